Source: an optimization exercise on an open RTL-to-GDS flow (aim: small area and a short achievable clock period). Production flows keep margins and buffers that such runs may drop.
At most, simulation tests tie the RTL to the original design; equivalence was not proved.
Runs are listed by start time; runs that overlapped did not see each other's results, and the first one shown may already differ from the original design.
Some runs may be left out. An edit can pass the tests and still lose a function that they never use.
Function not checked in runs 12 to 21, 27, 28 and 31: the RTL went through the layout flow alone.

==> flow/design.v <==
`default_nettype none
package pixel_pkg;
	typedef logic [7:0] sample_t;
	typedef logic signed [19:0] tap_sum_t;
	typedef logic signed [31:0] product_t;
	typedef logic [7:0] channel_t;
endpackage
`default_nettype wire
`default_nettype none
package ctrl_pkg;
	typedef enum logic [1:0] {
		UPS_FILL,
		UPS_RUN,
		UPS_FLUSH
	} ups_state_t;
endpackage
`default_nettype wire
`timescale 1ns/1ps
`default_nettype none
module chroma_upsampler (
	input  logic               CLOCK_50_I,
	input  logic               resetn,
	input  logic               pair_strobe,
	input  pixel_pkg::sample_t chroma_in,
	output logic               out_strobe,
	output pixel_pkg::sample_t chroma_even,
	output pixel_pkg::sample_t chroma_odd
);
	localparam int CNT_W = $clog2(160 + 3 + 1);
	ctrl_pkg::ups_state_t state;
	logic [CNT_W-1:0] pair_cnt;
	pixel_pkg::sample_t win [6];
	pixel_pkg::sample_t win_next [6];
	pixel_pkg::sample_t shift_sample;
	logic shift_en;
	logic emit;
	pixel_pkg::tap_sum_t outer_sum;
	pixel_pkg::tap_sum_t mid_sum;
	pixel_pkg::tap_sum_t inner_sum;
	pixel_pkg::tap_sum_t filt_sum;
	pixel_pkg::tap_sum_t filt_shifted;
	pixel_pkg::sample_t odd_clipped;
	always_comb begin
		shift_en = 1'b0;
		shift_sample = chroma_in;
		case (state)
			ctrl_pkg::UPS_FILL, ctrl_pkg::UPS_RUN: shift_en = pair_strobe;
			ctrl_pkg::UPS_FLUSH: begin
				shift_en = 1'b1;
				shift_sample = win[0];
			end
			default: shift_en = 1'b0;
		endcase
		emit = (state == ctrl_pkg::UPS_RUN && pair_strobe) || state == ctrl_pkg::UPS_FLUSH;
	end
	always_comb begin
		for (int i = 0; i < 6; i++) begin
			win_next[i] = win[i];
		end
		if (shift_en) begin
			win_next[0] = shift_sample;
			for (int i = 1; i < 6; i++) begin
				if (state == ctrl_pkg::UPS_FILL && pair_cnt == '0)
					win_next[i] = shift_sample;
				else
					win_next[i] = win[i-1];
			end
		end
	end
	always_comb begin
		outer_sum = pixel_pkg::tap_sum_t'(win_next[5]) + pixel_pkg::tap_sum_t'(win_next[0]);
		mid_sum = pixel_pkg::tap_sum_t'(win_next[4]) + pixel_pkg::tap_sum_t'(win_next[1]);
		inner_sum = pixel_pkg::tap_sum_t'(win_next[3]) + pixel_pkg::tap_sum_t'(win_next[2]);
		filt_sum = pixel_pkg::tap_sum_t'(21 * outer_sum - 52 * mid_sum
			+ 159 * inner_sum + 128);
		filt_shifted = filt_sum >>> 8;
		if (filt_shifted < 0)
			odd_clipped = '0;
		else if (filt_shifted > 255)
			odd_clipped = pixel_pkg::sample_t'(255);
		else
			odd_clipped = filt_shifted[7:0];
	end
	always_ff @(posedge CLOCK_50_I or negedge resetn) begin
		if (!resetn) begin
			state <= ctrl_pkg::UPS_FILL;
			pair_cnt <= '0;
			out_strobe <= 1'b0;
		end else begin
			out_strobe <= emit;
			case (state)
				ctrl_pkg::UPS_FILL: begin
					if (pair_strobe) begin
						pair_cnt <= pair_cnt + 1'b1;
						if (pair_cnt == CNT_W'(3 - 1))
							state <= ctrl_pkg::UPS_RUN;
					end
				end
				ctrl_pkg::UPS_RUN: begin
					if (pair_strobe) begin
						pair_cnt <= pair_cnt + 1'b1;
						if (pair_cnt == CNT_W'(160 - 1))
							state <= ctrl_pkg::UPS_FLUSH;
					end
				end
				ctrl_pkg::UPS_FLUSH: begin
					if (pair_cnt == CNT_W'(160 + 3 - 1)) begin
						pair_cnt <= '0;
						state <= ctrl_pkg::UPS_FILL;
					end else begin
						pair_cnt <= pair_cnt + 1'b1;
					end
				end
				default: state <= ctrl_pkg::UPS_FILL;
			endcase
		end
	end
	always_ff @(posedge CLOCK_50_I) begin
		for (int i = 0; i < 6; i++)
			win[i] <= win_next[i];
		if (emit) begin
			chroma_even <= win_next[3];
			chroma_odd <= odd_clipped;
		end
	end
endmodule
`default_nettype wire
`timescale 1ns/1ps
`default_nettype none
module rgb_converter (
	input  logic                CLOCK_50_I,
	input  logic                resetn,
	input  logic                pair_strobe,
	input  logic                chroma_strobe,
	input  pixel_pkg::sample_t  y_even,
	input  pixel_pkg::sample_t  y_odd,
	input  pixel_pkg::sample_t  u_even,
	input  pixel_pkg::sample_t  u_odd,
	input  pixel_pkg::sample_t  v_even,
	input  pixel_pkg::sample_t  v_odd,
	output logic                rgb_strobe,
	output pixel_pkg::channel_t r_even,
	output pixel_pkg::channel_t g_even,
	output pixel_pkg::channel_t b_even,
	output pixel_pkg::channel_t r_odd,
	output pixel_pkg::channel_t g_odd,
	output pixel_pkg::channel_t b_odd
);
	pixel_pkg::sample_t ly_even [4];
	pixel_pkg::sample_t ly_odd [4];
	logic [1:0] wr_ptr;
	logic [1:0] rd_ptr;
	pixel_pkg::sample_t pix_y [2];
	pixel_pkg::sample_t pix_u [2];
	pixel_pkg::sample_t pix_v [2];
	logic s1_valid;
	pixel_pkg::product_t y_term [2];
	pixel_pkg::product_t rv_term [2];
	pixel_pkg::product_t gu_term [2];
	pixel_pkg::product_t gv_term [2];
	pixel_pkg::product_t bu_term [2];
	function automatic pixel_pkg::channel_t clip_channel(input pixel_pkg::product_t sum);
		pixel_pkg::product_t shifted;
		shifted = sum >>> 16;
		if (shifted < 0)
			clip_channel = '0;
		else if (shifted > 255)
			clip_channel = pixel_pkg::channel_t'(255);
		else
			clip_channel = shifted[7:0];
	endfunction
	always_ff @(posedge CLOCK_50_I or negedge resetn) begin
		if (!resetn) begin
			wr_ptr <= '0;
			rd_ptr <= '0;
		end else begin
			if (pair_strobe)
				wr_ptr <= wr_ptr + 1'b1;
			if (chroma_strobe)
				rd_ptr <= rd_ptr + 1'b1;
		end
	end
	always_ff @(posedge CLOCK_50_I) begin
		if (pair_strobe) begin
			ly_even[wr_ptr] <= y_even;
			ly_odd[wr_ptr] <= y_odd;
		end
	end
	assign pix_y[0] = ly_even[rd_ptr];
	assign pix_y[1] = ly_odd[rd_ptr];
	assign pix_u[0] = u_even;
	assign pix_u[1] = u_odd;
	assign pix_v[0] = v_even;
	assign pix_v[1] = v_odd;
	always_ff @(posedge CLOCK_50_I) begin
		if (chroma_strobe) begin
			for (int p = 0; p < 2; p++) begin
				y_term[p] <= 76284 * (pixel_pkg::product_t'(pix_y[p]) - 16);
				rv_term[p] <= 104595 * (pixel_pkg::product_t'(pix_v[p]) - 128);
				gu_term[p] <= 25624 * (pixel_pkg::product_t'(pix_u[p]) - 128);
				gv_term[p] <= 53281 * (pixel_pkg::product_t'(pix_v[p]) - 128);
				bu_term[p] <= 132251 * (pixel_pkg::product_t'(pix_u[p]) - 128);
			end
		end
	end
	always_ff @(posedge CLOCK_50_I) begin
		if (s1_valid) begin
			r_even <= clip_channel(y_term[0] + rv_term[0]);
			g_even <= clip_channel(y_term[0] - gu_term[0] - gv_term[0]);
			b_even <= clip_channel(y_term[0] + bu_term[0]);
			r_odd <= clip_channel(y_term[1] + rv_term[1]);
			g_odd <= clip_channel(y_term[1] - gu_term[1] - gv_term[1]);
			b_odd <= clip_channel(y_term[1] + bu_term[1]);
		end
	end
	always_ff @(posedge CLOCK_50_I or negedge resetn) begin
		if (!resetn) begin
			s1_valid <= 1'b0;
			rgb_strobe <= 1'b0;
		end else begin
			s1_valid <= chroma_strobe;
			rgb_strobe <= s1_valid;
		end
	end
endmodule
`default_nettype wire
`timescale 1ns/1ps
`default_nettype none
module yuv_to_rgb_core (
	input  logic                CLOCK_50_I,
	input  logic                resetn,
	input  logic                pair_strobe,
	input  pixel_pkg::sample_t  y_even,
	input  pixel_pkg::sample_t  y_odd,
	input  pixel_pkg::sample_t  u_in,
	input  pixel_pkg::sample_t  v_in,
	output logic                rgb_strobe,
	output pixel_pkg::channel_t r_even,
	output pixel_pkg::channel_t g_even,
	output pixel_pkg::channel_t b_even,
	output pixel_pkg::channel_t r_odd,
	output pixel_pkg::channel_t g_odd,
	output pixel_pkg::channel_t b_odd
);
	logic chroma_strobe;
	pixel_pkg::sample_t u_even;
	pixel_pkg::sample_t u_odd;
	pixel_pkg::sample_t v_even;
	pixel_pkg::sample_t v_odd;
	chroma_upsampler u_upsampler (
		.CLOCK_50_I  (CLOCK_50_I),
		.resetn      (resetn),
		.pair_strobe (pair_strobe),
		.chroma_in   (u_in),
		.out_strobe  (chroma_strobe),
		.chroma_even (u_even),
		.chroma_odd  (u_odd)
	);
	chroma_upsampler v_upsampler (
		.CLOCK_50_I  (CLOCK_50_I),
		.resetn      (resetn),
		.pair_strobe (pair_strobe),
		.chroma_in   (v_in),
		.out_strobe  (),
		.chroma_even (v_even),
		.chroma_odd  (v_odd)
	);
	rgb_converter converter (
		.CLOCK_50_I    (CLOCK_50_I),
		.resetn        (resetn),
		.pair_strobe   (pair_strobe),
		.chroma_strobe (chroma_strobe),
		.y_even        (y_even),
		.y_odd         (y_odd),
		.u_even        (u_even),
		.u_odd         (u_odd),
		.v_even        (v_even),
		.v_odd         (v_odd),
		.rgb_strobe    (rgb_strobe),
		.r_even        (r_even),
		.g_even        (g_even),
		.b_even        (b_even),
		.r_odd         (r_odd),
		.g_odd         (g_odd),
		.b_odd         (b_odd)
	);
endmodule
`default_nettype wire
==> flow/run.sh <==
#!/bin/bash
# synth_recipe.tcl (not shown) runs the flow's synth.tcl, then flattens the netlist and writes it again
# the make line also repeats each setting of config.mk as NAME=value (left out here)
make -C /OpenROAD-flow-scripts/flow DESIGN_CONFIG=/design/flow/config.mk WORK_HOME=/design/flow/orfs CLKGATE_MAP_FILE= SYNTH_SCRIPT=/design/flow/synth_recipe.tcl finish
==> flow/config.mk <==
export PLATFORM = sky130hd
export DESIGN_NAME = yuv_to_rgb_core
export DESIGN_NICKNAME = yuv_to_rgb_core
export VERILOG_FILES = /design/flow/design.v
export SDC_FILE = /design/flow/constraint.sdc
export NUM_CORES = 4
export LEC_CHECK = 0
export CAP_MARGIN = 20
export CORE_MARGIN = 2
export CORE_UTILIZATION = 40
export SLEW_MARGIN = 20
==> flow/constraint.sdc <==
create_clock -name core_clock -period 11.5 [get_ports {CLOCK_50_I}]
set_input_delay 2.3000 -clock core_clock [delete_from_list [all_inputs] [get_ports {CLOCK_50_I}]]
set_output_delay 2.3000 -clock core_clock [all_outputs]
set_load 0.01 [all_outputs]
==> results.txt, run 1 <==
Worst-Margin Slew=0.996 ns; final net count=7652; largest net degree at the start of global routing=156; Max Root-Sink Buffers=3; Max Fclk=90.3 MHz; die area=0.151 mm²; Routed WL per cell=17.0 µm; largest area contributor in the netlist=ha_1; Setup Skew=0.0459 ns; placed cell areas=0.0636 mm²; Synth Cell Area=0.0592 mm²; CP bufs+invs=11; hold slack=0.478 ns; fin util=0.448; clk sink count=557; layout cell share with drive strength beyond 1=0.0676; Placeable Area=0.147 mm²; Main synth FF type=edfxtp_1; CTS tree=built; Post-Synthesis Cells=5714; max-cap violations=0; Yosys cell types=95; complex-gate fraction of the synthesized area=0.114; Seq cells post-synth=557; post-synthesis sequential area ratio=0.264; most area-consuming cells after synthesis=ha_1, edfxtp_1, fa_1; Inserted Clock Buffers=69; initial antenna violation count=11; Worst Path Arrival=11.46 ns; internal reg-to-reg setup slack=0.88 ns; main combinational cell family by area after synthesis=adder cells; simple-gate share of the synthesized area=0.0752; Final Hold Fails=0; 1st-iter DRT viols=2219; crit share post-route=0.963; Fillers=13800; adder-cell share of the synthesized area=0.402; Stages on worst setup path=40; CTS root buf=clkbuf_16; yosys warns=12; min Tclk post-route=11.08 ns; synth-to-layout area growth=11.4%; vias after detailed routing=40700; Pre-antenna DRT Iters=5; post-route design area=0.0659 mm²; Max Slew Vio Count=0; htree depth=3; vias per cell=5.11; Std-Cell Rows=141; Hold Path Cell Cnt=2; # IOs=84; asr flop ratio synth=0.0485; CP endpoint kind=flip-flop; CP most frequent cell=inv_1; final WL=136 mm; first-pass GRT wire length=219 mm; status=finished clean; clock slew at reported path FFs=0.06 ns; XOR/XNOR Fraction of Synth Area=0.0651; commonest cells after routing, fill and taps aside=ha_1, inv_1, fa_1, edfxtp_1, a21oi_1; grt ovf=0; GRT Total Usage=0.182; vias in the first global route=41200; # setup viols final=0; Syn Nets=7379; Horiz. Die Dim=389 µm; reg2reg path depth=41; Final HPWL DP=110 mm; Die Ht=389 µm; PortBufs=83; Initial Util=0.402; Crit path max-delay family=adder cells; worst-path fanout max=8; clk latency of the worst-skew pair=0.67 ns; startpoint types=input pin; Yosys top cell area share=0.249; Largest stage delay, worst path=0.55 ns; GP Congestion=0.857; Hold WC Path Type=flip-flop to flip-flop; ANT nets after route=0; Worst EP required=11.88 ns; number of flops mapped to enable cells by yosys=434; CP max stage cell=fa_1; post-synthesis mux area share=0.0125; Worst slew margin=0.336; Avg Inst Size Synth=10.4 µm²; commonest non-fill, non-tap cell in the layout=ha_1; DR DRC count=0; kind of critical path=input pin to flip-flop
==> worst paths after layout <==
path                                            start                   endpoint
worst min-delay path            v_upsampler.win[5][7]      v_upsampler.win[5][7]
min in group asynchronous                      resetn    u_upsampler.pair_cnt[7]
worst min register to register  v_upsampler.win[5][7]      v_upsampler.win[5][7]
worst max-delay path                          v_in[0]  v_upsampler.chroma_odd[0]
worst max register to register   v_upsampler.state[1]  v_upsampler.chroma_odd[0]
max in group asynchronous                      resetn     u_upsampler.out_strobe
==> through the flow <==
step	TNS [ns]	worst slack, ns	std cells
floorplan	0	0.0513	5714
global placement	-7.54	-0.542	7844
detailed placement	-10.56	-0.761	7844
CTS	0	0.247	7966
global route	-0.0144	-0.00857	7969
finish	0	0.420	7970
==> logic make-up (layout without fill, tap and decap cells) <==
group,count (synthesis),in the layout
simple gates,927,927
fa+ha+maj,1630,1630
mux,52,52
buf+inv,1059,1383
other cells,0,2
compound gates,1050,1050
xor+xnor,439,439
flops,557,557
==> final cells by class <==
| cell class | count | area [µm²] | share of cell area |
|---|---|---|---|
| inverters | 999 | 3750 | 0.0569 |
| clock inverters | 40 | 450 | 0.00683 |
| clock buffers | 82 | 1810 | 0.0274 |
| well taps | 1930 | 2410 | 0.0366 |
| multi-input cells | 4098 | 39700 | 0.602 |
| flip-flops and latches | 557 | 15600 | 0.237 |
| diodes | 2 | 5.00 | 0.0000759 |
| repair buffers | 262 | 2180 | 0.0330 |
==> what timing repair did <==
item / CTS / global route
hold buffers: 0 / 0
setup buffers: 0 / 2
gates resized for setup: 3 / 25
pin swaps: 0 / 10
endpoints found under the setup margin: 8 / 16
==> sequential cells by signal, indices dropped and copies added (netlist names), 32 cells and up <==
| register | flops |
|---|---|
| u_upsampler.win | 48 |
| converter.gv_term | 64 |
| converter.gu_term | 52 |
| converter.y_term | 60 |
| v_upsampler.win | 48 |
| converter.ly_odd | 32 |
| converter.rv_term | 50 |
| converter.ly_even | 32 |
| converter.bu_term | 64 |
==> layer usage <==
| metal | track usage | vias to the layer above | share of wire |
|---|---|---|---|
| li1 | - | 20200 | - |
| met1 | 0.257 | 19700 | 0.48 |
| met2 | 0.292 | 674 | 0.45 |
| met3 | 0.0235 | 165 | 0.045 |
| met4 | 0.0525 | 12 | 0.024 |
| met5 | 0.00638 | - | 0.0015 |
==> Yosys cell counts, types with 19 or more instances <==
master / number
nand2b_1: 37
a21oi_1: 366
a211oi_1: 25
or2_2: 27
dfrtp_1: 27
or3_1: 30
nor3_1: 78
and2_1: 20
a21o_1: 106
mux2i_1: 22
o211ai_1: 19
o21a_1: 90
o21bai_1: 64
inv_1: 996
o31ai_1: 26
nand4_1: 23
xor2_1: 109
nand3_1: 64
dfxtp_1: 96
edfxtp_1: 434
o21ai_0: 172
ha_1: 1177
nor2_1: 289
clkbuf_1: 51
and3_1: 35
xnor2_1: 329
fa_1: 453
nand2_1: 229
nor2b_1: 47
==> tightest hold or removal path, stage by stage (launching register included) <==
cell	delay [ns]
dfxtp_1	0.31
nand2_1	0.04
o31ai_1	0.08
Power of run 1 is not shown: default switching activity piles up to over one toggle a cycle in this logic, so the estimate is an artifact.
==> run 2: too many edits to list; what changed since run 1 <==
flow/design.v: 288 -> 4003 lines; modules unchanged: 0
  chroma_upsampler: edited, 107 -> 33 lines
  chroma_taps: new, 711 lines, not shown
  chroma_interp: new, 461 lines, not shown
  rgb_converter: edited, 96 -> 2145 lines, shown in part
  luma_scale: new, 446 lines, not shown
  yuv_to_rgb_core: edited, 59 -> 180 lines
  code outside the modules changed too, not shown
==> module chroma_upsampler as of run 2 <==
module chroma_upsampler (
	input  logic               CLOCK_50_I,
	input  logic               shift,
	input  logic               fill,
	input  pixel_pkg::sample_t newest,
	output pixel_pkg::sample_t even_next,
	output logic [9:0]         tap_q,
	output logic [9:0]         tap_r,
	output logic [8:0]         tap_s
);
	pixel_pkg::sample_t win [5];
	assign even_next = win[3];
	always_ff @(posedge CLOCK_50_I) begin
		if (shift) begin
			win[0] <= newest;
			win[1] <= fill ? newest : win[0];
			win[2] <= fill ? newest : win[1];
			win[3] <= win[2];
			win[4] <= win[3];
		end
	end
	chroma_taps taps (
		.c_m2 (win[4]),
		.c_m1 (win[3]),
		.c_0  (win[2]),
		.c_p1 (win[1]),
		.c_p2 (win[0]),
		.c_p3 (newest),
		.q    (tap_q),
		.r    (tap_r),
		.s    (tap_s)
	);
endmodule
==> module rgb_converter, changes in run 2, first 57 of 2239 lines <==
@@ -1,96 +1,2145 @@
 module rgb_converter (
-	input  logic                CLOCK_50_I,
-	input  logic                resetn,
-	input  logic                pair_strobe,
-	input  logic                chroma_strobe,
-	input  pixel_pkg::sample_t  y_even,
-	input  pixel_pkg::sample_t  y_odd,
-	input  pixel_pkg::sample_t  u_even,
-	input  pixel_pkg::sample_t  u_odd,
-	input  pixel_pkg::sample_t  v_even,
-	input  pixel_pkg::sample_t  v_odd,
-	output logic                rgb_strobe,
-	output pixel_pkg::channel_t r_even,
-	output pixel_pkg::channel_t g_even,
-	output pixel_pkg::channel_t b_even,
-	output pixel_pkg::channel_t r_odd,
-	output pixel_pkg::channel_t g_odd,
-	output pixel_pkg::channel_t b_odd
+	input  logic [24:2] l,
+	input  logic [7:0] u,
+	input  logic [7:0] v,
+	output logic [7:0] r,
+	output logic [7:0] g,
+	output logic [7:0] b
 );
-	pixel_pkg::sample_t ly_even [4];
-	pixel_pkg::sample_t ly_odd [4];
-	logic [1:0] wr_ptr;
-	logic [1:0] rd_ptr;
-	pixel_pkg::sample_t pix_y [2];
-	pixel_pkg::sample_t pix_u [2];
-	pixel_pkg::sample_t pix_v [2];
-	logic s1_valid;
-	pixel_pkg::product_t y_term [2];
-	pixel_pkg::product_t rv_term [2];
-	pixel_pkg::product_t gu_term [2];
-	pixel_pkg::product_t gv_term [2];
-	pixel_pkg::product_t bu_term [2];
-	function automatic pixel_pkg::channel_t clip_channel(input pixel_pkg::product_t sum);
-		pixel_pkg::product_t shifted;
-		shifted = sum >>> 16;
-		if (shifted < 0)
-			clip_channel = '0;
-		else if (shifted > 255)
-			clip_channel = pixel_pkg::channel_t'(255);
-		else
-			clip_channel = shifted[7:0];
-	endfunction
-	always_ff @(posedge CLOCK_50_I or negedge resetn) begin
-		if (!resetn) begin
-			wr_ptr <= '0;
-			rd_ptr <= '0;
-		end else begin
-			if (pair_strobe)
-				wr_ptr <= wr_ptr + 1'b1;
-			if (chroma_strobe)
==> module yuv_to_rgb_core as of run 2 <==
module yuv_to_rgb_core (
	input  logic                CLOCK_50_I,
	input  logic                resetn,
	input  logic                pair_strobe,
	input  pixel_pkg::sample_t  y_even,
	input  pixel_pkg::sample_t  y_odd,
	input  pixel_pkg::sample_t  u_in,
	input  pixel_pkg::sample_t  v_in,
	output logic                rgb_strobe,
	output pixel_pkg::channel_t r_even,
	output pixel_pkg::channel_t g_even,
	output pixel_pkg::channel_t b_even,
	output pixel_pkg::channel_t r_odd,
	output pixel_pkg::channel_t g_odd,
	output pixel_pkg::channel_t b_odd
);
	logic [7:0] idx;
	logic in_valid;
	logic [1:0] flush_cnt;
	logic flush;
	logic shift;
	logic fill;
	logic emit;
	logic s1_valid;
	logic s2_valid;
	pixel_pkg::sample_t u_in_q;
	pixel_pkg::sample_t v_in_q;
	pixel_pkg::sample_t ye_in_q;
	pixel_pkg::sample_t yo_in_q;
	pixel_pkg::sample_t ly_even [3];
	pixel_pkg::sample_t ly_odd [3];
	logic [9:0] u_q_next, v_q_next, u_q_s1, v_q_s1;
	logic [9:0] u_r_next, v_r_next, u_r_s1, v_r_s1;
	logic [8:0] u_s_next, v_s_next, u_s_s1, v_s_s1;
	pixel_pkg::sample_t y_even_s1;
	pixel_pkg::sample_t y_odd_s1;
	pixel_pkg::sample_t u_win;
	pixel_pkg::sample_t v_win;
	pixel_pkg::sample_t u_odd_next;
	pixel_pkg::sample_t v_odd_next;
	logic [24:2] l_even_next;
	logic [24:2] l_odd_next;
	pixel_pkg::sample_t u_even_s2;
	pixel_pkg::sample_t v_even_s2;
	pixel_pkg::sample_t u_odd_s2;
	pixel_pkg::sample_t v_odd_s2;
	logic [24:2] l_even_s2;
	logic [24:2] l_odd_s2;
	pixel_pkg::channel_t r_even_d;
	pixel_pkg::channel_t g_even_d;
	pixel_pkg::channel_t b_even_d;
	pixel_pkg::channel_t r_odd_d;
	pixel_pkg::channel_t g_odd_d;
	pixel_pkg::channel_t b_odd_d;
	assign flush = flush_cnt != 2'd0;
	assign shift = in_valid || flush;
	assign fill = in_valid && idx == 8'd0;
	assign emit = (in_valid && idx >= 8'd3) || flush;
	always_ff @(posedge CLOCK_50_I or negedge resetn) begin
		if (!resetn) begin
			idx <= 8'(ctrl_pkg::LAST_PAIR);
			in_valid <= 1'b0;
			flush_cnt <= 2'd0;
			s1_valid <= 1'b0;
			s2_valid <= 1'b0;
			rgb_strobe <= 1'b0;
		end else begin
			in_valid <= pair_strobe;
			if (pair_strobe)
				idx <= (idx == 8'(ctrl_pkg::LAST_PAIR)) ? 8'd0 : idx + 8'd1;
			if (in_valid && idx == 8'(ctrl_pkg::LAST_PAIR))
				flush_cnt <= 2'd3;
			else if (flush)
				flush_cnt <= flush_cnt - 2'd1;
			s1_valid <= emit;
			s2_valid <= s1_valid;
			rgb_strobe <= s2_valid;
		end
	end
	always_ff @(posedge CLOCK_50_I) begin
		if (pair_strobe) begin
			u_in_q <= u_in;
			v_in_q <= v_in;
		end
		ye_in_q <= y_even;
		yo_in_q <= y_odd;
	end
	always_ff @(posedge CLOCK_50_I) begin
		if (shift) begin
			ly_even[0] <= ye_in_q;
			ly_odd[0] <= yo_in_q;
			for (int i = 1; i < 3; i++) begin
				ly_even[i] <= ly_even[i-1];
				ly_odd[i] <= ly_odd[i-1];
			end
		end
	end
	chroma_upsampler u_upsampler (
		.CLOCK_50_I (CLOCK_50_I),
		.shift      (shift),
		.fill       (fill),
		.newest     (u_in_q),
		.even_next  (u_win),
		.tap_q      (u_q_next),
		.tap_r      (u_r_next),
		.tap_s      (u_s_next)
	);
	chroma_upsampler v_upsampler (
		.CLOCK_50_I (CLOCK_50_I),
		.shift      (shift),
		.fill       (fill),
		.newest     (v_in_q),
		.even_next  (v_win),
		.tap_q      (v_q_next),
		.tap_r      (v_r_next),
		.tap_s      (v_s_next)
	);
	always_ff @(posedge CLOCK_50_I) begin
		u_q_s1 <= u_q_next;
		u_r_s1 <= u_r_next;
		u_s_s1 <= u_s_next;
		v_q_s1 <= v_q_next;
		v_r_s1 <= v_r_next;
		v_s_s1 <= v_s_next;
		y_even_s1 <= ly_even[2];
		y_odd_s1 <= ly_odd[2];
	end
	chroma_interp u_interp (
		.q   (u_q_s1),
		.r   (u_r_s1),
		.s   (u_s_s1),
		.odd (u_odd_next)
	);
	chroma_interp v_interp (
		.q   (v_q_s1),
		.r   (v_r_s1),
		.s   (v_s_s1),
		.odd (v_odd_next)
	);
	luma_scale even_luma (
		.y (y_even_s1),
		.l (l_even_next)
	);
	luma_scale odd_luma (
		.y (y_odd_s1),
		.l (l_odd_next)
	);
	always_ff @(posedge CLOCK_50_I) begin
		u_even_s2 <= u_win;
		v_even_s2 <= v_win;
		u_odd_s2 <= u_odd_next;
		v_odd_s2 <= v_odd_next;
		l_even_s2 <= l_even_next;
		l_odd_s2 <= l_odd_next;
	end
	rgb_converter even_conv (
		.l (l_even_s2),
		.u (u_even_s2),
		.v (v_even_s2),
		.r (r_even_d),
		.g (g_even_d),
		.b (b_even_d)
	);
	rgb_converter odd_conv (
		.l (l_odd_s2),
		.u (u_odd_s2),
		.v (v_odd_s2),
		.r (r_odd_d),
		.g (g_odd_d),
		.b (b_odd_d)
	);
	always_ff @(posedge CLOCK_50_I) begin
		r_even <= r_even_d;
		g_even <= g_even_d;
		b_even <= b_even_d;
		r_odd <= r_odd_d;
		g_odd <= g_odd_d;
		b_odd <= b_odd_d;
	end
endmodule
==> run 2 against run 1 <==
Largest cell class unchanged. Critical path type is now flip-flop to flip-flop. First-iteration DRC count down 64%. Global-route usage is 1.2 points lower. Register-to-register slack improved by 5.1 ns. Critical endpoint is now g_odd[6]. Die area down 49%. Area after synthesis fell by 49%. Still clean. Final cell count is 52% lower. Sequential cell count down 183. Sequential share of layout area rose by 3.1 points.
==> results.txt, run 2 <==
CP most frequent cell=fa_1 (was inv_1); PortBufs=83 (unchanged); Worst Path Arrival=6.07 ns (was 11.46 ns); min Tclk post-route=5.56 ns (was 11.08 ns); layout cell share with drive strength beyond 1=0.0506 (was 0.0676); 1st-iter DRT viols=792 (was 2219); yosys warns=6 (was 12); Cells after DPL=3714 (was 7844); RSZ-0062 raised after global routing=false; vias per cell=4.73 (was 5.11); Setup Skew=0.0235 ns (was 0.0459 ns); number of flops mapped to enable cells by yosys=144 (was 434); post-synthesis sequential area ratio=0.301 (was 0.264); most area-consuming cells after synthesis=fa_1, ha_1, dfxtp_1 (was ha_1, edfxtp_1, fa_1); ANT nets after route=0 (unchanged); Pre-antenna DRT Iters=7 (was 5); simple-gate share of the synthesized area=0.0497 (was 0.0752); vias after detailed routing=18000 (was 40700); max-cap violations=0 (unchanged); Largest regs=u_upsampler.win x40, v_upsampler.win x40 (was converter.bu_term x64, converter.gv_term x64, converter.y_term x60); reg2reg path depth=15 (was 41); Routed WL per cell=16.4 µm (was 17.0 µm); largest net degree at the start of global routing=81 (was 156); Synth Cell Area=0.0299 mm² (was 0.0592 mm²); Post-Synthesis Cells=2665 (was 5714); Placeable Area=0.0742 mm² (was 0.147 mm²); die area=0.0770 mm² (was 0.151 mm²); Syn Nets=3507 (was 7379); GRT Total Usage=0.170 (was 0.182); post-CTS setup buffers=0 (unchanged); status=finished clean (unchanged); GR Layer Usage met1=0.219 (was 0.257); grt ovf=0 (unchanged); Worst slew margin=0.316 (was 0.336); Max Root-Sink Buffers=3 (unchanged); GRT Max-Usage Layer=met2 (unchanged); Largest stage delay, worst path=0.62 ns (was 0.55 ns); Setup TNS Final=0 ns (unchanged); complex-gate fraction of the synthesized area=0.0743 (was 0.114); # setup viols final=0 (unchanged); hold slack=0.338 ns (was 0.478 ns); XOR/XNOR Fraction of Synth Area=0.0346 (was 0.0651); worst-path fanout max=8 (unchanged); met3 GRT Util=0.0280 (was 0.0235); Stages on worst setup path=15 (was 40); vias in the first global route=20200 (was 41200); Resized Gates After CTS=0 (was 3); Horiz. Die Dim=277 µm (was 389 µm); clk sink count=374 (was 557); Final HPWL DP=51.4 mm (was 110 mm); Std-Cell Rows=100 (was 141); CTS tree=built (unchanged); ANT cells=0 (was 2); post-synthesis mux area share=0.0142 (was 0.0125); met2 usage=0.298 (was 0.292); kind of critical path=flip-flop to flip-flop (was input pin to flip-flop); clock slew at reported path FFs=0.06 ns (about the same); Seq cells post-synth=374 (was 557); Hold Path Cell Cnt=0 (was 2); Post-CTS Hold Buffers=0 (unchanged); Avg Inst Size Synth=11.2 µm² (was 10.4 µm²); htree depth=2 (was 3); post-route design area=0.0336 mm² (was 0.0659 mm²); DR DRC count=0 (unchanged); Yosys cell types=85 (was 95); Main synth FF type=dfxtp_1 (was edfxtp_1); fin cells=3796 (was 7970); Inserted Clock Buffers=44 (was 69); final net count=3633 (was 7652); largest area contributor in the netlist=fa_1 (was ha_1); final WL=62.4 mm (was 136 mm); Worst EP required=12.01 ns (was 11.88 ns); CP endpoint kind=flip-flop (unchanged); CTS root buf=clkbuf_16 (unchanged); first-pass GRT wire length=105 mm (was 219 mm); commonest cells after routing, fill and taps aside=inv_1, ha_1, fa_1, dfxtp_1, edfxtp_1 (was ha_1, inv_1, fa_1, edfxtp_1, a21oi_1); Yosys top cell area share=0.266 (was 0.249); commonest non-fill, non-tap cell in the layout=inv_1 (was ha_1); CP bufs+invs=2 (was 11); Hold WC Path Type=flip-flop to flip-flop (unchanged); crit-path cells=inv_1 > fa_1 > inv_1 > fa_1 > fa_1 > fa_1 > ha_1 > a21o_1 > a21o_1 > a21oi_1 > o21ai_0 > a211oi_1 > o2bb2ai_1 > mux2i_1 > o21a_1; Max Fclk=180 MHz (was 90.3 MHz); GP Congestion=0.941 (was 0.857); synth-to-layout area growth=12.4% (was 11.4%); Synth top cells by count=inv_1, ha_1, fa_1 (was ha_1, inv_1, fa_1); CP max stage cell=fa_1 (unchanged); Initial Util=0.403 (was 0.402); clk latency of the worst-skew pair=0.59 ns (was 0.67 ns); most frequent cell after synthesis=inv_1 (was ha_1); Fillers=6788 (was 13800); initial antenna violation count=0 (was 11); main combinational cell family by area after synthesis=adder cells (unchanged); # IOs=84 (unchanged); Die Ht=277 µm (was 389 µm); placed cell areas=0.0320 mm² (was 0.0636 mm²); adder-cell share of the synthesized area=0.438 (was 0.402); Max Slew Vio Count=0 (unchanged); startpoint types=flip-flop (was input pin); Worst-Margin Slew=1.03 ns (was 0.996 ns); Crit path max-delay family=adder cells (unchanged); asr flop ratio synth=0.0374 (was 0.0485); crit share post-route=0.483 (was 0.963); Final Hold Fails=0 (unchanged)
-- run 2: cell types whose count changed after synthesis, sizes merged, moves of 69 or more --
cell / change
dfxtp: +120
inv: -303
a21oi: -233
a21o: -69
xnor2: -260
ha: -768
nand2: -166
edfxtp: -290
o21ai: -140
nor2: -213
-- run 2: through the flow --
stage,util,setup WS [ns]
2_1_floorplan,-,6.56
3_3_place_gp,0.431,6.17
3_5_place_dp,0.431,5.93
6_report,0.453,5.94
4_1_cts,0.453,5.91
5_1_grt,0.453,5.55
-- run 2: worst paths after layout --
kind                               start            to  slack (ns)
min in group asynchronous         resetn      in_valid        2.11
max in group asynchronous         resetn      s2_valid        8.98
max reg2reg                  u_odd_s2[4]      g_odd[6]        5.94
min                        ly_even[2][3]  y_even_s1[3]        0.34
max                          u_odd_s2[4]      g_odd[6]        5.94
min reg2reg                ly_even[2][3]  y_even_s1[3]        0.34
-- run 2: per-layer routing --
layer	vias to the layer above	wire length, µm
li1	8774	-
met1	8873	28300
met2	231	30700
met3	73	2060
met4	0	1320
met5	-	0
-- run 2: worst register-to-register path, delay by kind of cell, from the launching register on --
| kind | cells | cell delay (ns) |
|---|---|---|
| adder cells (fa/ha/maj) | 5 | 2.50 |
| AO/OA/AOI/OAI | 7 | 1.50 |
| buffers and inverters | 2 | 0.39 |
| multiplexers | 1 | 0.58 |
| flip-flops | 1 | 0.50 |
-- run 2: logic make-up after synthesis --
logic type      Yosys count
simple gates            288
compound gates          337
fa+ha+maj               807
mux                      37
buf+inv                 704
flops                   374
xor+xnor                118
-- run 2: final cells by class --
type / instances / area (µm²) / area share
clock buffers: 54 / 1190 / 0.0354
clock inverters: 28 / 439 / 0.0131
inverters: 694 / 2610 / 0.0775
multi-input cells: 1587 / 18300 / 0.544
flip-flops and latches: 374 / 9010 / 0.268
well taps: 969 / 1210 / 0.0361
repair buffers: 90 / 883 / 0.0263
Power of run 2 is left out for the same reason.
==> run 3: changes to the inputs <==
--- a/flow/config.mk
+++ b/flow/config.mk
@@ -5,6 +5,7 @@
 export SDC_FILE = /design/flow/constraint.sdc
 export NUM_CORES = 4
 export LEC_CHECK = 0
+export ABC_AREA = 1
 export CAP_MARGIN = 20
 export CORE_MARGIN = 2
 export CORE_UTILIZATION = 40
==> run 3 against run 2 <==
Synthesized cell count up 25%. Register-to-register slack better by 0.98 ns. Worst setup slack better by 0.98 ns. Sequential share of layout area down 1.3 points. Critical endpoint is now g_even[6].
==> results.txt, run 3 <==
GP Congestion=0.880 (was 0.941); synth-to-layout area growth=11.7% (was 12.4%); Hold Path Cell Cnt=0 (unchanged); crit share post-route=0.398 (was 0.483); die area=0.0813 mm² (was 0.0770 mm²); Pre-antenna DRT Iters=5 (was 7); startpoint types=flip-flop (unchanged); number of flops mapped to enable cells by yosys=144 (unchanged); Std-Cell Rows=103 (was 100); clk sink count=374 (unchanged); yosys warns=6 (unchanged); CTS tree=built (unchanged); CTS root buf=clkbuf_16 (unchanged); Hold EP=y_even_s1[3] (unchanged); max-cap violations=0 (unchanged); Final HPWL DP=51.8 mm (was 51.4 mm); 1st-iter DRT viols=893 (was 792); Hold WC Path Type=flip-flop to flip-flop (unchanged); htree depth=2 (unchanged); Max Fclk=218 MHz (was 180 MHz); first-pass GRT wire length=106 mm (was 105 mm); vias per cell=4.49 (was 4.73); # setup viols final=0 (unchanged); RSZ-0062 raised after global routing=false (unchanged); final net count=4307 (was 3633); Horiz. Die Dim=285 µm (was 277 µm); Resized Gates After CTS=0 (unchanged); post-CTS setup buffers=0 (unchanged); Final Hold Fails=0 (unchanged); Die Ht=285 µm (was 277 µm); commonest non-fill, non-tap cell in the layout=inv_1 (unchanged); vias after detailed routing=20400 (was 18000); Synth top cells by count=inv_1, nand2_1, ha_1 (was inv_1, ha_1, fa_1); most frequent cell after synthesis=inv_1 (unchanged); layout cell share with drive strength beyond 1=0.0488 (was 0.0506); most area-consuming cells after synthesis=fa_1, ha_1, dfxtp_1 (unchanged); clock slew at reported path FFs=0.06 ns (about the same); commonest cells after routing, fill and taps aside=inv_1, nand2_1, ha_1, fa_1, dfxtp_1 (was inv_1, ha_1, fa_1, dfxtp_1, edfxtp_1); hold slack=0.339 ns (was 0.338 ns); Initial Util=0.402 (was 0.403); kind of critical path=flip-flop to flip-flop (unchanged); Max Root-Sink Buffers=3 (unchanged); largest area contributor in the netlist=fa_1 (unchanged); Setup TNS Final=0 ns (unchanged); Worst Path Arrival=5.03 ns (was 6.07 ns); Seq cells post-synth=374 (unchanged); CP endpoint kind=flip-flop (unchanged); Avg Inst Size Synth=9.47 µm² (was 11.2 µm²); clk latency of the worst-skew pair=0.59 ns (about the same); vias in the first global route=20900 (was 20200); Inserted Clock Buffers=45 (was 44); Yosys cell types=45 (was 85); r2r endpoint=g_even[6] (was g_odd[6]); internal reg-to-reg setup slack=6.92 ns (was 5.94 ns); Setup Skew=0.0497 ns (was 0.0235 ns); Yosys top cell area share=0.252 (was 0.266); Worst EP required=11.95 ns (was 12.01 ns); Routed WL per cell=13.7 µm (was 16.4 µm); Worst-Margin Slew=0.963 ns (was 1.03 ns); reg2reg path depth=18 (was 15); status=finished clean (unchanged); Post-Synthesis Cells=3336 (was 2665); hold path start=ly_even[2][3] (unchanged); GRT Total Usage=0.161 (was 0.170); largest net degree at the start of global routing=68 (was 81); Main synth FF type=dfxtp_1 (unchanged); # IOs=84 (unchanged); R2R Path Start=u_even_s2[3] (was u_odd_s2[4]); grt ovf=0 (unchanged); PortBufs=83 (unchanged); asr flop ratio synth=0.0374 (unchanged); min Tclk post-route=4.58 ns (was 5.56 ns); final WL=62.3 mm (was 62.4 mm); DR DRC count=0 (unchanged); Max Slew Vio Count=0 (unchanged); Synth Cell Area=0.0316 mm² (was 0.0299 mm²); Syn Nets=4178 (was 3507); Placeable Area=0.0786 mm² (was 0.0742 mm²); ANT nets after route=0 (unchanged); Worst slew margin=0.357 (was 0.316); initial antenna violation count=2 (was 0); ANT cells=0 (unchanged); Post-CTS Hold Buffers=0 (unchanged); worst-path fanout max=8 (unchanged); Largest regs=u_upsampler.win x40, v_upsampler.win x40 (unchanged); post-synthesis sequential area ratio=0.285 (was 0.301)
[run 3: layout make-up]
cell class              instances  area [µm²]
well taps                    1050        1310
repair buffers                 91         891
fillers                      7545       43300
clock buffers                  54        1210
multi-input cells            2046       19200
clock inverters                29         315
inverters                     907        3400
flip-flops and latches        374        9010
[run 3: metal layers]
metal / GRT usage / part of all wire / up-vias
met1: 0.221 / 0.48 / 9583
met4: 0.0513 / 0.032 / 0
met5: 0 / 0 / -
li1: - / - / 10500
met3: 0.0198 / 0.035 / 103
met2: 0.264 / 0.45 / 294
[run 3: stage by stage]
step | setup slack (ns) | area [µm²] | utilization | cells
global placement | 6.91 | 33800 | 0.430 | 4468
finish | 6.92 | 35300 | 0.449 | 4551
floorplan | 7.30 | 31600 | - | 3336
CTS | 6.87 | 35300 | 0.449 | 4551
global route | 6.56 | 35300 | 0.449 | 4551
detailed placement | 6.88 | 33800 | 0.430 | 4468
[run 3: worst max path at each step]
stage                            start  cells past startpoint     endpoint  slack (ns)
after global routing      u_even_s2[4]                     18    g_even[6]        6.56
after floorplan              u_q_s1[8]                     20  u_odd_s2[1]        7.30
after global placement    u_even_s2[3]                     18    g_even[0]        6.91
after detailed placement   u_odd_s2[3]                     18     g_odd[6]        6.88
final                     u_even_s2[3]                     18    g_even[6]        6.92
after CTS                 u_even_s2[3]                     18    g_even[6]        6.87
[run 3: cells by family (layout without fill, tap and decap cells)]
kind of cell               count (synthesis)  after routing  share of synthesized area
and+or+nand+nor                          923            923                      0.126
DFF                                      374            374                      0.285
buffers and inverters                    916           1081                      0.109
adders and majority gates                807            807                      0.414
xor gates and xnor gates                  70             70                     0.0194
AOI/OAI and AO/OA                        246            246                     0.0468
[run 3: critical path, stage by stage, from the launching register on]
cell	delay, ns
dfxtp_1	0.57
inv_1	0.37
fa_1	0.62
inv_1	0.05
fa_1	0.46
fa_1	0.52
fa_1	0.54
ha_1	0.30
nand2_1	0.11
nor2_4	0.15
inv_2	0.07
nor4_4	0.17
nand2_1	0.11
nand2_1	0.08
nand2_2	0.06
nand2_4	0.09
nand2_2	0.06
nor2_2	0.09
nor2_2	0.03
Power of run 3 is left out for the same reason.
==> run 4: changes to the inputs <==
--- a/flow/config.mk
+++ b/flow/config.mk
@@ -8,5 +8,6 @@
 export ABC_AREA = 1
 export CAP_MARGIN = 20
 export CORE_MARGIN = 2
-export CORE_UTILIZATION = 40
+export CORE_UTILIZATION = 65
+export PLACE_DENSITY = 0.75
 export SLEW_MARGIN = 20
==> run 4 against run 3 <==
Clock skew decreased by 0.022 ns. First-iteration DRC count increased by 27%. Largest cell class unchanged. Critical path type unchanged. Sequential share of layout area increased by 0.47 points. Final cell count decreased by 9.7%. Die area decreased by 38%.
==> results.txt, run 4 <==
status=finished clean (unchanged); Worst slew margin=0.351 (was 0.357); met2 usage=0.495 (was 0.264); CTS tree=built (unchanged); main combinational cell family by area after synthesis=adder cells (unchanged); simple-gate share of the synthesized area=0.126 (unchanged); Final HPWL DP=53.8 mm (was 51.8 mm); Fillers=3466 (was 7545); layout cell share with drive strength beyond 1=0.0458 (was 0.0488); GRT Max-Usage Layer=met2 (unchanged); htree depth=2 (unchanged); XOR/XNOR Fraction of Synth Area=0.0194 (unchanged); worst-path fanout max=8 (unchanged); Seq cells post-synth=374 (unchanged); grt ovf=0 (unchanged); dpl ws=6.82 ns (was 6.88 ns); post-route design area=0.0347 mm² (was 0.0353 mm²); initial antenna violation count=0 (was 2); min Tclk post-route=4.69 ns (was 4.58 ns); max-cap violations=0 (unchanged); Inserted Clock Buffers=42 (was 45); RSZ-0062 raised after global routing=false (unchanged); synth-to-layout area growth=9.70% (was 11.7%); post-synthesis sequential area ratio=0.285 (unchanged); CTS root buf=clkbuf_16 (unchanged); Max Fclk=213 MHz (was 218 MHz); Synth top cells by count=inv_1, nand2_1, ha_1 (unchanged); vias in the first global route=23200 (was 20900); clock slew at reported path FFs=0.06 ns (about the same); Worst Path Arrival=5.17 ns (was 5.03 ns); Main synth FF type=dfxtp_1 (unchanged); Yosys top cell area share=0.252 (unchanged); complex-gate fraction of the synthesized area=0.0468 (unchanged); area occupied by multi-input gates=0.0192 mm² (unchanged); final net count=4302 (was 4307); worst setup margin=6.81 ns (was 6.92 ns); vias after detailed routing=21500 (was 20400); Horiz. Die Dim=224 µm (was 285 µm); number of flops mapped to enable cells by yosys=144 (unchanged); asr flop ratio synth=0.0374 (unchanged); kind of critical path=flip-flop to flip-flop (unchanged); Avg Inst Size Synth=9.47 µm² (unchanged); Worst EP required=11.99 ns (was 11.95 ns); Placeable Area=0.0478 mm² (was 0.0786 mm²); placed cell areas=0.0332 mm² (was 0.0338 mm²); Setup TNS Final=0 ns (unchanged); GRT Total Usage=0.279 (was 0.161); Sequential cell area=0.00901 mm² (unchanged); clk latency of the worst-skew pair=0.60 ns (was 0.59 ns); yosys warns=6 (unchanged); fin util=0.725 (was 0.449); Resized Gates After CTS=0 (unchanged); post-synthesis mux area share=0 (unchanged); GR Layer Usage met1=0.345 (was 0.221); CP endpoint kind=flip-flop (unchanged); Routed WL per cell=16.2 µm (was 13.7 µm); die area=0.0504 mm² (was 0.0813 mm²); Pre-antenna DRT Iters=6 (was 5); Max Slew Vio Count=0 (unchanged); most frequent cell after synthesis=inv_1 (unchanged); GP Congestion=0.952 (was 0.880); Synth Cell Area=0.0316 mm² (unchanged); largest area contributor in the netlist=fa_1 (unchanged); Hold WC Path Type=flip-flop to flip-flop (unchanged); post-CTS setup buffers=0 (unchanged); final WL=66.7 mm (was 62.3 mm); vias per cell=5.24 (was 4.49); most area-consuming cells after synthesis=fa_1, ha_1, dfxtp_1 (unchanged); Max Root-Sink Buffers=3 (unchanged); DR DRC count=0 (unchanged); Syn Nets=4178 (unchanged); met3 GRT Util=0.0384 (was 0.0198); ANT nets after route=0 (unchanged); Std-Cell Rows=80 (was 103); Worst-Margin Slew=0.974 ns (was 0.963 ns); crit share post-route=0.408 (was 0.398); Setup Skew=0.0276 ns (was 0.0497 ns); commonest non-fill, non-tap cell in the layout=inv_1 (unchanged); Final Hold Fails=0 (unchanged); # IOs=84 (unchanged); clk sink count=374 (unchanged); Yosys cell types=45 (unchanged); 1st-iter DRT viols=1135 (was 893); startpoint types=flip-flop (unchanged); Largest regs=u_upsampler.win x40, v_upsampler.win x40 (unchanged); Post-CTS Hold Buffers=0 (unchanged); largest net degree at the start of global routing=69 (was 68); first-pass GRT wire length=112 mm (was 106 mm); Post-Synthesis Cells=3336 (unchanged); Initial Util=0.660 (was 0.402); Die Ht=224 µm (was 285 µm); # setup viols final=0 (unchanged); ANT cells=0 (unchanged); PortBufs=83 (unchanged); commonest cells after routing, fill and taps aside=inv_1, nand2_1, ha_1, fa_1, dfxtp_1 (unchanged); adder-cell share of the synthesized area=0.414 (unchanged)
-- run 4: cells by family (layout without fill, tap and decap cells) --
| group | count (synthesis) | after routing |
|---|---|---|
| simple gates | 923 | 923 |
| buf+inv | 916 | 1074 |
| fa+ha+maj | 807 | 807 |
| flops | 374 | 374 |
| compound gates | 246 | 246 |
| xor+xnor | 70 | 70 |
-- run 4: layout make-up --
type                    count  share of cell area
repair buffers             89              0.0253
inverters                 907              0.0982
well taps                 615              0.0222
clock buffers              55              0.0342
clock inverters            23             0.00751
multi-input cells        2046               0.553
flip-flops and latches    374               0.260
-- run 4: routing by layer --
layer	vias up	part of all wire
met4	0	0.038
met2	458	0.51
met1	10500	0.41
met5	-	0
met3	154	0.042
li1	10400	-
-- run 4: through the flow --
step	hold slack (ns)	instances
2_1_floorplan	0.323	3336
3_3_place_gp	0.327	4031
3_5_place_dp	0.327	4031
4_1_cts	0.341	4109
5_1_grt	0.349	4109
6_report	0.339	4109
-- run 4: final timing paths --
check | cells past startpoint | to | slack, ns | startpoint
min in group asynchronous | 1 | idx[6] | 2.09 | resetn
worst max-delay path | 18 | g_even[6] | 6.81 | u_even_s2[3]
worst min register to register | 0 | y_even_s1[2] | 0.34 | ly_even[2][2]
worst max register to register | 18 | g_even[6] | 6.81 | u_even_s2[3]
worst min-delay path | 0 | y_even_s1[2] | 0.34 | ly_even[2][2]
max in group asynchronous | 1 | in_valid | 9.00 | resetn
-- run 4: critical path: stages, from the launching register on --
cell,delay [ns]
dfxtp_1,0.61
inv_1,0.38
fa_1,0.63
inv_1,0.06
fa_1,0.46
fa_1,0.52
fa_1,0.56
ha_1,0.31
nand2_1,0.11
nor2_4,0.15
inv_2,0.07
nor4_4,0.18
nand2_1,0.11
nand2_1,0.08
nand2_2,0.06
nand2_4,0.09
nand2_2,0.06
nor2_2,0.09
nor2_2,0.04
Power of run 4 is left out for the same reason.
==> run 5: changes to the inputs <==
==> flow/flow/run.sh (new file) <==
#!/bin/bash
# Standard layout, with one extra step between synthesis and floorplan:
# flow/polarity.py re-polarises the full-adder cells of the standard
# synthesis netlist to drop the inverters synthesis leaves between them.
# Each tool's output goes to a log of its own in this folder.
set -e
R=orfs/results/$FLOW_PLATFORM/yuv_to_rgb_core/base
bash standard.sh synth > 1_synth_std.log 2>&1
cp $R/1_2_yosys.v 1_2_yosys_std.v
python3 flow/polarity.py 1_2_yosys_std.v $R/1_2_yosys.v > polarity.log 2>&1
export SETUP_SLACK_MARGIN=7.5
bash standard.sh finish > finish.log 2>&1
==> flow/flow/polarity.py (new file) <==
#!/usr/bin/env python3
"""Re-polarise full adders in a flat Yosys netlist of sky130 cells.

A full adder is self-dual: FA(~a, ~b, ~c) = (~sum, ~cout).  Synthesis leaves
many inverters between adder cells; this pass chooses, for every fa cell,
whether it computes its signals true or complemented, so that as few nets as
possible need an inverter, then rebuilds the inverters.  The logic function
of every port and register input is unchanged.

usage: polarity.py IN.v OUT.v"""
import re
import sys

INV_RE = re.compile(r"^sky130_fd_sc_hd__inv_\d+$")
FA_RE = re.compile(r"^sky130_fd_sc_hd__fa_\d+$")
OUT_PINS = {"X", "Y", "Q", "Q_N", "SUM", "COUT", "HI", "LO", "GCLK"}

src = open(sys.argv[1]).read()

mod_start = src.index("module ")
body_start = src.index(";", mod_start) + 1
end_idx = src.rindex("endmodule")
header = src[:body_start]
body = src[body_start:end_idx]

# statements of the module body, split on ';' outside of parentheses is not
# needed: yosys writes one statement per ';'
stmts = [s for s in body.split(";")]
cell_re = re.compile(r"^\s*(sky130_fd_sc_hd__\w+)\s+(\S+)\s*\((.*)\)\s*$", re.S)
pin_re = re.compile(r"\.(\w+)\(\s*(.*?)\s*\)\s*(?:,|$)", re.S)

cells = []      # [type, name, {pin: net}]
other = []      # statements kept verbatim (declarations, assigns)
port_nets = set()
for s in stmts:
    st = s.strip()
    if not st:
        continue
    m = cell_re.match(st)
    if m:
        pins = {}
        for p, n in pin_re.findall(m.group(3)):
            pins[p] = n.strip()
        cells.append([m.group(1), m.group(2), pins])
    else:
        other.append(s)
        mm = re.match(r"^\s*(input|output|inout)\s+(\[[^\]]*\]\s*)?(.+)$", st, re.S)
        if mm:
            port_nets.add(mm.group(3).strip())

def base(net):
    # port 'foo' referenced as 'foo[3]'
    b = re.sub(r"\s*\[\d+\]$", "", net)
    return b

# nets named in assigns are left alone
assign_nets = set()
for s in other:
    if s.strip().startswith("assign"):
        for tok in re.findall(r"(\\\S+|[A-Za-z_][\w$.]*(?:\s*\[\d+\])?)", s.strip()[6:]):
            assign_nets.add(tok.strip())
            assign_nets.add(base(tok.strip()))

def fixed_net(net):
    return net in port_nets or base(net) in port_nets or net in assign_nets or base(net) in assign_nets

driver = {}
for ci, (t, name, pins) in enumerate(cells):
    for p, n in pins.items():
        if p in OUT_PINS:
            driver[n] = (ci, p)

# inverters that can be dissolved: input and output are plain internal nets
inv_of = {}   # output net -> input net
dissolve = set()
for ci, (t, name, pins) in enumerate(cells):
    if INV_RE.match(t) and "A" in pins and "Y" in pins and not fixed_net(pins["Y"]):
        inv_of[pins["Y"]] = pins["A"]
        dissolve.add(ci)

def root_of(net):
    par = 0
    seen = 0
    while net in inv_of and seen < 100:
        net = inv_of[net]
        par ^= 1
        seen += 1
    return net, par

fa_cells = [ci for ci, c in enumerate(cells) if FA_RE.match(c[0])]
is_fa = set(fa_cells)
fa_in = ("A", "B", "CIN")
fa_out = ("SUM", "COUT")

# consumer pins: (cell, pin) -> (root, parity)
cons = {}
for ci, (t, name, pins) in enumerate(cells):
    if ci in dissolve:
        continue
    for p, n in pins.items():
        if p in OUT_PINS:
            continue
        cons[(ci, p)] = root_of(n)
# inverters kept (fixed outputs) consume as normal cells: already covered

# polarity per fa cell
pol = {ci: 0 for ci in fa_cells}

def drv_pol(root):
    d = driver.get(root)
    if d and d[0] in is_fa:
        return pol[d[0]]
    return 0

# the FA outputs root nets: which roots does each FA drive
fa_roots = {ci: [cells[ci][2][p] for p in fa_out if p in cells[ci][2]] for ci in fa_cells}
root_cons = {}
for k, (r, par) in cons.items():
    root_cons.setdefault(r, []).append(k)

def need(k):
    ci, p = k
    r, par = cons[k]
    if ci in is_fa and p in fa_in:
        return par ^ pol[ci]
    return par

def root_cost(r):
    dp = drv_pol(r)
    for k in root_cons.get(r, []):
        if need(k) != dp:
            return 1
    return 0

def fa_touch(ci):
    rs = set(fa_roots[ci])
    for p in fa_in:
        if (ci, p) in cons:
            rs.add(cons[(ci, p)][0])
    return rs

def total():
    return sum(root_cost(r) for r in root_cons)

before = total()
touch = {ci: fa_touch(ci) for ci in fa_cells}


def delta(ci):
    rs = touch[ci]
    c0 = sum(root_cost(r) for r in rs)
    pol[ci] ^= 1
    c1 = sum(root_cost(r) for r in rs)
    pol[ci] ^= 1
    return c1 - c0


def descend():
    improved = True
    while improved:
        improved = False
        for ci in fa_cells:
            if delta(ci) < 0:
                pol[ci] ^= 1
                improved = True


# greedy descent, then annealing that accepts sideways and rare uphill moves
import random
rng = random.Random(1)
descend()
best_cost = total()
best = dict(pol)
cur = best_cost
temp = 1.0
for step in range(200000):
    ci = fa_cells[rng.randrange(len(fa_cells))]
    d = delta(ci)
    if d <= 0 or rng.random() < pow(2.718, -d / temp):
        pol[ci] ^= 1
        cur += d
        if cur < best_cost:
            best_cost = cur
            best = dict(pol)
    temp = max(0.05, 1.0 - step / 150000.0)
pol.update(best)
descend()
after = total()

# rebuild: FA polarity flip means its logical output root now carries the
# complement on the same net; every consumer pin gets the net or a shared
# inverter of it
new_inv = {}
out_cells = []
ninv = 0
def inv_net(r):
    global ninv
    if r not in new_inv:
        nm = f"_pol_n{ninv}_"
        new_inv[r] = nm
        ninv += 1
    return new_inv[r]

for ci, (t, name, pins) in enumerate(cells):
    if ci in dissolve:
        continue
    newpins = dict(pins)
    for p in pins:
        if p in OUT_PINS:
            continue
        r, par = cons[(ci, p)]
        if need((ci, p)) == drv_pol(r):
            newpins[p] = r
        else:
            newpins[p] = inv_net(r)
    out_cells.append((t, name, newpins))

def esc(n):
    # escaped identifiers end at white space
    return n + " " if n.startswith("\\") else n


lines = [header]
for s in other:
    lines.append(s + ";")
for r, nm in new_inv.items():
    lines.append(f"\n  wire {nm};")
for i, (r, nm) in enumerate(new_inv.items()):
    lines.append(f"\n  sky130_fd_sc_hd__inv_1 _pol_i{i}_ (\n    .A({esc(r)}),\n    .Y({nm})\n  );")
for t, name, pins in out_cells:
    pl = ",\n".join(f"    .{p}({esc(n)})" for p, n in pins.items())
    lines.append(f"\n  {t} {name} (\n{pl}\n  );")
lines.append("\nendmodule\n")
open(sys.argv[2], "w").write("".join(lines))
flipped = sum(pol.values())
sys.stderr.write(f"polarity: {len(fa_cells)} fa cells, {flipped} flipped; "
                 f"inverters {len(dissolve)} dissolved, {len(new_inv)} rebuilt "
                 f"(complemented nets {before} -> {after})\n")
==> flow/standard.sh (new file) <==
#!/bin/bash
# synth_recipe.tcl (not shown) runs the flow's synth.tcl, then flattens the netlist and writes it again
# the make line also repeats each setting of config.mk as NAME=value (left out here)
make -C /OpenROAD-flow-scripts/flow DESIGN_CONFIG=/design/flow/config.mk WORK_HOME=/design/flow/orfs CLKGATE_MAP_FILE= SYNTH_SCRIPT=/design/flow/synth_recipe.tcl "${@:-finish}"
--- a/flow/config.mk
+++ b/flow/config.mk
@@ -8,6 +8,5 @@
 export ABC_AREA = 1
 export CAP_MARGIN = 20
 export CORE_MARGIN = 2
-export CORE_UTILIZATION = 65
-export PLACE_DENSITY = 0.75
+export CORE_UTILIZATION = 40
 export SLEW_MARGIN = 20
removed: flow/run.sh
==> run 5 against run 4 <==
Final cell count grew 2.3%. Global-route usage down 11 points. Via count decreased by 7.4%. Maximum frequency is 15% higher. Sequential cell count did not move. Clock skew up 0.0038 ns. Sequential share of layout area fell by 0.26 points. Critical path depth is 3 lower. Critical path type unchanged. Highest routed layer unchanged.
==> results.txt, run 5 <==
status=finished clean (unchanged); CP most frequent cell=fa_2 (was fa_1); Final HPWL DP=51.5 mm (was 53.8 mm); reg2reg path depth=15 (was 18); kind of critical path=flip-flop to flip-flop (unchanged); area occupied by multi-input gates=0.0197 mm² (was 0.0192 mm²); Hold Path Cell Cnt=0 (unchanged); crit share post-route=0.354 (was 0.408); Hold EP=y_odd_s1[1] (was y_even_s1[2]); Max Fclk=246 MHz (was 213 MHz); 1st-iter DRT viols=816 (was 1135); Final Hold Fails=0 (unchanged); CTS root buf=clkbuf_16 (unchanged); Worst-Margin Slew=1.03 ns (was 0.974 ns); Inserted Clock Buffers=46 (was 42); hold path start=ly_odd[2][1] (was ly_even[2][2]); CP endpoint kind=flip-flop (unchanged); Die Ht=278 µm (was 224 µm); CP max stage cell=fa_2 (was fa_1); dpl ws=6.95 ns (was 6.82 ns); Avg Inst Size Synth=10.3 µm² (was 9.47 µm²); # setup viols final=0 (unchanged); Fillers=6753 (was 3466); Largest regs=u_upsampler.win x40, v_upsampler.win x40 (unchanged); Horiz. Die Dim=278 µm (was 224 µm); final WL=64.9 mm (was 66.7 mm); Setup TNS Final=0 ns (unchanged); crit-path cells=clkinvlp_4 > fa_1 > fa_2 > fa_2 > fa_2 > ha_4 > nand2_4 > nor2_4 > inv_2 > nor4_4 > buf_4 > a21oi_4 > o21ai_4 > nand2_1 > inv_1 (was inv_1 > fa_1 > inv_1 > fa_1 > fa_1 > fa_1 > ha_1 > nand2_1 > nor2_4 > inv_2 > nor4_4 > nand2_1 > nand2_1 > nand2_2 > nand2_4 > nand2_2 > nor2_2 > nor2_2); Sequential cell area=0.00914 mm² (was 0.00901 mm²); Std-Cell Rows=100 (was 80); Routed WL per cell=15.4 µm (was 16.2 µm); Largest stage delay, worst path=0.60 ns (was 0.63 ns); Worst EP required=12.02 ns (was 11.99 ns); first-pass GRT wire length=106 mm (was 112 mm); worst setup margin=7.43 ns (was 6.81 ns); Worst Path Arrival=4.59 ns (was 5.17 ns); max-cap violations=0 (unchanged); clock slew at reported path FFs=0.06 ns (about the same); clk latency of the worst-skew pair=0.60 ns (about the same); htree depth=2 (unchanged); Placeable Area=0.0744 mm² (was 0.0478 mm²); CTS tree=built (unchanged); Initial Util=0.404 (was 0.660); startpoint types=flip-flop (unchanged); R2R Path Start=u_even_s2[6] (was u_even_s2[3]); commonest non-fill, non-tap cell in the layout=nand2_1 (was inv_1); die area=0.0775 mm² (was 0.0504 mm²); min Tclk post-route=4.07 ns (was 4.69 ns); PortBufs=83 (unchanged); Setup Skew=0.0314 ns (was 0.0276 ns); vias per cell=4.74 (was 5.24); Hold WC Path Type=flip-flop to flip-flop (unchanged); commonest cells after routing, fill and taps aside=nand2_1, inv_1, fa_1, ha_1, dfxtp_1 (was inv_1, nand2_1, ha_1, fa_1, dfxtp_1); Worst slew margin=0.312 (was 0.351); yosys warns=6 (unchanged); vias in the first global route=20400 (was 23200); synth-to-layout area growth=18.1% (was 9.70%); Post-CTS Hold Buffers=0 (unchanged); worst-path fanout max=8 (unchanged); Pre-antenna DRT Iters=5 (was 6); Max Slew Vio Count=0 (unchanged); layout cell share with drive strength beyond 1=0.142 (was 0.0458); GRT Total Usage=0.171 (was 0.279); grt ovf=0 (unchanged); largest net degree at the start of global routing=72 (was 69); Post-Synthesis Cells=2936 (was 3336); final net count=4041 (was 4302); DR DRC count=0 (unchanged); clk sink count=374 (unchanged); internal reg-to-reg setup slack=7.43 ns (was 6.81 ns); GP Congestion=0.915 (was 0.952); vias after detailed routing=19900 (was 21500); ANT nets after route=0 (unchanged); initial antenna violation count=1 (was 0); r2r endpoint=g_even[4] (was g_even[6]); RSZ-0062 raised after global routing=true (was false); # IOs=84 (unchanged); ANT cells=0 (unchanged); Max Root-Sink Buffers=3 (unchanged); Syn Nets=3778 (was 4178); Synth Cell Area=0.0301 mm² (was 0.0316 mm²)
-- run 5: what timing repair did --
item | 4_1_cts | 5_1_grt
endpoints found under the setup margin | 70 | 64
resized for setup | 78 | 139
pin swaps | 9 | 88
setup buffers | 38 | 99
-- run 5: cell type report --
class	instances	share of cell area
repair buffers	224	0.0537
flip-flops and latches	374	0.257
inverters	507	0.0565
clock buffers	55	0.0351
well taps	969	0.0341
clock inverters	30	0.00897
multi-input cells	2046	0.554
-- run 5: how the worst max path moves through the flow --
stage            startpoint  slack, ns  cells past startpoint     endpoint
6_report       u_even_s2[6]       7.43                     15    g_even[4]
5_1_grt        u_even_s2[6]       7.28                     15    g_even[7]
4_1_cts         u_odd_s2[6]       7.40                     17     g_odd[0]
3_5_place_dp    v_odd_s2[3]       6.95                     14     g_odd[1]
3_3_place_gp    v_odd_s2[3]       6.97                     14     g_odd[1]
2_1_floorplan     u_q_s1[8]       7.52                     18  u_odd_s2[1]
-- run 5: metrics by stage --
stage                     hold WS (ns)   util  instance area [µm²]  cells
after floorplan                  0.323      -                30100   2936
after global placement           0.324  0.432                32200   3983
after detailed placement         0.327  0.432                32200   3983
final                            0.337  0.478                35600   4205
after global routing             0.344  0.478                35600   4205
after CTS                        0.336  0.460                34200   4106
-- run 5: critical path, delay by kind of cell, from the launching register on --
family	cells	cell delay (ns)
simple gates	4	0.54
compound gates	2	0.31
buf+inv	4	0.37
fa+ha+maj	5	2.37
flops	1	0.38
-- run 5: per-layer routing --
| layer | vias up | routed length, µm | track usage |
|---|---|---|---|
| met5 | - | 0 | 0 |
| met4 | 0 | 1880 | 0.0503 |
| met3 | 98 | 2440 | 0.0256 |
| met2 | 330 | 31000 | 0.291 |
| met1 | 9567 | 29500 | 0.227 |
| li1 | 9930 | - | - |
Power of run 5 is left out for the same reason.
==> run 6: changes to the inputs <==
--- a/flow/flow/run.sh
+++ b/flow/flow/run.sh
@@ -8,5 +8,4 @@
 bash standard.sh synth > 1_synth_std.log 2>&1
 cp $R/1_2_yosys.v 1_2_yosys_std.v
 python3 flow/polarity.py 1_2_yosys_std.v $R/1_2_yosys.v > polarity.log 2>&1
-export SETUP_SLACK_MARGIN=7.5
 bash standard.sh finish > finish.log 2>&1
==> run 6 against run 5 <==
Non-clock buffer count decreased by 136. Sequential cell count unchanged. Core utilization is 2.5 points lower. Count of clock-buffer cells in the layout is 9 higher. Synthesized cell count unchanged. Area after synthesis unchanged. Design area shrank 5.3%. Critical path type unchanged. Largest cell class unchanged. Still clean.
==> results.txt, run 6 <==
status=finished clean (unchanged); Final Hold Fails=0 (unchanged); Syn Nets=3778 (unchanged); met3 GRT Util=0.0226 (was 0.0256); final WL=61.3 mm (was 64.9 mm); vias in the first global route=19900 (was 20400); Largest stage delay, worst path=0.81 ns (was 0.60 ns); 1st-iter DRT viols=879 (was 816); Max Slew Vio Count=0 (unchanged); commonest cells after routing, fill and taps aside=nand2_1, inv_1, ha_1, fa_1, dfxtp_1 (was nand2_1, inv_1, fa_1, ha_1, dfxtp_1); DR DRC count=0 (unchanged); post-CTS setup buffers=0 (was 38); GRT Max-Usage Layer=met2 (unchanged); htree depth=2 (unchanged); vias per cell=4.69 (was 4.74); Std-Cell Rows=100 (unchanged); worst setup path start=u_odd_s2[7] (was u_even_s2[6]); first-pass GRT wire length=103 mm (was 106 mm); Avg Inst Size Synth=10.3 µm² (unchanged); Placeable Area=0.0744 mm² (unchanged); Worst-Margin Slew=0.932 ns (was 1.03 ns); Worst Path Arrival=5.02 ns (was 4.59 ns); die area=0.0775 mm² (unchanged); crit-path cells=inv_1 > fa_1 > fa_1 > fa_1 > fa_1 > ha_1 > nand2_1 > nor2_4 > inv_1 > nor4_4 > nand2_1 > nand2_1 > nand2_2 > nand2_4 > nand3_1 > nand2_1 > inv_1 (was clkinvlp_4 > fa_1 > fa_2 > fa_2 > fa_2 > ha_4 > nand2_4 > nor2_4 > inv_2 > nor4_4 > buf_4 > a21oi_4 > o21ai_4 > nand2_1 > inv_1); CP endpoint kind=flip-flop (unchanged); ANT nets after route=0 (unchanged); layout cell share with drive strength beyond 1=0.0500 (was 0.142); reg2reg path depth=17 (was 15); CTS root buf=clkbuf_16 (unchanged); Inserted Clock Buffers=45 (was 46); Final HPWL DP=50.4 mm (was 51.5 mm); final net count=3904 (was 4041); largest net degree at the start of global routing=70 (was 72); CP max stage cell=dfxtp_1 (was fa_2); GR Layer Usage met1=0.221 (was 0.227); Pre-antenna DRT Iters=5 (unchanged); Horiz. Die Dim=278 µm (unchanged); clk latency of the worst-skew pair=0.60 ns (about the same); Largest regs=u_upsampler.win x40, v_upsampler.win x40 (unchanged); startpoint types=flip-flop (unchanged); # setup viols final=0 (unchanged); met2 usage=0.283 (was 0.291); vias after detailed routing=19100 (was 19900); Setup TNS Final=0 ns (unchanged); min Tclk post-route=4.56 ns (was 4.07 ns); r2r endpoint=g_odd[7] (was g_even[4]); critical path endpoint=g_odd[7] (was g_even[4]); R2R Path Start=u_odd_s2[7] (was u_even_s2[6]); grt ovf=0 (unchanged); commonest non-fill, non-tap cell in the layout=nand2_1 (unchanged); Synth Cell Area=0.0301 mm² (unchanged); Worst slew margin=0.379 (was 0.312); GP Congestion=0.874 (was 0.915); Setup Skew=0.0401 ns (was 0.0314 ns); PortBufs=83 (unchanged); synth-to-layout area growth=11.8% (was 18.1%); clock slew at reported path FFs=0.05 ns (was 0.06 ns); Post-Synthesis Cells=2936 (unchanged); Routed WL per cell=15.1 µm (was 15.4 µm); GRT Total Usage=0.165 (was 0.171); Initial Util=0.404 (unchanged); Fillers=6999 (was 6753); internal reg-to-reg setup slack=6.94 ns (was 7.43 ns); fin util=0.452 (was 0.478); # IOs=84 (unchanged); yosys warns=6 (unchanged); clk sink count=374 (unchanged); Hold WC Path Type=flip-flop to flip-flop (unchanged); Worst EP required=11.96 ns (was 12.02 ns); Max Fclk=219 MHz (was 246 MHz); initial antenna violation count=1 (unchanged); RSZ-0062 raised after global routing=false (was true); Max Root-Sink Buffers=3 (unchanged); kind of critical path=flip-flop to flip-flop (unchanged); CTS tree=built (unchanged); Post-CTS Hold Buffers=0 (unchanged); Die Ht=278 µm (unchanged); Resized Gates After CTS=0 (was 78); crit share post-route=0.396 (was 0.354); worst-path fanout max=11 (was 8); max-cap violations=0 (unchanged); hold path start=ly_odd[2][3] (was ly_odd[2][1])
run 6: routing by layer:
metal,wire length (µm),vias to the layer above,part of all wire
li1,-,9665,-
met1,28900,9066,0.47
met2,29000,267,0.47
met3,2080,74,0.034
met4,1270,0,0.021
met5,0,-,0
run 6: worst min-delay path by stage:
stage / endpoint / depth (start not counted)
2_1_floorplan: y_even_s1[0] / 0
3_3_place_gp: y_odd_s1[1] / 0
3_5_place_dp: y_odd_s1[4] / 0
4_1_cts: y_odd_s1[3] / 0
5_1_grt: y_odd_s1[3] / 0
6_report: y_odd_s1[3] / 0
run 6: final cells by class:
cell class | count | area, µm² | share of cell area
Tap cell | 969 | 1210 | 0.0360
Clock inverter | 20 | 216 | 0.00643
Inverter | 507 | 1900 | 0.0565
Multi-Input combinational cell | 2046 | 19200 | 0.569
Timing Repair Buffer | 88 | 868 | 0.0258
Antenna cell | 1 | 2.50 | 0.0000743
Sequential cell | 374 | 9010 | 0.268
Clock buffer | 64 | 1290 | 0.0384
run 6: worst max-delay path, delay by kind of cell, from the launching register on:
kind | cells | cell delay (ns)
fa+ha+maj | 5 | 2.36
simple gates | 9 | 0.90
flops | 1 | 0.81
buf+inv | 3 | 0.34
run 6: per-stage QoR:
step / worst slack [ns] / instance area (µm²) / hold WS, ns / std cells
floorplan: 7.42 / 30100 / 0.323 / 2936
global placement: 6.99 / 32200 / 0.325 / 3984
detailed placement: 6.91 / 32200 / 0.327 / 3984
CTS: 6.89 / 33700 / 0.340 / 4068
global route: 6.53 / 33700 / 0.345 / 4068
finish: 6.94 / 33700 / 0.338 / 4069
Power of run 6 is left out for the same reason.
==> run 7: changes to the inputs <==
--- a/flow/flow/run.sh
+++ b/flow/flow/run.sh
@@ -8,4 +8,5 @@
 bash standard.sh synth > 1_synth_std.log 2>&1
 cp $R/1_2_yosys.v 1_2_yosys_std.v
 python3 flow/polarity.py 1_2_yosys_std.v $R/1_2_yosys.v > polarity.log 2>&1
+export SETUP_SLACK_MARGIN=9.0
 bash standard.sh finish > finish.log 2>&1
==> run 7 against run 6 <==
Wire length up 13%. Die area stayed put. Critical path depth increased by 2. Register-to-register slack improved by 0.66 ns. Maximum frequency grew 17%. Core utilization increased by 6.5 points. Highest routed layer unchanged.
==> results.txt, run 7 <==
Avg Inst Size Synth=10.3 µm² (unchanged); Max Fclk=256 MHz (was 219 MHz); Post-Synthesis Cells=2936 (unchanged); Initial Util=0.404 (unchanged); Syn Nets=3778 (unchanged); GP Congestion=0.890 (was 0.874); internal reg-to-reg setup slack=7.60 ns (was 6.94 ns); Worst Path Arrival=4.38 ns (was 5.02 ns); GRT Max-Usage Layer=met2 (unchanged); GR Layer Usage met1=0.232 (was 0.221); Synth Cell Area=0.0301 mm² (unchanged); placed cell areas=0.0333 mm² (was 0.0322 mm²); die area=0.0775 mm² (unchanged); Die Ht=278 µm (unchanged); commonest cells after routing, fill and taps aside=nand2_1, inv_1, fa_1, ha_1, buf_4 (was nand2_1, inv_1, ha_1, fa_1, dfxtp_1); reg2reg path depth=19 (was 17); vias after detailed routing=20400 (was 19100); Std-Cell Rows=100 (unchanged); Worst-Margin Slew=0.978 ns (was 0.932 ns); Max Slew Vio Count=0 (unchanged); r2r endpoint=g_odd[0] (was g_odd[7]); ANT nets after route=0 (unchanged); htree depth=2 (unchanged); # IOs=84 (unchanged); Fillers=6500 (was 6999); Post-CTS Hold Buffers=0 (unchanged); Inserted Clock Buffers=45 (unchanged); CTS tree=built (unchanged); Final Hold Fails=0 (unchanged); initial antenna violation count=0 (was 1); ANT cells=0 (was 1); worst-path fanout max=8 (was 11); met3 GRT Util=0.0249 (was 0.0226); Placeable Area=0.0744 mm² (unchanged); area occupied by multi-input gates=0.0214 mm² (was 0.0192 mm²); Max Root-Sink Buffers=3 (unchanged); status=finished clean (unchanged); Largest regs=u_upsampler.win x40, v_upsampler.win x40 (unchanged); fin util=0.517 (was 0.452); RSZ-0062 raised after global routing=true (was false); yosys warns=6 (unchanged); max-cap violations=0 (unchanged); kind of critical path=flip-flop to flip-flop (unchanged); Hold WC Path Type=flip-flop to flip-flop (unchanged); Worst slew margin=0.348 (was 0.379); min Tclk post-route=3.90 ns (was 4.56 ns); vias in the first global route=21800 (was 19900); Final HPWL DP=52.8 mm (was 50.4 mm); dpl ws=7.44 ns (was 6.91 ns); met2 usage=0.327 (was 0.283); first-pass GRT wire length=113 mm (was 103 mm); final net count=4144 (was 3904); grt ovf=0 (unchanged); startpoint types=flip-flop (unchanged); Setup TNS Final=0 ns (unchanged); post-route design area=0.0385 mm² (was 0.0337 mm²); clock slew at reported path FFs=0.06 ns (was 0.05 ns); Hold EP=y_odd_s1[7] (was y_odd_s1[3]); hold path start=ly_odd[2][7] (was ly_odd[2][3]); vias per cell=4.74 (was 4.69); GRT Total Usage=0.184 (was 0.165); synth-to-layout area growth=27.9% (was 11.8%); Worst EP required=11.98 ns (was 11.96 ns); Hold Path Cell Cnt=0 (unchanged); CP endpoint kind=flip-flop (unchanged); Setup Skew=0.0269 ns (was 0.0401 ns); Sequential cell area=0.00927 mm² (was 0.00901 mm²); R2R Path Start=u_odd_s2[7] (unchanged); DR DRC count=0 (unchanged); Horiz. Die Dim=278 µm (unchanged); commonest non-fill, non-tap cell in the layout=nand2_1 (unchanged); clk latency of the worst-skew pair=0.60 ns (about the same); PortBufs=83 (unchanged); layout cell share with drive strength beyond 1=0.302 (was 0.0500); worst setup margin=7.60 ns (was 6.94 ns); Routed WL per cell=16.1 µm (was 15.1 µm); crit share post-route=0.339 (was 0.396); clk sink count=374 (unchanged); CTS root buf=clkbuf_16 (unchanged); 1st-iter DRT viols=823 (was 879); final WL=69.2 mm (was 61.3 mm); largest net degree at the start of global routing=129 (was 70); # setup viols final=0 (unchanged); Pre-antenna DRT Iters=5 (unchanged)
[run 7: how the worst max path moves through the flow]
stage            startpoint        end  slack [ns]
2_1_floorplan   u_odd_s2[7]   g_odd[6]        7.75
3_3_place_gp   u_even_s2[0]  g_even[1]        7.49
3_5_place_dp   u_even_s2[0]  g_even[1]        7.44
4_1_cts         u_odd_s2[6]   g_odd[0]        7.59
5_1_grt         u_odd_s2[7]   g_odd[0]        7.43
6_report        u_odd_s2[7]   g_odd[0]        7.60
[run 7: through the flow]
step                      instances  hold WS [ns]
final                          4308         0.328
after global routing           4308         0.345
after CTS                      4237         0.326
after detailed placement       3982         0.326
after global placement         3982         0.323
after floorplan                2936         0.322
[run 7: area by class of cell]
cell class,count,share of cell area
Clock buffer,55,0.0305
Sequential cell,374,0.241
Tap cell,969,0.0315
Multi-Input combinational cell,2046,0.557
Inverter,507,0.0540
Timing Repair Buffer,328,0.0780
Clock inverter,29,0.00842
[run 7: critical path: stages, from the launching register on]
cell and delay, ns:
dfxtp_4 0.38, inv_4 0.05, fa_1 0.56, fa_1 0.44
fa_1 0.51, fa_1 0.54, ha_4 0.31, nand2_2 0.05
nand2_2 0.09, nand2_2 0.07, nand2_4 0.09, nand2_4 0.06
a21oi_4 0.14, nor2_2 0.05, nand2_1 0.07, nand2_2 0.07
nand2_4 0.12, nand3b_1 0.09, nand2_1 0.06, inv_1 0.03
[run 7: per-layer routing]
metal | share of wire | vias to the layer above
met3 | 0.033 | 117
met4 | 0.032 | 0
met5 | 0 | -
li1 | - | 10100
met1 | 0.43 | 9861
met2 | 0.50 | 296
[run 7: timing repair]
action                                  CTS  global route
endpoints found under the setup margin  199           185
hold endpoints to repair                  0             0
gates cloned                              1             0
gates resized for setup                 470           229
pin swaps                               163           189
setup buffers                           170            71
Power of run 7 is left out for the same reason.
==> run 8: changes to the inputs <==
--- a/flow/flow/run.sh
+++ b/flow/flow/run.sh
@@ -8,5 +8,5 @@
 bash standard.sh synth > 1_synth_std.log 2>&1
 cp $R/1_2_yosys.v 1_2_yosys_std.v
 python3 flow/polarity.py 1_2_yosys_std.v $R/1_2_yosys.v > polarity.log 2>&1
-export SETUP_SLACK_MARGIN=9.0
+export SETUP_SLACK_MARGIN=8.0
 bash standard.sh finish > finish.log 2>&1
==> run 8 against run 7 <==
Clock skew fell by 0.0035 ns. First-iteration DRC count rose by 12%. Hold slack improved by 0.010 ns. Maximum frequency rose by 0.97%. Critical endpoint is now g_odd[6].
==> results.txt, run 8 <==
placed cell areas=0.0325 mm² (was 0.0333 mm²); Setup Skew=0.0234 ns (was 0.0269 ns); Initial Util=0.404 (unchanged); die area=0.0775 mm² (unchanged); htree depth=2 (unchanged); clk latency of the worst-skew pair=0.60 ns (about the same); Routed WL per cell=16.0 µm (was 16.1 µm); yosys warns=6 (unchanged); Max Root-Sink Buffers=3 (unchanged); # IOs=84 (unchanged); final net count=4096 (was 4144); Max Fclk=259 MHz (was 256 MHz); Worst EP required=11.97 ns (was 11.98 ns); Worst Path Arrival=4.33 ns (was 4.38 ns); CP endpoint kind=flip-flop (unchanged); RSZ-0062 raised after global routing=true (unchanged); largest net degree at the start of global routing=129 (unchanged); Post-Synthesis Cells=2936 (unchanged); Inserted Clock Buffers=45 (unchanged); dpl ws=7.26 ns (was 7.44 ns); startpoint types=flip-flop (unchanged); Synth Cell Area=0.0301 mm² (unchanged); CP max stage cell=fa_2 (was fa_1); synth-to-layout area growth=23.6% (was 27.9%); # setup viols final=0 (unchanged); Max Slew Vio Count=0 (unchanged); kind of critical path=flip-flop to flip-flop (unchanged); clk sink count=374 (unchanged); Largest regs=u_upsampler.win x40, v_upsampler.win x40 (unchanged); post-route design area=0.0372 mm² (was 0.0385 mm²); ANT nets after route=0 (unchanged); initial antenna violation count=0 (unchanged); Final HPWL DP=51.9 mm (was 52.8 mm); Post-CTS Hold Buffers=0 (unchanged); commonest non-fill, non-tap cell in the layout=nand2_1 (unchanged); Std-Cell Rows=100 (unchanged); DR DRC count=0 (unchanged); final WL=68.1 mm (was 69.2 mm); GRT Total Usage=0.181 (was 0.184); vias in the first global route=21400 (was 21800); Worst-Margin Slew=1.04 ns (was 0.978 ns); Avg Inst Size Synth=10.3 µm² (unchanged); Die Ht=278 µm (unchanged); crit-path cells=inv_6 > fa_2 > fa_2 > fa_1 > fa_1 > ha_4 > nand2_2 > nand2_2 > nand2_2 > nand2_2 > nand2_2 > a21oi_4 > nor2_2 > nand2_2 > nand2_2 > nand2_4 > nand2_1 > nor2_2 > nor2_2 (was inv_4 > fa_1 > fa_1 > fa_1 > fa_1 > ha_4 > nand2_2 > nand2_2 > nand2_2 > nand2_4 > nand2_4 > a21oi_4 > nor2_2 > nand2_1 > nand2_2 > nand2_4 > nand3b_1 > nand2_1 > inv_1); ANT cells=0 (unchanged); vias after detailed routing=20300 (was 20400); Placeable Area=0.0744 mm² (unchanged); crit share post-route=0.336 (was 0.339); Horiz. Die Dim=278 µm (unchanged); min Tclk post-route=3.86 ns (was 3.90 ns); status=finished clean (unchanged); worst setup margin=7.64 ns (was 7.60 ns); Syn Nets=3778 (unchanged); worst-path fanout max=8 (unchanged); 1st-iter DRT viols=925 (was 823); vias per cell=4.77 (was 4.74); max-cap violations=0 (unchanged); first-pass GRT wire length=111 mm (was 113 mm); Pre-antenna DRT Iters=7 (was 5); PortBufs=83 (unchanged); clock slew at reported path FFs=0.06 ns (about the same); CTS root buf=clkbuf_16 (unchanged); Largest stage delay, worst path=0.58 ns (was 0.56 ns); Hold WC Path Type=flip-flop to flip-flop (unchanged); Final Hold Fails=0 (unchanged); Setup TNS Final=0 ns (unchanged); commonest cells after routing, fill and taps aside=nand2_1, inv_1, ha_1, fa_1, dfxtp_1 (was nand2_1, inv_1, fa_1, ha_1, buf_4); CP most frequent cell=nand2_2; Worst slew margin=0.310 (was 0.348); layout cell share with drive strength beyond 1=0.224 (was 0.302); GP Congestion=0.897 (was 0.890); grt ovf=0 (unchanged); CTS tree=built (unchanged)
run 8: cell type report:
class                           count  area, µm²
Inverter                          507       2050
Tap cell                          969       1210
Timing Repair Buffer              280       2470
Sequential cell                   374       9170
Fill cell                        6691      37200
Clock inverter                     25        278
Clock buffer                       57       1260
Multi-Input combinational cell   2046      20800
run 8: repair_timing:
action | 4_1_cts | 5_1_grt
gates cloned | 0 | 1
gates resized for setup | 302 | 199
endpoints found under the setup margin | 125 | 90
setup buffers | 145 | 48
pin swaps | 137 | 162
run 8: through the flow:
step           std cells  hold WS (ns)  utilization
4_1_cts             4209         0.340        0.484
2_1_floorplan       2936         0.323            -
6_report            4258         0.338        0.500
5_1_grt             4258         0.345        0.500
3_3_place_gp        3982         0.325        0.437
3_5_place_dp        3982         0.327        0.437
run 8: path summary, 6_finish.rpt:
path / cells past startpoint / end / slack (ns) / startpoint
max: 19 / g_odd[6] / 7.64 / u_odd_s2[7]
min: 0 / y_even_s1[0] / 0.34 / ly_even[2][0]
max reg2reg: 19 / g_odd[6] / 7.64 / u_odd_s2[7]
min reg2reg: 0 / y_even_s1[0] / 0.34 / ly_even[2][0]
max in group asynchronous: 1 / idx[6] / 8.97 / resetn
min in group asynchronous: 1 / flush_cnt[0] / 2.11 / resetn
run 8: per-layer routing:
layer | global-route usage | wire, µm | vias up
li1 | - | - | 10000
met1 | 0.234 | 30200 | 9798
met2 | 0.306 | 32500 | 358
met3 | 0.0343 | 3320 | 106
met4 | 0.0549 | 2040 | 0
met5 | 0 | 0 | -
run 8: worst max-delay path, delay by kind of cell, from the launching register on:
family / cells / cell delay, ns
flops: 1 / 0.39
compound gates: 1 / 0.14
fa+ha+maj: 5 / 2.29
simple gates: 12 / 0.87
buf+inv: 1 / 0.04
Power of run 8 is left out for the same reason.
==> run 9: changes to the inputs <==
--- a/flow/design.v
+++ b/flow/design.v
@@ -20,7 +20,7 @@
 	output pixel_pkg::sample_t even_next,
 	output logic [9:0]         tap_q,
 	output logic [9:0]         tap_r,
-	output logic [8:0]         tap_s
+	output logic [9:0]         tap_s
 );
 	pixel_pkg::sample_t win [5];
 	assign even_next = win[3];
@@ -56,7 +56,7 @@
 	input  logic [7:0] c_p3,
 	output logic [9:0] q,
 	output logic [9:0] r,
-	output logic [8:0] s
+	output logic [9:0] s
 );
 	logic [8:0] s2;
 	logic s2_0;
@@ -177,26 +177,26 @@
 	logic s3_115;
 	logic s3_116;
 	logic s3_117;
-	logic q_118;
-	logic q_119;
-	logic q_120;
-	logic q_121;
-	logic q_122;
-	logic q_123;
-	logic q_124;
-	logic q_125;
-	logic q_126;
-	logic q_127;
-	logic q_128;
-	logic q_129;
-	logic q_130;
-	logic q_131;
-	logic q_132;
-	logic q_133;
-	logic q_134;
-	logic q_135;
-	logic q_136;
-	logic q_137;
+	logic s3_118;
+	logic s3_119;
+	logic s3_120;
+	logic s3_121;
+	logic s3_122;
+	logic s3_123;
+	logic s3_124;
+	logic s3_125;
+	logic s3_126;
+	logic s3_127;
+	logic s3_128;
+	logic s3_129;
+	logic s3_130;
+	logic s3_131;
+	logic s3_132;
+	logic s3_133;
+	logic s3_134;
+	logic s3_135;
+	logic s3_136;
+	logic s3_137;
 	logic q_138;
 	logic q_139;
 	logic q_140;
@@ -283,24 +283,24 @@
 	logic q_221;
 	logic q_222;
 	logic q_223;
-	logic r_224;
-	logic r_225;
-	logic r_226;
-	logic r_227;
-	logic r_228;
-	logic r_229;
-	logic r_230;
-	logic r_231;
-	logic r_232;
-	logic r_233;
-	logic r_234;
-	logic r_235;
-	logic r_236;
-	logic r_237;
-	logic r_238;
-	logic r_239;
-	logic r_240;
-	logic r_241;
+	logic q_224;
+	logic q_225;
+	logic q_226;
+	logic q_227;
+	logic q_228;
+	logic q_229;
+	logic q_230;
+	logic q_231;
+	logic q_232;
+	logic q_233;
+	logic q_234;
+	logic q_235;
+	logic q_236;
+	logic q_237;
+	logic q_238;
+	logic q_239;
+	logic q_240;
+	logic q_241;
 	logic r_242;
 	logic r_243;
 	logic r_244;
@@ -389,6 +389,22 @@
 	logic r_327;
 	logic r_328;
 	logic r_329;
+	logic r_330;
+	logic r_331;
+	logic r_332;
+	logic r_333;
+	logic r_334;
+	logic r_335;
+	logic r_336;
+	logic r_337;
+	logic r_338;
+	logic r_339;
+	logic r_340;
+	logic r_341;
+	logic r_342;
+	logic r_343;
+	logic r_344;
+	logic r_345;
 	assign s2_0 = c_m1[0] & c_p2[0];
 	assign s2_1 = c_m1[0] ^ c_p2[0];
 	assign s2_2 = c_m1[1] & c_p2[1];
@@ -448,277 +464,293 @@
 	assign s2_56 = s2_11 ^ s2_41;
 	assign s2_57 = s2_13 ^ s2_44;
 	assign s2_58 = s2_15 ^ s2_47;
-	assign s3_59 = c_0[0] & c_p1[0];
-	assign s3_60 = c_0[0] ^ c_p1[0];
+	assign s3_59 = ~c_0[0];
+	assign s3_60 = c_0[1] ^ c_p1[1];
 	assign s3_61 = c_0[1] & c_p1[1];
-	assign s3_62 = c_0[1] ^ c_p1[1];
+	assign s3_62 = c_0[2] ^ c_p1[2];
 	assign s3_63 = c_0[2] & c_p1[2];
-	assign s3_64 = c_0[2] ^ c_p1[2];
-	assign s3_65 = c_0[3] & c_p1[3];
-	assign s3_66 = c_0[3] ^ c_p1[3];
+	assign s3_64 = ~(c_0[3] ^ c_p1[3]);
+	assign s3_65 = c_0[3] | c_p1[3];
+	assign s3_66 = c_0[4] ^ c_p1[4];
 	assign s3_67 = c_0[4] & c_p1[4];
-	assign s3_68 = c_0[4] ^ c_p1[4];
-	assign s3_69 = c_0[5] & c_p1[5];
-	assign s3_70 = c_0[5] ^ c_p1[5];
+	assign s3_68 = ~(c_0[5] ^ c_p1[5]);
+	assign s3_69 = c_0[5] | c_p1[5];
+	assign s3_70 = c_0[6] ^ c_p1[6];
 	assign s3_71 = c_0[6] & c_p1[6];
-	assign s3_72 = c_0[6] ^ c_p1[6];
+	assign s3_72 = c_0[7] ^ c_p1[7];
 	assign s3_73 = c_0[7] & c_p1[7];
-	assign s3_74 = c_0[7] ^ c_p1[7];
-	assign s3_75 = s3_62 & s3_59;
-	assign s3_76 = s3_61 | s3_75;
-	assign s3_77 = s3_62 & s3_60;
-	assign s3_78 = s3_66 & s3_63;
-	assign s3_79 = s3_65 | s3_78;
-	assign s3_80 = s3_66 & s3_64;
-	assign s3_81 = s3_70 & s3_67;
-	assign s3_82 = s3_69 | s3_81;
-	assign s3_83 = s3_70 & s3_68;
-	assign s3_84 = s3_74 & s3_71;
-	assign s3_85 = s3_73 | s3_84;
-	assign s3_86 = s3_74 & s3_72;
-	assign s3_87 = s3_64 & s3_76;
-	assign s3_88 = s3_63 | s3_87;
-	assign s3_89 = s3_64 & s3_77;
-	assign s3_90 = s3_80 & s3_76;
-	assign s3_91 = s3_79 | s3_90;
-	assign s3_92 = s3_80 & s3_77;
-	assign s3_93 = s3_72 & s3_82;
-	assign s3_94 = s3_71 | s3_93;
-	assign s3_95 = s3_72 & s3_83;
-	assign s3_96 = s3_86 & s3_82;
-	assign s3_97 = s3_85 | s3_96;
-	assign s3_98 = s3_86 & s3_83;
-	assign s3_99 = s3_68 & s3_91;
-	assign s3_100 = s3_67 | s3_99;
-	assign s3_101 = s3_68 & s3_92;
-	assign s3_102 = s3_83 & s3_91;
-	assign s3_103 = s3_82 | s3_102;
-	assign s3_104 = s3_83 & s3_92;
-	assign s3_105 = s3_95 & s3_91;
-	assign s3_106 = s3_94 | s3_105;
-	assign s3_107 = s3_95 & s3_92;
-	assign s3_108 = s3_98 & s3_91;
-	assign s3_109 = s3_97 | s3_108;
-	assign s3_110 = s3_98 & s3_92;
-	assign s3_111 = s3_62 ^ s3_59;
-	assign s3_112 = s3_64 ^ s3_76;
-	assign s3_113 = s3_66 ^ s3_88;
-	assign s3_114 = s3_68 ^ s3_91;
-	assign s3_115 = s3_70 ^ s3_100;
-	assign s3_116 = s3_72 ^ s3_103;
-	assign s3_117 = s3_74 ^ s3_106;
-	assign q_118 = ~c_m2[0];
-	assign q_119 = c_m2[1] ^ c_p3[1];
-	assign q_120 = c_m2[1] & c_p3[1];
-	assign q_121 = c_m2[2] ^ c_p3[2];
-	assign q_122 = c_m2[2] & c_p3[2];
-	assign q_123 = c_m2[3] ^ c_p3[3];
-	assign q_124 = c_m2[3] & c_p3[3];
-	assign q_125 = c_m2[4] ^ c_p3[4];
-	assign q_126 = c_m2[4] & c_p3[4];
-	assign q_127 = c_m2[5] ^ c_p3[5];
-	assign q_128 = c_m2[5] & c_p3[5];
-	assign q_129 = c_m2[6] ^ c_p3[6];
-	assign q_130 = c_m2[6] & c_p3[6];
-	assign q_131 = c_m2[7] ^ c_p3[7];
-	assign q_132 = c_m2[7] & c_p3[7];
-	assign q_133 = q_118 ^ c_p3[0];
-	assign q_134 = q_118 & c_p3[0];
-	assign q_135 = q_119 ^ ~s2[1] ^ c_m2[0];
-	assign q_136 = (q_119 & ~s2[1]) | (q_119 & c_m2[0]) | (~s2[1] & c_m2[0]);
-	assign q_137 = q_121 ^ ~s2[2] ^ q_120;
-	assign q_138 = (q_121 & ~s2[2]) | (q_121 & q_120) | (~s2[2] & q_120);
-	assign q_139 = q_123 ^ ~s2[3] ^ q_122;
-	assign q_140 = (q_123 & ~s2[3]) | (q_123 & q_122) | (~s2[3] & q_122);
-	assign q_141 = q_125 ^ ~s2[4] ^ q_124;
-	assign q_142 = (q_125 & ~s2[4]) | (q_125 & q_124) | (~s2[4] & q_124);
-	assign q_143 = q_127 ^ ~s2[5] ^ q_126;
-	assign q_144 = (q_127 & ~s2[5]) | (q_127 & q_126) | (~s2[5] & q_126);
-	assign q_145 = q_129 ^ ~s2[6] ^ q_128;
-	assign q_146 = (q_129 & ~s2[6]) | (q_129 & q_128) | (~s2[6] & q_128);
-	assign q_147 = q_131 ^ ~s2[7] ^ q_130;
-	assign q_148 = (q_131 & ~s2[7]) | (q_131 & q_130) | (~s2[7] & q_130);
-	assign q_149 = ~s2[8] ^ q_132;
-	assign q_150 = ~s2[8] & q_132;
-	assign q_151 = q_133 & ~s2[0];
-	assign q_152 = q_133 ^ ~s2[0];
-	assign q_153 = q_135 & q_134;
-	assign q_154 = q_135 ^ q_134;
-	assign q_155 = q_137 & q_136;
-	assign q_156 = q_137 ^ q_136;
-	assign q_157 = q_139 & q_138;
-	assign q_158 = q_139 ^ q_138;
-	assign q_159 = q_141 & q_140;
-	assign q_160 = q_141 ^ q_140;
-	assign q_161 = q_143 & q_142;
-	assign q_162 = q_143 ^ q_142;
-	assign q_163 = q_145 & q_144;
-	assign q_164 = q_145 ^ q_144;
-	assign q_165 = q_147 & q_146;
-	assign q_166 = q_147 ^ q_146;
-	assign q_167 = q_149 & q_148;
-	assign q_168 = q_149 ^ q_148;
-	assign q_169 = ~q_150;
-	assign q_170 = q_154 & q_151;
-	assign q_171 = q_153 | q_170;
-	assign q_172 = q_154 & q_152;
-	assign q_173 = q_158 & q_155;
-	assign q_174 = q_157 | q_173;
-	assign q_175 = q_158 & q_156;
-	assign q_176 = q_162 & q_159;
-	assign q_177 = q_161 | q_176;
-	assign q_178 = q_162 & q_160;
-	assign q_179 = q_166 & q_163;
-	assign q_180 = q_165 | q_179;
-	assign q_181 = q_166 & q_164;
-	assign q_182 = q_169 & q_167;
-	assign q_183 = q_150 | q_182;
-	assign q_184 = q_169 & q_168;
-	assign q_185 = q_156 & q_171;
-	assign q_186 = q_155 | q_185;
-	assign q_187 = q_156 & q_172;
-	assign q_188 = q_175 & q_171;
-	assign q_189 = q_174 | q_188;
-	assign q_190 = q_175 & q_172;
-	assign q_191 = q_164 & q_177;
-	assign q_192 = q_163 | q_191;
-	assign q_193 = q_164 & q_178;
-	assign q_194 = q_181 & q_177;
-	assign q_195 = q_180 | q_194;
-	assign q_196 = q_181 & q_178;
-	assign q_197 = q_160 & q_189;
-	assign q_198 = q_159 | q_197;
-	assign q_199 = q_160 & q_190;
-	assign q_200 = q_178 & q_189;
-	assign q_201 = q_177 | q_200;
-	assign q_202 = q_178 & q_190;
-	assign q_203 = q_193 & q_189;
-	assign q_204 = q_192 | q_203;
-	assign q_205 = q_193 & q_190;
-	assign q_206 = q_196 & q_189;
-	assign q_207 = q_195 | q_206;
-	assign q_208 = q_196 & q_190;
-	assign q_209 = q_168 & q_207;
-	assign q_210 = q_167 | q_209;
-	assign q_211 = q_168 & q_208;
-	assign q_212 = q_184 & q_207;
-	assign q_213 = q_183 | q_212;
-	assign q_214 = q_184 & q_208;
-	assign q_215 = q_154 ^ q_151;
-	assign q_216 = q_156 ^ q_171;
-	assign q_217 = q_158 ^ q_186;
-	assign q_218 = q_160 ^ q_189;
-	assign q_219 = q_162 ^ q_198;
-	assign q_220 = q_164 ^ q_201;
-	assign q_221 = q_166 ^ q_204;
-	assign q_222 = q_168 ^ q_207;
-	assign q_223 = q_169 ^ q_210;
-	assign r_224 = ~c_0[0];
-	assign r_225 = c_0[1] ^ c_p1[1];
-	assign r_226 = c_0[1] & c_p1[1];
-	assign r_227 = c_0[2] ^ c_p1[2];
-	assign r_228 = c_0[2] & c_p1[2];
-	assign r_229 = c_0[3] ^ c_p1[3];
-	assign r_230 = c_0[3] & c_p1[3];
-	assign r_231 = c_0[4] ^ c_p1[4];
-	assign r_232 = c_0[4] & c_p1[4];
-	assign r_233 = c_0[5] ^ c_p1[5];
-	assign r_234 = c_0[5] & c_p1[5];
-	assign r_235 = c_0[6] ^ c_p1[6];
-	assign r_236 = c_0[6] & c_p1[6];
-	assign r_237 = c_0[7] ^ c_p1[7];
-	assign r_238 = c_0[7] & c_p1[7];
-	assign r_239 = r_224 ^ c_p1[0];
-	assign r_240 = r_224 & c_p1[0];
-	assign r_241 = r_225 ^ ~s2[1] ^ c_0[0];
-	assign r_242 = (r_225 & ~s2[1]) | (r_225 & c_0[0]) | (~s2[1] & c_0[0]);
-	assign r_243 = r_227 ^ ~s2[2] ^ r_226;
-	assign r_244 = (r_227 & ~s2[2]) | (r_227 & r_226) | (~s2[2] & r_226);
-	assign r_245 = r_229 ^ ~s2[3] ^ r_228;
-	assign r_246 = (r_229 & ~s2[3]) | (r_229 & r_228) | (~s2[3] & r_228);
-	assign r_247 = r_231 ^ ~s2[4] ^ r_230;
-	assign r_248 = (r_231 & ~s2[4]) | (r_231 & r_230) | (~s2[4] & r_230);
-	assign r_249 = r_233 ^ ~s2[5] ^ r_232;
-	assign r_250 = (r_233 & ~s2[5]) | (r_233 & r_232) | (~s2[5] & r_232);
-	assign r_251 = r_235 ^ ~s2[6] ^ r_234;
-	assign r_252 = (r_235 & ~s2[6]) | (r_235 & r_234) | (~s2[6] & r_234);
-	assign r_253 = r_237 ^ ~s2[7] ^ r_236;
-	assign r_254 = (r_237 & ~s2[7]) | (r_237 & r_236) | (~s2[7] & r_236);
-	assign r_255 = ~s2[8] ^ r_238;
-	assign r_256 = ~s2[8] & r_238;
-	assign r_257 = r_239 & ~s2[0];
-	assign r_258 = r_239 ^ ~s2[0];
-	assign r_259 = r_241 & r_240;
-	assign r_260 = r_241 ^ r_240;
-	assign r_261 = r_243 & r_242;
-	assign r_262 = r_243 ^ r_242;
-	assign r_263 = r_245 & r_244;
-	assign r_264 = r_245 ^ r_244;
-	assign r_265 = r_247 & r_246;
-	assign r_266 = r_247 ^ r_246;
-	assign r_267 = r_249 & r_248;
-	assign r_268 = r_249 ^ r_248;
-	assign r_269 = r_251 & r_250;
-	assign r_270 = r_251 ^ r_250;
-	assign r_271 = r_253 & r_252;
-	assign r_272 = r_253 ^ r_252;
-	assign r_273 = r_255 & r_254;
-	assign r_274 = r_255 ^ r_254;
-	assign r_275 = ~r_256;
-	assign r_276 = r_260 & r_257;
-	assign r_277 = r_259 | r_276;
-	assign r_278 = r_260 & r_258;
-	assign r_279 = r_264 & r_261;
-	assign r_280 = r_263 | r_279;
-	assign r_281 = r_264 & r_262;
-	assign r_282 = r_268 & r_265;
-	assign r_283 = r_267 | r_282;
-	assign r_284 = r_268 & r_266;
-	assign r_285 = r_272 & r_269;
-	assign r_286 = r_271 | r_285;
-	assign r_287 = r_272 & r_270;
-	assign r_288 = r_275 & r_273;
-	assign r_289 = r_256 | r_288;
-	assign r_290 = r_275 & r_274;
-	assign r_291 = r_262 & r_277;
-	assign r_292 = r_261 | r_291;
-	assign r_293 = r_262 & r_278;
-	assign r_294 = r_281 & r_277;
-	assign r_295 = r_280 | r_294;
-	assign r_296 = r_281 & r_278;
-	assign r_297 = r_270 & r_283;
-	assign r_298 = r_269 | r_297;
-	assign r_299 = r_270 & r_284;
-	assign r_300 = r_287 & r_283;
-	assign r_301 = r_286 | r_300;
-	assign r_302 = r_287 & r_284;
-	assign r_303 = r_266 & r_295;
-	assign r_304 = r_265 | r_303;
-	assign r_305 = r_266 & r_296;
-	assign r_306 = r_284 & r_295;
-	assign r_307 = r_283 | r_306;
-	assign r_308 = r_284 & r_296;
-	assign r_309 = r_299 & r_295;
-	assign r_310 = r_298 | r_309;
-	assign r_311 = r_299 & r_296;
-	assign r_312 = r_302 & r_295;
-	assign r_313 = r_301 | r_312;
-	assign r_314 = r_302 & r_296;
-	assign r_315 = r_274 & r_313;
-	assign r_316 = r_273 | r_315;
-	assign r_317 = r_274 & r_314;
-	assign r_318 = r_290 & r_313;
-	assign r_319 = r_289 | r_318;
-	assign r_320 = r_290 & r_314;
-	assign r_321 = r_260 ^ r_257;
-	assign r_322 = r_262 ^ r_277;
-	assign r_323 = r_264 ^ r_292;
-	assign r_324 = r_266 ^ r_295;
-	assign r_325 = r_268 ^ r_304;
-	assign r_326 = r_270 ^ r_307;
-	assign r_327 = r_272 ^ r_310;
-	assign r_328 = r_274 ^ r_313;
-	assign r_329 = r_275 ^ r_316;
+	assign s3_74 = s3_59 & c_p1[0];
+	assign s3_75 = s3_59 ^ c_p1[0];
+	assign s3_76 = s3_60 & c_0[0];
+	assign s3_77 = s3_60 ^ c_0[0];
+	assign s3_78 = s3_62 & s3_61;
+	assign s3_79 = s3_62 ^ s3_61;
+	assign s3_80 = s3_64 & s3_63;
+	assign s3_81 = s3_64 ^ s3_63;
+	assign s3_82 = s3_66 & s3_65;
+	assign s3_83 = s3_66 ^ s3_65;
+	assign s3_84 = s3_68 & s3_67;
+	assign s3_85 = s3_68 ^ s3_67;
+	assign s3_86 = s3_70 & s3_69;
+	assign s3_87 = s3_70 ^ s3_69;
+	assign s3_88 = s3_72 & s3_71;
+	assign s3_89 = s3_72 ^ s3_71;
+	assign s3_90 = ~s3_73;
+	assign s3_91 = s3_77 & s3_74;
+	assign s3_92 = s3_76 | s3_91;
+	assign s3_93 = s3_77 & s3_75;
+	assign s3_94 = s3_81 & s3_78;
+	assign s3_95 = s3_80 | s3_94;
+	assign s3_96 = s3_81 & s3_79;
+	assign s3_97 = s3_85 & s3_82;
+	assign s3_98 = s3_84 | s3_97;
+	assign s3_99 = s3_85 & s3_83;
+	assign s3_100 = s3_89 & s3_86;
+	assign s3_101 = s3_88 | s3_100;
+	assign s3_102 = s3_89 & s3_87;
+	assign s3_103 = s3_79 & s3_92;
+	assign s3_104 = s3_78 | s3_103;
+	assign s3_105 = s3_79 & s3_93;
+	assign s3_106 = s3_96 & s3_92;
+	assign s3_107 = s3_95 | s3_106;
+	assign s3_108 = s3_96 & s3_93;
+	assign s3_109 = s3_87 & s3_98;
+	assign s3_110 = s3_86 | s3_109;
+	assign s3_111 = s3_87 & s3_99;
+	assign s3_112 = s3_102 & s3_98;
+	assign s3_113 = s3_101 | s3_112;
+	assign s3_114 = s3_102 & s3_99;
+	assign s3_115 = s3_83 & s3_107;
+	assign s3_116 = s3_82 | s3_115;
+	assign s3_117 = s3_83 & s3_108;
+	assign s3_118 = s3_99 & s3_107;
+	assign s3_119 = s3_98 | s3_118;
+	assign s3_120 = s3_99 & s3_108;
+	assign s3_121 = s3_111 & s3_107;
+	assign s3_122 = s3_110 | s3_121;
+	assign s3_123 = s3_111 & s3_108;
+	assign s3_124 = s3_114 & s3_107;
+	assign s3_125 = s3_113 | s3_124;
+	assign s3_126 = s3_114 & s3_108;
+	assign s3_127 = s3_90 & s3_125;
+	assign s3_128 = s3_73 | s3_127;
+	assign s3_129 = s3_90 & s3_126;
+	assign s3_130 = s3_77 ^ s3_74;
+	assign s3_131 = s3_79 ^ s3_92;
+	assign s3_132 = s3_81 ^ s3_104;
+	assign s3_133 = s3_83 ^ s3_107;
+	assign s3_134 = s3_85 ^ s3_116;
+	assign s3_135 = s3_87 ^ s3_119;
+	assign s3_136 = s3_89 ^ s3_122;
+	assign s3_137 = s3_90 ^ s3_125;
+	assign q_138 = ~c_m2[0];
+	assign q_139 = c_m2[1] ^ c_p3[1];
+	assign q_140 = c_m2[1] & c_p3[1];
+	assign q_141 = c_m2[2] ^ c_p3[2];
+	assign q_142 = c_m2[2] & c_p3[2];
+	assign q_143 = c_m2[3] ^ c_p3[3];
+	assign q_144 = c_m2[3] & c_p3[3];
+	assign q_145 = c_m2[4] ^ c_p3[4];
+	assign q_146 = c_m2[4] & c_p3[4];
+	assign q_147 = c_m2[5] ^ c_p3[5];
+	assign q_148 = c_m2[5] & c_p3[5];
+	assign q_149 = c_m2[6] ^ c_p3[6];
+	assign q_150 = c_m2[6] & c_p3[6];
+	assign q_151 = c_m2[7] ^ c_p3[7];
+	assign q_152 = c_m2[7] & c_p3[7];
+	assign q_153 = q_138 ^ c_p3[0];
+	assign q_154 = q_138 & c_p3[0];
+	assign q_155 = q_139 ^ ~s2[1] ^ c_m2[0];
+	assign q_156 = (q_139 & ~s2[1]) | (q_139 & c_m2[0]) | (~s2[1] & c_m2[0]);
+	assign q_157 = q_141 ^ ~s2[2] ^ q_140;
+	assign q_158 = (q_141 & ~s2[2]) | (q_141 & q_140) | (~s2[2] & q_140);
+	assign q_159 = q_143 ^ ~s2[3] ^ q_142;
+	assign q_160 = (q_143 & ~s2[3]) | (q_143 & q_142) | (~s2[3] & q_142);
+	assign q_161 = q_145 ^ ~s2[4] ^ q_144;
+	assign q_162 = (q_145 & ~s2[4]) | (q_145 & q_144) | (~s2[4] & q_144);
+	assign q_163 = q_147 ^ ~s2[5] ^ q_146;
+	assign q_164 = (q_147 & ~s2[5]) | (q_147 & q_146) | (~s2[5] & q_146);
+	assign q_165 = q_149 ^ ~s2[6] ^ q_148;
+	assign q_166 = (q_149 & ~s2[6]) | (q_149 & q_148) | (~s2[6] & q_148);
+	assign q_167 = q_151 ^ ~s2[7] ^ q_150;
+	assign q_168 = (q_151 & ~s2[7]) | (q_151 & q_150) | (~s2[7] & q_150);
+	assign q_169 = ~s2[8] ^ q_152;
+	assign q_170 = ~s2[8] & q_152;
+	assign q_171 = q_153 & ~s2[0];
+	assign q_172 = q_153 ^ ~s2[0];
+	assign q_173 = q_155 & q_154;
+	assign q_174 = q_155 ^ q_154;
+	assign q_175 = q_157 & q_156;
+	assign q_176 = q_157 ^ q_156;
+	assign q_177 = q_159 & q_158;
+	assign q_178 = q_159 ^ q_158;
+	assign q_179 = q_161 & q_160;
+	assign q_180 = q_161 ^ q_160;
+	assign q_181 = q_163 & q_162;
+	assign q_182 = q_163 ^ q_162;
+	assign q_183 = q_165 & q_164;
+	assign q_184 = q_165 ^ q_164;
+	assign q_185 = q_167 & q_166;
+	assign q_186 = q_167 ^ q_166;
+	assign q_187 = q_169 & q_168;
+	assign q_188 = q_169 ^ q_168;
+	assign q_189 = q_174 & q_171;
+	assign q_190 = q_173 | q_189;
+	assign q_191 = q_174 & q_172;
+	assign q_192 = q_178 & q_175;
+	assign q_193 = q_177 | q_192;
+	assign q_194 = q_178 & q_176;
+	assign q_195 = q_182 & q_179;
+	assign q_196 = q_181 | q_195;
+	assign q_197 = q_182 & q_180;
+	assign q_198 = q_186 & q_183;
+	assign q_199 = q_185 | q_198;
+	assign q_200 = q_186 & q_184;
+	assign q_201 = q_170 & q_187;
+	assign q_202 = q_170 & q_188;
+	assign q_203 = q_176 & q_190;
+	assign q_204 = q_175 | q_203;
+	assign q_205 = q_176 & q_191;
+	assign q_206 = q_194 & q_190;
+	assign q_207 = q_193 | q_206;
+	assign q_208 = q_194 & q_191;
+	assign q_209 = q_184 & q_196;
+	assign q_210 = q_183 | q_209;
+	assign q_211 = q_184 & q_197;
+	assign q_212 = q_200 & q_196;
+	assign q_213 = q_199 | q_212;
+	assign q_214 = q_200 & q_197;
+	assign q_215 = q_180 & q_207;
+	assign q_216 = q_179 | q_215;
+	assign q_217 = q_180 & q_208;
+	assign q_218 = q_197 & q_207;
+	assign q_219 = q_196 | q_218;
+	assign q_220 = q_197 & q_208;
+	assign q_221 = q_211 & q_207;
+	assign q_222 = q_210 | q_221;
+	assign q_223 = q_211 & q_208;
+	assign q_224 = q_214 & q_207;
+	assign q_225 = q_213 | q_224;
+	assign q_226 = q_214 & q_208;
+	assign q_227 = q_188 & q_225;
+	assign q_228 = q_187 | q_227;
+	assign q_229 = q_188 & q_226;
+	assign q_230 = q_202 & q_225;
+	assign q_231 = q_201 | q_230;
+	assign q_232 = q_202 & q_226;
+	assign q_233 = q_174 ^ q_171;
+	assign q_234 = q_176 ^ q_190;
+	assign q_235 = q_178 ^ q_204;
+	assign q_236 = q_180 ^ q_207;
+	assign q_237 = q_182 ^ q_216;
+	assign q_238 = q_184 ^ q_219;
+	assign q_239 = q_186 ^ q_222;
+	assign q_240 = q_188 ^ q_225;
+	assign q_241 = q_170 ^ q_228;
+	assign r_242 = ~c_0[0];
+	assign r_243 = c_0[1] ^ c_p1[1];
+	assign r_244 = c_0[1] & c_p1[1];
+	assign r_245 = c_0[2] ^ c_p1[2];
+	assign r_246 = c_0[2] & c_p1[2];
+	assign r_247 = c_0[3] ^ c_p1[3];
+	assign r_248 = c_0[3] & c_p1[3];
+	assign r_249 = c_0[4] ^ c_p1[4];
+	assign r_250 = c_0[4] & c_p1[4];
+	assign r_251 = c_0[5] ^ c_p1[5];
+	assign r_252 = c_0[5] & c_p1[5];
+	assign r_253 = c_0[6] ^ c_p1[6];
+	assign r_254 = c_0[6] & c_p1[6];
+	assign r_255 = c_0[7] ^ c_p1[7];
+	assign r_256 = c_0[7] & c_p1[7];
+	assign r_257 = r_242 ^ c_p1[0];
+	assign r_258 = r_242 & c_p1[0];
+	assign r_259 = r_243 ^ ~s2[1] ^ c_0[0];
+	assign r_260 = (r_243 & ~s2[1]) | (r_243 & c_0[0]) | (~s2[1] & c_0[0]);
+	assign r_261 = r_245 ^ ~s2[2] ^ r_244;
+	assign r_262 = (r_245 & ~s2[2]) | (r_245 & r_244) | (~s2[2] & r_244);
+	assign r_263 = r_247 ^ ~s2[3] ^ r_246;
+	assign r_264 = (r_247 & ~s2[3]) | (r_247 & r_246) | (~s2[3] & r_246);
+	assign r_265 = r_249 ^ ~s2[4] ^ r_248;
+	assign r_266 = (r_249 & ~s2[4]) | (r_249 & r_248) | (~s2[4] & r_248);
+	assign r_267 = r_251 ^ ~s2[5] ^ r_250;
+	assign r_268 = (r_251 & ~s2[5]) | (r_251 & r_250) | (~s2[5] & r_250);
+	assign r_269 = r_253 ^ ~s2[6] ^ r_252;
+	assign r_270 = (r_253 & ~s2[6]) | (r_253 & r_252) | (~s2[6] & r_252);
+	assign r_271 = r_255 ^ ~s2[7] ^ r_254;
+	assign r_272 = (r_255 & ~s2[7]) | (r_255 & r_254) | (~s2[7] & r_254);
+	assign r_273 = ~s2[8] ^ r_256;
+	assign r_274 = ~s2[8] & r_256;
+	assign r_275 = r_257 & ~s2[0];
+	assign r_276 = r_257 ^ ~s2[0];
+	assign r_277 = r_259 & r_258;
+	assign r_278 = r_259 ^ r_258;
+	assign r_279 = r_261 & r_260;
+	assign r_280 = r_261 ^ r_260;
+	assign r_281 = r_263 & r_262;
+	assign r_282 = r_263 ^ r_262;
+	assign r_283 = r_265 & r_264;
+	assign r_284 = r_265 ^ r_264;
+	assign r_285 = r_267 & r_266;
+	assign r_286 = r_267 ^ r_266;
+	assign r_287 = r_269 & r_268;
+	assign r_288 = r_269 ^ r_268;
+	assign r_289 = r_271 & r_270;
+	assign r_290 = r_271 ^ r_270;
+	assign r_291 = r_273 & r_272;
+	assign r_292 = r_273 ^ r_272;
+	assign r_293 = r_278 & r_275;
+	assign r_294 = r_277 | r_293;
+	assign r_295 = r_278 & r_276;
+	assign r_296 = r_282 & r_279;
+	assign r_297 = r_281 | r_296;
+	assign r_298 = r_282 & r_280;
+	assign r_299 = r_286 & r_283;
+	assign r_300 = r_285 | r_299;
+	assign r_301 = r_286 & r_284;
+	assign r_302 = r_290 & r_287;
+	assign r_303 = r_289 | r_302;
+	assign r_304 = r_290 & r_288;
+	assign r_305 = r_274 & r_291;
+	assign r_306 = r_274 & r_292;
+	assign r_307 = r_280 & r_294;
+	assign r_308 = r_279 | r_307;
+	assign r_309 = r_280 & r_295;
+	assign r_310 = r_298 & r_294;
+	assign r_311 = r_297 | r_310;
+	assign r_312 = r_298 & r_295;
+	assign r_313 = r_288 & r_300;
+	assign r_314 = r_287 | r_313;
+	assign r_315 = r_288 & r_301;
+	assign r_316 = r_304 & r_300;
+	assign r_317 = r_303 | r_316;
+	assign r_318 = r_304 & r_301;
+	assign r_319 = r_284 & r_311;
+	assign r_320 = r_283 | r_319;
+	assign r_321 = r_284 & r_312;
+	assign r_322 = r_301 & r_311;
+	assign r_323 = r_300 | r_322;
+	assign r_324 = r_301 & r_312;
+	assign r_325 = r_315 & r_311;
+	assign r_326 = r_314 | r_325;
+	assign r_327 = r_315 & r_312;
+	assign r_328 = r_318 & r_311;
+	assign r_329 = r_317 | r_328;
+	assign r_330 = r_318 & r_312;
+	assign r_331 = r_292 & r_329;
+	assign r_332 = r_291 | r_331;
+	assign r_333 = r_292 & r_330;
+	assign r_334 = r_306 & r_329;
+	assign r_335 = r_305 | r_334;
+	assign r_336 = r_306 & r_330;
+	assign r_337 = r_278 ^ r_275;
+	assign r_338 = r_280 ^ r_294;
+	assign r_339 = r_282 ^ r_308;
+	assign r_340 = r_284 ^ r_311;
+	assign r_341 = r_286 ^ r_320;
+	assign r_342 = r_288 ^ r_323;
+	assign r_343 = r_290 ^ r_326;
+	assign r_344 = r_292 ^ r_329;
+	assign r_345 = r_274 ^ r_332;
 	assign s2[0] = s2_1;
 	assign s2[1] = s2_52;
 	assign s2[2] = s2_53;
@@ -728,42 +760,43 @@
 	assign s2[6] = s2_57;
 	assign s2[7] = s2_58;
 	assign s2[8] = s2_50;
-	assign q[0] = q_152;
-	assign q[1] = q_215;
-	assign q[2] = q_216;
-	assign q[3] = q_217;
-	assign q[4] = q_218;
-	assign q[5] = q_219;
-	assign q[6] = q_220;
-	assign q[7] = q_221;
-	assign q[8] = q_222;
-	assign q[9] = q_223;
-	assign r[0] = r_258;
-	assign r[1] = r_321;
-	assign r[2] = r_322;
-	assign r[3] = r_323;
-	assign r[4] = r_324;
-	assign r[5] = r_325;
-	assign r[6] = r_326;
-	assign r[7] = r_327;
-	assign r[8] = r_328;
-	assign r[9] = r_329;
-	assign s[0] = s3_60;
-	assign s[1] = s3_111;
-	assign s[2] = s3_112;
-	assign s[3] = s3_113;
-	assign s[4] = s3_114;
-	assign s[5] = s3_115;
-	assign s[6] = s3_116;
-	assign s[7] = s3_117;
-	assign s[8] = s3_109;
+	assign q[0] = q_172;
+	assign q[1] = q_233;
+	assign q[2] = q_234;
+	assign q[3] = q_235;
+	assign q[4] = q_236;
+	assign q[5] = q_237;
+	assign q[6] = q_238;
+	assign q[7] = q_239;
+	assign q[8] = q_240;
+	assign q[9] = q_241;
+	assign r[0] = r_276;
+	assign r[1] = r_337;
+	assign r[2] = r_338;
+	assign r[3] = r_339;
+	assign r[4] = r_340;
+	assign r[5] = r_341;
+	assign r[6] = r_342;
+	assign r[7] = r_343;
+	assign r[8] = r_344;
+	assign r[9] = r_345;
+	assign s[0] = s3_75;
+	assign s[1] = s3_130;
+	assign s[2] = s3_131;
+	assign s[3] = s3_132;
+	assign s[4] = s3_133;
+	assign s[5] = s3_134;
+	assign s[6] = s3_135;
+	assign s[7] = s3_136;
+	assign s[8] = s3_137;
+	assign s[9] = s3_128;
 endmodule
 `default_nettype wire
 `default_nettype none
 module chroma_interp (
 	input  logic [9:0] q,
 	input  logic [9:0] r,
-	input  logic [8:0] s,
+	input  logic [9:0] s,
 	output logic [7:0] odd
 );
 	logic t_0;
@@ -980,246 +1013,228 @@
 	logic t_211;
 	logic t_212;
 	logic t_213;
-	logic t_214;
-	logic t_215;
-	logic t_216;
-	logic t_217;
-	logic t_218;
-	logic t_219;
-	logic t_220;
-	logic t_221;
-	logic t_222;
-	assign t_0 = ~q[7];
-	assign t_1 = q[8] ^ q[6];
-	assign t_2 = q[8] & q[6];
-	assign t_3 = ~q[9] ^ q[7];
-	assign t_4 = ~q[9] & q[7];
-	assign t_5 = q[5] ^ q[3];
-	assign t_6 = q[5] & q[3];
-	assign t_7 = q[6] ^ q[4] ^ q[2];
-	assign t_8 = (q[6] & q[4]) | (q[6] & q[2]) | (q[4] & q[2]);
-	assign t_9 = t_0 ^ q[5] ^ q[3];
-	assign t_10 = (t_0 & q[5]) | (t_0 & q[3]) | (q[5] & q[3]);
-	assign t_11 = ~r[7] ^ r[2];
-	assign t_12 = ~r[7] & r[2];
-	assign t_13 = t_1 ^ q[4] ^ ~r[8];
-	assign t_14 = (t_1 & q[4]) | (t_1 & ~r[8]) | (q[4] & ~r[8]);
-	assign t_15 = r[3] ^ s[1] ^ q[7];
-	assign t_16 = (r[3] & s[1]) | (r[3] & q[7]) | (s[1] & q[7]);
-	assign t_17 = t_3 ^ q[5] ^ r[9];
-	assign t_18 = (t_3 & q[5]) | (t_3 & r[9]) | (q[5] & r[9]);
-	assign t_19 = r[4] ^ s[2] ^ t_2;
-	assign t_20 = (r[4] & s[2]) | (r[4] & t_2) | (s[2] & t_2);
-	assign t_21 = ~(q[8] ^ q[6]);
-	assign t_22 = q[8] | q[6];
-	assign t_23 = r[5] ^ s[3] ^ t_4;
-	assign t_24 = (r[5] & s[3]) | (r[5] & t_4) | (s[3] & t_4);
-	assign t_25 = ~q[9] ^ q[7] ^ r[6];
-	assign t_26 = (~q[9] & q[7]) | (~q[9] & r[6]) | (q[7] & r[6]);
-	assign t_27 = ~q[8];
-	assign t_28 = q[4] ^ q[2];
-	assign t_29 = q[4] & q[2];
-	assign t_30 = t_5 ^ q[1] ^ ~r[5];
-	assign t_31 = (t_5 & q[1]) | (t_5 & ~r[5]) | (q[1] & ~r[5]);
-	assign t_32 = t_7 ^ ~r[6] ^ r[1];
-	assign t_33 = (t_7 & ~r[6]) | (t_7 & r[1]) | (~r[6] & r[1]);
-	assign t_34 = t_9 ^ t_11 ^ s[0];
-	assign t_35 = (t_9 & t_11) | (t_9 & s[0]) | (t_11 & s[0]);
-	assign t_36 = t_13 ^ t_15 ^ t_10;
-	assign t_37 = (t_13 & t_15) | (t_13 & t_10) | (t_15 & t_10);
-	assign t_38 = t_17 ^ t_19 ^ t_14;
-	assign t_39 = (t_17 & t_19) | (t_17 & t_14) | (t_19 & t_14);
-	assign t_40 = t_21 ^ t_23 ^ t_18;
-	assign t_41 = (t_21 & t_23) | (t_21 & t_18) | (t_23 & t_18);
-	assign t_42 = t_25 ^ s[4] ^ t_22;
-	assign t_43 = (t_25 & s[4]) | (t_25 & t_22) | (s[4] & t_22);
-	assign t_44 = t_27 ^ r[7] ^ s[5];
-	assign t_45 = (t_27 & r[7]) | (t_27 & s[5]) | (r[7] & s[5]);
-	assign t_46 = ~q[9] ^ r[8] ^ s[6];
-	assign t_47 = (~q[9] & r[8]) | (~q[9] & s[6]) | (r[8] & s[6]);
-	assign t_48 = ~q[0];
-	assign t_49 = q[1] ^ ~r[1];
-	assign t_50 = q[1] & ~r[1];
-	assign t_51 = q[2] ^ q[0] ^ ~r[2];
-	assign t_52 = (q[2] & q[0]) | (q[2] & ~r[2]) | (q[0] & ~r[2]);
-	assign t_53 = q[3] ^ q[1] ^ ~r[3];
-	assign t_54 = (q[3] & q[1]) | (q[3] & ~r[3]) | (q[1] & ~r[3]);
-	assign t_55 = t_28 ^ q[0] ^ ~r[4];
-	assign t_56 = (t_28 & q[0]) | (t_28 & ~r[4]) | (q[0] & ~r[4]);
-	assign t_57 = t_30 ^ r[0] ^ t_29;
-	assign t_58 = (t_30 & r[0]) | (t_30 & t_29) | (r[0] & t_29);
-	assign t_59 = t_32 ^ t_6 ^ t_31;
-	assign t_60 = (t_32 & t_6) | (t_32 & t_31) | (t_6 & t_31);
-	assign t_61 = t_34 ^ t_8 ^ t_33;
-	assign t_62 = (t_34 & t_8) | (t_34 & t_33) | (t_8 & t_33);
-	assign t_63 = t_36 ^ t_12 ^ t_35;
-	assign t_64 = (t_36 & t_12) | (t_36 & t_35) | (t_12 & t_35);
-	assign t_65 = t_38 ^ t_16 ^ t_37;
-	assign t_66 = (t_38 & t_16) | (t_38 & t_37) | (t_16 & t_37);
-	assign t_67 = t_40 ^ t_20 ^ t_39;
-	assign t_68 = (t_40 & t_20) | (t_40 & t_39) | (t_20 & t_39);
-	assign t_69 = t_42 ^ t_24 ^ t_41;
-	assign t_70 = (t_42 & t_24) | (t_42 & t_41) | (t_24 & t_41);
-	assign t_71 = t_44 ^ t_26 ^ t_43;
-	assign t_72 = (t_44 & t_26) | (t_44 & t_43) | (t_26 & t_43);
-	assign t_73 = t_46 ^ q[8] ^ t_45;
-	assign t_74 = (t_46 & q[8]) | (t_46 & t_45) | (q[8] & t_45);
-	assign t_75 = ~r[9] ^ s[7] ^ t_47;
-	assign t_76 = (~r[9] & s[7]) | (~r[9] & t_47) | (s[7] & t_47);
-	assign t_77 = ~s[8];
-	assign t_78 = t_48 & ~r[0];
-	assign t_79 = t_48 ^ ~r[0];
-	assign t_80 = t_49 & q[0];
-	assign t_81 = t_49 ^ q[0];
-	assign t_82 = t_51 & t_50;
-	assign t_83 = t_51 ^ t_50;
-	assign t_84 = t_53 & t_52;
-	assign t_85 = t_53 ^ t_52;
-	assign t_86 = t_55 & t_54;
-	assign t_87 = t_55 ^ t_54;
-	assign t_88 = t_57 & t_56;
-	assign t_89 = t_57 ^ t_56;
-	assign t_90 = t_59 & t_58;
-	assign t_91 = t_59 ^ t_58;
-	assign t_92 = t_61 & t_60;
-	assign t_93 = t_61 ^ t_60;
-	assign t_94 = t_63 & t_62;
-	assign t_95 = t_63 ^ t_62;
-	assign t_96 = t_65 & t_64;
-	assign t_97 = t_65 ^ t_64;
-	assign t_98 = t_67 & t_66;
-	assign t_99 = t_67 ^ t_66;
-	assign t_100 = t_69 & t_68;
-	assign t_101 = t_69 ^ t_68;
-	assign t_102 = t_71 & t_70;
-	assign t_103 = t_71 ^ t_70;
-	assign t_104 = t_73 & t_72;
-	assign t_105 = t_73 ^ t_72;
-	assign t_106 = t_75 & t_74;
-	assign t_107 = t_75 ^ t_74;
-	assign t_108 = t_77 & t_76;
-	assign t_109 = t_77 ^ t_76;
-	assign t_110 = ~s[8];
-	assign t_111 = t_81 & t_78;
-	assign t_112 = t_80 | t_111;
-	assign t_113 = t_81 & t_79;
-	assign t_114 = t_85 & t_82;
-	assign t_115 = t_84 | t_114;
-	assign t_116 = t_85 & t_83;
-	assign t_117 = t_89 & t_86;
-	assign t_118 = t_88 | t_117;
-	assign t_119 = t_89 & t_87;
-	assign t_120 = t_93 & t_90;
-	assign t_121 = t_92 | t_120;
-	assign t_122 = t_93 & t_91;
-	assign t_123 = t_97 & t_94;
-	assign t_124 = t_96 | t_123;
-	assign t_125 = t_97 & t_95;
-	assign t_126 = t_101 & t_98;
-	assign t_127 = t_100 | t_126;
-	assign t_128 = t_101 & t_99;
-	assign t_129 = t_105 & t_102;
-	assign t_130 = t_104 | t_129;
-	assign t_131 = t_105 & t_103;
-	assign t_132 = t_109 & t_106;
-	assign t_133 = t_108 | t_132;
-	assign t_134 = t_109 & t_107;
-	assign t_135 = t_83 & t_112;
-	assign t_136 = t_82 | t_135;
-	assign t_137 = t_83 & t_113;
-	assign t_138 = t_116 & t_112;
-	assign t_139 = t_115 | t_138;
-	assign t_140 = t_116 & t_113;
-	assign t_141 = t_91 & t_118;
-	assign t_142 = t_90 | t_141;
-	assign t_143 = t_91 & t_119;
-	assign t_144 = t_122 & t_118;
-	assign t_145 = t_121 | t_144;
-	assign t_146 = t_122 & t_119;
-	assign t_147 = t_99 & t_124;
-	assign t_148 = t_98 | t_147;
-	assign t_149 = t_99 & t_125;
-	assign t_150 = t_128 & t_124;
-	assign t_151 = t_127 | t_150;
-	assign t_152 = t_128 & t_125;
-	assign t_153 = t_107 & t_130;
-	assign t_154 = t_106 | t_153;
-	assign t_155 = t_107 & t_131;
+	assign t_0 = q[5] ^ q[3];
+	assign t_1 = q[5] & q[3];
+	assign t_2 = q[6] ^ q[4] ^ q[2];
+	assign t_3 = (q[6] & q[4]) | (q[6] & q[2]) | (q[4] & q[2]);
+	assign t_4 = q[7] ^ q[5] ^ q[3];
+	assign t_5 = (q[7] & q[5]) | (q[7] & q[3]) | (q[5] & q[3]);
+	assign t_6 = ~r[7] ^ r[2];
+	assign t_7 = ~r[7] & r[2];
+	assign t_8 = q[8] ^ q[6] ^ q[4];
+	assign t_9 = (q[8] & q[6]) | (q[8] & q[4]) | (q[6] & q[4]);
+	assign t_10 = ~r[8] ^ r[3] ^ s[1];
+	assign t_11 = (~r[8] & r[3]) | (~r[8] & s[1]) | (r[3] & s[1]);
+	assign t_12 = q[9] ^ q[7] ^ q[5];
+	assign t_13 = (q[9] & q[7]) | (q[9] & q[5]) | (q[7] & q[5]);
+	assign t_14 = ~r[9] ^ r[4] ^ s[2];
+	assign t_15 = (~r[9] & r[4]) | (~r[9] & s[2]) | (r[4] & s[2]);
+	assign t_16 = q[8] ^ q[6] ^ r[5];
+	assign t_17 = (q[8] & q[6]) | (q[8] & r[5]) | (q[6] & r[5]);
+	assign t_18 = q[9] ^ q[7];
+	assign t_19 = q[9] & q[7];
+	assign t_20 = q[4] ^ q[2];
+	assign t_21 = q[4] & q[2];
+	assign t_22 = t_0 ^ q[1] ^ ~r[5];
+	assign t_23 = (t_0 & q[1]) | (t_0 & ~r[5]) | (q[1] & ~r[5]);
+	assign t_24 = t_2 ^ ~r[6] ^ r[1];
+	assign t_25 = (t_2 & ~r[6]) | (t_2 & r[1]) | (~r[6] & r[1]);
+	assign t_26 = t_4 ^ t_6 ^ s[0];
+	assign t_27 = (t_4 & t_6) | (t_4 & s[0]) | (t_6 & s[0]);
+	assign t_28 = t_8 ^ t_10 ^ t_5;
+	assign t_29 = (t_8 & t_10) | (t_8 & t_5) | (t_10 & t_5);
+	assign t_30 = t_12 ^ t_14 ^ t_9;
+	assign t_31 = (t_12 & t_14) | (t_12 & t_9) | (t_14 & t_9);
+	assign t_32 = t_16 ^ s[3] ^ t_13;
+	assign t_33 = (t_16 & s[3]) | (t_16 & t_13) | (s[3] & t_13);
+	assign t_34 = t_18 ^ r[6] ^ s[4];
+	assign t_35 = (t_18 & r[6]) | (t_18 & s[4]) | (r[6] & s[4]);
+	assign t_36 = q[8] ^ r[7] ^ s[5];
+	assign t_37 = (q[8] & r[7]) | (q[8] & s[5]) | (r[7] & s[5]);
+	assign t_38 = q[9] ^ r[8];
+	assign t_39 = q[9] & r[8];
+	assign t_40 = ~q[0];
+	assign t_41 = q[1] ^ ~r[1];
+	assign t_42 = q[1] & ~r[1];
+	assign t_43 = q[2] ^ q[0] ^ ~r[2];
+	assign t_44 = (q[2] & q[0]) | (q[2] & ~r[2]) | (q[0] & ~r[2]);
+	assign t_45 = q[3] ^ q[1] ^ ~r[3];
+	assign t_46 = (q[3] & q[1]) | (q[3] & ~r[3]) | (q[1] & ~r[3]);
+	assign t_47 = t_20 ^ q[0] ^ ~r[4];
+	assign t_48 = (t_20 & q[0]) | (t_20 & ~r[4]) | (q[0] & ~r[4]);
+	assign t_49 = t_22 ^ r[0] ^ t_21;
+	assign t_50 = (t_22 & r[0]) | (t_22 & t_21) | (r[0] & t_21);
+	assign t_51 = t_24 ^ t_1 ^ t_23;
+	assign t_52 = (t_24 & t_1) | (t_24 & t_23) | (t_1 & t_23);
+	assign t_53 = t_26 ^ t_3 ^ t_25;
+	assign t_54 = (t_26 & t_3) | (t_26 & t_25) | (t_3 & t_25);
+	assign t_55 = t_28 ^ t_7 ^ t_27;
+	assign t_56 = (t_28 & t_7) | (t_28 & t_27) | (t_7 & t_27);
+	assign t_57 = t_30 ^ t_11 ^ t_29;
+	assign t_58 = (t_30 & t_11) | (t_30 & t_29) | (t_11 & t_29);
+	assign t_59 = t_32 ^ t_15 ^ t_31;
+	assign t_60 = (t_32 & t_15) | (t_32 & t_31) | (t_15 & t_31);
+	assign t_61 = t_34 ^ t_17 ^ t_33;
+	assign t_62 = (t_34 & t_17) | (t_34 & t_33) | (t_17 & t_33);
+	assign t_63 = t_36 ^ t_19 ^ t_35;
+	assign t_64 = (t_36 & t_19) | (t_36 & t_35) | (t_19 & t_35);
+	assign t_65 = t_38 ^ s[6] ^ t_37;
+	assign t_66 = (t_38 & s[6]) | (t_38 & t_37) | (s[6] & t_37);
+	assign t_67 = r[9] ^ s[7] ^ t_39;
+	assign t_68 = (r[9] & s[7]) | (r[9] & t_39) | (s[7] & t_39);
+	assign t_69 = t_40 & ~r[0];
+	assign t_70 = t_40 ^ ~r[0];
+	assign t_71 = t_41 & q[0];
+	assign t_72 = t_41 ^ q[0];
+	assign t_73 = t_43 & t_42;
+	assign t_74 = t_43 ^ t_42;
+	assign t_75 = t_45 & t_44;
+	assign t_76 = t_45 ^ t_44;
+	assign t_77 = t_47 & t_46;
+	assign t_78 = t_47 ^ t_46;
+	assign t_79 = t_49 & t_48;
+	assign t_80 = t_49 ^ t_48;
+	assign t_81 = t_51 & t_50;
+	assign t_82 = t_51 ^ t_50;
+	assign t_83 = t_53 & t_52;
+	assign t_84 = t_53 ^ t_52;
+	assign t_85 = t_55 & t_54;
+	assign t_86 = t_55 ^ t_54;
+	assign t_87 = t_57 & t_56;
+	assign t_88 = t_57 ^ t_56;
+	assign t_89 = t_59 & t_58;
+	assign t_90 = t_59 ^ t_58;
+	assign t_91 = t_61 & t_60;
+	assign t_92 = t_61 ^ t_60;
+	assign t_93 = t_63 & t_62;
+	assign t_94 = t_63 ^ t_62;
+	assign t_95 = t_65 & t_64;
+	assign t_96 = t_65 ^ t_64;
+	assign t_97 = t_67 & t_66;
+	assign t_98 = t_67 ^ t_66;
+	assign t_99 = s[8] & t_68;
+	assign t_100 = s[8] ^ t_68;
+	assign t_101 = ~s[9];
+	assign t_102 = t_72 & t_69;
+	assign t_103 = t_71 | t_102;
+	assign t_104 = t_72 & t_70;
+	assign t_105 = t_76 & t_73;
+	assign t_106 = t_75 | t_105;
+	assign t_107 = t_76 & t_74;
+	assign t_108 = t_80 & t_77;
+	assign t_109 = t_79 | t_108;
+	assign t_110 = t_80 & t_78;
+	assign t_111 = t_84 & t_81;
+	assign t_112 = t_83 | t_111;
+	assign t_113 = t_84 & t_82;
+	assign t_114 = t_88 & t_85;
+	assign t_115 = t_87 | t_114;
+	assign t_116 = t_88 & t_86;
+	assign t_117 = t_92 & t_89;
+	assign t_118 = t_91 | t_117;
+	assign t_119 = t_92 & t_90;
+	assign t_120 = t_96 & t_93;
+	assign t_121 = t_95 | t_120;
+	assign t_122 = t_96 & t_94;
+	assign t_123 = t_100 & t_97;
+	assign t_124 = t_99 | t_123;
+	assign t_125 = t_100 & t_98;
+	assign t_126 = t_74 & t_103;
+	assign t_127 = t_73 | t_126;
+	assign t_128 = t_74 & t_104;
+	assign t_129 = t_107 & t_103;
+	assign t_130 = t_106 | t_129;
+	assign t_131 = t_107 & t_104;
+	assign t_132 = t_82 & t_109;
+	assign t_133 = t_81 | t_132;
+	assign t_134 = t_82 & t_110;
+	assign t_135 = t_113 & t_109;
+	assign t_136 = t_112 | t_135;
+	assign t_137 = t_113 & t_110;
+	assign t_138 = t_90 & t_115;
+	assign t_139 = t_89 | t_138;
+	assign t_140 = t_90 & t_116;
+	assign t_141 = t_119 & t_115;
+	assign t_142 = t_118 | t_141;
+	assign t_143 = t_119 & t_116;
+	assign t_144 = t_98 & t_121;
+	assign t_145 = t_97 | t_144;
+	assign t_146 = t_98 & t_122;
+	assign t_147 = t_125 & t_121;
+	assign t_148 = t_124 | t_147;
+	assign t_149 = t_125 & t_122;
+	assign t_150 = t_78 & t_130;
+	assign t_151 = t_77 | t_150;
+	assign t_152 = t_78 & t_131;
+	assign t_153 = t_110 & t_130;
+	assign t_154 = t_109 | t_153;
+	assign t_155 = t_110 & t_131;
 	assign t_156 = t_134 & t_130;
 	assign t_157 = t_133 | t_156;
 	assign t_158 = t_134 & t_131;
-	assign t_159 = t_87 & t_139;
-	assign t_160 = t_86 | t_159;
-	assign t_161 = t_87 & t_140;
-	assign t_162 = t_119 & t_139;
-	assign t_163 = t_118 | t_162;
-	assign t_164 = t_119 & t_140;
-	assign t_165 = t_143 & t_139;
-	assign t_166 = t_142 | t_165;
-	assign t_167 = t_143 & t_140;
-	assign t_168 = t_146 & t_139;
+	assign t_159 = t_137 & t_130;
+	assign t_160 = t_136 | t_159;
+	assign t_161 = t_137 & t_131;
+	assign t_162 = t_94 & t_142;
+	assign t_163 = t_93 | t_162;
+	assign t_164 = t_94 & t_143;
+	assign t_165 = t_122 & t_142;
+	assign t_166 = t_121 | t_165;
+	assign t_167 = t_122 & t_143;
+	assign t_168 = t_146 & t_142;
 	assign t_169 = t_145 | t_168;
-	assign t_170 = t_146 & t_140;
-	assign t_171 = t_103 & t_151;
-	assign t_172 = t_102 | t_171;
-	assign t_173 = t_103 & t_152;
-	assign t_174 = t_131 & t_151;
-	assign t_175 = t_130 | t_174;
-	assign t_176 = t_131 & t_152;
-	assign t_177 = t_155 & t_151;
-	assign t_178 = t_154 | t_177;
-	assign t_179 = t_155 & t_152;
-	assign t_180 = t_158 & t_151;
-	assign t_181 = t_157 | t_180;
-	assign t_182 = t_158 & t_152;
-	assign t_183 = t_95 & t_169;
-	assign t_184 = t_94 | t_183;
-	assign t_185 = t_95 & t_170;
-	assign t_186 = t_125 & t_169;
-	assign t_187 = t_124 | t_186;
-	assign t_188 = t_125 & t_170;
-	assign t_189 = t_149 & t_169;
-	assign t_190 = t_148 | t_189;
-	assign t_191 = t_149 & t_170;
-	assign t_192 = t_152 & t_169;
-	assign t_193 = t_151 | t_192;
-	assign t_194 = t_152 & t_170;
-	assign t_195 = t_173 & t_169;
+	assign t_170 = t_146 & t_143;
+	assign t_171 = t_149 & t_142;
+	assign t_172 = t_148 | t_171;
+	assign t_173 = t_149 & t_143;
+	assign t_174 = t_86 & t_160;
+	assign t_175 = t_85 | t_174;
+	assign t_176 = t_86 & t_161;
+	assign t_177 = t_116 & t_160;
+	assign t_178 = t_115 | t_177;
+	assign t_179 = t_116 & t_161;
+	assign t_180 = t_140 & t_160;
+	assign t_181 = t_139 | t_180;
+	assign t_182 = t_140 & t_161;
+	assign t_183 = t_143 & t_160;
+	assign t_184 = t_142 | t_183;
+	assign t_185 = t_143 & t_161;
+	assign t_186 = t_164 & t_160;
+	assign t_187 = t_163 | t_186;
+	assign t_188 = t_164 & t_161;
+	assign t_189 = t_167 & t_160;
+	assign t_190 = t_166 | t_189;
+	assign t_191 = t_167 & t_161;
+	assign t_192 = t_170 & t_160;
+	assign t_193 = t_169 | t_192;
+	assign t_194 = t_170 & t_161;
+	assign t_195 = t_173 & t_160;
 	assign t_196 = t_172 | t_195;
-	assign t_197 = t_173 & t_170;
-	assign t_198 = t_176 & t_169;
-	assign t_199 = t_175 | t_198;
-	assign t_200 = t_176 & t_170;
-	assign t_201 = t_179 & t_169;
-	assign t_202 = t_178 | t_201;
-	assign t_203 = t_179 & t_170;
-	assign t_204 = t_182 & t_169;
-	assign t_205 = t_181 | t_204;
-	assign t_206 = t_182 & t_170;
-	assign t_207 = t_110 & t_205;
-	assign t_208 = s[8] | t_207;
-	assign t_209 = t_110 & t_206;
-	assign t_210 = t_110 & t_205;
-	assign t_211 = s[8] | t_210;
-	assign t_212 = t_110 & t_206;
-	assign t_213 = t_95 ^ t_169;
-	assign t_214 = t_97 ^ t_184;
-	assign t_215 = t_99 ^ t_187;
-	assign t_216 = t_101 ^ t_190;
-	assign t_217 = t_103 ^ t_193;
-	assign t_218 = t_105 ^ t_196;
-	assign t_219 = t_107 ^ t_199;
-	assign t_220 = t_109 ^ t_202;
-	assign t_221 = t_110 ^ t_205;
-	assign t_222 = ~t_208;
-	assign odd[0] = ~t_222 & (t_221 | t_213);
-	assign odd[1] = ~t_222 & (t_221 | t_214);
-	assign odd[2] = ~t_222 & (t_221 | t_215);
-	assign odd[3] = ~t_222 & (t_221 | t_216);
-	assign odd[4] = ~t_222 & (t_221 | t_217);
-	assign odd[5] = ~t_222 & (t_221 | t_218);
-	assign odd[6] = ~t_222 & (t_221 | t_219);
-	assign odd[7] = ~t_222 & (t_221 | t_220);
+	assign t_197 = t_173 & t_161;
+	assign t_198 = t_101 & t_196;
+	assign t_199 = s[9] | t_198;
+	assign t_200 = t_101 & t_197;
+	assign t_201 = t_101 & t_196;
+	assign t_202 = s[9] | t_201;
+	assign t_203 = t_101 & t_197;
+	assign t_204 = t_86 ^ t_160;
+	assign t_205 = t_88 ^ t_175;
+	assign t_206 = t_90 ^ t_178;
+	assign t_207 = t_92 ^ t_181;
+	assign t_208 = t_94 ^ t_184;
+	assign t_209 = t_96 ^ t_187;
+	assign t_210 = t_98 ^ t_190;
+	assign t_211 = t_100 ^ t_193;
+	assign t_212 = t_101 ^ t_196;
+	assign t_213 = ~t_199;
+	assign odd[0] = ~t_213 & (t_212 | t_204);
+	assign odd[1] = ~t_213 & (t_212 | t_205);
+	assign odd[2] = ~t_213 & (t_212 | t_206);
+	assign odd[3] = ~t_213 & (t_212 | t_207);
+	assign odd[4] = ~t_213 & (t_212 | t_208);
+	assign odd[5] = ~t_213 & (t_212 | t_209);
+	assign odd[6] = ~t_213 & (t_212 | t_210);
+	assign odd[7] = ~t_213 & (t_212 | t_211);
 endmodule
 `default_nettype wire
 `timescale 1ns/1ps
@@ -3853,7 +3868,7 @@
 	pixel_pkg::sample_t ly_odd [3];
 	logic [9:0] u_q_next, v_q_next, u_q_s1, v_q_s1;
 	logic [9:0] u_r_next, v_r_next, u_r_s1, v_r_s1;
-	logic [8:0] u_s_next, v_s_next, u_s_s1, v_s_s1;
+	logic [9:0] u_s_next, v_s_next, u_s_s1, v_s_s1;
 	pixel_pkg::sample_t y_even_s1;
 	pixel_pkg::sample_t y_odd_s1;
 	pixel_pkg::sample_t u_win;
==> run 9 against run 8 <==
Still clean on timing, DRC and antenna. Hold slack got worse by 0.0072 ns. Sequential share of layout area fell by 0.13 points. Sequential cell count rose by 2. Non-clock buffer count increased by 6. First-iteration DRC count up 1.6%. Largest cell class unchanged.
==> results.txt, run 9 <==
Fillers=6710 (was 6691); clock slew at reported path FFs=0.07 ns (was 0.06 ns); RSZ-0062 raised after global routing=true (unchanged); GRT Total Usage=0.181 (about the same); final WL=69.6 mm (was 68.1 mm); first-pass GRT wire length=112 mm (was 111 mm); ANT nets after route=0 (unchanged); htree depth=2 (unchanged); vias after detailed routing=20600 (was 20300); Max Fclk=259 MHz (about the same); DR DRC count=0 (unchanged); 1st-iter DRT viols=940 (was 925); CTS tree=built (unchanged); Max Root-Sink Buffers=3 (unchanged); reg2reg path depth=17 (was 19); Worst-Margin Slew=0.997 ns (was 1.04 ns); Pre-antenna DRT Iters=5 (was 7); status=finished clean (unchanged); Setup TNS Final=0 ns (unchanged); Worst Path Arrival=4.35 ns (was 4.33 ns); CP endpoint kind=flip-flop (unchanged); Placeable Area=0.0746 mm² (was 0.0744 mm²); commonest non-fill, non-tap cell in the layout=inv_1 (was nand2_1); grt ovf=0 (unchanged); Die Ht=279 µm (was 278 µm); GRT Max-Usage Layer=met2 (unchanged); worst-path fanout max=8 (unchanged); final net count=4113 (was 4096); Inserted Clock Buffers=45 (unchanged); die area=0.0777 mm² (was 0.0775 mm²); vias per cell=4.83 (was 4.77); clk latency of the worst-skew pair=0.60 ns (about the same); min Tclk post-route=3.87 ns (was 3.86 ns); yosys warns=6 (unchanged); largest net degree at the start of global routing=129 (unchanged); kind of critical path=flip-flop to flip-flop (unchanged); Max Slew Vio Count=0 (unchanged); Std-Cell Rows=100 (unchanged); Largest regs=u_upsampler.win x40, v_upsampler.win x40 (unchanged); Post-Synthesis Cells=2935 (was 2936); initial antenna violation count=1 (was 0); Hold Path Cell Cnt=0 (unchanged); Worst EP required=11.98 ns (was 11.97 ns); met3 GRT Util=0.0286 (was 0.0343); Routed WL per cell=16.3 µm (was 16.0 µm); met2 usage=0.313 (was 0.306); Worst slew margin=0.336 (was 0.310); Syn Nets=3791 (was 3778); vias in the first global route=21500 (was 21400); commonest cells after routing, fill and taps aside=inv_1, nand2_1, ha_1, fa_1, buf_4 (was nand2_1, inv_1, ha_1, fa_1, dfxtp_1); GR Layer Usage met1=0.233 (was 0.234); # IOs=84 (unchanged); layout cell share with drive strength beyond 1=0.249 (was 0.224); Horiz. Die Dim=279 µm (was 278 µm); max-cap violations=0 (unchanged); Final Hold Fails=0 (unchanged); Synth Cell Area=0.0302 mm² (was 0.0301 mm²); Setup Skew=0.0351 ns (was 0.0234 ns); synth-to-layout area growth=24.8% (was 23.6%); Avg Inst Size Synth=10.3 µm² (about the same); startpoint types=flip-flop (unchanged); crit share post-route=0.336 (about the same); clk sink count=376 (was 374); # setup viols final=0 (unchanged); Initial Util=0.405 (was 0.404); PortBufs=83 (unchanged); Sequential cell area=0.00923 mm² (was 0.00917 mm²); CTS root buf=clkbuf_16 (unchanged); area occupied by multi-input gates=0.0212 mm² (was 0.0208 mm²); Hold WC Path Type=flip-flop to flip-flop (unchanged); Final HPWL DP=52.4 mm (was 51.9 mm); GP Congestion=0.918 (was 0.897)
-- run 9: cell types whose count changed in the layout (fill, tap and decap cells not counted), moves of 11 or more --
| cell | previous run | this run |
|---|---|---|
| nand2_1 | 471 | 432 |
| inv_1 | 452 | 433 |
| buf_4 | 156 | 173 |
| nand2_2 | 80 | 97 |
| nand3_1 | 114 | 100 |
| inv_2 | 21 | 34 |
| ha_4 | 40 | 51 |
| nand3_2 | 49 | 60 |
-- run 9: area by class of cell --
type                    count  area share
clock buffers              65      0.0354
multi-input cells        2050       0.563
flip-flops and latches    376       0.245
well taps                 969      0.0322
repair buffers            286      0.0655
diodes                      2    0.000133
clock inverters            16     0.00531
inverters                 498      0.0531
-- run 9: metal layers --
layer	share of wire	wire, µm
met1	0.44	30600
met3	0.041	2840
met2	0.49	33900
met4	0.033	2300
met5	0	0
-- run 9: stage by stage --
step | util | hold slack [ns] | setup WS (ns) | cells | cell area [µm²]
3_5_place_dp | 0.436 | 0.328 | 7.28 | 3979 | 32500
6_report | 0.505 | 0.331 | 7.63 | 4262 | 37700
2_1_floorplan | - | 0.323 | 7.71 | 2935 | 30500
5_1_grt | 0.505 | 0.344 | 7.47 | 4260 | 37700
3_3_place_gp | 0.436 | 0.323 | 7.28 | 3979 | 32500
4_1_cts | 0.482 | 0.339 | 7.64 | 4182 | 36000
-- run 9: worst paths after layout --
check	from	to	slack, ns
setup reg to reg	u_odd_s2[6]	g_odd[0]	7.63
min in group asynchronous	resetn	s1_valid	2.10
setup / recovery	u_odd_s2[6]	g_odd[0]	7.63
hold / removal	ly_odd[2][6]	y_odd_s1[6]	0.33
hold reg to reg	ly_odd[2][6]	y_odd_s1[6]	0.33
max in group asynchronous	resetn	idx[6]	9.00
-- run 9: critical path, stage by stage, from the launching register on --
cell	delay, ns
dfxtp_4	0.40
inv_8	0.05
fa_1	0.53
fa_1	0.45
fa_2	0.59
fa_2	0.47
ha_4	0.29
nand2_4	0.06
nor2_4	0.09
inv_2	0.06
nor4_4	0.16
nand2_1	0.12
nand2_1	0.10
nand2_2	0.06
nand2_4	0.12
nand3_2	0.09
nand2_2	0.06
inv_1	0.03
-- run 9: timing repair --
action / 4_1_cts / 5_1_grt
resized for setup: 351 / 282
hold buffers: 0 / 0
setup buffers: 122 / 78
endpoints found under the setup margin: 122 / 80
pin swaps: 146 / 190
Power of run 9 is left out for the same reason.
==> run 10: changes to the inputs <==
--- a/flow/flow/run.sh
+++ b/flow/flow/run.sh
@@ -9,4 +9,6 @@
 cp $R/1_2_yosys.v 1_2_yosys_std.v
 python3 flow/polarity.py 1_2_yosys_std.v $R/1_2_yosys.v > polarity.log 2>&1
 export SETUP_SLACK_MARGIN=8.0
+# Port buffers: a plain buffer rather than the delay cell buffer_ports picks
+export BUFFER_PORTS_ARGS="-buffer_cell sky130_fd_sc_hd__buf_2"
 bash standard.sh finish > finish.log 2>&1
==> run 10 against run 9 <==
Die area did not move. Via count fell by 0.98%. Wire length fell by 1.7%. Register-to-register slack barely moved. Design area fell by 1.0%. First-iteration DRC count fell by 2.6%. Area after synthesis did not move. Synthesized cell count did not move. Critical path depth rose by 1. Maximum frequency fell by 0.26%. Largest cell class unchanged.
==> results.txt, run 10 <==
Horiz. Die Dim=279 µm (unchanged); status=finished clean (unchanged); vias per cell=4.79 (was 4.83); CTS tree=built (unchanged); Placeable Area=0.0746 mm² (unchanged); grt ovf=0 (unchanged); RSZ-0062 raised after global routing=true (unchanged); clk latency of the worst-skew pair=0.61 ns (was 0.60 ns); Max Slew Vio Count=0 (unchanged); Cells after DPL=3978 (was 3979); synth-to-layout area growth=23.5% (was 24.8%); R2R Path Start=u_odd_s2[6] (unchanged); commonest cells after routing, fill and taps aside=nand2_1, inv_1, ha_1, fa_1, buf_4 (was inv_1, nand2_1, ha_1, fa_1, buf_4); final net count=4108 (was 4113); Max Fclk=258 MHz (was 259 MHz); Fillers=6608 (was 6710); GRT Total Usage=0.180 (was 0.181); worst-path fanout max=8 (unchanged); critical path endpoint=g_odd[3] (was g_odd[0]); max-cap violations=0 (unchanged); # setup viols final=0 (unchanged); commonest non-fill, non-tap cell in the layout=nand2_1 (was inv_1); die area=0.0777 mm² (unchanged); CP max stage cell=fa_1 (was fa_2); fin cells=4258 (was 4262); r2r endpoint=g_odd[3] (was g_odd[0]); Final HPWL DP=52.2 mm (was 52.4 mm); Largest regs=u_upsampler.win x40, v_upsampler.win x40 (unchanged); Worst-Margin Slew=0.984 ns (was 0.997 ns); Worst EP required=11.98 ns (about the same); ANT nets after route=0 (unchanged); dpl ws=7.23 ns (was 7.28 ns); DR DRC count=0 (unchanged); Worst slew margin=0.344 (was 0.336); Syn Nets=3791 (unchanged); internal reg-to-reg setup slack=7.62 ns (was 7.63 ns); yosys warns=6 (unchanged); GP Congestion=0.897 (was 0.918); Routed WL per cell=16.1 µm (was 16.3 µm); PortBufs=83 (unchanged); largest net degree at the start of global routing=129 (unchanged); Initial Util=0.405 (unchanged); Largest stage delay, worst path=0.58 ns (was 0.59 ns); Hold WC Path Type=flip-flop to flip-flop (unchanged); Synth Cell Area=0.0302 mm² (unchanged); 1st-iter DRT viols=916 (was 940); initial antenna violation count=3 (was 1); crit-path cells=inv_8 > fa_1 > fa_1 > fa_2 > fa_1 > ha_4 > nand2_2 > nand2_2 > nand2_2 > nand2_4 > nand2_2 > nand3_4 > a21oi_2 > nand3_2 > nand2_4 > nand3_2 > nand2_2 > inv_2 (was inv_8 > fa_1 > fa_1 > fa_2 > fa_2 > ha_4 > nand2_4 > nor2_4 > inv_2 > nor4_4 > nand2_1 > nand2_1 > nand2_2 > nand2_4 > nand3_2 > nand2_2 > inv_1); vias in the first global route=21200 (was 21500); Die Ht=279 µm (unchanged); Max Root-Sink Buffers=3 (unchanged); reg2reg path depth=18 (was 17); htree depth=2 (unchanged); CP endpoint kind=flip-flop (unchanged); # IOs=84 (unchanged); Std-Cell Rows=100 (unchanged); clock slew at reported path FFs=0.06 ns (was 0.07 ns); ANT cells=0 (was 2); clk sink count=376 (unchanged); Post-CTS Hold Buffers=0 (unchanged); worst setup margin=7.62 ns (was 7.63 ns); CTS root buf=clkbuf_16 (unchanged); Setup TNS Final=0 ns (unchanged); worst setup path start=u_odd_s2[6] (unchanged); crit share post-route=0.337 (was 0.336); Worst Path Arrival=4.36 ns (was 4.35 ns); Post-Synthesis Cells=2935 (unchanged); first-pass GRT wire length=111 mm (was 112 mm); Final Hold Fails=0 (unchanged); CP most frequent cell=nand2_2; Setup Skew=0.0378 ns (was 0.0351 ns); Pre-antenna DRT Iters=7 (was 5); min Tclk post-route=3.88 ns (was 3.87 ns); startpoint types=flip-flop (unchanged); final WL=68.4 mm (was 69.6 mm); Inserted Clock Buffers=45 (unchanged); vias after detailed routing=20400 (was 20600); Avg Inst Size Synth=10.3 µm² (unchanged); kind of critical path=flip-flop to flip-flop (unchanged); layout cell share with drive strength beyond 1=0.265 (was 0.249)
[run 10: worst min-delay path by stage]
stage,slack (ns),endpoint,cells past startpoint,start
global route,0.35,y_even_s1[6],0,ly_even[2][6]
floorplan,0.32,y_even_s1[0],0,ly_even[2][0]
detailed placement,0.33,y_even_s1[1],0,ly_even[2][1]
CTS,0.34,y_odd_s1[7],0,ly_odd[2][7]
finish,0.34,y_even_s1[2],0,ly_even[2][2]
global placement,0.32,y_odd_s1[7],0,ly_odd[2][7]
[run 10: area by class of cell]
type	count	area (µm²)	area share
timing repair buffer	281	2060	0.0553
multi-input combinational	2050	21200	0.569
sequential	376	9230	0.248
inverter	498	2000	0.0537
tap	969	1210	0.0325
clock buffer	51	1180	0.0316
clock inverter	33	365	0.00980
[run 10: critical path, delay by kind of cell, from the launching register on]
family          cells  cell delay, ns
buf+inv             2            0.07
compound gates      1            0.17
fa+ha+maj           5            2.28
flops               1            0.41
simple gates       10            0.85
[run 10: metal layers]
layer  up-vias  global-route usage  wire length (µm)
met5         -                   0                13
met4         2              0.0616              2510
met3       139              0.0307              3340
met2       400               0.305             32800
met1      9794               0.232             29800
li1      10000                   -                 -
[run 10: what timing repair did]
item                       in CTS  in global routing
setup endpoints to repair      72                 75
cloned                          0                  1
gates resized for setup       275                250
pin swaps                     138                169
setup buffers                 123                 72
[run 10: stage by stage]
stage	area (µm²)	hold WS, ns	utilization
2_1_floorplan	30500	0.323	-
3_3_place_gp	32100	0.324	0.430
3_5_place_dp	32100	0.327	0.430
4_1_cts	35600	0.340	0.477
5_1_grt	37300	0.346	0.500
6_report	37300	0.339	0.500
Power of run 10 is left out for the same reason.
==> run 11: changes to the inputs <==
--- a/flow/flow/run.sh
+++ b/flow/flow/run.sh
@@ -8,7 +8,7 @@
 bash standard.sh synth > 1_synth_std.log 2>&1
 cp $R/1_2_yosys.v 1_2_yosys_std.v
 python3 flow/polarity.py 1_2_yosys_std.v $R/1_2_yosys.v > polarity.log 2>&1
-export SETUP_SLACK_MARGIN=8.0
+export SETUP_SLACK_MARGIN=7.7
 # Port buffers: a plain buffer rather than the delay cell buffer_ports picks
 export BUFFER_PORTS_ARGS="-buffer_cell sky130_fd_sc_hd__buf_2"
 bash standard.sh finish > finish.log 2>&1
==> run 11 against run 10 <==
Critical path depth is 1 lower. Worst setup slack worse by 0.015 ns. Core utilization is 2.1 points lower. First-iteration DRC count is 7.9% lower. Synthesized cell count stayed put. Wire length is 3.5% lower. Clock skew is 0.016 ns lower. Critical path type unchanged.
==> results.txt, run 11 <==
status=finished clean (unchanged); Max Fclk=257 MHz (was 258 MHz); clk latency of the worst-skew pair=0.59 ns (was 0.61 ns); 1st-iter DRT viols=844 (was 916); clk sink count=376 (unchanged); synth-to-layout area growth=18.2% (was 23.5%); CTS root buf=clkbuf_16 (unchanged); CP bufs+invs=3 (was 2); vias per cell=4.72 (was 4.79); # setup viols final=0 (unchanged); Worst EP required=11.97 ns (was 11.98 ns); RSZ-0062 raised after global routing=true (unchanged); Post-CTS Hold Buffers=0 (unchanged); kind of critical path=flip-flop to flip-flop (unchanged); Fillers=6840 (was 6608); startpoint types=flip-flop (unchanged); htree depth=2 (unchanged); Crit path max-delay family=adder cells (unchanged); Largest regs=u_upsampler.win x40, v_upsampler.win x40 (unchanged); Setup TNS Final=0 ns (unchanged); commonest cells after routing, fill and taps aside=nand2_1, inv_1, ha_1, fa_1, dfxtp_1 (was nand2_1, inv_1, ha_1, fa_1, buf_4); first-pass GRT wire length=107 mm (was 111 mm); Largest stage delay, worst path=0.60 ns (was 0.58 ns); ANT nets after route=0 (unchanged); Synth Cell Area=0.0302 mm² (unchanged); Sequential cell area=0.00920 mm² (was 0.00923 mm²); GP Congestion=0.906 (was 0.897); Max Slew Vio Count=0 (unchanged); ANT cells=0 (unchanged); Post-Synthesis Cells=2935 (unchanged); Final Hold Fails=0 (unchanged); commonest non-fill, non-tap cell in the layout=nand2_1 (unchanged); Worst-Margin Slew=0.981 ns (was 0.984 ns); clock slew at reported path FFs=0.06 ns (about the same); crit-path cells=inv_8 > fa_2 > fa_1 > fa_2 > fa_2 > ha_4 > nand2_4 > nor2_4 > inv_4 > nor4_4 > nand2_1 > nand2_1 > nand2_2 > nand2_4 > nand3_2 > nand2_1 > inv_1 (was inv_8 > fa_1 > fa_1 > fa_2 > fa_1 > ha_4 > nand2_2 > nand2_2 > nand2_2 > nand2_4 > nand2_2 > nand3_4 > a21oi_2 > nand3_2 > nand2_4 > nand3_2 > nand2_2 > inv_2); Worst slew margin=0.346 (was 0.344); Avg Inst Size Synth=10.3 µm² (unchanged); area occupied by multi-input gates=0.0202 mm² (was 0.0212 mm²); worst-path fanout max=8 (unchanged); Placeable Area=0.0746 mm² (unchanged); Worst Path Arrival=4.37 ns (was 4.36 ns); vias in the first global route=20400 (was 21200); Hold WC Path Type=flip-flop to flip-flop (unchanged); Pre-antenna DRT Iters=4 (was 7); CTS tree=built (unchanged); Horiz. Die Dim=279 µm (unchanged); Std-Cell Rows=100 (unchanged); # IOs=84 (unchanged); Syn Nets=3791 (unchanged); vias after detailed routing=19900 (was 20400); layout cell share with drive strength beyond 1=0.190 (was 0.265); yosys warns=6 (unchanged); initial antenna violation count=1 (was 3); crit share post-route=0.338 (was 0.337); Setup Skew=0.0216 ns (was 0.0378 ns); largest net degree at the start of global routing=129 (unchanged); final WL=66.0 mm (was 68.4 mm); PortBufs=83 (unchanged); die area=0.0777 mm² (unchanged); DR DRC count=0 (unchanged); Routed WL per cell=15.7 µm (was 16.1 µm); Inserted Clock Buffers=43 (was 45); min Tclk post-route=3.89 ns (was 3.88 ns); Die Ht=279 µm (unchanged); CP max stage cell=fa_2 (was fa_1); CP endpoint kind=flip-flop (unchanged); Final HPWL DP=51.1 mm (was 52.2 mm); grt ovf=0 (unchanged); Initial Util=0.405 (unchanged); Max Root-Sink Buffers=3 (unchanged); final net count=4065 (was 4108); GRT Total Usage=0.174 (was 0.180); max-cap violations=0 (unchanged)
run 11: worst paths after layout:
kind	cells after the start	slack, ns	end	startpoint
max	17	7.61	g_odd[2]	u_odd_s2[6]
min	0	0.33	y_odd_s1[6]	ly_odd[2][6]
max reg2reg	17	7.61	g_odd[2]	u_odd_s2[6]
min reg2reg	0	0.33	y_odd_s1[6]	ly_odd[2][6]
max in group asynchronous	1	9.58	idx[2]	resetn
min in group asynchronous	1	1.61	rgb_strobe	resetn
run 11: metrics by stage:
| stage | hold WS, ns | cell area, µm² | worst slack, ns | std cells | utilization |
|---|---|---|---|---|---|
| final | 0.334 | 35700 | 7.61 | 4212 | 0.479 |
| after global routing | 0.342 | 35700 | 7.47 | 4212 | 0.479 |
| after CTS | 0.333 | 34500 | 7.62 | 4134 | 0.462 |
| after detailed placement | 0.327 | 31900 | 7.06 | 3979 | 0.427 |
| after global placement | 0.324 | 31900 | 7.09 | 3979 | 0.427 |
| after floorplan | 0.323 | 30200 | 7.70 | 2935 | - |
run 11: cell type report:
type / count / area share
multi-input cells: 2050 / 0.564
clock buffers: 56 / 0.0335
clock inverters: 23 / 0.00781
flip-flops and latches: 376 / 0.258
inverters: 498 / 0.0555
well taps: 969 / 0.0340
repair buffers: 240 / 0.0470
run 11: timing repair:
item	CTS	global route
setup endpoints to repair	72	72
setup buffers	76	78
resized for setup	152	140
pin swaps	36	94
run 11: per-layer routing:
metal / track usage / wire [µm] / vias to the layer above
li1: - / - / 9976
met1: 0.227 / 29900 / 9533
met2: 0.301 / 32100 / 304
met3: 0.0260 / 2380 / 87
met4: 0.0455 / 1680 / 0
met5: 0 / 0 / -
Power of run 11 is left out for the same reason.
==> run 12: changes to the inputs <==
--- a/flow/design.v
+++ b/flow/design.v
@@ -3565,40 +3565,6 @@
 	logic l_172;
 	logic l_173;
 	logic l_174;
-	logic l_175;
-	logic l_176;
-	logic l_177;
-	logic l_178;
-	logic l_179;
-	logic l_180;
-	logic l_181;
-	logic l_182;
-	logic l_183;
-	logic l_184;
-	logic l_185;
-	logic l_186;
-	logic l_187;
-	logic l_188;
-	logic l_189;
-	logic l_190;
-	logic l_191;
-	logic l_192;
-	logic l_193;
-	logic l_194;
-	logic l_195;
-	logic l_196;
-	logic l_197;
-	logic l_198;
-	logic l_199;
-	logic l_200;
-	logic l_201;
-	logic l_202;
-	logic l_203;
-	logic l_204;
-	logic l_205;
-	logic l_206;
-	logic l_207;
-	logic l_208;
 	assign l_0 = ~y[7];
 	assign l_1 = ~y[6];
 	assign l_2 = ~y[7];
@@ -3696,141 +3662,107 @@
 	assign l_94 = l_69 & l_66;
 	assign l_95 = l_68 | l_94;
 	assign l_96 = l_69 & l_67;
-	assign l_97 = ~y[4] & l_73;
-	assign l_98 = l_74 & l_73;
-	assign l_99 = l_43 & l_41;
-	assign l_100 = y[1] | l_99;
-	assign l_101 = l_43 & l_75;
-	assign l_102 = l_78 & l_41;
-	assign l_103 = l_77 | l_102;
-	assign l_104 = l_78 & l_75;
-	assign l_105 = l_51 & l_80;
-	assign l_106 = l_50 | l_105;
-	assign l_107 = l_51 & l_81;
-	assign l_108 = l_84 & l_80;
-	assign l_109 = l_83 | l_108;
-	assign l_110 = l_84 & l_81;
-	assign l_111 = l_59 & l_86;
-	assign l_112 = l_58 | l_111;
-	assign l_113 = l_59 & l_87;
-	assign l_114 = l_90 & l_86;
-	assign l_115 = l_89 | l_114;
-	assign l_116 = l_90 & l_87;
-	assign l_117 = l_67 & l_92;
-	assign l_118 = l_66 | l_117;
-	assign l_119 = l_67 & l_93;
-	assign l_120 = l_96 & l_92;
-	assign l_121 = l_95 | l_120;
-	assign l_122 = l_96 & l_93;
-	assign l_123 = ~y[2] & l_71;
-	assign l_124 = l_73 & l_71;
-	assign l_125 = l_97 & l_71;
-	assign l_126 = l_98 & l_71;
-	assign l_127 = l_47 & l_103;
-	assign l_128 = l_46 | l_127;
-	assign l_129 = l_47 & l_104;
-	assign l_130 = l_81 & l_103;
-	assign l_131 = l_80 | l_130;
-	assign l_132 = l_81 & l_104;
-	assign l_133 = l_107 & l_103;
-	assign l_134 = l_106 | l_133;
-	assign l_135 = l_107 & l_104;
-	assign l_136 = l_110 & l_103;
-	assign l_137 = l_109 | l_136;
-	assign l_138 = l_110 & l_104;
-	assign l_139 = l_63 & l_115;
-	assign l_140 = l_62 | l_139;
-	assign l_141 = l_63 & l_116;
-	assign l_142 = l_93 & l_115;
-	assign l_143 = l_92 | l_142;
-	assign l_144 = l_93 & l_116;
-	assign l_145 = l_119 & l_115;
-	assign l_146 = l_118 | l_145;
-	assign l_147 = l_119 & l_116;
-	assign l_148 = l_122 & l_115;
-	assign l_149 = l_121 | l_148;
-	assign l_150 = l_122 & l_116;
-	assign l_151 = ~y[6] & l_126;
-	assign l_152 = l_75 & l_126;
-	assign l_153 = l_41 | l_152;
-	assign l_154 = l_101 & l_126;
-	assign l_155 = l_100 | l_154;
-	assign l_156 = l_104 & l_126;
-	assign l_157 = l_103 | l_156;
-	assign l_158 = l_129 & l_126;
-	assign l_159 = l_128 | l_158;
-	assign l_160 = l_132 & l_126;
-	assign l_161 = l_131 | l_160;
-	assign l_162 = l_135 & l_126;
-	assign l_163 = l_134 | l_162;
-	assign l_164 = l_138 & l_126;
-	assign l_165 = l_137 | l_164;
-	assign l_166 = l_70 & l_149;
-	assign l_167 = y[7] | l_166;
-	assign l_168 = l_70 & l_150;
-	assign l_169 = l_55 & l_165;
-	assign l_170 = l_54 | l_169;
-	assign l_171 = l_87 & l_165;
-	assign l_172 = l_86 | l_171;
-	assign l_173 = l_113 & l_165;
-	assign l_174 = l_112 | l_173;
-	assign l_175 = l_116 & l_165;
-	assign l_176 = l_115 | l_175;
-	assign l_177 = l_141 & l_165;
-	assign l_178 = l_140 | l_177;
-	assign l_179 = l_144 & l_165;
-	assign l_180 = l_143 | l_179;
-	assign l_181 = l_147 & l_165;
-	assign l_182 = l_146 | l_181;
-	assign l_183 = l_150 & l_165;
-	assign l_184 = l_149 | l_183;
-	assign l_185 = l_168 & l_165;
-	assign l_186 = l_167 | l_185;
-	assign l_187 = ~y[1] ^ ~y[0];
-	assign l_188 = ~y[2] ^ l_71;
-	assign l_189 = ~y[3] ^ l_123;
-	assign l_190 = ~y[4] ^ l_124;
-	assign l_191 = ~y[5] ^ l_125;
-	assign l_192 = ~y[6] ^ l_126;
-	assign l_193 = l_42 ^ l_151;
-	assign l_194 = l_43 ^ l_153;
-	assign l_195 = l_45 ^ l_155;
-	assign l_196 = l_47 ^ l_157;
-	assign l_197 = l_49 ^ l_159;
-	assign l_198 = l_51 ^ l_161;
-	assign l_199 = l_53 ^ l_163;
-	assign l_200 = l_55 ^ l_165;
-	assign l_201 = l_57 ^ l_170;
-	assign l_202 = l_59 ^ l_172;
-	assign l_203 = l_61 ^ l_174;
-	assign l_204 = l_63 ^ l_176;
-	assign l_205 = l_65 ^ l_178;
-	assign l_206 = l_67 ^ l_180;
-	assign l_207 = l_69 ^ l_182;
-	assign l_208 = l_70 ^ l_184;
+	assign l_97 = l_74 & l_73;
+	assign l_98 = l_78 & l_41;
+	assign l_99 = l_77 | l_98;
+	assign l_100 = l_78 & l_75;
+	assign l_101 = l_84 & l_80;
+	assign l_102 = l_83 | l_101;
+	assign l_103 = l_84 & l_81;
+	assign l_104 = l_90 & l_86;
+	assign l_105 = l_89 | l_104;
+	assign l_106 = l_90 & l_87;
+	assign l_107 = l_96 & l_92;
+	assign l_108 = l_95 | l_107;
+	assign l_109 = l_96 & l_93;
+	assign l_110 = l_97 & l_71;
+	assign l_111 = l_103 & l_99;
+	assign l_112 = l_102 | l_111;
+	assign l_113 = l_103 & l_100;
+	assign l_114 = l_109 & l_105;
+	assign l_115 = l_108 | l_114;
+	assign l_116 = l_109 & l_106;
+	assign l_117 = l_113 & l_110;
+	assign l_118 = l_112 | l_117;
+	assign l_119 = l_116 & l_118;
+	assign l_120 = l_115 | l_119;
+	assign l_121 = l_100 & l_110;
+	assign l_122 = l_99 | l_121;
+	assign l_123 = l_106 & l_118;
+	assign l_124 = l_105 | l_123;
+	assign l_125 = l_73 & l_71;
+	assign l_126 = l_75 & l_110;
+	assign l_127 = l_41 | l_126;
+	assign l_128 = l_81 & l_122;
+	assign l_129 = l_80 | l_128;
+	assign l_130 = l_87 & l_118;
+	assign l_131 = l_86 | l_130;
+	assign l_132 = l_93 & l_124;
+	assign l_133 = l_92 | l_132;
+	assign l_134 = ~y[2] & l_71;
+	assign l_135 = ~y[4] & l_125;
+	assign l_136 = ~y[6] & l_110;
+	assign l_137 = l_43 & l_127;
+	assign l_138 = y[1] | l_137;
+	assign l_139 = l_47 & l_122;
+	assign l_140 = l_46 | l_139;
+	assign l_141 = l_51 & l_129;
+	assign l_142 = l_50 | l_141;
+	assign l_143 = l_55 & l_118;
+	assign l_144 = l_54 | l_143;
+	assign l_145 = l_59 & l_131;
+	assign l_146 = l_58 | l_145;
+	assign l_147 = l_63 & l_124;
+	assign l_148 = l_62 | l_147;
+	assign l_149 = l_67 & l_133;
+	assign l_150 = l_66 | l_149;
+	assign l_151 = l_70 & l_120;
+	assign l_152 = y[7] | l_151;
+	assign l_153 = ~y[1] ^ ~y[0];
+	assign l_154 = ~y[2] ^ l_71;
+	assign l_155 = ~y[3] ^ l_134;
+	assign l_156 = ~y[4] ^ l_125;
+	assign l_157 = ~y[5] ^ l_135;
+	assign l_158 = ~y[6] ^ l_110;
+	assign l_159 = l_42 ^ l_136;
+	assign l_160 = l_43 ^ l_127;
+	assign l_161 = l_45 ^ l_138;
+	assign l_162 = l_47 ^ l_122;
+	assign l_163 = l_49 ^ l_140;
+	assign l_164 = l_51 ^ l_129;
+	assign l_165 = l_53 ^ l_142;
+	assign l_166 = l_55 ^ l_118;
+	assign l_167 = l_57 ^ l_144;
+	assign l_168 = l_59 ^ l_131;
+	assign l_169 = l_61 ^ l_146;
+	assign l_170 = l_63 ^ l_124;
+	assign l_171 = l_65 ^ l_148;
+	assign l_172 = l_67 ^ l_133;
+	assign l_173 = l_69 ^ l_150;
+	assign l_174 = l_70 ^ l_120;
 	assign l[2] = l_40;
-	assign l[3] = l_187;
-	assign l[4] = l_188;
-	assign l[5] = l_189;
-	assign l[6] = l_190;
-	assign l[7] = l_191;
-	assign l[8] = l_192;
-	assign l[9] = l_193;
-	assign l[10] = l_194;
-	assign l[11] = l_195;
-	assign l[12] = l_196;
-	assign l[13] = l_197;
-	assign l[14] = l_198;
-	assign l[15] = l_199;
-	assign l[16] = l_200;
-	assign l[17] = l_201;
-	assign l[18] = l_202;
-	assign l[19] = l_203;
-	assign l[20] = l_204;
-	assign l[21] = l_205;
-	assign l[22] = l_206;
-	assign l[23] = l_207;
-	assign l[24] = l_208;
+	assign l[3] = l_153;
+	assign l[4] = l_154;
+	assign l[5] = l_155;
+	assign l[6] = l_156;
+	assign l[7] = l_157;
+	assign l[8] = l_158;
+	assign l[9] = l_159;
+	assign l[10] = l_160;
+	assign l[11] = l_161;
+	assign l[12] = l_162;
+	assign l[13] = l_163;
+	assign l[14] = l_164;
+	assign l[15] = l_165;
+	assign l[16] = l_166;
+	assign l[17] = l_167;
+	assign l[18] = l_168;
+	assign l[19] = l_169;
+	assign l[20] = l_170;
+	assign l[21] = l_171;
+	assign l[22] = l_172;
+	assign l[23] = l_173;
+	assign l[24] = l_174;
 endmodule
 `default_nettype wire
 `timescale 1ns/1ps
--- a/flow/flow/polarity.py
+++ b/flow/flow/polarity.py
@@ -87,7 +87,9 @@
         seen += 1
     return net, par
 
-fa_cells = [ci for ci, c in enumerate(cells) if FA_RE.match(c[0])]
+# an adder whose output is a port or named in an assign keeps its polarity
+fa_cells = [ci for ci, c in enumerate(cells) if FA_RE.match(c[0])
+            and not any(fixed_net(n) for p, n in c[2].items() if p in OUT_PINS)]
 is_fa = set(fa_cells)
 fa_in = ("A", "B", "CIN")
 fa_out = ("SUM", "COUT")
--- a/flow/config.mk
+++ b/flow/config.mk
@@ -9,4 +9,5 @@
 export CAP_MARGIN = 20
 export CORE_MARGIN = 2
 export CORE_UTILIZATION = 40
+export CTS_BUF_LIST = sky130_fd_sc_hd__clkbuf_4 sky130_fd_sc_hd__clkbuf_8
 export SLEW_MARGIN = 20
==> run 12 against run 11 <==
Register-to-register slack lost 0.06 ns. First-iteration DRC count grew 21%. Via count increased by 1.9%. Global-route usage rose by 0.69 points. Area after synthesis up 0.38%. Highest routed layer is now met5. Sequential cell count stayed put. Wire length up 4.2%. Maximum frequency down 1.5%. Worst setup slack lost 0.058 ns. Hold slack got worse by 0.0036 ns. Core utilization grew 0.69 points.
==> results.txt, run 12 <==
Largest regs=u_upsampler.win x40, v_upsampler.win x40 (unchanged); Worst Path Arrival=4.56 ns (was 4.37 ns); Syn Nets=3793 (was 3791); placed cell areas=0.0320 mm² (was 0.0319 mm²); GP Congestion=0.885 (was 0.906); Fillers=6743 (was 6840); Crit path max-delay family=adder cells (unchanged); Avg Inst Size Synth=10.4 µm² (was 10.3 µm²); GR Layer Usage met1=0.240 (was 0.227); GRT Max-Usage Layer=met2 (unchanged); Synth Cell Area=0.0303 mm² (was 0.0302 mm²); grt ovf=0 (unchanged); vias after detailed routing=20300 (was 19900); Die Ht=279 µm (about the same); final WL=68.8 mm (was 66.0 mm); CP bufs+invs=4 (was 3); clock slew at reported path FFs=0.06 ns (about the same); # setup viols final=0 (unchanged); clk latency of the worst-skew pair=0.69 ns (was 0.59 ns); Max Slew Vio Count=0 (unchanged); Routed WL per cell=16.1 µm (was 15.7 µm); Horiz. Die Dim=279 µm (about the same); Inserted Clock Buffers=74 (was 43); ANT nets after route=0 (unchanged); startpoint types=flip-flop (unchanged); Max Fclk=253 MHz (was 257 MHz); layout cell share with drive strength beyond 1=0.228 (was 0.190); Worst-Margin Slew=1.04 ns (was 0.981 ns); htree depth=3 (was 2); vias per cell=4.75 (was 4.72); RSZ-0062 raised after global routing=true (unchanged); CP most frequent cell=fa_1; Post-CTS Hold Buffers=0 (unchanged); Worst slew margin=0.305 (was 0.346); CTS tree=built (unchanged); clk sink count=376 (unchanged); commonest non-fill, non-tap cell in the layout=nand2_1 (unchanged); first-pass GRT wire length=110 mm (was 107 mm); worst-path fanout max=8 (unchanged); area occupied by multi-input gates=0.0205 mm² (was 0.0202 mm²); commonest cells after routing, fill and taps aside=nand2_1, inv_1, ha_1, fa_1, dfxtp_1 (unchanged); 1st-iter DRT viols=1025 (was 844); final net count=4108 (was 4065); yosys warns=6 (unchanged); # IOs=84 (unchanged); crit share post-route=0.343 (was 0.338); crit-path cells=inv_4 > fa_1 > fa_1 > fa_1 > fa_1 > ha_4 > nand2_2 > nor2_4 > inv_2 > nor4_4 > buf_4 > a21boi_4 > o21ai_4 > nand2_1 > inv_1 (was inv_8 > fa_2 > fa_1 > fa_2 > fa_2 > ha_4 > nand2_4 > nor2_4 > inv_4 > nor4_4 > nand2_1 > nand2_1 > nand2_2 > nand2_4 > nand3_2 > nand2_1 > inv_1); Final HPWL DP=52.1 mm (was 51.1 mm); CTS root buf=clkbuf_8 (was clkbuf_16); largest net degree at the start of global routing=129 (unchanged); Setup TNS Final=0 ns (unchanged); synth-to-layout area growth=19.7% (was 18.2%); GRT Total Usage=0.181 (was 0.174); Worst EP required=12.11 ns (was 11.97 ns); Hold WC Path Type=flip-flop to flip-flop (unchanged); CP max stage cell=fa_1 (was fa_2); Sequential cell area=0.00919 mm² (was 0.00920 mm²); kind of critical path=flip-flop to flip-flop (unchanged); die area=0.0780 mm² (was 0.0777 mm²); Post-Synthesis Cells=2923 (was 2935); DR DRC count=0 (unchanged); status=finished clean (unchanged); Final Hold Fails=0 (unchanged); Std-Cell Rows=100 (unchanged); Initial Util=0.406 (was 0.405); Max Root-Sink Buffers=3 (unchanged); hold slack=0.330 ns (was 0.334 ns); Largest stage delay, worst path=0.56 ns (was 0.60 ns); vias in the first global route=21000 (was 20400); Setup Skew=0.0468 ns (was 0.0216 ns); met3 GRT Util=0.0393 (was 0.0260); max-cap violations=0 (unchanged); initial antenna violation count=2 (was 1); CP endpoint kind=flip-flop (unchanged); PortBufs=83 (unchanged); min Tclk post-route=3.95 ns (was 3.89 ns); post-route design area=0.0363 mm² (was 0.0357 mm²); Pre-antenna DRT Iters=5 (was 4); met2 usage=0.290 (was 0.301); Placeable Area=0.0747 mm² (was 0.0746 mm²)
==> run 12: final timing paths <==
check	startpoint	endpoint	slack [ns]	cells after the start
worst min register to register	ly_even[2][6]	y_even_s1[6]	0.33	0
min in group asynchronous	resetn	rgb_strobe	1.50	1
max in group asynchronous	resetn	idx[3]	9.71	1
worst max register to register	u_odd_s2[7]	g_odd[0]	7.55	15
worst min-delay path	ly_even[2][6]	y_even_s1[6]	0.33	0
worst max-delay path	u_odd_s2[7]	g_odd[0]	7.55	15
==> run 12: final cells by class <==
class	instances	share of cell area
flip-flops and latches	376	0.253
inverters	505	0.0553
clock buffers	105	0.0367
repair buffers	249	0.0470
clock inverters	31	0.00862
multi-input cells	2032	0.566
diodes	1	0.0000690
well taps	969	0.0334
==> run 12: per-layer routing <==
metal | vias to the layer above | wire length (µm) | share of wire
met3 | 139 | 3650 | 0.053
met4 | 2 | 2400 | 0.035
met1 | 9727 | 31400 | 0.46
met2 | 443 | 31400 | 0.46
met5 | - | 7 | 0.00010
li1 | 9974 | - | -
==> run 12: through the flow <==
step / util / instances / setup slack, ns
after floorplan: - / 2923 / 7.70
after CTS: 0.464 / 4181 / 7.53
after global placement: 0.428 / 3969 / 6.91
final: 0.486 / 4268 / 7.55
after detailed placement: 0.428 / 3969 / 6.86
after global routing: 0.486 / 4268 / 7.40
==> run 12: repair_timing <==
action	4_1_cts	5_1_grt
endpoints found under the setup margin	72	73
gates cloned	0	0
resized for setup	132	227
setup buffers	76	86
pin swaps	47	162
==> run 12: worst reg2reg max path: stages (launching register included) <==
cell and delay (ns):
dfxtp_4 0.39, inv_4 0.06, fa_1 0.56, fa_1 0.44, fa_1 0.48, fa_1 0.51, ha_4 0.30, nand2_2 0.07
nor2_4 0.10, inv_2 0.06, nor4_4 0.29, buf_4 0.17, a21boi_4 0.07, o21ai_4 0.25, nand2_1 0.08, inv_1 0.05
Power of run 12 is left out for the same reason.
==> run 13: too many edits to list; what changed since run 12 <==
flow/design.v: 3950 -> 3996 lines; modules unchanged: 4
  rgb_converter: edited, 2145 -> 2171 lines, shown in part
  luma_scale: edited, 378 -> 398 lines
==> module rgb_converter, changes in run 13, first 87 of 2078 lines <==
@@ -357,10 +357,10 @@
 	logic r_348;
 	logic r_349;
 	logic r_350;
-	logic g_351;
-	logic g_352;
-	logic g_353;
-	logic g_354;
+	logic r_351;
+	logic r_352;
+	logic r_353;
+	logic r_354;
 	logic g_355;
 	logic g_356;
 	logic g_357;
@@ -738,20 +738,20 @@
 	logic g_729;
 	logic g_730;
 	logic g_731;
-	logic b_732;
-	logic b_733;
-	logic b_734;
-	logic b_735;
-	logic b_736;
-	logic b_737;
-	logic b_738;
-	logic b_739;
-	logic b_740;
-	logic b_741;
-	logic b_742;
-	logic b_743;
-	logic b_744;
-	logic b_745;
+	logic g_732;
+	logic g_733;
+	logic g_734;
+	logic g_735;
+	logic g_736;
+	logic g_737;
+	logic g_738;
+	logic g_739;
+	logic g_740;
+	logic g_741;
+	logic g_742;
+	logic g_743;
+	logic g_744;
+	logic g_745;
 	logic b_746;
 	logic b_747;
 	logic b_748;
@@ -1062,6 +1062,19 @@
 	logic b_1053;
 	logic b_1054;
 	logic b_1055;
+	logic b_1056;
+	logic b_1057;
+	logic b_1058;
+	logic b_1059;
+	logic b_1060;
+	logic b_1061;
+	logic b_1062;
+	logic b_1063;
+	logic b_1064;
+	logic b_1065;
+	logic b_1066;
+	logic b_1067;
+	logic b_1068;
 	assign r_0 = ~l[6];
 	assign r_1 = ~(l[7] ^ ~v[7]);
 	assign r_2 = l[7] | ~v[7];
@@ -1085,106 +1098,106 @@
 	assign r_20 = l[15] | ~v[4];
 	assign r_21 = ~(l[16] ^ ~v[5]);
 	assign r_22 = l[16] | ~v[5];
-	assign r_23 = l[17] ^ ~v[6] ^ v[4];
-	assign r_24 = (l[17] & ~v[6]) | (l[17] & v[4]) | (~v[6] & v[4]);
-	assign r_25 = l[18] ^ ~v[7] ^ v[5];
-	assign r_26 = (l[18] & ~v[7]) | (l[18] & v[5]) | (~v[7] & v[5]);
-	assign r_27 = ~(l[19] ^ v[6]);
-	assign r_28 = l[19] | v[6];
-	assign r_29 = ~(l[20] ^ v[7]);
-	assign r_30 = l[20] | v[7];
-	assign r_31 = l[4] ^ ~v[4];
-	assign r_32 = l[4] & ~v[4];
-	assign r_33 = l[5] ^ ~v[5] ^ v[3];
-	assign r_34 = (l[5] & ~v[5]) | (l[5] & v[3]) | (~v[5] & v[3]);
-	assign r_35 = r_0 ^ ~v[6] ^ v[4];
==> module luma_scale as of run 13 <==
module luma_scale (
	input  logic [7:0] y,
	output logic [24:2] l
);
	logic l_0;
	logic l_1;
	logic l_2;
	logic l_3;
	logic l_4;
	logic l_5;
	logic l_6;
	logic l_7;
	logic l_8;
	logic l_9;
	logic l_10;
	logic l_11;
	logic l_12;
	logic l_13;
	logic l_14;
	logic l_15;
	logic l_16;
	logic l_17;
	logic l_18;
	logic l_19;
	logic l_20;
	logic l_21;
	logic l_22;
	logic l_23;
	logic l_24;
	logic l_25;
	logic l_26;
	logic l_27;
	logic l_28;
	logic l_29;
	logic l_30;
	logic l_31;
	logic l_32;
	logic l_33;
	logic l_34;
	logic l_35;
	logic l_36;
	logic l_37;
	logic l_38;
	logic l_39;
	logic l_40;
	logic l_41;
	logic l_42;
	logic l_43;
	logic l_44;
	logic l_45;
	logic l_46;
	logic l_47;
	logic l_48;
	logic l_49;
	logic l_50;
	logic l_51;
	logic l_52;
	logic l_53;
	logic l_54;
	logic l_55;
	logic l_56;
	logic l_57;
	logic l_58;
	logic l_59;
	logic l_60;
	logic l_61;
	logic l_62;
	logic l_63;
	logic l_64;
	logic l_65;
	logic l_66;
	logic l_67;
	logic l_68;
	logic l_69;
	logic l_70;
	logic l_71;
	logic l_72;
	logic l_73;
	logic l_74;
	logic l_75;
	logic l_76;
	logic l_77;
	logic l_78;
	logic l_79;
	logic l_80;
	logic l_81;
	logic l_82;
	logic l_83;
	logic l_84;
	logic l_85;
	logic l_86;
	logic l_87;
	logic l_88;
	logic l_89;
	logic l_90;
	logic l_91;
	logic l_92;
	logic l_93;
	logic l_94;
	logic l_95;
	logic l_96;
	logic l_97;
	logic l_98;
	logic l_99;
	logic l_100;
	logic l_101;
	logic l_102;
	logic l_103;
	logic l_104;
	logic l_105;
	logic l_106;
	logic l_107;
	logic l_108;
	logic l_109;
	logic l_110;
	logic l_111;
	logic l_112;
	logic l_113;
	logic l_114;
	logic l_115;
	logic l_116;
	logic l_117;
	logic l_118;
	logic l_119;
	logic l_120;
	logic l_121;
	logic l_122;
	logic l_123;
	logic l_124;
	logic l_125;
	logic l_126;
	logic l_127;
	logic l_128;
	logic l_129;
	logic l_130;
	logic l_131;
	logic l_132;
	logic l_133;
	logic l_134;
	logic l_135;
	logic l_136;
	logic l_137;
	logic l_138;
	logic l_139;
	logic l_140;
	logic l_141;
	logic l_142;
	logic l_143;
	logic l_144;
	logic l_145;
	logic l_146;
	logic l_147;
	logic l_148;
	logic l_149;
	logic l_150;
	logic l_151;
	logic l_152;
	logic l_153;
	logic l_154;
	logic l_155;
	logic l_156;
	logic l_157;
	logic l_158;
	logic l_159;
	logic l_160;
	logic l_161;
	logic l_162;
	logic l_163;
	logic l_164;
	logic l_165;
	logic l_166;
	logic l_167;
	logic l_168;
	logic l_169;
	logic l_170;
	logic l_171;
	logic l_172;
	logic l_173;
	logic l_174;
	logic l_175;
	logic l_176;
	logic l_177;
	logic l_178;
	logic l_179;
	logic l_180;
	logic l_181;
	logic l_182;
	logic l_183;
	logic l_184;
	assign l_0 = ~y[7];
	assign l_1 = ~y[4];
	assign l_2 = ~(y[5] ^ y[3]);
	assign l_3 = y[5] | y[3];
	assign l_4 = ~(y[6] ^ y[4]);
	assign l_5 = y[6] | y[4];
	assign l_6 = l_0 ^ y[5] ^ y[3];
	assign l_7 = (l_0 & y[5]) | (l_0 & y[3]) | (y[5] & y[3]);
	assign l_8 = y[6] ^ y[4] ^ y[1];
	assign l_9 = (y[6] & y[4]) | (y[6] & y[1]) | (y[4] & y[1]);
	assign l_10 = ~(y[7] ^ y[5]);
	assign l_11 = y[7] | y[5];
	assign l_12 = ~y[2];
	assign l_13 = ~(y[3] ^ y[1]);
	assign l_14 = y[3] | y[1];
	assign l_15 = l_1 ^ y[2] ^ y[0];
	assign l_16 = (l_1 & y[2]) | (l_1 & y[0]) | (y[2] & y[0]);
	assign l_17 = l_2 ^ y[1] ^ y[4];
	assign l_18 = (l_2 & y[1]) | (l_2 & y[4]) | (y[1] & y[4]);
	assign l_19 = l_4 ^ y[2] ^ l_3;
	assign l_20 = (l_4 & y[2]) | (l_4 & l_3) | (y[2] & l_3);
	assign l_21 = l_6 ^ y[0] ^ l_5;
	assign l_22 = (l_6 & y[0]) | (l_6 & l_5) | (y[0] & l_5);
	assign l_23 = l_8 ^ y[7] ^ l_7;
	assign l_24 = (l_8 & y[7]) | (l_8 & l_7) | (y[7] & l_7);
	assign l_25 = l_10 ^ y[2] ^ l_9;
	assign l_26 = (l_10 & y[2]) | (l_10 & l_9) | (y[2] & l_9);
	assign l_27 = y[6] ^ y[3] ^ l_11;
	assign l_28 = (y[6] & y[3]) | (y[6] & l_11) | (y[3] & l_11);
	assign l_29 = y[7] ^ y[4];
	assign l_30 = y[7] & y[4];
	assign l_31 = ~~y[0];
	assign l_32 = ~y[7] & y[0];
	assign l_33 = ~y[7] ^ y[0];
	assign l_34 = ~y[1];
	assign l_35 = l_12 & y[0];
	assign l_36 = l_12 ^ y[0];
	assign l_37 = l_13 & y[2];
	assign l_38 = l_13 ^ y[2];
	assign l_39 = l_15 & l_14;
	assign l_40 = l_15 ^ l_14;
	assign l_41 = l_17 & l_16;
	assign l_42 = l_17 ^ l_16;
	assign l_43 = l_19 & l_18;
	assign l_44 = l_19 ^ l_18;
	assign l_45 = l_21 & l_20;
	assign l_46 = l_21 ^ l_20;
	assign l_47 = l_23 & l_22;
	assign l_48 = l_23 ^ l_22;
	assign l_49 = l_25 & l_24;
	assign l_50 = l_25 ^ l_24;
	assign l_51 = l_27 & l_26;
	assign l_52 = l_27 ^ l_26;
	assign l_53 = l_29 & l_28;
	assign l_54 = l_29 ^ l_28;
	assign l_55 = y[5] & l_30;
	assign l_56 = y[5] ^ l_30;
	assign l_57 = ~y[1] & ~y[0];
	assign l_58 = ~y[1] & l_31;
	assign l_59 = ~y[3] & ~y[2];
	assign l_60 = ~y[5] & ~y[4];
	assign l_61 = l_33 & ~y[6];
	assign l_62 = l_36 & y[1];
	assign l_63 = l_35 | l_62;
	assign l_64 = l_36 & l_34;
	assign l_65 = l_40 & l_37;
	assign l_66 = l_39 | l_65;
	assign l_67 = l_40 & l_38;
	assign l_68 = l_44 & l_41;
	assign l_69 = l_43 | l_68;
	assign l_70 = l_44 & l_42;
	assign l_71 = l_48 & l_45;
	assign l_72 = l_47 | l_71;
	assign l_73 = l_48 & l_46;
	assign l_74 = l_52 & l_49;
	assign l_75 = l_51 | l_74;
	assign l_76 = l_52 & l_50;
	assign l_77 = l_56 & l_53;
	assign l_78 = l_55 | l_77;
	assign l_79 = l_56 & l_54;
	assign l_80 = y[7] & y[6];
	assign l_81 = ~y[4] & l_59;
	assign l_82 = l_60 & l_59;
	assign l_83 = l_34 & l_32;
	assign l_84 = y[1] | l_83;
	assign l_85 = l_34 & l_61;
	assign l_86 = l_64 & l_32;
	assign l_87 = l_63 | l_86;
	assign l_88 = l_64 & l_61;
	assign l_89 = l_42 & l_66;
	assign l_90 = l_41 | l_89;
	assign l_91 = l_42 & l_67;
	assign l_92 = l_70 & l_66;
	assign l_93 = l_69 | l_92;
	assign l_94 = l_70 & l_67;
	assign l_95 = l_50 & l_72;
	assign l_96 = l_49 | l_95;
	assign l_97 = l_50 & l_73;
	assign l_98 = l_76 & l_72;
	assign l_99 = l_75 | l_98;
	assign l_100 = l_76 & l_73;
	assign l_101 = y[6] & l_78;
	assign l_102 = y[6] & l_79;
	assign l_103 = l_80 & l_78;
	assign l_104 = l_80 & l_79;
	assign l_105 = ~y[2] & l_57;
	assign l_106 = l_59 & l_57;
	assign l_107 = l_81 & l_57;
	assign l_108 = l_82 & l_57;
	assign l_109 = l_38 & l_87;
	assign l_110 = l_37 | l_109;
	assign l_111 = l_38 & l_88;
	assign l_112 = l_67 & l_87;
	assign l_113 = l_66 | l_112;
	assign l_114 = l_67 & l_88;
	assign l_115 = l_91 & l_87;
	assign l_116 = l_90 | l_115;
	assign l_117 = l_91 & l_88;
	assign l_118 = l_94 & l_87;
	assign l_119 = l_93 | l_118;
	assign l_120 = l_94 & l_88;
	assign l_121 = l_54 & l_99;
	assign l_122 = l_53 | l_121;
	assign l_123 = l_54 & l_100;
	assign l_124 = l_79 & l_99;
	assign l_125 = l_78 | l_124;
	assign l_126 = l_79 & l_100;
	assign l_127 = l_102 & l_99;
	assign l_128 = l_101 | l_127;
	assign l_129 = l_102 & l_100;
	assign l_130 = l_104 & l_99;
	assign l_131 = l_103 | l_130;
	assign l_132 = l_104 & l_100;
	assign l_133 = ~y[6] & l_108;
	assign l_134 = l_61 & l_108;
	assign l_135 = l_32 | l_134;
	assign l_136 = l_85 & l_108;
	assign l_137 = l_84 | l_136;
	assign l_138 = l_88 & l_108;
	assign l_139 = l_87 | l_138;
	assign l_140 = l_111 & l_108;
	assign l_141 = l_110 | l_140;
	assign l_142 = l_114 & l_108;
	assign l_143 = l_113 | l_142;
	assign l_144 = l_117 & l_108;
	assign l_145 = l_116 | l_144;
	assign l_146 = l_120 & l_108;
	assign l_147 = l_119 | l_146;
	assign l_148 = l_46 & l_147;
	assign l_149 = l_45 | l_148;
	assign l_150 = l_73 & l_147;
	assign l_151 = l_72 | l_150;
	assign l_152 = l_97 & l_147;
	assign l_153 = l_96 | l_152;
	assign l_154 = l_100 & l_147;
	assign l_155 = l_99 | l_154;
	assign l_156 = l_123 & l_147;
	assign l_157 = l_122 | l_156;
	assign l_158 = l_126 & l_147;
	assign l_159 = l_125 | l_158;
	assign l_160 = l_129 & l_147;
	assign l_161 = l_128 | l_160;
	assign l_162 = l_132 & l_147;
	assign l_163 = l_131 | l_162;
	assign l_164 = ~y[1] ^ ~y[0];
	assign l_165 = ~y[2] ^ l_57;
	assign l_166 = ~y[3] ^ l_105;
	assign l_167 = ~y[4] ^ l_106;
	assign l_168 = ~y[5] ^ l_107;
	assign l_169 = ~y[6] ^ l_108;
	assign l_170 = l_33 ^ l_133;
	assign l_171 = l_34 ^ l_135;
	assign l_172 = l_36 ^ l_137;
	assign l_173 = l_38 ^ l_139;
	assign l_174 = l_40 ^ l_141;
	assign l_175 = l_42 ^ l_143;
	assign l_176 = l_44 ^ l_145;
	assign l_177 = l_46 ^ l_147;
	assign l_178 = l_48 ^ l_149;
	assign l_179 = l_50 ^ l_151;
	assign l_180 = l_52 ^ l_153;
	assign l_181 = l_54 ^ l_155;
	assign l_182 = l_56 ^ l_157;
	assign l_183 = y[6] ^ l_159;
	assign l_184 = y[7] ^ l_161;
	assign l[2] = l_31;
	assign l[3] = l_164;
	assign l[4] = l_165;
	assign l[5] = l_166;
	assign l[6] = l_167;
	assign l[7] = l_168;
	assign l[8] = l_169;
	assign l[9] = l_170;
	assign l[10] = l_171;
	assign l[11] = l_172;
	assign l[12] = l_173;
	assign l[13] = l_174;
	assign l[14] = l_175;
	assign l[15] = l_176;
	assign l[16] = l_177;
	assign l[17] = l_178;
	assign l[18] = l_179;
	assign l[19] = l_180;
	assign l[20] = l_181;
	assign l[21] = l_182;
	assign l[22] = l_183;
	assign l[23] = l_184;
	assign l[24] = l_163;
endmodule
--- a/flow/flow/run.sh
+++ b/flow/flow/run.sh
@@ -8,7 +8,7 @@
 bash standard.sh synth > 1_synth_std.log 2>&1
 cp $R/1_2_yosys.v 1_2_yosys_std.v
 python3 flow/polarity.py 1_2_yosys_std.v $R/1_2_yosys.v > polarity.log 2>&1
-export SETUP_SLACK_MARGIN=7.7
+export SETUP_SLACK_MARGIN=8.0
 # Port buffers: a plain buffer rather than the delay cell buffer_ports picks
 export BUFFER_PORTS_ARGS="-buffer_cell sky130_fd_sc_hd__buf_2"
 bash standard.sh finish > finish.log 2>&1
--- a/flow/config.mk
+++ b/flow/config.mk
@@ -9,5 +9,4 @@
 export CAP_MARGIN = 20
 export CORE_MARGIN = 2
 export CORE_UTILIZATION = 40
-export CTS_BUF_LIST = sky130_fd_sc_hd__clkbuf_4 sky130_fd_sc_hd__clkbuf_8
 export SLEW_MARGIN = 20
==> run 13 against run 12 <==
Critical path depth is 1 lower. Worst setup slack better by 0.17 ns. Non-clock buffer count is 14 higher. Design area is 3.2% higher. Global-route usage hardly changed. Sequential share of layout area is 0.71 points lower. Area after synthesis hardly changed. Critical endpoint is now v_q_s1[9]. Hold slack worse by 0.0019 ns. Register-to-register slack better by 0.17 ns. Still clean. Maximum frequency is 4.4% higher. Wire length is 0.78% higher. Sequential cell count stayed put.
==> results.txt, run 13 <==
status=finished clean (unchanged); startpoint types=flip-flop (unchanged); Syn Nets=3805 (was 3793); clk latency of the worst-skew pair=0.60 ns (was 0.69 ns); Inserted Clock Buffers=44 (was 74); RSZ-0062 raised after global routing=true (unchanged); clock slew at reported path FFs=0.06 ns (about the same); Worst EP required=11.97 ns (was 12.11 ns); final WL=69.3 mm (was 68.8 mm); Avg Inst Size Synth=10.3 µm² (was 10.4 µm²); Die Ht=279 µm (about the same); Synth Cell Area=0.0303 mm² (about the same); Post-Synthesis Cells=2943 (was 2923); Setup TNS Final=0 ns (unchanged); layout cell share with drive strength beyond 1=0.279 (was 0.228); ANT nets after route=0 (unchanged); Max Slew Vio Count=0 (unchanged); area occupied by multi-input gates=0.0215 mm² (was 0.0205 mm²); worst setup path start=v_upsampler.win[3][0] (was u_odd_s2[7]); final net count=4105 (was 4108); kind of critical path=flip-flop to flip-flop (unchanged); PortBufs=83 (unchanged); vias per cell=4.82 (was 4.75); synth-to-layout area growth=23.6% (was 19.7%); Hold WC Path Type=flip-flop to flip-flop (unchanged); # IOs=84 (unchanged); hold path start=ly_even[2][7] (was ly_even[2][6]); fin cells=4246 (was 4268); first-pass GRT wire length=112 mm (was 110 mm); CTS root buf=clkbuf_16 (was clkbuf_8); min Tclk post-route=3.78 ns (was 3.95 ns); GP Congestion=0.860 (was 0.885); grt ovf=0 (unchanged); worst-path fanout max=2 (was 8); Max Fclk=264 MHz (was 253 MHz); initial antenna violation count=0 (was 2); DR DRC count=0 (unchanged); largest net degree at the start of global routing=129 (unchanged); htree depth=2 (was 3); CTS tree=built (unchanged); crit share post-route=0.329 (was 0.343); Worst-Margin Slew=1.02 ns (was 1.04 ns); CP endpoint kind=flip-flop (unchanged); R2R Path Start=v_upsampler.win[3][0] (was u_odd_s2[7]); Routed WL per cell=16.3 µm (was 16.1 µm); max-cap violations=0 (unchanged); # setup viols final=0 (unchanged); GRT Total Usage=0.181 (about the same); 1st-iter DRT viols=897 (was 1025); yosys warns=6 (unchanged); vias after detailed routing=20500 (was 20300); Fillers=6535 (was 6743); Largest regs=u_upsampler.win x40, v_upsampler.win x40 (unchanged); Post-CTS Hold Buffers=0 (unchanged); Final HPWL DP=52.4 mm (was 52.1 mm); Std-Cell Rows=100 (unchanged); Initial Util=0.405 (was 0.406); Final Hold Fails=0 (unchanged); vias in the first global route=21400 (was 21000); die area=0.0779 mm² (was 0.0780 mm²); Worst Path Arrival=4.25 ns (was 4.56 ns); clk sink count=376 (unchanged); commonest non-fill, non-tap cell in the layout=inv_1 (was nand2_1); Sequential cell area=0.00922 mm² (was 0.00919 mm²); Horiz. Die Dim=279 µm (about the same); ANT cells=0 (was 1); commonest cells after routing, fill and taps aside=inv_1, nand2_1, ha_1, fa_1, dfxtp_1 (was nand2_1, inv_1, ha_1, fa_1, dfxtp_1); Setup Skew=0.0306 ns (was 0.0468 ns); Placeable Area=0.0747 mm² (unchanged); Cells after DPL=3989 (was 3969); Pre-antenna DRT Iters=5 (unchanged); Max Root-Sink Buffers=3 (unchanged); Worst slew margin=0.321 (was 0.305)
==> run 13: cell count changes in the layout (fill, tap and decap cells not counted), sizes merged, moves of 4 or more <==
cell / previous run / this run
inv: 485 / 516
o21ai: 51 / 55
xor2: 50 / 54
buf: 249 / 261
clkbuf: 105 / 70
clkinvlp: 26 / 7
nor2: 143 / 152
clkinv: 22 / 11
a211oi: 4 / 8
nand2: 574 / 548
fa: 404 / 396
nand3b: 9 / 4
a21o: 11 / 29
==> run 13: worst paths after layout <==
check | endpoint | slack [ns] | cells after the start
max | v_q_s1[9] | 7.72 | 14
max reg2reg | v_q_s1[9] | 7.72 | 14
min in group asynchronous | in_valid | 1.60 | 1
min | y_even_s1[7] | 0.33 | 0
min reg2reg | y_even_s1[7] | 0.33 | 0
max in group asynchronous | idx[4] | 9.61 | 1
==> run 13: what timing repair did <==
item                       4_1_cts  5_1_grt
gates resized for setup        231      356
setup buffers                  130       46
pin swaps                      202      273
setup endpoints to repair       81       81
gates cloned                     0        1
==> run 13: through the flow <==
step                setup WS [ns]   util  hold WS (ns)  cell area [µm²]
floorplan                    7.83      -         0.323            30600
detailed placement           7.34  0.431         0.327            32200
finish                       7.72  0.501         0.328            37400
global route                 7.59  0.501         0.342            37400
CTS                          7.70  0.476         0.333            35600
global placement             7.32  0.431         0.325            32200
==> run 13: area by class of cell <==
type,instances,share of cell area
Multi-Input combinational cell,2036,0.574
Timing Repair Buffer,263,0.0546
Sequential cell,376,0.246
Clock buffer,68,0.0346
Inverter,522,0.0558
Clock inverter,12,0.00294
Tap cell,969,0.0324
==> run 13: routing by layer <==
layer | up-vias | track usage | part of all wire
met5 | - | 0 | 0
met1 | 9942 | 0.235 | 0.44
met3 | 124 | 0.0292 | 0.044
met4 | 0 | 0.0618 | 0.034
li1 | 10000 | - | -
met2 | 376 | 0.305 | 0.48
==> run 13: critical path, stage by stage (launching register included) <==
cell,delay [ns]
edfxtp_1,0.41
ha_2,0.22
fa_2,0.38
inv_2,0.07
nor2_2,0.04
a211oi_2,0.23
fa_2,0.53
fa_1,0.54
ha_2,0.28
nand2_1,0.07
o21ai_2,0.07
a21o_1,0.17
a21o_1,0.17
fa_2,0.33
xor2_1,0.16
Power of run 13 is left out for the same reason.
==> run 14: changes to the inputs <==
--- a/flow/flow/run.sh
+++ b/flow/flow/run.sh
@@ -8,7 +8,7 @@
 bash standard.sh synth > 1_synth_std.log 2>&1
 cp $R/1_2_yosys.v 1_2_yosys_std.v
 python3 flow/polarity.py 1_2_yosys_std.v $R/1_2_yosys.v > polarity.log 2>&1
-export SETUP_SLACK_MARGIN=8.0
+export SETUP_SLACK_MARGIN=7.7
 # Port buffers: a plain buffer rather than the delay cell buffer_ports picks
 export BUFFER_PORTS_ARGS="-buffer_cell sky130_fd_sc_hd__buf_2"
 bash standard.sh finish > finish.log 2>&1
==> run 14 against run 13 <==
Still clean. Critical path depth fell by 1. Worst setup slack got worse by 0.13 ns. Via count fell by 0.54%. Global-route usage fell by 0.37 points. Critical path type unchanged. First-iteration DRC count rose by 6.8%. Maximum frequency fell by 3.3%. Synthesized cell count did not move. Area after synthesis did not move. Final cell count rose by 0.82%.
==> results.txt, run 14 <==
status=finished clean (unchanged); Max Fclk=256 MHz (was 264 MHz); commonest non-fill, non-tap cell in the layout=nand2_1 (was inv_1); die area=0.0779 mm² (unchanged); initial antenna violation count=0 (unchanged); Fillers=6717 (was 6535); R2R Path Start=v_upsampler.win[3][0] (unchanged); yosys warns=6 (unchanged); reg2reg path depth=13 (was 14); Final HPWL DP=51.8 mm (was 52.4 mm); met2 usage=0.306 (was 0.305); final net count=4135 (was 4105); htree depth=2 (unchanged); largest net degree at the start of global routing=129 (unchanged); 1st-iter DRT viols=958 (was 897); Setup TNS Final=0 ns (unchanged); Std-Cell Rows=100 (unchanged); worst-path fanout max=2 (unchanged); Syn Nets=3805 (unchanged); Hold WC Path Type=flip-flop to flip-flop (unchanged); PortBufs=83 (unchanged); max-cap violations=0 (unchanged); vias after detailed routing=20400 (was 20500); ANT nets after route=0 (unchanged); Worst Path Arrival=4.36 ns (was 4.25 ns); commonest cells after routing, fill and taps aside=nand2_1, inv_1, ha_1, fa_1, buf_4 (was inv_1, nand2_1, ha_1, fa_1, dfxtp_1); startpoint types=flip-flop (unchanged); Setup Skew=0.0445 ns (was 0.0306 ns); Sequential cell area=0.00919 mm² (was 0.00922 mm²); Post-Synthesis Cells=2943 (unchanged); hold path start=ly_odd[2][3] (was ly_even[2][7]); Max Root-Sink Buffers=3 (unchanged); Synth Cell Area=0.0303 mm² (unchanged); # IOs=84 (unchanged); Hold EP=y_odd_s1[3] (was y_even_s1[7]); Horiz. Die Dim=279 µm (unchanged); Inserted Clock Buffers=47 (was 44); vias per cell=4.76 (was 4.82); grt ovf=0 (unchanged); Worst slew margin=0.336 (was 0.321); r2r endpoint=v_q_s1[9] (unchanged); Initial Util=0.405 (unchanged); layout cell share with drive strength beyond 1=0.217 (was 0.279); Max Slew Vio Count=0 (unchanged); crit share post-route=0.340 (was 0.329); Routed WL per cell=15.8 µm (was 16.3 µm); Die Ht=279 µm (unchanged); Largest regs=u_upsampler.win x40, v_upsampler.win x40 (unchanged); final WL=67.6 mm (was 69.3 mm); clk latency of the worst-skew pair=0.60 ns (about the same); Hold Path Cell Cnt=0 (unchanged); CTS tree=built (unchanged); CTS root buf=clkbuf_16 (unchanged); area occupied by multi-input gates=0.0204 mm² (was 0.0215 mm²); GR Layer Usage met1=0.228 (was 0.235); Post-CTS Hold Buffers=0 (unchanged); CP endpoint kind=flip-flop (unchanged); Final Hold Fails=0 (unchanged); kind of critical path=flip-flop to flip-flop (unchanged); # setup viols final=0 (unchanged); Worst EP required=11.95 ns (was 11.97 ns); Worst-Margin Slew=0.996 ns (was 1.02 ns); GP Congestion=0.895 (was 0.860); first-pass GRT wire length=109 mm (was 112 mm); GRT Total Usage=0.177 (was 0.181); Avg Inst Size Synth=10.3 µm² (unchanged); fin util=0.490 (was 0.501); met3 GRT Util=0.0254 (was 0.0292); RSZ-0062 raised after global routing=true (unchanged); ANT cells=0 (unchanged); clock slew at reported path FFs=0.06 ns (about the same); synth-to-layout area growth=20.9% (was 23.6%); vias in the first global route=21200 (was 21400); clk sink count=376 (unchanged); internal reg-to-reg setup slack=7.59 ns (was 7.72 ns); DR DRC count=0 (unchanged); Placeable Area=0.0747 mm² (unchanged); GRT Max-Usage Layer=met2 (unchanged); Pre-antenna DRT Iters=5 (unchanged); min Tclk post-route=3.91 ns (was 3.78 ns)
-- run 14: final cells by class --
type,instances,share of cell area
Tap cell,969,0.0331
Sequential cell,376,0.251
Multi-Input combinational cell,2036,0.558
Inverter,522,0.0566
Clock inverter,24,0.00643
Clock buffer,64,0.0375
Timing Repair Buffer,290,0.0570
-- run 14: how the worst max path moves through the flow --
stage | start | endpoint | slack, ns
finish | v_upsampler.win[3][0] | v_q_s1[9] | 7.59
global route | v_upsampler.win[3][0] | v_q_s1[9] | 7.45
CTS | u_upsampler.win[0][0] | u_r_s1[9] | 7.58
detailed placement | u_odd_s2[2] | g_odd[0] | 7.04
global placement | u_even_s2[2] | g_even[1] | 7.07
floorplan | u_even_s2[2] | g_even[1] | 7.70
-- run 14: metal layers --
metal | vias up | wire length (µm)
li1 | 10100 | -
met1 | 9851 | 29900
met2 | 329 | 33200
met3 | 90 | 2500
met4 | 0 | 1940
met5 | - | 0
-- run 14: per-stage QoR --
stage               worst slack, ns  hold slack (ns)  instance area [µm²]  instances
floorplan                      7.70            0.323                30300       2943
global placement               7.07            0.325                31900       3990
CTS                            7.58            0.334                35000       4203
detailed placement             7.04            0.327                31900       3990
global route                   7.45            0.347                36600       4281
finish                         7.59            0.334                36600       4281
-- run 14: timing repair --
action / 4_1_cts / 5_1_grt
cloned: 0 / 0
setup endpoints to repair: 72 / 72
hold endpoints to repair: 0 / 0
setup buffers: 125 / 78
pin swaps: 57 / 195
gates resized for setup: 152 / 209
-- run 14: worst max-delay path: stages, from the launching register on --
cell and delay (ns):
edfxtp_1 0.42, ha_2 0.21, fa_2 0.42, fa_1 0.54, inv_2 0.06, fa_1 0.57
ha_1 0.24, a21o_1 0.18, a21oi_4 0.16, o21ai_2 0.08, a21o_1 0.18, a21o_1 0.20
fa_2 0.39, xor2_1 0.14
Power of run 14 is left out for the same reason.
==> run 15: changes to the inputs <==
--- a/flow/design.v
+++ b/flow/design.v
@@ -58,66 +58,65 @@
 	output logic [9:0] r,
 	output logic [9:0] s
 );
-	logic [8:0] s2;
-	logic s2_0;
-	logic s2_1;
-	logic s2_2;
-	logic s2_3;
-	logic s2_4;
-	logic s2_5;
-	logic s2_6;
-	logic s2_7;
-	logic s2_8;
-	logic s2_9;
-	logic s2_10;
-	logic s2_11;
-	logic s2_12;
-	logic s2_13;
-	logic s2_14;
-	logic s2_15;
-	logic s2_16;
-	logic s2_17;
-	logic s2_18;
-	logic s2_19;
-	logic s2_20;
-	logic s2_21;
-	logic s2_22;
-	logic s2_23;
-	logic s2_24;
-	logic s2_25;
-	logic s2_26;
-	logic s2_27;
-	logic s2_28;
-	logic s2_29;
-	logic s2_30;
-	logic s2_31;
-	logic s2_32;
-	logic s2_33;
-	logic s2_34;
-	logic s2_35;
-	logic s2_36;
-	logic s2_37;
-	logic s2_38;
-	logic s2_39;
-	logic s2_40;
-	logic s2_41;
-	logic s2_42;
-	logic s2_43;
-	logic s2_44;
-	logic s2_45;
-	logic s2_46;
-	logic s2_47;
-	logic s2_48;
-	logic s2_49;
-	logic s2_50;
-	logic s2_51;
-	logic s2_52;
-	logic s2_53;
-	logic s2_54;
-	logic s2_55;
-	logic s2_56;
-	logic s2_57;
-	logic s2_58;
+	logic s3_0;
+	logic s3_1;
+	logic s3_2;
+	logic s3_3;
+	logic s3_4;
+	logic s3_5;
+	logic s3_6;
+	logic s3_7;
+	logic s3_8;
+	logic s3_9;
+	logic s3_10;
+	logic s3_11;
+	logic s3_12;
+	logic s3_13;
+	logic s3_14;
+	logic s3_15;
+	logic s3_16;
+	logic s3_17;
+	logic s3_18;
+	logic s3_19;
+	logic s3_20;
+	logic s3_21;
+	logic s3_22;
+	logic s3_23;
+	logic s3_24;
+	logic s3_25;
+	logic s3_26;
+	logic s3_27;
+	logic s3_28;
+	logic s3_29;
+	logic s3_30;
+	logic s3_31;
+	logic s3_32;
+	logic s3_33;
+	logic s3_34;
+	logic s3_35;
+	logic s3_36;
+	logic s3_37;
+	logic s3_38;
+	logic s3_39;
+	logic s3_40;
+	logic s3_41;
+	logic s3_42;
+	logic s3_43;
+	logic s3_44;
+	logic s3_45;
+	logic s3_46;
+	logic s3_47;
+	logic s3_48;
+	logic s3_49;
+	logic s3_50;
+	logic s3_51;
+	logic s3_52;
+	logic s3_53;
+	logic s3_54;
+	logic s3_55;
+	logic s3_56;
+	logic s3_57;
+	logic s3_58;
 	logic s3_59;
 	logic s3_60;
 	logic s3_61;
@@ -138,65 +137,65 @@
 	logic s3_76;
 	logic s3_77;
 	logic s3_78;
-	logic s3_79;
-	logic s3_80;
-	logic s3_81;
-	logic s3_82;
-	logic s3_83;
-	logic s3_84;
-	logic s3_85;
-	logic s3_86;
-	logic s3_87;
-	logic s3_88;
-	logic s3_89;
-	logic s3_90;
-	logic s3_91;
-	logic s3_92;
-	logic s3_93;
-	logic s3_94;
-	logic s3_95;
-	logic s3_96;
-	logic s3_97;
-	logic s3_98;
-	logic s3_99;
-	logic s3_100;
-	logic s3_101;
-	logic s3_102;
-	logic s3_103;
-	logic s3_104;
-	logic s3_105;
-	logic s3_106;
-	logic s3_107;
-	logic s3_108;
-	logic s3_109;
-	logic s3_110;
-	logic s3_111;
-	logic s3_112;
-	logic s3_113;
-	logic s3_114;
-	logic s3_115;
-	logic s3_116;
-	logic s3_117;
-	logic s3_118;
-	logic s3_119;
-	logic s3_120;
-	logic s3_121;
-	logic s3_122;
-	logic s3_123;
-	logic s3_124;
-	logic s3_125;
-	logic s3_126;
-	logic s3_127;
-	logic s3_128;
-	logic s3_129;
-	logic s3_130;
-	logic s3_131;
-	logic s3_132;
-	logic s3_133;
-	logic s3_134;
-	logic s3_135;
-	logic s3_136;
-	logic s3_137;
+	logic q_79;
+	logic q_80;
+	logic q_81;
+	logic q_82;
+	logic q_83;
+	logic q_84;
+	logic q_85;
+	logic q_86;
+	logic q_87;
+	logic q_88;
+	logic q_89;
+	logic q_90;
+	logic q_91;
+	logic q_92;
+	logic q_93;
+	logic q_94;
+	logic q_95;
+	logic q_96;
+	logic q_97;
+	logic q_98;
+	logic q_99;
+	logic q_100;
+	logic q_101;
+	logic q_102;
+	logic q_103;
+	logic q_104;
+	logic q_105;
+	logic q_106;
+	logic q_107;
+	logic q_108;
+	logic q_109;
+	logic q_110;
+	logic q_111;
+	logic q_112;
+	logic q_113;
+	logic q_114;
+	logic q_115;
+	logic q_116;
+	logic q_117;
+	logic q_118;
+	logic q_119;
+	logic q_120;
+	logic q_121;
+	logic q_122;
+	logic q_123;
+	logic q_124;
+	logic q_125;
+	logic q_126;
+	logic q_127;
+	logic q_128;
+	logic q_129;
+	logic q_130;
+	logic q_131;
+	logic q_132;
+	logic q_133;
+	logic q_134;
+	logic q_135;
+	logic q_136;
+	logic q_137;
 	logic q_138;
 	logic q_139;
 	logic q_140;
@@ -256,51 +255,51 @@
 	logic q_194;
 	logic q_195;
 	logic q_196;
-	logic q_197;
-	logic q_198;
-	logic q_199;
-	logic q_200;
-	logic q_201;
-	logic q_202;
-	logic q_203;
-	logic q_204;
-	logic q_205;
-	logic q_206;
-	logic q_207;
-	logic q_208;
-	logic q_209;
-	logic q_210;
-	logic q_211;
-	logic q_212;
-	logic q_213;
-	logic q_214;
-	logic q_215;
-	logic q_216;
-	logic q_217;
-	logic q_218;
-	logic q_219;
-	logic q_220;
-	logic q_221;
-	logic q_222;
-	logic q_223;
-	logic q_224;
-	logic q_225;
-	logic q_226;
-	logic q_227;
-	logic q_228;
-	logic q_229;
-	logic q_230;
-	logic q_231;
-	logic q_232;
-	logic q_233;
-	logic q_234;
-	logic q_235;
-	logic q_236;
-	logic q_237;
-	logic q_238;
-	logic q_239;
-	logic q_240;
-	logic q_241;
+	logic r_197;
+	logic r_198;
+	logic r_199;
+	logic r_200;
+	logic r_201;
+	logic r_202;
+	logic r_203;
+	logic r_204;
+	logic r_205;
+	logic r_206;
+	logic r_207;
+	logic r_208;
+	logic r_209;
+	logic r_210;
+	logic r_211;
+	logic r_212;
+	logic r_213;
+	logic r_214;
+	logic r_215;
+	logic r_216;
+	logic r_217;
+	logic r_218;
+	logic r_219;
+	logic r_220;
+	logic r_221;
+	logic r_222;
+	logic r_223;
+	logic r_224;
+	logic r_225;
+	logic r_226;
+	logic r_227;
+	logic r_228;
+	logic r_229;
+	logic r_230;
+	logic r_231;
+	logic r_232;
+	logic r_233;
+	logic r_234;
+	logic r_235;
+	logic r_236;
+	logic r_237;
+	logic r_238;
+	logic r_239;
+	logic r_240;
+	logic r_241;
 	logic r_242;
 	logic r_243;
 	logic r_244;
@@ -374,422 +373,351 @@
 	logic r_312;
 	logic r_313;
 	logic r_314;
-	logic r_315;
-	logic r_316;
-	logic r_317;
-	logic r_318;
-	logic r_319;
-	logic r_320;
-	logic r_321;
-	logic r_322;
-	logic r_323;
-	logic r_324;
-	logic r_325;
-	logic r_326;
-	logic r_327;
-	logic r_328;
-	logic r_329;
-	logic r_330;
-	logic r_331;
-	logic r_332;
-	logic r_333;
-	logic r_334;
-	logic r_335;
-	logic r_336;
-	logic r_337;
-	logic r_338;
-	logic r_339;
-	logic r_340;
-	logic r_341;
-	logic r_342;
-	logic r_343;
-	logic r_344;
-	logic r_345;
-	assign s2_0 = c_m1[0] & c_p2[0];
-	assign s2_1 = c_m1[0] ^ c_p2[0];
-	assign s2_2 = c_m1[1] & c_p2[1];
-	assign s2_3 = c_m1[1] ^ c_p2[1];
-	assign s2_4 = c_m1[2] & c_p2[2];
-	assign s2_5 = c_m1[2] ^ c_p2[2];
-	assign s2_6 = c_m1[3] & c_p2[3];
-	assign s2_7 = c_m1[3] ^ c_p2[3];
-	assign s2_8 = c_m1[4] & c_p2[4];
-	assign s2_9 = c_m1[4] ^ c_p2[4];
-	assign s2_10 = c_m1[5] & c_p2[5];
-	assign s2_11 = c_m1[5] ^ c_p2[5];
-	assign s2_12 = c_m1[6] & c_p2[6];
-	assign s2_13 = c_m1[6] ^ c_p2[6];
-	assign s2_14 = c_m1[7] & c_p2[7];
-	assign s2_15 = c_m1[7] ^ c_p2[7];
-	assign s2_16 = s2_3 & s2_0;
-	assign s2_17 = s2_2 | s2_16;
-	assign s2_18 = s2_3 & s2_1;
-	assign s2_19 = s2_7 & s2_4;
-	assign s2_20 = s2_6 | s2_19;
-	assign s2_21 = s2_7 & s2_5;
-	assign s2_22 = s2_11 & s2_8;
-	assign s2_23 = s2_10 | s2_22;
-	assign s2_24 = s2_11 & s2_9;
-	assign s2_25 = s2_15 & s2_12;
-	assign s2_26 = s2_14 | s2_25;
-	assign s2_27 = s2_15 & s2_13;
-	assign s2_28 = s2_5 & s2_17;
-	assign s2_29 = s2_4 | s2_28;
-	assign s2_30 = s2_5 & s2_18;
-	assign s2_31 = s2_21 & s2_17;
-	assign s2_32 = s2_20 | s2_31;
-	assign s2_33 = s2_21 & s2_18;
-	assign s2_34 = s2_13 & s2_23;
-	assign s2_35 = s2_12 | s2_34;
-	assign s2_36 = s2_13 & s2_24;
-	assign s2_37 = s2_27 & s2_23;
-	assign s2_38 = s2_26 | s2_37;
-	assign s2_39 = s2_27 & s2_24;
-	assign s2_40 = s2_9 & s2_32;
-	assign s2_41 = s2_8 | s2_40;
-	assign s2_42 = s2_9 & s2_33;
-	assign s2_43 = s2_24 & s2_32;
-	assign s2_44 = s2_23 | s2_43;
-	assign s2_45 = s2_24 & s2_33;
-	assign s2_46 = s2_36 & s2_32;
-	assign s2_47 = s2_35 | s2_46;
-	assign s2_48 = s2_36 & s2_33;
-	assign s2_49 = s2_39 & s2_32;
-	assign s2_50 = s2_38 | s2_49;
-	assign s2_51 = s2_39 & s2_33;
-	assign s2_52 = s2_3 ^ s2_0;
-	assign s2_53 = s2_5 ^ s2_17;
-	assign s2_54 = s2_7 ^ s2_29;
-	assign s2_55 = s2_9 ^ s2_32;
-	assign s2_56 = s2_11 ^ s2_41;
-	assign s2_57 = s2_13 ^ s2_44;
-	assign s2_58 = s2_15 ^ s2_47;
-	assign s3_59 = ~c_0[0];
-	assign s3_60 = c_0[1] ^ c_p1[1];
-	assign s3_61 = c_0[1] & c_p1[1];
-	assign s3_62 = c_0[2] ^ c_p1[2];
-	assign s3_63 = c_0[2] & c_p1[2];
-	assign s3_64 = ~(c_0[3] ^ c_p1[3]);
-	assign s3_65 = c_0[3] | c_p1[3];
-	assign s3_66 = c_0[4] ^ c_p1[4];
-	assign s3_67 = c_0[4] & c_p1[4];
-	assign s3_68 = ~(c_0[5] ^ c_p1[5]);
-	assign s3_69 = c_0[5] | c_p1[5];
-	assign s3_70 = c_0[6] ^ c_p1[6];
-	assign s3_71 = c_0[6] & c_p1[6];
-	assign s3_72 = c_0[7] ^ c_p1[7];
-	assign s3_73 = c_0[7] & c_p1[7];
-	assign s3_74 = s3_59 & c_p1[0];
-	assign s3_75 = s3_59 ^ c_p1[0];
-	assign s3_76 = s3_60 & c_0[0];
-	assign s3_77 = s3_60 ^ c_0[0];
-	assign s3_78 = s3_62 & s3_61;
-	assign s3_79 = s3_62 ^ s3_61;
-	assign s3_80 = s3_64 & s3_63;
-	assign s3_81 = s3_64 ^ s3_63;
-	assign s3_82 = s3_66 & s3_65;
-	assign s3_83 = s3_66 ^ s3_65;
-	assign s3_84 = s3_68 & s3_67;
-	assign s3_85 = s3_68 ^ s3_67;
-	assign s3_86 = s3_70 & s3_69;
-	assign s3_87 = s3_70 ^ s3_69;
-	assign s3_88 = s3_72 & s3_71;
-	assign s3_89 = s3_72 ^ s3_71;
-	assign s3_90 = ~s3_73;
-	assign s3_91 = s3_77 & s3_74;
-	assign s3_92 = s3_76 | s3_91;
-	assign s3_93 = s3_77 & s3_75;
-	assign s3_94 = s3_81 & s3_78;
-	assign s3_95 = s3_80 | s3_94;
-	assign s3_96 = s3_81 & s3_79;
-	assign s3_97 = s3_85 & s3_82;
-	assign s3_98 = s3_84 | s3_97;
-	assign s3_99 = s3_85 & s3_83;
-	assign s3_100 = s3_89 & s3_86;
-	assign s3_101 = s3_88 | s3_100;
-	assign s3_102 = s3_89 & s3_87;
-	assign s3_103 = s3_79 & s3_92;
-	assign s3_104 = s3_78 | s3_103;
-	assign s3_105 = s3_79 & s3_93;
-	assign s3_106 = s3_96 & s3_92;
-	assign s3_107 = s3_95 | s3_106;
-	assign s3_108 = s3_96 & s3_93;
-	assign s3_109 = s3_87 & s3_98;
-	assign s3_110 = s3_86 | s3_109;
-	assign s3_111 = s3_87 & s3_99;
-	assign s3_112 = s3_102 & s3_98;
-	assign s3_113 = s3_101 | s3_112;
-	assign s3_114 = s3_102 & s3_99;
-	assign s3_115 = s3_83 & s3_107;
-	assign s3_116 = s3_82 | s3_115;
-	assign s3_117 = s3_83 & s3_108;
-	assign s3_118 = s3_99 & s3_107;
-	assign s3_119 = s3_98 | s3_118;
-	assign s3_120 = s3_99 & s3_108;
-	assign s3_121 = s3_111 & s3_107;
-	assign s3_122 = s3_110 | s3_121;
-	assign s3_123 = s3_111 & s3_108;
-	assign s3_124 = s3_114 & s3_107;
-	assign s3_125 = s3_113 | s3_124;
-	assign s3_126 = s3_114 & s3_108;
-	assign s3_127 = s3_90 & s3_125;
-	assign s3_128 = s3_73 | s3_127;
-	assign s3_129 = s3_90 & s3_126;
-	assign s3_130 = s3_77 ^ s3_74;
-	assign s3_131 = s3_79 ^ s3_92;
-	assign s3_132 = s3_81 ^ s3_104;
-	assign s3_133 = s3_83 ^ s3_107;
-	assign s3_134 = s3_85 ^ s3_116;
-	assign s3_135 = s3_87 ^ s3_119;
-	assign s3_136 = s3_89 ^ s3_122;
-	assign s3_137 = s3_90 ^ s3_125;
-	assign q_138 = ~c_m2[0];
-	assign q_139 = c_m2[1] ^ c_p3[1];
-	assign q_140 = c_m2[1] & c_p3[1];
-	assign q_141 = c_m2[2] ^ c_p3[2];
-	assign q_142 = c_m2[2] & c_p3[2];
-	assign q_143 = c_m2[3] ^ c_p3[3];
-	assign q_144 = c_m2[3] & c_p3[3];
-	assign q_145 = c_m2[4] ^ c_p3[4];
-	assign q_146 = c_m2[4] & c_p3[4];
-	assign q_147 = c_m2[5] ^ c_p3[5];
-	assign q_148 = c_m2[5] & c_p3[5];
-	assign q_149 = c_m2[6] ^ c_p3[6];
-	assign q_150 = c_m2[6] & c_p3[6];
-	assign q_151 = c_m2[7] ^ c_p3[7];
-	assign q_152 = c_m2[7] & c_p3[7];
-	assign q_153 = q_138 ^ c_p3[0];
-	assign q_154 = q_138 & c_p3[0];
-	assign q_155 = q_139 ^ ~s2[1] ^ c_m2[0];
-	assign q_156 = (q_139 & ~s2[1]) | (q_139 & c_m2[0]) | (~s2[1] & c_m2[0]);
-	assign q_157 = q_141 ^ ~s2[2] ^ q_140;
-	assign q_158 = (q_141 & ~s2[2]) | (q_141 & q_140) | (~s2[2] & q_140);
-	assign q_159 = q_143 ^ ~s2[3] ^ q_142;
-	assign q_160 = (q_143 & ~s2[3]) | (q_143 & q_142) | (~s2[3] & q_142);
-	assign q_161 = q_145 ^ ~s2[4] ^ q_144;
-	assign q_162 = (q_145 & ~s2[4]) | (q_145 & q_144) | (~s2[4] & q_144);
-	assign q_163 = q_147 ^ ~s2[5] ^ q_146;
-	assign q_164 = (q_147 & ~s2[5]) | (q_147 & q_146) | (~s2[5] & q_146);
-	assign q_165 = q_149 ^ ~s2[6] ^ q_148;
-	assign q_166 = (q_149 & ~s2[6]) | (q_149 & q_148) | (~s2[6] & q_148);
-	assign q_167 = q_151 ^ ~s2[7] ^ q_150;
-	assign q_168 = (q_151 & ~s2[7]) | (q_151 & q_150) | (~s2[7] & q_150);
-	assign q_169 = ~s2[8] ^ q_152;
-	assign q_170 = ~s2[8] & q_152;
-	assign q_171 = q_153 & ~s2[0];
-	assign q_172 = q_153 ^ ~s2[0];
-	assign q_173 = q_155 & q_154;
-	assign q_174 = q_155 ^ q_154;
-	assign q_175 = q_157 & q_156;
-	assign q_176 = q_157 ^ q_156;
-	assign q_177 = q_159 & q_158;
-	assign q_178 = q_159 ^ q_158;
-	assign q_179 = q_161 & q_160;
-	assign q_180 = q_161 ^ q_160;
-	assign q_181 = q_163 & q_162;
-	assign q_182 = q_163 ^ q_162;
-	assign q_183 = q_165 & q_164;
-	assign q_184 = q_165 ^ q_164;
-	assign q_185 = q_167 & q_166;
-	assign q_186 = q_167 ^ q_166;
-	assign q_187 = q_169 & q_168;
-	assign q_188 = q_169 ^ q_168;
-	assign q_189 = q_174 & q_171;
-	assign q_190 = q_173 | q_189;
-	assign q_191 = q_174 & q_172;
-	assign q_192 = q_178 & q_175;
-	assign q_193 = q_177 | q_192;
-	assign q_194 = q_178 & q_176;
-	assign q_195 = q_182 & q_179;
-	assign q_196 = q_181 | q_195;
-	assign q_197 = q_182 & q_180;
-	assign q_198 = q_186 & q_183;
-	assign q_199 = q_185 | q_198;
-	assign q_200 = q_186 & q_184;
-	assign q_201 = q_170 & q_187;
-	assign q_202 = q_170 & q_188;
-	assign q_203 = q_176 & q_190;
-	assign q_204 = q_175 | q_203;
-	assign q_205 = q_176 & q_191;
-	assign q_206 = q_194 & q_190;
-	assign q_207 = q_193 | q_206;
-	assign q_208 = q_194 & q_191;
-	assign q_209 = q_184 & q_196;
-	assign q_210 = q_183 | q_209;
-	assign q_211 = q_184 & q_197;
-	assign q_212 = q_200 & q_196;
-	assign q_213 = q_199 | q_212;
-	assign q_214 = q_200 & q_197;
-	assign q_215 = q_180 & q_207;
-	assign q_216 = q_179 | q_215;
-	assign q_217 = q_180 & q_208;
-	assign q_218 = q_197 & q_207;
-	assign q_219 = q_196 | q_218;
-	assign q_220 = q_197 & q_208;
-	assign q_221 = q_211 & q_207;
-	assign q_222 = q_210 | q_221;
-	assign q_223 = q_211 & q_208;
-	assign q_224 = q_214 & q_207;
-	assign q_225 = q_213 | q_224;
-	assign q_226 = q_214 & q_208;
-	assign q_227 = q_188 & q_225;
-	assign q_228 = q_187 | q_227;
-	assign q_229 = q_188 & q_226;
-	assign q_230 = q_202 & q_225;
-	assign q_231 = q_201 | q_230;
-	assign q_232 = q_202 & q_226;
-	assign q_233 = q_174 ^ q_171;
-	assign q_234 = q_176 ^ q_190;
-	assign q_235 = q_178 ^ q_204;
-	assign q_236 = q_180 ^ q_207;
-	assign q_237 = q_182 ^ q_216;
-	assign q_238 = q_184 ^ q_219;
-	assign q_239 = q_186 ^ q_222;
-	assign q_240 = q_188 ^ q_225;
-	assign q_241 = q_170 ^ q_228;
-	assign r_242 = ~c_0[0];
-	assign r_243 = c_0[1] ^ c_p1[1];
-	assign r_244 = c_0[1] & c_p1[1];
-	assign r_245 = c_0[2] ^ c_p1[2];
-	assign r_246 = c_0[2] & c_p1[2];
-	assign r_247 = c_0[3] ^ c_p1[3];
-	assign r_248 = c_0[3] & c_p1[3];
-	assign r_249 = c_0[4] ^ c_p1[4];
-	assign r_250 = c_0[4] & c_p1[4];
-	assign r_251 = c_0[5] ^ c_p1[5];
-	assign r_252 = c_0[5] & c_p1[5];
-	assign r_253 = c_0[6] ^ c_p1[6];
-	assign r_254 = c_0[6] & c_p1[6];
-	assign r_255 = c_0[7] ^ c_p1[7];
-	assign r_256 = c_0[7] & c_p1[7];
-	assign r_257 = r_242 ^ c_p1[0];
-	assign r_258 = r_242 & c_p1[0];
-	assign r_259 = r_243 ^ ~s2[1] ^ c_0[0];
-	assign r_260 = (r_243 & ~s2[1]) | (r_243 & c_0[0]) | (~s2[1] & c_0[0]);
-	assign r_261 = r_245 ^ ~s2[2] ^ r_244;
-	assign r_262 = (r_245 & ~s2[2]) | (r_245 & r_244) | (~s2[2] & r_244);
-	assign r_263 = r_247 ^ ~s2[3] ^ r_246;
-	assign r_264 = (r_247 & ~s2[3]) | (r_247 & r_246) | (~s2[3] & r_246);
-	assign r_265 = r_249 ^ ~s2[4] ^ r_248;
-	assign r_266 = (r_249 & ~s2[4]) | (r_249 & r_248) | (~s2[4] & r_248);
-	assign r_267 = r_251 ^ ~s2[5] ^ r_250;
-	assign r_268 = (r_251 & ~s2[5]) | (r_251 & r_250) | (~s2[5] & r_250);
-	assign r_269 = r_253 ^ ~s2[6] ^ r_252;
-	assign r_270 = (r_253 & ~s2[6]) | (r_253 & r_252) | (~s2[6] & r_252);
-	assign r_271 = r_255 ^ ~s2[7] ^ r_254;
-	assign r_272 = (r_255 & ~s2[7]) | (r_255 & r_254) | (~s2[7] & r_254);
-	assign r_273 = ~s2[8] ^ r_256;
-	assign r_274 = ~s2[8] & r_256;
-	assign r_275 = r_257 & ~s2[0];
-	assign r_276 = r_257 ^ ~s2[0];
-	assign r_277 = r_259 & r_258;
-	assign r_278 = r_259 ^ r_258;
-	assign r_279 = r_261 & r_260;
-	assign r_280 = r_261 ^ r_260;
-	assign r_281 = r_263 & r_262;
-	assign r_282 = r_263 ^ r_262;
-	assign r_283 = r_265 & r_264;
-	assign r_284 = r_265 ^ r_264;
-	assign r_285 = r_267 & r_266;
-	assign r_286 = r_267 ^ r_266;
-	assign r_287 = r_269 & r_268;
-	assign r_288 = r_269 ^ r_268;
-	assign r_289 = r_271 & r_270;
-	assign r_290 = r_271 ^ r_270;
-	assign r_291 = r_273 & r_272;
-	assign r_292 = r_273 ^ r_272;
-	assign r_293 = r_278 & r_275;
-	assign r_294 = r_277 | r_293;
-	assign r_295 = r_278 & r_276;
-	assign r_296 = r_282 & r_279;
-	assign r_297 = r_281 | r_296;
-	assign r_298 = r_282 & r_280;
-	assign r_299 = r_286 & r_283;
-	assign r_300 = r_285 | r_299;
-	assign r_301 = r_286 & r_284;
-	assign r_302 = r_290 & r_287;
-	assign r_303 = r_289 | r_302;
-	assign r_304 = r_290 & r_288;
-	assign r_305 = r_274 & r_291;
-	assign r_306 = r_274 & r_292;
-	assign r_307 = r_280 & r_294;
-	assign r_308 = r_279 | r_307;
-	assign r_309 = r_280 & r_295;
-	assign r_310 = r_298 & r_294;
-	assign r_311 = r_297 | r_310;
-	assign r_312 = r_298 & r_295;
-	assign r_313 = r_288 & r_300;
-	assign r_314 = r_287 | r_313;
-	assign r_315 = r_288 & r_301;
-	assign r_316 = r_304 & r_300;
-	assign r_317 = r_303 | r_316;
-	assign r_318 = r_304 & r_301;
-	assign r_319 = r_284 & r_311;
-	assign r_320 = r_283 | r_319;
-	assign r_321 = r_284 & r_312;
-	assign r_322 = r_301 & r_311;
-	assign r_323 = r_300 | r_322;
-	assign r_324 = r_301 & r_312;
-	assign r_325 = r_315 & r_311;
-	assign r_326 = r_314 | r_325;
-	assign r_327 = r_315 & r_312;
-	assign r_328 = r_318 & r_311;
-	assign r_329 = r_317 | r_328;
-	assign r_330 = r_318 & r_312;
-	assign r_331 = r_292 & r_329;
-	assign r_332 = r_291 | r_331;
-	assign r_333 = r_292 & r_330;
-	assign r_334 = r_306 & r_329;
-	assign r_335 = r_305 | r_334;
-	assign r_336 = r_306 & r_330;
-	assign r_337 = r_278 ^ r_275;
-	assign r_338 = r_280 ^ r_294;
-	assign r_339 = r_282 ^ r_308;
-	assign r_340 = r_284 ^ r_311;
-	assign r_341 = r_286 ^ r_320;
-	assign r_342 = r_288 ^ r_323;
-	assign r_343 = r_290 ^ r_326;
-	assign r_344 = r_292 ^ r_329;
-	assign r_345 = r_274 ^ r_332;
-	assign s2[0] = s2_1;
-	assign s2[1] = s2_52;
-	assign s2[2] = s2_53;
-	assign s2[3] = s2_54;
-	assign s2[4] = s2_55;
-	assign s2[5] = s2_56;
-	assign s2[6] = s2_57;
-	assign s2[7] = s2_58;
-	assign s2[8] = s2_50;
-	assign q[0] = q_172;
-	assign q[1] = q_233;
-	assign q[2] = q_234;
-	assign q[3] = q_235;
-	assign q[4] = q_236;
-	assign q[5] = q_237;
-	assign q[6] = q_238;
-	assign q[7] = q_239;
-	assign q[8] = q_240;
-	assign q[9] = q_241;
-	assign r[0] = r_276;
-	assign r[1] = r_337;
-	assign r[2] = r_338;
-	assign r[3] = r_339;
-	assign r[4] = r_340;
-	assign r[5] = r_341;
-	assign r[6] = r_342;
-	assign r[7] = r_343;
-	assign r[8] = r_344;
-	assign r[9] = r_345;
-	assign s[0] = s3_75;
-	assign s[1] = s3_130;
-	assign s[2] = s3_131;
-	assign s[3] = s3_132;
-	assign s[4] = s3_133;
-	assign s[5] = s3_134;
-	assign s[6] = s3_135;
-	assign s[7] = s3_136;
-	assign s[8] = s3_137;
-	assign s[9] = s3_128;
+	assign s3_0 = ~c_0[0];
+	assign s3_1 = c_0[1] ^ c_p1[1];
+	assign s3_2 = c_0[1] & c_p1[1];
+	assign s3_3 = c_0[2] ^ c_p1[2];
+	assign s3_4 = c_0[2] & c_p1[2];
+	assign s3_5 = ~(c_0[3] ^ c_p1[3]);
+	assign s3_6 = c_0[3] | c_p1[3];
+	assign s3_7 = c_0[4] ^ c_p1[4];
+	assign s3_8 = c_0[4] & c_p1[4];
+	assign s3_9 = ~(c_0[5] ^ c_p1[5]);
+	assign s3_10 = c_0[5] | c_p1[5];
+	assign s3_11 = c_0[6] ^ c_p1[6];
+	assign s3_12 = c_0[6] & c_p1[6];
+	assign s3_13 = c_0[7] ^ c_p1[7];
+	assign s3_14 = c_0[7] & c_p1[7];
+	assign s3_15 = s3_0 & c_p1[0];
+	assign s3_16 = s3_0 ^ c_p1[0];
+	assign s3_17 = s3_1 & c_0[0];
+	assign s3_18 = s3_1 ^ c_0[0];
+	assign s3_19 = s3_3 & s3_2;
+	assign s3_20 = s3_3 ^ s3_2;
+	assign s3_21 = s3_5 & s3_4;
+	assign s3_22 = s3_5 ^ s3_4;
+	assign s3_23 = s3_7 & s3_6;
+	assign s3_24 = s3_7 ^ s3_6;
+	assign s3_25 = s3_9 & s3_8;
+	assign s3_26 = s3_9 ^ s3_8;
+	assign s3_27 = s3_11 & s3_10;
+	assign s3_28 = s3_11 ^ s3_10;
+	assign s3_29 = s3_13 & s3_12;
+	assign s3_30 = s3_13 ^ s3_12;
+	assign s3_31 = ~s3_14;
+	assign s3_32 = s3_18 & s3_15;
+	assign s3_33 = s3_17 | s3_32;
+	assign s3_34 = s3_18 & s3_16;
+	assign s3_35 = s3_22 & s3_19;
+	assign s3_36 = s3_21 | s3_35;
+	assign s3_37 = s3_22 & s3_20;
+	assign s3_38 = s3_26 & s3_23;
+	assign s3_39 = s3_25 | s3_38;
+	assign s3_40 = s3_26 & s3_24;
+	assign s3_41 = s3_30 & s3_27;
+	assign s3_42 = s3_29 | s3_41;
+	assign s3_43 = s3_30 & s3_28;
+	assign s3_44 = s3_20 & s3_33;
+	assign s3_45 = s3_19 | s3_44;
+	assign s3_46 = s3_20 & s3_34;
+	assign s3_47 = s3_37 & s3_33;
+	assign s3_48 = s3_36 | s3_47;
+	assign s3_49 = s3_37 & s3_34;
+	assign s3_50 = s3_28 & s3_39;
+	assign s3_51 = s3_27 | s3_50;
+	assign s3_52 = s3_28 & s3_40;
+	assign s3_53 = s3_43 & s3_39;
+	assign s3_54 = s3_42 | s3_53;
+	assign s3_55 = s3_43 & s3_40;
+	assign s3_56 = s3_24 & s3_48;
+	assign s3_57 = s3_23 | s3_56;
+	assign s3_58 = s3_24 & s3_49;
+	assign s3_59 = s3_40 & s3_48;
+	assign s3_60 = s3_39 | s3_59;
+	assign s3_61 = s3_40 & s3_49;
+	assign s3_62 = s3_52 & s3_48;
+	assign s3_63 = s3_51 | s3_62;
+	assign s3_64 = s3_52 & s3_49;
+	assign s3_65 = s3_55 & s3_48;
+	assign s3_66 = s3_54 | s3_65;
+	assign s3_67 = s3_55 & s3_49;
+	assign s3_68 = s3_31 & s3_66;
+	assign s3_69 = s3_14 | s3_68;
+	assign s3_70 = s3_31 & s3_67;
+	assign s3_71 = s3_18 ^ s3_15;
+	assign s3_72 = s3_20 ^ s3_33;
+	assign s3_73 = s3_22 ^ s3_45;
+	assign s3_74 = s3_24 ^ s3_48;
+	assign s3_75 = s3_26 ^ s3_57;
+	assign s3_76 = s3_28 ^ s3_60;
+	assign s3_77 = s3_30 ^ s3_63;
+	assign s3_78 = s3_31 ^ s3_66;
+	assign q_79 = ~c_m2[1];
+	assign q_80 = c_m2[2] ^ c_p3[2];
+	assign q_81 = c_m2[2] & c_p3[2];
+	assign q_82 = c_m2[3] ^ c_p3[3];
+	assign q_83 = c_m2[3] & c_p3[3];
+	assign q_84 = c_m2[4] ^ c_p3[4];
+	assign q_85 = c_m2[4] & c_p3[4];
+	assign q_86 = c_m2[5] ^ c_p3[5];
+	assign q_87 = c_m2[5] & c_p3[5];
+	assign q_88 = c_m2[6] ^ c_p3[6];
+	assign q_89 = c_m2[6] & c_p3[6];
+	assign q_90 = c_m2[7] ^ c_p3[7];
+	assign q_91 = c_m2[7] & c_p3[7];
+	assign q_92 = c_m2[0] ^ c_p3[0];
+	assign q_93 = c_m2[0] & c_p3[0];
+	assign q_94 = q_79 ^ c_p3[1] ^ ~c_m1[1];
+	assign q_95 = (q_79 & c_p3[1]) | (q_79 & ~c_m1[1]) | (c_p3[1] & ~c_m1[1]);
+	assign q_96 = q_80 ^ ~c_m1[2] ^ ~c_p2[2];
+	assign q_97 = (q_80 & ~c_m1[2]) | (q_80 & ~c_p2[2]) | (~c_m1[2] & ~c_p2[2]);
+	assign q_98 = q_82 ^ ~c_m1[3] ^ ~c_p2[3];
+	assign q_99 = (q_82 & ~c_m1[3]) | (q_82 & ~c_p2[3]) | (~c_m1[3] & ~c_p2[3]);
+	assign q_100 = q_84 ^ ~c_m1[4] ^ ~c_p2[4];
+	assign q_101 = (q_84 & ~c_m1[4]) | (q_84 & ~c_p2[4]) | (~c_m1[4] & ~c_p2[4]);
+	assign q_102 = q_86 ^ ~c_m1[5] ^ ~c_p2[5];
+	assign q_103 = (q_86 & ~c_m1[5]) | (q_86 & ~c_p2[5]) | (~c_m1[5] & ~c_p2[5]);
+	assign q_104 = q_88 ^ ~c_m1[6] ^ ~c_p2[6];
+	assign q_105 = (q_88 & ~c_m1[6]) | (q_88 & ~c_p2[6]) | (~c_m1[6] & ~c_p2[6]);
+	assign q_106 = q_90 ^ ~c_m1[7] ^ ~c_p2[7];
+	assign q_107 = (q_90 & ~c_m1[7]) | (q_90 & ~c_p2[7]) | (~c_m1[7] & ~c_p2[7]);
+	assign q_108 = q_92 ^ ~c_m1[0];
+	assign q_109 = q_92 & ~c_m1[0];
+	assign q_110 = q_94 ^ ~c_p2[1] ^ q_93;
+	assign q_111 = (q_94 & ~c_p2[1]) | (q_94 & q_93) | (~c_p2[1] & q_93);
+	assign q_112 = q_96 ^ c_m2[1] ^ q_95;
+	assign q_113 = (q_96 & c_m2[1]) | (q_96 & q_95) | (c_m2[1] & q_95);
+	assign q_114 = q_98 ^ q_81 ^ q_97;
+	assign q_115 = (q_98 & q_81) | (q_98 & q_97) | (q_81 & q_97);
+	assign q_116 = q_100 ^ q_83 ^ q_99;
+	assign q_117 = (q_100 & q_83) | (q_100 & q_99) | (q_83 & q_99);
+	assign q_118 = q_102 ^ q_85 ^ q_101;
+	assign q_119 = (q_102 & q_85) | (q_102 & q_101) | (q_85 & q_101);
+	assign q_120 = q_104 ^ q_87 ^ q_103;
+	assign q_121 = (q_104 & q_87) | (q_104 & q_103) | (q_87 & q_103);
+	assign q_122 = q_106 ^ q_89 ^ q_105;
+	assign q_123 = (q_106 & q_89) | (q_106 & q_105) | (q_89 & q_105);
+	assign q_124 = q_91 ^ q_107;
+	assign q_125 = q_91 & q_107;
+	assign q_126 = q_108 & ~c_p2[0];
+	assign q_127 = q_108 ^ ~c_p2[0];
+	assign q_128 = q_110 & q_109;
+	assign q_129 = q_110 ^ q_109;
+	assign q_130 = q_112 & q_111;
+	assign q_131 = q_112 ^ q_111;
+	assign q_132 = q_114 & q_113;
+	assign q_133 = q_114 ^ q_113;
+	assign q_134 = q_116 & q_115;
+	assign q_135 = q_116 ^ q_115;
+	assign q_136 = q_118 & q_117;
+	assign q_137 = q_118 ^ q_117;
+	assign q_138 = q_120 & q_119;
+	assign q_139 = q_120 ^ q_119;
+	assign q_140 = q_122 & q_121;
+	assign q_141 = q_122 ^ q_121;
+	assign q_142 = q_124 & q_123;
+	assign q_143 = q_124 ^ q_123;
+	assign q_144 = q_129 & q_126;
+	assign q_145 = q_128 | q_144;
+	assign q_146 = q_129 & q_127;
+	assign q_147 = q_133 & q_130;
+	assign q_148 = q_132 | q_147;
+	assign q_149 = q_133 & q_131;
+	assign q_150 = q_137 & q_134;
+	assign q_151 = q_136 | q_150;
+	assign q_152 = q_137 & q_135;
+	assign q_153 = q_141 & q_138;
+	assign q_154 = q_140 | q_153;
+	assign q_155 = q_141 & q_139;
+	assign q_156 = q_125 & q_142;
+	assign q_157 = q_125 & q_143;
+	assign q_158 = q_131 & q_145;
+	assign q_159 = q_130 | q_158;
+	assign q_160 = q_131 & q_146;
+	assign q_161 = q_149 & q_145;
+	assign q_162 = q_148 | q_161;
+	assign q_163 = q_149 & q_146;
+	assign q_164 = q_139 & q_151;
+	assign q_165 = q_138 | q_164;
+	assign q_166 = q_139 & q_152;
+	assign q_167 = q_155 & q_151;
+	assign q_168 = q_154 | q_167;
+	assign q_169 = q_155 & q_152;
+	assign q_170 = q_135 & q_162;
+	assign q_171 = q_134 | q_170;
+	assign q_172 = q_135 & q_163;
+	assign q_173 = q_152 & q_162;
+	assign q_174 = q_151 | q_173;
+	assign q_175 = q_152 & q_163;
+	assign q_176 = q_166 & q_162;
+	assign q_177 = q_165 | q_176;
+	assign q_178 = q_166 & q_163;
+	assign q_179 = q_169 & q_162;
+	assign q_180 = q_168 | q_179;
+	assign q_181 = q_169 & q_163;
+	assign q_182 = q_143 & q_180;
+	assign q_183 = q_142 | q_182;
+	assign q_184 = q_143 & q_181;
+	assign q_185 = q_157 & q_180;
+	assign q_186 = q_156 | q_185;
+	assign q_187 = q_157 & q_181;
+	assign q_188 = q_129 ^ q_126;
+	assign q_189 = q_131 ^ q_145;
+	assign q_190 = q_133 ^ q_159;
+	assign q_191 = q_135 ^ q_162;
+	assign q_192 = q_137 ^ q_171;
+	assign q_193 = q_139 ^ q_174;
+	assign q_194 = q_141 ^ q_177;
+	assign q_195 = q_143 ^ q_180;
+	assign q_196 = q_125 ^ q_183;
+	assign r_197 = ~c_0[1];
+	assign r_198 = c_0[2] ^ c_p1[2];
+	assign r_199 = c_0[2] & c_p1[2];
+	assign r_200 = c_0[3] ^ c_p1[3];
+	assign r_201 = c_0[3] & c_p1[3];
+	assign r_202 = c_0[4] ^ c_p1[4];
+	assign r_203 = c_0[4] & c_p1[4];
+	assign r_204 = c_0[5] ^ c_p1[5];
+	assign r_205 = c_0[5] & c_p1[5];
+	assign r_206 = c_0[6] ^ c_p1[6];
+	assign r_207 = c_0[6] & c_p1[6];
+	assign r_208 = c_0[7] ^ c_p1[7];
+	assign r_209 = c_0[7] & c_p1[7];
+	assign r_210 = c_0[0] ^ c_p1[0];
+	assign r_211 = c_0[0] & c_p1[0];
+	assign r_212 = r_197 ^ c_p1[1] ^ ~c_m1[1];
+	assign r_213 = (r_197 & c_p1[1]) | (r_197 & ~c_m1[1]) | (c_p1[1] & ~c_m1[1]);
+	assign r_214 = r_198 ^ ~c_m1[2] ^ ~c_p2[2];
+	assign r_215 = (r_198 & ~c_m1[2]) | (r_198 & ~c_p2[2]) | (~c_m1[2] & ~c_p2[2]);
+	assign r_216 = r_200 ^ ~c_m1[3] ^ ~c_p2[3];
+	assign r_217 = (r_200 & ~c_m1[3]) | (r_200 & ~c_p2[3]) | (~c_m1[3] & ~c_p2[3]);
+	assign r_218 = r_202 ^ ~c_m1[4] ^ ~c_p2[4];
+	assign r_219 = (r_202 & ~c_m1[4]) | (r_202 & ~c_p2[4]) | (~c_m1[4] & ~c_p2[4]);
+	assign r_220 = r_204 ^ ~c_m1[5] ^ ~c_p2[5];
+	assign r_221 = (r_204 & ~c_m1[5]) | (r_204 & ~c_p2[5]) | (~c_m1[5] & ~c_p2[5]);
+	assign r_222 = r_206 ^ ~c_m1[6] ^ ~c_p2[6];
+	assign r_223 = (r_206 & ~c_m1[6]) | (r_206 & ~c_p2[6]) | (~c_m1[6] & ~c_p2[6]);
+	assign r_224 = r_208 ^ ~c_m1[7] ^ ~c_p2[7];
+	assign r_225 = (r_208 & ~c_m1[7]) | (r_208 & ~c_p2[7]) | (~c_m1[7] & ~c_p2[7]);
+	assign r_226 = r_210 ^ ~c_m1[0];
+	assign r_227 = r_210 & ~c_m1[0];
+	assign r_228 = r_212 ^ ~c_p2[1] ^ r_211;
+	assign r_229 = (r_212 & ~c_p2[1]) | (r_212 & r_211) | (~c_p2[1] & r_211);
+	assign r_230 = r_214 ^ c_0[1] ^ r_213;
+	assign r_231 = (r_214 & c_0[1]) | (r_214 & r_213) | (c_0[1] & r_213);
+	assign r_232 = r_216 ^ r_199 ^ r_215;
+	assign r_233 = (r_216 & r_199) | (r_216 & r_215) | (r_199 & r_215);
+	assign r_234 = r_218 ^ r_201 ^ r_217;
+	assign r_235 = (r_218 & r_201) | (r_218 & r_217) | (r_201 & r_217);
+	assign r_236 = r_220 ^ r_203 ^ r_219;
+	assign r_237 = (r_220 & r_203) | (r_220 & r_219) | (r_203 & r_219);
+	assign r_238 = r_222 ^ r_205 ^ r_221;
+	assign r_239 = (r_222 & r_205) | (r_222 & r_221) | (r_205 & r_221);
+	assign r_240 = r_224 ^ r_207 ^ r_223;
+	assign r_241 = (r_224 & r_207) | (r_224 & r_223) | (r_207 & r_223);
+	assign r_242 = r_209 ^ r_225;
+	assign r_243 = r_209 & r_225;
+	assign r_244 = r_226 & ~c_p2[0];
+	assign r_245 = r_226 ^ ~c_p2[0];
+	assign r_246 = r_228 & r_227;
+	assign r_247 = r_228 ^ r_227;
+	assign r_248 = r_230 & r_229;
+	assign r_249 = r_230 ^ r_229;
+	assign r_250 = r_232 & r_231;
+	assign r_251 = r_232 ^ r_231;
+	assign r_252 = r_234 & r_233;
+	assign r_253 = r_234 ^ r_233;
+	assign r_254 = r_236 & r_235;
+	assign r_255 = r_236 ^ r_235;
+	assign r_256 = r_238 & r_237;
+	assign r_257 = r_238 ^ r_237;
+	assign r_258 = r_240 & r_239;
+	assign r_259 = r_240 ^ r_239;
+	assign r_260 = r_242 & r_241;
+	assign r_261 = r_242 ^ r_241;
+	assign r_262 = r_247 & r_244;
+	assign r_263 = r_246 | r_262;
+	assign r_264 = r_247 & r_245;
+	assign r_265 = r_251 & r_248;
+	assign r_266 = r_250 | r_265;
+	assign r_267 = r_251 & r_249;
+	assign r_268 = r_255 & r_252;
+	assign r_269 = r_254 | r_268;
+	assign r_270 = r_255 & r_253;
+	assign r_271 = r_259 & r_256;
+	assign r_272 = r_258 | r_271;
+	assign r_273 = r_259 & r_257;
+	assign r_274 = r_243 & r_260;
+	assign r_275 = r_243 & r_261;
+	assign r_276 = r_249 & r_263;
+	assign r_277 = r_248 | r_276;
+	assign r_278 = r_249 & r_264;
+	assign r_279 = r_267 & r_263;
+	assign r_280 = r_266 | r_279;
+	assign r_281 = r_267 & r_264;
+	assign r_282 = r_257 & r_269;
+	assign r_283 = r_256 | r_282;
+	assign r_284 = r_257 & r_270;
+	assign r_285 = r_273 & r_269;
+	assign r_286 = r_272 | r_285;
+	assign r_287 = r_273 & r_270;
+	assign r_288 = r_253 & r_280;
+	assign r_289 = r_252 | r_288;
+	assign r_290 = r_253 & r_281;
+	assign r_291 = r_270 & r_280;
+	assign r_292 = r_269 | r_291;
+	assign r_293 = r_270 & r_281;
+	assign r_294 = r_284 & r_280;
+	assign r_295 = r_283 | r_294;
+	assign r_296 = r_284 & r_281;
+	assign r_297 = r_287 & r_280;
+	assign r_298 = r_286 | r_297;
+	assign r_299 = r_287 & r_281;
+	assign r_300 = r_261 & r_298;
+	assign r_301 = r_260 | r_300;
+	assign r_302 = r_261 & r_299;
+	assign r_303 = r_275 & r_298;
+	assign r_304 = r_274 | r_303;
+	assign r_305 = r_275 & r_299;
+	assign r_306 = r_247 ^ r_244;
+	assign r_307 = r_249 ^ r_263;
+	assign r_308 = r_251 ^ r_277;
+	assign r_309 = r_253 ^ r_280;
+	assign r_310 = r_255 ^ r_289;
+	assign r_311 = r_257 ^ r_292;
+	assign r_312 = r_259 ^ r_295;
+	assign r_313 = r_261 ^ r_298;
+	assign r_314 = r_243 ^ r_301;
+	assign q[0] = q_127;
+	assign q[1] = q_188;
+	assign q[2] = q_189;
+	assign q[3] = q_190;
+	assign q[4] = q_191;
+	assign q[5] = q_192;
+	assign q[6] = q_193;
+	assign q[7] = q_194;
+	assign q[8] = q_195;
+	assign q[9] = q_196;
+	assign r[0] = r_245;
+	assign r[1] = r_306;
+	assign r[2] = r_307;
+	assign r[3] = r_308;
+	assign r[4] = r_309;
+	assign r[5] = r_310;
+	assign r[6] = r_311;
+	assign r[7] = r_312;
+	assign r[8] = r_313;
+	assign r[9] = r_314;
+	assign s[0] = s3_16;
+	assign s[1] = s3_71;
+	assign s[2] = s3_72;
+	assign s[3] = s3_73;
+	assign s[4] = s3_74;
+	assign s[5] = s3_75;
+	assign s[6] = s3_76;
+	assign s[7] = s3_77;
+	assign s[8] = s3_78;
+	assign s[9] = s3_69;
 endmodule
 `default_nettype wire
 `default_nettype none
--- a/flow/flow/run.sh
+++ b/flow/flow/run.sh
@@ -8,7 +8,7 @@
 bash standard.sh synth > 1_synth_std.log 2>&1
 cp $R/1_2_yosys.v 1_2_yosys_std.v
 python3 flow/polarity.py 1_2_yosys_std.v $R/1_2_yosys.v > polarity.log 2>&1
-export SETUP_SLACK_MARGIN=7.7
+export SETUP_SLACK_MARGIN=8.2
 # Port buffers: a plain buffer rather than the delay cell buffer_ports picks
 export BUFFER_PORTS_ARGS="-buffer_cell sky130_fd_sc_hd__buf_2"
 bash standard.sh finish > finish.log 2>&1
==> run 15 against run 14 <==
Largest cell class unchanged. Core utilization increased by 1.0 points. First-iteration DRC count increased by 1.9%. Still clean. Highest routed layer unchanged. Synthesized cell count increased by 0.10%. Global-route usage increased by 0.092 points. Sequential share of layout area decreased by 0.67 points. Via count about the same.
==> results.txt, run 15 <==
status=finished clean (unchanged); Final HPWL DP=51.1 mm (was 51.8 mm); Largest stage delay, worst path=0.57 ns (about the same); max-cap violations=0 (unchanged); fin cells=4286 (was 4281); GP Congestion=0.899 (was 0.895); Worst Path Arrival=4.18 ns (was 4.36 ns); Routed WL per cell=15.7 µm (was 15.8 µm); vias in the first global route=21400 (was 21200); Pre-antenna DRT Iters=5 (unchanged); yosys warns=6 (unchanged); ANT nets after route=0 (unchanged); # setup viols final=0 (unchanged); placed cell areas=0.0325 mm² (was 0.0319 mm²); kind of critical path=flip-flop to flip-flop (unchanged); ANT cells=0 (unchanged); vias after detailed routing=20400 (about the same); htree depth=2 (unchanged); grt ovf=0 (unchanged); CTS tree=built (unchanged); post-route design area=0.0379 mm² (was 0.0366 mm²); commonest non-fill, non-tap cell in the layout=inv_1 (was nand2_1); CP endpoint kind=flip-flop (unchanged); Die Ht=280 µm (was 279 µm); worst-path fanout max=6 (was 2); first-pass GRT wire length=111 mm (was 109 mm); commonest cells after routing, fill and taps aside=inv_1, nand2_1, fa_1, ha_1, buf_4 (was nand2_1, inv_1, ha_1, fa_1, buf_4); Fillers=6652 (was 6717); Synth Cell Area=0.0305 mm² (was 0.0303 mm²); vias per cell=4.75 (was 4.76); 1st-iter DRT viols=976 (was 958); min Tclk post-route=3.64 ns (was 3.91 ns); Post-CTS Hold Buffers=0 (unchanged); Worst slew margin=0.363 (was 0.336); Worst-Margin Slew=0.956 ns (was 0.996 ns); Hold WC Path Type=flip-flop to flip-flop (unchanged); clk latency of the worst-skew pair=0.60 ns (about the same); startpoint types=flip-flop (unchanged); # IOs=84 (unchanged); clk sink count=376 (unchanged); Horiz. Die Dim=280 µm (was 279 µm); final net count=4141 (was 4135); Max Root-Sink Buffers=3 (unchanged); Avg Inst Size Synth=10.3 µm² (about the same); CP max stage cell=fa_1 (unchanged); CP most frequent cell=fa_1 (was a21o_1); PortBufs=83 (unchanged); crit-path cells=buf_12 > fa_1 > fa_1 > fa_1 > ha_1 > nand2_1 > nor2_1 > a21oi_2 > nand2_4 > fa_2 > inv_1 > nand3_1 > nand2_1 > inv_1 (was ha_2 > fa_2 > fa_1 > inv_2 > fa_1 > ha_1 > a21o_1 > a21oi_4 > o21ai_2 > a21o_1 > a21o_1 > fa_2 > xor2_1); largest net degree at the start of global routing=129 (unchanged); GRT Total Usage=0.178 (was 0.177); Max Fclk=275 MHz (was 256 MHz); die area=0.0784 mm² (was 0.0779 mm²); Setup Skew=0.0213 ns (was 0.0445 ns); Max Slew Vio Count=0 (unchanged); synth-to-layout area growth=24.2% (was 20.9%); Cells after DPL=4001 (was 3990); initial antenna violation count=1 (was 0); crit share post-route=0.317 (was 0.340); Final Hold Fails=0 (unchanged); clock slew at reported path FFs=0.06 ns (about the same); CTS root buf=clkbuf_16 (unchanged); Syn Nets=3818 (was 3805); DR DRC count=0 (unchanged); Std-Cell Rows=101 (was 100); Largest regs=u_upsampler.win x40, v_upsampler.win x40 (unchanged); layout cell share with drive strength beyond 1=0.269 (was 0.217); Setup TNS Final=0 ns (unchanged); RSZ-0062 raised after global routing=true (unchanged); Placeable Area=0.0757 mm² (was 0.0747 mm²); Inserted Clock Buffers=47 (unchanged); Post-Synthesis Cells=2946 (was 2943); Worst EP required=12.04 ns (was 11.95 ns); final WL=67.4 mm (was 67.6 mm); Initial Util=0.403 (was 0.405)
## run 15: layer usage
layer / vias to the layer above / GRT usage / part of all wire
met5: - / 0 / 0
met4: 0 / 0.0469 / 0.025
met3: 97 / 0.0308 / 0.043
met2: 315 / 0.298 / 0.48
met1: 9895 / 0.238 / 0.45
li1: 10100 / - / -
## run 15: repair_timing
action / in CTS / in global routing
pin swaps: 234 / 201
setup buffers: 157 / 39
endpoints found under the hold margin: 0 / 0
endpoints found under the setup margin: 121 / 123
cloned: 1 / 0
resized for setup: 329 / 189
## run 15: path summary, 6_finish.rpt
| check | from | end | slack, ns | cells past startpoint |
|---|---|---|---|---|
| worst max-delay path | u_odd_s2[2] | g_odd[0] | 7.86 | 14 |
| worst min-delay path | ly_even[2][5] | y_even_s1[5] | 0.34 | 0 |
| worst max register to register | u_odd_s2[2] | g_odd[0] | 7.86 | 14 |
| worst min register to register | ly_even[2][5] | y_even_s1[5] | 0.34 | 0 |
| max in group asynchronous | resetn | idx[4] | 9.59 | 1 |
| min in group asynchronous | resetn | rgb_strobe | 1.60 | 1 |
## run 15: layout make-up
class / count / area (µm²) / share of cell area
multi-input combinational: 2027 / 21400 / 0.567
sequential: 376 / 9240 / 0.244
timing repair buffer: 283 / 2280 / 0.0601
inverter: 534 / 2120 / 0.0561
clock buffer: 62 / 1260 / 0.0334
tap: 978 / 1220 / 0.0323
clock inverter: 26 / 278 / 0.00734
## run 15: worst max-delay path, delay by kind of cell (launching register included)
family	cells	cell delay, ns
adders and majority gates	5	2.37
and+or+nand+nor	5	0.40
DFF	1	0.38
buffers and inverters	3	0.24
AOI/OAI and AO/OA	1	0.17
## run 15: through the flow
step	util	hold WS, ns	setup slack, ns
floorplan	-	0.323	7.93
global placement	0.429	0.324	7.63
detailed placement	0.429	0.327	7.58
CTS	0.486	0.341	7.87
global route	0.500	0.349	7.70
finish	0.500	0.338	7.86
Power of run 15 is left out for the same reason.
==> run 16: changes to the inputs <==
--- a/flow/flow/run.sh
+++ b/flow/flow/run.sh
@@ -8,7 +8,7 @@
 bash standard.sh synth > 1_synth_std.log 2>&1
 cp $R/1_2_yosys.v 1_2_yosys_std.v
 python3 flow/polarity.py 1_2_yosys_std.v $R/1_2_yosys.v > polarity.log 2>&1
-export SETUP_SLACK_MARGIN=8.2
+export SETUP_SLACK_MARGIN=8.0
 # Port buffers: a plain buffer rather than the delay cell buffer_ports picks
 export BUFFER_PORTS_ARGS="-buffer_cell sky130_fd_sc_hd__buf_2"
 bash standard.sh finish > finish.log 2>&1
==> run 16 against run 15 <==
Global-route usage up 0.50 points. Critical path depth up 1. Worst setup slack worse by 0.076 ns. Die area unchanged. Area after synthesis unchanged. Synthesized cell count unchanged. Non-clock buffer count down 20. Critical endpoint is now g_even[0].
==> results.txt, run 16 <==
1st-iter DRT viols=1079 (was 976); Largest stage delay, worst path=0.52 ns (was 0.57 ns); met3 GRT Util=0.0266 (was 0.0308); GRT Total Usage=0.183 (was 0.178); startpoint types=flip-flop (unchanged); vias after detailed routing=20400 (about the same); crit share post-route=0.323 (was 0.317); die area=0.0784 mm² (unchanged); clock slew at reported path FFs=0.07 ns (was 0.06 ns); CTS tree=built (unchanged); met2 usage=0.306 (was 0.298); Post-Synthesis Cells=2946 (unchanged); Final HPWL DP=53.2 mm (was 51.1 mm); GP Congestion=0.920 (was 0.899); CP max stage cell=fa_1 (unchanged); Max Fclk=269 MHz (was 275 MHz); max-cap violations=0 (unchanged); # setup viols final=0 (unchanged); yosys warns=6 (unchanged); Setup Skew=0.0378 ns (was 0.0213 ns); internal reg-to-reg setup slack=7.78 ns (was 7.86 ns); Die Ht=280 µm (unchanged); vias per cell=4.79 (was 4.75); first-pass GRT wire length=113 mm (was 111 mm); clk latency of the worst-skew pair=0.61 ns (was 0.60 ns); Stages on worst setup path=15 (was 14); DR DRC count=0 (unchanged); commonest non-fill, non-tap cell in the layout=inv_1 (unchanged); Sequential cell area=0.00923 mm² (was 0.00924 mm²); Hold EP=y_odd_s1[4] (was y_even_s1[5]); Hold Path Cell Cnt=0 (unchanged); initial antenna violation count=0 (was 1); synth-to-layout area growth=22.9% (was 24.2%); vias in the first global route=21300 (was 21400); Placeable Area=0.0757 mm² (unchanged); r2r endpoint=g_even[0] (was g_odd[0]); reg2reg path depth=15 (was 14); GR Layer Usage met1=0.246 (was 0.238); worst-path fanout max=4 (was 6); layout cell share with drive strength beyond 1=0.250 (was 0.269); Max Root-Sink Buffers=3 (unchanged); R2R Path Start=u_even_s2[1] (was u_odd_s2[2]); largest net degree at the start of global routing=129 (unchanged); final net count=4120 (was 4141); GRT Max-Usage Layer=met2 (unchanged); Avg Inst Size Synth=10.3 µm² (unchanged); RSZ-0062 raised after global routing=true (unchanged); # IOs=84 (unchanged); Max Slew Vio Count=0 (unchanged); Hold WC Path Type=flip-flop to flip-flop (unchanged); commonest cells after routing, fill and taps aside=inv_1, nand2_1, fa_1, ha_1, dfxtp_1 (was inv_1, nand2_1, fa_1, ha_1, buf_4); Largest regs=u_upsampler.win x40, v_upsampler.win x40 (unchanged); Inserted Clock Buffers=45 (was 47); Synth Cell Area=0.0305 mm² (unchanged); status=finished clean (unchanged); hold path start=ly_odd[2][4] (was ly_even[2][5]); CP bufs+invs=2 (was 3); Routed WL per cell=16.4 µm (was 15.7 µm); CP most frequent cell=fa_1 (unchanged); Horiz. Die Dim=280 µm (unchanged); htree depth=2 (unchanged); Final Hold Fails=0 (unchanged); min Tclk post-route=3.72 ns (was 3.64 ns); Fillers=6656 (was 6652); grt ovf=0 (unchanged); kind of critical path=flip-flop to flip-flop (unchanged); Initial Util=0.403 (unchanged); Pre-antenna DRT Iters=5 (unchanged); Worst-Margin Slew=1.01 ns (was 0.956 ns); final WL=70.0 mm (was 67.4 mm); clk sink count=376 (unchanged); Setup TNS Final=0 ns (unchanged); Worst Path Arrival=4.20 ns (was 4.18 ns); Syn Nets=3818 (unchanged); Worst slew margin=0.326 (was 0.363); CTS root buf=clkbuf_16 (unchanged); ANT nets after route=0 (unchanged); Crit path max-delay family=adder cells (unchanged); PortBufs=83 (unchanged); crit-path cells=buf_8 > fa_1 > fa_1 > fa_1 > ha_1 > nand2_1 > nor2_2 > nand3_2 > nor2_2 > nor2_4 > nand2_4 > fa_2 > nand3b_1 > nand2_1 > inv_1 (was buf_12 > fa_1 > fa_1 > fa_1 > ha_1 > nand2_1 > nor2_1 > a21oi_2 > nand2_4 > fa_2 > inv_1 > nand3_1 > nand2_1 > inv_1); CP endpoint kind=flip-flop (unchanged); area occupied by multi-input gates=0.0212 mm² (was 0.0214 mm²); Std-Cell Rows=101 (unchanged); Worst EP required=11.98 ns (was 12.04 ns); ANT cells=0 (unchanged)
run 16: changes by cell type in the layout (fill, tap and decap cells not counted), sizes merged:
cell	before	now
clkinv	16	12
bufinv	3	5
nand2	562	563
inv	536	530
clkinvlp	5	8
buf	282	263
run 16: repair_timing:
item | CTS | global route
pin swaps | 209 | 191
setup buffers | 137 | 40
hold buffers | 0 | 0
endpoints found under the setup margin | 70 | 72
resized for setup | 239 | 250
cloned | 1 | 0
run 16: worst max-delay path by stage:
stage,startpoint,endpoint
6_report,u_even_s2[1],g_even[0]
3_3_place_gp,u_odd_s2[6],b_odd[1]
3_5_place_dp,u_odd_s2[6],b_odd[1]
5_1_grt,u_even_s2[1],g_even[0]
4_1_cts,u_even_s2[6],g_even[6]
2_1_floorplan,u_odd_s2[4],g_odd[1]
run 16: per-layer routing:
layer  vias to the layer above  part of all wire
met5                         -                 0
met4                         0             0.029
met3                       121             0.040
met2                       360              0.48
met1                      9917              0.46
li1                      10000                 -
run 16: per-stage QoR:
stage	util	cell area (µm²)	std cells	setup WS [ns]	hold WS, ns
finish	0.495	37400	4263	7.78	0.334
global route	0.495	37400	4263	7.59	0.342
CTS	0.475	36000	4223	7.85	0.330
detailed placement	0.426	32300	4001	7.45	0.327
global placement	0.426	32300	4001	7.44	0.324
floorplan	-	30700	2946	7.91	0.323
run 16: layout make-up:
class                           instances  area share
Tap cell                              978      0.0327
Inverter                              534      0.0559
Sequential cell                       376       0.246
Timing Repair Buffer                  263      0.0551
Clock buffer                           63      0.0349
Multi-Input combinational cell       2028       0.567
Clock inverter                         21     0.00825
Power of run 16 is left out for the same reason.
==> run 17: changes to the inputs <==
--- a/flow/flow/run.sh
+++ b/flow/flow/run.sh
@@ -8,7 +8,7 @@
 bash standard.sh synth > 1_synth_std.log 2>&1
 cp $R/1_2_yosys.v 1_2_yosys_std.v
 python3 flow/polarity.py 1_2_yosys_std.v $R/1_2_yosys.v > polarity.log 2>&1
-export SETUP_SLACK_MARGIN=8.0
+export SETUP_SLACK_MARGIN=8.2
 # Port buffers: a plain buffer rather than the delay cell buffer_ports picks
 export BUFFER_PORTS_ARGS="-buffer_cell sky130_fd_sc_hd__buf_2"
 bash standard.sh finish > finish.log 2>&1
--- a/flow/config.mk
+++ b/flow/config.mk
@@ -6,7 +6,7 @@
 export NUM_CORES = 4
 export LEC_CHECK = 0
 export ABC_AREA = 1
-export CAP_MARGIN = 20
+export CAP_MARGIN = 0
 export CORE_MARGIN = 2
 export CORE_UTILIZATION = 40
-export SLEW_MARGIN = 20
+export SLEW_MARGIN = 0
==> run 17 against run 16 <==
Wire length fell by 3.8%. Critical path type unchanged. First-iteration DRC count down 9.5%. Design area increased by 1.1%. Largest cell class unchanged. Critical path depth decreased by 1. Still clean. Worst setup slack better by 0.076 ns. Final cell count rose by 0.54%. Global-route usage decreased by 0.50 points. Via count down 0.23%.
==> results.txt, run 17 <==
status=finished clean (unchanged); # setup viols final=0 (unchanged); htree depth=2 (unchanged); layout cell share with drive strength beyond 1=0.269 (was 0.250); Syn Nets=3818 (unchanged); vias per cell=4.75 (was 4.79); Setup Skew=0.0213 ns (was 0.0378 ns); area occupied by multi-input gates=0.0214 mm² (was 0.0212 mm²); commonest non-fill, non-tap cell in the layout=inv_1 (unchanged); GRT Total Usage=0.178 (was 0.183); final net count=4141 (was 4120); Max Root-Sink Buffers=3 (unchanged); Fillers=6652 (was 6656); Worst-Margin Slew=0.956 ns (was 1.01 ns); Horiz. Die Dim=280 µm (unchanged); vias in the first global route=21400 (was 21300); Hold WC Path Type=flip-flop to flip-flop (unchanged); Worst EP required=12.04 ns (was 11.98 ns); Initial Util=0.403 (unchanged); final WL=67.4 mm (was 70.0 mm); hold slack=0.338 ns (was 0.334 ns); Avg Inst Size Synth=10.3 µm² (unchanged); RSZ-0062 raised after global routing=true (unchanged); startpoint types=flip-flop (unchanged); vias after detailed routing=20400 (about the same); # IOs=84 (unchanged); Max Fclk=275 MHz (was 269 MHz); Max Slew Vio Count=0 (unchanged); Die Ht=280 µm (unchanged); Worst Path Arrival=4.18 ns (was 4.20 ns); yosys warns=6 (unchanged); Setup TNS Final=0 ns (unchanged); crit share post-route=0.317 (was 0.323); Final HPWL DP=51.1 mm (was 53.2 mm); 1st-iter DRT viols=976 (was 1079); ANT nets after route=0 (unchanged); clk sink count=376 (unchanged); ANT cells=0 (unchanged); DR DRC count=0 (unchanged); Final Hold Fails=0 (unchanged); GP Congestion=0.899 (was 0.920); max-cap violations=0 (unchanged); commonest cells after routing, fill and taps aside=inv_1, nand2_1, fa_1, ha_1, buf_4 (was inv_1, nand2_1, fa_1, ha_1, dfxtp_1); min Tclk post-route=3.64 ns (was 3.72 ns); CTS root buf=clkbuf_16 (unchanged); clk latency of the worst-skew pair=0.60 ns (was 0.61 ns); PortBufs=83 (unchanged); Inserted Clock Buffers=47 (was 45); Pre-antenna DRT Iters=5 (unchanged); largest net degree at the start of global routing=129 (unchanged); kind of critical path=flip-flop to flip-flop (unchanged); Synth Cell Area=0.0305 mm² (unchanged); Sequential cell area=0.00924 mm² (was 0.00923 mm²); first-pass GRT wire length=111 mm (was 113 mm); Largest regs=u_upsampler.win x40, v_upsampler.win x40 (unchanged); synth-to-layout area growth=24.2% (was 22.9%); worst-path fanout max=6 (was 4); Std-Cell Rows=101 (unchanged); grt ovf=0 (unchanged); CP endpoint kind=flip-flop (unchanged); clock slew at reported path FFs=0.06 ns (was 0.07 ns); die area=0.0784 mm² (unchanged); Worst slew margin=0.363 (was 0.326); Post-Synthesis Cells=2946 (unchanged); Placeable Area=0.0757 mm² (unchanged); Routed WL per cell=15.7 µm (was 16.4 µm); initial antenna violation count=1 (was 0); CTS tree=built (unchanged)
run 17: metrics by stage:
stage                     utilization  cells  setup WS [ns]  cell area [µm²]
final                           0.500   4286           7.86            37900
after detailed placement        0.429   4001           7.58            32500
after CTS                       0.486   4247           7.87            36800
after global routing            0.500   4286           7.70            37900
after global placement          0.429   4001           7.63            32500
after floorplan                     -   2946           7.93            30900
run 17: routing by layer:
layer  GRT usage  part of all wire  vias up
met5           0                 0        -
met4      0.0469             0.025        0
met3      0.0308             0.043       97
met2       0.298              0.48      315
met1       0.238              0.45     9895
li1            -                 -    10100
run 17: timing repair:
item | CTS | global route
pin swaps | 234 | 201
setup endpoints to repair | 121 | 123
gates resized for setup | 329 | 189
cloned | 1 | 0
hold buffers | 0 | 0
setup buffers | 157 | 39
run 17: final cells by class:
class / instances / share of cell area
clock buffers: 62 / 0.0334
clock inverters: 26 / 0.00734
well taps: 978 / 0.0323
repair buffers: 283 / 0.0601
inverters: 534 / 0.0561
multi-input cells: 2027 / 0.567
flip-flops and latches: 376 / 0.244
run 17: worst paths after layout:
| path | start | endpoint | slack, ns | depth (start not counted) |
|---|---|---|---|---|
| max in group asynchronous | resetn | idx[4] | 9.59 | 1 |
| worst max register to register | u_odd_s2[2] | g_odd[0] | 7.86 | 14 |
| worst min-delay path | ly_even[2][5] | y_even_s1[5] | 0.34 | 0 |
| worst min register to register | ly_even[2][5] | y_even_s1[5] | 0.34 | 0 |
| worst max-delay path | u_odd_s2[2] | g_odd[0] | 7.86 | 14 |
| min in group asynchronous | resetn | rgb_strobe | 1.60 | 1 |
run 17: worst max-delay path, stage by stage, from the launching register on:
cell     delay (ns)
dfxtp_4        0.38
buf_12         0.15
fa_1           0.51
fa_1           0.57
fa_1           0.44
ha_1           0.32
nand2_1        0.12
nor2_1         0.07
a21oi_2        0.17
nand2_4        0.09
fa_2           0.53
inv_1          0.04
nand3_1        0.07
nand2_1        0.05
inv_1          0.05
Power of run 17 is left out for the same reason.
==> run 18: changes to the inputs <==
--- a/flow/config.mk
+++ b/flow/config.mk
@@ -5,8 +5,7 @@
 export SDC_FILE = /design/flow/constraint.sdc
 export NUM_CORES = 4
 export LEC_CHECK = 0
-export ABC_AREA = 1
-export CAP_MARGIN = 0
+export CAP_MARGIN = 20
 export CORE_MARGIN = 2
 export CORE_UTILIZATION = 40
-export SLEW_MARGIN = 0
+export SLEW_MARGIN = 20
==> run 18 against run 17 <==
Still clean. Sequential cell count unchanged. Maximum frequency decreased by 16%. Count of clock-buffer cells in the layout is 4 higher. Final cell count is 16% lower. Critical path depth did not move. Via count down 13%. Synthesized cell count is 21% lower. First-iteration DRC count fell by 30%. Register-to-register slack worse by 0.68 ns. Wire length fell by 5.4%. Hold slack improved by 0.00053 ns. Core utilization shrank 0.99 points. Critical path type unchanged.
==> results.txt, run 18 <==
Setup TNS Final=0 ns (unchanged); Max Root-Sink Buffers=3 (unchanged); CP endpoint kind=flip-flop (unchanged); dpl ws=6.87 ns (was 7.58 ns); vias per cell=4.93 (was 4.75); Final Hold Fails=0 (unchanged); crit-path cells=fa_1 > fa_1 > fa_1 > ha_4 > a21o_1 > a2111oi_2 > and3b_2 > o31ai_4 > o41a_1 > a21oi_2 > ha_4 > or3b_4 > mux2i_1 > a311oi_1 (was buf_12 > fa_1 > fa_1 > fa_1 > ha_1 > nand2_1 > nor2_1 > a21oi_2 > nand2_4 > fa_2 > inv_1 > nand3_1 > nand2_1 > inv_1); Worst Path Arrival=4.79 ns (was 4.18 ns); placed cell areas=0.0310 mm² (was 0.0325 mm²); Horiz. Die Dim=273 µm (was 280 µm); DR DRC count=0 (unchanged); RSZ-0062 raised after global routing=true (unchanged); 1st-iter DRT viols=688 (was 976); grt ovf=0 (unchanged); yosys warns=6 (unchanged); CP most frequent cell=fa_1 (unchanged); clk latency of the worst-skew pair=0.60 ns (about the same); Post-CTS Hold Buffers=0 (unchanged); worst setup margin=7.17 ns (was 7.86 ns); final net count=3477 (was 4141); worst-path fanout max=3 (was 6); ANT cells=0 (unchanged); commonest cells after routing, fill and taps aside=fa_1, ha_1, inv_1, dfxtp_1, buf_4 (was inv_1, nand2_1, fa_1, ha_1, buf_4); ANT nets after route=0 (unchanged); Pre-antenna DRT Iters=6 (was 5); kind of critical path=flip-flop to flip-flop (unchanged); # IOs=84 (unchanged); PortBufs=83 (unchanged); Hold WC Path Type=flip-flop to flip-flop (unchanged); layout cell share with drive strength beyond 1=0.253 (was 0.269); startpoint types=flip-flop (unchanged); Die Ht=273 µm (was 280 µm); max-cap violations=0 (unchanged); GRT Total Usage=0.174 (was 0.178); CTS tree=built (unchanged); # setup viols final=0 (unchanged); vias after detailed routing=17700 (was 20400); GP Congestion=0.897 (was 0.899); min Tclk post-route=4.33 ns (was 3.64 ns); Largest stage delay, worst path=0.55 ns (was 0.57 ns); post-route design area=0.0351 mm² (was 0.0379 mm²); Avg Inst Size Synth=12.5 µm² (was 10.3 µm²); Max Fclk=231 MHz (was 275 MHz); vias in the first global route=19500 (was 21400); Worst-Margin Slew=1.04 ns (was 0.956 ns); Initial Util=0.404 (was 0.403); Synth Cell Area=0.0289 mm² (was 0.0305 mm²); htree depth=2 (unchanged); Worst EP required=11.96 ns (was 12.04 ns); Routed WL per cell=17.7 µm (was 15.7 µm); first-pass GRT wire length=103 mm (was 111 mm); final WL=63.7 mm (was 67.4 mm); status=finished clean (unchanged); Inserted Clock Buffers=46 (was 47); Syn Nets=3192 (was 3818); Setup Skew=0.0542 ns (was 0.0213 ns); initial antenna violation count=0 (was 1); Largest regs=u_upsampler.win x40, v_upsampler.win x40 (unchanged); synth-to-layout area growth=21.3% (was 24.2%); CTS root buf=clkbuf_16 (unchanged); commonest non-fill, non-tap cell in the layout=fa_1 (was inv_1); CP max stage cell=fa_1 (unchanged); Worst slew margin=0.307 (was 0.363); Final HPWL DP=49.2 mm (was 51.1 mm); largest net degree at the start of global routing=129 (unchanged); Post-Synthesis Cells=2320 (was 2946); clock slew at reported path FFs=0.06 ns (about the same); die area=0.0745 mm² (was 0.0784 mm²); Max Slew Vio Count=0 (unchanged); clk sink count=376 (unchanged); Std-Cell Rows=98 (was 101); Placeable Area=0.0716 mm² (was 0.0757 mm²); crit share post-route=0.376 (was 0.317)
==> run 18: final cells by class <==
cell class | instances | area (µm²)
Timing Repair Buffer | 249 | 1900
Clock buffer | 66 | 1360
Fill cell | 6277 | 36500
Clock inverter | 20 | 138
Sequential cell | 376 | 9230
Multi-Input combinational cell | 1597 | 19900
Inverter | 335 | 1350
Tap cell | 950 | 1190
==> run 18: repair_timing <==
item | CTS | global route
gates resized for setup | 133 | 161
endpoints found under the setup margin | 122 | 129
pin swaps | 85 | 142
setup buffers | 84 | 82
==> run 18: layer usage <==
layer / routed length, µm / up-vias / global-route usage / share of wire
met1: 28600 / 8880 / 0.229 / 0.45
met3: 2800 / 89 / 0.0325 / 0.044
met5: 0 / - / 0 / 0
met2: 30300 / 273 / 0.292 / 0.47
met4: 2090 / 0 / 0.0554 / 0.033
li1: - / 8477 / - / -
==> run 18: critical path, delay by kind of cell (launching register included) <==
family,cells,cell delay [ns]
and+or+nand+nor,2,0.50
AOI/OAI and AO/OA,6,1.35
muxes,1,0.06
DFF,1,0.36
adders and majority gates,5,1.98
==> run 18: path summary, 6_finish.rpt <==
path	startpoint	endpoint	slack, ns	cells after the start
min	ly_even[2][7]	y_even_s1[7]	0.34	0
min reg2reg	ly_even[2][7]	y_even_s1[7]	0.34	0
max	u_q_s1[4]	u_odd_s2[6]	7.17	14
min in group asynchronous	resetn	idx[6]	1.60	1
max reg2reg	u_q_s1[4]	u_odd_s2[6]	7.17	14
max in group asynchronous	resetn	idx[1]	9.61	1
==> run 18: per-stage QoR <==
step / hold WS, ns / cells / util
floorplan: 0.323 / 2320 / -
global placement: 0.327 / 3341 / 0.433
detailed placement: 0.327 / 3341 / 0.433
CTS: 0.341 / 3511 / 0.471
global route: 0.347 / 3593 / 0.490
finish: 0.339 / 3593 / 0.490
Power of run 18 is left out for the same reason.
==> run 19: changes to the inputs <==
--- a/flow/design.v
+++ b/flow/design.v
@@ -1011,21 +1011,21 @@
 	assign t_67 = r[9] ^ s[7] ^ t_39;
 	assign t_68 = (r[9] & s[7]) | (r[9] & t_39) | (s[7] & t_39);
 	assign t_69 = t_40 & ~r[0];
-	assign t_70 = t_40 ^ ~r[0];
+	assign t_70 = t_40 | ~r[0];
 	assign t_71 = t_41 & q[0];
-	assign t_72 = t_41 ^ q[0];
+	assign t_72 = t_41 | q[0];
 	assign t_73 = t_43 & t_42;
-	assign t_74 = t_43 ^ t_42;
+	assign t_74 = t_43 | t_42;
 	assign t_75 = t_45 & t_44;
-	assign t_76 = t_45 ^ t_44;
+	assign t_76 = t_45 | t_44;
 	assign t_77 = t_47 & t_46;
-	assign t_78 = t_47 ^ t_46;
+	assign t_78 = t_47 | t_46;
 	assign t_79 = t_49 & t_48;
-	assign t_80 = t_49 ^ t_48;
+	assign t_80 = t_49 | t_48;
 	assign t_81 = t_51 & t_50;
-	assign t_82 = t_51 ^ t_50;
+	assign t_82 = t_51 | t_50;
 	assign t_83 = t_53 & t_52;
-	assign t_84 = t_53 ^ t_52;
+	assign t_84 = t_53 | t_52;
 	assign t_85 = t_55 & t_54;
 	assign t_86 = t_55 ^ t_54;
 	assign t_87 = t_57 & t_56;
@@ -2366,33 +2366,33 @@
 	assign r_119 = (l[24] & v[7]) | (l[24] & l[23]) | (v[7] & l[23]);
 	assign r_120 = ~~v[0];
 	assign r_121 = r_74 & v[0];
-	assign r_122 = r_74 ^ v[0];
+	assign r_122 = r_74 | v[0];
 	assign r_123 = r_76 & r_75;
-	assign r_124 = r_76 ^ r_75;
+	assign r_124 = r_76 | r_75;
 	assign r_125 = r_78 & r_77;
-	assign r_126 = r_78 ^ r_77;
+	assign r_126 = r_78 | r_77;
 	assign r_127 = r_80 & r_79;
-	assign r_128 = r_80 ^ r_79;
+	assign r_128 = r_80 | r_79;
 	assign r_129 = r_82 & r_81;
-	assign r_130 = r_82 ^ r_81;
+	assign r_130 = r_82 | r_81;
 	assign r_131 = r_84 & r_83;
-	assign r_132 = r_84 ^ r_83;
+	assign r_132 = r_84 | r_83;
 	assign r_133 = r_86 & r_85;
-	assign r_134 = r_86 ^ r_85;
+	assign r_134 = r_86 | r_85;
 	assign r_135 = r_88 & r_87;
-	assign r_136 = r_88 ^ r_87;
+	assign r_136 = r_88 | r_87;
 	assign r_137 = r_90 & r_89;
-	assign r_138 = r_90 ^ r_89;
+	assign r_138 = r_90 | r_89;
 	assign r_139 = r_92 & r_91;
-	assign r_140 = r_92 ^ r_91;
+	assign r_140 = r_92 | r_91;
 	assign r_141 = r_94 & r_93;
-	assign r_142 = r_94 ^ r_93;
+	assign r_142 = r_94 | r_93;
 	assign r_143 = r_96 & r_95;
-	assign r_144 = r_96 ^ r_95;
+	assign r_144 = r_96 | r_95;
 	assign r_145 = r_98 & r_97;
-	assign r_146 = r_98 ^ r_97;
+	assign r_146 = r_98 | r_97;
 	assign r_147 = r_100 & r_99;
-	assign r_148 = r_100 ^ r_99;
+	assign r_148 = r_100 | r_99;
 	assign r_149 = r_102 & r_101;
 	assign r_150 = r_102 ^ r_101;
 	assign r_151 = r_104 & r_103;
@@ -2757,33 +2757,33 @@
 	assign g_510 = l[24] & g_466;
 	assign g_511 = ~~v[0];
 	assign g_512 = l[2] & ~v[2];
-	assign g_513 = l[2] ^ ~v[2];
+	assign g_513 = l[2] | ~v[2];
 	assign g_514 = g_467 & ~v[3];
-	assign g_515 = g_467 ^ ~v[3];
+	assign g_515 = g_467 | ~v[3];
 	assign g_516 = g_469 & g_468;
-	assign g_517 = g_469 ^ g_468;
+	assign g_517 = g_469 | g_468;
 	assign g_518 = g_471 & g_470;
-	assign g_519 = g_471 ^ g_470;
+	assign g_519 = g_471 | g_470;
 	assign g_520 = g_473 & g_472;
-	assign g_521 = g_473 ^ g_472;
+	assign g_521 = g_473 | g_472;
 	assign g_522 = g_475 & g_474;
-	assign g_523 = g_475 ^ g_474;
+	assign g_523 = g_475 | g_474;
 	assign g_524 = g_477 & g_476;
-	assign g_525 = g_477 ^ g_476;
+	assign g_525 = g_477 | g_476;
 	assign g_526 = g_479 & g_478;
-	assign g_527 = g_479 ^ g_478;
+	assign g_527 = g_479 | g_478;
 	assign g_528 = g_481 & g_480;
-	assign g_529 = g_481 ^ g_480;
+	assign g_529 = g_481 | g_480;
 	assign g_530 = g_483 & g_482;
-	assign g_531 = g_483 ^ g_482;
+	assign g_531 = g_483 | g_482;
 	assign g_532 = g_485 & g_484;
-	assign g_533 = g_485 ^ g_484;
+	assign g_533 = g_485 | g_484;
 	assign g_534 = g_487 & g_486;
-	assign g_535 = g_487 ^ g_486;
+	assign g_535 = g_487 | g_486;
 	assign g_536 = g_489 & g_488;
-	assign g_537 = g_489 ^ g_488;
+	assign g_537 = g_489 | g_488;
 	assign g_538 = g_491 & g_490;
-	assign g_539 = g_491 ^ g_490;
+	assign g_539 = g_491 | g_490;
 	assign g_540 = g_493 & g_492;
 	assign g_541 = g_493 ^ g_492;
 	assign g_542 = g_495 & g_494;
@@ -3080,33 +3080,33 @@
 	assign b_833 = l[24] & u[7];
 	assign b_834 = ~~u[0];
 	assign b_835 = b_788 & ~u[0];
-	assign b_836 = b_788 ^ ~u[0];
+	assign b_836 = b_788 | ~u[0];
 	assign b_837 = b_790 & b_789;
-	assign b_838 = b_790 ^ b_789;
+	assign b_838 = b_790 | b_789;
 	assign b_839 = b_792 & b_791;
-	assign b_840 = b_792 ^ b_791;
+	assign b_840 = b_792 | b_791;
 	assign b_841 = b_794 & b_793;
-	assign b_842 = b_794 ^ b_793;
+	assign b_842 = b_794 | b_793;
 	assign b_843 = b_796 & b_795;
-	assign b_844 = b_796 ^ b_795;
+	assign b_844 = b_796 | b_795;
 	assign b_845 = b_798 & b_797;
-	assign b_846 = b_798 ^ b_797;
+	assign b_846 = b_798 | b_797;
 	assign b_847 = b_800 & b_799;
-	assign b_848 = b_800 ^ b_799;
+	assign b_848 = b_800 | b_799;
 	assign b_849 = b_802 & b_801;
-	assign b_850 = b_802 ^ b_801;
+	assign b_850 = b_802 | b_801;
 	assign b_851 = b_804 & b_803;
-	assign b_852 = b_804 ^ b_803;
+	assign b_852 = b_804 | b_803;
 	assign b_853 = b_806 & b_805;
-	assign b_854 = b_806 ^ b_805;
+	assign b_854 = b_806 | b_805;
 	assign b_855 = b_808 & b_807;
-	assign b_856 = b_808 ^ b_807;
+	assign b_856 = b_808 | b_807;
 	assign b_857 = b_810 & b_809;
-	assign b_858 = b_810 ^ b_809;
+	assign b_858 = b_810 | b_809;
 	assign b_859 = b_812 & b_811;
-	assign b_860 = b_812 ^ b_811;
+	assign b_860 = b_812 | b_811;
 	assign b_861 = b_814 & b_813;
-	assign b_862 = b_814 ^ b_813;
+	assign b_862 = b_814 | b_813;
 	assign b_863 = b_816 & b_815;
 	assign b_864 = b_816 ^ b_815;
 	assign b_865 = b_818 & b_817;
--- a/flow/flow/run.sh
+++ b/flow/flow/run.sh
@@ -8,7 +8,7 @@
 bash standard.sh synth > 1_synth_std.log 2>&1
 cp $R/1_2_yosys.v 1_2_yosys_std.v
 python3 flow/polarity.py 1_2_yosys_std.v $R/1_2_yosys.v > polarity.log 2>&1
-export SETUP_SLACK_MARGIN=8.2
+export SETUP_SLACK_MARGIN=7.9
 # Port buffers: a plain buffer rather than the delay cell buffer_ports picks
 export BUFFER_PORTS_ARGS="-buffer_cell sky130_fd_sc_hd__buf_2"
 bash standard.sh finish > finish.log 2>&1
--- a/flow/config.mk
+++ b/flow/config.mk
@@ -5,6 +5,7 @@
 export SDC_FILE = /design/flow/constraint.sdc
 export NUM_CORES = 4
 export LEC_CHECK = 0
+export ABC_AREA = 1
 export CAP_MARGIN = 20
 export CORE_MARGIN = 2
 export CORE_UTILIZATION = 40
==> run 19 against run 18 <==
Synthesized cell count rose by 27%. Wire length grew 7.1%. Core utilization is 0.74 points higher. First-iteration DRC count up 51%. Worst setup slack gained 0.55 ns. Hold slack is essentially flat.
==> results.txt, run 19 <==
status=finished clean (unchanged); Worst EP required=11.98 ns (was 11.96 ns); largest net degree at the start of global routing=129 (unchanged); Die Ht=277 µm (was 273 µm); vias in the first global route=21100 (was 19500); Pre-antenna DRT Iters=5 (was 6); Max Slew Vio Count=0 (unchanged); die area=0.0766 mm² (was 0.0745 mm²); Syn Nets=3723 (was 3192); kind of critical path=flip-flop to flip-flop (unchanged); clk latency of the worst-skew pair=0.61 ns (was 0.60 ns); max-cap violations=0 (unchanged); # setup viols final=0 (unchanged); min Tclk post-route=3.77 ns (was 4.33 ns); Hold WC Path Type=flip-flop to flip-flop (unchanged); Max Fclk=265 MHz (was 231 MHz); Sequential cell area=0.00921 mm² (was 0.00923 mm²); Worst slew margin=0.344 (was 0.307); CP endpoint kind=flip-flop (unchanged); hold slack=0.339 ns (about the same); Routed WL per cell=16.0 µm (was 17.7 µm); worst setup margin=7.73 ns (was 7.17 ns); DR DRC count=0 (unchanged); Largest regs=u_upsampler.win x40, v_upsampler.win x40 (unchanged); RSZ-0062 raised after global routing=true (unchanged); first-pass GRT wire length=110 mm (was 103 mm); final net count=4039 (was 3477); crit-path cells=inv_2 > fa_1 > fa_1 > fa_1 > ha_4 > a21oi_4 > nor2_2 > nor2_2 > nor2_1 > nor2_2 > o21a_1 > nand2_2 > a31oi_4 > ha_4 > buf_4 > a31oi_4 (was fa_1 > fa_1 > fa_1 > ha_4 > a21o_1 > a2111oi_2 > and3b_2 > o31ai_4 > o41a_1 > a21oi_2 > ha_4 > or3b_4 > mux2i_1 > a311oi_1); Post-Synthesis Cells=2945 (was 2320); area occupied by multi-input gates=0.0203 mm² (was 0.0199 mm²); ANT nets after route=0 (unchanged); GP Congestion=0.916 (was 0.897); # IOs=84 (unchanged); initial antenna violation count=0 (unchanged); vias per cell=4.79 (was 4.93); Placeable Area=0.0733 mm² (was 0.0716 mm²); Setup Skew=0.0624 ns (was 0.0542 ns); layout cell share with drive strength beyond 1=0.234 (was 0.253); Worst Path Arrival=4.25 ns (was 4.79 ns); Final HPWL DP=50.9 mm (was 49.2 mm); Setup TNS Final=0 ns (unchanged); commonest non-fill, non-tap cell in the layout=inv_1 (was fa_1); Fillers=6652 (was 6277); commonest cells after routing, fill and taps aside=inv_1, nand2_1, fa_1, ha_1, dfxtp_1 (was fa_1, ha_1, inv_1, dfxtp_1, buf_4); ANT cells=0 (unchanged); clock slew at reported path FFs=0.06 ns (about the same); clk sink count=376 (unchanged); synth-to-layout area growth=22.7% (was 21.3%); Final Hold Fails=0 (unchanged); Inserted Clock Buffers=47 (was 46); final WL=68.3 mm (was 63.7 mm); Initial Util=0.406 (was 0.404); htree depth=2 (unchanged); Largest stage delay, worst path=0.58 ns (was 0.55 ns); Synth Cell Area=0.0297 mm² (was 0.0289 mm²); Max Root-Sink Buffers=3 (unchanged); Horiz. Die Dim=277 µm (was 273 µm); Worst-Margin Slew=0.984 ns (was 1.04 ns); worst-path fanout max=8 (was 3); 1st-iter DRT viols=1042 (was 688); grt ovf=0 (unchanged); Std-Cell Rows=99 (was 98); CP max stage cell=fa_1 (unchanged); yosys warns=6 (unchanged); dpl ws=7.26 ns (was 6.87 ns); crit share post-route=0.328 (was 0.376); Avg Inst Size Synth=10.1 µm² (was 12.5 µm²); vias after detailed routing=20400 (was 17700); PortBufs=83 (unchanged); startpoint types=flip-flop (unchanged); CTS root buf=clkbuf_16 (unchanged); CTS tree=built (unchanged); Post-CTS Hold Buffers=0 (unchanged); GRT Total Usage=0.180 (was 0.174)
## run 19: changes by cell type in the layout (fill, tap and decap cells not counted), moves of 28 or more
cell	previous run	this run
nor2_1	80	147
xnor2_1	67	10
nand3_1	18	120
inv_1	301	487
nand2_2	3	54
nand2_1	59	465
nand3_2	1	49
a21o_1	40	12
a21oi_2	51	18
ha_1	379	289
## run 19: final cells by class
| class | count | share of cell area |
|---|---|---|
| clock inverters | 30 | 0.00878 |
| multi-input cells | 2024 | 0.556 |
| flip-flops and latches | 376 | 0.252 |
| well taps | 959 | 0.0329 |
| clock buffers | 57 | 0.0341 |
| inverters | 537 | 0.0583 |
| repair buffers | 275 | 0.0576 |
## run 19: worst paths after layout
| path | start | end | slack [ns] | depth (start not counted) |
|---|---|---|---|---|
| worst min register to register | ly_odd[2][1] | y_odd_s1[1] | 0.34 | 0 |
| max in group asynchronous | resetn | idx[2] | 9.63 | 1 |
| worst max register to register | v_r_s1[9] | v_odd_s2[3] | 7.73 | 16 |
| min in group asynchronous | resetn | flush_cnt[0] | 1.58 | 1 |
| worst min-delay path | ly_odd[2][1] | y_odd_s1[1] | 0.34 | 0 |
| worst max-delay path | v_r_s1[9] | v_odd_s2[3] | 7.73 | 16 |
## run 19: per-layer routing
metal	GRT usage	share of wire	vias to the layer above
li1	-	-	9997
met1	0.235	0.44	9874
met2	0.307	0.49	396
met3	0.0287	0.046	116
met4	0.0585	0.031	0
met5	0	0	-
## run 19: metrics by stage
step	utilization	instance area [µm²]	std cells
4_1_cts	0.477	35000	4209
3_3_place_gp	0.429	31500	3982
6_report	0.498	36500	4258
5_1_grt	0.498	36500	4258
2_1_floorplan	-	29800	2945
3_5_place_dp	0.429	31500	3982
## run 19: critical path: cells and delay by family, from the launching register on
kind	cells	cell delay, ns
AOI/OAI and AO/OA	4	0.59
adders and majority gates	5	2.07
buffers and inverters	2	0.20
DFF	1	0.35
and+or+nand+nor	5	0.43
## run 19: what timing repair did
| item | 4_1_cts | 5_1_grt |
|---|---|---|
| setup endpoints to repair | 66 | 69 |
| resized for setup | 204 | 256 |
| cloned | 1 | 1 |
| setup buffers | 139 | 48 |
| pin swaps | 129 | 202 |
| endpoints found under the hold margin | 0 | 0 |
Power of run 19 is left out for the same reason.
==> run 20: changes to the inputs <==
--- a/flow/flow/run.sh
+++ b/flow/flow/run.sh
@@ -8,7 +8,7 @@
 bash standard.sh synth > 1_synth_std.log 2>&1
 cp $R/1_2_yosys.v 1_2_yosys_std.v
 python3 flow/polarity.py 1_2_yosys_std.v $R/1_2_yosys.v > polarity.log 2>&1
-export SETUP_SLACK_MARGIN=7.9
+export SETUP_SLACK_MARGIN=8.2
 # Port buffers: a plain buffer rather than the delay cell buffer_ports picks
 export BUFFER_PORTS_ARGS="-buffer_cell sky130_fd_sc_hd__buf_2"
 bash standard.sh finish > finish.log 2>&1
==> run 20 against run 19 <==
Non-clock buffer count grew 21. Design area grew 2.1%. Wire length is essentially flat. Core utilization grew 1.1 points. Still clean on timing, DRC and antenna.
==> results.txt, run 20 <==
status=finished clean (unchanged); Syn Nets=3723 (unchanged); Worst slew margin=0.313 (was 0.344); yosys warns=6 (unchanged); GRT Total Usage=0.180 (about the same); clk latency of the worst-skew pair=0.58 ns (was 0.61 ns); Worst Path Arrival=4.21 ns (was 4.25 ns); Die Ht=277 µm (unchanged); htree depth=2 (unchanged); Worst EP required=12.00 ns (was 11.98 ns); crit share post-route=0.322 (was 0.328); Post-Synthesis Cells=2945 (unchanged); 1st-iter DRT viols=1030 (was 1042); initial antenna violation count=0 (unchanged); clock slew at reported path FFs=0.06 ns (about the same); Setup TNS Final=0 ns (unchanged); GP Congestion=0.904 (was 0.916); Final HPWL DP=50.7 mm (was 50.9 mm); startpoint types=flip-flop (unchanged); Inserted Clock Buffers=46 (was 47); Hold WC Path Type=flip-flop to flip-flop (unchanged); synth-to-layout area growth=25.3% (was 22.7%); kind of critical path=flip-flop to flip-flop (unchanged); first-pass GRT wire length=111 mm (was 110 mm); final WL=68.3 mm (about the same); commonest cells after routing, fill and taps aside=inv_1, nand2_1, fa_1, ha_1, buf_4 (was inv_1, nand2_1, fa_1, ha_1, dfxtp_1); Final Hold Fails=0 (unchanged); Placeable Area=0.0733 mm² (unchanged); worst-path fanout max=8 (unchanged); grt ovf=0 (unchanged); Setup Skew=0.0217 ns (was 0.0624 ns); DR DRC count=0 (unchanged); max-cap violations=0 (unchanged); Horiz. Die Dim=277 µm (unchanged); vias per cell=4.78 (was 4.79); Max Fclk=270 MHz (was 265 MHz); # setup viols final=0 (unchanged); Avg Inst Size Synth=10.1 µm² (unchanged); Largest regs=u_upsampler.win x40, v_upsampler.win x40 (unchanged); Worst-Margin Slew=1.03 ns (was 0.984 ns); Max Slew Vio Count=0 (unchanged); CTS tree=built (unchanged); final net count=4059 (was 4039); Std-Cell Rows=99 (unchanged); Pre-antenna DRT Iters=5 (unchanged); CP endpoint kind=flip-flop (unchanged); # IOs=84 (unchanged); vias in the first global route=21300 (was 21100); largest net degree at the start of global routing=129 (unchanged); Initial Util=0.406 (unchanged); layout cell share with drive strength beyond 1=0.275 (was 0.234); clk sink count=376 (unchanged); Synth Cell Area=0.0297 mm² (unchanged); RSZ-0062 raised after global routing=true (unchanged); PortBufs=83 (unchanged); min Tclk post-route=3.71 ns (was 3.77 ns); CTS root buf=clkbuf_16 (unchanged); ANT nets after route=0 (unchanged); Max Root-Sink Buffers=3 (unchanged); Routed WL per cell=16.0 µm (about the same); vias after detailed routing=20500 (was 20400); die area=0.0766 mm² (unchanged); commonest non-fill, non-tap cell in the layout=inv_1 (unchanged)
run 20: repair_timing:
item | 4_1_cts | 5_1_grt
cloned | 0 | 1
resized for setup | 278 | 235
pin swaps | 187 | 175
endpoints found under the setup margin | 122 | 127
hold buffers | 0 | 0
setup buffers | 164 | 46
run 20: final cells by class:
type | count | area, µm²
clock inverters | 29 | 302
flip-flops and latches | 376 | 9250
inverters | 537 | 2130
diodes | 1 | 2.50
fillers | 6488 | 36100
repair buffers | 296 | 2460
well taps | 959 | 1200
clock buffers | 56 | 1290
multi-input cells | 2024 | 20600
run 20: per-stage QoR:
| stage | cells | setup slack [ns] | hold slack (ns) | instance area (µm²) | util |
|---|---|---|---|---|---|
| after floorplan | 2945 | 7.93 | 0.323 | 30200 | - |
| after global placement | 3981 | 7.62 | 0.323 | 31800 | 0.434 |
| after detailed placement | 3981 | 7.56 | 0.327 | 31800 | 0.434 |
| after CTS | 4230 | 7.78 | 0.343 | 35900 | 0.490 |
| after global routing | 4277 | 7.60 | 0.348 | 37300 | 0.508 |
| final | 4278 | 7.79 | 0.340 | 37300 | 0.508 |
run 20: final timing paths:
path                                    start           end  slack, ns  depth (start not counted)
worst max-delay path                v_q_s1[7]   v_odd_s2[4]       7.79                         17
worst min-delay path            ly_even[2][7]  y_even_s1[7]       0.34                          0
worst max register to register      v_q_s1[7]   v_odd_s2[4]       7.79                         17
min in group asynchronous              resetn        idx[5]       1.62                          1
worst min register to register  ly_even[2][7]  y_even_s1[7]       0.34                          0
max in group asynchronous              resetn        idx[4]       9.59                          1
run 20: worst max-delay path, cell delays in order (launching register included):
cell and delay (ns):
dfxtp_4 0.35, fa_1 0.56, fa_1 0.45, fa_1 0.60, ha_4 0.23, a21oi_4 0.17, nor2_2 0.05, nor2_2 0.10
nor2_1 0.06, nor2_2 0.13, o21a_1 0.15, nand2_2 0.08, a31oi_4 0.20, ha_4 0.25, buf_4 0.14, nand3_2 0.04
nand2_1 0.04, inv_1 0.04
run 20: metal layers:
| layer | GRT usage | share of wire |
|---|---|---|
| met5 | 0 | 0 |
| met3 | 0.0314 | 0.048 |
| met4 | 0.0563 | 0.033 |
| met1 | 0.235 | 0.44 |
| met2 | 0.305 | 0.48 |
Power of run 20 is left out for the same reason.
==> run 21: changes to the inputs <==
--- a/flow/flow/run.sh
+++ b/flow/flow/run.sh
@@ -8,7 +8,7 @@
 bash standard.sh synth > 1_synth_std.log 2>&1
 cp $R/1_2_yosys.v 1_2_yosys_std.v
 python3 flow/polarity.py 1_2_yosys_std.v $R/1_2_yosys.v > polarity.log 2>&1
-export SETUP_SLACK_MARGIN=8.2
+export SETUP_SLACK_MARGIN=7.9
 # Port buffers: a plain buffer rather than the delay cell buffer_ports picks
 export BUFFER_PORTS_ARGS="-buffer_cell sky130_fd_sc_hd__buf_2"
 bash standard.sh finish > finish.log 2>&1
--- a/flow/config.mk
+++ b/flow/config.mk
@@ -9,4 +9,5 @@
 export CAP_MARGIN = 20
 export CORE_MARGIN = 2
 export CORE_UTILIZATION = 40
+export CTS_BUF_LIST = sky130_fd_sc_hd__clkbuf_8
 export SLEW_MARGIN = 20
==> run 21 against run 20 <==
Via count increased by 0.18%. Count of clock-buffer cells in the layout increased by 24. Critical path depth unchanged. Sequential share of layout area increased by 0.77 points. Global-route usage about the same. Sequential cell count unchanged. Worst setup slack about the same. Wire length decreased by 0.30%. Register-to-register slack about the same. Die area unchanged. Non-clock buffer count decreased by 24. Design area decreased by 3.5%. Highest routed layer unchanged.
==> results.txt, run 21 <==
Setup Skew=0.0383 ns (was 0.0217 ns); DR DRC count=0 (unchanged); min Tclk post-route=3.71 ns (about the same); Max Root-Sink Buffers=3 (unchanged); Largest stage delay, worst path=0.56 ns (was 0.60 ns); Worst EP required=12.05 ns (was 12.00 ns); PortBufs=83 (unchanged); vias in the first global route=21200 (was 21300); first-pass GRT wire length=110 mm (was 111 mm); GRT Total Usage=0.180 (about the same); clk sink count=376 (unchanged); final WL=68.1 mm (was 68.3 mm); Fillers=6752 (was 6488); commonest non-fill, non-tap cell in the layout=inv_1 (unchanged); Post-Synthesis Cells=2945 (unchanged); Hold WC Path Type=flip-flop to flip-flop (unchanged); Max Fclk=270 MHz (about the same); CP endpoint kind=flip-flop (unchanged); initial antenna violation count=1 (was 0); Placeable Area=0.0733 mm² (unchanged); # IOs=84 (unchanged); clk latency of the worst-skew pair=0.65 ns (was 0.58 ns); Largest regs=u_upsampler.win x40, v_upsampler.win x40 (unchanged); ANT nets after route=0 (unchanged); clock slew at reported path FFs=0.06 ns (about the same); fin cells=4301 (was 4278); crit share post-route=0.322 (about the same); synth-to-layout area growth=20.9% (was 25.3%); Routed WL per cell=15.8 µm (was 16.0 µm); GP Congestion=0.916 (was 0.904); Cells after DPL=3982 (was 3981); yosys warns=6 (unchanged); Synth Cell Area=0.0297 mm² (unchanged); startpoint types=flip-flop (unchanged); Final Hold Fails=0 (unchanged); worst-path fanout max=8 (unchanged); Final HPWL DP=50.9 mm (was 50.7 mm); CP most frequent cell=nor2_2; Setup TNS Final=0 ns (unchanged); CP max stage cell=fa_1 (unchanged); CTS tree=built (unchanged); status=finished clean (unchanged); # setup viols final=0 (unchanged); largest net degree at the start of global routing=129 (unchanged); commonest cells after routing, fill and taps aside=inv_1, nand2_1, fa_1, ha_1, dfxtp_1 (was inv_1, nand2_1, fa_1, ha_1, buf_4); Initial Util=0.406 (unchanged); Avg Inst Size Synth=10.1 µm² (unchanged); RSZ-0062 raised after global routing=true (unchanged); Horiz. Die Dim=277 µm (unchanged); Syn Nets=3723 (unchanged); max-cap violations=0 (unchanged); Worst slew margin=0.330 (was 0.313); Crit path max-delay family=adder cells (unchanged); vias after detailed routing=20500 (about the same); final net count=4061 (was 4059); Worst Path Arrival=4.25 ns (was 4.21 ns); Pre-antenna DRT Iters=5 (unchanged); grt ovf=0 (unchanged); Max Slew Vio Count=0 (unchanged); Std-Cell Rows=99 (unchanged); Die Ht=277 µm (unchanged); kind of critical path=flip-flop to flip-flop (unchanged); 1st-iter DRT viols=1137 (was 1030); vias per cell=4.76 (was 4.78); htree depth=3 (was 2); crit-path cells=inv_2 > fa_1 > fa_1 > fa_1 > ha_4 > a21oi_4 > nor2_2 > nor2_2 > nor2_2 > nor2_2 > o21a_1 > nand2_2 > a31oi_4 > ha_4 > nand2_2 > nor2_2 > nor2_2 (was fa_1 > fa_1 > fa_1 > ha_4 > a21oi_4 > nor2_2 > nor2_2 > nor2_1 > nor2_2 > o21a_1 > nand2_2 > a31oi_4 > ha_4 > buf_4 > nand3_2 > nand2_1 > inv_1); CTS root buf=clkbuf_8 (was clkbuf_16); Worst-Margin Slew=1.00 ns (was 1.03 ns); Inserted Clock Buffers=72 (was 46); layout cell share with drive strength beyond 1=0.225 (was 0.275); die area=0.0766 mm² (unchanged); CP bufs+invs=1 (was 2)
-- run 21: final cells by class --
cell class | instances | area (µm²) | area share
Antenna cell | 1 | 2.50 | 0.0000696
Sequential cell | 376 | 9200 | 0.256
Clock inverter | 52 | 367 | 0.0102
Multi-Input combinational cell | 2024 | 20000 | 0.556
Tap cell | 959 | 1200 | 0.0334
Inverter | 537 | 2130 | 0.0591
Timing Repair Buffer | 272 | 1980 | 0.0549
Clock buffer | 80 | 1100 | 0.0306
-- run 21: worst paths after layout --
path                               endpoint         start  slack, ns  cells past startpoint
worst max register to register  u_odd_s2[7]     u_r_s1[9]       7.79                     17
worst min register to register  y_odd_s1[7]  ly_odd[2][7]       0.34                      0
worst max-delay path            u_odd_s2[7]     u_r_s1[9]       7.79                     17
min in group asynchronous            idx[6]        resetn       1.55                      1
worst min-delay path            y_odd_s1[7]  ly_odd[2][7]       0.34                      0
max in group asynchronous            idx[3]        resetn       9.64                      1
-- run 21: repair_timing --
item	4_1_cts	5_1_grt
setup endpoints to repair	66	70
cloned	1	0
pin swaps	101	173
setup buffers	133	52
gates resized for setup	188	203
hold buffers	0	0
-- run 21: stage by stage --
stage / hold slack, ns / area, µm² / utilization / setup WS (ns)
final: 0.335 / 36000 / 0.490 / 7.79
after floorplan: 0.323 / 29800 / - / 7.87
after global placement: 0.324 / 31500 / 0.429 / 7.28
after detailed placement: 0.327 / 31500 / 0.429 / 7.26
after global routing: 0.345 / 36000 / 0.490 / 7.63
after CTS: 0.334 / 34600 / 0.472 / 7.76
-- run 21: worst reg2reg max path: cells and delay by family, from the launching register on --
kind                       cells  cell delay, ns
adders and majority gates      5            2.09
DFF                            1            0.33
and+or+nand+nor                8            0.70
buffers and inverters          1            0.05
AOI/OAI and AO/OA              3            0.45
-- run 21: per-layer routing --
layer | vias up | global-route usage | part of all wire
met5 | - | 0 | 0
met4 | 0 | 0.0665 | 0.033
met3 | 135 | 0.0302 | 0.047
met2 | 394 | 0.302 | 0.48
met1 | 9900 | 0.235 | 0.44
li1 | 10100 | - | -
Power of run 21 is left out for the same reason.
--- run 22: outline of the changes from run 21 ---
flow/design.v: 3924 -> 3900 lines; modules unchanged: 4
  rgb_converter: edited, 2171 -> 2131 lines, shown in part
  luma_scale: edited, 398 -> 414 lines
==> module rgb_converter, changes in run 22, first 102 of 2238 lines <==
@@ -350,17 +350,17 @@
 	logic r_341;
 	logic r_342;
 	logic r_343;
-	logic r_344;
-	logic r_345;
-	logic r_346;
-	logic r_347;
-	logic r_348;
-	logic r_349;
-	logic r_350;
-	logic r_351;
-	logic r_352;
-	logic r_353;
-	logic r_354;
+	logic g_344;
+	logic g_345;
+	logic g_346;
+	logic g_347;
+	logic g_348;
+	logic g_349;
+	logic g_350;
+	logic g_351;
+	logic g_352;
+	logic g_353;
+	logic g_354;
 	logic g_355;
 	logic g_356;
 	logic g_357;
@@ -737,21 +737,21 @@
 	logic g_728;
 	logic g_729;
 	logic g_730;
-	logic g_731;
-	logic g_732;
-	logic g_733;
-	logic g_734;
-	logic g_735;
-	logic g_736;
-	logic g_737;
-	logic g_738;
-	logic g_739;
-	logic g_740;
-	logic g_741;
-	logic g_742;
-	logic g_743;
-	logic g_744;
-	logic g_745;
+	logic b_731;
+	logic b_732;
+	logic b_733;
+	logic b_734;
+	logic b_735;
+	logic b_736;
+	logic b_737;
+	logic b_738;
+	logic b_739;
+	logic b_740;
+	logic b_741;
+	logic b_742;
+	logic b_743;
+	logic b_744;
+	logic b_745;
 	logic b_746;
 	logic b_747;
 	logic b_748;
@@ -1055,863 +1055,843 @@
 	logic b_1046;
 	logic b_1047;
 	logic b_1048;
-	logic b_1049;
-	logic b_1050;
-	logic b_1051;
-	logic b_1052;
-	logic b_1053;
-	logic b_1054;
-	logic b_1055;
-	logic b_1056;
-	logic b_1057;
-	logic b_1058;
-	logic b_1059;
-	logic b_1060;
-	logic b_1061;
-	logic b_1062;
-	logic b_1063;
-	logic b_1064;
-	logic b_1065;
-	logic b_1066;
-	logic b_1067;
-	logic b_1068;
-	assign r_0 = ~l[6];
-	assign r_1 = ~(l[7] ^ ~v[7]);
-	assign r_2 = l[7] | ~v[7];
-	assign r_3 = v[5] ^ v[3];
-	assign r_4 = v[5] & v[3];
-	assign r_5 = ~(l[8] ^ v[6]);
-	assign r_6 = l[8] | v[6];
-	assign r_7 = v[4] ^ v[1];
-	assign r_8 = v[4] & v[1];
-	assign r_9 = l[9] ^ v[7] ^ v[5];
-	assign r_10 = (l[9] & v[7]) | (l[9] & v[5]) | (v[7] & v[5]);
-	assign r_11 = ~l[10];
==> module luma_scale as of run 22 <==
module luma_scale (
	input  logic [7:0] y,
	output logic [24:2] l
);
	logic l_0;
	logic l_1;
	logic l_2;
	logic l_3;
	logic l_4;
	logic l_5;
	logic l_6;
	logic l_7;
	logic l_8;
	logic l_9;
	logic l_10;
	logic l_11;
	logic l_12;
	logic l_13;
	logic l_14;
	logic l_15;
	logic l_16;
	logic l_17;
	logic l_18;
	logic l_19;
	logic l_20;
	logic l_21;
	logic l_22;
	logic l_23;
	logic l_24;
	logic l_25;
	logic l_26;
	logic l_27;
	logic l_28;
	logic l_29;
	logic l_30;
	logic l_31;
	logic l_32;
	logic l_33;
	logic l_34;
	logic l_35;
	logic l_36;
	logic l_37;
	logic l_38;
	logic l_39;
	logic l_40;
	logic l_41;
	logic l_42;
	logic l_43;
	logic l_44;
	logic l_45;
	logic l_46;
	logic l_47;
	logic l_48;
	logic l_49;
	logic l_50;
	logic l_51;
	logic l_52;
	logic l_53;
	logic l_54;
	logic l_55;
	logic l_56;
	logic l_57;
	logic l_58;
	logic l_59;
	logic l_60;
	logic l_61;
	logic l_62;
	logic l_63;
	logic l_64;
	logic l_65;
	logic l_66;
	logic l_67;
	logic l_68;
	logic l_69;
	logic l_70;
	logic l_71;
	logic l_72;
	logic l_73;
	logic l_74;
	logic l_75;
	logic l_76;
	logic l_77;
	logic l_78;
	logic l_79;
	logic l_80;
	logic l_81;
	logic l_82;
	logic l_83;
	logic l_84;
	logic l_85;
	logic l_86;
	logic l_87;
	logic l_88;
	logic l_89;
	logic l_90;
	logic l_91;
	logic l_92;
	logic l_93;
	logic l_94;
	logic l_95;
	logic l_96;
	logic l_97;
	logic l_98;
	logic l_99;
	logic l_100;
	logic l_101;
	logic l_102;
	logic l_103;
	logic l_104;
	logic l_105;
	logic l_106;
	logic l_107;
	logic l_108;
	logic l_109;
	logic l_110;
	logic l_111;
	logic l_112;
	logic l_113;
	logic l_114;
	logic l_115;
	logic l_116;
	logic l_117;
	logic l_118;
	logic l_119;
	logic l_120;
	logic l_121;
	logic l_122;
	logic l_123;
	logic l_124;
	logic l_125;
	logic l_126;
	logic l_127;
	logic l_128;
	logic l_129;
	logic l_130;
	logic l_131;
	logic l_132;
	logic l_133;
	logic l_134;
	logic l_135;
	logic l_136;
	logic l_137;
	logic l_138;
	logic l_139;
	logic l_140;
	logic l_141;
	logic l_142;
	logic l_143;
	logic l_144;
	logic l_145;
	logic l_146;
	logic l_147;
	logic l_148;
	logic l_149;
	logic l_150;
	logic l_151;
	logic l_152;
	logic l_153;
	logic l_154;
	logic l_155;
	logic l_156;
	logic l_157;
	logic l_158;
	logic l_159;
	logic l_160;
	logic l_161;
	logic l_162;
	logic l_163;
	logic l_164;
	logic l_165;
	logic l_166;
	logic l_167;
	logic l_168;
	logic l_169;
	logic l_170;
	logic l_171;
	logic l_172;
	logic l_173;
	logic l_174;
	logic l_175;
	logic l_176;
	logic l_177;
	logic l_178;
	logic l_179;
	logic l_180;
	logic l_181;
	logic l_182;
	logic l_183;
	logic l_184;
	logic l_185;
	logic l_186;
	logic l_187;
	logic l_188;
	logic l_189;
	logic l_190;
	logic l_191;
	logic l_192;
	assign l_0 = ~y[7];
	assign l_1 = ~y[4];
	assign l_2 = ~(y[5] ^ y[3]);
	assign l_3 = y[5] | y[3];
	assign l_4 = ~(y[6] ^ y[4]);
	assign l_5 = y[6] | y[4];
	assign l_6 = l_0 ^ y[5] ^ y[3];
	assign l_7 = (l_0 & y[5]) | (l_0 & y[3]) | (y[5] & y[3]);
	assign l_8 = y[6] ^ y[4] ^ y[1];
	assign l_9 = (y[6] & y[4]) | (y[6] & y[1]) | (y[4] & y[1]);
	assign l_10 = ~(y[7] ^ y[5]);
	assign l_11 = y[7] | y[5];
	assign l_12 = ~y[2];
	assign l_13 = ~(y[3] ^ y[1]);
	assign l_14 = y[3] | y[1];
	assign l_15 = l_1 ^ y[2] ^ y[0];
	assign l_16 = (l_1 & y[2]) | (l_1 & y[0]) | (y[2] & y[0]);
	assign l_17 = l_2 ^ y[1] ^ y[4];
	assign l_18 = (l_2 & y[1]) | (l_2 & y[4]) | (y[1] & y[4]);
	assign l_19 = l_4 ^ y[2] ^ l_3;
	assign l_20 = (l_4 & y[2]) | (l_4 & l_3) | (y[2] & l_3);
	assign l_21 = l_6 ^ y[0] ^ l_5;
	assign l_22 = (l_6 & y[0]) | (l_6 & l_5) | (y[0] & l_5);
	assign l_23 = l_8 ^ y[7] ^ l_7;
	assign l_24 = (l_8 & y[7]) | (l_8 & l_7) | (y[7] & l_7);
	assign l_25 = l_10 ^ y[2] ^ l_9;
	assign l_26 = (l_10 & y[2]) | (l_10 & l_9) | (y[2] & l_9);
	assign l_27 = y[6] ^ y[3] ^ l_11;
	assign l_28 = (y[6] & y[3]) | (y[6] & l_11) | (y[3] & l_11);
	assign l_29 = ~(y[7] ^ y[4]);
	assign l_30 = y[7] | y[4];
	assign l_31 = ~~y[0];
	assign l_32 = ~~y[4];
	assign l_33 = ~~y[5];
	assign l_34 = ~~y[6];
	assign l_35 = ~y[7] & y[0];
	assign l_36 = ~y[7] ^ y[0];
	assign l_37 = l_12 & y[0];
	assign l_38 = l_12 ^ y[0];
	assign l_39 = l_13 & y[2];
	assign l_40 = l_13 ^ y[2];
	assign l_41 = l_15 & l_14;
	assign l_42 = l_15 ^ l_14;
	assign l_43 = l_17 & l_16;
	assign l_44 = l_17 ^ l_16;
	assign l_45 = l_19 & l_18;
	assign l_46 = l_19 ^ l_18;
	assign l_47 = l_21 & l_20;
	assign l_48 = l_21 ^ l_20;
	assign l_49 = l_23 & l_22;
	assign l_50 = l_23 ^ l_22;
	assign l_51 = l_25 & l_24;
	assign l_52 = l_25 ^ l_24;
	assign l_53 = l_27 & l_26;
	assign l_54 = l_27 ^ l_26;
	assign l_55 = l_29 & l_28;
	assign l_56 = l_29 ^ l_28;
	assign l_57 = y[5] & l_30;
	assign l_58 = y[5] ^ l_30;
	assign l_59 = ~y[7];
	assign l_60 = ~y[1] & ~y[0];
	assign l_61 = ~y[1] & l_31;
	assign l_62 = ~y[3] & ~y[2];
	assign l_63 = l_33 & ~y[4];
	assign l_64 = ~y[5] | l_63;
	assign l_65 = l_33 & l_32;
	assign l_66 = l_36 & ~y[6];
	assign l_67 = l_35 | l_66;
	assign l_68 = l_36 & l_34;
	assign l_69 = l_38 & y[1];
	assign l_70 = l_42 & l_39;
	assign l_71 = l_41 | l_70;
	assign l_72 = l_42 & l_40;
	assign l_73 = l_46 & l_43;
	assign l_74 = l_45 | l_73;
	assign l_75 = l_46 & l_44;
	assign l_76 = l_50 & l_47;
	assign l_77 = l_49 | l_76;
	assign l_78 = l_50 & l_48;
	assign l_79 = l_54 & l_51;
	assign l_80 = l_53 | l_79;
	assign l_81 = l_54 & l_52;
	assign l_82 = l_58 & l_55;
	assign l_83 = l_57 | l_82;
	assign l_84 = l_58 & l_56;
	assign l_85 = l_59 & y[6];
	assign l_86 = l_32 & l_62;
	assign l_87 = l_65 & l_62;
	assign l_88 = y[1] & l_67;
	assign l_89 = y[1] & l_68;
	assign l_90 = l_69 & l_67;
	assign l_91 = l_37 | l_90;
	assign l_92 = l_69 & l_68;
	assign l_93 = l_44 & l_71;
	assign l_94 = l_43 | l_93;
	assign l_95 = l_44 & l_72;
	assign l_96 = l_75 & l_71;
	assign l_97 = l_74 | l_96;
	assign l_98 = l_75 & l_72;
	assign l_99 = l_52 & l_77;
	assign l_100 = l_51 | l_99;
	assign l_101 = l_52 & l_78;
	assign l_102 = l_81 & l_77;
	assign l_103 = l_80 | l_102;
	assign l_104 = l_81 & l_78;
	assign l_105 = y[6] & l_83;
	assign l_106 = y[6] & l_84;
	assign l_107 = l_85 & l_83;
	assign l_108 = y[7] | l_107;
	assign l_109 = l_85 & l_84;
	assign l_110 = ~y[2] & l_60;
	assign l_111 = l_62 & l_60;
	assign l_112 = l_86 & l_60;
	assign l_113 = ~y[4] | l_112;
	assign l_114 = l_87 & l_60;
	assign l_115 = l_64 | l_114;
	assign l_116 = l_40 & l_91;
	assign l_117 = l_39 | l_116;
	assign l_118 = l_40 & l_92;
	assign l_119 = l_72 & l_91;
	assign l_120 = l_71 | l_119;
	assign l_121 = l_72 & l_92;
	assign l_122 = l_95 & l_91;
	assign l_123 = l_94 | l_122;
	assign l_124 = l_95 & l_92;
	assign l_125 = l_98 & l_91;
	assign l_126 = l_97 | l_125;
	assign l_127 = l_98 & l_92;
	assign l_128 = l_56 & l_103;
	assign l_129 = l_55 | l_128;
	assign l_130 = l_56 & l_104;
	assign l_131 = l_84 & l_103;
	assign l_132 = l_83 | l_131;
	assign l_133 = l_84 & l_104;
	assign l_134 = l_106 & l_103;
	assign l_135 = l_105 | l_134;
	assign l_136 = l_106 & l_104;
	assign l_137 = l_109 & l_103;
	assign l_138 = l_108 | l_137;
	assign l_139 = l_109 & l_104;
	assign l_140 = l_34 & l_115;
	assign l_141 = ~y[6] | l_140;
	assign l_142 = l_68 & l_115;
	assign l_143 = l_67 | l_142;
	assign l_144 = l_89 & l_115;
	assign l_145 = l_88 | l_144;
	assign l_146 = l_92 & l_115;
	assign l_147 = l_91 | l_146;
	assign l_148 = l_118 & l_115;
	assign l_149 = l_117 | l_148;
	assign l_150 = l_121 & l_115;
	assign l_151 = l_120 | l_150;
	assign l_152 = l_124 & l_115;
	assign l_153 = l_123 | l_152;
	assign l_154 = l_127 & l_115;
	assign l_155 = l_126 | l_154;
	assign l_156 = l_48 & l_155;
	assign l_157 = l_47 | l_156;
	assign l_158 = l_78 & l_155;
	assign l_159 = l_77 | l_158;
	assign l_160 = l_101 & l_155;
	assign l_161 = l_100 | l_160;
	assign l_162 = l_104 & l_155;
	assign l_163 = l_103 | l_162;
	assign l_164 = l_130 & l_155;
	assign l_165 = l_129 | l_164;
	assign l_166 = l_133 & l_155;
	assign l_167 = l_132 | l_166;
	assign l_168 = l_136 & l_155;
	assign l_169 = l_135 | l_168;
	assign l_170 = l_139 & l_155;
	assign l_171 = l_138 | l_170;
	assign l_172 = ~y[1] ^ ~y[0];
	assign l_173 = ~y[2] ^ l_60;
	assign l_174 = ~y[3] ^ l_110;
	assign l_175 = l_32 ^ l_111;
	assign l_176 = l_33 ^ l_113;
	assign l_177 = l_34 ^ l_115;
	assign l_178 = l_36 ^ l_141;
	assign l_179 = y[1] ^ l_143;
	assign l_180 = l_38 ^ l_145;
	assign l_181 = l_40 ^ l_147;
	assign l_182 = l_42 ^ l_149;
	assign l_183 = l_44 ^ l_151;
	assign l_184 = l_46 ^ l_153;
	assign l_185 = l_48 ^ l_155;
	assign l_186 = l_50 ^ l_157;
	assign l_187 = l_52 ^ l_159;
	assign l_188 = l_54 ^ l_161;
	assign l_189 = l_56 ^ l_163;
	assign l_190 = l_58 ^ l_165;
	assign l_191 = y[6] ^ l_167;
	assign l_192 = l_59 ^ l_169;
	assign l[2] = l_31;
	assign l[3] = l_172;
	assign l[4] = l_173;
	assign l[5] = l_174;
	assign l[6] = l_175;
	assign l[7] = l_176;
	assign l[8] = l_177;
	assign l[9] = l_178;
	assign l[10] = l_179;
	assign l[11] = l_180;
	assign l[12] = l_181;
	assign l[13] = l_182;
	assign l[14] = l_183;
	assign l[15] = l_184;
	assign l[16] = l_185;
	assign l[17] = l_186;
	assign l[18] = l_187;
	assign l[19] = l_188;
	assign l[20] = l_189;
	assign l[21] = l_190;
	assign l[22] = l_191;
	assign l[23] = l_192;
	assign l[24] = l_171;
endmodule
--- a/flow/config.mk
+++ b/flow/config.mk
@@ -9,5 +9,5 @@
 export CAP_MARGIN = 20
 export CORE_MARGIN = 2
 export CORE_UTILIZATION = 40
-export CTS_BUF_LIST = sky130_fd_sc_hd__clkbuf_8
+export CTS_BUF_LIST = sky130_fd_sc_hd__clkbuf_4
 export SLEW_MARGIN = 20
==> run 22 against run 21 <==
Still clean on timing, DRC and antenna. Core utilization fell by 0.22 points. Critical path depth fell by 3. Die area rose by 0.47%. Critical path type unchanged.
==> results.txt, run 22 <==
RSZ-0062 raised after global routing=true (unchanged); CTS tree=built (unchanged); Cells after DPL=4061 (was 3982); clk sink count=376 (unchanged); fin util=0.488 (was 0.490); Final Hold Fails=0 (unchanged); layout cell share with drive strength beyond 1=0.243 (was 0.225); Worst EP required=12.24 ns (was 12.05 ns); htree depth=3 (unchanged); Max Root-Sink Buffers=3 (unchanged); Routed WL per cell=15.3 µm (was 15.8 µm); vias after detailed routing=20800 (was 20500); initial antenna violation count=2 (was 1); Max Slew Vio Count=0 (unchanged); CTS root buf=clkbuf_4 (was clkbuf_8); total length of routed met3 wires=3.23 mm (was 3.19 mm); Hold WC Path Type=flip-flop to flip-flop (unchanged); startpoint types=flip-flop (unchanged); vias in the first global route=21300 (was 21200); DR DRC count=0 (unchanged); first-pass GRT wire length=109 mm (was 110 mm); Post-Synthesis Cells=3014 (was 2945); largest net degree at the start of global routing=129 (unchanged); Highest Signal Layer=met5 (was met4); Worst-Margin Slew=1.06 ns (was 1.00 ns); GRT Total Usage=0.178 (was 0.180); Die Ht=277 µm (about the same); # IOs=84 (unchanged); commonest cells after routing, fill and taps aside=nand2_1, inv_1, fa_1, ha_1, buf_4 (was inv_1, nand2_1, fa_1, ha_1, dfxtp_1); vias per cell=4.68 (was 4.76); yosys warns=6 (unchanged); Initial Util=0.403 (was 0.406); CP endpoint kind=flip-flop (unchanged); commonest non-fill, non-tap cell in the layout=nand2_1 (was inv_1); Inserted Clock Buffers=105 (was 72); Setup Skew=0.0783 ns (was 0.0383 ns); worst-path fanout max=7 (was 8); Worst Path Arrival=4.45 ns (was 4.25 ns); Setup TNS Final=0 ns (unchanged); min Tclk post-route=3.71 ns (about the same); Worst slew margin=0.294 (was 0.330); met2 WL=31.8 mm (was 32.7 mm); Max Fclk=269 MHz (was 270 MHz); kind of critical path=flip-flop to flip-flop (unchanged); Horiz. Die Dim=277 µm (about the same); synth-to-layout area growth=21.2% (was 20.9%); Placeable Area=0.0742 mm² (was 0.0733 mm²); final net count=4145 (was 4061); Synth Cell Area=0.0299 mm² (was 0.0297 mm²); PortBufs=83 (unchanged); die area=0.0769 mm² (was 0.0766 mm²); # setup viols final=0 (unchanged); max-cap violations=0 (unchanged); Final HPWL DP=51.3 mm (was 50.9 mm); grt ovf=0 (unchanged); M1 WL=30.6 mm (was 30.0 mm); crit share post-route=0.323 (was 0.322); Std-Cell Rows=100 (was 99); ANT nets after route=0 (unchanged); Pre-antenna DRT Iters=5 (unchanged); clock slew at reported path FFs=0.06 ns (about the same); GP Congestion=0.879 (was 0.916); status=finished clean (unchanged); Largest regs=u_upsampler.win x40, v_upsampler.win x40 (unchanged); clk latency of the worst-skew pair=0.88 ns (was 0.65 ns); Syn Nets=3776 (was 3723); 1st-iter DRT viols=1005 (was 1137); Avg Inst Size Synth=9.92 µm² (was 10.1 µm²); Fillers=6741 (was 6752); fin cells=4445 (was 4301); final WL=68.0 mm (was 68.1 mm)
run 22: changes by cell type in the layout (fill, tap and decap cells not counted), sizes merged, moves of 7 or more:
cell	before	now
clkinv	17	40
o21ai	91	73
a31oi	19	8
ha	325	315
xor2	53	43
nand2	549	612
clkbuf	80	149
nor2	176	183
inv	542	552
nand3	174	182
run 22: area by class of cell:
cell class / instances / area (µm²) / area share
diodes: 1 / 2.50 / 0.0000691
inverters: 573 / 2260 / 0.0624
flip-flops and latches: 376 / 9240 / 0.255
clock buffers: 149 / 1120 / 0.0309
well taps: 969 / 1210 / 0.0335
multi-input cells: 2057 / 19800 / 0.548
clock inverters: 50 / 424 / 0.0117
repair buffers: 270 / 2130 / 0.0588
run 22: worst max-delay path: stages, from the launching register on:
cell and delay (ns):
dfxtp_2 0.34, inv_2 0.05, fa_1 0.50, fa_1 0.50, fa_1 0.56, ha_4 0.23
a21oi_4 0.16, o21bai_4 0.08, a21oi_2 0.17, o21a_1 0.17, nand2_2 0.09, a31oi_4 0.16
ha_4 0.26, buf_4 0.16, a31oi_4 0.15
run 22: repair_timing:
item	CTS	global route
hold buffers	0	0
endpoints found under the setup margin	105	113
resized for setup	171	249
setup buffers	115	69
pin swaps	33	207
run 22: through the flow:
step,worst slack [ns],hold slack (ns),instance area (µm²)
2_1_floorplan,7.91,0.323,30000
3_3_place_gp,7.41,0.325,31600
3_5_place_dp,7.40,0.327,31600
4_1_cts,7.74,0.333,34600
5_1_grt,7.63,0.348,36200
6_report,7.79,0.331,36200
run 22: worst paths after layout:
path,start,end,slack [ns],depth (start not counted)
worst max-delay path,u_r_s1[9],u_odd_s2[6],7.79,14
worst min-delay path,ly_odd[2][5],y_odd_s1[5],0.33,0
worst max register to register,u_r_s1[9],u_odd_s2[6],7.79,14
worst min register to register,ly_odd[2][5],y_odd_s1[5],0.33,0
max in group asynchronous,resetn,idx[4],9.84,1
min in group asynchronous,resetn,idx[6],1.37,1
run 22: metal layers:
metal,track usage,vias up
li1,-,10300
met1,0.235,9916
met2,0.293,421
met3,0.0331,154
met4,0.0676,2
met5,0,-
Power of run 22 is left out for the same reason.
==> run 23: changes to the inputs <==
--- a/flow/config.mk
+++ b/flow/config.mk
@@ -9,5 +9,5 @@
 export CAP_MARGIN = 20
 export CORE_MARGIN = 2
 export CORE_UTILIZATION = 40
-export CTS_BUF_LIST = sky130_fd_sc_hd__clkbuf_4
+export CTS_BUF_LIST = sky130_fd_sc_hd__clkbuf_8
 export SLEW_MARGIN = 20
==> run 23 against run 22 <==
Still clean. Via count is 1.9% lower. Sequential share of layout area up 0.19 points. Non-clock buffer count fell by 11. Count of clock-buffer cells in the layout decreased by 67. Wire length decreased by 1.7%. Clock skew is 0.027 ns lower. Design area shrank 1.2%. Final cell count shrank 1.8%. Register-to-register slack better by 0.09 ns. Critical path depth unchanged. Hold slack worse by 0.0014 ns. Area after synthesis unchanged. Highest routed layer is now met4.
==> results.txt, run 23 <==
Post-CTS Hold Buffers=0 (unchanged); reg2reg path depth=14 (unchanged); DR DRC count=0 (unchanged); vias per cell=4.68 (about the same); area occupied by multi-input gates=0.0197 mm² (was 0.0198 mm²); Fillers=6748 (was 6741); first-pass GRT wire length=109 mm (about the same); commonest cells after routing, fill and taps aside=inv_1, nand2_1, fa_1, ha_1, dfxtp_1 (was nand2_1, inv_1, fa_1, ha_1, buf_4); startpoint types=flip-flop (unchanged); Max Root-Sink Buffers=3 (unchanged); Hold WC Path Type=flip-flop to flip-flop (unchanged); r2r endpoint=u_odd_s2[6] (unchanged); worst-path fanout max=8 (was 7); Pre-antenna DRT Iters=5 (unchanged); layout cell share with drive strength beyond 1=0.213 (was 0.243); # setup viols final=0 (unchanged); Largest stage delay, worst path=0.56 ns (about the same); Synth Cell Area=0.0299 mm² (unchanged); GP Congestion=0.879 (unchanged); GRT Total Usage=0.178 (about the same); RSZ-0062 raised after global routing=true (unchanged); min Tclk post-route=3.62 ns (was 3.71 ns); clk sink count=376 (unchanged); vias in the first global route=21000 (was 21300); grt ovf=0 (unchanged); hold path start=ly_even[2][3] (was ly_odd[2][5]); crit-path cells=inv_2 > fa_1 > fa_1 > fa_1 > ha_4 > a21oi_4 > o21bai_2 > a21oi_2 > o21a_1 > nand2_2 > a31oi_4 > ha_4 > buf_4 > a31oi_4 (was inv_2 > fa_1 > fa_1 > fa_1 > ha_4 > a21oi_4 > o21bai_4 > a21oi_2 > o21a_1 > nand2_2 > a31oi_4 > ha_4 > buf_4 > a31oi_4); clk latency of the worst-skew pair=0.66 ns (was 0.88 ns); Max Fclk=276 MHz (was 269 MHz); fin util=0.482 (was 0.488); Worst EP required=12.03 ns (was 12.24 ns); CP bufs+invs=2 (unchanged); Die Ht=277 µm (unchanged); status=finished clean (unchanged); Worst Path Arrival=4.15 ns (was 4.45 ns); die area=0.0769 mm² (unchanged); CTS tree=built (unchanged); dpl ws=7.40 ns (unchanged); Hold EP=y_even_s1[3] (was y_odd_s1[5]); initial antenna violation count=1 (was 2); R2R Path Start=u_r_s1[9] (unchanged); Crit path max-delay family=adder cells (unchanged); max-cap violations=0 (unchanged); ANT nets after route=0 (unchanged); Std-Cell Rows=100 (unchanged); # IOs=84 (unchanged); Setup TNS Final=0 ns (unchanged); synth-to-layout area growth=19.7% (was 21.2%); CP most frequent cell=fa_1 (unchanged); Setup Skew=0.0517 ns (was 0.0783 ns); Avg Inst Size Synth=9.92 µm² (unchanged); final net count=4100 (was 4145); kind of critical path=flip-flop to flip-flop (unchanged); largest net degree at the start of global routing=129 (unchanged); vias after detailed routing=20400 (was 20800); worst setup margin=7.88 ns (was 7.79 ns); CTS root buf=clkbuf_8 (was clkbuf_4); Horiz. Die Dim=277 µm (unchanged); Worst-Margin Slew=1.06 ns (about the same); CP max stage cell=fa_1 (unchanged); 1st-iter DRT viols=904 (was 1005); Inserted Clock Buffers=71 (was 105); Max Slew Vio Count=0 (unchanged); internal reg-to-reg setup slack=7.88 ns (was 7.79 ns); Placeable Area=0.0742 mm² (unchanged); yosys warns=6 (unchanged); Routed WL per cell=15.3 µm (about the same); crit share post-route=0.315 (was 0.323); Post-Synthesis Cells=3014 (unchanged); hold slack=0.329 ns (was 0.331 ns); Largest regs=u_upsampler.win x40, v_upsampler.win x40 (unchanged); final WL=66.8 mm (was 68.0 mm); Final HPWL DP=51.3 mm (unchanged); commonest non-fill, non-tap cell in the layout=inv_1 (was nand2_1); Syn Nets=3776 (unchanged); Final Hold Fails=0 (unchanged); clock slew at reported path FFs=0.06 ns (about the same); Worst slew margin=0.296 (was 0.294); Initial Util=0.403 (unchanged); htree depth=3 (unchanged); CP endpoint kind=flip-flop (unchanged); Sequential cell area=0.00920 mm² (was 0.00924 mm²); PortBufs=83 (unchanged); Hold Path Cell Cnt=0 (unchanged)
## run 23: what timing repair did
| item | in CTS | in global routing |
|---|---|---|
| setup buffers | 120 | 53 |
| endpoints found under the setup margin | 55 | 63 |
| pin swaps | 53 | 169 |
| gates resized for setup | 146 | 196 |
## run 23: worst max-delay path by stage
stage,startpoint,endpoint,cells past startpoint,slack [ns]
finish,u_r_s1[9],u_odd_s2[6],14,7.88
global route,u_r_s1[9],u_odd_s2[1],17,7.70
CTS,u_q_s1[7],u_odd_s2[3],14,7.81
detailed placement,v_odd_s2[1],g_odd[4],16,7.40
global placement,u_odd_s2[0],g_odd[1],14,7.41
floorplan,v_odd_s2[1],g_odd[2],16,7.91
## run 23: area by class of cell
cell class,instances,share of cell area
tap,969,0.0339
inverter,573,0.0632
clock inverter,48,0.0118
antenna,1,0.0000699
sequential,376,0.257
clock buffer,82,0.0315
timing repair buffer,259,0.0512
multi-input combinational,2057,0.551
## run 23: routing by layer
layer,share of wire,vias up,track usage,wire length (µm)
li1,-,10100,-,-
met1,0.46,9737,0.237,30500
met2,0.46,394,0.291,30800
met3,0.049,141,0.0346,3250
met4,0.034,0,0.0612,2240
met5,0,-,0,0
## run 23: through the flow
step / instances / area [µm²]
after floorplan: 3014 / 30000
after global placement: 4061 / 31600
after detailed placement: 4061 / 31600
after CTS: 4311 / 34600
after global routing: 4365 / 35800
final: 4365 / 35800
Power of run 23 is left out for the same reason.
==> run 24: changes to the inputs <==
--- a/flow/config.mk
+++ b/flow/config.mk
@@ -8,6 +8,7 @@
 export ABC_AREA = 1
 export CAP_MARGIN = 20
 export CORE_MARGIN = 2
-export CORE_UTILIZATION = 40
+export CORE_UTILIZATION = 55
 export CTS_BUF_LIST = sky130_fd_sc_hd__clkbuf_8
+export PLACE_DENSITY = 0.7
 export SLEW_MARGIN = 20
==> run 24 against run 23 <==
Still clean on timing, DRC and antenna. Critical path depth did not move. Area after synthesis unchanged. Die area is 27% lower. Hold slack improved by 0.0085 ns. Clock skew shrank 0.018 ns. Design area shrank 1.1%. Core utilization rose by 18 points. Final cell count decreased by 6.3%. Register-to-register slack got worse by 0.05 ns. Worst setup slack got worse by 0.054 ns. Global-route usage rose by 7.4 points. Sequential cell count is the same. Critical path type unchanged.
==> results.txt, run 24 <==
DR DRC count=0 (unchanged); synth-to-layout area growth=18.4% (was 19.7%); CP most frequent cell=fa_1 (unchanged); ANT nets after route=0 (unchanged); kind of critical path=flip-flop to flip-flop (unchanged); first-pass GRT wire length=112 mm (was 109 mm); worst setup margin=7.82 ns (was 7.88 ns); Final HPWL DP=51.5 mm (was 51.3 mm); CP bufs+invs=0 (was 2); largest net degree at the start of global routing=129 (unchanged); # IOs=84 (unchanged); # setup viols final=0 (unchanged); die area=0.0562 mm² (was 0.0769 mm²); startpoint types=flip-flop (unchanged); Max Slew Vio Count=0 (unchanged); final WL=68.8 mm (was 66.8 mm); Max Fclk=272 MHz (was 276 MHz); vias in the first global route=22500 (was 21000); Worst-Margin Slew=1.04 ns (was 1.06 ns); RSZ-0062 raised after global routing=true (unchanged); Die Ht=237 µm (was 277 µm); Worst Path Arrival=4.22 ns (was 4.15 ns); initial antenna violation count=1 (unchanged); reg2reg path depth=14 (unchanged); Largest stage delay, worst path=0.56 ns (about the same); Initial Util=0.555 (was 0.403); layout cell share with drive strength beyond 1=0.217 (was 0.213); min Tclk post-route=3.68 ns (was 3.62 ns); yosys warns=6 (unchanged); Max Root-Sink Buffers=3 (unchanged); Crit path max-delay family=adder cells (unchanged); CP endpoint kind=flip-flop (unchanged); clock slew at reported path FFs=0.06 ns (about the same); Synth Cell Area=0.0299 mm² (unchanged); GP Congestion=0.949 (was 0.879); Inserted Clock Buffers=69 (was 71); Setup TNS Final=0 ns (unchanged); Final Hold Fails=0 (unchanged); commonest cells after routing, fill and taps aside=inv_1, nand2_1, fa_1, ha_1, dfxtp_1 (unchanged); grt ovf=0 (unchanged); 1st-iter DRT viols=1098 (was 904); commonest non-fill, non-tap cell in the layout=inv_1 (unchanged); Std-Cell Rows=85 (was 100); CP max stage cell=fa_1 (unchanged); Avg Inst Size Synth=9.92 µm² (unchanged); clk sink count=376 (unchanged); max-cap violations=0 (unchanged); Horiz. Die Dim=237 µm (was 277 µm); Worst EP required=12.04 ns (was 12.03 ns); Setup Skew=0.0336 ns (was 0.0517 ns); Placeable Area=0.0538 mm² (was 0.0742 mm²); vias per cell=5.19 (was 4.68); worst-path fanout max=8 (unchanged); crit share post-route=0.320 (was 0.315); CTS root buf=clkbuf_8 (unchanged); final net count=4098 (was 4100); Routed WL per cell=16.8 µm (was 15.3 µm); Largest regs=u_upsampler.win x40, v_upsampler.win x40 (unchanged); clk latency of the worst-skew pair=0.68 ns (was 0.66 ns); status=finished clean (unchanged); CTS tree=built (unchanged); Stages on worst setup path=14 (unchanged); crit-path cells=fa_1 > fa_1 > fa_1 > ha_4 > a21oi_4 > o21bai_4 > a21oi_2 > o21a_1 > nand2_2 > a31oi_4 > ha_4 > nand2_2 > nor2_2 > nor2_4 (was inv_2 > fa_1 > fa_1 > fa_1 > ha_4 > a21oi_4 > o21bai_2 > a21oi_2 > o21a_1 > nand2_2 > a31oi_4 > ha_4 > buf_4 > a31oi_4); htree depth=3 (unchanged); Pre-antenna DRT Iters=5 (unchanged); dpl ws=7.14 ns (was 7.40 ns); vias after detailed routing=21200 (was 20400); Hold WC Path Type=flip-flop to flip-flop (unchanged); Post-Synthesis Cells=3014 (unchanged); Cells after DPL=3788 (was 4061); Worst slew margin=0.309 (was 0.296); PortBufs=83 (unchanged); Syn Nets=3776 (unchanged); Hold Path Cell Cnt=0 (unchanged); GRT Total Usage=0.252 (was 0.178); fin cells=4089 (was 4365)
==> run 24: final cells by class <==
class                      instances  area (µm²)
antenna                            1        2.50
clock buffer                      75        1030
clock inverter                    52         337
fill                            4205       18400
inverter                         573        2250
multi-input combinational       2057       19800
sequential                       376        9200
tap                              696         871
timing repair buffer             259        1890
==> run 24: through the flow <==
stage	utilization	hold slack (ns)	instance area (µm²)
CTS	0.635	0.338	34100
global placement	0.581	0.325	31300
finish	0.658	0.338	35400
floorplan	-	0.323	30000
global route	0.658	0.343	35400
detailed placement	0.581	0.327	31300
==> run 24: final timing paths <==
path	startpoint	end	slack, ns
worst max-delay path	u_q_s1[9]	u_odd_s2[7]	7.82
worst min-delay path	ly_even[2][3]	y_even_s1[3]	0.34
worst max register to register	u_q_s1[9]	u_odd_s2[7]	7.82
worst min register to register	ly_even[2][3]	y_even_s1[3]	0.34
max in group asynchronous	resetn	idx[1]	9.70
min in group asynchronous	resetn	s2_valid	1.51
==> run 24: worst register-to-register path, delay by kind of cell (launching register included) <==
kind                       cells  cell delay [ns]
adders and majority gates      5             2.02
AOI/OAI and AO/OA              5             0.83
and+or+nand+nor                4             0.36
DFF                            1             0.35
==> run 24: metal layers <==
layer	track usage	wire [µm]
met3	0.0476	3110
met4	0.105	2940
met5	0	0
met2	0.420	33000
met1	0.326	29800
==> run 24: what timing repair did <==
action	4_1_cts	5_1_grt
gates cloned	0	0
endpoints found under the setup margin	53	71
pin swaps	85	176
endpoints found under the hold margin	0	0
hold buffers	0	0
setup buffers	118	55
gates resized for setup	163	196
Power of run 24 is left out for the same reason.
==> run 25: changes to the inputs <==
--- a/flow/flow/run.sh
+++ b/flow/flow/run.sh
@@ -8,7 +8,7 @@
 bash standard.sh synth > 1_synth_std.log 2>&1
 cp $R/1_2_yosys.v 1_2_yosys_std.v
 python3 flow/polarity.py 1_2_yosys_std.v $R/1_2_yosys.v > polarity.log 2>&1
-export SETUP_SLACK_MARGIN=7.9
+export SETUP_SLACK_MARGIN=8.1
 # Port buffers: a plain buffer rather than the delay cell buffer_ports picks
 export BUFFER_PORTS_ARGS="-buffer_cell sky130_fd_sc_hd__buf_2"
 bash standard.sh finish > finish.log 2>&1
--- a/flow/config.mk
+++ b/flow/config.mk
@@ -8,7 +8,6 @@
 export ABC_AREA = 1
 export CAP_MARGIN = 20
 export CORE_MARGIN = 2
-export CORE_UTILIZATION = 55
+export CORE_UTILIZATION = 40
 export CTS_BUF_LIST = sky130_fd_sc_hd__clkbuf_8
-export PLACE_DENSITY = 0.7
 export SLEW_MARGIN = 20
==> run 25 against run 24 <==
Count of clock-buffer cells in the layout up 5. Wire length down 5.0%. Synthesized cell count stayed put. Clock skew rose by 0.015 ns. Worst setup slack worse by 0.077 ns. Area after synthesis is the same. Via count shrank 4.9%. Sequential cell count did not move. Global-route usage fell by 7.8 points.
==> results.txt, run 25 <==
status=finished clean (unchanged); GR Layer Usage met1=0.234 (was 0.326); commonest non-fill, non-tap cell in the layout=inv_1 (unchanged); 1st-iter DRT viols=782 (was 1098); Routed WL per cell=15.0 µm (was 16.8 µm); Max Fclk=266 MHz (was 272 MHz); Post-CTS Hold Buffers=0 (unchanged); # setup viols final=0 (unchanged); commonest cells after routing, fill and taps aside=inv_1, nand2_1, fa_1, ha_1, nor2_1 (was inv_1, nand2_1, fa_1, ha_1, dfxtp_1); Worst EP required=12.07 ns (was 12.04 ns); R2R Path Start=u_q_s1[7] (was u_q_s1[9]); GRT Max-Usage Layer=met2 (unchanged); hold path start=ly_odd[2][4] (was ly_even[2][3]); clk latency of the worst-skew pair=0.65 ns (was 0.68 ns); Setup Skew=0.0487 ns (was 0.0336 ns); internal reg-to-reg setup slack=7.75 ns (was 7.82 ns); Max Slew Vio Count=0 (unchanged); crit share post-route=0.326 (was 0.320); met3 GRT Util=0.0270 (was 0.0476); Die Ht=277 µm (was 237 µm); vias after detailed routing=20200 (was 21200); first-pass GRT wire length=108 mm (was 112 mm); DR DRC count=0 (unchanged); synth-to-layout area growth=21.2% (was 18.4%); GRT Total Usage=0.174 (was 0.252); Syn Nets=3776 (unchanged); yosys warns=6 (unchanged); Final HPWL DP=50.0 mm (was 51.5 mm); final WL=65.4 mm (was 68.8 mm); vias per cell=4.64 (was 5.19); CTS tree=built (unchanged); die area=0.0769 mm² (was 0.0562 mm²); final net count=4081 (was 4098); initial antenna violation count=1 (unchanged); startpoint types=flip-flop (unchanged); Worst Path Arrival=4.33 ns (was 4.22 ns); clk sink count=376 (unchanged); kind of critical path=flip-flop to flip-flop (unchanged); Post-Synthesis Cells=3014 (unchanged); vias in the first global route=20800 (was 22500); largest net degree at the start of global routing=129 (unchanged); Worst slew margin=0.343 (was 0.309); CP endpoint kind=flip-flop (unchanged); ANT nets after route=0 (unchanged); Horiz. Die Dim=277 µm (was 237 µm); Inserted Clock Buffers=71 (was 69); Worst-Margin Slew=0.985 ns (was 1.04 ns); # IOs=84 (unchanged); Std-Cell Rows=100 (was 85); GP Congestion=0.846 (was 0.949); Avg Inst Size Synth=9.92 µm² (unchanged); CTS root buf=clkbuf_8 (unchanged); Max Root-Sink Buffers=3 (unchanged); Initial Util=0.403 (was 0.555); worst-path fanout max=5 (was 8); Pre-antenna DRT Iters=6 (was 5); met2 usage=0.292 (was 0.420); layout cell share with drive strength beyond 1=0.232 (was 0.217); Synth Cell Area=0.0299 mm² (unchanged); hold slack=0.318 ns (was 0.338 ns); grt ovf=0 (unchanged); Placeable Area=0.0742 mm² (was 0.0538 mm²); worst setup path start=u_q_s1[7] (was u_q_s1[9]); Setup TNS Final=0 ns (unchanged); Final Hold Fails=0 (unchanged); min Tclk post-route=3.75 ns (was 3.68 ns); Hold WC Path Type=flip-flop to flip-flop (unchanged); clock slew at reported path FFs=0.06 ns (about the same); max-cap violations=0 (unchanged); RSZ-0062 raised after global routing=true (unchanged); PortBufs=83 (unchanged); Largest regs=u_upsampler.win x40, v_upsampler.win x40 (unchanged); htree depth=3 (unchanged)
==> run 25: stage by stage <==
step	setup slack, ns	cells	utilization	area [µm²]
after global placement	7.47	4061	0.429	31800
after detailed placement	7.46	4061	0.429	31800
final	7.75	4350	0.488	36200
after floorplan	8.00	3014	-	30200
after CTS	7.77	4296	0.470	34900
after global routing	7.58	4349	0.488	36200
==> run 25: routing by layer <==
metal / share of wire / wire length, µm
met5: 0 / 0
met4: 0.022 / 1420
met3: 0.038 / 2460
met2: 0.48 / 31100
met1: 0.46 / 30400
==> run 25: worst paths after layout <==
path                                    end  cells past startpoint
min in group asynchronous            idx[5]                      1
worst max register to register  u_odd_s2[5]                     15
worst min-delay path            y_odd_s1[4]                      0
worst min register to register  y_odd_s1[4]                      0
max in group asynchronous            idx[0]                      1
worst max-delay path            u_odd_s2[5]                     15
==> run 25: what timing repair did <==
action,in CTS,in global routing
gates resized for setup,151,227
setup buffers,103,51
pin swaps,79,162
endpoints found under the setup margin,84,105
hold endpoints to repair,0,0
==> run 25: layout make-up <==
| cell class | count | area (µm²) |
|---|---|---|
| Tap cell | 969 | 1210 |
| Timing Repair Buffer | 240 | 1890 |
| Clock buffer | 80 | 1100 |
| Fill cell | 6775 | 38000 |
| Sequential cell | 376 | 9240 |
| Antenna cell | 3 | 7.51 |
| Inverter | 573 | 2230 |
| Clock inverter | 52 | 433 |
| Multi-Input combinational cell | 2057 | 20100 |
==> run 25: worst max-delay path, stage by stage (launching register included) <==
cell,delay [ns]
dfxtp_4,0.36
fa_1,0.56
fa_1,0.44
fa_1,0.60
ha_4,0.23
a21oi_4,0.16
o21bai_4,0.08
a21oi_2,0.15
o21a_1,0.16
nand2_1,0.07
a31oi_1,0.19
ha_2,0.33
buf_6,0.14
nand2_4,0.05
nor2_4,0.03
nor2_2,0.12
Power of run 25 is left out for the same reason.
==> run 26: changes to the inputs <==
--- a/flow/flow/run.sh
+++ b/flow/flow/run.sh
@@ -8,7 +8,7 @@
 bash standard.sh synth > 1_synth_std.log 2>&1
 cp $R/1_2_yosys.v 1_2_yosys_std.v
 python3 flow/polarity.py 1_2_yosys_std.v $R/1_2_yosys.v > polarity.log 2>&1
-export SETUP_SLACK_MARGIN=8.1
+export SETUP_SLACK_MARGIN=7.9
 # Port buffers: a plain buffer rather than the delay cell buffer_ports picks
 export BUFFER_PORTS_ARGS="-buffer_cell sky130_fd_sc_hd__buf_2"
 bash standard.sh finish > finish.log 2>&1
--- a/flow/config.mk
+++ b/flow/config.mk
@@ -10,4 +10,6 @@
 export CORE_MARGIN = 2
 export CORE_UTILIZATION = 40
 export CTS_BUF_LIST = sky130_fd_sc_hd__clkbuf_8
+export CTS_CLUSTER_DIAMETER = 60
+export CTS_CLUSTER_SIZE = 25
 export SLEW_MARGIN = 20
==> run 26 against run 25 <==
Clock skew decreased by 0.015 ns. Worst setup slack gained 0.096 ns. Count of clock-buffer cells in the layout down 35. Largest cell class unchanged. Still clean.
==> results.txt, run 26 <==
status=finished clean (unchanged); layout cell share with drive strength beyond 1=0.212 (was 0.232); Syn Nets=3776 (unchanged); Worst Path Arrival=4.20 ns (was 4.33 ns); Routed WL per cell=15.4 µm (was 15.0 µm); Avg Inst Size Synth=9.92 µm² (unchanged); ANT nets after route=0 (unchanged); hold slack=0.327 ns (was 0.318 ns); CP endpoint kind=flip-flop (unchanged); final net count=4070 (was 4081); PortBufs=83 (unchanged); Hold WC Path Type=flip-flop to flip-flop (unchanged); Worst slew margin=0.303 (was 0.343); Max Fclk=273 MHz (was 266 MHz); Max Root-Sink Buffers=3 (unchanged); # setup viols final=0 (unchanged); Die Ht=277 µm (unchanged); clock slew at reported path FFs=0.12 ns (was 0.06 ns); CTS tree=built (unchanged); Std-Cell Rows=100 (unchanged); Fillers=6776 (was 6775); CTS root buf=clkbuf_8 (unchanged); Post-Synthesis Cells=3014 (unchanged); fin util=0.478 (was 0.488); # IOs=84 (unchanged); Synth Cell Area=0.0299 mm² (unchanged); yosys warns=6 (unchanged); Worst EP required=12.04 ns (was 12.07 ns); grt ovf=0 (unchanged); synth-to-layout area growth=18.7% (was 21.2%); Setup Skew=0.0333 ns (was 0.0487 ns); vias in the first global route=20700 (was 20800); min Tclk post-route=3.66 ns (was 3.75 ns); Initial Util=0.403 (unchanged); first-pass GRT wire length=108 mm (about the same); placed cell areas=0.0316 mm² (was 0.0318 mm²); Final HPWL DP=51.3 mm (was 50.0 mm); commonest cells after routing, fill and taps aside=nand2_1, inv_1, fa_1, ha_1, dfxtp_1 (was inv_1, nand2_1, fa_1, ha_1, nor2_1); Largest regs=u_upsampler.win x40, v_upsampler.win x40 (unchanged); RSZ-0062 raised after global routing=true (unchanged); 1st-iter DRT viols=999 (was 782); startpoint types=flip-flop (unchanged); clk sink count=376 (unchanged); GRT Total Usage=0.175 (was 0.174); Pre-antenna DRT Iters=4 (was 6); vias per cell=4.70 (was 4.64); final WL=66.5 mm (was 65.4 mm); kind of critical path=flip-flop to flip-flop (unchanged); clk latency of the worst-skew pair=0.66 ns (was 0.65 ns); worst-path fanout max=3 (was 5); Hold Path Cell Cnt=0 (unchanged); Post-CTS Hold Buffers=0 (unchanged); Worst-Margin Slew=1.05 ns (was 0.985 ns); crit share post-route=0.318 (was 0.326); GP Congestion=0.879 (was 0.846); Inserted Clock Buffers=42 (was 71); Setup TNS Final=0 ns (unchanged); Final Hold Fails=0 (unchanged); reg2reg path depth=17 (was 15); DR DRC count=0 (unchanged); Horiz. Die Dim=277 µm (unchanged); Max Slew Vio Count=0 (unchanged); die area=0.0769 mm² (unchanged); largest net degree at the start of global routing=129 (unchanged); vias after detailed routing=20300 (was 20200); commonest non-fill, non-tap cell in the layout=nand2_1 (was inv_1); max-cap violations=0 (unchanged); initial antenna violation count=1 (unchanged); post-route design area=0.0355 mm² (was 0.0362 mm²); Placeable Area=0.0742 mm² (unchanged); htree depth=2 (was 3)
run 26: through the flow:
stage	setup slack (ns)	std cells
floorplan	7.91	3014
global placement	7.41	4061
detailed placement	7.40	4061
CTS	7.79	4259
global route	7.70	4313
finish	7.84	4314
run 26: cell type report:
cell class / instances / area [µm²] / share of cell area
clock inverters: 33 / 497 / 0.0140
diodes: 3 / 7.51 / 0.000212
well taps: 969 / 1210 / 0.0342
clock buffers: 45 / 619 / 0.0175
repair buffers: 258 / 1870 / 0.0527
flip-flops and latches: 376 / 9210 / 0.260
multi-input cells: 2057 / 19800 / 0.558
inverters: 573 / 2260 / 0.0637
run 26: path summary, 6_finish.rpt:
path / start / to / slack, ns
setup / recovery: u_even_s2[5] / g_even[1] / 7.84
hold / removal: ly_odd[2][7] / y_odd_s1[7] / 0.33
setup reg to reg: u_even_s2[5] / g_even[1] / 7.84
hold reg to reg: ly_odd[2][7] / y_odd_s1[7] / 0.33
max in group asynchronous: resetn / idx[7] / 9.69
min in group asynchronous: resetn / s1_valid / 1.51
run 26: worst max-delay path, stage by stage (launching register included):
cell,delay [ns]
dfxtp_4,0.39
clkinvlp_4,0.15
buf_6,0.15
buf_6,0.12
fa_1,0.56
fa_1,0.45
fa_1,0.49
nand2_1,0.08
nand2_1,0.05
nand3_1,0.06
nand2_1,0.06
a21oi_2,0.18
nand2_4,0.10
fa_2,0.41
xnor2_2,0.13
nand3_1,0.08
nand2_1,0.06
inv_1,0.04
run 26: what timing repair did:
action                                  in CTS  in global routing
resized for setup                          151                211
pin swaps                                   63                191
setup buffers                              120                 52
endpoints found under the setup margin      57                 70
gates cloned                                 0                  0
run 26: per-layer routing:
| metal | part of all wire | GRT usage |
|---|---|---|
| met1 | 0.46 | 0.236 |
| met3 | 0.047 | 0.0300 |
| met2 | 0.46 | 0.288 |
| met5 | 0 | 0 |
| met4 | 0.032 | 0.0528 |
Power of run 26 is left out for the same reason.
==> run 27: changes to the inputs <==
--- a/flow/design.v
+++ b/flow/design.v
@@ -2179,51 +2179,6 @@
 	logic b_1001;
 	logic b_1002;
 	logic b_1003;
-	logic b_1004;
-	logic b_1005;
-	logic b_1006;
-	logic b_1007;
-	logic b_1008;
-	logic b_1009;
-	logic b_1010;
-	logic b_1011;
-	logic b_1012;
-	logic b_1013;
-	logic b_1014;
-	logic b_1015;
-	logic b_1016;
-	logic b_1017;
-	logic b_1018;
-	logic b_1019;
-	logic b_1020;
-	logic b_1021;
-	logic b_1022;
-	logic b_1023;
-	logic b_1024;
-	logic b_1025;
-	logic b_1026;
-	logic b_1027;
-	logic b_1028;
-	logic b_1029;
-	logic b_1030;
-	logic b_1031;
-	logic b_1032;
-	logic b_1033;
-	logic b_1034;
-	logic b_1035;
-	logic b_1036;
-	logic b_1037;
-	logic b_1038;
-	logic b_1039;
-	logic b_1040;
-	logic b_1041;
-	logic b_1042;
-	logic b_1043;
-	logic b_1044;
-	logic b_1045;
-	logic b_1046;
-	logic b_1047;
-	logic b_1048;
 	assign r_0 = l[7] ^ ~v[7];
 	assign r_1 = l[7] & ~v[7];
 	assign r_2 = l[8] ^ v[6];
@@ -3124,155 +3079,110 @@
 	assign b_897 = b_861 & b_859;
 	assign b_898 = b_813 | b_897;
 	assign b_899 = b_861 & b_860;
-	assign b_900 = b_816 & b_862;
-	assign b_901 = b_815 | b_900;
-	assign b_902 = b_816 & b_863;
-	assign b_903 = b_866 & b_862;
-	assign b_904 = b_865 | b_903;
-	assign b_905 = b_866 & b_863;
-	assign b_906 = b_824 & b_868;
-	assign b_907 = b_823 | b_906;
-	assign b_908 = b_824 & b_869;
-	assign b_909 = b_872 & b_868;
-	assign b_910 = b_871 | b_909;
-	assign b_911 = b_872 & b_869;
-	assign b_912 = b_832 & b_874;
-	assign b_913 = b_831 | b_912;
-	assign b_914 = b_832 & b_875;
-	assign b_915 = b_878 & b_874;
-	assign b_916 = b_877 | b_915;
-	assign b_917 = b_878 & b_875;
-	assign b_918 = b_840 & b_880;
-	assign b_919 = b_839 | b_918;
-	assign b_920 = b_840 & b_881;
-	assign b_921 = b_884 & b_880;
-	assign b_922 = b_883 | b_921;
-	assign b_923 = b_884 & b_881;
-	assign b_924 = b_848 & b_886;
-	assign b_925 = b_847 | b_924;
-	assign b_926 = b_848 & b_887;
-	assign b_927 = b_890 & b_886;
-	assign b_928 = b_889 | b_927;
-	assign b_929 = b_890 & b_887;
-	assign b_930 = b_856 & b_892;
-	assign b_931 = b_855 | b_930;
-	assign b_932 = b_856 & b_893;
-	assign b_933 = b_896 & b_892;
-	assign b_934 = b_895 | b_933;
-	assign b_935 = b_896 & b_893;
-	assign b_936 = b_820 & b_904;
-	assign b_937 = b_819 | b_936;
-	assign b_938 = b_820 & b_905;
-	assign b_939 = b_869 & b_904;
+	assign b_900 = b_866 & b_862;
+	assign b_901 = b_865 | b_900;
+	assign b_902 = b_866 & b_863;
+	assign b_903 = b_872 & b_868;
+	assign b_904 = b_871 | b_903;
+	assign b_905 = b_872 & b_869;
+	assign b_906 = b_878 & b_874;
+	assign b_907 = b_877 | b_906;
+	assign b_908 = b_878 & b_875;
+	assign b_909 = b_884 & b_880;
+	assign b_910 = b_883 | b_909;
+	assign b_911 = b_884 & b_881;
+	assign b_912 = b_890 & b_886;
+	assign b_913 = b_889 | b_912;
+	assign b_914 = b_890 & b_887;
+	assign b_915 = b_896 & b_892;
+	assign b_916 = b_895 | b_915;
+	assign b_917 = b_896 & b_893;
+	assign b_918 = b_905 & b_901;
+	assign b_919 = b_904 | b_918;
+	assign b_920 = b_905 & b_902;
+	assign b_921 = b_911 & b_907;
+	assign b_922 = b_910 | b_921;
+	assign b_923 = b_911 & b_908;
+	assign b_924 = b_917 & b_913;
+	assign b_925 = b_916 | b_924;
+	assign b_926 = b_917 & b_914;
+	assign b_927 = b_923 & b_919;
+	assign b_928 = b_922 | b_927;
+	assign b_929 = b_923 & b_920;
+	assign b_930 = b_926 & b_928;
+	assign b_931 = b_925 | b_930;
+	assign b_932 = b_926 & b_929;
+	assign b_933 = b_908 & b_919;
+	assign b_934 = b_907 | b_933;
+	assign b_935 = b_908 & b_920;
+	assign b_936 = b_914 & b_928;
+	assign b_937 = b_913 | b_936;
+	assign b_938 = b_914 & b_929;
+	assign b_939 = b_869 & b_901;
 	assign b_940 = b_868 | b_939;
-	assign b_941 = b_869 & b_905;
-	assign b_942 = b_908 & b_904;
-	assign b_943 = b_907 | b_942;
-	assign b_944 = b_908 & b_905;
-	assign b_945 = b_911 & b_904;
-	assign b_946 = b_910 | b_945;
-	assign b_947 = b_911 & b_905;
-	assign b_948 = b_836 & b_916;
-	assign b_949 = b_835 | b_948;
-	assign b_950 = b_836 & b_917;
-	assign b_951 = b_881 & b_916;
-	assign b_952 = b_880 | b_951;
-	assign b_953 = b_881 & b_917;
-	assign b_954 = b_920 & b_916;
-	assign b_955 = b_919 | b_954;
-	assign b_956 = b_920 & b_917;
-	assign b_957 = b_923 & b_916;
-	assign b_958 = b_922 | b_957;
-	assign b_959 = b_923 & b_917;
-	assign b_960 = b_852 & b_928;
-	assign b_961 = b_851 | b_960;
-	assign b_962 = b_852 & b_929;
-	assign b_963 = b_893 & b_928;
-	assign b_964 = b_892 | b_963;
-	assign b_965 = b_893 & b_929;
-	assign b_966 = b_932 & b_928;
-	assign b_967 = b_931 | b_966;
-	assign b_968 = b_932 & b_929;
-	assign b_969 = b_935 & b_928;
-	assign b_970 = b_934 | b_969;
-	assign b_971 = b_935 & b_929;
-	assign b_972 = b_828 & b_946;
-	assign b_973 = b_827 | b_972;
-	assign b_974 = b_828 & b_947;
-	assign b_975 = b_875 & b_946;
-	assign b_976 = b_874 | b_975;
-	assign b_977 = b_875 & b_947;
-	assign b_978 = b_914 & b_946;
-	assign b_979 = b_913 | b_978;
-	assign b_980 = b_914 & b_947;
-	assign b_981 = b_917 & b_946;
-	assign b_982 = b_916 | b_981;
-	assign b_983 = b_917 & b_947;
-	assign b_984 = b_950 & b_946;
-	assign b_985 = b_949 | b_984;
-	assign b_986 = b_950 & b_947;
-	assign b_987 = b_953 & b_946;
-	assign b_988 = b_952 | b_987;
-	assign b_989 = b_953 & b_947;
-	assign b_990 = b_956 & b_946;
-	assign b_991 = b_955 | b_990;
-	assign b_992 = b_956 & b_947;
-	assign b_993 = b_959 & b_946;
-	assign b_994 = b_958 | b_993;
-	assign b_995 = b_959 & b_947;
-	assign b_996 = b_860 & b_970;
-	assign b_997 = b_859 | b_996;
-	assign b_998 = b_860 & b_971;
-	assign b_999 = b_899 & b_970;
-	assign b_1000 = b_898 | b_999;
-	assign b_1001 = b_899 & b_971;
-	assign b_1002 = b_899 & b_970;
-	assign b_1003 = b_898 | b_1002;
-	assign b_1004 = b_899 & b_971;
-	assign b_1005 = b_844 & b_994;
-	assign b_1006 = b_843 | b_1005;
-	assign b_1007 = b_844 & b_995;
-	assign b_1008 = b_887 & b_994;
-	assign b_1009 = b_886 | b_1008;
-	assign b_1010 = b_887 & b_995;
-	assign b_1011 = b_926 & b_994;
-	assign b_1012 = b_925 | b_1011;
-	assign b_1013 = b_926 & b_995;
-	assign b_1014 = b_929 & b_994;
-	assign b_1015 = b_928 | b_1014;
-	assign b_1016 = b_929 & b_995;
-	assign b_1017 = b_962 & b_994;
-	assign b_1018 = b_961 | b_1017;
-	assign b_1019 = b_962 & b_995;
-	assign b_1020 = b_965 & b_994;
-	assign b_1021 = b_964 | b_1020;
-	assign b_1022 = b_965 & b_995;
-	assign b_1023 = b_968 & b_994;
-	assign b_1024 = b_967 | b_1023;
-	assign b_1025 = b_968 & b_995;
-	assign b_1026 = b_971 & b_994;
-	assign b_1027 = b_970 | b_1026;
-	assign b_1028 = b_971 & b_995;
-	assign b_1029 = b_998 & b_994;
-	assign b_1030 = b_997 | b_1029;
-	assign b_1031 = b_998 & b_995;
-	assign b_1032 = b_1001 & b_994;
-	assign b_1033 = b_1000 | b_1032;
-	assign b_1034 = b_1001 & b_995;
-	assign b_1035 = b_1004 & b_994;
-	assign b_1036 = b_1003 | b_1035;
-	assign b_1037 = b_1004 & b_995;
-	assign b_1038 = b_844 ^ b_994;
-	assign b_1039 = b_846 ^ b_1006;
-	assign b_1040 = b_848 ^ b_1009;
-	assign b_1041 = b_850 ^ b_1012;
-	assign b_1042 = b_852 ^ b_1015;
-	assign b_1043 = b_854 ^ b_1018;
-	assign b_1044 = b_856 ^ b_1021;
-	assign b_1045 = b_858 ^ b_1024;
-	assign b_1046 = b_860 ^ b_1027;
-	assign b_1047 = b_861 ^ b_1030;
-	assign b_1048 = ~b_1033;
+	assign b_941 = b_869 & b_902;
+	assign b_942 = b_875 & b_919;
+	assign b_943 = b_874 | b_942;
+	assign b_944 = b_875 & b_920;
+	assign b_945 = b_881 & b_934;
+	assign b_946 = b_880 | b_945;
+	assign b_947 = b_881 & b_935;
+	assign b_948 = b_887 & b_928;
+	assign b_949 = b_886 | b_948;
+	assign b_950 = b_887 & b_929;
+	assign b_951 = b_893 & b_937;
+	assign b_952 = b_892 | b_951;
+	assign b_953 = b_893 & b_938;
+	assign b_954 = b_899 & b_931;
+	assign b_955 = b_898 | b_954;
+	assign b_956 = b_899 & b_932;
+	assign b_957 = b_816 & b_862;
+	assign b_958 = b_815 | b_957;
+	assign b_959 = b_816 & b_863;
+	assign b_960 = b_820 & b_901;
+	assign b_961 = b_819 | b_960;
+	assign b_962 = b_820 & b_902;
+	assign b_963 = b_824 & b_940;
+	assign b_964 = b_823 | b_963;
+	assign b_965 = b_824 & b_941;
+	assign b_966 = b_828 & b_919;
+	assign b_967 = b_827 | b_966;
+	assign b_968 = b_828 & b_920;
+	assign b_969 = b_832 & b_943;
+	assign b_970 = b_831 | b_969;
+	assign b_971 = b_832 & b_944;
+	assign b_972 = b_836 & b_934;
+	assign b_973 = b_835 | b_972;
+	assign b_974 = b_836 & b_935;
+	assign b_975 = b_840 & b_946;
+	assign b_976 = b_839 | b_975;
+	assign b_977 = b_840 & b_947;
+	assign b_978 = b_844 & b_928;
+	assign b_979 = b_843 | b_978;
+	assign b_980 = b_844 & b_929;
+	assign b_981 = b_848 & b_949;
+	assign b_982 = b_847 | b_981;
+	assign b_983 = b_848 & b_950;
+	assign b_984 = b_852 & b_937;
+	assign b_985 = b_851 | b_984;
+	assign b_986 = b_852 & b_938;
+	assign b_987 = b_856 & b_952;
+	assign b_988 = b_855 | b_987;
+	assign b_989 = b_856 & b_953;
+	assign b_990 = b_860 & b_931;
+	assign b_991 = b_859 | b_990;
+	assign b_992 = b_860 & b_932;
+	assign b_993 = b_844 ^ b_928;
+	assign b_994 = b_846 ^ b_979;
+	assign b_995 = b_848 ^ b_949;
+	assign b_996 = b_850 ^ b_982;
+	assign b_997 = b_852 ^ b_937;
+	assign b_998 = b_854 ^ b_985;
+	assign b_999 = b_856 ^ b_952;
+	assign b_1000 = b_858 ^ b_988;
+	assign b_1001 = b_860 ^ b_931;
+	assign b_1002 = b_861 ^ b_991;
+	assign b_1003 = ~b_955;
 	assign r[0] = ~r_343 & (r_342 | r_341 | r_333);
 	assign r[1] = ~r_343 & (r_342 | r_341 | r_334);
 	assign r[2] = ~r_343 & (r_342 | r_341 | r_335);
@@ -3289,14 +3199,14 @@
 	assign g[5] = ~g_730 & (g_729 | g_728 | g_725);
 	assign g[6] = ~g_730 & (g_729 | g_728 | g_726);
 	assign g[7] = ~g_730 & (g_729 | g_728 | g_727);
-	assign b[0] = ~b_1048 & (b_1047 | b_1046 | b_1038);
-	assign b[1] = ~b_1048 & (b_1047 | b_1046 | b_1039);
-	assign b[2] = ~b_1048 & (b_1047 | b_1046 | b_1040);
-	assign b[3] = ~b_1048 & (b_1047 | b_1046 | b_1041);
-	assign b[4] = ~b_1048 & (b_1047 | b_1046 | b_1042);
-	assign b[5] = ~b_1048 & (b_1047 | b_1046 | b_1043);
-	assign b[6] = ~b_1048 & (b_1047 | b_1046 | b_1044);
-	assign b[7] = ~b_1048 & (b_1047 | b_1046 | b_1045);
+	assign b[0] = ~b_1003 & (b_1002 | b_1001 | b_993);
+	assign b[1] = ~b_1003 & (b_1002 | b_1001 | b_994);
+	assign b[2] = ~b_1003 & (b_1002 | b_1001 | b_995);
+	assign b[3] = ~b_1003 & (b_1002 | b_1001 | b_996);
+	assign b[4] = ~b_1003 & (b_1002 | b_1001 | b_997);
+	assign b[5] = ~b_1003 & (b_1002 | b_1001 | b_998);
+	assign b[6] = ~b_1003 & (b_1002 | b_1001 | b_999);
+	assign b[7] = ~b_1003 & (b_1002 | b_1001 | b_1000);
 endmodule
 `default_nettype wire
 `default_nettype none
@@ -3466,37 +3376,6 @@
 	logic l_159;
 	logic l_160;
 	logic l_161;
-	logic l_162;
-	logic l_163;
-	logic l_164;
-	logic l_165;
-	logic l_166;
-	logic l_167;
-	logic l_168;
-	logic l_169;
-	logic l_170;
-	logic l_171;
-	logic l_172;
-	logic l_173;
-	logic l_174;
-	logic l_175;
-	logic l_176;
-	logic l_177;
-	logic l_178;
-	logic l_179;
-	logic l_180;
-	logic l_181;
-	logic l_182;
-	logic l_183;
-	logic l_184;
-	logic l_185;
-	logic l_186;
-	logic l_187;
-	logic l_188;
-	logic l_189;
-	logic l_190;
-	logic l_191;
-	logic l_192;
 	assign l_0 = ~y[7];
 	assign l_1 = ~y[4];
 	assign l_2 = ~(y[5] ^ y[3]);
@@ -3583,136 +3462,105 @@
 	assign l_83 = l_57 | l_82;
 	assign l_84 = l_58 & l_56;
 	assign l_85 = l_59 & y[6];
-	assign l_86 = l_32 & l_62;
-	assign l_87 = l_65 & l_62;
-	assign l_88 = y[1] & l_67;
-	assign l_89 = y[1] & l_68;
-	assign l_90 = l_69 & l_67;
-	assign l_91 = l_37 | l_90;
-	assign l_92 = l_69 & l_68;
-	assign l_93 = l_44 & l_71;
-	assign l_94 = l_43 | l_93;
-	assign l_95 = l_44 & l_72;
-	assign l_96 = l_75 & l_71;
-	assign l_97 = l_74 | l_96;
-	assign l_98 = l_75 & l_72;
-	assign l_99 = l_52 & l_77;
-	assign l_100 = l_51 | l_99;
-	assign l_101 = l_52 & l_78;
-	assign l_102 = l_81 & l_77;
-	assign l_103 = l_80 | l_102;
-	assign l_104 = l_81 & l_78;
-	assign l_105 = y[6] & l_83;
-	assign l_106 = y[6] & l_84;
-	assign l_107 = l_85 & l_83;
-	assign l_108 = y[7] | l_107;
-	assign l_109 = l_85 & l_84;
-	assign l_110 = ~y[2] & l_60;
-	assign l_111 = l_62 & l_60;
-	assign l_112 = l_86 & l_60;
-	assign l_113 = ~y[4] | l_112;
-	assign l_114 = l_87 & l_60;
-	assign l_115 = l_64 | l_114;
-	assign l_116 = l_40 & l_91;
-	assign l_117 = l_39 | l_116;
-	assign l_118 = l_40 & l_92;
-	assign l_119 = l_72 & l_91;
-	assign l_120 = l_71 | l_119;
-	assign l_121 = l_72 & l_92;
-	assign l_122 = l_95 & l_91;
-	assign l_123 = l_94 | l_122;
-	assign l_124 = l_95 & l_92;
-	assign l_125 = l_98 & l_91;
-	assign l_126 = l_97 | l_125;
-	assign l_127 = l_98 & l_92;
-	assign l_128 = l_56 & l_103;
-	assign l_129 = l_55 | l_128;
-	assign l_130 = l_56 & l_104;
-	assign l_131 = l_84 & l_103;
-	assign l_132 = l_83 | l_131;
-	assign l_133 = l_84 & l_104;
-	assign l_134 = l_106 & l_103;
-	assign l_135 = l_105 | l_134;
-	assign l_136 = l_106 & l_104;
-	assign l_137 = l_109 & l_103;
-	assign l_138 = l_108 | l_137;
-	assign l_139 = l_109 & l_104;
-	assign l_140 = l_34 & l_115;
-	assign l_141 = ~y[6] | l_140;
-	assign l_142 = l_68 & l_115;
-	assign l_143 = l_67 | l_142;
-	assign l_144 = l_89 & l_115;
-	assign l_145 = l_88 | l_144;
-	assign l_146 = l_92 & l_115;
-	assign l_147 = l_91 | l_146;
-	assign l_148 = l_118 & l_115;
-	assign l_149 = l_117 | l_148;
-	assign l_150 = l_121 & l_115;
-	assign l_151 = l_120 | l_150;
-	assign l_152 = l_124 & l_115;
-	assign l_153 = l_123 | l_152;
-	assign l_154 = l_127 & l_115;
-	assign l_155 = l_126 | l_154;
-	assign l_156 = l_48 & l_155;
-	assign l_157 = l_47 | l_156;
-	assign l_158 = l_78 & l_155;
-	assign l_159 = l_77 | l_158;
-	assign l_160 = l_101 & l_155;
-	assign l_161 = l_100 | l_160;
-	assign l_162 = l_104 & l_155;
-	assign l_163 = l_103 | l_162;
-	assign l_164 = l_130 & l_155;
-	assign l_165 = l_129 | l_164;
-	assign l_166 = l_133 & l_155;
-	assign l_167 = l_132 | l_166;
-	assign l_168 = l_136 & l_155;
-	assign l_169 = l_135 | l_168;
-	assign l_170 = l_139 & l_155;
-	assign l_171 = l_138 | l_170;
-	assign l_172 = ~y[1] ^ ~y[0];
-	assign l_173 = ~y[2] ^ l_60;
-	assign l_174 = ~y[3] ^ l_110;
-	assign l_175 = l_32 ^ l_111;
-	assign l_176 = l_33 ^ l_113;
-	assign l_177 = l_34 ^ l_115;
-	assign l_178 = l_36 ^ l_141;
-	assign l_179 = y[1] ^ l_143;
-	assign l_180 = l_38 ^ l_145;
-	assign l_181 = l_40 ^ l_147;
-	assign l_182 = l_42 ^ l_149;
-	assign l_183 = l_44 ^ l_151;
-	assign l_184 = l_46 ^ l_153;
-	assign l_185 = l_48 ^ l_155;
-	assign l_186 = l_50 ^ l_157;
-	assign l_187 = l_52 ^ l_159;
-	assign l_188 = l_54 ^ l_161;
-	assign l_189 = l_56 ^ l_163;
-	assign l_190 = l_58 ^ l_165;
-	assign l_191 = y[6] ^ l_167;
-	assign l_192 = l_59 ^ l_169;
+	assign l_86 = l_65 & l_62;
+	assign l_87 = l_69 & l_67;
+	assign l_88 = l_37 | l_87;
+	assign l_89 = l_69 & l_68;
+	assign l_90 = l_75 & l_71;
+	assign l_91 = l_74 | l_90;
+	assign l_92 = l_75 & l_72;
+	assign l_93 = l_81 & l_77;
+	assign l_94 = l_80 | l_93;
+	assign l_95 = l_81 & l_78;
+	assign l_96 = l_85 & l_83;
+	assign l_97 = y[7] | l_96;
+	assign l_98 = l_85 & l_84;
+	assign l_99 = l_86 & l_60;
+	assign l_100 = l_64 | l_99;
+	assign l_101 = l_92 & l_88;
+	assign l_102 = l_91 | l_101;
+	assign l_103 = l_92 & l_89;
+	assign l_104 = l_98 & l_94;
+	assign l_105 = l_97 | l_104;
+	assign l_106 = l_98 & l_95;
+	assign l_107 = l_103 & l_100;
+	assign l_108 = l_102 | l_107;
+	assign l_109 = l_106 & l_108;
+	assign l_110 = l_105 | l_109;
+	assign l_111 = l_89 & l_100;
+	assign l_112 = l_88 | l_111;
+	assign l_113 = l_95 & l_108;
+	assign l_114 = l_94 | l_113;
+	assign l_115 = l_62 & l_60;
+	assign l_116 = l_68 & l_100;
+	assign l_117 = l_67 | l_116;
+	assign l_118 = l_72 & l_112;
+	assign l_119 = l_71 | l_118;
+	assign l_120 = l_78 & l_108;
+	assign l_121 = l_77 | l_120;
+	assign l_122 = l_84 & l_114;
+	assign l_123 = l_83 | l_122;
+	assign l_124 = ~y[2] & l_60;
+	assign l_125 = l_32 & l_115;
+	assign l_126 = ~y[4] | l_125;
+	assign l_127 = l_34 & l_100;
+	assign l_128 = ~y[6] | l_127;
+	assign l_129 = y[1] & l_117;
+	assign l_130 = l_40 & l_112;
+	assign l_131 = l_39 | l_130;
+	assign l_132 = l_44 & l_119;
+	assign l_133 = l_43 | l_132;
+	assign l_134 = l_48 & l_108;
+	assign l_135 = l_47 | l_134;
+	assign l_136 = l_52 & l_121;
+	assign l_137 = l_51 | l_136;
+	assign l_138 = l_56 & l_114;
+	assign l_139 = l_55 | l_138;
+	assign l_140 = y[6] & l_123;
+	assign l_141 = ~y[1] ^ ~y[0];
+	assign l_142 = ~y[2] ^ l_60;
+	assign l_143 = ~y[3] ^ l_124;
+	assign l_144 = l_32 ^ l_115;
+	assign l_145 = l_33 ^ l_126;
+	assign l_146 = l_34 ^ l_100;
+	assign l_147 = l_36 ^ l_128;
+	assign l_148 = y[1] ^ l_117;
+	assign l_149 = l_38 ^ l_129;
+	assign l_150 = l_40 ^ l_112;
+	assign l_151 = l_42 ^ l_131;
+	assign l_152 = l_44 ^ l_119;
+	assign l_153 = l_46 ^ l_133;
+	assign l_154 = l_48 ^ l_108;
+	assign l_155 = l_50 ^ l_135;
+	assign l_156 = l_52 ^ l_121;
+	assign l_157 = l_54 ^ l_137;
+	assign l_158 = l_56 ^ l_114;
+	assign l_159 = l_58 ^ l_139;
+	assign l_160 = y[6] ^ l_123;
+	assign l_161 = l_59 ^ l_140;
 	assign l[2] = l_31;
-	assign l[3] = l_172;
-	assign l[4] = l_173;
-	assign l[5] = l_174;
-	assign l[6] = l_175;
-	assign l[7] = l_176;
-	assign l[8] = l_177;
-	assign l[9] = l_178;
-	assign l[10] = l_179;
-	assign l[11] = l_180;
-	assign l[12] = l_181;
-	assign l[13] = l_182;
-	assign l[14] = l_183;
-	assign l[15] = l_184;
-	assign l[16] = l_185;
-	assign l[17] = l_186;
-	assign l[18] = l_187;
-	assign l[19] = l_188;
-	assign l[20] = l_189;
-	assign l[21] = l_190;
-	assign l[22] = l_191;
-	assign l[23] = l_192;
-	assign l[24] = l_171;
+	assign l[3] = l_141;
+	assign l[4] = l_142;
+	assign l[5] = l_143;
+	assign l[6] = l_144;
+	assign l[7] = l_145;
+	assign l[8] = l_146;
+	assign l[9] = l_147;
+	assign l[10] = l_148;
+	assign l[11] = l_149;
+	assign l[12] = l_150;
+	assign l[13] = l_151;
+	assign l[14] = l_152;
+	assign l[15] = l_153;
+	assign l[16] = l_154;
+	assign l[17] = l_155;
+	assign l[18] = l_156;
+	assign l[19] = l_157;
+	assign l[20] = l_158;
+	assign l[21] = l_159;
+	assign l[22] = l_160;
+	assign l[23] = l_161;
+	assign l[24] = l_110;
 endmodule
 `default_nettype wire
 `timescale 1ns/1ps
--- a/flow/config.mk
+++ b/flow/config.mk
@@ -10,6 +10,4 @@
 export CORE_MARGIN = 2
 export CORE_UTILIZATION = 40
 export CTS_BUF_LIST = sky130_fd_sc_hd__clkbuf_8
-export CTS_CLUSTER_DIAMETER = 60
-export CTS_CLUSTER_SIZE = 25
 export SLEW_MARGIN = 20
==> run 27 against run 26 <==
Sequential share of layout area is essentially flat. Final cell count shrank 3.5%. Area after synthesis shrank 1.9%. Count of clock-buffer cells in the layout grew 35. Wire length shrank 2.6%. Highest routed layer unchanged.
==> results.txt, run 27 <==
status=finished clean (unchanged); hold path start=ly_odd[2][4] (was ly_odd[2][7]); Worst EP required=12.08 ns (was 12.04 ns); CP endpoint kind=flip-flop (unchanged); CTS tree=built (unchanged); CTS root buf=clkbuf_8 (unchanged); commonest non-fill, non-tap cell in the layout=inv_1 (was nand2_1); Worst Path Arrival=4.35 ns (was 4.20 ns); Largest regs=u_upsampler.win x40, v_upsampler.win x40 (unchanged); Pre-antenna DRT Iters=5 (was 4); Avg Inst Size Synth=10.4 µm² (was 9.92 µm²); Post-Synthesis Cells=2813 (was 3014); 1st-iter DRT viols=972 (was 999); Largest stage delay, worst path=0.58 ns (was 0.56 ns); DR DRC count=0 (unchanged); GRT Total Usage=0.177 (was 0.175); final WL=64.7 mm (was 66.5 mm); commonest cells after routing, fill and taps aside=inv_1, nand2_1, fa_1, ha_1, dfxtp_1 (was nand2_1, inv_1, fa_1, ha_1, dfxtp_1); Worst-Margin Slew=0.996 ns (was 1.05 ns); yosys warns=6 (unchanged); worst setup path start=u_even_s2[7] (was u_even_s2[5]); Hold WC Path Type=flip-flop to flip-flop (unchanged); max-cap violations=0 (unchanged); Synth Cell Area=0.0293 mm² (was 0.0299 mm²); Syn Nets=3595 (was 3776); Initial Util=0.403 (about the same); die area=0.0755 mm² (was 0.0769 mm²); first-pass GRT wire length=105 mm (was 108 mm); Std-Cell Rows=99 (was 100); GP Congestion=0.891 (was 0.879); min Tclk post-route=3.77 ns (was 3.66 ns); htree depth=3 (was 2); Routed WL per cell=15.6 µm (was 15.4 µm); RSZ-0062 raised after global routing=true (unchanged); R2R Path Start=u_even_s2[7] (was u_even_s2[5]); Final HPWL DP=48.5 mm (was 51.3 mm); Inserted Clock Buffers=69 (was 42); clk sink count=376 (unchanged); vias in the first global route=20400 (was 20700); clk latency of the worst-skew pair=0.66 ns (about the same); crit share post-route=0.327 (was 0.318); clock slew at reported path FFs=0.06 ns (was 0.12 ns); Placeable Area=0.0727 mm² (was 0.0742 mm²); Worst slew margin=0.336 (was 0.303); layout cell share with drive strength beyond 1=0.233 (was 0.212); Post-CTS Hold Buffers=0 (unchanged); Final Hold Fails=0 (unchanged); vias per cell=4.71 (was 4.70); grt ovf=0 (unchanged); initial antenna violation count=1 (unchanged); kind of critical path=flip-flop to flip-flop (unchanged); PortBufs=83 (unchanged); largest net degree at the start of global routing=129 (unchanged); CP most frequent cell=nand2_2 (was nand2_1); Setup TNS Final=0 ns (unchanged); # IOs=84 (unchanged); Setup Skew=0.0340 ns (was 0.0333 ns); Horiz. Die Dim=275 µm (was 277 µm); worst-path fanout max=8 (was 3); crit-path cells=clkinvlp_4 > buf_4 > buf_6 > ha_1 > fa_1 > fa_1 > nand2_1 > nand3_1 > inv_1 > a21oi_1 > nand2_2 > nand2_2 > nand2_2 > fa_2 > inv_2 > o21ai_2 > buf_6 > nor2_4 > a21oi_2 (was clkinvlp_4 > buf_6 > buf_6 > fa_1 > fa_1 > fa_1 > nand2_1 > nand2_1 > nand3_1 > nand2_1 > a21oi_2 > nand2_4 > fa_2 > xnor2_2 > nand3_1 > nand2_1 > inv_1); fin cells=4161 (was 4314); Cells after DPL=3850 (was 4061); ANT nets after route=0 (unchanged); synth-to-layout area growth=21.1% (was 18.7%); vias after detailed routing=19600 (was 20300); startpoint types=flip-flop (unchanged); CP max stage cell=fa_2 (was fa_1); Die Ht=275 µm (was 277 µm); # setup viols final=0 (unchanged); Max Root-Sink Buffers=3 (unchanged); Max Fclk=266 MHz (was 273 MHz); Max Slew Vio Count=0 (unchanged); final net count=3926 (was 4070)
## run 27: cell type report
type,count,area [µm²]
Antenna cell,1,2.50
Clock buffer,80,1100
Clock inverter,48,523
Fill cell,6531,37200
Inverter,528,2090
Multi-Input combinational cell,1900,19500
Sequential cell,376,9200
Tap cell,959,1200
Timing Repair Buffer,269,1920
## run 27: final timing paths
path,slack [ns],cells past startpoint,to
max in group asynchronous,9.66,1,idx[0]
min in group asynchronous,1.53,1,s1_valid
min,0.33,0,y_odd_s1[4]
min reg2reg,0.33,0,y_odd_s1[4]
max reg2reg,7.73,19,b_even[3]
max,7.73,19,b_even[3]
## run 27: metrics by stage
step	utilization	hold slack, ns	cell area (µm²)	setup slack, ns
after floorplan	-	0.323	29400	7.89
after global placement	0.426	0.325	31000	7.27
after detailed placement	0.426	0.327	31000	7.23
after CTS	0.472	0.333	34300	7.78
after global routing	0.488	0.347	35500	7.52
final	0.488	0.332	35500	7.73
## run 27: metal layers
| metal | track usage | vias to the layer above | part of all wire |
|---|---|---|---|
| li1 | - | 9591 | - |
| met1 | 0.233 | 9496 | 0.45 |
| met2 | 0.293 | 384 | 0.47 |
| met3 | 0.0344 | 120 | 0.046 |
| met4 | 0.0611 | 0 | 0.029 |
| met5 | 0 | - | 0 |
## run 27: worst max-delay path: cells and delay by family, from the launching register on
| family | cells | cell delay, ns |
|---|---|---|
| AND/OR/NAND/NOR | 6 | 0.49 |
| AO/OA/AOI/OAI | 3 | 0.29 |
| adder cells (fa/ha/maj) | 4 | 1.89 |
| flip-flops | 1 | 0.36 |
| buffers and inverters | 6 | 0.67 |
## run 27: timing repair
item                                    4_1_cts  5_1_grt
pin swaps                                    72      185
setup buffers                               141       41
gates resized for setup                     164      211
endpoints found under the setup margin       64       71
Power of run 27 is left out for the same reason.
==> run 28: changes to the inputs <==
--- a/flow/design.v
+++ b/flow/design.v
@@ -2179,6 +2179,51 @@
 	logic b_1001;
 	logic b_1002;
 	logic b_1003;
+	logic b_1004;
+	logic b_1005;
+	logic b_1006;
+	logic b_1007;
+	logic b_1008;
+	logic b_1009;
+	logic b_1010;
+	logic b_1011;
+	logic b_1012;
+	logic b_1013;
+	logic b_1014;
+	logic b_1015;
+	logic b_1016;
+	logic b_1017;
+	logic b_1018;
+	logic b_1019;
+	logic b_1020;
+	logic b_1021;
+	logic b_1022;
+	logic b_1023;
+	logic b_1024;
+	logic b_1025;
+	logic b_1026;
+	logic b_1027;
+	logic b_1028;
+	logic b_1029;
+	logic b_1030;
+	logic b_1031;
+	logic b_1032;
+	logic b_1033;
+	logic b_1034;
+	logic b_1035;
+	logic b_1036;
+	logic b_1037;
+	logic b_1038;
+	logic b_1039;
+	logic b_1040;
+	logic b_1041;
+	logic b_1042;
+	logic b_1043;
+	logic b_1044;
+	logic b_1045;
+	logic b_1046;
+	logic b_1047;
+	logic b_1048;
 	assign r_0 = l[7] ^ ~v[7];
 	assign r_1 = l[7] & ~v[7];
 	assign r_2 = l[8] ^ v[6];
@@ -3079,110 +3124,155 @@
 	assign b_897 = b_861 & b_859;
 	assign b_898 = b_813 | b_897;
 	assign b_899 = b_861 & b_860;
-	assign b_900 = b_866 & b_862;
-	assign b_901 = b_865 | b_900;
-	assign b_902 = b_866 & b_863;
-	assign b_903 = b_872 & b_868;
-	assign b_904 = b_871 | b_903;
-	assign b_905 = b_872 & b_869;
-	assign b_906 = b_878 & b_874;
-	assign b_907 = b_877 | b_906;
-	assign b_908 = b_878 & b_875;
-	assign b_909 = b_884 & b_880;
-	assign b_910 = b_883 | b_909;
-	assign b_911 = b_884 & b_881;
-	assign b_912 = b_890 & b_886;
-	assign b_913 = b_889 | b_912;
-	assign b_914 = b_890 & b_887;
-	assign b_915 = b_896 & b_892;
-	assign b_916 = b_895 | b_915;
-	assign b_917 = b_896 & b_893;
-	assign b_918 = b_905 & b_901;
-	assign b_919 = b_904 | b_918;
-	assign b_920 = b_905 & b_902;
-	assign b_921 = b_911 & b_907;
-	assign b_922 = b_910 | b_921;
-	assign b_923 = b_911 & b_908;
-	assign b_924 = b_917 & b_913;
-	assign b_925 = b_916 | b_924;
-	assign b_926 = b_917 & b_914;
-	assign b_927 = b_923 & b_919;
-	assign b_928 = b_922 | b_927;
-	assign b_929 = b_923 & b_920;
-	assign b_930 = b_926 & b_928;
-	assign b_931 = b_925 | b_930;
-	assign b_932 = b_926 & b_929;
-	assign b_933 = b_908 & b_919;
-	assign b_934 = b_907 | b_933;
-	assign b_935 = b_908 & b_920;
-	assign b_936 = b_914 & b_928;
-	assign b_937 = b_913 | b_936;
-	assign b_938 = b_914 & b_929;
-	assign b_939 = b_869 & b_901;
+	assign b_900 = b_816 & b_862;
+	assign b_901 = b_815 | b_900;
+	assign b_902 = b_816 & b_863;
+	assign b_903 = b_866 & b_862;
+	assign b_904 = b_865 | b_903;
+	assign b_905 = b_866 & b_863;
+	assign b_906 = b_824 & b_868;
+	assign b_907 = b_823 | b_906;
+	assign b_908 = b_824 & b_869;
+	assign b_909 = b_872 & b_868;
+	assign b_910 = b_871 | b_909;
+	assign b_911 = b_872 & b_869;
+	assign b_912 = b_832 & b_874;
+	assign b_913 = b_831 | b_912;
+	assign b_914 = b_832 & b_875;
+	assign b_915 = b_878 & b_874;
+	assign b_916 = b_877 | b_915;
+	assign b_917 = b_878 & b_875;
+	assign b_918 = b_840 & b_880;
+	assign b_919 = b_839 | b_918;
+	assign b_920 = b_840 & b_881;
+	assign b_921 = b_884 & b_880;
+	assign b_922 = b_883 | b_921;
+	assign b_923 = b_884 & b_881;
+	assign b_924 = b_848 & b_886;
+	assign b_925 = b_847 | b_924;
+	assign b_926 = b_848 & b_887;
+	assign b_927 = b_890 & b_886;
+	assign b_928 = b_889 | b_927;
+	assign b_929 = b_890 & b_887;
+	assign b_930 = b_856 & b_892;
+	assign b_931 = b_855 | b_930;
+	assign b_932 = b_856 & b_893;
+	assign b_933 = b_896 & b_892;
+	assign b_934 = b_895 | b_933;
+	assign b_935 = b_896 & b_893;
+	assign b_936 = b_820 & b_904;
+	assign b_937 = b_819 | b_936;
+	assign b_938 = b_820 & b_905;
+	assign b_939 = b_869 & b_904;
 	assign b_940 = b_868 | b_939;
-	assign b_941 = b_869 & b_902;
-	assign b_942 = b_875 & b_919;
-	assign b_943 = b_874 | b_942;
-	assign b_944 = b_875 & b_920;
-	assign b_945 = b_881 & b_934;
-	assign b_946 = b_880 | b_945;
-	assign b_947 = b_881 & b_935;
-	assign b_948 = b_887 & b_928;
-	assign b_949 = b_886 | b_948;
-	assign b_950 = b_887 & b_929;
-	assign b_951 = b_893 & b_937;
-	assign b_952 = b_892 | b_951;
-	assign b_953 = b_893 & b_938;
-	assign b_954 = b_899 & b_931;
-	assign b_955 = b_898 | b_954;
-	assign b_956 = b_899 & b_932;
-	assign b_957 = b_816 & b_862;
-	assign b_958 = b_815 | b_957;
-	assign b_959 = b_816 & b_863;
-	assign b_960 = b_820 & b_901;
-	assign b_961 = b_819 | b_960;
-	assign b_962 = b_820 & b_902;
-	assign b_963 = b_824 & b_940;
-	assign b_964 = b_823 | b_963;
-	assign b_965 = b_824 & b_941;
-	assign b_966 = b_828 & b_919;
-	assign b_967 = b_827 | b_966;
-	assign b_968 = b_828 & b_920;
-	assign b_969 = b_832 & b_943;
-	assign b_970 = b_831 | b_969;
-	assign b_971 = b_832 & b_944;
-	assign b_972 = b_836 & b_934;
-	assign b_973 = b_835 | b_972;
-	assign b_974 = b_836 & b_935;
-	assign b_975 = b_840 & b_946;
-	assign b_976 = b_839 | b_975;
-	assign b_977 = b_840 & b_947;
-	assign b_978 = b_844 & b_928;
-	assign b_979 = b_843 | b_978;
-	assign b_980 = b_844 & b_929;
-	assign b_981 = b_848 & b_949;
-	assign b_982 = b_847 | b_981;
-	assign b_983 = b_848 & b_950;
-	assign b_984 = b_852 & b_937;
-	assign b_985 = b_851 | b_984;
-	assign b_986 = b_852 & b_938;
-	assign b_987 = b_856 & b_952;
-	assign b_988 = b_855 | b_987;
-	assign b_989 = b_856 & b_953;
-	assign b_990 = b_860 & b_931;
-	assign b_991 = b_859 | b_990;
-	assign b_992 = b_860 & b_932;
-	assign b_993 = b_844 ^ b_928;
-	assign b_994 = b_846 ^ b_979;
-	assign b_995 = b_848 ^ b_949;
-	assign b_996 = b_850 ^ b_982;
-	assign b_997 = b_852 ^ b_937;
-	assign b_998 = b_854 ^ b_985;
-	assign b_999 = b_856 ^ b_952;
-	assign b_1000 = b_858 ^ b_988;
-	assign b_1001 = b_860 ^ b_931;
-	assign b_1002 = b_861 ^ b_991;
-	assign b_1003 = ~b_955;
+	assign b_941 = b_869 & b_905;
+	assign b_942 = b_908 & b_904;
+	assign b_943 = b_907 | b_942;
+	assign b_944 = b_908 & b_905;
+	assign b_945 = b_911 & b_904;
+	assign b_946 = b_910 | b_945;
+	assign b_947 = b_911 & b_905;
+	assign b_948 = b_836 & b_916;
+	assign b_949 = b_835 | b_948;
+	assign b_950 = b_836 & b_917;
+	assign b_951 = b_881 & b_916;
+	assign b_952 = b_880 | b_951;
+	assign b_953 = b_881 & b_917;
+	assign b_954 = b_920 & b_916;
+	assign b_955 = b_919 | b_954;
+	assign b_956 = b_920 & b_917;
+	assign b_957 = b_923 & b_916;
+	assign b_958 = b_922 | b_957;
+	assign b_959 = b_923 & b_917;
+	assign b_960 = b_852 & b_928;
+	assign b_961 = b_851 | b_960;
+	assign b_962 = b_852 & b_929;
+	assign b_963 = b_893 & b_928;
+	assign b_964 = b_892 | b_963;
+	assign b_965 = b_893 & b_929;
+	assign b_966 = b_932 & b_928;
+	assign b_967 = b_931 | b_966;
+	assign b_968 = b_932 & b_929;
+	assign b_969 = b_935 & b_928;
+	assign b_970 = b_934 | b_969;
+	assign b_971 = b_935 & b_929;
+	assign b_972 = b_828 & b_946;
+	assign b_973 = b_827 | b_972;
+	assign b_974 = b_828 & b_947;
+	assign b_975 = b_875 & b_946;
+	assign b_976 = b_874 | b_975;
+	assign b_977 = b_875 & b_947;
+	assign b_978 = b_914 & b_946;
+	assign b_979 = b_913 | b_978;
+	assign b_980 = b_914 & b_947;
+	assign b_981 = b_917 & b_946;
+	assign b_982 = b_916 | b_981;
+	assign b_983 = b_917 & b_947;
+	assign b_984 = b_950 & b_946;
+	assign b_985 = b_949 | b_984;
+	assign b_986 = b_950 & b_947;
+	assign b_987 = b_953 & b_946;
+	assign b_988 = b_952 | b_987;
+	assign b_989 = b_953 & b_947;
+	assign b_990 = b_956 & b_946;
+	assign b_991 = b_955 | b_990;
+	assign b_992 = b_956 & b_947;
+	assign b_993 = b_959 & b_946;
+	assign b_994 = b_958 | b_993;
+	assign b_995 = b_959 & b_947;
+	assign b_996 = b_860 & b_970;
+	assign b_997 = b_859 | b_996;
+	assign b_998 = b_860 & b_971;
+	assign b_999 = b_899 & b_970;
+	assign b_1000 = b_898 | b_999;
+	assign b_1001 = b_899 & b_971;
+	assign b_1002 = b_899 & b_970;
+	assign b_1003 = b_898 | b_1002;
+	assign b_1004 = b_899 & b_971;
+	assign b_1005 = b_844 & b_994;
+	assign b_1006 = b_843 | b_1005;
+	assign b_1007 = b_844 & b_995;
+	assign b_1008 = b_887 & b_994;
+	assign b_1009 = b_886 | b_1008;
+	assign b_1010 = b_887 & b_995;
+	assign b_1011 = b_926 & b_994;
+	assign b_1012 = b_925 | b_1011;
+	assign b_1013 = b_926 & b_995;
+	assign b_1014 = b_929 & b_994;
+	assign b_1015 = b_928 | b_1014;
+	assign b_1016 = b_929 & b_995;
+	assign b_1017 = b_962 & b_994;
+	assign b_1018 = b_961 | b_1017;
+	assign b_1019 = b_962 & b_995;
+	assign b_1020 = b_965 & b_994;
+	assign b_1021 = b_964 | b_1020;
+	assign b_1022 = b_965 & b_995;
+	assign b_1023 = b_968 & b_994;
+	assign b_1024 = b_967 | b_1023;
+	assign b_1025 = b_968 & b_995;
+	assign b_1026 = b_971 & b_994;
+	assign b_1027 = b_970 | b_1026;
+	assign b_1028 = b_971 & b_995;
+	assign b_1029 = b_998 & b_994;
+	assign b_1030 = b_997 | b_1029;
+	assign b_1031 = b_998 & b_995;
+	assign b_1032 = b_1001 & b_994;
+	assign b_1033 = b_1000 | b_1032;
+	assign b_1034 = b_1001 & b_995;
+	assign b_1035 = b_1004 & b_994;
+	assign b_1036 = b_1003 | b_1035;
+	assign b_1037 = b_1004 & b_995;
+	assign b_1038 = b_844 ^ b_994;
+	assign b_1039 = b_846 ^ b_1006;
+	assign b_1040 = b_848 ^ b_1009;
+	assign b_1041 = b_850 ^ b_1012;
+	assign b_1042 = b_852 ^ b_1015;
+	assign b_1043 = b_854 ^ b_1018;
+	assign b_1044 = b_856 ^ b_1021;
+	assign b_1045 = b_858 ^ b_1024;
+	assign b_1046 = b_860 ^ b_1027;
+	assign b_1047 = b_861 ^ b_1030;
+	assign b_1048 = ~b_1033;
 	assign r[0] = ~r_343 & (r_342 | r_341 | r_333);
 	assign r[1] = ~r_343 & (r_342 | r_341 | r_334);
 	assign r[2] = ~r_343 & (r_342 | r_341 | r_335);
@@ -3199,14 +3289,14 @@
 	assign g[5] = ~g_730 & (g_729 | g_728 | g_725);
 	assign g[6] = ~g_730 & (g_729 | g_728 | g_726);
 	assign g[7] = ~g_730 & (g_729 | g_728 | g_727);
-	assign b[0] = ~b_1003 & (b_1002 | b_1001 | b_993);
-	assign b[1] = ~b_1003 & (b_1002 | b_1001 | b_994);
-	assign b[2] = ~b_1003 & (b_1002 | b_1001 | b_995);
-	assign b[3] = ~b_1003 & (b_1002 | b_1001 | b_996);
-	assign b[4] = ~b_1003 & (b_1002 | b_1001 | b_997);
-	assign b[5] = ~b_1003 & (b_1002 | b_1001 | b_998);
-	assign b[6] = ~b_1003 & (b_1002 | b_1001 | b_999);
-	assign b[7] = ~b_1003 & (b_1002 | b_1001 | b_1000);
+	assign b[0] = ~b_1048 & (b_1047 | b_1046 | b_1038);
+	assign b[1] = ~b_1048 & (b_1047 | b_1046 | b_1039);
+	assign b[2] = ~b_1048 & (b_1047 | b_1046 | b_1040);
+	assign b[3] = ~b_1048 & (b_1047 | b_1046 | b_1041);
+	assign b[4] = ~b_1048 & (b_1047 | b_1046 | b_1042);
+	assign b[5] = ~b_1048 & (b_1047 | b_1046 | b_1043);
+	assign b[6] = ~b_1048 & (b_1047 | b_1046 | b_1044);
+	assign b[7] = ~b_1048 & (b_1047 | b_1046 | b_1045);
 endmodule
 `default_nettype wire
 `default_nettype none
==> run 28 against run 27 <==
Die area increased by 1.9%. Worst setup slack improved by 0.081 ns. Hold slack better by 0.0060 ns. First-iteration DRC count down 6.8%. Design area grew 1.3%. Synthesized cell count increased by 5.0%. Maximum frequency increased by 2.2%.
==> results.txt, run 28 <==
reg2reg path depth=14 (was 19); Max Fclk=271 MHz (was 266 MHz); 1st-iter DRT viols=906 (was 972); dpl ws=7.27 ns (was 7.23 ns); DR DRC count=0 (unchanged); PortBufs=83 (unchanged); Sequential cell area=0.00920 mm² (about the same); internal reg-to-reg setup slack=7.82 ns (was 7.73 ns); r2r endpoint=u_odd_s2[5] (was b_even[3]); crit share post-route=0.320 (was 0.327); fin util=0.484 (was 0.488); final WL=66.7 mm (was 64.7 mm); Worst EP required=12.03 ns (was 12.08 ns); die area=0.0769 mm² (was 0.0755 mm²); worst setup margin=7.82 ns (was 7.73 ns); Worst-Margin Slew=0.980 ns (was 0.996 ns); Post-CTS Hold Buffers=0 (unchanged); area occupied by multi-input gates=0.0198 mm² (was 0.0195 mm²); ANT nets after route=0 (unchanged); GRT Total Usage=0.176 (was 0.177); Routed WL per cell=15.5 µm (was 15.6 µm); initial antenna violation count=2 (was 1); CTS tree=built (unchanged); Hold WC Path Type=flip-flop to flip-flop (unchanged); GP Congestion=0.920 (was 0.891); Syn Nets=3729 (was 3595); Fillers=6732 (was 6531); Setup Skew=0.0346 ns (was 0.0340 ns); hold path start=ly_even[2][1] (was ly_odd[2][4]); Setup TNS Final=0 ns (unchanged); grt ovf=0 (unchanged); Synth Cell Area=0.0299 mm² (was 0.0293 mm²); yosys warns=6 (unchanged); vias in the first global route=20600 (was 20400); status=finished clean (unchanged); Inserted Clock Buffers=70 (was 69); vias after detailed routing=20200 (was 19600); worst-path fanout max=8 (unchanged); Max Root-Sink Buffers=3 (unchanged); Largest regs=u_upsampler.win x40, v_upsampler.win x40 (unchanged); kind of critical path=flip-flop to flip-flop (unchanged); min Tclk post-route=3.68 ns (was 3.77 ns); vias per cell=4.68 (was 4.71); met3 GRT Util=0.0282 (was 0.0344); met2 usage=0.295 (was 0.293); Horiz. Die Dim=277 µm (was 275 µm); commonest cells after routing, fill and taps aside=inv_1, nand2_1, fa_1, ha_1 (was inv_1, nand2_1, fa_1, ha_1, dfxtp_1); final net count=4064 (was 3926); Hold EP=y_even_s1[1] (was y_odd_s1[4]); synth-to-layout area growth=20.3% (was 21.1%); max-cap violations=0 (unchanged); clock slew at reported path FFs=0.06 ns (about the same); Max Slew Vio Count=0 (unchanged); commonest non-fill, non-tap cell in the layout=inv_1 (unchanged); CP endpoint kind=flip-flop (unchanged); Worst slew margin=0.347 (was 0.336); Post-Synthesis Cells=2953 (was 2813); GRT Max-Usage Layer=met2 (unchanged); CTS root buf=clkbuf_8 (unchanged); clk sink count=376 (unchanged); clk latency of the worst-skew pair=0.64 ns (was 0.66 ns); RSZ-0062 raised after global routing=true (unchanged); Final Hold Fails=0 (unchanged); largest net degree at the start of global routing=129 (unchanged); Std-Cell Rows=100 (was 99); # IOs=84 (unchanged); # setup viols final=0 (unchanged); startpoint types=flip-flop (unchanged); first-pass GRT wire length=107 mm (was 105 mm); Pre-antenna DRT Iters=4 (was 5); GR Layer Usage met1=0.232 (was 0.233); Avg Inst Size Synth=10.1 µm² (was 10.4 µm²); Final HPWL DP=50.2 mm (was 48.5 mm); R2R Path Start=u_q_s1[9] (was u_even_s2[7]); Die Ht=277 µm (was 275 µm); Initial Util=0.403 (about the same); htree depth=3 (unchanged); Worst Path Arrival=4.22 ns (was 4.35 ns); Hold Path Cell Cnt=0 (unchanged); layout cell share with drive strength beyond 1=0.223 (was 0.233); Placeable Area=0.0742 mm² (was 0.0727 mm²)
run 28: area by class of cell:
class | instances | area share
Antenna cell | 1 | 0.0000696
Clock buffer | 79 | 0.0302
Clock inverter | 51 | 0.0113
Inverter | 568 | 0.0621
Multi-Input combinational cell | 2001 | 0.551
Sequential cell | 376 | 0.256
Tap cell | 969 | 0.0337
Timing Repair Buffer | 271 | 0.0558
run 28: worst max path at each step:
stage / cells after the start / slack (ns) / startpoint / end
6_report: 14 / 7.82 / u_q_s1[9] / u_odd_s2[5]
5_1_grt: 14 / 7.61 / u_q_s1[4] / u_odd_s2[5]
4_1_cts: 14 / 7.80 / u_q_s1[9] / u_odd_s2[5]
3_5_place_dp: 16 / 7.27 / v_odd_s2[6] / g_odd[5]
3_3_place_gp: 15 / 7.32 / u_odd_s2[6] / g_odd[1]
2_1_floorplan: 15 / 7.90 / u_q_s1[5] / u_odd_s2[1]
run 28: critical path, stage by stage, from the launching register on:
cell      delay [ns]
dfxtp_2         0.33
fa_1            0.51
fa_1            0.58
fa_1            0.45
ha_4            0.24
a21o_1          0.17
a21oi_2         0.18
o21bai_2        0.08
a21boi_1        0.12
nand2_1         0.09
a31oi_1         0.16
ha_2            0.34
nand2_1         0.09
nor2_1          0.05
nor2_2          0.19
run 28: metal layers:
layer  routed length [µm]  vias to the layer above
li1                     -                     9993
met1                29900                     9745
met2                32200                      374
met3                 3010                      108
met4                 1630                        0
met5                    0                        -
run 28: repair_timing:
action / CTS / global route
pin swaps: 68 / 179
setup endpoints to repair: 53 / 60
gates resized for setup: 144 / 192
setup buffers: 122 / 61
cloned: 0 / 2
run 28: metrics by stage:
stage / hold WS (ns) / instances / instance area [µm²]
2_1_floorplan: 0.323 / 2953 / 30000
3_3_place_gp: 0.324 / 4000 / 31600
3_5_place_dp: 0.327 / 4000 / 31600
4_1_cts: 0.340 / 4252 / 34500
5_1_grt: 0.344 / 4316 / 35900
6_report: 0.338 / 4316 / 35900
Power of run 28 is left out for the same reason.
==> run 29: changes to the inputs <==
==> flow/design.v: back to that of run 22 <==
==> flow/run.sh (new file) <==
#!/bin/bash
# synth_recipe.tcl (not shown) runs the flow's synth.tcl, then flattens the netlist and writes it again
# the make line also repeats each setting of config.mk as NAME=value (left out here)
make -C /OpenROAD-flow-scripts/flow DESIGN_CONFIG=/design/flow/config.mk WORK_HOME=/design/flow/orfs CLKGATE_MAP_FILE= SYNTH_SCRIPT=/design/flow/synth_recipe.tcl finish
--- a/flow/config.mk
+++ b/flow/config.mk
@@ -10,4 +10,5 @@
 export CORE_MARGIN = 2
 export CORE_UTILIZATION = 40
 export CTS_BUF_LIST = sky130_fd_sc_hd__clkbuf_8
+export SETUP_SLACK_MARGIN = 5
 export SLEW_MARGIN = 20
removed: flow/flow/run.sh
removed: flow/flow/polarity.py
removed: flow/standard.sh
==> run 29 against run 28 <==
Non-clock buffer count fell by 183. Register-to-register slack got worse by 0.77 ns. Maximum frequency fell by 17%. Via count rose by 0.33%. Area after synthesis rose by 3.5%. Core utilization fell by 3.0 points. Design area fell by 3.6%. Worst setup slack got worse by 0.77 ns. Critical endpoint is now g_even[6].
==> results.txt, run 29 <==
status=finished clean (unchanged); yosys warns=6 (unchanged); Final Hold Fails=0 (unchanged); GP Congestion=0.852 (was 0.920); asr flop ratio synth=0.0372; Max Root-Sink Buffers=3 (unchanged); Yosys cell types=49; post-CTS setup buffers=0 (was 122); number of flops mapped to enable cells by yosys=144; Seq cells post-synth=376; Main synth FF type=dfxtp_1; PortBufs=83 (unchanged); worst setup path start=v_even_s2[3] (was u_q_s1[9]); RSZ-0062 raised after global routing=false (was true); crit share post-route=0.388 (was 0.320); worst-path fanout max=9 (was 8); GRT Max-Usage Layer=met2 (unchanged); hold slack=0.337 ns (was 0.338 ns); met2 usage=0.271 (was 0.295); Placeable Area=0.0762 mm² (was 0.0742 mm²); final net count=4203 (was 4064); Horiz. Die Dim=282 µm (was 277 µm); Avg Inst Size Synth=9.40 µm² (was 10.1 µm²); Final HPWL DP=49.8 mm (was 50.2 mm); internal reg-to-reg setup slack=7.04 ns (was 7.82 ns); most area-consuming cells after synthesis=fa_1, dfxtp_1, edfxtp_1; Inserted Clock Buffers=71 (was 70); Setup TNS Final=0 ns (unchanged); grt ovf=0 (unchanged); Max Fclk=224 MHz (was 271 MHz); final WL=61.1 mm (was 66.7 mm); Worst EP required=12.04 ns (was 12.03 ns); die area=0.0795 mm² (was 0.0769 mm²); clk sink count=376 (unchanged); max-cap violations=0 (unchanged); GR Layer Usage met1=0.217 (was 0.232); largest area contributor in the netlist=fa_1; Pre-antenna DRT Iters=6 (was 4); vias after detailed routing=20300 (was 20200); htree depth=3 (unchanged); most frequent cell after synthesis=inv_1; Yosys top cell area share=0.267; CTS tree=built (unchanged); GRT Total Usage=0.164 (was 0.176); Routed WL per cell=13.5 µm (was 15.5 µm); dpl ws=6.86 ns (was 7.27 ns); Synth Cell Area=0.0309 mm² (was 0.0299 mm²); post-synthesis sequential area ratio=0.293; Worst Path Arrival=5.00 ns (was 4.22 ns); Std-Cell Rows=101 (was 100); Hold WC Path Type=flip-flop to flip-flop (unchanged); critical path endpoint=g_even[6] (was u_odd_s2[5]); 1st-iter DRT viols=752 (was 906); kind of critical path=flip-flop to flip-flop (unchanged); layout cell share with drive strength beyond 1=0.0589 (was 0.223); Resized Gates After CTS=0 (was 144); vias per cell=4.48 (was 4.68); commonest cells after routing, fill and taps aside=inv_1, nand2_1, fa_1, ha_1, dfxtp_1 (was inv_1, nand2_1, fa_1, ha_1); ANT nets after route=0 (unchanged); Max Slew Vio Count=0 (unchanged); Syn Nets=4050 (was 3729); Synth top cells by count=inv_1, nand2_1, fa_1; first-pass GRT wire length=104 mm (was 107 mm); r2r endpoint=g_even[6] (was u_odd_s2[5]); Worst-Margin Slew=1.01 ns (was 0.980 ns); initial antenna violation count=1 (was 2); largest net degree at the start of global routing=70 (was 129); reg2reg path depth=16 (was 14); Post-CTS Hold Buffers=0 (unchanged); vias in the first global route=21000 (was 20600); DR DRC count=0 (unchanged); met3 GRT Util=0.0306 (was 0.0282); Post-Synthesis Cells=3288 (was 2953); Die Ht=282 µm (was 277 µm); commonest non-fill, non-tap cell in the layout=inv_1 (unchanged); CTS root buf=clkbuf_8 (unchanged); Worst slew margin=0.327 (was 0.347); # setup viols final=0 (unchanged); clk latency of the worst-skew pair=0.68 ns (was 0.64 ns); CP endpoint kind=flip-flop (unchanged); startpoint types=flip-flop (unchanged); R2R Path Start=v_even_s2[3] (was u_q_s1[9]); clock slew at reported path FFs=0.05 ns (was 0.06 ns); Initial Util=0.406 (was 0.403); Largest regs=u_upsampler.win x40, v_upsampler.win x40 (unchanged); synth-to-layout area growth=12.0% (was 20.3%); Setup Skew=0.0512 ns (was 0.0346 ns); # IOs=84 (unchanged); min Tclk post-route=4.46 ns (was 3.68 ns); worst setup margin=7.04 ns (was 7.82 ns)
-- run 29: cell count changes in the layout (fill, tap and decap cells not counted), moves of 35 or more --
cell             previous run  this run
nand2_1                   508       588
buf_4                     164         5
buf_2                      83         0
inv_1                     541       860
nor2_1                    133       175
dfxtp_1                   164       218
nand3_1                   142       177
clkdlybuf4s50_1             0        83
-- run 29: worst min path at each step --
stage | startpoint | endpoint | slack [ns] | cells after the start
final | ly_odd[2][4] | y_odd_s1[4] | 0.34 | 0
after global routing | ly_odd[2][1] | y_odd_s1[1] | 0.34 | 0
after CTS | ly_even[2][2] | y_even_s1[2] | 0.34 | 0
after detailed placement | ly_even[2][6] | y_even_s1[6] | 0.33 | 0
after global placement | ly_even[2][0] | y_even_s1[0] | 0.32 | 0
after floorplan | ly_even[2][0] | y_even_s1[0] | 0.32 | 0
-- run 29: critical path, cell delays in order (launching register included) --
cell	delay, ns
dfxtp_1	0.75
inv_1	0.41
fa_1	0.60
inv_1	0.05
fa_1	0.48
fa_1	0.54
ha_1	0.30
nand2_1	0.08
nor2_1	0.28
and3_2	0.29
nand2_1	0.08
nand2_1	0.07
nand2_1	0.06
nand2_2	0.13
nand2_1	0.07
nor2_1	0.09
nor2_1	0.04
-- run 29: cell families after synthesis --
kind of cell    after synthesis  synth area share
simple gates               1032             0.143
buf+inv                     855             0.104
fa+ha+maj                   727             0.394
flops                       376             0.293
compound gates              242            0.0500
xor+xnor                     56            0.0159
-- run 29: cell type report --
type,count,area [µm²]
Fill cell,7306,41600
Multi-Input combinational cell,2057,18700
Sequential cell,376,9050
Inverter,847,3180
Tap cell,1030,1290
Clock buffer,82,1130
Timing Repair Buffer,88,868
Clock inverter,49,449
Antenna cell,2,5.00
-- run 29: through the flow --
step,utilization,cells,instance area [µm²]
floorplan,-,3288,30900
global placement,0.434,4398,33100
detailed placement,0.434,4398,33100
CTS,0.454,4529,34600
global route,0.454,4530,34600
finish,0.455,4531,34600
-- run 29: routing by layer --
layer | vias to the layer above | share of wire
li1 | 10400 | -
met1 | 9557 | 0.47
met2 | 276 | 0.46
met3 | 96 | 0.039
met4 | 0 | 0.027
met5 | - | 0
Power of run 29 is left out for the same reason.
==> run 30: changes to the inputs <==
==> flow/flow/run.sh (new file) <==
#!/bin/bash
# Standard layout, with one extra step between synthesis and floorplan:
# flow/polarity.py re-polarises the full-adder cells of the standard
# synthesis netlist to drop the inverters synthesis leaves between them.
# Each tool's output goes to a log of its own in this folder.
set -e
R=orfs/results/$FLOW_PLATFORM/yuv_to_rgb_core/base
bash standard.sh synth > 1_synth_std.log 2>&1
cp $R/1_2_yosys.v 1_2_yosys_std.v
python3 flow/polarity.py 1_2_yosys_std.v $R/1_2_yosys.v > polarity.log 2>&1
export SETUP_SLACK_MARGIN=7.9
export RECOVER_POWER=100
# Port buffers: a plain buffer rather than the delay cell buffer_ports picks
export BUFFER_PORTS_ARGS="-buffer_cell sky130_fd_sc_hd__buf_2"
bash standard.sh finish > finish.log 2>&1
==> flow/flow/polarity.py: back to that of run 12 <==
==> flow/standard.sh (new file) <==
#!/bin/bash
# synth_recipe.tcl (not shown) runs the flow's synth.tcl, then flattens the netlist and writes it again
# the make line also repeats each setting of config.mk as NAME=value (left out here)
make -C /OpenROAD-flow-scripts/flow DESIGN_CONFIG=/design/flow/config.mk WORK_HOME=/design/flow/orfs CLKGATE_MAP_FILE= SYNTH_SCRIPT=/design/flow/synth_recipe.tcl "${@:-finish}"
--- a/flow/config.mk
+++ b/flow/config.mk
@@ -10,5 +10,4 @@
 export CORE_MARGIN = 2
 export CORE_UTILIZATION = 40
 export CTS_BUF_LIST = sky130_fd_sc_hd__clkbuf_8
-export SETUP_SLACK_MARGIN = 5
 export SLEW_MARGIN = 20
removed: flow/run.sh
==> run 30 against run 29 <==
The layout now fails its checks (max-capacitance violations, max-slew violations). Hold slack got worse by 0.0079 ns. Critical path type unchanged. Largest cell class unchanged. Critical endpoint is now ly_odd[2][5]. Highest routed layer unchanged. Register-to-register slack got worse by 0.78 ns. Global-route usage rose by 1.4 points.
==> results.txt, run 30 <==
Setup TNS Final=0 ns (unchanged); dpl ws=7.40 ns (was 6.86 ns); worst setup margin=6.26 ns (was 7.04 ns); vias in the first global route=21000 (about the same); die area=0.0769 mm² (was 0.0795 mm²); Worst-Margin Slew=5.36 ns (was 1.01 ns); yosys warns=6 (unchanged); critical path endpoint=ly_odd[2][5] (was g_even[6]); vias per cell=4.68 (was 4.48); r2r endpoint=ly_odd[2][5] (was g_even[6]); Max Fclk=191 MHz (was 224 MHz); R2R Path Start=flush_cnt[0] (was v_even_s2[3]); Std-Cell Rows=100 (was 101); # IOs=84 (unchanged); Largest regs=u_upsampler.win x40, v_upsampler.win x40 (unchanged); Worst Path Arrival=4.37 ns (was 5.00 ns); internal reg-to-reg setup slack=6.26 ns (was 7.04 ns); Final HPWL DP=51.3 mm (was 49.8 mm); fin util=0.476 (was 0.455); grt ovf=0 (unchanged); Avg Inst Size Synth=9.92 µm² (was 9.40 µm²); Routed WL per cell=15.3 µm (was 13.5 µm); fin cells=4365 (was 4531); Syn Nets=3776 (was 4050); Max Slew Vio Count=129 (was 0); Initial Util=0.403 (was 0.406); reg2reg path depth=3 (was 16); Synth Cell Area=0.0299 mm² (was 0.0309 mm²); Cells after DPL=4061 (was 4398); layout cell share with drive strength beyond 1=0.176 (was 0.0589); vias after detailed routing=20400 (was 20300); clk latency of the worst-skew pair=0.67 ns (was 0.68 ns); Post-CTS Hold Buffers=0 (unchanged); final net count=4100 (was 4203); ANT nets after route=0 (unchanged); Die Ht=277 µm (was 282 µm); GP Congestion=0.879 (was 0.852); clock slew at reported path FFs=0.06 ns (was 0.05 ns); max-cap violations=1 (was 0); Hold WC Path Type=flip-flop to flip-flop (unchanged); Max Root-Sink Buffers=3 (unchanged); PortBufs=83 (unchanged); DR DRC count=0 (unchanged); worst-path fanout max=128 (was 9); Final Hold Fails=0 (unchanged); Worst slew margin=-2.57 (was 0.327); worst setup path start=flush_cnt[0] (was v_even_s2[3]); RSZ-0062 raised after global routing=true (was false); CP endpoint kind=flip-flop (unchanged); Worst EP required=10.63 ns (was 12.04 ns); commonest cells after routing, fill and taps aside=nand2_1, inv_1, fa_1, ha_1, dfxtp_1 (was inv_1, nand2_1, fa_1, ha_1, dfxtp_1); crit share post-route=0.456 (was 0.388); clk sink count=376 (unchanged); kind of critical path=flip-flop to flip-flop (unchanged); 1st-iter DRT viols=971 (was 752); commonest non-fill, non-tap cell in the layout=nand2_1 (was inv_1); status=complete, but fails checks (was finished clean); first-pass GRT wire length=109 mm (was 104 mm); Inserted Clock Buffers=71 (unchanged); min Tclk post-route=5.24 ns (was 4.46 ns); # setup viols final=0 (unchanged); SO Faults=max-capacitance violations, max-slew violations; initial antenna violation count=1 (unchanged); Setup Skew=0.0541 ns (was 0.0512 ns); htree depth=3 (unchanged); CTS root buf=clkbuf_8 (unchanged); Pre-antenna DRT Iters=5 (was 6); synth-to-layout area growth=18.1% (was 12.0%); GRT Total Usage=0.178 (was 0.164); Horiz. Die Dim=277 µm (was 282 µm); Post-Synthesis Cells=3014 (was 3288); startpoint types=flip-flop (unchanged); largest net degree at the start of global routing=129 (was 70); CTS tree=built (unchanged); Placeable Area=0.0742 mm² (was 0.0762 mm²); final WL=66.8 mm (was 61.1 mm)
[run 30: changes by cell type in the layout (fill, tap and decap cells not counted), moves of 32 or more]
| cell | before | now |
|---|---|---|
| inv_1 | 860 | 554 |
| buf_4 | 5 | 145 |
| clkdlybuf4s50_1 | 83 | 0 |
| clkbuf_1 | 0 | 63 |
| dfxtp_1 | 218 | 169 |
| buf_2 | 0 | 32 |
| dfxtp_4 | 0 | 32 |
[run 30: what timing repair did]
action | 4_1_cts | 5_1_grt
setup endpoints to repair | 55 | 63
pin swaps | 53 | 169
setup buffers | 120 | 53
resized for setup | 146 | 196
[run 30: critical path, stage by stage (launching register included)]
cell	delay, ns
dfrtp_1	0.37
inv_1	0.07
ha_1	0.22
nand2_1	2.86
[run 30: cell type report]
class                      instances  area [µm²]
clock buffer                      82        1130
fill                            6847       38900
clock inverter                    48         422
antenna                            1        2.50
tap                              969        1210
sequential                       376        9190
multi-input combinational       2057       19400
timing repair buffer             259        1700
inverter                         573        2260
[run 30: per-stage QoR]
| step | hold WS (ns) | cell area (µm²) |
|---|---|---|
| final | 0.329 | 35300 |
| after detailed placement | 0.327 | 31600 |
| after floorplan | 0.323 | 30000 |
| after CTS | 0.331 | 34600 |
| after global placement | 0.325 | 31600 |
| after global routing | 0.339 | 35300 |
[run 30: worst min path at each step]
stage	start	to	slack (ns)	cells after the start
after global routing	ly_even[2][3]	y_even_s1[3]	0.34	0
after floorplan	ly_even[2][0]	y_even_s1[0]	0.32	0
after global placement	ly_even[2][3]	y_even_s1[3]	0.32	0
final	ly_even[2][3]	y_even_s1[3]	0.33	0
after CTS	ly_even[2][3]	y_even_s1[3]	0.33	0
after detailed placement	ly_even[2][6]	y_even_s1[6]	0.33	0
[run 30: metal layers]
layer,vias to the layer above,routed length (µm),GRT usage
met3,143,3250,0.0346
li1,10200,-,-
met4,0,2290,0.0612
met1,9733,30600,0.237
met2,389,30700,0.291
met5,-,0,0
Power of run 30 is left out for the same reason.
==> run 31: changes to the inputs <==
==> flow/design.v: back to that of run 28 <==
--- a/flow/flow/run.sh
+++ b/flow/flow/run.sh
@@ -9,7 +9,6 @@
 cp $R/1_2_yosys.v 1_2_yosys_std.v
 python3 flow/polarity.py 1_2_yosys_std.v $R/1_2_yosys.v > polarity.log 2>&1
 export SETUP_SLACK_MARGIN=7.9
-export RECOVER_POWER=100
 # Port buffers: a plain buffer rather than the delay cell buffer_ports picks
 export BUFFER_PORTS_ARGS="-buffer_cell sky130_fd_sc_hd__buf_2"
 bash standard.sh finish > finish.log 2>&1
--- a/flow/flow/polarity.py
+++ b/flow/flow/polarity.py
@@ -4,8 +4,9 @@
 A full adder is self-dual: FA(~a, ~b, ~c) = (~sum, ~cout).  Synthesis leaves
 many inverters between adder cells; this pass chooses, for every fa cell,
 whether it computes its signals true or complemented, so that as few nets as
-possible need an inverter, then rebuilds the inverters.  The logic function
-of every port and register input is unchanged.
+possible need an inverter, then rebuilds the inverters.  A half adder whose
+two inputs both come complemented becomes an xor2 and a nor2 of the true
+inputs.  The logic function of every port and register input is unchanged.
 
 usage: polarity.py IN.v OUT.v"""
 import re
@@ -127,10 +128,28 @@
         return par ^ pol[ci]
     return par
 
+HA_RE = re.compile(r"^sky130_fd_sc_hd__ha_\d+$")
+ha_partner = {}
+for ci, (t, name, pins) in enumerate(cells):
+    if ci not in dissolve and HA_RE.match(t) and (ci, "A") in cons and (ci, "B") in cons:
+        ha_partner[(ci, "A")] = (ci, "B")
+        ha_partner[(ci, "B")] = (ci, "A")
+
+
+def mismatch(k):
+    return need(k) != drv_pol(cons[k][0])
+
+
+def free_pin(k):
+    # a half adder whose two inputs both come complemented becomes an xor2
+    # and a nor2 of the true inputs, of the same area: no inverter needed
+    q = ha_partner.get(k)
+    return q is not None and mismatch(q)
+
+
 def root_cost(r):
-    dp = drv_pol(r)
     for k in root_cons.get(r, []):
-        if need(k) != dp:
+        if mismatch(k) and not free_pin(k):
             return 1
     return 0
 
@@ -139,6 +158,12 @@
     for p in fa_in:
         if (ci, p) in cons:
             rs.add(cons[(ci, p)][0])
+    # roots feeding the other input of half adders that these roots feed
+    for r in list(rs):
+        for k in root_cons.get(r, []):
+            q = ha_partner.get(k)
+            if q is not None:
+                rs.add(cons[q][0])
     return rs
 
 def total():
@@ -203,10 +228,12 @@
         ninv += 1
     return new_inv[r]
 
+n_ha = 0
 for ci, (t, name, pins) in enumerate(cells):
     if ci in dissolve:
         continue
     newpins = dict(pins)
+    inverted = {}
     for p in pins:
         if p in OUT_PINS:
             continue
@@ -214,7 +241,17 @@
         if need((ci, p)) == drv_pol(r):
             newpins[p] = r
         else:
-            newpins[p] = inv_net(r)
+            inverted[p] = r
+    if (ci, "A") in ha_partner and set(inverted) == {"A", "B"}:
+        a, b = inverted["A"], inverted["B"]
+        if "SUM" in pins:
+            out_cells.append(("sky130_fd_sc_hd__xor2_1", name + "_x", {"A": a, "B": b, "X": pins["SUM"]}))
+        if "COUT" in pins:
+            out_cells.append(("sky130_fd_sc_hd__nor2_1", name + "_n", {"A": a, "B": b, "Y": pins["COUT"]}))
+        n_ha += 1
+        continue
+    for p, r in inverted.items():
+        newpins[p] = inv_net(r)
     out_cells.append((t, name, newpins))
 
 def esc(n):
@@ -235,6 +272,7 @@
 lines.append("\nendmodule\n")
 open(sys.argv[2], "w").write("".join(lines))
 flipped = sum(pol.values())
+sys.stderr.write(f"polarity: {n_ha} half adders of complemented inputs made xor2 and nor2\n")
 sys.stderr.write(f"polarity: {len(fa_cells)} fa cells, {flipped} flipped; "
                  f"inverters {len(dissolve)} dissolved, {len(new_inv)} rebuilt "
                  f"(complemented nets {before} -> {after})\n")
==> run 31 against run 30 <==
Now clean on timing, DRC and antenna. Non-clock buffer count down 15. Critical path depth is 11 higher. Count of clock-buffer cells in the layout rose by 8. Core utilization rose by 0.51 points. Design area increased by 0.89%. First-iteration DRC count down 9.2%. Sequential cell count unchanged. Global-route usage fell by 0.67 points. Final cell count is 0.89% lower. Via count shrank 1.5%. Critical path type unchanged. Highest routed layer unchanged.
==> results.txt, run 31 <==
status=finished clean (was complete, but fails checks); RSZ-0062 raised after global routing=true (unchanged); clk sink count=376 (unchanged); vias per cell=4.65 (was 4.68); commonest non-fill, non-tap cell in the layout=inv_1 (was nand2_1); Setup TNS Final=0 ns (unchanged); clk latency of the worst-skew pair=0.64 ns (was 0.67 ns); Max Root-Sink Buffers=3 (unchanged); Final Hold Fails=0 (unchanged); Avg Inst Size Synth=9.98 µm² (was 9.92 µm²); Max Fclk=275 MHz (was 191 MHz); grt ovf=0 (unchanged); layout cell share with drive strength beyond 1=0.210 (was 0.176); Std-Cell Rows=100 (unchanged); yosys warns=6 (unchanged); htree depth=3 (unchanged); Inserted Clock Buffers=74 (was 71); Horiz. Die Dim=277 µm (about the same); crit share post-route=0.316 (was 0.456); commonest cells after routing, fill and taps aside=inv_1, nand2_1, fa_1, ha_1, nor2_1 (was nand2_1, inv_1, fa_1, ha_1, dfxtp_1); worst setup margin=7.86 ns (was 6.26 ns); Die Ht=277 µm (about the same); Placeable Area=0.0741 mm² (was 0.0742 mm²); Setup Skew=0.0256 ns (was 0.0541 ns); Routed WL per cell=14.8 µm (was 15.3 µm); Final HPWL DP=47.8 mm (was 51.3 mm); # setup viols final=0 (unchanged); Hold WC Path Type=flip-flop to flip-flop (unchanged); Synth Cell Area=0.0298 mm² (was 0.0299 mm²); max-cap violations=0 (was 1); kind of critical path=flip-flop to flip-flop (unchanged); synth-to-layout area growth=19.6% (was 18.1%); CTS tree=built (unchanged); clock slew at reported path FFs=0.06 ns (about the same); GRT Total Usage=0.172 (was 0.178); Fillers=6813 (was 6847); Worst slew margin=0.296 (was -2.57); largest net degree at the start of global routing=129 (unchanged); vias in the first global route=20800 (was 21000); final WL=64.2 mm (was 66.8 mm); fin util=0.481 (was 0.476); min Tclk post-route=3.64 ns (was 5.24 ns); first-pass GRT wire length=105 mm (was 109 mm); Pre-antenna DRT Iters=5 (unchanged); startpoint types=flip-flop (unchanged); GP Congestion=0.867 (was 0.879); dpl ws=7.26 ns (was 7.40 ns); hold slack=0.335 ns (was 0.329 ns); Post-Synthesis Cells=2983 (was 3014); DR DRC count=0 (unchanged); ANT nets after route=0 (unchanged); # IOs=84 (unchanged); CP endpoint kind=flip-flop (unchanged); Worst-Margin Slew=1.06 ns (was 5.36 ns); Initial Util=0.402 (was 0.403); worst-path fanout max=8 (was 128); die area=0.0766 mm² (was 0.0769 mm²); PortBufs=83 (unchanged); vias after detailed routing=20100 (was 20400); Largest regs=u_upsampler.win x40, v_upsampler.win x40 (unchanged); Syn Nets=3700 (was 3776); Max Slew Vio Count=0 (was 129); Worst EP required=12.03 ns (was 10.63 ns); Worst Path Arrival=4.17 ns (was 4.37 ns); 1st-iter DRT viols=882 (was 971); CTS root buf=clkbuf_8 (unchanged); initial antenna violation count=1 (unchanged); final net count=4012 (was 4100)
[run 31: layer usage]
layer / wire length, µm / vias up / track usage
met5: 0 / - / 0
met4: 1440 / 0 / 0.0534
met3: 2590 / 102 / 0.0296
met2: 31000 / 325 / 0.289
met1: 29200 / 9674 / 0.226
li1: - / 10000 / -
[run 31: timing repair]
item	4_1_cts	5_1_grt
setup buffers	112	45
resized for setup	124	179
gates cloned	0	1
hold endpoints to repair	0	0
endpoints found under the setup margin	53	58
hold buffers	0	0
pin swaps	51	157
[run 31: area by class of cell]
class,instances,area (µm²),area share
repair buffers,244,1750,0.0493
clock buffers,90,1240,0.0348
flip-flops and latches,376,9200,0.258
clock inverters,47,424,0.0119
diodes,1,2.50,0.0000703
inverters,539,2120,0.0597
multi-input cells,2060,19700,0.552
well taps,969,1210,0.0340
[run 31: critical path, cell delays in order (launching register included)]
cell      delay, ns
dfxtp_2        0.35
fa_1           0.52
fa_2           0.61
fa_2           0.45
ha_1           0.21
a21o_1         0.17
a21oi_2        0.20
o21bai_4       0.10
a21oi_2        0.14
nand2_1        0.08
a21oi_2        0.17
ha_4           0.22
o21ai_0        0.09
o21ai_0        0.15
inv_1          0.05
[run 31: path summary, 6_finish.rpt]
kind / slack (ns) / from / end / depth (start not counted)
worst min-delay path: 0.34 / ly_even[2][7] / y_even_s1[7] / 0
worst max register to register: 7.86 / v_q_s1[8] / v_odd_s2[1] / 14
min in group asynchronous: 1.56 / resetn / idx[6] / 1
worst max-delay path: 7.86 / v_q_s1[8] / v_odd_s2[1] / 14
worst min register to register: 0.34 / ly_even[2][7] / y_even_s1[7] / 0
max in group asynchronous: 9.64 / resetn / idx[3] / 1
[run 31: through the flow]
| step | instances | instance area, µm² |
|---|---|---|
| floorplan | 2983 | 29900 |
| global placement | 4030 | 31500 |
| detailed placement | 4030 | 31500 |
| CTS | 4279 | 34500 |
| global route | 4326 | 35600 |
| finish | 4326 | 35600 |
Power of run 31 is left out for the same reason.
==> run 32: changes to the inputs <==
==> flow/design.v: back to that of run 22 <==
==> run 32 against run 31 <==
Core utilization up 0.23 points. Worst setup slack got worse by 0.071 ns. Sequential share of layout area fell by 0.10 points. Still clean on timing, DRC and antenna. Non-clock buffer count up 15. First-iteration DRC count increased by 27%. Wire length increased by 7.2%. Critical path depth up 1. Critical endpoint is now g_even[0]. Maximum frequency is 1.9% lower. Count of clock-buffer cells in the layout is 4 lower. Area after synthesis about the same. Clock skew increased by 0.017 ns. Global-route usage is 1.4 points higher.
==> results.txt, run 32 <==
status=finished clean (unchanged); min Tclk post-route=3.71 ns (was 3.64 ns); synth-to-layout area growth=20.2% (was 19.6%); internal reg-to-reg setup slack=7.79 ns (was 7.86 ns); Avg Inst Size Synth=9.76 µm² (was 9.98 µm²); Pre-antenna DRT Iters=5 (unchanged); RSZ-0062 raised after global routing=true (unchanged); # setup viols final=0 (unchanged); Worst EP required=12.04 ns (was 12.03 ns); area occupied by multi-input gates=0.0198 mm² (was 0.0197 mm²); htree depth=3 (unchanged); GP Congestion=0.917 (was 0.867); CTS tree=built (unchanged); CP endpoint kind=flip-flop (unchanged); Largest regs=u_upsampler.win x40, v_upsampler.win x40 (unchanged); yosys warns=6 (unchanged); Placeable Area=0.0741 mm² (unchanged); Routed WL per cell=15.6 µm (was 14.8 µm); Crit path max-delay family=adder cells (unchanged); r2r endpoint=g_even[0] (was v_odd_s2[1]); clk sink count=376 (unchanged); Final HPWL DP=51.1 mm (was 47.8 mm); CP bufs+invs=3 (was 1); clk latency of the worst-skew pair=0.68 ns (was 0.64 ns); crit-path cells=fa_1 > fa_1 > fa_1 > inv_1 > or2_2 > nand2_1 > nand2_1 > nand2_1 > a21oi_4 > nand2_4 > fa_2 > inv_2 > nand3_2 > nand2_2 > inv_1 (was fa_1 > fa_2 > fa_2 > ha_1 > a21o_1 > a21oi_2 > o21bai_4 > a21oi_2 > nand2_1 > a21oi_2 > ha_4 > o21ai_0 > o21ai_0 > inv_1); reg2reg path depth=15 (was 14); Post-Synthesis Cells=3050 (was 2983); layout cell share with drive strength beyond 1=0.212 (was 0.210); Final Hold Fails=0 (unchanged); max-cap violations=0 (unchanged); Hold EP=y_even_s1[1] (was y_even_s1[7]); GRT Total Usage=0.185 (was 0.172); worst setup path start=l_even_s2[13] (was v_q_s1[8]); Die Ht=277 µm (about the same); first-pass GRT wire length=113 mm (was 105 mm); Inserted Clock Buffers=71 (was 74); Horiz. Die Dim=277 µm (about the same); largest net degree at the start of global routing=129 (unchanged); PortBufs=83 (unchanged); die area=0.0766 mm² (about the same); initial antenna violation count=3 (was 1); 1st-iter DRT viols=1116 (was 882); crit share post-route=0.322 (was 0.316); Max Root-Sink Buffers=3 (unchanged); # IOs=84 (unchanged); vias in the first global route=21800 (was 20800); Setup Skew=0.0427 ns (was 0.0256 ns); vias per cell=4.72 (was 4.65); Fillers=6825 (was 6813); Worst-Margin Slew=1.01 ns (was 1.06 ns); Max Slew Vio Count=0 (unchanged); Post-CTS Hold Buffers=0 (unchanged); commonest non-fill, non-tap cell in the layout=nand2_1 (was inv_1); hold path start=ly_even[2][1] (was ly_even[2][7]); worst-path fanout max=4 (was 8); CTS root buf=clkbuf_8 (unchanged); startpoint types=flip-flop (unchanged); DR DRC count=0 (unchanged); ANT nets after route=0 (unchanged); Syn Nets=3741 (was 3700); Std-Cell Rows=100 (unchanged); R2R Path Start=l_even_s2[13] (was v_q_s1[8]); Hold WC Path Type=flip-flop to flip-flop (unchanged); Largest stage delay, worst path=0.57 ns (was 0.61 ns); Sequential cell area=0.00920 mm² (about the same); Synth Cell Area=0.0298 mm² (about the same); Initial Util=0.402 (about the same); Worst Path Arrival=4.25 ns (was 4.17 ns); vias after detailed routing=20800 (was 20100); Hold Path Cell Cnt=0 (unchanged); CP max stage cell=dfxtp_1 (was fa_2); Max Fclk=270 MHz (was 275 MHz); commonest cells after routing, fill and taps aside=nand2_1, inv_1, fa_1, nor2_1, ha_1 (was inv_1, nand2_1, fa_1, ha_1, nor2_1); Worst slew margin=0.327 (was 0.296); Setup TNS Final=0 ns (unchanged); grt ovf=0 (unchanged); clock slew at reported path FFs=0.06 ns (about the same); kind of critical path=flip-flop to flip-flop (unchanged); final net count=4065 (was 4012); final WL=68.8 mm (was 64.2 mm)
run 32: layout make-up:
type	count	area share
Sequential cell	376	0.257
Inverter	538	0.0591
Clock buffer	86	0.0331
Clock inverter	43	0.0101
Timing Repair Buffer	259	0.0531
Tap cell	969	0.0339
Antenna cell	1	0.0000699
Multi-Input combinational cell	2128	0.553
run 32: per-stage QoR:
stage / hold WS [ns] / area [µm²] / worst slack (ns) / cells / util
after floorplan: 0.323 / 29900 / 7.90 / 3050 / -
after global placement: 0.324 / 31500 / 7.27 / 4097 / 0.425
after detailed placement: 0.329 / 31500 / 7.22 / 4097 / 0.425
after CTS: 0.342 / 34500 / 7.83 / 4350 / 0.466
after global routing: 0.349 / 35800 / 7.62 / 4400 / 0.483
final: 0.338 / 35800 / 7.79 / 4400 / 0.483
run 32: per-layer routing:
metal,GRT usage,share of wire,vias to the layer above
met5,0,0.00038,-
met2,0.302,0.46,450
li1,-,-,10200
met1,0.241,0.45,9931
met4,0.0778,0.039,4
met3,0.0375,0.054,148
run 32: worst max path at each step:
stage	endpoint	slack [ns]	depth (start not counted)
after floorplan	g_even[6]	7.90	15
after global placement	g_even[6]	7.27	15
after detailed placement	g_even[6]	7.22	15
after CTS	g_even[1]	7.83	18
after global routing	v_odd_s2[5]	7.62	16
final	g_even[0]	7.79	15
run 32: timing repair:
item / in CTS / in global routing
endpoints found under the setup margin: 62 / 69
cloned: 0 / 2
gates resized for setup: 136 / 203
pin swaps: 66 / 163
setup buffers: 124 / 47
run 32: worst reg2reg max path, stage by stage (launching register included):
cell	delay, ns
dfxtp_1	0.57
fa_1	0.53
fa_1	0.54
fa_1	0.56
inv_1	0.05
or2_2	0.28
nand2_1	0.07
nand2_1	0.05
nand2_1	0.10
a21oi_4	0.05
nand2_4	0.10
fa_2	0.47
inv_2	0.07
nand3_2	0.07
nand2_2	0.07
inv_1	0.03
Power of run 32 is left out for the same reason.

re-timing with driven ports:
No port has a modelled driver above. Below, the same layouts with a new extraction and two added sets of constraints. Step 1 (the two cells are an assumption about what drives the block):
set clk [get_ports {CLOCK_50_I}]
set_driving_cell -lib_cell sky130_fd_sc_hd__clkbuf_16 $clk
set_driving_cell -lib_cell sky130_fd_sc_hd__buf_2 [delete_from_list [all_inputs] $clk]
Step 2 moves the port delays by t, midway between the first and last clock arrival at a register: inputs arrive t later, outputs are due t later. That takes back most of the time a late clock gives input paths. Three values: ideal ports, drivers, drivers and shift; two values: the first two.
run	shift t [ns]	setup slack, ns	worst setup path after step 2
run 1	0.725	0.420 / 0.473 / -0.252	input to register
run 2	0.639	5.945 / 5.945 / 5.945	register to register
run 3	0.631	6.923 / 6.923 / 6.923	register to register
run 4	0.645	6.813 / 6.813 / 6.813	register to register
run 5	0.644	7.432 / 7.432 / 7.299	input to register
run 6	0.645	6.943 / 6.943 / 6.943	register to register
run 7	0.651	7.600 / 7.600 / 7.600	register to register
run 8	0.649	7.637 / 7.637 / 7.637	register to register
run 9	0.647	7.634 / 7.634 / 7.517	input to register
run 10	0.655	7.624 / 7.624 / 7.624	register to register
run 11	0.641	7.609 / 7.609 / 7.609	register to register
run 12	0.722	7.551 / 7.551 / 7.551	register to register
run 13	0.647	7.718 / 7.718 / 7.718	register to register
run 14	0.644	7.587 / 7.587 / 7.494	input to register
run 15	0.657	7.858 / 7.858 / 7.783	input to register
run 16	0.663	7.782 / 7.782 / 7.643	input to register
run 17	0.657	7.858 / 7.858 / 7.783	input to register
run 18	0.639	7.173 / 7.173 / 7.173	register to register
run 19	0.643	7.728 / 7.728 / 7.728	register to register
run 20	0.635	7.792 / 7.792 / 7.792	register to register
run 21	0.694	7.792 / 7.792 / 7.742	input to register
run 22	0.900	7.787 / 7.787 / 7.547	input to register
run 23	0.708	7.878 / 7.878 / 7.563	input to register
run 24	0.722	7.824 / 7.824 / 7.560	input to register
run 25	0.688	7.746 / 7.746 / 7.690	input to register
run 26	0.705	7.842 / 7.842 / 7.588	input to register
run 27	0.700	7.735 / 7.735 / 7.677	input to register
run 28	0.688	7.816 / 7.816 / 7.558	input to register
run 29	0.712	7.041 / 7.041 / 6.940	input to register
run 30	0.708	6.259 / 6.259 / 6.259	register to register
run 31	0.688	7.863 / 7.863 / 7.613	input to register
run 32	0.720	7.792 / 7.792 / 7.607	input to register
With both steps, setup timing fails in run 1, where it was met with ideal ports. For run 1, which loses most, drivers alone change the setup slack by +0.053 ns; drivers and shift together by -0.672 ns.
